Background: an optimization exercise with open tools, aiming at small area, a short achievable clock period and few clock cycles. Do not read the settings as production practice. Where RTL was checked, it was by simulation tests only, not by an equivalence proof against the original. Runs are listed by start time; runs that overlapped did not see each other's results, and the first one shown may already differ from the original design. The series may have gaps, and a smaller design here may also do less where the tests do not look. No functional check of the RTL was part of runs 4, 13, 15, 17, 18 and 22. Power and IR drop assume default switching activity.

File: design/flow/run.sh
#!/bin/bash
# synth_recipe.tcl (not shown) runs the flow's synth.tcl, then flattens the netlist and writes it again
# the make line also repeats each setting of config.mk as NAME=value (left out here)
make -C /OpenROAD-flow-scripts/flow DESIGN_CONFIG=/design/flow/config.mk WORK_HOME=/design/flow/orfs CLKGATE_MAP_FILE= SYNTH_SCRIPT=/design/flow/synth_recipe.tcl finish
File: design/flow/design.v
`default_nettype none
package qsim_pkg;
  typedef enum logic [2:0] {
    IDLE,
    LOAD_HEADER,
    SETUP,
    STREAM,
    DRAIN,
    NEXT_GATE
  } seq_state_e;
  typedef logic signed [16-1:0] part_t;
  typedef logic [32-1:0] word_t;
  typedef logic [16-1:0] addr_t;
endpackage
`default_nettype wire
`timescale 1ns/1ps
`default_nettype none
module qsim_job_config
(
  input  wire                      clk,
  input  wire                      reset_n,
  input  wire                      capture_header,
  input  wire                      job_clear,
  input  wire                      gate_step,
  input  qsim_pkg::word_t               header_word,
  output logic [3-1:0] num_qubits,
  output logic                     gates_left_is_one,
  output qsim_pkg::addr_t                    gate_offset,
  output logic                     src_is_scratch
);
  logic [16-1:0] gates_left;
  qsim_pkg::addr_t                    gate_span;
  assign gate_span = 16'(1) << (2 * num_qubits);
  always_ff @(posedge clk) begin
    if (!reset_n) begin
      num_qubits <= '0;
      gates_left <= '0;
    end else if (capture_header) begin
      num_qubits <= header_word[32/2 +: 3];
      gates_left <= header_word[16-1:0];
    end else if (gate_step) begin
      gates_left <= gates_left - 1'b1;
    end
  end
  assign gates_left_is_one = (gates_left == 16'(1));
  always_ff @(posedge clk) begin
    if (!reset_n || job_clear) begin
      gate_offset    <= '0;
      src_is_scratch <= 1'b0;
    end else if (gate_step) begin
      gate_offset    <= gate_offset + gate_span;
      src_is_scratch <= !src_is_scratch;
    end
  end
endmodule
`default_nettype wire
`timescale 1ns/1ps
`default_nettype none
module qsim_seq
(
  input  wire  clk,
  input  wire  reset_n,
  input  wire  dut_valid,
  input  wire  gates_left_is_one,
  input  wire  walk_done,
  output logic dut_ready,
  output logic capture_header,
  output logic job_clear,
  output logic gate_step,
  output logic walk_start,
  output logic header_read
);
  qsim_pkg::seq_state_e state;
  qsim_pkg::seq_state_e state_next;
  always_ff @(posedge clk) begin
    if (!reset_n) begin
      state <= qsim_pkg::IDLE;
    end else begin
      state <= state_next;
    end
  end
  always_comb begin
    state_next     = state;
    dut_ready      = 1'b0;
    capture_header = 1'b0;
    job_clear      = 1'b0;
    gate_step      = 1'b0;
    walk_start     = 1'b0;
    header_read    = 1'b0;
    case (state)
      qsim_pkg::IDLE: begin
        dut_ready = 1'b1;
        if (dut_valid) begin
          state_next = qsim_pkg::LOAD_HEADER;
        end
      end
      qsim_pkg::LOAD_HEADER: begin
        header_read = 1'b1;
        job_clear   = 1'b1;
        state_next  = qsim_pkg::SETUP;
      end
      qsim_pkg::SETUP: begin
        capture_header = 1'b1;
        state_next     = qsim_pkg::STREAM;
      end
      qsim_pkg::STREAM: begin
        walk_start = 1'b1;
        state_next = qsim_pkg::DRAIN;
      end
      qsim_pkg::DRAIN: begin
        if (walk_done) begin
          state_next = qsim_pkg::NEXT_GATE;
        end
      end
      qsim_pkg::NEXT_GATE: begin
        if (gates_left_is_one) begin
          state_next = qsim_pkg::IDLE;
        end else begin
          gate_step  = 1'b1;
          state_next = qsim_pkg::STREAM;
        end
      end
      default: state_next = qsim_pkg::IDLE;
    endcase
  end
endmodule
`default_nettype wire
`timescale 1ns/1ps
`default_nettype none
module qsim_addr_gen
(
  input  wire                     clk,
  input  wire                     reset_n,
  input  wire                     walk_start,
  input  wire [3-1:0] num_qubits,
  input  qsim_pkg::addr_t              gate_offset,
  input  wire                     src_is_scratch,
  input  wire                     header_read,
  output qsim_pkg::addr_t                   gate_addr,
  output qsim_pkg::addr_t                   state_read_addr,
  output logic                    op_valid,
  output logic                    row_first,
  output logic                    op_from_scratch,
  output qsim_pkg::addr_t                   write_addr,
  output logic                    input_we,
  output logic                    scratch_we,
  output logic                    output_we,
  output qsim_pkg::addr_t                   output_addr,
  output logic                    walk_done
);
  localparam int RD_LAT = 1;
  localparam int WR_LAT = 1 + 3;
  localparam int ROW_W  = 4;
  localparam int CNT_W  = 16;
  logic [CNT_W-1:0] elem;
  logic [CNT_W-1:0] elem_last;
  logic             walking;
  logic [ROW_W-1:0] col_mask;
  logic [ROW_W-1:0] row;
  logic [ROW_W-1:0] col;
  logic             is_row_first;
  logic             is_row_last;
  logic             is_walk_last;
  assign elem_last = (CNT_W'(1) << (2 * num_qubits)) - 1'b1;
  assign col_mask  = ROW_W'((1 << num_qubits) - 1);
  assign row       = ROW_W'(elem >> num_qubits);
  assign col       = ROW_W'(elem) & col_mask;
  assign is_row_first = walking && (col == '0);
  assign is_row_last  = walking && (col == col_mask);
  assign is_walk_last = walking && (elem == elem_last);
  always_ff @(posedge clk) begin
    if (!reset_n) begin
      walking <= 1'b0;
      elem    <= '0;
    end else if (walk_start) begin
      walking <= 1'b1;
      elem    <= '0;
    end else if (walking) begin
      if (elem == elem_last) begin
        walking <= 1'b0;
      end else begin
        elem <= elem + 1'b1;
      end
    end
  end
  assign gate_addr = gate_offset + 16'(elem);
  always_comb begin
    if (header_read) begin
      state_read_addr = '0;
    end else if (src_is_scratch) begin
      state_read_addr = 16'(col);
    end else begin
      state_read_addr = 16'(col) + 1'b1;
    end
  end
  logic [RD_LAT-1:0] valid_pipe;
  logic [RD_LAT-1:0] first_pipe;
  logic [RD_LAT-1:0] scr_pipe;
  always_ff @(posedge clk) begin
    if (!reset_n) begin
      valid_pipe <= '0;
      first_pipe <= '0;
      scr_pipe   <= '0;
    end else begin
      valid_pipe[0] <= walking;
      first_pipe[0] <= is_row_first;
      scr_pipe[0]   <= src_is_scratch;
      for (int i = 1; i < RD_LAT; i++) begin
        valid_pipe[i] <= valid_pipe[i-1];
        first_pipe[i] <= first_pipe[i-1];
        scr_pipe[i]   <= scr_pipe[i-1];
      end
    end
  end
  assign op_valid        = valid_pipe[RD_LAT-1];
  assign row_first       = first_pipe[RD_LAT-1];
  assign op_from_scratch = scr_pipe[RD_LAT-1];
  logic [WR_LAT-1:0] wr_pipe;
  logic [WR_LAT-1:0] end_pipe;
  logic [WR_LAT-1:0] dst_in_pipe;
  logic [ROW_W-1:0]  row_pipe [WR_LAT];
  always_ff @(posedge clk) begin
    if (!reset_n) begin
      wr_pipe     <= '0;
      end_pipe    <= '0;
      dst_in_pipe <= '0;
      walk_done   <= 1'b0;
    end else begin
      wr_pipe[0]     <= is_row_last;
      end_pipe[0]    <= is_walk_last;
      dst_in_pipe[0] <= src_is_scratch;
      for (int i = 1; i < WR_LAT; i++) begin
        wr_pipe[i]     <= wr_pipe[i-1];
        end_pipe[i]    <= end_pipe[i-1];
        dst_in_pipe[i] <= dst_in_pipe[i-1];
      end
      walk_done <= end_pipe[WR_LAT-1];
    end
  end
  always_ff @(posedge clk) begin
    row_pipe[0] <= row;
    for (int i = 1; i < WR_LAT; i++) begin
      row_pipe[i] <= row_pipe[i-1];
    end
  end
  assign output_we   = wr_pipe[WR_LAT-1];
  assign input_we    = wr_pipe[WR_LAT-1] && dst_in_pipe[WR_LAT-1];
  assign scratch_we  = wr_pipe[WR_LAT-1] && !dst_in_pipe[WR_LAT-1];
  assign output_addr = 16'(row_pipe[WR_LAT-1]);
  assign write_addr  = dst_in_pipe[WR_LAT-1] ? output_addr + 1'b1 : output_addr;
endmodule
`default_nettype wire
`timescale 1ns/1ps
`default_nettype none
module qsim_cmac
(
  input  wire        clk,
  input  wire        reset_n,
  input  wire        op_valid,
  input  wire        row_first,
  input  wire        op_from_scratch,
  input  qsim_pkg::word_t input_data,
  input  qsim_pkg::word_t scratch_data,
  input  qsim_pkg::word_t gate_data,
  output qsim_pkg::word_t      acc
);
  localparam int FRAC = 13;
  localparam int PW   = 16;
  function automatic qsim_pkg::part_t scaled_mul(input qsim_pkg::part_t a, input qsim_pkg::part_t b);
    logic signed [2*PW-1:0] full;
    full = a * b;
    scaled_mul = PW'(full >>> FRAC);
  endfunction
  qsim_pkg::word_t state_op;
  qsim_pkg::part_t v_re;
  qsim_pkg::part_t v_im;
  qsim_pkg::part_t g_re;
  qsim_pkg::part_t g_im;
  assign state_op = op_from_scratch ? scratch_data : input_data;
  assign v_re     = state_op[32-1 -: PW];
  assign v_im     = state_op[PW-1:0];
  assign g_re     = gate_data[32-1 -: PW];
  assign g_im     = gate_data[PW-1:0];
  logic  s1_valid;
  logic  s1_first;
  qsim_pkg::part_t p_rr;
  qsim_pkg::part_t p_ii;
  qsim_pkg::part_t p_ri;
  qsim_pkg::part_t p_ir;
  always_ff @(posedge clk) begin
    if (!reset_n) begin
      s1_valid <= 1'b0;
      s1_first <= 1'b0;
    end else begin
      s1_valid <= op_valid;
      s1_first <= row_first;
    end
  end
  always_ff @(posedge clk) begin
    p_rr <= scaled_mul(g_re, v_re);
    p_ii <= scaled_mul(g_im, v_im);
    p_ri <= scaled_mul(g_re, v_im);
    p_ir <= scaled_mul(g_im, v_re);
  end
  logic  s2_valid;
  logic  s2_first;
  qsim_pkg::part_t prod_re;
  qsim_pkg::part_t prod_im;
  always_ff @(posedge clk) begin
    if (!reset_n) begin
      s2_valid <= 1'b0;
      s2_first <= 1'b0;
    end else begin
      s2_valid <= s1_valid;
      s2_first <= s1_first;
    end
  end
  always_ff @(posedge clk) begin
    prod_re <= p_rr - p_ii;
    prod_im <= p_ri + p_ir;
  end
  qsim_pkg::part_t acc_re;
  qsim_pkg::part_t acc_im;
  always_ff @(posedge clk) begin
    if (s2_valid) begin
      if (s2_first) begin
        acc_re <= prod_re;
        acc_im <= prod_im;
      end else begin
        acc_re <= acc_re + prod_re;
        acc_im <= acc_im + prod_im;
      end
    end
  end
  assign acc = {acc_re, acc_im};
endmodule
`default_nettype wire
`timescale 1ns/1ps
`default_nettype none
module qsim_top
(
  input  wire        clk,
  input  wire        reset_n,
  input  wire        dut_valid,
  output wire        dut_ready,
  output wire        q_state_input_sram_write_enable,
  output qsim_pkg::addr_t q_state_input_sram_write_address,
  output qsim_pkg::word_t q_state_input_sram_write_data,
  output qsim_pkg::addr_t q_state_input_sram_read_address,
  input  qsim_pkg::word_t q_state_input_sram_read_data,
  output wire        q_state_output_sram_write_enable,
  output qsim_pkg::addr_t q_state_output_sram_write_address,
  output qsim_pkg::word_t q_state_output_sram_write_data,
  input  qsim_pkg::word_t q_state_output_sram_read_data,
  output wire        scratchpad_sram_write_enable,
  output qsim_pkg::addr_t scratchpad_sram_write_address,
  output qsim_pkg::word_t scratchpad_sram_write_data,
  output qsim_pkg::addr_t scratchpad_sram_read_address,
  input  qsim_pkg::word_t scratchpad_sram_read_data,
  output qsim_pkg::addr_t q_gates_sram_read_address,
  input  qsim_pkg::word_t q_gates_sram_read_data
);
  logic                     capture_header;
  logic                     job_clear;
  logic                     gate_step;
  logic                     walk_start;
  logic                     walk_done;
  logic                     header_read;
  logic [3-1:0] num_qubits;
  logic                     gates_left_is_one;
  qsim_pkg::addr_t                    gate_offset;
  logic                     src_is_scratch;
  qsim_pkg::addr_t                    state_read_addr;
  qsim_pkg::addr_t                    write_addr;
  qsim_pkg::addr_t                    output_addr;
  logic                     op_valid;
  logic                     row_first;
  logic                     op_from_scratch;
  qsim_pkg::word_t                    acc;
  qsim_seq qsim_seq_i (
    .clk              (clk),
    .reset_n          (reset_n),
    .dut_valid        (dut_valid),
    .gates_left_is_one(gates_left_is_one),
    .walk_done        (walk_done),
    .dut_ready        (dut_ready),
    .capture_header   (capture_header),
    .job_clear        (job_clear),
    .gate_step        (gate_step),
    .walk_start       (walk_start),
    .header_read      (header_read)
  );
  qsim_job_config qsim_job_config_i (
    .clk              (clk),
    .reset_n          (reset_n),
    .capture_header   (capture_header),
    .job_clear        (job_clear),
    .gate_step        (gate_step),
    .header_word      (q_state_input_sram_read_data),
    .num_qubits       (num_qubits),
    .gates_left_is_one(gates_left_is_one),
    .gate_offset      (gate_offset),
    .src_is_scratch   (src_is_scratch)
  );
  qsim_addr_gen qsim_addr_gen_i (
    .clk            (clk),
    .reset_n        (reset_n),
    .walk_start     (walk_start),
    .num_qubits     (num_qubits),
    .gate_offset    (gate_offset),
    .src_is_scratch (src_is_scratch),
    .header_read    (header_read),
    .gate_addr      (q_gates_sram_read_address),
    .state_read_addr(state_read_addr),
    .op_valid       (op_valid),
    .row_first      (row_first),
    .op_from_scratch(op_from_scratch),
    .write_addr     (write_addr),
    .input_we       (q_state_input_sram_write_enable),
    .scratch_we     (scratchpad_sram_write_enable),
    .output_we      (q_state_output_sram_write_enable),
    .output_addr    (output_addr),
    .walk_done      (walk_done)
  );
  qsim_cmac qsim_cmac_i (
    .clk            (clk),
    .reset_n        (reset_n),
    .op_valid       (op_valid),
    .row_first      (row_first),
    .op_from_scratch(op_from_scratch),
    .input_data     (q_state_input_sram_read_data),
    .scratch_data   (scratchpad_sram_read_data),
    .gate_data      (q_gates_sram_read_data),
    .acc            (acc)
  );
  assign q_state_input_sram_read_address   = state_read_addr;
  assign scratchpad_sram_read_address      = state_read_addr;
  assign q_state_input_sram_write_address  = write_addr;
  assign scratchpad_sram_write_address     = write_addr;
  assign q_state_output_sram_write_address = output_addr;
  assign q_state_input_sram_write_data     = acc;
  assign scratchpad_sram_write_data        = acc;
  assign q_state_output_sram_write_data    = acc;
endmodule
`default_nettype wire
File: design/flow/constraint.sdc
create_clock -name core_clock -period 9.0 [get_ports {clk}]
set_input_delay 1.8000 -clock core_clock [delete_from_list [all_inputs] [get_ports {clk}]]
set_output_delay 1.8000 -clock core_clock [all_outputs]
set_load 0.01 [all_outputs]
File: design/flow/config.mk
export PLATFORM = sky130hd
export DESIGN_NAME = qsim_top
export DESIGN_NICKNAME = qsim_top
export VERILOG_FILES = /design/flow/design.v
export SDC_FILE = /design/flow/constraint.sdc
export NUM_CORES = 4
export LEC_CHECK = 0
export CAP_MARGIN = 20
export CORE_MARGIN = 2
export CORE_UTILIZATION = 40
export SLEW_MARGIN = 20
==> impl_metrics.py, run 1 <==
metrics = {
    "placement": {
        "dp_hpwl_mm": 96.84,
        "gp_routability_congestion": 0.8324,
        "portBuffers": 238,
        "postPlaceCellArea_mm2": 0.05147,
        "dp.cells": 6858,
    },
    "global_route": {
        "grt_start_max_net_pins": 59,
        "grt_pass1_vias": 36350,
        "overflow": 0,
        "grt_pass1_wl_mm": 197.0,
        "grt_usage_pct": 20.44,
        "antenna_found_initial": 5,
    },
    "cells_and_area": {
        "area_growth_pct": 10.65,
        "drive_gt1_share_pct": 5.134,
        "layout.cells.non_filler": 6913,
        "multi_input_area_mm2": 0.03676,
        "seq_area_mm2": 0.004707,
        "final_common_cell": "inv_1",
        "fin_area_mm2": 0.05257,
        "layout_common_cells": "inv_1 (1187), fa_1 (957), nand2_1 (605)",
        "fillerInstances": 11420,
        "final_nets": 6833,
    },
    "clocking": {
        "cts_tree": "done",
        "clock-root-buffer": "clkbuf_16",
        "clk_latency_ps": 620,
        "htree_levels": 1,
        "cts_inserted_buffers": 29,
        "cts.sinks": 219,
        "postCtsSetupBuffers": 0,
        "cts-resized-gates": 0,
        "hold_buffers": 0,
        "clkSlewWorstSetupHoldPaths_ps": 60,
        "cts_max_path_buffers": 3,
    },
    "synth": {
        "synth_edf_count": 32,
        "async_flop_share_pct": 0,
        "synth_area_mm2": 0.04751,
        "ys_warn_count": 5,
        "yosys-top-cells-area": "fa_1 (40%), ha_1 (10%), inv_1 (9.4%), dfxtp_1 (7.9%), and2_1 (5.9%)",
        "synthCells": 5259,
        "syn_avg_cell_area_um2": 9.034,
        "synth_top_area_share_pct": 40.33,
        "yosys.area.top_type": "fa_1",
        "ys.flop_type": "dfxtp_1",
        "seq_area_frac_synth_pct": 9.902,
        "synth_seq_cells": 219,
        "synth.distinct_cells": 84,
    },
    "setup_path": {
        "worstPathArrival_ps": 8840,
        "r2r_setup_slack_ps": 1400,
        "start_kind": "input port",
        "required_ps": 9540,
        "worstSetupEndpointType": "flip-flop",
        "critPathMaxFanout": 21,
        "critical_path_class": "input port to flip-flop",
    },
    "timing": {
        "slew_headroom_pct": 38.99,
        "rsz0062_at_grt": "no",
        "hold_viol_final": 0,
        "tns_ps": 0,
        "fin_worst_hold_slack_ps": 327.6,
        "finalCriticalPeriod_ps": 8304,
        "tightest_slew_ps": 915.2,
        "finalSetupViolations": 0,
        "finalClockSkew_ps": 24.51,
        "fmaxAchievable_mhz": 120.4,
        "fin_crit_sh_pct": 92.26,
        "drv_slew": 0,
    },
    "floorplan": {
        "die_w_um": 348.6,
        "pin_count": 327,
        "dieArea_mm2": 0.1215,
        "dieHeight_um": 348.6,
        "initial_core_util_pct": 40.29,
        "rows": 126,
        "core_area_mm2": 0.1179,
    },
    "routing": {
        "drt_iter0_drc": 1568,
        "routedWlPerCell_um": 17.04,
        "antenna_left": 0,
        "drc": 0,
        "via_per_inst": 4.846,
        "drt-total-wl_mm": 117.8,
        "drt-pass1-iter-count": 5,
        "dr_total_vias": 33500,
    },
    "flow_run": {
        "maxCapViolCount": 0,
    },
    "hold_path": {
        "hp-class": "flip-flop to flip-flop",
    },
    "status": {
        "status": "finished clean",
    },
}
## stage by stage
step                setup WS [ps]  util (%)
detailed placement          175.9     43.65
global route                355.4     44.57
floorplan                    1288         -
finish                      696.4     44.58
global placement            182.6     43.65
CTS                         783.6     44.57
## cells in the mapped netlist, types with 13 or more instances
| cell type | n |
|---|---|
| dfxtp_1 | 187 |
| or3_1 | 16 |
| xor2_1 | 63 |
| nand2b_1 | 18 |
| and2_1 | 451 |
| nand3_1 | 29 |
| inv_1 | 1187 |
| o21a_1 | 18 |
| nand2_1 | 605 |
| mux2i_1 | 13 |
| mux2_2 | 31 |
| clkbuf_1 | 219 |
| or2_2 | 22 |
| buf_4 | 130 |
| a21boi_0 | 17 |
| edfxtp_1 | 32 |
| nor2b_1 | 79 |
| a21o_1 | 29 |
| xnor2_1 | 155 |
| nor2_1 | 177 |
| and3_1 | 15 |
| fa_1 | 957 |
| nor3_1 | 44 |
| a21oi_1 | 97 |
| o21ai_0 | 86 |
| nand4_1 | 14 |
| a211oi_1 | 26 |
| ha_1 | 392 |
## path summary, 6_finish.rpt
kind,start,depth (start not counted),end
worst min register to register,qsim_addr_gen_i.row_pipe[2][0],0,qsim_addr_gen_i.row_pipe[3][0]
worst max-delay path,scratchpad_sram_read_data[1],23,qsim_cmac_i.p_ri[14]
worst max register to register,qsim_addr_gen_i.dst_in_pipe[0],24,qsim_cmac_i.p_ri[14]
worst min-delay path,qsim_addr_gen_i.row_pipe[2][0],0,qsim_addr_gen_i.row_pipe[3][0]
## kinds of logic (layout without fill, tap and decap cells)
family | Yosys count | in the layout | synth area share, %
xor gates and xnor gates | 218 | 218 | 4.019
adders and majority gates | 1350 | 1350 | 50.67
other | 1 | 57 | 0.007893
and+or+nand+nor | 1506 | 1506 | 15.70
buffers and inverters | 1544 | 1606 | 13.27
DFF | 219 | 219 | 9.902
AOI/OAI and AO/OA | 373 | 373 | 5.238
muxes | 48 | 48 | 1.198
## layout make-up
type,count,share of cell area (%)
Sequential cell,219,8.954
Timing Repair Buffer,365,6.893
Clock buffer,39,1.547
Clock inverter,15,0.5308
Multi-Input combinational cell,3551,69.94
Tap cell,1536,3.656
Inverter,1187,8.476
Antenna cell,1,0.004760
## critical path: stages
cell,delay [ps]
clkdlybuf4s50_1,570
mux2_2,630
buf_4,260
and2_1,160
fa_1,420
fa_1,500
ha_1,210
fa_1,480
inv_1,60
fa_1,410
inv_1,80
fa_1,430
ha_1,340
a211oi_1,230
nand2_1,80
o311a_1,410
a2111o_1,550
a41oi_2,370
a2111o_1,210
nand3_2,90
or2_4,250
a21oi_2,140
xnor2_1,130
## registers in the layout (all words and copies together) (netlist names), 3 cells and up
register                       count
qsim_addr_gen_i.elem              16
qsim_addr_gen_i.row_pipe          16
qsim_cmac_i.acc_im                16
qsim_cmac_i.acc_re                16
qsim_cmac_i.p_ii                  16
qsim_cmac_i.p_ir                  16
qsim_cmac_i.p_ri                  16
qsim_cmac_i.p_rr                  16
qsim_cmac_i.prod_im               16
qsim_cmac_i.prod_re               16
qsim_job_config_i.gate_offset     16
qsim_job_config_i.gates_left      16
qsim_addr_gen_i.dst_in_pipe        4
qsim_addr_gen_i.end_pipe           4
qsim_addr_gen_i.wr_pipe            4
qsim_job_config_i.num_qubits       3
qsim_seq_i.state                   3
## routing by layer
metal  vias up  routed length, um  global-route usage (%)
met3       113               5918                   2.169
li1      15630                  -                       -
met2       727              56490                   35.11
met4         4               3419                   5.199
met5         -                 29                       0
met1     17030              51970                   27.53
Testbench counts, summed over its fixed seeds: cycles 17,136.
Power of run 1 is not shown: the default activity estimate is doubtful for this run.
==> run 2: too many edits to list; what changed since run 1 <==
design/flow/design.v: 445 -> 2285 lines; modules unchanged: 0
  qsim_seq: edited, 68 -> 181 lines
  qsim_cmac: edited, 82 -> 2023 lines, shown in part
  qsim_top: edited, 105 -> 65 lines
  removed: qsim_job_config, qsim_addr_gen
  code outside the modules changed too, not shown
==> module qsim_seq as of run 2 <==
module qsim_seq
(
  input  wire         clk,
  input  wire         reset_n,
  input  wire         dut_valid,
  output logic        dut_ready,
  input  wire  [31:0] header_word,
  output logic [15:0] gate_addr,
  output logic [3:0]  col,           
  output logic [4:0]  col1,          
  output logic        src1,          
  output logic        first2,        
  output logic        input_we,
  output logic        scratch_we,
  output logic        output_we,
  output logic [3:0]  wrow,
  output logic [4:0]  wrow1
);
  localparam int PIPE = 5;
  logic        running;
  logic        first_cyc;
  logic [3:0]  mask;
  logic [15:0] gates_left;
  logic        gl_one;
  logic [3:0]  row;
  logic        src;
  logic [2:0]  stall;
  logic        first1, last1, done1;
  logic        last2, done2, src2;
  logic        last3, done3, src3;
  logic        done4;
  logic [3:0]  mask_e;
  logic [15:0] gl_e;
  logic        gl_one_e;
  logic [2:0]  hq;
  assign hq = header_word[18:16];
  always_comb begin
    if (first_cyc) begin
      case (hq)
        3'd0:    mask_e = 4'h0;
        3'd1:    mask_e = 4'h1;
        3'd2:    mask_e = 4'h3;
        3'd3:    mask_e = 4'h7;
        default: mask_e = 4'hf;
      endcase
      gl_e     = header_word[15:0];
      gl_one_e = (header_word[15:0] == 16'd1);
    end else begin
      mask_e   = mask;
      gl_e     = gates_left;
      gl_one_e = gl_one;
    end
  end
  logic issue;
  logic end_row;
  logic end_gate;
  logic [2:0] stall_n;
  assign issue    = running && (stall == 3'd0);
  assign end_row  = (col == mask_e);
  assign end_gate = end_row && (row == mask_e);
  always_comb begin
    case (mask_e)
      4'h0:    stall_n = 3'(PIPE - 1);
      4'h1:    stall_n = 3'(PIPE - 2);
      4'h3:    stall_n = 3'(PIPE - 4);
      default: stall_n = 3'd0;
    endcase
  end
  always_ff @(posedge clk) begin
    if (!reset_n) begin
      dut_ready <= 1'b1;
      running   <= 1'b0;
      first_cyc <= 1'b0;
      col1      <= '0;
      gate_addr <= '0;
      stall     <= '0;
    end else begin
      first_cyc <= 1'b0;
      if (dut_ready) begin
        if (dut_valid) begin
          dut_ready <= 1'b0;
          running   <= 1'b1;
          first_cyc <= 1'b1;
          col1      <= 5'd1;
          col       <= '0;
          row       <= '0;
          src       <= 1'b0;
          stall     <= '0;
        end
        gate_addr <= '0;
      end else begin
        if (done4) begin
          dut_ready <= 1'b1;
        end
        if (first_cyc) begin
          mask       <= mask_e;
          gates_left <= gl_e;
          gl_one     <= gl_one_e;
        end
        if (stall != 3'd0) begin
          stall <= stall - 1'b1;
        end
        if (issue) begin
          gate_addr <= gate_addr + 1'b1;
          if (end_row) begin
            col  <= '0;
            col1 <= 5'd1;
            row  <= end_gate ? 4'd0 : row + 1'b1;
          end else begin
            col  <= col + 1'b1;
            col1 <= col1 + 1'b1;
          end
          if (end_gate) begin
            if (gl_one_e) begin
              running <= 1'b0;
              col1    <= '0;
            end else begin
              gates_left <= gl_e - 1'b1;
              gl_one     <= (gl_e == 16'd2);
              src        <= !src;
              stall      <= stall_n;
            end
          end
        end
      end
    end
  end
  always_ff @(posedge clk) begin
    if (!reset_n) begin
      first1 <= 1'b0;
      last1  <= 1'b0;
      done1  <= 1'b0;
      first2 <= 1'b0;
      last2  <= 1'b0;
      done2  <= 1'b0;
      last3  <= 1'b0;
      done3  <= 1'b0;
      done4  <= 1'b0;
    end else begin
      first1 <= issue && (col == 4'd0);
      last1  <= issue && end_row;
      done1  <= issue && end_gate && gl_one_e;
      first2 <= first1;
      last2  <= last1;
      done2  <= done1;
      last3  <= last2;
      done3  <= done2;
      done4  <= done3;
    end
  end
  always_ff @(posedge clk) begin
    src1 <= src;
    src2 <= src1;
    src3 <= src2;
  end
  always_ff @(posedge clk) begin
    if (!reset_n) begin
      input_we   <= 1'b0;
      scratch_we <= 1'b0;
      output_we  <= 1'b0;
    end else begin
      output_we  <= last3;
      input_we   <= last3 && src3;
      scratch_we <= last3 && !src3;
    end
  end
  always_ff @(posedge clk) begin
    if (dut_ready) begin
      wrow  <= '0;
      wrow1 <= 5'd1;
    end else if (output_we) begin
      if (wrow == mask) begin
        wrow  <= '0;
        wrow1 <= 5'd1;
      end else begin
        wrow  <= wrow + 1'b1;
        wrow1 <= wrow1 + 1'b1;
      end
    end
  end
endmodule
==> module qsim_cmac, changes in run 2, first 55 of 2094 lines <==
@@ -1,82 +1,2023 @@
 module qsim_cmac
 (
   input  wire        clk,
-  input  wire        reset_n,
-  input  wire        op_valid,
-  input  wire        row_first,
-  input  wire        op_from_scratch,
-  input  qsim_pkg::word_t input_data,
-  input  qsim_pkg::word_t scratch_data,
-  input  qsim_pkg::word_t gate_data,
-  output qsim_pkg::word_t      acc
+  input  wire        src_scratch,    
+  input  wire        row_first,      
+  input  wire [31:0] input_data,
+  input  wire [31:0] scratch_data,
+  input  wire [31:0] gate_data,
+  output logic [31:0] acc
 );
-  localparam int FRAC = 13;
-  localparam int PW   = 16;
-  function automatic qsim_pkg::part_t scaled_mul(input qsim_pkg::part_t a, input qsim_pkg::part_t b);
-    logic signed [2*PW-1:0] full;
-    full = a * b;
-    scaled_mul = PW'(full >>> FRAC);
-  endfunction
-  qsim_pkg::word_t state_op;
-  qsim_pkg::part_t v_re;
-  qsim_pkg::part_t v_im;
-  qsim_pkg::part_t g_re;
-  qsim_pkg::part_t g_im;
-  assign state_op = op_from_scratch ? scratch_data : input_data;
-  assign v_re     = state_op[32-1 -: PW];
-  assign v_im     = state_op[PW-1:0];
-  assign g_re     = gate_data[32-1 -: PW];
-  assign g_im     = gate_data[PW-1:0];
-  logic  s1_valid;
-  logic  s1_first;
-  qsim_pkg::part_t p_rr;
-  qsim_pkg::part_t p_ii;
-  qsim_pkg::part_t p_ri;
-  qsim_pkg::part_t p_ir;
+  logic [31:0] g_q;
+  logic [7:0] vre_one, vre_two, vre_neg, vim_one, vim_two, vim_neg;
+  logic [31:0] v_in;
+  logic [16:0] vre_x, vim_x;
+  logic        first_m;
+  assign v_in  = src_scratch ? scratch_data : input_data;
+  assign vre_x = {v_in[31:16], 1'b0};
+  assign vim_x = {v_in[15:0], 1'b0};
   always_ff @(posedge clk) begin
-    if (!reset_n) begin
-      s1_valid <= 1'b0;
-      s1_first <= 1'b0;
-    end else begin
==> module qsim_top as of run 2 <==
module qsim_top
(
  input  wire        clk,
  input  wire        reset_n,
  input  wire        dut_valid,
  output wire        dut_ready,
  output wire        q_state_input_sram_write_enable,
  output qsim_pkg::addr_t q_state_input_sram_write_address,
  output qsim_pkg::word_t q_state_input_sram_write_data,
  output qsim_pkg::addr_t q_state_input_sram_read_address,
  input  qsim_pkg::word_t q_state_input_sram_read_data,
  output wire        q_state_output_sram_write_enable,
  output qsim_pkg::addr_t q_state_output_sram_write_address,
  output qsim_pkg::word_t q_state_output_sram_write_data,
  input  qsim_pkg::word_t q_state_output_sram_read_data,
  output wire        scratchpad_sram_write_enable,
  output qsim_pkg::addr_t scratchpad_sram_write_address,
  output qsim_pkg::word_t scratchpad_sram_write_data,
  output qsim_pkg::addr_t scratchpad_sram_read_address,
  input  qsim_pkg::word_t scratchpad_sram_read_data,
  output qsim_pkg::addr_t q_gates_sram_read_address,
  input  qsim_pkg::word_t q_gates_sram_read_data
);
  logic [3:0]  col;
  logic [4:0]  col1;
  logic        src1;
  logic        first2;
  logic [3:0]  wrow;
  logic [4:0]  wrow1;
  logic [31:0] acc;
  qsim_seq qsim_seq_i (
    .clk        (clk),
    .reset_n    (reset_n),
    .dut_valid  (dut_valid),
    .dut_ready  (dut_ready),
    .header_word(q_state_input_sram_read_data),
    .gate_addr  (q_gates_sram_read_address),
    .col        (col),
    .col1       (col1),
    .src1       (src1),
    .first2     (first2),
    .input_we   (q_state_input_sram_write_enable),
    .scratch_we (scratchpad_sram_write_enable),
    .output_we  (q_state_output_sram_write_enable),
    .wrow       (wrow),
    .wrow1      (wrow1)
  );
  qsim_cmac qsim_cmac_i (
    .clk         (clk),
    .src_scratch (src1),
    .row_first   (first2),
    .input_data  (q_state_input_sram_read_data),
    .scratch_data(scratchpad_sram_read_data),
    .gate_data   (q_gates_sram_read_data),
    .acc         (acc)
  );
  assign q_state_input_sram_read_address   = {11'd0, col1};
  assign scratchpad_sram_read_address      = {12'd0, col};
  assign q_state_input_sram_write_address  = {11'd0, wrow1};
  assign scratchpad_sram_write_address     = {12'd0, wrow};
  assign q_state_output_sram_write_address = {12'd0, wrow};
  assign q_state_input_sram_write_data     = acc;
  assign scratchpad_sram_write_data        = acc;
  assign q_state_output_sram_write_data    = acc;
endmodule
==> run 2 against run 1 <==
  * Still clean
  * Setup slack gained 1600 ps
  * Clock-buffer cell count up 18
  * Flip-flop and latch count up 137
  * Global-route usage up 3.8 points
  * Non-clock buffer count down 47
  * Clock skew grew 8.5 ps
  * Critical path type is now flip-flop to flip-flop
==> impl_metrics.py, run 2 <==
metrics = {
    "cells_and_area": {
        "layout_common_cells": "inv_1 (488), fa_1 (482), a22oi_1 (477)",
        "final_nets": 4019,
        "area_growth_pct": 12.51,
        "final_common_cell": "inv_1",
        "largestRegisters": "qsim_cmac_i.acc (32), qsim_cmac_i.g_q (32)",
        "drive_gt1_share_pct": 6.167,
        "layout.cells.non_filler": 4476,
        "fin_util_pct": 45.55,
    },
    "routing": {
        "drt_iter0_drc": 2244,
        "routedWlPerCell_um": 23.13,
        "drt-pass1-iter-count": 6,
        "dr_total_vias": 24650,
        "drt-total-wl_mm": 103.5,
        "antenna_left": 0,
        "via_per_inst": 5.507,
        "drc": 0,
    },
    "timing": {
        "rsz0062_at_grt": "no",
        "finalSetupViolations": 0,
        "worst_slack_ps": 2260,
        "finalClockSkew_ps": 33.03,
        "fin_worst_hold_slack_ps": 325.0,
        "slew_headroom_pct": 26.21,
        "finalCriticalPeriod_ps": 6740,
        "fin_crit_sh_pct": 74.89,
        "tns_ps": 0,
        "tightest_slew_ps": 1107,
        "hold_viol_final": 0,
        "fmaxAchievable_mhz": 148.4,
        "drv_slew": 0,
    },
    "synth": {
        "synth_edf_count": 30,
        "ys.flop_type": "dfxtp_1",
        "synth_top_area_share_pct": 28.94,
        "syn_avg_cell_area_um2": 9.919,
        "async_flop_share_pct": 0,
        "synth_seq_cells": 356,
        "synthCells": 3362,
        "yosys-top-cells-area": "fa_1 (29%), dfxtp_1 (20%), a22oi_1 (11%), xnor2_1 (10%), xor2_1 (6.6%)",
        "yosys.area.top_type": "fa_1",
        "seq_area_frac_synth_pct": 22.27,
        "yosysMostFrequentCell": "inv_1",
        "synth_area_mm2": 0.03335,
        "synth_commonest_cells": "inv_1 (488), fa_1 (482), a22oi_1 (477), xnor2_1 (384), dfxtp_1 (326)",
        "synth.distinct_cells": 63,
        "ys_warn_count": 2,
    },
    "clocking": {
        "clkSlewWorstSetupHoldPaths_ps": 60,
        "cts_inserted_buffers": 44,
        "clk_latency_ps": 610,
        "postCtsSetupBuffers": 0,
        "cts_tree": "done",
        "hold_buffers": 0,
        "htree_levels": 2,
        "clock-root-buffer": "clkbuf_16",
        "cts-resized-gates": 0,
        "cts_max_path_buffers": 3,
        "cts.sinks": 356,
    },
    "floorplan": {
        "core_area_mm2": 0.08237,
        "dieArea_mm2": 0.08569,
        "rows": 105,
        "dieHeight_um": 292.7,
        "initial_core_util_pct": 40.48,
        "pin_count": 327,
        "die_w_um": 292.7,
    },
    "placement": {
        "gp_routability_congestion": 0.8376,
        "pre_cts_ws_ps": 2251,
        "portBuffers": 236,
        "dp_hpwl_mm": 64.12,
        "dp.cells": 4393,
    },
    "flow_run": {
        "maxCapViolCount": 0,
    },
    "global_route": {
        "overflow": 0,
        "grt_usage_pct": 24.23,
        "antenna_found_initial": 2,
        "grt_pass1_wl_mm": 158.7,
        "grt_start_max_net_pins": 38,
        "grt_pass1_vias": 26070,
    },
    "power_and_ir_drop": {
        "leakagePower_nw": 15.42,
        "power.density_mw_per_mm2": 408.5,
        "ir_drop_v": 0.0003434,
    },
    "setup_path": {
        "critPathMaxFanout": 2,
        "worstSetupEndpointType": "flip-flop",
        "worstPathArrival_ps": 7220,
        "critical_path_class": "flip-flop to flip-flop",
        "required_ps": 9480,
        "start_kind": "flip-flop",
    },
    "hold_path": {
        "hp-class": "flip-flop to flip-flop",
    },
    "status": {
        "status": "finished clean",
    },
}
## run 2: final cells by class
class	instances	area, um^2
Fill cell	7748	44850
Multi-Input combinational cell	2156	22250
Tap cell	1070	1339
Sequential cell	356	7466
Antenna cell	1	2.502
Clock buffer	57	1232
Clock inverter	25	402.9
Timing Repair Buffer	318	2978
Inverter	493	1851
## run 2: logic make-up (layout without fill, tap and decap cells)
group	Yosys count	count (layout)	share of synthesized area, %
buf+inv	907	893	11.65
xor+xnor	636	636	16.70
compound gates	582	582	12.61
fa+ha+maj	519	519	30.32
flops	356	356	22.27
simple gates	307	307	4.773
mux	54	54	1.651
other cells	1	59	0.01125
## run 2: worst paths after layout
path                     start             endpoint  slack, ps  cells after the start
max          qsim_cmac_i.r1471  qsim_cmac_i.acc[15]       2260                     23
min reg2reg    qsim_seq_i.src2      qsim_seq_i.src3        320                      0
max reg2reg  qsim_cmac_i.r1471  qsim_cmac_i.acc[15]       2260                     23
min            qsim_seq_i.src2      qsim_seq_i.src3        320                      0
## run 2: power breakdown
group | leakage [nW] | internal [mW] | switching [mW]
clock network | 0.793 | 1.21 | 0.786
logic | 11.6 | 4.73 | 5.87
registers | 3.01 | 2.41 | 0.316
## run 2: critical path, cell delays in order (launching register included)
cell      delay (ps)
dfxtp_1          340
fa_1             180
inv_1             60
fa_1             440
fa_1             460
fa_1             460
fa_1             460
fa_1             470
nand4b_1         160
or4_1            580
fa_1             480
fa_1             420
inv_1             90
fa_1             270
inv_1             80
fa_1             360
inv_1             60
ha_1             180
a31oi_1          140
o21bai_1         260
a21oi_1          160
o21bai_1         240
a31oi_1          140
xnor2_1          130
## run 2: through the flow
| step | cell area (um^2) | power, mW |
|---|---|---|
| final | 37520 | 15.33 |
| after detailed placement | 35880 | 13.47 |
| after global routing | 37520 | 17.15 |
| after floorplan | 33560 | 10.52 |
| after global placement | 35880 | 13.22 |
| after CTS | 37520 | 15.54 |
## run 2: layer usage
layer | global-route usage, % | wire length [um] | up-vias
met1 | 30.26 | 39870 | 12280
met3 | 6.275 | 10970 | 331
li1 | - | - | 10560
met5 | 0 | 25 | -
met2 | 40.03 | 48240 | 1472
met4 | 9.619 | 4412 | 4
Testbench counts for the RTL of run 2, summed over its fixed seeds: cycles 16,312.
==> inputs of run 3 (changes only) <==
--- a/design/flow/config.mk
+++ b/design/flow/config.mk
@@ -8,4 +8,5 @@
 export CAP_MARGIN = 20
 export CORE_MARGIN = 2
 export CORE_UTILIZATION = 40
+export SETUP_SLACK_MARGIN = 5
 export SLEW_MARGIN = 20
==> run 3 against run 2 <==
  * Final area increased by 1.3%
  * First-iteration DRC count decreased by 0.27%
  * Critical path type unchanged
  * Critical endpoint unchanged
  * Still clean on timing, DRC and antenna
  * Sequential share of layout area decreased by 0.18 points
  * Final cell count increased by 0.38%
  * Core utilization increased by 0.60 points
  * Flip-flop and latch count unchanged
  * Synthesized area unchanged
  * Synthesized cell count unchanged
  * Setup slack improved by 1100 ps
  * Register-to-register slack improved by 1100 ps
  * Die area unchanged
==> impl_metrics.py, run 3 <==
metrics = {
    "status": {
        "status": "finished clean",
    },
    "cells_and_area": {
        "diodes": 0,
        "layout_common_cells": "inv_1 (478), a22oi_1 (477), fa_1 (456)",
        "largestRegisters": "qsim_cmac_i.acc (32), qsim_cmac_i.g_q (32)",
        "final_common_cell": "inv_1",
        "final_nets": 4038,
        "drive_gt1_share_pct": 8.881,
        "area_growth_pct": 14.00,
    },
    "timing": {
        "finalCriticalPeriod_ps": 5637,
        "slew_headroom_pct": 38.50,
        "worst_slack_ps": 3363,
        "fin_crit_sh_pct": 62.64,
        "fin_worst_hold_slack_ps": 325.1,
        "finalSetupViolations": 0,
        "fmaxAchievable_mhz": 177.4,
        "tns_ps": 0,
        "drv_slew": 0,
        "hold_viol_final": 0,
        "tightest_slew_ps": 914.7,
        "finalClockSkew_ps": 40.52,
        "rsz0062_at_grt": "yes",
    },
    "setup_path": {
        "ff2ff_path_depth": 22,
        "worstSetupEndpointType": "flip-flop",
        "r2r-start": "qsim_cmac_i.r1492",
        "crit_start": "qsim_cmac_i.r1492",
        "r2r_setup_slack_ps": 3360,
        "worstPathArrival_ps": 6130,
        "r2r_end": "qsim_cmac_i.acc[15]",
        "start_kind": "flip-flop",
        "required_ps": 9490,
        "critical_path_class": "flip-flop to flip-flop",
        "critPathMaxFanout": 2,
        "crit_path_end": "qsim_cmac_i.acc[15]",
    },
    "synth": {
        "synthCells": 3362,
        "synth_area_mm2": 0.03335,
        "yosysMostFrequentCell": "inv_1",
        "yosys-top-cells-area": "fa_1 (29%), dfxtp_1 (20%), a22oi_1 (11%), xnor2_1 (10%), xor2_1 (6.6%)",
        "synth_commonest_cells": "inv_1 (488), fa_1 (482), a22oi_1 (477), xnor2_1 (384), dfxtp_1 (326)",
        "seq_area_frac_synth_pct": 22.27,
        "synth_seq_cells": 356,
        "syn_avg_cell_area_um2": 9.919,
        "ys_warn_count": 2,
        "synth.distinct_cells": 63,
        "synth_edf_count": 30,
        "async_flop_share_pct": 0,
        "synth_top_area_share_pct": 28.94,
        "ys.flop_type": "dfxtp_1",
        "yosys.area.top_type": "fa_1",
    },
    "floorplan": {
        "core_area_mm2": 0.08237,
        "rows": 105,
        "pin_count": 327,
        "dieArea_mm2": 0.08569,
        "initial_core_util_pct": 40.48,
        "dieHeight_um": 292.7,
        "die_w_um": 292.7,
    },
    "routing": {
        "routedWlPerCell_um": 23.11,
        "drt-pass1-iter-count": 8,
        "via_per_inst": 5.499,
        "drt-total-wl_mm": 103.8,
        "dr_total_vias": 24710,
        "drt_iter0_drc": 2238,
        "antenna_left": 0,
        "drc": 0,
    },
    "clocking": {
        "htree_levels": 2,
        "hold_buffers": 0,
        "cts_max_path_buffers": 3,
        "clk_latency_ps": 630,
        "clock-root-buffer": "clkbuf_16",
        "cts_tree": "done",
        "clkSlewWorstSetupHoldPaths_ps": 70,
        "cts.sinks": 356,
        "cts_inserted_buffers": 43,
    },
    "placement": {
        "portBuffers": 236,
        "pre_cts_ws_ps": 3179,
        "dp_hpwl_mm": 62.39,
        "gp_routability_congestion": 0.8503,
    },
    "global_route": {
        "overflow": 0,
        "grt_pass1_vias": 26370,
        "grt_usage_pct": 24.42,
        "grt_pass1_wl_mm": 159.7,
        "grt_start_max_net_pins": 38,
        "antenna_found_initial": 2,
    },
    "flow_run": {
        "maxCapViolCount": 0,
    },
    "hold_path": {
        "hp-start": "qsim_seq_i.first2",
        "hp-class": "flip-flop to flip-flop",
    },
}
-- run 3: cell types whose count changed in the layout (fill, tap and decap cells not counted), moves of 6 or more --
cell,before,now
a21oi_1,17,11
inv_1,488,478
inv_4,0,6
buf_6,0,21
fa_1,482,456
clkbuf_1,7,1
dfxtp_4,0,9
clkinvlp_4,2,8
fa_2,0,26
dfxtp_1,295,288
-- run 3: how the worst min path moves through the flow --
stage	to	cells past startpoint
final	qsim_cmac_i.first_m	0
after global placement	qsim_seq_i.src3	0
after CTS	qsim_cmac_i.first_m	0
after detailed placement	qsim_cmac_i.first_m	0
after floorplan	qsim_cmac_i.first_m	0
after global routing	qsim_cmac_i.first_m	0
-- run 3: cells by family after synthesis --
| kind of cell | count (synthesis) | synth area share [%] |
|---|---|---|
| other | 1 | 0.01125 |
| buffers and inverters | 907 | 11.65 |
| xor gates and xnor gates | 636 | 16.70 |
| adders and majority gates | 519 | 30.32 |
| DFF | 356 | 22.27 |
| muxes | 54 | 1.651 |
| AOI/OAI and AO/OA | 582 | 12.61 |
| and+or+nand+nor | 307 | 4.773 |
-- run 3: routing by layer --
metal  part of all wire [%]  wire, um  vias up  GRT usage, %
met5                  0.013        13        -             0
met4                    4.6      4784        2         10.76
met3                     11     11370      337         6.761
met2                     46     47970     1440         39.56
met1                     38     39710    12310         30.46
li1                       -         -    10620             -
-- run 3: cell type report --
cell class | instances | area (um^2)
clock buffers | 50 | 1185
clock inverters | 30 | 361.6
fillers | 7798 | 44360
inverters | 493 | 1866
multi-input cells | 2156 | 22560
flip-flops and latches | 356 | 7497
well taps | 1070 | 1339
repair buffers | 338 | 3212
-- run 3: repair_timing --
| action | in CTS | in global routing |
|---|---|---|
| pin swaps | 9 | 14 |
| gates resized for setup | 28 | 49 |
| endpoints found under the setup margin | 43 | 57 |
| hold endpoints to repair | 0 | 0 |
| setup buffers | 11 | 14 |
-- run 3: per-stage QoR --
stage / instance area (um^2) / instances / utilization [%]
floorplan: 33720 / 3419 / -
global placement: 36010 / 4388 / 43.71
detailed placement: 36010 / 4388 / 43.71
CTS: 37720 / 4479 / 45.79
global route: 38020 / 4493 / 46.15
finish: 38020 / 4493 / 46.15
-- run 3: worst max-delay path, stage by stage, from the launching register on --
cell and delay [ps]:
dfxtp_2 340, fa_2 200, inv_2 50, fa_2 380, fa_2 350, fa_2 350, fa_1 470, or4_4 410
or4_4 450, fa_2 390, fa_2 360, inv_2 80, fa_2 270, inv_2 50, fa_2 330, inv_2 70
ha_4 150, a31oi_4 100, o21bai_4 150, a21oi_2 90, o21bai_1 190, a31oi_1 140, xnor2_1 140
Power of run 3 is not shown: the default activity estimate is doubtful for this run.
## Run 4: large edit since run 3, in outline
design/flow/design.v: 2285 -> 3033 lines; modules unchanged: 1
  qsim_seq: edited, 181 -> 175 lines
  qsim_cmac: edited, 2023 -> 2777 lines, shown in part
==> module qsim_seq, changes in run 4 <==
@@ -16,7 +16,8 @@
   output logic [3:0]  wrow,
   output logic [4:0]  wrow1
 );
-  localparam int PIPE = 5;
+  localparam int DP = 3;
+  localparam int PIPE = 3 + DP;
   logic        running;
   logic        first_cyc;
   logic [3:0]  mask;
@@ -26,9 +27,8 @@
   logic        src;
   logic [2:0]  stall;
   logic        first1, last1, done1;
-  logic        last2, done2, src2;
-  logic        last3, done3, src3;
-  logic        done4;
+  logic [DP-1:0] last_p, src_p;
+  logic [DP:0]   done_p;
   logic [3:0]  mask_e;
   logic [15:0] gl_e;
   logic        gl_one_e;
@@ -60,9 +60,10 @@
   assign end_gate = end_row && (row == mask_e);
   always_comb begin
     case (mask_e)
-      4'h0:    stall_n = 3'(PIPE - 1);
-      4'h1:    stall_n = 3'(PIPE - 2);
-      4'h3:    stall_n = 3'(PIPE - 4);
+      4'h0:    stall_n = (PIPE > 1) ? 3'(PIPE - 1) : 3'd0;
+      4'h1:    stall_n = (PIPE > 2) ? 3'(PIPE - 2) : 3'd0;
+      4'h3:    stall_n = (PIPE > 4) ? 3'(PIPE - 4) : 3'd0;
+      4'h7:    stall_n = (PIPE > 8) ? 3'(PIPE - 8) : 3'd0;
       default: stall_n = 3'd0;
     endcase
   end
@@ -89,7 +90,7 @@
         end
         gate_addr <= '0;
       end else begin
-        if (done4) begin
+        if (done_p[DP]) begin
           dut_ready <= 1'b1;
         end
         if (first_cyc) begin
@@ -131,27 +132,20 @@
       last1  <= 1'b0;
       done1  <= 1'b0;
       first2 <= 1'b0;
-      last2  <= 1'b0;
-      done2  <= 1'b0;
-      last3  <= 1'b0;
-      done3  <= 1'b0;
-      done4  <= 1'b0;
+      last_p <= '0;
+      done_p <= '0;
     end else begin
       first1 <= issue && (col == 4'd0);
       last1  <= issue && end_row;
       done1  <= issue && end_gate && gl_one_e;
       first2 <= first1;
-      last2  <= last1;
-      done2  <= done1;
-      last3  <= last2;
-      done3  <= done2;
-      done4  <= done3;
+      last_p <= {last_p, last1};
+      done_p <= {done_p, done1};
     end
   end
   always_ff @(posedge clk) begin
-    src1 <= src;
-    src2 <= src1;
-    src3 <= src2;
+    src1  <= src;
+    src_p <= {src_p, src1};
   end
   always_ff @(posedge clk) begin
     if (!reset_n) begin
@@ -159,9 +153,9 @@
       scratch_we <= 1'b0;
       output_we  <= 1'b0;
     end else begin
-      output_we  <= last3;
-      input_we   <= last3 && src3;
-      scratch_we <= last3 && !src3;
+      output_we  <= last_p[DP-1];
+      input_we   <= last_p[DP-1] && src_p[DP-1];
+      scratch_we <= last_p[DP-1] && !src_p[DP-1];
     end
   end
   always_ff @(posedge clk) begin
==> module qsim_cmac, changes in run 4, first 35 of 3578 lines <==
@@ -12,7 +12,8 @@
   logic [7:0] vre_one, vre_two, vre_neg, vim_one, vim_two, vim_neg;
   logic [31:0] v_in;
   logic [16:0] vre_x, vim_x;
-  logic        first_m;
+  logic [0:0] first_p;
+  logic        first_a;
   assign v_in  = src_scratch ? scratch_data : input_data;
   assign vre_x = {v_in[31:16], 1'b0};
   assign vim_x = {v_in[15:0], 1'b0};
@@ -27,6 +28,10 @@
       vim_neg[i] <= vim_x[2*i+2];
     end
   end
+  always_ff @(posedge clk) begin
+    first_p[0] <= row_first;
+  end
+  assign first_a = first_p[0];
   wire x1, x2, x3, x4, x5, x6, x7, x8, x9, x10, x11, x12;
   wire x13, x14, x15, x16, x17, x18, x19, x20, x21, x22, x23, x24;
   wire x25, x26, x27, x28, x29, x30, x31, x32, x33, x34, x35, x36;
@@ -77,95 +82,123 @@
   wire c565, s566, c567, s568, c569, s570, c571, s572, c573, s574, c575, s576;
   wire c577, s578, c579, s580, c581, s582, c583, s584, c585, s586, c587, s588;
   wire c589, s590, c591, s592, c593, s594, c595, s596, c597, s598, c599, s600;
-  wire c601, s602, c603, s604, c605, s606, c607, s608, c609, s610, c611, s612;
-  wire c613, s614, c615, s616, c617, s618, c619, s620, c621, s622, c623, s624;
-  wire c625, s626, c627, s628, c629, s630, c631, s632, c633, s634, c635, s636;
-  wire c637, s638, c639, s640, c641, s642, c643, s644, c645, s646, c647, s648;
-  wire c649, s650, c651, s652, c653, s654, c655, s656, c657, n658, n659, n660;
-  wire n661, n662, s663, c664, s665, c666, s667, c668, s669, c670, s671, c672;
-  wire s673, c674, s675, c676, s677, c678, s679, c680, s681, c682, s683, c684;
-  wire s685, c686, s687, c688, s689, c690, s691, c692, s693, c694, s695, c696;
-  wire s697, c698, s699, c700, s701, c702, s703, c704, s705, c706, s707, c708;
-  wire s709, c710, s711, c712, s713, c714, s715, c716, s717, c718, s719, c720;
==> run 4 against run 3 <==
  * Global-route usage shrank 1.5 points
  * Clock skew up 15 ps
  * Worst hold slack better by 1.3 ps
  * Largest cell class unchanged
  * Non-clock buffer count shrank 51
  * Fmax grew 47%
  * Sequential share of layout area up 1.5 points
  * Via count increased by 5.9%
  * Still clean
  * Setup slack gained 1800 ps
  * Core utilization shrank 1.0 points
  * Synthesized cell count rose by 8.1%
  * First-iteration DRC count is 7.9% lower
  * Final cell count is 7.3% higher
==> impl_metrics.py, run 4 <==
metrics = {
    "clocking": {
        "cts.sinks": 404,
        "cts_max_path_buffers": 3,
        "clkSlewWorstSetupHoldPaths_ps": 60,
        "htree_levels": 2,
        "clock-root-buffer": "clkbuf_16",
        "hold_buffers": 0,
        "cts_inserted_buffers": 49,
        "clk_latency_ps": 630,
        "cts_tree": "done",
    },
    "floorplan": {
        "rows": 109,
        "core_area_mm2": 0.08837,
        "die_w_um": 302.6,
        "pin_count": 327,
        "dieArea_mm2": 0.09158,
        "dieHeight_um": 302.6,
        "initial_core_util_pct": 40.36,
    },
    "timing": {
        "finalSetupViolations": 0,
        "tightest_slew_ps": 1110,
        "finalCriticalPeriod_ps": 3827,
        "rsz0062_at_grt": "no",
        "fmaxAchievable_mhz": 261.3,
        "tns_ps": 0,
        "hold_viol_final": 0,
        "fin_crit_sh_pct": 42.52,
        "finalClockSkew_ps": 56.01,
        "slew_headroom_pct": 26.00,
        "worst_slack_ps": 5173,
        "drv_slew": 0,
    },
    "cells_and_area": {
        "final_common_cell": "inv_1",
        "layout_common_cells": "inv_1 (497), a22oi_1 (473), fa_1 (452)",
        "area_growth_pct": 11.81,
        "fin_area_mm2": 0.03988,
        "final_nets": 4312,
        "layout.cells.non_filler": 4820,
        "drive_gt1_share_pct": 5.911,
    },
    "synth": {
        "seq_area_frac_synth_pct": 23.52,
        "synth_edf_count": 30,
        "async_flop_share_pct": 0,
        "yosysMostFrequentCell": "inv_1",
        "yosys-top-cells-area": "fa_1 (25%), dfxtp_1 (21%), xnor2_1 (10%), a22oi_1 (10%), inv_1 (5.3%)",
        "synthCells": 3635,
        "synth_seq_cells": 404,
        "syn_avg_cell_area_um2": 9.812,
        "synth_area_mm2": 0.03567,
        "ys_warn_count": 2,
        "synth_commonest_cells": "inv_1 (499), a22oi_1 (473), fa_1 (452), xnor2_1 (424), dfxtp_1 (374)",
        "yosys.area.top_type": "fa_1",
        "ys.flop_type": "dfxtp_1",
        "synth_top_area_share_pct": 25.37,
        "synth.distinct_cells": 63,
    },
    "global_route": {
        "grt_pass1_vias": 27480,
        "overflow": 0,
        "grt_usage_pct": 22.89,
        "grt_start_max_net_pins": 63,
        "grt_pass1_wl_mm": 161.5,
        "antenna_found_initial": 5,
    },
    "flow_run": {
        "maxCapViolCount": 0,
    },
    "routing": {
        "drt-total-wl_mm": 104.0,
        "dr_total_vias": 26160,
        "drc": 0,
        "drt_iter0_drc": 2061,
        "routedWlPerCell_um": 21.57,
        "antenna_left": 0,
        "drt-pass1-iter-count": 6,
        "via_per_inst": 5.427,
    },
    "setup_path": {
        "start_kind": "input port",
        "critPathMaxFanout": 18,
        "critical_path_class": "input port to flip-flop",
        "required_ps": 9560,
        "worstPathArrival_ps": 4390,
        "worstSetupEndpointType": "flip-flop",
    },
    "power_and_ir_drop": {
        "power_mw": 14.49,
        "ir_drop_v": 0.0001644,
        "power.density_mw_per_mm2": 363.4,
        "leakagePower_nw": 16.51,
    },
    "placement": {
        "gp_routability_congestion": 0.8651,
        "postPlaceCellArea_mm2": 0.03810,
        "dp_hpwl_mm": 65.00,
        "portBuffers": 236,
        "pre_cts_ws_ps": 4047,
        "dp.cells": 4727,
    },
    "status": {
        "status": "finished clean",
    },
    "hold_path": {
        "hp-class": "flip-flop to flip-flop",
    },
}
run 4: worst paths after layout:
kind	startpoint	endpoint	slack (ps)	cells past startpoint
setup reg to reg	qsim_cmac_i.vre_neg[3]	qsim_cmac_i.r2015	5260	7
hold / removal	qsim_seq_i.first2	qsim_cmac_i.first_p	330	0
setup / recovery	q_state_input_sram_read_data[17]	qsim_seq_i.stall[1]	5170	8
hold reg to reg	qsim_seq_i.first2	qsim_cmac_i.first_p	330	0
run 4: metal layers:
| metal | up-vias | global-route usage [%] | part of all wire [%] |
|---|---|---|---|
| li1 | 11520 | - | - |
| met3 | 314 | 5.249 | 10 |
| met1 | 12950 | 29.27 | 40 |
| met4 | 6 | 8.973 | 3.9 |
| met2 | 1367 | 37.55 | 46 |
| met5 | - | 0 | 0.039 |
run 4: layout make-up:
type | instances | area, um^2
diodes | 1 | 2.502
clock buffers | 70 | 1436
clock inverters | 19 | 276.5
fillers | 8538 | 48490
inverters | 504 | 1898
multi-input cells | 2370 | 23600
flip-flops and latches | 404 | 8462
well taps | 1165 | 1458
repair buffers | 287 | 2745
run 4: cell families (layout without fill, tap and decap cells):
logic type,Yosys count,count (layout),share of synthesized area [%]
xor gates and xnor gates,632,632,15.52
adders and majority gates,589,589,30.01
other,1,59,0.01051
and+or+nand+nor,386,386,5.399
AOI/OAI and AO/OA,654,654,13.08
muxes,51,51,1.459
buffers and inverters,918,880,11.00
DFF,404,404,23.52
run 4: repair_timing:
item	CTS	global route
cloned	0	0
setup buffers	3	0
resized for setup	3	7
pin swaps	1	2
endpoints found under the setup margin	19	25
run 4: report_power, final:
part | switching [mW] | internal (mW) | total [mW] | leakage [nW]
Clock | 0.829 | 1.26 | 2.09 | 0.841
Combinational | 4.98 | 4.17 | 9.14 | 12.3
Sequential | 0.541 | 2.72 | 3.26 | 3.42
Total | 6.35 | 8.14 | 14.5 | 16.5
run 4: per-stage QoR:
| step | hold WS (ps) | utilization, % |
|---|---|---|
| after floorplan | 309.6 | - |
| after global placement | 312.0 | 43.11 |
| after detailed placement | 312.0 | 43.11 |
| after CTS | 326.3 | 45.10 |
| after global routing | 327.5 | 45.12 |
| final | 326.4 | 45.13 |
run 4: worst max-delay path: stages:
cell and delay, ps:
clkdlybuf4s50_1 520, nand2_1 110, a31oi_2 290, xor2_1 160, nor4_4 440, nand3_4 280
or4_4 630, o211ai_2 150
==> inputs of run 5 (changes only) <==
--- a/design/flow/design.v
+++ b/design/flow/design.v
@@ -29,7 +29,8 @@
   localparam int PIPE = 3 + DP;
   logic        running;
   logic        first_cyc;
-  logic [3:0]  mask;
+  logic [2:0]  qn;            
+  logic [3:0]  mask;          
   logic [15:0] gates_left;
   logic        gl_one;
   logic [3:0]  row;
@@ -38,37 +39,26 @@
   logic        first1, last1, done1;
   logic [DP-1:0] last_p, src_p;
   logic [DP:0]   done_p;
-  logic [3:0]  mask_e;
-  logic [15:0] gl_e;
-  logic        gl_one_e;
   logic [2:0]  hq;
   assign hq = header_word[18:16];
   always_comb begin
-    if (first_cyc) begin
-      case (hq)
-        3'd0:    mask_e = 4'h0;
-        3'd1:    mask_e = 4'h1;
-        3'd2:    mask_e = 4'h3;
-        3'd3:    mask_e = 4'h7;
-        default: mask_e = 4'hf;
-      endcase
-      gl_e     = header_word[15:0];
-      gl_one_e = (header_word[15:0] == 16'd1);
-    end else begin
-      mask_e   = mask;
-      gl_e     = gates_left;
-      gl_one_e = gl_one;
-    end
+    case (qn)
+      3'd0:    mask = 4'h0;
+      3'd1:    mask = 4'h1;
+      3'd2:    mask = 4'h3;
+      3'd3:    mask = 4'h7;
+      default: mask = 4'hf;
+    endcase
   end
   logic issue;
   logic end_row;
   logic end_gate;
   logic [2:0] stall_n;
-  assign issue    = running && (stall == 3'd0);
-  assign end_row  = (col == mask_e);
-  assign end_gate = end_row && (row == mask_e);
+  assign issue    = running && (stall == 3'd0) && !(first_cyc && hq == 3'd0);
+  assign end_row  = !first_cyc && (col == mask);
+  assign end_gate = end_row && (row == mask);
   always_comb begin
-    case (mask_e)
+    case (mask)
       4'h0:    stall_n = (PIPE > 1) ? 3'(PIPE - 1) : 3'd0;
       4'h1:    stall_n = (PIPE > 2) ? 3'(PIPE - 2) : 3'd0;
       4'h3:    stall_n = (PIPE > 4) ? 3'(PIPE - 4) : 3'd0;
@@ -103,9 +93,9 @@
           dut_ready <= 1'b1;
         end
         if (first_cyc) begin
-          mask       <= mask_e;
-          gates_left <= gl_e;
-          gl_one     <= gl_one_e;
+          qn         <= hq;
+          gates_left <= header_word[15:0];
+          gl_one     <= (header_word[15:0] == 16'd1);
         end
         if (stall != 3'd0) begin
           stall <= stall - 1'b1;
@@ -121,12 +111,12 @@
             col1 <= col1 + 1'b1;
           end
           if (end_gate) begin
-            if (gl_one_e) begin
+            if (gl_one) begin
               running <= 1'b0;
               col1    <= '0;
             end else begin
-              gates_left <= gl_e - 1'b1;
-              gl_one     <= (gl_e == 16'd2);
+              gates_left <= gates_left - 1'b1;
+              gl_one     <= (gates_left == 16'd2);
               src        <= !src;
               stall      <= stall_n;
             end
@@ -146,7 +136,7 @@
     end else begin
       first1 <= issue && (col == 4'd0);
       last1  <= issue && end_row;
-      done1  <= issue && end_gate && gl_one_e;
+      done1  <= issue && end_gate && gl_one;
       first2 <= first1;
       last_p <= {last_p, last1};
       done_p <= {done_p, done1};
==> design/flow/flow/run.sh (new file) <==
#!/bin/bash
set -euo pipefail
export SETUP_SLACK_MARGIN=${MARGIN:-5.8}
sed '1s/-nofsm -noshare /-nofsm -noshare -noabc /' synth_recipe.tcl > synth_noabc.tcl
grep -q -- '-noabc' synth_noabc.tcl
sed 's#/synth_recipe\.tcl#/synth_noabc.tcl#g' standard.sh > standard_noabc.sh
grep -q 'synth_noabc.tcl' standard_noabc.sh
bash standard_noabc.sh > standard.log 2>&1
==> design/flow/standard.sh (new file) <==
#!/bin/bash
# synth_recipe.tcl (not shown) runs the flow's synth.tcl, then flattens the netlist and writes it again
# the make line also repeats each setting of config.mk as NAME=value (left out here)
make -C /OpenROAD-flow-scripts/flow DESIGN_CONFIG=/design/flow/config.mk WORK_HOME=/design/flow/orfs CLKGATE_MAP_FILE= SYNTH_SCRIPT=/design/flow/synth_recipe.tcl "${@:-finish}"
--- a/design/flow/config.mk
+++ b/design/flow/config.mk
@@ -8,5 +8,4 @@
 export CAP_MARGIN = 20
 export CORE_MARGIN = 2
 export CORE_UTILIZATION = 40
-export SETUP_SLACK_MARGIN = 5
 export SLEW_MARGIN = 20
removed: design/flow/run.sh
==> run 5 against run 4 <==
  * Power up 4.8%
  * Combinational power is 7.8% higher
  * Flip-flop and latch count down 1
  * Critical path type is now flip-flop to flip-flop
  * Critical endpoint is now qsim_cmac_i.r2072
==> impl_metrics.py, run 5 <==
metrics = {
    "status": {
        "status": "finished clean",
    },
    "global_route": {
        "overflow": 0,
        "grt_use_met2_pct": 39.18,
        "grt_usage_pct": 25.75,
        "grt_busiest_layer": "met2",
        "grt_util_met3_pct": 8.662,
        "grt_pass1_vias": 26630,
        "grt_use_met1_pct": 32.57,
        "antenna_found_initial": 0,
        "grt_start_max_net_pins": 48,
        "grt_pass1_wl_mm": 172.1,
    },
    "synth": {
        "synth_top_area_share_pct": 26.30,
        "synth.distinct_cells": 72,
        "yosysMostFrequentCell": "xnor2_1",
        "synth_seq_cells": 403,
        "synth_edf_count": 29,
        "synth_commonest_cells": "xnor2_1 (485), a22oi_1 (477), fa_1 (452), dfxtp_1 (374), clkbuf_1 (235)",
        "synthCells": 3267,
        "ys_warn_count": 2,
        "ys.flop_type": "dfxtp_1",
        "async_flop_share_pct": 0,
        "syn_avg_cell_area_um2": 10.53,
        "yosys-top-cells-area": "fa_1 (26%), dfxtp_1 (22%), xnor2_1 (12%), a22oi_1 (10%), ha_1 (4.2%)",
        "yosys.area.top_type": "fa_1",
        "synth_area_mm2": 0.03441,
        "seq_area_frac_synth_pct": 24.29,
    },
    "floorplan": {
        "rows": 107,
        "pin_count": 327,
        "die_w_um": 297.3,
        "dieArea_mm2": 0.08838,
        "initial_core_util_pct": 40.41,
        "core_area_mm2": 0.08515,
        "dieHeight_um": 297.3,
    },
    "setup_path": {
        "start_kind": "flip-flop",
        "worstPathArrival_ps": 3790,
        "ff2ff_path_depth": 8,
        "critPathMaxFanout": 8,
        "r2r_setup_slack_ps": 5700,
        "worstSetupEndpointType": "flip-flop",
        "required_ps": 9490,
        "r2r_end": "qsim_cmac_i.r2072",
        "r2r-start": "qsim_cmac_i.vre_one[0]",
        "critical_path_class": "flip-flop to flip-flop",
    },
    "clocking": {
        "clkSlewWorstSetupHoldPaths_ps": 60,
        "clk_latency_ps": 660,
        "cts_tree": "done",
        "clock-root-buffer": "clkbuf_16",
        "cts_max_path_buffers": 3,
        "cts.sinks": 403,
        "htree_levels": 2,
        "hold_buffers": 0,
        "cts_inserted_buffers": 51,
    },
    "timing": {
        "slew_headroom_pct": 48.01,
        "finalCriticalPeriod_ps": 3302,
        "finalClockSkew_ps": 68.89,
        "rsz0062_at_grt": "yes",
        "hold_viol_final": 0,
        "fin_crit_sh_pct": 36.69,
        "fmaxAchievable_mhz": 302.9,
        "fin_worst_hold_slack_ps": 327.2,
        "finalSetupViolations": 0,
        "drv_slew": 0,
        "tightest_slew_ps": 779.8,
        "tns_ps": 0,
    },
    "hold_path": {
        "whs_path_depth": 0,
        "hp-class": "flip-flop to flip-flop",
        "hp-start": "qsim_seq_i.src_p[0]",
        "hold-path-endpoint": "qsim_seq_i.src_p[1]",
    },
    "cells_and_area": {
        "final_common_cell": "xnor2_1",
        "drive_gt1_share_pct": 16.25,
        "final_nets": 4164,
        "layout_common_cells": "xnor2_1 (480), a22oi_1 (455), fa_1 (424)",
        "fin_area_mm2": 0.04253,
        "area_growth_pct": 23.60,
    },
    "power_and_ir_drop": {
        "power_mw": 15.19,
        "pwr-share-seq_pct": 20.3,
        "power_frac_comb_pct": 64.8,
        "clkPwrFrac_pct": 14.8,
        "power.density_mw_per_mm2": 357.2,
        "netSwitchingPower_mw": 6.541,
        "leakagePower_nw": 16.64,
        "swShare_pct": 43.06,
        "ir_drop_v": 0.0002166,
        "p_int_mw": 8.650,
    },
    "routing": {
        "drt_iter0_drc": 3595,
        "via_per_inst": 5.915,
        "dr_total_vias": 27540,
        "drc": 0,
        "drt-pass1-iter-count": 8,
        "routedWlPerCell_um": 26.81,
        "antenna_left": 0,
        "drt-total-wl_mm": 124.8,
    },
    "placement": {
        "postPlaceCellArea_mm2": 0.03681,
        "portBuffers": 236,
        "dp_hpwl_mm": 64.14,
        "gp_routability_congestion": 0.8469,
    },
    "flow_run": {
        "maxCapViolCount": 0,
    },
}
run 5: cell types whose count changed in the layout (fill, tap and decap cells not counted), moves of 47 or more:
cell             before  now
buf_12                0   76
buf_4                51  134
clkdlybuf4s50_1     236   94
dfxtp_4               1   48
dlygate4sd2_1         0  132
inv_1               497   99
xnor2_1             424  480
xor2_1              208  129
run 5: worst max path at each step:
stage                                          end  slack (ps)                        startpoint
after global routing             qsim_cmac_i.r2140        5650                qsim_cmac_i.g_q[2]
after global placement    qsim_seq_i.gates_left[2]        4550  q_state_input_sram_read_data[18]
after floorplan           qsim_seq_i.gates_left[4]        5580  q_state_input_sram_read_data[17]
after CTS                        qsim_cmac_i.r2140        5540                qsim_cmac_i.g_q[2]
final                            qsim_cmac_i.r2072        5700            qsim_cmac_i.vre_one[0]
after detailed placement  qsim_seq_i.gates_left[2]        4540  q_state_input_sram_read_data[18]
run 5: routing by layer:
metal / routed length, um / vias up / part of all wire [%]
li1: - / 11360 / -
met1: 46110 / 13610 / 37
met2: 54170 / 2052 / 43
met3: 16740 / 514 / 13
met4: 7716 / 2 / 6.2
met5: 66 / - / 0.053
run 5: repair_timing:
action | 4_1_cts | 5_1_grt
gates resized for setup | 308 | 154
pin swaps | 6 | 45
hold endpoints to repair | 0 | 0
setup buffers | 100 | 103
setup endpoints to repair | 308 | 59
gates cloned | 3 | 16
run 5: stage by stage:
stage                     instances  util, %  setup slack (ps)
final                          4655    49.95              5698
after global routing           4652    49.94              5652
after CTS                      4533    47.64              5545
after detailed placement       4334    43.24              4535
after global placement         4334    43.24              4548
after floorplan                3324        -              5575
run 5: power by group through the flow:
| stage | Clock, mW | Sequential, mW | Combinational, mW |
|---|---|---|---|
| floorplan | 0 | 3.03 | 6.67 |
| global placement | 0 | 3.24 | 9.07 |
| detailed placement | 0 | 3.25 | 9.26 |
| CTS | 2.30 | 3.11 | 9.50 |
| global route | 2.38 | 3.15 | 11.1 |
| finish | 2.25 | 3.09 | 9.85 |
run 5: cell families (layout without fill, tap and decap cells):
group	count (synthesis)	after routing	share of synthesized area, %
other	1	61	0.01090
AOI/OAI and AO/OA	684	684	14.31
DFF	403	403	24.29
and+or+nand+nor	417	418	6.389
buffers and inverters	523	706	7.185
xor gates and xnor gates	616	616	15.68
muxes	35	35	1.036
adders and majority gates	588	588	31.10
run 5: area by class of cell:
type,instances,area [um^2]
clock buffer,65,1454
antenna,3,7.507
timing repair buffer,510,6053
clock inverter,31,442.9
inverter,100,379.1
multi-input combinational,2399,24170
sequential,403,8594
fill,7780,42620
tap,1144,1431
run 5: critical path, stage by stage, from the launching register on:
cell and delay, ps:
dfxtp_4 370, buf_12 150, buf_4 180, o21ai_1 170, xor2_1 310, fa_1 520, fa_1 530, fa_1 460
fa_1 490
Testbench counts for the RTL of run 5, summed over its fixed seeds: cycles 16,392.
==> inputs of run 6 (changes only) <==
--- a/design/flow/flow/run.sh
+++ b/design/flow/flow/run.sh
@@ -1,6 +1,7 @@
 #!/bin/bash
 set -euo pipefail
 export SETUP_SLACK_MARGIN=${MARGIN:-5.8}
+export BUFFER_PORTS_ARGS="-buffer_cell sky130_fd_sc_hd__buf_2"
 sed '1s/-nofsm -noshare /-nofsm -noshare -noabc /' synth_recipe.tcl > synth_noabc.tcl
 grep -q -- '-noabc' synth_noabc.tcl
 sed 's#/synth_recipe\.tcl#/synth_noabc.tcl#g' standard.sh > standard_noabc.sh
==> run 6 against run 5 <==
  * Still clean
  * Non-clock buffer count is 2 lower
  * Register-to-register slack gained 40 ps
  * Synthesized cell count stayed put
  * Sequential power about the same
  * Global-route usage increased by 0.41 points
  * Largest cell class unchanged
  * Largest power group unchanged
==> impl_metrics.py, run 6 <==
metrics = {
    "cells_and_area": {
        "layout_common_cells": "xnor2_1 (475), a22oi_1 (445), fa_1 (424)",
        "fin_util_pct": 48.70,
        "fin_area_mm2": 0.04147,
        "drive_gt1_share_pct": 22.39,
        "final_nets": 4158,
        "final_common_cell": "xnor2_1",
        "fillerInstances": 7637,
        "layout.cells.non_filler": 4644,
        "area_growth_pct": 20.52,
    },
    "routing": {
        "drt_iter0_drc": 3807,
        "drt-total-wl_mm": 126.1,
        "antenna_left": 0,
        "routedWlPerCell_um": 27.15,
        "via_per_inst": 5.955,
        "dr_total_vias": 27650,
        "drc": 0,
        "drt-pass1-iter-count": 9,
    },
    "setup_path": {
        "critical_path_depth": 9,
        "crit_family": "adder cells",
        "cp_cell_sequence": "buf_12, buf_16, buf_12, a22oi_2, xor2_2, fa_1, fa_1, fa_2, fa_1",
        "r2r-start": "qsim_cmac_i.g_q[5]",
        "crit_path_end": "qsim_cmac_i.r2011",
        "critPathMaxFanout": 7,
        "cp_num_buf_inv": 3,
        "worstPathArrival_ps": 3740,
        "worstSetupEndpointType": "flip-flop",
        "start_kind": "flip-flop",
        "r2r_end": "qsim_cmac_i.r2011",
        "critical_path_class": "flip-flop to flip-flop",
        "critical_path.max_stage_delay_ps": 610,
        "worst_path_max_delay_cell": "fa_1",
        "r2r_setup_slack_ps": 5740,
        "crit_start": "qsim_cmac_i.g_q[5]",
        "crit_path_frequent_cell": "fa_1",
        "ff2ff_path_depth": 9,
        "required_ps": 9480,
    },
    "synth": {
        "yosysMostFrequentCell": "xnor2_1",
        "synth_commonest_cells": "xnor2_1 (485), a22oi_1 (477), fa_1 (452), dfxtp_1 (374), clkbuf_1 (235)",
        "yosys-top-cells-area": "fa_1 (26%), dfxtp_1 (22%), xnor2_1 (12%), a22oi_1 (10%), ha_1 (4.2%)",
        "synth_comb_area_leader": "adder cells",
        "synth_fa_ha_area_share_pct": 31.10,
        "async_flop_share_pct": 0,
        "synth_xor_area_share_pct": 15.68,
        "seq_area_frac_synth_pct": 24.29,
        "synth_edf_count": 29,
        "ys_warn_count": 2,
        "synth_seq_cells": 403,
        "synthSimpleGateAreaFrac_pct": 6.389,
        "synth.area.mux_share_pct": 1.036,
        "synth.distinct_cells": 72,
        "syn_avg_cell_area_um2": 10.53,
        "yosys.area.top_type": "fa_1",
        "synth_compound_area_share_pct": 14.31,
        "synth_area_mm2": 0.03441,
        "ys.flop_type": "dfxtp_1",
        "synth_top_area_share_pct": 26.30,
        "synthCells": 3267,
    },
    "status": {
        "status": "finished clean",
    },
    "global_route": {
        "grt_usage_pct": 26.17,
        "grt_start_max_net_pins": 48,
        "grt_pass1_wl_mm": 174.0,
        "grt_pass1_vias": 26620,
        "antenna_found_initial": 2,
        "overflow": 0,
    },
    "timing": {
        "fin_crit_sh_pct": 36.27,
        "finalClockSkew_ps": 39.47,
        "fmaxAchievable_mhz": 306.4,
        "finalCriticalPeriod_ps": 3264,
        "finalSetupViolations": 0,
        "hold_viol_final": 0,
        "rsz0062_at_grt": "yes",
        "tightest_slew_ps": 874.7,
        "slew_headroom_pct": 41.27,
        "tns_ps": 0,
        "drv_slew": 0,
    },
    "clocking": {
        "clock-root-buffer": "clkbuf_16",
        "clkSlewWorstSetupHoldPaths_ps": 60,
        "cts_tree": "done",
        "cts.sinks": 403,
        "clk_latency_ps": 630,
        "cts_max_path_buffers": 3,
        "cts_inserted_buffers": 48,
        "htree_levels": 2,
    },
    "power_and_ir_drop": {
        "swShare_pct": 43.61,
        "ir_drop_v": 0.0001841,
        "power_frac_comb_pct": 65.8,
        "netSwitchingPower_mw": 6.554,
        "power.density_mw_per_mm2": 362.4,
        "clkPwrFrac_pct": 13.6,
        "p_int_mw": 8.475,
        "leakagePower_nw": 16.41,
        "pwr-share-seq_pct": 20.6,
    },
    "placement": {
        "postPlaceCellArea_mm2": 0.03565,
        "portBuffers": 236,
        "dp_hpwl_mm": 64.18,
        "gp_routability_congestion": 0.8518,
        "dp.cells": 4337,
    },
    "floorplan": {
        "dieHeight_um": 297.3,
        "pin_count": 327,
        "rows": 107,
        "die_w_um": 297.3,
        "core_area_mm2": 0.08515,
        "dieArea_mm2": 0.08838,
        "initial_core_util_pct": 40.41,
    },
    "hold_path": {
        "hp-class": "flip-flop to flip-flop",
    },
    "flow_run": {
        "maxCapViolCount": 0,
    },
}
==> run 6: power groups by stage <==
stage                     registers, mW  clock network [mW]  logic (mW)
after floorplan                    3.03                   0        6.67
after global placement             3.22                   0        8.85
after detailed placement           3.24                   0        9.07
after CTS                          3.15                2.10        9.41
after global routing               3.16                2.17        11.1
final                              3.10                2.04        9.89
==> run 6: worst reg2reg max path, delay by kind of cell, from the launching register on <==
kind	cells	cell delay (ps)
compound gates	1	80
xor+xnor	1	210
fa+ha+maj	4	2000
buf+inv	3	470
flops	1	350
==> run 6: layout make-up <==
type / instances / area [um^2] / share of cell area (%)
clock inverters: 20 / 242.7 / 0.5853
diodes: 3 / 7.507 / 0.01810
clock buffers: 68 / 1439 / 3.470
flip-flops and latches: 403 / 8564 / 20.65
well taps: 1144 / 1431 / 3.452
multi-input cells: 2398 / 24250 / 58.47
repair buffers: 508 / 5162 / 12.45
inverters: 100 / 375.4 / 0.9051
==> run 6: cell families (layout without fill, tap and decap cells) <==
group,count (synthesis),count (layout)
multiplexers,35,35
flip-flops,403,403
buffers and inverters,523,696
adder cells (fa/ha/maj),588,588
AO/OA/AOI/OAI,684,684
AND/OR/NAND/NOR,417,417
XOR/XNOR,616,616
other,1,61
==> run 6: layer usage <==
layer,part of all wire (%),vias to the layer above,track usage [%],wire (um)
met5,0,-,0,0
met4,7.6,0,15.02,9531
met3,14,658,8.333,17530
met2,42,2220,39.22,52880
met1,37,13430,33.22,46120
li1,-,11350,-,-
==> run 6: through the flow <==
stage	power [mW]	setup WS, ps	hold slack (ps)
6_report	15.03	5736	324.4
5_1_grt	16.47	5687	328.8
4_1_cts	14.65	5670	325.2
3_5_place_dp	12.30	5021	312.0
3_3_place_gp	12.08	5088	311.2
2_1_floorplan	9.705	5575	309.6
==> run 6: what timing repair did <==
item,in CTS,in global routing
setup buffers,71,125
resized for setup,154,157
pin swaps,26,87
hold buffers,0,0
gates cloned,8,12
endpoints found under the setup margin,112,49
==> run 6: worst min path at each step <==
| stage | startpoint | end | slack [ps] | cells after the start |
|---|---|---|---|---|
| 2_1_floorplan | qsim_seq_i.first2 | qsim_cmac_i.first_p | 310 | 0 |
| 3_3_place_gp | qsim_seq_i.src_p[1] | qsim_seq_i.src_p[2] | 310 | 0 |
| 3_5_place_dp | qsim_seq_i.first2 | qsim_cmac_i.first_p | 310 | 0 |
| 4_1_cts | qsim_seq_i.first2 | qsim_cmac_i.first_p | 330 | 0 |
| 5_1_grt | qsim_seq_i.first2 | qsim_cmac_i.first_p | 330 | 0 |
| 6_report | qsim_seq_i.first2 | qsim_cmac_i.first_p | 320 | 0 |
==> inputs of run 7 (changes only) <==
--- a/design/flow/flow/run.sh
+++ b/design/flow/flow/run.sh
@@ -1,6 +1,6 @@
 #!/bin/bash
 set -euo pipefail
-export SETUP_SLACK_MARGIN=${MARGIN:-5.8}
+export SETUP_SLACK_MARGIN=${MARGIN:-6.0}
 export BUFFER_PORTS_ARGS="-buffer_cell sky130_fd_sc_hd__buf_2"
 sed '1s/-nofsm -noshare /-nofsm -noshare -noabc /' synth_recipe.tcl > synth_noabc.tcl
 grep -q -- '-noabc' synth_noabc.tcl
==> run 7 against run 6 <==
  * Highest routed layer is now met5
  * Worst hold slack worse by 1.1 ps
  * Power up 4.7%
  * Sequential power about the same
  * Fmax up 1.1%
  * Global-route usage is 2.0 points higher
  * Still clean on timing, DRC and antenna
  * Synthesized cell count unchanged
  * Critical path type unchanged
==> impl_metrics.py, run 7 <==
metrics = {
    "flow_run": {
        "maxCapViolCount": 0,
    },
    "setup_path": {
        "required_ps": 9500,
        "r2r_end": "qsim_cmac_i.r2140",
        "critical_path_class": "flip-flop to flip-flop",
        "worstPathArrival_ps": 3730,
        "crit_path_end": "qsim_cmac_i.r2140",
        "crit_start": "qsim_cmac_i.vre_two[2]",
        "worstSetupEndpointType": "flip-flop",
        "r2r_setup_slack_ps": 5770,
        "r2r-start": "qsim_cmac_i.vre_two[2]",
        "start_kind": "flip-flop",
        "ff2ff_path_depth": 12,
        "critPathMaxFanout": 32,
    },
    "cells_and_area": {
        "area_growth_pct": 28.21,
        "final_common_cell": "xnor2_1",
        "drive_gt1_share_pct": 32.57,
        "final_nets": 4228,
        "layout_common_cells": "xnor2_1 (454), a22oi_1 (328), fa_1 (316)",
    },
    "synth": {
        "synthCells": 3267,
        "yosys.area.top_type": "fa_1",
        "synth.distinct_cells": 72,
        "synth_commonest_cells": "xnor2_1 (485), a22oi_1 (477), fa_1 (452), dfxtp_1 (374), clkbuf_1 (235)",
        "yosysMostFrequentCell": "xnor2_1",
        "seq_area_frac_synth_pct": 24.29,
        "synth_seq_cells": 403,
        "synth_area_mm2": 0.03441,
        "yosys-top-cells-area": "fa_1 (26%), dfxtp_1 (22%), xnor2_1 (12%), a22oi_1 (10%), ha_1 (4.2%)",
        "syn_avg_cell_area_um2": 10.53,
        "ys.flop_type": "dfxtp_1",
        "ys_warn_count": 2,
        "synth_edf_count": 29,
        "synth_top_area_share_pct": 26.30,
        "async_flop_share_pct": 0,
    },
    "floorplan": {
        "core_area_mm2": 0.08515,
        "dieHeight_um": 297.3,
        "dieArea_mm2": 0.08838,
        "die_w_um": 297.3,
        "initial_core_util_pct": 40.41,
        "rows": 107,
        "pin_count": 327,
    },
    "timing": {
        "slew_headroom_pct": 47.04,
        "finalCriticalPeriod_ps": 3230,
        "drv_slew": 0,
        "fin_crit_sh_pct": 35.89,
        "rsz0062_at_grt": "yes",
        "tightest_slew_ps": 788.7,
        "tns_ps": 0,
        "hold_viol_final": 0,
        "fmaxAchievable_mhz": 309.6,
        "finalClockSkew_ps": 36.05,
        "fin_worst_hold_slack_ps": 323.2,
        "finalSetupViolations": 0,
    },
    "power_and_ir_drop": {
        "power_frac_comb_pct": 67.0,
        "netSwitchingPower_mw": 6.881,
        "pwr-share-seq_pct": 19.5,
        "p_int_mw": 8.857,
        "ir_drop_v": 0.0001986,
        "power_mw": 15.74,
        "leakagePower_nw": 17.18,
        "clkPwrFrac_pct": 13.5,
        "power.density_mw_per_mm2": 356.8,
        "swShare_pct": 43.72,
    },
    "global_route": {
        "grt_start_max_net_pins": 49,
        "overflow": 0,
        "grt_usage_pct": 28.20,
        "grt_pass1_vias": 28010,
        "grt_pass1_wl_mm": 185.6,
        "antenna_found_initial": 6,
    },
    "hold_path": {
        "hp-class": "flip-flop to flip-flop",
    },
    "routing": {
        "drt-total-wl_mm": 135.4,
        "drt-pass1-iter-count": 13,
        "dr_total_vias": 28900,
        "antenna_left": 0,
        "drc": 0,
        "via_per_inst": 6.124,
        "routedWlPerCell_um": 28.69,
        "drt_iter0_drc": 4060,
    },
    "placement": {
        "portBuffers": 236,
        "gp_routability_congestion": 0.8467,
        "dp_hpwl_mm": 63.73,
    },
    "clocking": {
        "cts_max_path_buffers": 3,
        "clk_latency_ps": 640,
        "cts_inserted_buffers": 49,
        "cts_tree": "done",
        "clock-root-buffer": "clkbuf_16",
        "cts.sinks": 403,
        "hold_buffers": 0,
        "htree_levels": 2,
        "clkSlewWorstSetupHoldPaths_ps": 60,
    },
    "status": {
        "status": "finished clean",
    },
}
[run 7: cell counts after synthesis]
Identical to the previous run, type by type.
[run 7: layer usage]
| layer | track usage, % | vias up | wire (um) |
|---|---|---|---|
| met5 | 0 | - | 334 |
| met4 | 16.67 | 13 | 11200 |
| met3 | 12.26 | 812 | 20660 |
| met2 | 41.20 | 2508 | 55400 |
| met1 | 34.40 | 14060 | 47790 |
| li1 | - | 11510 | - |
[run 7: kinds of logic after synthesis]
| kind of cell | synth area share (%) |
|---|---|
| multiplexers | 1.036 |
| buffers and inverters | 7.185 |
| flip-flops | 24.29 |
| AO/OA/AOI/OAI | 14.31 |
| AND/OR/NAND/NOR | 6.389 |
| adder cells (fa/ha/maj) | 31.10 |
| other | 0.01090 |
| XOR/XNOR | 15.68 |
[run 7: metrics by stage]
stage | setup WS, ps | util (%) | instances | area [um^2]
floorplan | 5575 | - | 3324 | 35000
global placement | 4868 | 41.85 | 4331 | 35640
detailed placement | 4886 | 41.85 | 4331 | 35640
CTS | 5822 | 49.33 | 4633 | 42000
global route | 5691 | 51.79 | 4713 | 44100
finish | 5770 | 51.81 | 4719 | 44110
[run 7: worst min-delay path by stage]
stage	slack, ps	depth (start not counted)	to	from
4_1_cts	330	0	qsim_cmac_i.first_p	qsim_seq_i.first2
3_5_place_dp	310	0	qsim_cmac_i.first_p	qsim_seq_i.first2
3_3_place_gp	310	0	qsim_cmac_i.first_p	qsim_seq_i.first2
5_1_grt	330	0	qsim_cmac_i.first_p	qsim_seq_i.first2
6_report	320	0	qsim_cmac_i.first_p	qsim_seq_i.first2
2_1_floorplan	310	0	qsim_cmac_i.first_p	qsim_seq_i.first2
[run 7: critical path: stages (launching register included)]
cell	delay (ps)
dfxtp_2	340
buf_12	240
a22oi_2	110
xnor2_2	160
fa_1	510
fa_1	590
ha_4	220
nor2_4	120
nor2_4	60
and3_4	180
a221o_1	310
a41oi_2	160
o211ai_1	110
[run 7: timing repair]
action                                 4_1_cts  5_1_grt
endpoints found under the hold margin        0        0
setup endpoints to repair                  209      102
setup buffers                              188       70
gates cloned                                24        9
gates resized for setup                    386      282
pin swaps                                  142      214
[run 7: area by class of cell]
type                            instances  area [um^2]
Fill cell                            7339        41030
Multi-Input combinational cell       2399        25420
Sequential cell                       403         8670
Timing Repair Buffer                  576         6444
Tap cell                             1144         1431
Clock buffer                           61         1374
Inverter                              100        379.1
Clock inverter                         29        374.1
Antenna cell                            7        17.52
[run 7: power groups by stage]
stage,logic (mW),clock network [mW],registers (mW)
after floorplan,6.71,0,3.03
after global placement,8.86,0,3.23
after detailed placement,9.05,0,3.25
after CTS,9.88,2.17,3.08
after global routing,11.7,2.24,3.13
final,10.5,2.12,3.07
==> inputs of run 8 (changes only) <==
--- a/design/flow/flow/run.sh
+++ b/design/flow/flow/run.sh
@@ -1,6 +1,6 @@
 #!/bin/bash
 set -euo pipefail
-export SETUP_SLACK_MARGIN=${MARGIN:-6.0}
+export SETUP_SLACK_MARGIN=${MARGIN:-5.5}
 export BUFFER_PORTS_ARGS="-buffer_cell sky130_fd_sc_hd__buf_2"
 sed '1s/-nofsm -noshare /-nofsm -noshare -noabc /' synth_recipe.tcl > synth_noabc.tcl
 grep -q -- '-noabc' synth_noabc.tcl
==> run 8 against run 7 <==
  * Still clean on timing, DRC and antenna
  * Global-route usage down 5.5 points
  * Synthesized cell count unchanged
  * Clock-buffer cell count up 10
  * Setup slack worse by 210 ps
  * Flip-flop and latch count unchanged
  * Synthesized area unchanged
  * Power down 9.0%
  * Sequential power up 3%
  * Fmax down 6.2%
  * Clock power about the same
  * Via count down 12%
  * Critical endpoint is now qsim_cmac_i.r2019
  * Largest cell class unchanged
  * Largest power group unchanged
==> impl_metrics.py, run 8 <==
metrics = {
    "status": {
        "status": "finished clean",
    },
    "routing": {
        "drt-pass1-iter-count": 6,
        "antenna_left": 0,
        "drc": 0,
        "via_per_inst": 5.684,
        "drt-total-wl_mm": 105.8,
        "drt_iter0_drc": 2662,
        "routedWlPerCell_um": 23.69,
        "dr_total_vias": 25400,
    },
    "synth": {
        "synthSimpleGateAreaFrac_pct": 6.389,
        "synth_comb_area_leader": "adder cells",
        "synthCells": 3267,
        "yosys.area.top_type": "fa_1",
        "seq_area_frac_synth_pct": 24.29,
        "synth_area_mm2": 0.03441,
        "synth_seq_cells": 403,
        "synth.distinct_cells": 72,
        "async_flop_share_pct": 0,
        "synth_xor_area_share_pct": 15.68,
        "synth_edf_count": 29,
        "ys.flop_type": "dfxtp_1",
        "synth.area.mux_share_pct": 1.036,
        "ys_warn_count": 2,
        "synth_top_area_share_pct": 26.30,
        "syn_avg_cell_area_um2": 10.53,
        "yosysMostFrequentCell": "xnor2_1",
        "synth_compound_area_share_pct": 14.31,
        "synth_commonest_cells": "xnor2_1 (485), a22oi_1 (477), fa_1 (452), dfxtp_1 (374), clkbuf_1 (235)",
        "synth_fa_ha_area_share_pct": 31.10,
        "yosys-top-cells-area": "fa_1 (26%), dfxtp_1 (22%), xnor2_1 (12%), a22oi_1 (10%), ha_1 (4.2%)",
    },
    "floorplan": {
        "initial_core_util_pct": 40.41,
        "core_area_mm2": 0.08515,
        "pin_count": 327,
        "dieArea_mm2": 0.08838,
        "rows": 107,
        "die_w_um": 297.3,
        "dieHeight_um": 297.3,
    },
    "global_route": {
        "grt_use_met1_pct": 29.81,
        "grt_start_max_net_pins": 49,
        "grt_pass1_vias": 25690,
        "grt_pass1_wl_mm": 155.9,
        "grt_usage_pct": 22.66,
        "grt_use_met2_pct": 36.31,
        "antenna_found_initial": 2,
        "grt_util_met3_pct": 5.142,
        "grt_busiest_layer": "met2",
        "overflow": 0,
    },
    "setup_path": {
        "required_ps": 9460,
        "critPathMaxFanout": 32,
        "start_kind": "flip-flop",
        "r2r-start": "qsim_cmac_i.vre_two[5]",
        "crit_path_frequent_cell": "fa_1",
        "cp_num_buf_inv": 0,
        "critical_path_class": "flip-flop to flip-flop",
        "cp_cell_sequence": "a22oi_1, xnor2_1, fa_1, fa_1, fa_1, fa_1",
        "crit_family": "adder cells",
        "worstPathArrival_ps": 3900,
        "r2r_end": "qsim_cmac_i.r2019",
        "ff2ff_path_depth": 6,
        "worst_path_max_delay_cell": "dfxtp_4",
        "critical_path.max_stage_delay_ps": 750,
        "worstSetupEndpointType": "flip-flop",
        "r2r_setup_slack_ps": 5560,
    },
    "cells_and_area": {
        "diodes": 0,
        "final_nets": 3983,
        "drive_gt1_share_pct": 15.46,
        "fin_area_mm2": 0.03821,
        "final_common_cell": "xnor2_1",
        "area_growth_pct": 11.05,
        "fillerInstances": 8041,
        "layout_common_cells": "xnor2_1 (485), a22oi_1 (476), fa_1 (451)",
    },
    "timing": {
        "finalClockSkew_ps": 63.35,
        "slew_headroom_pct": 41.86,
        "fin_crit_sh_pct": 38.25,
        "finalCriticalPeriod_ps": 3443,
        "drv_slew": 0,
        "tns_ps": 0,
        "rsz0062_at_grt": "no",
        "tightest_slew_ps": 865.9,
        "fmaxAchievable_mhz": 290.5,
        "finalSetupViolations": 0,
        "hold_viol_final": 0,
    },
    "clocking": {
        "cts_tree": "done",
        "cts.sinks": 403,
        "cts_inserted_buffers": 49,
        "clk_latency_ps": 650,
        "clkSlewWorstSetupHoldPaths_ps": 60,
        "cts_max_path_buffers": 3,
        "htree_levels": 2,
        "hold_buffers": 0,
        "clock-root-buffer": "clkbuf_16",
    },
    "placement": {
        "postPlaceCellArea_mm2": 0.03566,
        "dp_hpwl_mm": 64.10,
        "gp_routability_congestion": 0.8387,
        "portBuffers": 236,
    },
    "power_and_ir_drop": {
        "leakagePower_nw": 14.92,
        "ir_drop_v": 0.0002002,
        "power.density_mw_per_mm2": 374.7,
    },
    "flow_run": {
        "maxCapViolCount": 0,
    },
    "hold_path": {
        "hold-path-endpoint": "qsim_seq_i.src_p[2]",
        "hp-start": "qsim_seq_i.src_p[1]",
        "whs_path_depth": 0,
        "hp-class": "flip-flop to flip-flop",
    },
}
[run 8: cell counts after synthesis]
No cell type changed its count.
[run 8: area by class of cell]
cell class / instances / area [um^2] / area share (%)
Tap cell: 1144 / 1431 / 3.746
Clock buffer: 71 / 1460 / 3.821
Timing Repair Buffer: 332 / 2292 / 5.999
Multi-Input combinational cell: 2398 / 23820 / 62.35
Sequential cell: 403 / 8523 / 22.31
Clock inverter: 20 / 302.8 / 0.7925
Inverter: 100 / 375.4 / 0.9824
[run 8: worst max-delay path by stage]
stage,slack [ps],cells after the start,to,startpoint
2_1_floorplan,5510,7,qsim_seq_i.gates_left[4],q_state_input_sram_read_data[17]
3_3_place_gp,4980,7,qsim_seq_i.gates_left[2],q_state_input_sram_read_data[18]
3_5_place_dp,4990,7,qsim_seq_i.gates_left[2],q_state_input_sram_read_data[18]
4_1_cts,5490,9,qsim_cmac_i.r2051,qsim_cmac_i.vim_two[6]
5_1_grt,5490,12,qsim_cmac_i.r2140,qsim_cmac_i.g_q[7]
6_report,5560,6,qsim_cmac_i.r2019,qsim_cmac_i.vre_two[5]
[run 8: stage by stage]
step | total power [mW] | setup slack [ps] | std cells | util (%) | hold slack, ps
after CTS | 14.42 | 5488 | 4433 | 44.14 | 329.9
after floorplan | 9.695 | 5508 | 3324 | - | 309.6
after global routing | 15.91 | 5494 | 4468 | 44.87 | 340.6
final | 14.32 | 5557 | 4468 | 44.87 | 326.5
after global placement | 12.04 | 4983 | 4341 | 41.88 | 310.1
after detailed placement | 12.24 | 4987 | 4341 | 41.88 | 316.0
[run 8: metal layers]
layer,up-vias,wire (um)
li1,10970,-
met1,12550,41560
met2,1548,47680
met3,323,11440
met4,2,5130
met5,-,15
[run 8: kinds of logic after synthesis]
kind of cell / count (synthesis)
buffers and inverters: 523
flip-flops: 403
AO/OA/AOI/OAI: 684
AND/OR/NAND/NOR: 417
XOR/XNOR: 616
multiplexers: 35
adder cells (fa/ha/maj): 588
other: 1
[run 8: worst reg2reg max path, delay by kind of cell (launching register included)]
family	cells	cell delay (ps)
adder cells (fa/ha/maj)	4	2110
XOR/XNOR	1	190
AO/OA/AOI/OAI	1	230
flip-flops	1	750
[run 8: report_power, final]
| part | total, mW | switching (mW) | internal (mW) |
|---|---|---|---|
| clock | 2.09 | 0.832 | 1.26 |
| combinational | 9.06 | 4.91 | 4.15 |
| sequential | 3.17 | 0.458 | 2.71 |
| total | 14.3 | 6.20 | 8.12 |
[run 8: timing repair]
action | in CTS | in global routing
pin swaps | 0 | 4
gates cloned | 0 | 8
endpoints found under the setup margin | 54 | 34
setup buffers | 1 | 27
resized for setup | 43 | 64
==> inputs of run 9 (changes only) <==
--- a/design/flow/flow/run.sh
+++ b/design/flow/flow/run.sh
@@ -1,6 +1,6 @@
 #!/bin/bash
 set -euo pipefail
-export SETUP_SLACK_MARGIN=${MARGIN:-5.5}
+export SETUP_SLACK_MARGIN=${MARGIN:-5.7}
 export BUFFER_PORTS_ARGS="-buffer_cell sky130_fd_sc_hd__buf_2"
 sed '1s/-nofsm -noshare /-nofsm -noshare -noabc /' synth_recipe.tcl > synth_noabc.tcl
 grep -q -- '-noabc' synth_noabc.tcl
==> run 9 against run 8 <==
  * Still clean on timing, DRC and antenna
  * Register-to-register slack better by 60 ps
  * Synthesized area stayed put
  * Synthesized cell count did not move
  * Clock power is 2% lower
  * Global-route usage increased by 0.28 points
  * Power is 1.6% higher
  * Via count up 4.6%
  * Sequential power hardly changed
  * Worst hold slack worse by 0.62 ps
  * Final cell count grew 1.5%
  * Critical path type unchanged
  * Critical endpoint is now qsim_cmac_i.r2140
  * Largest power group unchanged
==> impl_metrics.py, run 9 <==
metrics = {
    "synth": {
        "synth_edf_count": 29,
        "ys_warn_count": 2,
        "ys.flop_type": "dfxtp_1",
        "synth_seq_cells": 403,
        "synth.distinct_cells": 72,
        "synth_top_area_share_pct": 26.30,
        "syn_avg_cell_area_um2": 10.53,
        "synthCells": 3267,
        "seq_area_frac_synth_pct": 24.29,
        "synth_area_mm2": 0.03441,
        "synth_commonest_cells": "xnor2_1 (485), a22oi_1 (477), fa_1 (452), dfxtp_1 (374), clkbuf_1 (235)",
        "yosysMostFrequentCell": "xnor2_1",
        "async_flop_share_pct": 0,
        "yosys.area.top_type": "fa_1",
        "yosys-top-cells-area": "fa_1 (26%), dfxtp_1 (22%), xnor2_1 (12%), a22oi_1 (10%), ha_1 (4.2%)",
    },
    "setup_path": {
        "r2r_setup_slack_ps": 5620,
        "r2r_end": "qsim_cmac_i.r2140",
        "start_kind": "flip-flop",
        "r2r-start": "qsim_cmac_i.vre_one[2]",
        "worstSetupEndpointType": "flip-flop",
        "critPathMaxFanout": 17,
        "critical_path_class": "flip-flop to flip-flop",
        "worstPathArrival_ps": 3870,
        "required_ps": 9490,
        "ff2ff_path_depth": 12,
    },
    "hold_path": {
        "hp-class": "flip-flop to flip-flop",
        "whs_path_depth": 0,
        "hold-path-endpoint": "qsim_cmac_i.first_p",
        "hp-start": "qsim_seq_i.first2",
    },
    "cells_and_area": {
        "drive_gt1_share_pct": 17.61,
        "final_common_cell": "xnor2_1",
        "area_growth_pct": 15.30,
        "final_nets": 4051,
        "fillerInstances": 7859,
        "layout_common_cells": "xnor2_1 (483), a22oi_1 (471), fa_1 (448)",
    },
    "floorplan": {
        "core_area_mm2": 0.08515,
        "pin_count": 327,
        "rows": 107,
        "dieHeight_um": 297.3,
        "dieArea_mm2": 0.08838,
        "initial_core_util_pct": 40.41,
        "die_w_um": 297.3,
    },
    "timing": {
        "finalSetupViolations": 0,
        "hold_viol_final": 0,
        "tightest_slew_ps": 840.1,
        "tns_ps": 0,
        "finalCriticalPeriod_ps": 3385,
        "drv_slew": 0,
        "worst_slack_ps": 5615,
        "fin_crit_sh_pct": 37.61,
        "finalClockSkew_ps": 32.11,
        "fmaxAchievable_mhz": 295.4,
        "slew_headroom_pct": 43.59,
        "rsz0062_at_grt": "yes",
    },
    "routing": {
        "antenna_left": 0,
        "drc": 0,
        "dr_total_vias": 26570,
        "routedWlPerCell_um": 25.92,
        "drt-pass1-iter-count": 9,
        "drt_iter0_drc": 3215,
        "drt-total-wl_mm": 117.6,
        "via_per_inst": 5.858,
    },
    "global_route": {
        "grt_usage_pct": 22.94,
        "grt_pass1_wl_mm": 157.5,
        "antenna_found_initial": 3,
        "grt_pass1_vias": 25750,
        "grt_use_met1_pct": 30.41,
        "grt_busiest_layer": "met2",
        "overflow": 0,
        "grt_use_met2_pct": 35.78,
        "grt_start_max_net_pins": 47,
        "grt_util_met3_pct": 6.084,
    },
    "clocking": {
        "cts.sinks": 403,
        "clock-root-buffer": "clkbuf_16",
        "clkSlewWorstSetupHoldPaths_ps": 60,
        "cts_tree": "done",
        "cts_max_path_buffers": 3,
        "htree_levels": 2,
        "cts_inserted_buffers": 49,
        "clk_latency_ps": 630,
    },
    "power_and_ir_drop": {
        "leakagePower_nw": 15.58,
        "power.density_mw_per_mm2": 366.6,
        "ir_drop_v": 0.0001995,
    },
    "placement": {
        "dp_hpwl_mm": 63.88,
        "gp_routability_congestion": 0.8445,
        "portBuffers": 236,
        "pre_cts_ws_ps": 4857,
    },
    "flow_run": {
        "maxCapViolCount": 0,
    },
    "status": {
        "status": "finished clean",
    },
}
[run 9: repair_timing]
| action | in CTS | in global routing |
|---|---|---|
| gates cloned | 0 | 13 |
| hold buffers | 0 | 0 |
| hold endpoints to repair | 0 | 0 |
| setup buffers | 5 | 90 |
| endpoints found under the setup margin | 113 | 59 |
| gates resized for setup | 78 | 126 |
| pin swaps | 0 | 11 |
[run 9: critical path: stages, from the launching register on]
cell	delay, ps
dfxtp_4	420
buf_12	210
a22oi_2	120
xnor2_2	170
fa_1	520
fa_1	490
ha_1	320
nor2_2	160
nor2_1	90
and3_1	200
a221o_1	290
a41oi_1	160
o211ai_1	110
[run 9: worst max path at each step]
stage                                          end  cells past startpoint                             start
after floorplan           qsim_seq_i.gates_left[4]                      7  q_state_input_sram_read_data[17]
after global placement         qsim_seq_i.stall[0]                      5                           reset_n
after detailed placement       qsim_seq_i.stall[0]                      5                           reset_n
after CTS                        qsim_cmac_i.r2140                     12                qsim_cmac_i.g_q[6]
after global routing             qsim_cmac_i.r2140                     12            qsim_cmac_i.vre_one[2]
final                            qsim_cmac_i.r2140                     12            qsim_cmac_i.vre_one[2]
[run 9: final cells by class]
class / count / area (um^2) / area share [%]
multi-input combinational: 2398 / 23900 / 60.25
sequential: 403 / 8533 / 21.51
timing repair buffer: 400 / 3736 / 9.417
clock buffer: 73 / 1449 / 3.652
tap: 1144 / 1431 / 3.608
inverter: 100 / 375.4 / 0.9461
clock inverter: 17 / 242.7 / 0.6118
antenna: 1 / 2.502 / 0.006308
[run 9: cell families after synthesis]
logic type      share of synthesized area (%)
compound gates                          14.31
xor+xnor                                15.68
fa+ha+maj                               31.10
buf+inv                                 7.185
flops                                   24.29
mux                                     1.036
other cells                           0.01090
simple gates                            6.389
[run 9: where the power goes]
group,internal (mW),switching [mW]
Clock,1.21,0.842
Sequential,2.71,0.426
Combinational,4.28,5.07
[run 9: layer usage]
layer,share of wire [%],up-vias,wire [um]
met5,0.023,-,27
met4,5.8,4,6768
met3,14,449,15930
met2,43,1915,50760
met1,38,13090,44090
li1,-,11120,-
[run 9: metrics by stage]
step | utilization (%) | instance area [um^2] | hold WS (ps) | power (mW) | instances
2_1_floorplan | - | 34690 | 309.6 | 9.700 | 3324
3_3_place_gp | 41.86 | 35650 | 311.2 | 12.04 | 4337
3_5_place_dp | 41.86 | 35650 | 314.2 | 12.21 | 4337
4_1_cts | 44.28 | 37710 | 328.3 | 14.38 | 4432
5_1_grt | 46.59 | 39670 | 327.6 | 15.99 | 4535
6_report | 46.59 | 39670 | 325.8 | 14.54 | 4536
==> inputs of run 10 (changes only) <==
--- a/design/flow/flow/run.sh
+++ b/design/flow/flow/run.sh
@@ -1,6 +1,6 @@
 #!/bin/bash
 set -euo pipefail
-export SETUP_SLACK_MARGIN=${MARGIN:-5.7}
+export SETUP_SLACK_MARGIN=${MARGIN:-5.4}
 export BUFFER_PORTS_ARGS="-buffer_cell sky130_fd_sc_hd__buf_2"
 sed '1s/-nofsm -noshare /-nofsm -noshare -noabc /' synth_recipe.tcl > synth_noabc.tcl
 grep -q -- '-noabc' synth_noabc.tcl
==> run 10 against run 9 <==
  * Still clean on timing, DRC and antenna
  * Synthesized cell count stayed put
  * Clock skew is 35 ps higher
  * Non-clock buffer count is 106 lower
  * Via count is 5.9% lower
  * Die area stayed put
  * Final cell count is 2.3% lower
  * Global-route usage is 0.19 points lower
  * Core utilization is 2.3 points lower
  * Sequential share of layout area is 1.1 points higher
  * Critical endpoint unchanged
  * Highest routed layer unchanged
==> impl_metrics.py, run 10 <==
metrics = {
    "setup_path": {
        "crit_family": "adder cells",
        "r2r_setup_slack_ps": 5520,
        "crit_path_frequent_cell": "fa_1",
        "critical_path_class": "flip-flop to flip-flop",
        "required_ps": 9510,
        "worstSetupEndpointType": "flip-flop",
        "cp_cell_sequence": "buf_4, xnor2_1, fa_1, fa_1, ha_1, nor2_2, nor2_1, and3_1, a221o_1, a41oi_1, o211ai_1",
        "worst_path_max_delay_cell": "buf_4",
        "critPathMaxFanout": 34,
        "critical_path.max_stage_delay_ps": 550,
        "worstPathArrival_ps": 3990,
        "start_kind": "flip-flop",
        "cp_num_buf_inv": 1,
    },
    "synth": {
        "yosysMostFrequentCell": "xnor2_1",
        "yosys.area.top_type": "fa_1",
        "yosys-top-cells-area": "fa_1 (26%), dfxtp_1 (22%), xnor2_1 (12%), a22oi_1 (10%), ha_1 (4.2%)",
        "synth_seq_cells": 403,
        "synth_area_mm2": 0.03441,
        "synth_top_area_share_pct": 26.30,
        "seq_area_frac_synth_pct": 24.29,
        "async_flop_share_pct": 0,
        "ys_warn_count": 2,
        "synth_commonest_cells": "xnor2_1 (485), a22oi_1 (477), fa_1 (452), dfxtp_1 (374), clkbuf_1 (235)",
        "synth.distinct_cells": 72,
        "ys.flop_type": "dfxtp_1",
        "synth_edf_count": 29,
        "syn_avg_cell_area_um2": 10.53,
        "synthCells": 3267,
    },
    "floorplan": {
        "die_w_um": 297.3,
        "initial_core_util_pct": 40.41,
        "pin_count": 327,
        "rows": 107,
        "dieHeight_um": 297.3,
        "dieArea_mm2": 0.08838,
        "core_area_mm2": 0.08515,
    },
    "timing": {
        "hold_viol_final": 0,
        "worst_slack_ps": 5520,
        "finalCriticalPeriod_ps": 3480,
        "tns_ps": 0,
        "fin_crit_sh_pct": 38.67,
        "slew_headroom_pct": 38.79,
        "tightest_slew_ps": 918.1,
        "rsz0062_at_grt": "no",
        "finalSetupViolations": 0,
        "drv_slew": 0,
        "fin_worst_hold_slack_ps": 328.4,
        "finalClockSkew_ps": 67.20,
        "fmaxAchievable_mhz": 287.3,
    },
    "clocking": {
        "cts_max_path_buffers": 3,
        "htree_levels": 2,
        "cts.sinks": 403,
        "cts_tree": "done",
        "clkSlewWorstSetupHoldPaths_ps": 60,
        "clock-root-buffer": "clkbuf_16",
        "clk_latency_ps": 650,
        "cts_inserted_buffers": 49,
        "hold_buffers": 0,
    },
    "placement": {
        "portBuffers": 236,
        "gp_routability_congestion": 0.8511,
        "dp.cells": 4338,
        "pre_cts_ws_ps": 4875,
        "dp_hpwl_mm": 64.64,
    },
    "routing": {
        "drt-pass1-iter-count": 7,
        "dr_total_vias": 24990,
        "via_per_inst": 5.640,
        "drt-total-wl_mm": 103.2,
        "routedWlPerCell_um": 23.28,
        "antenna_left": 0,
        "drt_iter0_drc": 2275,
        "drc": 0,
    },
    "power_and_ir_drop": {
        "power_mw": 14.35,
        "ir_drop_v": 0.0001712,
        "leakagePower_nw": 14.67,
        "power.density_mw_per_mm2": 381.0,
    },
    "cells_and_area": {
        "multi_input_area_mm2": 0.02380,
        "area_growth_pct": 9.491,
        "fillerInstances": 8102,
        "final_nets": 3945,
        "layout.cells.non_filler": 4431,
        "drive_gt1_share_pct": 14.48,
        "layout_common_cells": "xnor2_1 (485), a22oi_1 (477), fa_1 (452)",
        "diodes": 0,
        "final_common_cell": "xnor2_1",
        "seq_area_mm2": 0.008512,
    },
    "status": {
        "status": "finished clean",
    },
    "global_route": {
        "grt_util_met3_pct": 5.288,
        "grt_use_met1_pct": 29.98,
        "grt_pass1_vias": 25560,
        "overflow": 0,
        "grt_use_met2_pct": 36.21,
        "grt_usage_pct": 22.75,
        "grt_busiest_layer": "met2",
        "antenna_found_initial": 1,
        "grt_start_max_net_pins": 49,
        "grt_pass1_wl_mm": 156.2,
    },
    "flow_run": {
        "maxCapViolCount": 0,
    },
    "hold_path": {
        "hp-class": "flip-flop to flip-flop",
    },
}
run 10: timing repair:
| action | 4_1_cts | 5_1_grt |
|---|---|---|
| gates cloned | 0 | 1 |
| setup buffers | 0 | 0 |
| resized for setup | 20 | 51 |
| endpoints found under the setup margin | 32 | 40 |
run 10: cell families (layout without fill, tap and decap cells):
kind of cell               after synthesis  count (layout)  share of synthesized area, %
AOI/OAI and AO/OA                      684             684                         14.31
xor gates and xnor gates               616             616                         15.68
adders and majority gates              588             588                         31.10
buffers and inverters                  523             486                         7.185
DFF                                    403             403                         24.29
muxes                                   35              35                         1.036
other                                    1              58                       0.01090
and+or+nand+nor                        417             417                         6.389
run 10: cell type report:
cell class	instances	area share, %
Multi-Input combinational cell	2398	63.17
Sequential cell	403	22.59
Clock inverter	28	1.020
Inverter	100	0.9963
Timing Repair Buffer	294	4.646
Clock buffer	64	3.779
Tap cell	1144	3.799
run 10: metal layers:
| metal | share of wire [%] | vias to the layer above | wire [um] |
|---|---|---|---|
| met5 | 0.0078 | - | 8 |
| met4 | 3.9 | 2 | 4051 |
| met3 | 9.9 | 283 | 10190 |
| met2 | 46 | 1389 | 47580 |
| met1 | 40 | 12430 | 41320 |
| li1 | - | 10890 | - |
run 10: metrics by stage:
step	util, %	instance area [um^2]
floorplan	-	34620
global placement	41.86	35640
detailed placement	41.86	35640
CTS	44.04	37500
global route	44.25	37670
finish	44.25	37670
run 10: power breakdown:
| part | switching [mW] | internal [mW] |
|---|---|---|
| clock | 0.859 | 1.28 |
| sequential | 0.491 | 2.71 |
| combinational | 4.88 | 4.13 |
| total | 6.23 | 8.12 |
run 10: path summary, 6_finish.rpt:
check,startpoint,endpoint,cells after the start
max,qsim_cmac_i.vre_neg[0],qsim_cmac_i.r2140,11
min,qsim_seq_i.src_p[1],qsim_seq_i.src_p[2],0
max reg2reg,qsim_cmac_i.vre_neg[0],qsim_cmac_i.r2140,11
min reg2reg,qsim_seq_i.src_p[1],qsim_seq_i.src_p[2],0
run 10: worst register-to-register path, delay by kind of cell (launching register included):
| kind | cells | cell delay, ps |
|---|---|---|
| fa+ha+maj | 3 | 1300 |
| compound gates | 3 | 570 |
| flops | 1 | 310 |
| buf+inv | 1 | 550 |
| xor+xnor | 1 | 240 |
| simple gates | 3 | 430 |
==> inputs of run 11 (changes only) <==
--- a/design/flow/flow/run.sh
+++ b/design/flow/flow/run.sh
@@ -1,6 +1,6 @@
 #!/bin/bash
 set -euo pipefail
-export SETUP_SLACK_MARGIN=${MARGIN:-5.4}
+export SETUP_SLACK_MARGIN=${MARGIN:-5.3}
 export BUFFER_PORTS_ARGS="-buffer_cell sky130_fd_sc_hd__buf_2"
 sed '1s/-nofsm -noshare /-nofsm -noshare -noabc /' synth_recipe.tcl > synth_noabc.tcl
 grep -q -- '-noabc' synth_noabc.tcl
==> run 11 against run 10 <==
  * Still clean
  * Core utilization down 0.27 points
  * Combinational power about the same
  * Register-to-register slack worse by 200 ps
  * Synthesized area unchanged
  * Power down 0.51%
  * Global-route usage up 0.053 points
  * Worst hold slack worse by 5.2 ps
  * Sequential power about the same
  * Wire length down 0.29%
  * Critical endpoint is now qsim_cmac_i.r2011
  * Highest routed layer unchanged
==> impl_metrics.py, run 11 <==
metrics = {
    "flow_run": {
        "maxCapViolCount": 0,
    },
    "setup_path": {
        "critPathMaxFanout": 32,
        "required_ps": 9470,
        "worst_path_max_delay_cell": "dfxtp_2",
        "cp_cell_sequence": "a22oi_1, xor2_1, fa_1, fa_1, fa_1, fa_1",
        "start_kind": "flip-flop",
        "crit_path_frequent_cell": "fa_1",
        "cp_num_buf_inv": 0,
        "critical_path.max_stage_delay_ps": 1020,
        "worstSetupEndpointType": "flip-flop",
        "worstPathArrival_ps": 4150,
        "crit_family": "adder cells",
        "critical_path_class": "flip-flop to flip-flop",
    },
    "global_route": {
        "grt_pass1_wl_mm": 156.2,
        "grt_start_max_net_pins": 49,
        "grt_pass1_vias": 25240,
        "overflow": 0,
        "grt_usage_pct": 22.81,
        "antenna_found_initial": 3,
    },
    "floorplan": {
        "die_w_um": 297.3,
        "pin_count": 327,
        "initial_core_util_pct": 40.41,
        "dieHeight_um": 297.3,
        "dieArea_mm2": 0.08838,
        "rows": 107,
        "core_area_mm2": 0.08515,
    },
    "placement": {
        "pre_cts_ws_ps": 4865,
        "dp.cells": 4338,
        "postPlaceCellArea_mm2": 0.03564,
        "portBuffers": 236,
        "dp_hpwl_mm": 64.20,
        "gp_routability_congestion": 0.8529,
    },
    "timing": {
        "finalCriticalPeriod_ps": 3683,
        "fin_worst_hold_slack_ps": 323.2,
        "rsz0062_at_grt": "yes",
        "finalClockSkew_ps": 37.56,
        "drv_slew": 0,
        "fin_crit_sh_pct": 40.92,
        "finalSetupViolations": 0,
        "fmaxAchievable_mhz": 271.5,
        "worst_slack_ps": 5317,
        "tns_ps": 0,
        "hold_viol_final": 0,
        "tightest_slew_ps": 1053,
        "slew_headroom_pct": 29.78,
    },
    "synth": {
        "synth_area_mm2": 0.03441,
        "yosys-top-cells-area": "fa_1 (26%), dfxtp_1 (22%), xnor2_1 (12%), a22oi_1 (10%), ha_1 (4.2%)",
        "syn_avg_cell_area_um2": 10.53,
        "yosys.area.top_type": "fa_1",
        "synth.distinct_cells": 72,
        "synth_top_area_share_pct": 26.30,
        "synth_seq_cells": 403,
        "ys.flop_type": "dfxtp_1",
        "synth_commonest_cells": "xnor2_1 (485), a22oi_1 (477), fa_1 (452), dfxtp_1 (374), clkbuf_1 (235)",
        "synthCells": 3267,
        "async_flop_share_pct": 0,
        "synth_edf_count": 29,
        "yosysMostFrequentCell": "xnor2_1",
        "seq_area_frac_synth_pct": 24.29,
        "ys_warn_count": 2,
    },
    "cells_and_area": {
        "layout_common_cells": "xnor2_1 (485), a22oi_1 (477), fa_1 (452)",
        "layout.cells.non_filler": 4429,
        "area_growth_pct": 8.829,
        "final_nets": 3945,
        "fin_util_pct": 43.98,
        "final_common_cell": "xnor2_1",
        "drive_gt1_share_pct": 14.01,
        "fillerInstances": 8132,
        "fin_area_mm2": 0.03745,
    },
    "routing": {
        "antenna_left": 0,
        "drt-pass1-iter-count": 6,
        "via_per_inst": 5.660,
        "routedWlPerCell_um": 23.22,
        "dr_total_vias": 25070,
        "drc": 0,
        "drt-total-wl_mm": 102.9,
        "drt_iter0_drc": 2345,
    },
    "clocking": {
        "clk_latency_ps": 630,
        "cts_inserted_buffers": 50,
        "hold_buffers": 0,
        "clock-root-buffer": "clkbuf_16",
        "htree_levels": 2,
        "cts_max_path_buffers": 3,
        "cts_tree": "done",
        "cts.sinks": 403,
        "clkSlewWorstSetupHoldPaths_ps": 70,
    },
    "hold_path": {
        "hp-class": "flip-flop to flip-flop",
    },
    "power_and_ir_drop": {
        "ir_drop_v": 0.0001749,
        "power_mw": 14.28,
        "leakagePower_nw": 14.58,
        "power.density_mw_per_mm2": 381.4,
    },
    "status": {
        "status": "finished clean",
    },
}
-- run 11: layer usage --
layer  global-route usage [%]  share of wire (%)
met1                    30.17                 41
met3                    5.711                 10
met2                    36.51                 46
met5                        0              0.023
met4                    7.480                3.5
-- run 11: cell type report --
| class | instances | area [um^2] | area share, % |
|---|---|---|---|
| diodes | 1 | 2.502 | 0.006683 |
| clock inverters | 16 | 229.0 | 0.6115 |
| clock buffers | 74 | 1483 | 3.959 |
| multi-input cells | 2398 | 23790 | 63.54 |
| well taps | 1144 | 1431 | 3.823 |
| repair buffers | 293 | 1639 | 4.377 |
| flip-flops and latches | 403 | 8494 | 22.68 |
| inverters | 100 | 375.4 | 1.002 |
-- run 11: cell families after synthesis --
kind of cell	share of synthesized area, %
AOI/OAI and AO/OA	14.31
xor gates and xnor gates	15.68
adders and majority gates	31.10
buffers and inverters	7.185
DFF	24.29
muxes	1.036
other	0.01090
and+or+nand+nor	6.389
-- run 11: power by group --
group | switching (mW) | internal (mW)
Combinational | 4.91 | 4.13
Sequential | 0.463 | 2.71
Clock | 0.835 | 1.23
Total | 6.21 | 8.07
-- run 11: worst paths after layout --
| path | start | end | slack, ps | cells after the start |
|---|---|---|---|---|
| max | qsim_cmac_i.vim_two[4] | qsim_cmac_i.r2011 | 5320 | 6 |
| min | qsim_seq_i.first2 | qsim_cmac_i.first_p | 320 | 0 |
| max reg2reg | qsim_cmac_i.vim_two[4] | qsim_cmac_i.r2011 | 5320 | 6 |
| min reg2reg | qsim_seq_i.first2 | qsim_cmac_i.first_p | 320 | 0 |
-- run 11: repair_timing --
| item | CTS | global route |
|---|---|---|
| gates resized for setup | 3 | 32 |
| setup endpoints to repair | 10 | 20 |
| setup buffers | 0 | 0 |
==> inputs of run 12 (changes only) <==
--- a/design/flow/flow/run.sh
+++ b/design/flow/flow/run.sh
@@ -1,6 +1,6 @@
 #!/bin/bash
 set -euo pipefail
-export SETUP_SLACK_MARGIN=${MARGIN:-5.3}
+export SETUP_SLACK_MARGIN=${MARGIN:-5.5}
 export BUFFER_PORTS_ARGS="-buffer_cell sky130_fd_sc_hd__buf_2"
 sed '1s/-nofsm -noshare /-nofsm -noshare -noabc /' synth_recipe.tcl > synth_noabc.tcl
 grep -q -- '-noabc' synth_noabc.tcl
--- a/design/flow/config.mk
+++ b/design/flow/config.mk
@@ -5,6 +5,7 @@
 export SDC_FILE = /design/flow/constraint.sdc
 export NUM_CORES = 4
 export LEC_CHECK = 0
+export ABC_AREA = 1
 export CAP_MARGIN = 20
 export CORE_MARGIN = 2
 export CORE_UTILIZATION = 40
==> run 12 against run 11 <==
  * Still clean
  * Sequential power shrank 2%
  * Clock-buffer cell count shrank 7
  * Wire length grew 2.6%
  * Flip-flop and latch count is the same
  * Core utilization grew 0.52 points
  * Sequential share of layout area shrank 0.55 points
  * Final cell count grew 9.2%
  * Synthesized area is essentially flat
  * Setup slack gained 200 ps
  * Critical path depth grew 4
  * Power grew 5.0%
  * Largest power group unchanged
  * Highest routed layer is now met4
==> impl_metrics.py, run 12 <==
metrics = {
    "status": {
        "status": "finished clean",
    },
    "global_route": {
        "grt_start_max_net_pins": 52,
        "grt_usage_pct": 23.49,
        "grt_pass1_wl_mm": 161.1,
        "overflow": 0,
        "antenna_found_initial": 2,
        "grt_pass1_vias": 27130,
    },
    "synth": {
        "synthCells": 3600,
        "seq_area_frac_synth_pct": 24.31,
        "synth_compound_area_share_pct": 12.31,
        "synth_area_mm2": 0.03438,
        "synth_comb_area_leader": "adder cells",
        "async_flop_share_pct": 0,
        "synth_top_area_share_pct": 26.32,
        "yosys-top-cells-area": "fa_1 (26%), dfxtp_1 (22%), xor2_1 (15%), o22ai_1 (8.7%), ha_1 (4.2%)",
        "synth_xor_area_share_pct": 15.77,
        "synth_edf_count": 29,
        "ys_warn_count": 2,
        "ys.flop_type": "dfxtp_1",
        "synthSimpleGateAreaFrac_pct": 6.795,
        "synth_commonest_cells": "xor2_1 (592), o22ai_1 (479), fa_1 (452), dfxtp_1 (374), inv_1 (334)",
        "synth_seq_cells": 403,
        "yosysMostFrequentCell": "xor2_1",
        "syn_avg_cell_area_um2": 9.550,
        "yosys.area.top_type": "fa_1",
        "synth.area.mux_share_pct": 0.5823,
        "synth.distinct_cells": 54,
        "synth_fa_ha_area_share_pct": 30.60,
    },
    "clocking": {
        "clkSlewWorstSetupHoldPaths_ps": 60,
        "clk_latency_ps": 590,
        "cts_tree": "done",
        "hold_buffers": 0,
        "htree_levels": 2,
        "cts_inserted_buffers": 48,
        "cts.sinks": 403,
        "cts_max_path_buffers": 3,
        "clock-root-buffer": "clkbuf_16",
    },
    "setup_path": {
        "critPathMaxFanout": 35,
        "start_kind": "flip-flop",
        "worstSetupEndpointType": "flip-flop",
        "critical_path_class": "flip-flop to flip-flop",
        "worstPathArrival_ps": 3950,
        "required_ps": 9470,
    },
    "timing": {
        "hold_viol_final": 0,
        "slew_headroom_pct": 32.30,
        "tns_ps": 0,
        "finalSetupViolations": 0,
        "rsz0062_at_grt": "yes",
        "fin_crit_sh_pct": 38.69,
        "finalCriticalPeriod_ps": 3482,
        "drv_slew": 0,
        "finalClockSkew_ps": 20.41,
        "fmaxAchievable_mhz": 287.2,
        "tightest_slew_ps": 1005,
    },
    "power_and_ir_drop": {
        "netSwitchingPower_mw": 6.733,
        "pwr-share-seq_pct": 20.7,
        "clkPwrFrac_pct": 13.8,
        "power.density_mw_per_mm2": 395.8,
        "ir_drop_v": 0.0001677,
        "swShare_pct": 44.90,
        "power_frac_comb_pct": 65.5,
        "leakagePower_nw": 16.49,
        "p_int_mw": 8.262,
    },
    "cells_and_area": {
        "final_common_cell": "xor2_1",
        "layout_common_cells": "xor2_1 (588), o22ai_1 (479), fa_1 (450)",
        "area_growth_pct": 10.21,
        "layout.cells.non_filler": 4838,
        "final_nets": 4355,
        "drive_gt1_share_pct": 13.30,
    },
    "routing": {
        "drt-total-wl_mm": 105.5,
        "routedWlPerCell_um": 21.81,
        "drc": 0,
        "via_per_inst": 5.519,
        "drt_iter0_drc": 2548,
        "drt-pass1-iter-count": 9,
        "dr_total_vias": 26700,
        "antenna_left": 0,
    },
    "floorplan": {
        "die_w_um": 297.2,
        "core_area_mm2": 0.08515,
        "dieArea_mm2": 0.08831,
        "rows": 107,
        "dieHeight_um": 297.2,
        "pin_count": 327,
        "initial_core_util_pct": 40.38,
    },
    "flow_run": {
        "maxCapViolCount": 0,
    },
    "placement": {
        "portBuffers": 236,
        "gp_routability_congestion": 0.9343,
        "dp.cells": 4726,
        "dp_hpwl_mm": 72.01,
    },
    "hold_path": {
        "hp-class": "flip-flop to flip-flop",
    },
}
-- run 12: cell types whose count changed after synthesis, sizes merged, moves of 34 or more --
cell    delta
a21oi     +38
a22oi    -477
clkbuf    -34
inv      +246
nand2    +181
nor2      +88
nor2b     -56
o22ai    +476
xnor2    -458
xor2     +461
-- run 12: per-stage QoR --
| step | hold slack (ps) | total power [mW] | worst slack [ps] | utilization, % | area [um^2] |
|---|---|---|---|---|---|
| 2_1_floorplan | 309.6 | 10.13 | 5723 | - | 34590 |
| 3_3_place_gp | 313.8 | 12.63 | 4963 | 42.05 | 35810 |
| 3_5_place_dp | 313.4 | 12.93 | 4926 | 42.05 | 35810 |
| 4_1_cts | 327.7 | 15.11 | 5509 | 44.31 | 37730 |
| 5_1_grt | 338.4 | 16.71 | 5416 | 44.49 | 37880 |
| 6_report | 326.6 | 15.00 | 5518 | 44.50 | 37890 |
-- run 12: final cells by class --
class / instances / area (um^2)
Multi-Input combinational cell: 2515 / 22970
Timing Repair inverter: 1 / 5.005
Inverter: 352 / 1396
Antenna cell: 2 / 5.005
Clock buffer: 67 / 1364
Tap cell: 1144 / 1431
Sequential cell: 403 / 8388
Fill cell: 8314 / 47260
Timing Repair Buffer: 335 / 2024
Clock inverter: 19 / 309.0
-- run 12: layer usage --
layer  global-route usage (%)  up-vias  wire length [um]
met5                        0        -                 0
met4                    12.39        0              6035
met3                    6.902      365             11920
met2                    35.28     1640             45310
met1                    30.57    12950             42240
li1                         -    11750                 -
-- run 12: path summary, 6_finish.rpt --
path / startpoint / to / slack [ps] / depth (start not counted)
min: qsim_seq_i.first2 / qsim_cmac_i.first_p / 330 / 0
max: qsim_cmac_i.vre_neg[5] / qsim_cmac_i.r2051 / 5520 / 10
min reg2reg: qsim_seq_i.first2 / qsim_cmac_i.first_p / 330 / 0
max reg2reg: qsim_cmac_i.vre_neg[5] / qsim_cmac_i.r2051 / 5520 / 10
-- run 12: logic make-up after synthesis --
family                   after synthesis
flip-flops                           403
AND/OR/NAND/NOR                      553
XOR/XNOR                             619
other                                  1
multiplexers                          20
adder cells (fa/ha/maj)              570
buffers and inverters                739
AO/OA/AOI/OAI                        695
-- run 12: repair_timing --
| action | CTS | global route |
|---|---|---|
| setup endpoints to repair | 82 | 27 |
| cloned | 0 | 1 |
| setup buffers | 17 | 6 |
| gates resized for setup | 32 | 37 |
| hold endpoints to repair | 0 | 0 |
-- run 12: critical path: stages, from the launching register on --
cell,delay (ps)
dfxtp_2,310
buf_4,620
xor2_1,370
fa_1,510
fa_1,440
fa_1,380
xor2_1,200
xor2_1,210
nand2_1,70
nand2_1,170
inv_1,60
-- run 12: power by group through the flow --
stage | registers (mW) | logic (mW) | clock network, mW
after floorplan | 3.08 | 7.04 | 0
after global placement | 3.13 | 9.49 | 0
after detailed placement | 3.15 | 9.79 | 0
after CTS | 3.11 | 9.87 | 2.13
after global routing | 3.18 | 11.3 | 2.20
final | 3.11 | 9.82 | 2.07
==> inputs of run 13 (changes only) <==
--- a/design/flow/design.v
+++ b/design/flow/design.v
@@ -25,7 +25,7 @@
   output logic [3:0]  wrow,
   output logic [4:0]  wrow1
 );
-  localparam int DP = 3;
+  localparam int DP = 2;
   localparam int PIPE = 3 + DP;
   logic        running;
   logic        first_cyc;
@@ -2532,14 +2532,14 @@
   end
   wire k2141, k2142, k2143, k2144, k2145, k2146, k2147, k2148, k2149, k2150, k2151, k2152;
   wire k2153, k2154, k2155, k2156, k2157, k2158, k2159, k2160, k2161, k2162, k2163, k2164;
-  wire k2165, k2166, k2167, k2168, k2169, k2170, k2171, k2172, k2173, k2174, k2175, k2176;
-  wire k2177, k2178, k2179, k2180, k2181, k2182, k2183, k2184, k2185, k2186, k2187, k2188;
-  wire k2189, k2190, k2191, k2192, k2193, k2194, k2195, k2196, k2197, k2198, k2199, k2200;
-  wire k2201, k2202, k2203, k2204, g2205, p2206, g2207, p2208, g2209, p2210, g2211, p2212;
-  wire g2213, g2214, p2215, g2216, g2217, g2218, p2219, g2220, p2221, g2222, p2223, g2224;
-  wire p2225, g2226, g2227, p2228, g2229, g2230, n2231, g2232, p2233, g2234, p2235, g2236;
-  wire p2237, g2238, p2239, g2240, g2241, p2242, g2243, g2244, g2245, p2246, g2247, p2248;
-  wire g2249, p2250, g2251, p2252, g2253, g2254, p2255, g2256, g2257, s2258, c2259, s2260;
+  wire k2165, k2166, k2167, k2168, k2169, k2170, k2171, k2172, g2173, p2174, g2175, p2176;
+  wire g2177, p2178, g2179, p2180, g2181, g2182, p2183, g2184, g2185, g2186, p2187, g2188;
+  wire p2189, g2190, p2191, g2192, p2193, g2194, g2195, p2196, g2197, g2198, n2199, g2200;
+  wire p2201, g2202, p2203, g2204, p2205, g2206, p2207, g2208, g2209, p2210, g2211, g2212;
+  wire g2213, p2214, g2215, p2216, g2217, p2218, g2219, p2220, g2221, g2222, p2223, g2224;
+  wire g2225, s2226, c2227, s2228, c2229, s2230, c2231, s2232, c2233, s2234, c2235, s2236;
+  wire c2237, s2238, c2239, s2240, c2241, s2242, c2243, s2244, c2245, s2246, c2247, s2248;
+  wire c2249, s2250, c2251, s2252, c2253, s2254, c2255, s2256, c2257, s2258, c2259, s2260;
   wire c2261, s2262, c2263, s2264, c2265, s2266, c2267, s2268, c2269, s2270, c2271, s2272;
   wire c2273, s2274, c2275, s2276, c2277, s2278, c2279, s2280, c2281, s2282, c2283, s2284;
   wire c2285, s2286, c2287, s2288, c2289, s2290, c2291, s2292, c2293, s2294, c2295, s2296;
@@ -2553,403 +2553,300 @@
   wire c2381, s2382, c2383, s2384, c2385, s2386, c2387, s2388, c2389, s2390, c2391, s2392;
   wire c2393, s2394, c2395, s2396, c2397, s2398, c2399, s2400, c2401, s2402, c2403, s2404;
   wire c2405, s2406, c2407, s2408, c2409, s2410, c2411, s2412, c2413, s2414, c2415, s2416;
-  wire c2417, s2418, c2419, s2420, c2421, s2422, c2423, s2424, c2425, s2426, c2427, s2428;
-  wire c2429, s2430, c2431, s2432, c2433, s2434, c2435, s2436, c2437, s2438, c2439, s2440;
-  wire c2441, s2442, c2443, s2444, c2445, s2446, c2447, s2448, c2449, s2450, c2451, s2452;
-  wire c2453, s2454, c2455, s2456, c2457, s2458, c2459, s2460, c2461, s2462, c2463, s2464;
-  wire c2465, s2466, c2467, s2468, c2469, s2470, c2471, s2472, c2473, s2474, c2475, s2476;
-  wire c2477, s2478, c2479, s2480, c2481, s2482, c2483, s2484, c2485, s2486, c2487, s2488;
-  wire c2489, s2490, c2491, s2492, c2493, s2494, c2495, s2496, c2497, s2498, c2499, s2500;
-  wire c2501, s2502, c2503, s2504, c2505, s2506, c2507, s2508, c2509, s2510, c2511, s2512;
-  wire c2513, s2514, c2515, s2516, c2517, s2518, c2519;
-  assign k2141 = acc_s[16] & ~first_a;
-  assign k2142 = acc_c[16] & ~first_a;
-  assign k2143 = acc_s[17] & ~first_a;
-  assign k2144 = acc_c[17] & ~first_a;
-  assign k2145 = acc_s[18] & ~first_a;
-  assign k2146 = acc_c[18] & ~first_a;
-  assign k2147 = acc_s[19] & ~first_a;
-  assign k2148 = acc_c[19] & ~first_a;
-  assign k2149 = acc_s[20] & ~first_a;
-  assign k2150 = acc_c[20] & ~first_a;
-  assign k2151 = acc_s[21] & ~first_a;
-  assign k2152 = acc_c[21] & ~first_a;
-  assign k2153 = acc_s[22] & ~first_a;
-  assign k2154 = acc_c[22] & ~first_a;
-  assign k2155 = acc_s[23] & ~first_a;
-  assign k2156 = acc_c[23] & ~first_a;
-  assign k2157 = acc_s[24] & ~first_a;
-  assign k2158 = acc_c[24] & ~first_a;
-  assign k2159 = acc_s[25] & ~first_a;
-  assign k2160 = acc_c[25] & ~first_a;
-  assign k2161 = acc_s[26] & ~first_a;
-  assign k2162 = acc_c[26] & ~first_a;
-  assign k2163 = acc_s[27] & ~first_a;
-  assign k2164 = acc_c[27] & ~first_a;
-  assign k2165 = acc_s[28] & ~first_a;
-  assign k2166 = acc_c[28] & ~first_a;
-  assign k2167 = acc_s[29] & ~first_a;
-  assign k2168 = acc_c[29] & ~first_a;
-  assign k2169 = acc_s[30] & ~first_a;
-  assign k2170 = acc_c[30] & ~first_a;
-  assign k2171 = acc_s[31] & ~first_a;
-  assign k2172 = acc_c[31] & ~first_a;
-  assign k2173 = acc_s[0] & ~first_a;
-  assign k2174 = acc_c[0] & ~first_a;
-  assign k2175 = acc_s[1] & ~first_a;
-  assign k2176 = acc_c[1] & ~first_a;
-  assign k2177 = acc_s[2] & ~first_a;
-  assign k2178 = acc_c[2] & ~first_a;
-  assign k2179 = acc_s[3] & ~first_a;
-  assign k2180 = acc_c[3] & ~first_a;
-  assign k2181 = acc_s[4] & ~first_a;
-  assign k2182 = acc_c[4] & ~first_a;
-  assign k2183 = acc_s[5] & ~first_a;
-  assign k2184 = acc_c[5] & ~first_a;
-  assign k2185 = acc_s[6] & ~first_a;
-  assign k2186 = acc_c[6] & ~first_a;
-  assign k2187 = acc_s[7] & ~first_a;
-  assign k2188 = acc_c[7] & ~first_a;
-  assign k2189 = acc_s[8] & ~first_a;
-  assign k2190 = acc_c[8] & ~first_a;
-  assign k2191 = acc_s[9] & ~first_a;
-  assign k2192 = acc_c[9] & ~first_a;
-  assign k2193 = acc_s[10] & ~first_a;
-  assign k2194 = acc_c[10] & ~first_a;
-  assign k2195 = acc_s[11] & ~first_a;
-  assign k2196 = acc_c[11] & ~first_a;
-  assign k2197 = acc_s[12] & ~first_a;
-  assign k2198 = acc_c[12] & ~first_a;
-  assign k2199 = acc_s[13] & ~first_a;
-  assign k2200 = acc_c[13] & ~first_a;
-  assign k2201 = acc_s[14] & ~first_a;
-  assign k2202 = acc_c[14] & ~first_a;
-  assign k2203 = acc_s[15] & ~first_a;
-  assign k2204 = acc_c[15] & ~first_a;
-  assign g2205 = r2105 & r2106;
-  assign p2206 = r2105 | r2106;
-  assign g2207 = r2107 & r2108;
-  assign p2208 = r2107 | r2108;
-  assign g2209 = r2109 & r2110;
-  assign p2210 = r2109 | r2110;
-  assign g2211 = r2111 & r2112;
-  assign p2212 = r2111 | r2112;
-  assign g2213 = g2205 | (p2206 & r2113);
-  assign g2214 = g2209 | (p2210 & g2207);
-  assign p2215 = p2210 & p2208;
-  assign g2216 = g2214 | (p2215 & g2213);
-  assign g2217 = g2211 | (p2212 & g2216);
-  assign g2218 = r2114 & r2115;
-  assign p2219 = r2114 | r2115;
-  assign g2220 = r2116 & r2117;
-  assign p2221 = r2116 | r2117;
-  assign g2222 = r2118 & r2119;
-  assign p2223 = r2118 | r2119;
-  assign g2224 = r2120 & r2121;
-  assign p2225 = r2120 | r2121;
-  assign g2226 = g2218 | (p2219 & r2122);
-  assign g2227 = g2222 | (p2223 & g2220);
-  assign p2228 = p2223 & p2221;
-  assign g2229 = g2227 | (p2228 & g2226);
-  assign g2230 = g2224 | (p2225 & g2229);
-  assign n2231 = ~g2230;
-  assign g2232 = r2123 & r2124;
-  assign p2233 = r2123 | r2124;
-  assign g2234 = r2125 & r2126;
-  assign p2235 = r2125 | r2126;
-  assign g2236 = r2127 & r2128;
-  assign p2237 = r2127 | r2128;
-  assign g2238 = r2129 & r2130;
-  assign p2239 = r2129 | r2130;
-  assign g2240 = g2232 | (p2233 & r2131);
-  assign g2241 = g2236 | (p2237 & g2234);
-  assign p2242 = p2237 & p2235;
-  assign g2243 = g2241 | (p2242 & g2240);
-  assign g2244 = g2238 | (p2239 & g2243);
-  assign g2245 = r2132 & r2133;
-  assign p2246 = r2132 | r2133;
-  assign g2247 = r2134 & r2135;
-  assign p2248 = r2134 | r2135;
-  assign g2249 = r2136 & r2137;
-  assign p2250 = r2136 | r2137;
-  assign g2251 = r2138 & r2139;
-  assign p2252 = r2138 | r2139;
-  assign g2253 = g2245 | (p2246 & r2140);
-  assign g2254 = g2249 | (p2250 & g2247);
-  assign p2255 = p2250 & p2248;
-  assign g2256 = g2254 | (p2255 & g2253);
-  assign g2257 = g2251 | (p2252 & g2256);
-  assign s2258 = r1998 ^ r1999 ^ r2000;
-  assign c2259 = (r1998 & r1999) | (r1998 & r2000) | (r1999 & r2000);
-  assign s2260 = r2001 ^ r2002 ^ r2003;
-  assign c2261 = (r2001 & r2002) | (r2001 & r2003) | (r2002 & r2003);
-  assign s2262 = k2141 ^ k2142 ^ s2258;
-  assign c2263 = (k2141 & k2142) | (k2141 & s2258) | (k2142 & s2258);
-  assign s2264 = s2260 ^ g2217 ^ s2262;
-  assign c2265 = (s2260 & g2217) | (s2260 & s2262) | (g2217 & s2262);
-  assign s2266 = r2004 ^ r2005 ^ r2006;
-  assign c2267 = (r2004 & r2005) | (r2004 & r2006) | (r2005 & r2006);
-  assign s2268 = r2007 ^ k2143 ^ k2144;
-  assign c2269 = (r2007 & k2143) | (r2007 & k2144) | (k2143 & k2144);
-  assign s2270 = c2259 ^ c2261 ^ s2266;
-  assign c2271 = (c2259 & c2261) | (c2259 & s2266) | (c2261 & s2266);
-  assign s2272 = s2268 ^ c2263 ^ s2270;
-  assign c2273 = (s2268 & c2263) | (s2268 & s2270) | (c2263 & s2270);
-  assign s2274 = r2008 ^ r2009 ^ r2010;
-  assign c2275 = (r2008 & r2009) | (r2008 & r2010) | (r2009 & r2010);
-  assign s2276 = r2011 ^ k2145 ^ k2146;
-  assign c2277 = (r2011 & k2145) | (r2011 & k2146) | (k2145 & k2146);
-  assign s2278 = c2267 ^ s2274 ^ c2269;
-  assign c2279 = (c2267 & s2274) | (c2267 & c2269) | (s2274 & c2269);
+  wire c2417, s2418, c2419, s2420, c2421, s2422, c2423;
+  assign k2141 = acc[16] & ~first_a;
+  assign k2142 = acc[17] & ~first_a;
+  assign k2143 = acc[18] & ~first_a;
+  assign k2144 = acc[19] & ~first_a;
+  assign k2145 = acc[20] & ~first_a;
+  assign k2146 = acc[21] & ~first_a;
+  assign k2147 = acc[22] & ~first_a;
+  assign k2148 = acc[23] & ~first_a;
+  assign k2149 = acc[24] & ~first_a;
+  assign k2150 = acc[25] & ~first_a;
+  assign k2151 = acc[26] & ~first_a;
+  assign k2152 = acc[27] & ~first_a;
+  assign k2153 = acc[28] & ~first_a;
+  assign k2154 = acc[29] & ~first_a;
+  assign k2155 = acc[30] & ~first_a;
+  assign k2156 = acc[31] & ~first_a;
+  assign k2157 = acc[0] & ~first_a;
+  assign k2158 = acc[1] & ~first_a;
+  assign k2159 = acc[2] & ~first_a;
+  assign k2160 = acc[3] & ~first_a;
+  assign k2161 = acc[4] & ~first_a;
+  assign k2162 = acc[5] & ~first_a;
+  assign k2163 = acc[6] & ~first_a;
+  assign k2164 = acc[7] & ~first_a;
+  assign k2165 = acc[8] & ~first_a;
+  assign k2166 = acc[9] & ~first_a;
+  assign k2167 = acc[10] & ~first_a;
+  assign k2168 = acc[11] & ~first_a;
+  assign k2169 = acc[12] & ~first_a;
+  assign k2170 = acc[13] & ~first_a;
+  assign k2171 = acc[14] & ~first_a;
+  assign k2172 = acc[15] & ~first_a;
+  assign g2173 = r2105 & r2106;
+  assign p2174 = r2105 | r2106;
+  assign g2175 = r2107 & r2108;
+  assign p2176 = r2107 | r2108;
+  assign g2177 = r2109 & r2110;
+  assign p2178 = r2109 | r2110;
+  assign g2179 = r2111 & r2112;
+  assign p2180 = r2111 | r2112;
+  assign g2181 = g2173 | (p2174 & r2113);
+  assign g2182 = g2177 | (p2178 & g2175);
+  assign p2183 = p2178 & p2176;
+  assign g2184 = g2182 | (p2183 & g2181);
+  assign g2185 = g2179 | (p2180 & g2184);
+  assign g2186 = r2114 & r2115;
+  assign p2187 = r2114 | r2115;
+  assign g2188 = r2116 & r2117;
+  assign p2189 = r2116 | r2117;
+  assign g2190 = r2118 & r2119;
+  assign p2191 = r2118 | r2119;
+  assign g2192 = r2120 & r2121;
+  assign p2193 = r2120 | r2121;
+  assign g2194 = g2186 | (p2187 & r2122);
+  assign g2195 = g2190 | (p2191 & g2188);
+  assign p2196 = p2191 & p2189;
+  assign g2197 = g2195 | (p2196 & g2194);
+  assign g2198 = g2192 | (p2193 & g2197);
+  assign n2199 = ~g2198;
+  assign g2200 = r2123 & r2124;
+  assign p2201 = r2123 | r2124;
+  assign g2202 = r2125 & r2126;
+  assign p2203 = r2125 | r2126;
+  assign g2204 = r2127 & r2128;
+  assign p2205 = r2127 | r2128;
+  assign g2206 = r2129 & r2130;
+  assign p2207 = r2129 | r2130;
+  assign g2208 = g2200 | (p2201 & r2131);
+  assign g2209 = g2204 | (p2205 & g2202);
+  assign p2210 = p2205 & p2203;
+  assign g2211 = g2209 | (p2210 & g2208);
+  assign g2212 = g2206 | (p2207 & g2211);
+  assign g2213 = r2132 & r2133;
+  assign p2214 = r2132 | r2133;
+  assign g2215 = r2134 & r2135;
+  assign p2216 = r2134 | r2135;
+  assign g2217 = r2136 & r2137;
+  assign p2218 = r2136 | r2137;
+  assign g2219 = r2138 & r2139;
+  assign p2220 = r2138 | r2139;
+  assign g2221 = g2213 | (p2214 & r2140);
+  assign g2222 = g2217 | (p2218 & g2215);
+  assign p2223 = p2218 & p2216;
+  assign g2224 = g2222 | (p2223 & g2221);
+  assign g2225 = g2219 | (p2220 & g2224);
+  assign s2226 = r1998 ^ r1999 ^ r2000;
+  assign c2227 = (r1998 & r1999) | (r1998 & r2000) | (r1999 & r2000);
+  assign s2228 = r2001 ^ r2002 ^ r2003;
+  assign c2229 = (r2001 & r2002) | (r2001 & r2003) | (r2002 & r2003);
+  assign s2230 = k2141 ^ s2226 ^ s2228;
+  assign c2231 = (k2141 & s2226) | (k2141 & s2228) | (s2226 & s2228);
+  assign s2232 = r2004 ^ r2005 ^ r2006;
+  assign c2233 = (r2004 & r2005) | (r2004 & r2006) | (r2005 & r2006);
+  assign s2234 = r2007 ^ k2142 ^ c2227;
+  assign c2235 = (r2007 & k2142) | (r2007 & c2227) | (k2142 & c2227);
+  assign s2236 = c2229 ^ s2232 ^ c2231;
+  assign c2237 = (c2229 & s2232) | (c2229 & c2231) | (s2232 & c2231);
+  assign s2238 = r2008 ^ r2009 ^ r2010;
+  assign c2239 = (r2008 & r2009) | (r2008 & r2010) | (r2009 & r2010);
+  assign s2240 = r2011 ^ k2143 ^ c2233;
+  assign c2241 = (r2011 & k2143) | (r2011 & c2233) | (k2143 & c2233);
+  assign s2242 = s2238 ^ c2235 ^ s2240;
+  assign c2243 = (s2238 & c2235) | (s2238 & s2240) | (c2235 & s2240);
+  assign s2244 = r2012 ^ r2013 ^ r2014;
+  assign c2245 = (r2012 & r2013) | (r2012 & r2014) | (r2013 & r2014);
+  assign s2246 = r2015 ^ k2144 ^ c2239;
+  assign c2247 = (r2015 & k2144) | (r2015 & c2239) | (k2144 & c2239);
+  assign s2248 = s2244 ^ c2241 ^ s2246;
+  assign c2249 = (s2244 & c2241) | (s2244 & s2246) | (c2241 & s2246);
+  assign s2250 = r2016 ^ r2017 ^ r2018;
+  assign c2251 = (r2016 & r2017) | (r2016 & r2018) | (r2017 & r2018);
+  assign s2252 = r2019 ^ 1'b1 ^ k2145;
+  assign c2253 = (r2019 & 1'b1) | (r2019 & k2145) | (1'b1 & k2145);
+  assign s2254 = c2245 ^ s2250 ^ s2252;
+  assign c2255 = (c2245 & s2250) | (c2245 & s2252) | (s2250 & s2252);
+  assign s2256 = c2247 ^ s2254;
+  assign c2257 = c2247 & s2254;
+  assign s2258 = r2020 ^ r2021 ^ r2022;
+  assign c2259 = (r2020 & r2021) | (r2020 & r2022) | (r2021 & r2022);
+  assign s2260 = r2023 ^ r2024 ^ 1'b1;
+  assign c2261 = (r2023 & r2024) | (r2023 & 1'b1) | (r2024 & 1'b1);
+  assign s2262 = k2146 ^ c2251 ^ s2258;
+  assign c2263 = (k2146 & c2251) | (k2146 & s2258) | (c2251 & s2258);
+  assign s2264 = s2260 ^ c2253 ^ s2262;
+  assign c2265 = (s2260 & c2253) | (s2260 & s2262) | (c2253 & s2262);
+  assign s2266 = c2255 ^ s2264;
+  assign c2267 = c2255 & s2264;
+  assign s2268 = r2025 ^ r2026 ^ r2027;
+  assign c2269 = (r2025 & r2026) | (r2025 & r2027) | (r2026 & r2027);
+  assign s2270 = r2028 ^ k2147 ^ c2259;
+  assign c2271 = (r2028 & k2147) | (r2028 & c2259) | (k2147 & c2259);
+  assign s2272 = c2261 ^ s2268 ^ c2263;
+  assign c2273 = (c2261 & s2268) | (c2261 & c2263) | (s2268 & c2263);
+  assign s2274 = s2270 ^ c2265 ^ s2272;
+  assign c2275 = (s2270 & c2265) | (s2270 & s2272) | (c2265 & s2272);
+  assign s2276 = r2029 ^ r2030 ^ r2031;
+  assign c2277 = (r2029 & r2030) | (r2029 & r2031) | (r2030 & r2031);
+  assign s2278 = 1'b1 ^ k2148 ^ c2269;
+  assign c2279 = (1'b1 & k2148) | (1'b1 & c2269) | (k2148 & c2269);
   assign s2280 = s2276 ^ c2271 ^ s2278;
   assign c2281 = (s2276 & c2271) | (s2276 & s2278) | (c2271 & s2278);
-  assign s2282 = r2012 ^ r2013 ^ r2014;
-  assign c2283 = (r2012 & r2013) | (r2012 & r2014) | (r2013 & r2014);
-  assign s2284 = r2015 ^ k2147 ^ k2148;
-  assign c2285 = (r2015 & k2147) | (r2015 & k2148) | (k2147 & k2148);
-  assign s2286 = c2275 ^ s2282 ^ c2277;
-  assign c2287 = (c2275 & s2282) | (c2275 & c2277) | (s2282 & c2277);
-  assign s2288 = s2284 ^ c2279 ^ s2286;
-  assign c2289 = (s2284 & c2279) | (s2284 & s2286) | (c2279 & s2286);
-  assign s2290 = r2016 ^ r2017 ^ r2018;
-  assign c2291 = (r2016 & r2017) | (r2016 & r2018) | (r2017 & r2018);
-  assign s2292 = r2019 ^ 1'b1 ^ k2149;
-  assign c2293 = (r2019 & 1'b1) | (r2019 & k2149) | (1'b1 & k2149);
-  assign s2294 = k2150 ^ c2283 ^ s2290;
-  assign c2295 = (k2150 & c2283) | (k2150 & s2290) | (c2283 & s2290);
-  assign s2296 = c2285 ^ s2292 ^ s2294;
-  assign c2297 = (c2285 & s2292) | (c2285 & s2294) | (s2292 & s2294);
-  assign s2298 = c2287 ^ s2296;
-  assign c2299 = c2287 & s2296;
-  assign s2300 = r2020 ^ r2021 ^ r2022;
-  assign c2301 = (r2020 & r2021) | (r2020 & r2022) | (r2021 & r2022);
-  assign s2302 = r2023 ^ r2024 ^ 1'b1;
-  assign c2303 = (r2023 & r2024) | (r2023 & 1'b1) | (r2024 & 1'b1);
-  assign s2304 = k2151 ^ k2152 ^ c2291;
-  assign c2305 = (k2151 & k2152) | (k2151 & c2291) | (k2152 & c2291);
-  assign s2306 = s2300 ^ s2302 ^ c2293;
-  assign c2307 = (s2300 & s2302) | (s2300 & c2293) | (s2302 & c2293);
-  assign s2308 = c2295 ^ s2304 ^ s2306;
-  assign c2309 = (c2295 & s2304) | (c2295 & s2306) | (s2304 & s2306);
-  assign s2310 = c2297 ^ s2308;
-  assign c2311 = c2297 & s2308;
-  assign s2312 = r2025 ^ r2026 ^ r2027;
-  assign c2313 = (r2025 & r2026) | (r2025 & r2027) | (r2026 & r2027);
-  assign s2314 = r2028 ^ k2153 ^ k2154;
-  assign c2315 = (r2028 & k2153) | (r2028 & k2154) | (k2153 & k2154);
-  assign s2316 = c2301 ^ c2303 ^ s2312;
-  assign c2317 = (c2301 & c2303) | (c2301 & s2312) | (c2303 & s2312);
-  assign s2318 = s2314 ^ c2305 ^ s2316;
-  assign c2319 = (s2314 & c2305) | (s2314 & s2316) | (c2305 & s2316);
-  assign s2320 = c2307 ^ s2318 ^ c2309;
-  assign c2321 = (c2307 & s2318) | (c2307 & c2309) | (s2318 & c2309);
-  assign s2322 = r2029 ^ r2030 ^ r2031;
-  assign c2323 = (r2029 & r2030) | (r2029 & r2031) | (r2030 & r2031);
-  assign s2324 = 1'b1 ^ k2155 ^ k2156;
-  assign c2325 = (1'b1 & k2155) | (1'b1 & k2156) | (k2155 & k2156);
-  assign s2326 = c2313 ^ s2322 ^ c2315;
-  assign c2327 = (c2313 & s2322) | (c2313 & c2315) | (s2322 & c2315);
-  assign s2328 = s2324 ^ c2317 ^ s2326;
-  assign c2329 = (s2324 & c2317) | (s2324 & s2326) | (c2317 & s2326);
-  assign s2330 = c2319 ^ s2328;
-  assign c2331 = c2319 & s2328;
-  assign s2332 = r2032 ^ r2033 ^ r2034;
-  assign c2333 = (r2032 & r2033) | (r2032 & r2034) | (r2033 & r2034);
-  assign s2334 = k2157 ^ k2158 ^ c2323;
-  assign c2335 = (k2157 & k2158) | (k2157 & c2323) | (k2158 & c2323);
-  assign s2336 = s2332 ^ c2325 ^ s2334;
-  assign c2337 = (s2332 & c2325) | (s2332 & s2334) | (c2325 & s2334);
-  assign s2338 = c2327 ^ s2336 ^ c2329;
-  assign c2339 = (c2327 & s2336) | (c2327 & c2329) | (s2336 & c2329);
-  assign s2340 = r2035 ^ r2036 ^ r2037;
-  assign c2341 = (r2035 & r2036) | (r2035 & r2037) | (r2036 & r2037);
-  assign s2342 = r2038 ^ 1'b1 ^ k2159;
-  assign c2343 = (r2038 & 1'b1) | (r2038 & k2159) | (1'b1 & k2159);
-  assign s2344 = k2160 ^ c2333 ^ s2340;
-  assign c2345 = (k2160 & c2333) | (k2160 & s2340) | (c2333 & s2340);
-  assign s2346 = s2342 ^ c2335 ^ s2344;
-  assign c2347 = (s2342 & c2335) | (s2342 & s2344) | (c2335 & s2344);
-  assign s2348 = c2337 ^ s2346;
-  assign c2349 = c2337 & s2346;
-  assign s2350 = r2039 ^ r2040 ^ r2041;
-  assign c2351 = (r2039 & r2040) | (r2039 & r2041) | (r2040 & r2041);
-  assign s2352 = k2161 ^ k2162 ^ c2341;
-  assign c2353 = (k2161 & k2162) | (k2161 & c2341) | (k2162 & c2341);
-  assign s2354 = s2350 ^ c2343 ^ c2345;
-  assign c2355 = (s2350 & c2343) | (s2350 & c2345) | (c2343 & c2345);
-  assign s2356 = s2352 ^ c2347 ^ s2354;
-  assign c2357 = (s2352 & c2347) | (s2352 & s2354) | (c2347 & s2354);
-  assign s2358 = r2042 ^ r2043 ^ 1'b1;
-  assign c2359 = (r2042 & r2043) | (r2042 & 1'b1) | (r2043 & 1'b1);
-  assign s2360 = k2163 ^ k2164 ^ c2351;
-  assign c2361 = (k2163 & k2164) | (k2163 & c2351) | (k2164 & c2351);
-  assign s2362 = s2358 ^ c2353 ^ s2360;
-  assign c2363 = (s2358 & c2353) | (s2358 & s2360) | (c2353 & s2360);
-  assign s2364 = c2355 ^ s2362;
-  assign c2365 = c2355 & s2362;
-  assign s2366 = r2044 ^ r2045 ^ k2165;
-  assign c2367 = (r2044 & r2045) | (r2044 & k2165) | (r2045 & k2165);
-  assign s2368 = k2166 ^ c2359 ^ s2366;
-  assign c2369 = (k2166 & c2359) | (k2166 & s2366) | (c2359 & s2366);
-  assign s2370 = c2361 ^ s2368 ^ c2363;
-  assign c2371 = (c2361 & s2368) | (c2361 & c2363) | (s2368 & c2363);
-  assign s2372 = r2046 ^ r2047 ^ 1'b1;
-  assign c2373 = (r2046 & r2047) | (r2046 & 1'b1) | (r2047 & 1'b1);
-  assign s2374 = k2167 ^ k2168 ^ s2372;
-  assign c2375 = (k2167 & k2168) | (k2167 & s2372) | (k2168 & s2372);
-  assign s2376 = c2367 ^ s2374 ^ c2369;
-  assign c2377 = (c2367 & s2374) | (c2367 & c2369) | (s2374 & c2369);
-  assign s2378 = r2048 ^ r2049 ^ k2169;
-  assign c2379 = (r2048 & r2049) | (r2048 & k2169) | (r2049 & k2169);
-  assign s2380 = k2170 ^ c2373 ^ s2378;
-  assign c2381 = (k2170 & c2373) | (k2170 & s2378) | (c2373 & s2378);
-  assign s2382 = c2375 ^ s2380;
-  assign c2383 = c2375 & s2380;
-  assign s2384 = r2050 ^ r2051 ^ 1'b1;
-  assign c2385 = (r2050 & r2051) | (r2050 & 1'b1) | (r2051 & 1'b1);
-  assign s2386 = k2171 ^ k2172 ^ s2384;
-  assign c2387 = (k2171 & k2172) | (k2171 & s2384) | (k2172 & s2384);
-  assign s2388 = c2379 ^ s2386 ^ c2381;
-  assign c2389 = (c2379 & s2386) | (c2379 & c2381) | (s2386 & c2381);
-  assign s2390 = r2052 ^ r2053 ^ r2054;
-  assign c2391 = (r2052 & r2053) | (r2052 & r2054) | (r2053 & r2054);
-  assign s2392 = r2055 ^ k2173 ^ k2174;
-  assign c2393 = (r2055 & k2173) | (r2055 & k2174) | (k2173 & k2174);
-  assign s2394 = s2390 ^ s2392 ^ g2244;
-  assign c2395 = (s2390 & s2392) | (s2390 & g2244) | (s2392 & g2244);
-  assign s2396 = r2056 ^ r2057 ^ r2058;
-  assign c2397 = (r2056 & r2057) | (r2056 & r2058) | (r2057 & r2058);
-  assign s2398 = r2059 ^ r2060 ^ k2175;
-  assign c2399 = (r2059 & r2060) | (r2059 & k2175) | (r2060 & k2175);
-  assign s2400 = k2176 ^ c2391 ^ s2396;
-  assign c2401 = (k2176 & c2391) | (k2176 & s2396) | (c2391 & s2396);
-  assign s2402 = c2393 ^ s2398 ^ s2400;
-  assign c2403 = (c2393 & s2398) | (c2393 & s2400) | (s2398 & s2400);
-  assign s2404 = r2061 ^ r2062 ^ r2063;
-  assign c2405 = (r2061 & r2062) | (r2061 & r2063) | (r2062 & r2063);
-  assign s2406 = r2064 ^ k2177 ^ k2178;
-  assign c2407 = (r2064 & k2177) | (r2064 & k2178) | (k2177 & k2178);
-  assign s2408 = c2397 ^ s2404 ^ c2399;
-  assign c2409 = (c2397 & s2404) | (c2397 & c2399) | (s2404 & c2399);
-  assign s2410 = s2406 ^ c2401 ^ s2408;
-  assign c2411 = (s2406 & c2401) | (s2406 & s2408) | (c2401 & s2408);
-  assign s2412 = r2065 ^ r2066 ^ r2067;
-  assign c2413 = (r2065 & r2066) | (r2065 & r2067) | (r2066 & r2067);
-  assign s2414 = r2068 ^ k2179 ^ k2180;
-  assign c2415 = (r2068 & k2179) | (r2068 & k2180) | (k2179 & k2180);
-  assign s2416 = c2405 ^ s2412 ^ c2407;
-  assign c2417 = (c2405 & s2412) | (c2405 & c2407) | (s2412 & c2407);
-  assign s2418 = s2414 ^ c2409 ^ s2416;
-  assign c2419 = (s2414 & c2409) | (s2414 & s2416) | (c2409 & s2416);
-  assign s2420 = r2069 ^ r2070 ^ r2071;
-  assign c2421 = (r2069 & r2070) | (r2069 & r2071) | (r2070 & r2071);
-  assign s2422 = r2072 ^ 1'b1 ^ k2181;
-  assign c2423 = (r2072 & 1'b1) | (r2072 & k2181) | (1'b1 & k2181);
-  assign s2424 = k2182 ^ c2413 ^ s2420;
-  assign c2425 = (k2182 & c2413) | (k2182 & s2420) | (c2413 & s2420);
-  assign s2426 = c2415 ^ s2422 ^ s2424;
-  assign c2427 = (c2415 & s2422) | (c2415 & s2424) | (s2422 & s2424);
-  assign s2428 = c2417 ^ s2426;
-  assign c2429 = c2417 & s2426;
-  assign s2430 = r2073 ^ r2074 ^ r2075;
-  assign c2431 = (r2073 & r2074) | (r2073 & r2075) | (r2074 & r2075);
-  assign s2432 = r2076 ^ r2077 ^ 1'b1;
-  assign c2433 = (r2076 & r2077) | (r2076 & 1'b1) | (r2077 & 1'b1);
-  assign s2434 = k2183 ^ k2184 ^ c2421;
-  assign c2435 = (k2183 & k2184) | (k2183 & c2421) | (k2184 & c2421);
-  assign s2436 = s2430 ^ s2432 ^ c2423;
-  assign c2437 = (s2430 & s2432) | (s2430 & c2423) | (s2432 & c2423);
-  assign s2438 = c2425 ^ s2434 ^ s2436;
-  assign c2439 = (c2425 & s2434) | (c2425 & s2436) | (s2434 & s2436);
-  assign s2440 = c2427 ^ s2438;
-  assign c2441 = c2427 & s2438;
-  assign s2442 = r2078 ^ r2079 ^ r2080;
-  assign c2443 = (r2078 & r2079) | (r2078 & r2080) | (r2079 & r2080);
-  assign s2444 = r2081 ^ k2185 ^ k2186;
-  assign c2445 = (r2081 & k2185) | (r2081 & k2186) | (k2185 & k2186);
-  assign s2446 = c2431 ^ c2433 ^ s2442;
-  assign c2447 = (c2431 & c2433) | (c2431 & s2442) | (c2433 & s2442);
-  assign s2448 = s2444 ^ c2435 ^ s2446;
-  assign c2449 = (s2444 & c2435) | (s2444 & s2446) | (c2435 & s2446);
-  assign s2450 = c2437 ^ s2448 ^ c2439;
-  assign c2451 = (c2437 & s2448) | (c2437 & c2439) | (s2448 & c2439);
-  assign s2452 = r2082 ^ r2083 ^ r2084;
-  assign c2453 = (r2082 & r2083) | (r2082 & r2084) | (r2083 & r2084);
-  assign s2454 = 1'b1 ^ k2187 ^ k2188;
-  assign c2455 = (1'b1 & k2187) | (1'b1 & k2188) | (k2187 & k2188);
-  assign s2456 = c2443 ^ s2452 ^ c2445;
-  assign c2457 = (c2443 & s2452) | (c2443 & c2445) | (s2452 & c2445);
-  assign s2458 = s2454 ^ c2447 ^ s2456;
-  assign c2459 = (s2454 & c2447) | (s2454 & s2456) | (c2447 & s2456);
-  assign s2460 = c2449 ^ s2458;
-  assign c2461 = c2449 & s2458;
-  assign s2462 = r2085 ^ r2086 ^ r2087;
-  assign c2463 = (r2085 & r2086) | (r2085 & r2087) | (r2086 & r2087);
-  assign s2464 = k2189 ^ k2190 ^ c2453;
-  assign c2465 = (k2189 & k2190) | (k2189 & c2453) | (k2190 & c2453);
-  assign s2466 = s2462 ^ c2455 ^ s2464;
-  assign c2467 = (s2462 & c2455) | (s2462 & s2464) | (c2455 & s2464);
-  assign s2468 = c2457 ^ s2466 ^ c2459;
-  assign c2469 = (c2457 & s2466) | (c2457 & c2459) | (s2466 & c2459);
-  assign s2470 = r2088 ^ r2089 ^ r2090;
-  assign c2471 = (r2088 & r2089) | (r2088 & r2090) | (r2089 & r2090);
-  assign s2472 = r2091 ^ 1'b1 ^ k2191;
-  assign c2473 = (r2091 & 1'b1) | (r2091 & k2191) | (1'b1 & k2191);
-  assign s2474 = k2192 ^ c2463 ^ s2470;
-  assign c2475 = (k2192 & c2463) | (k2192 & s2470) | (c2463 & s2470);
-  assign s2476 = s2472 ^ c2465 ^ s2474;
-  assign c2477 = (s2472 & c2465) | (s2472 & s2474) | (c2465 & s2474);
-  assign s2478 = c2467 ^ s2476;
-  assign c2479 = c2467 & s2476;
-  assign s2480 = r2092 ^ r2093 ^ r2094;
-  assign c2481 = (r2092 & r2093) | (r2092 & r2094) | (r2093 & r2094);
-  assign s2482 = k2193 ^ k2194 ^ c2471;
-  assign c2483 = (k2193 & k2194) | (k2193 & c2471) | (k2194 & c2471);
-  assign s2484 = s2480 ^ c2473 ^ c2475;
-  assign c2485 = (s2480 & c2473) | (s2480 & c2475) | (c2473 & c2475);
-  assign s2486 = s2482 ^ c2477 ^ s2484;
-  assign c2487 = (s2482 & c2477) | (s2482 & s2484) | (c2477 & s2484);
-  assign s2488 = r2095 ^ r2096 ^ 1'b1;
-  assign c2489 = (r2095 & r2096) | (r2095 & 1'b1) | (r2096 & 1'b1);
-  assign s2490 = k2195 ^ k2196 ^ c2481;
-  assign c2491 = (k2195 & k2196) | (k2195 & c2481) | (k2196 & c2481);
-  assign s2492 = s2488 ^ c2483 ^ s2490;
-  assign c2493 = (s2488 & c2483) | (s2488 & s2490) | (c2483 & s2490);
-  assign s2494 = c2485 ^ s2492;
-  assign c2495 = c2485 & s2492;
-  assign s2496 = r2097 ^ r2098 ^ k2197;
-  assign c2497 = (r2097 & r2098) | (r2097 & k2197) | (r2098 & k2197);
-  assign s2498 = k2198 ^ c2489 ^ s2496;
-  assign c2499 = (k2198 & c2489) | (k2198 & s2496) | (c2489 & s2496);
-  assign s2500 = c2491 ^ s2498 ^ c2493;
-  assign c2501 = (c2491 & s2498) | (c2491 & c2493) | (s2498 & c2493);
-  assign s2502 = r2099 ^ r2100 ^ 1'b1;
-  assign c2503 = (r2099 & r2100) | (r2099 & 1'b1) | (r2100 & 1'b1);
-  assign s2504 = k2199 ^ k2200 ^ s2502;
-  assign c2505 = (k2199 & k2200) | (k2199 & s2502) | (k2200 & s2502);
-  assign s2506 = c2497 ^ s2504 ^ c2499;
-  assign c2507 = (c2497 & s2504) | (c2497 & c2499) | (s2504 & c2499);
-  assign s2508 = r2101 ^ r2102 ^ k2201;
-  assign c2509 = (r2101 & r2102) | (r2101 & k2201) | (r2102 & k2201);
-  assign s2510 = k2202 ^ c2503 ^ s2508;
-  assign c2511 = (k2202 & c2503) | (k2202 & s2508) | (c2503 & s2508);
-  assign s2512 = c2505 ^ s2510;
-  assign c2513 = c2505 & s2510;
-  assign s2514 = r2103 ^ r2104 ^ 1'b1;
-  assign c2515 = (r2103 & r2104) | (r2103 & 1'b1) | (r2104 & 1'b1);
-  assign s2516 = k2203 ^ k2204 ^ s2514;
-  assign c2517 = (k2203 & k2204) | (k2203 & s2514) | (k2204 & s2514);
-  assign s2518 = c2509 ^ s2516 ^ c2511;
-  assign c2519 = (c2509 & s2516) | (c2509 & c2511) | (s2516 & c2511);
-  wire [15:0] re_a = {c2383, s2382, s2376, c2365, s2364, c2349, s2348, c2331, s2330, c2311, c2299, c2289, c2281, c2273, c2265, n2231};
-  wire [15:0] re_b = {s2388, c2377, c2371, s2370, c2357, s2356, c2339, s2338, c2321, s2320, s2310, s2298, s2288, s2280, s2272, s2264};
-  wire [15:0] im_a = {c2513, s2512, s2506, c2495, s2494, c2479, s2478, c2461, s2460, c2441, c2429, c2419, c2411, c2403, c2395, g2257};
-  wire [15:0] im_b = {s2518, c2507, c2501, s2500, c2487, s2486, c2469, s2468, c2451, s2450, s2440, s2428, s2418, s2410, s2402, s2394};
-  logic [31:0] acc_s, acc_c;
+  assign s2282 = c2273 ^ s2280;
+  assign c2283 = c2273 & s2280;
+  assign s2284 = r2032 ^ r2033 ^ r2034;
+  assign c2285 = (r2032 & r2033) | (r2032 & r2034) | (r2033 & r2034);
+  assign s2286 = k2149 ^ c2277 ^ s2284;
+  assign c2287 = (k2149 & c2277) | (k2149 & s2284) | (c2277 & s2284);
+  assign s2288 = c2279 ^ s2286 ^ c2281;
+  assign c2289 = (c2279 & s2286) | (c2279 & c2281) | (s2286 & c2281);
+  assign s2290 = r2035 ^ r2036 ^ r2037;
+  assign c2291 = (r2035 & r2036) | (r2035 & r2037) | (r2036 & r2037);
+  assign s2292 = r2038 ^ 1'b1 ^ k2150;
+  assign c2293 = (r2038 & 1'b1) | (r2038 & k2150) | (1'b1 & k2150);
+  assign s2294 = c2285 ^ s2290 ^ s2292;
+  assign c2295 = (c2285 & s2290) | (c2285 & s2292) | (s2290 & s2292);
+  assign s2296 = c2287 ^ s2294;
+  assign c2297 = c2287 & s2294;
+  assign s2298 = r2039 ^ r2040 ^ r2041;
+  assign c2299 = (r2039 & r2040) | (r2039 & r2041) | (r2040 & r2041);
+  assign s2300 = k2151 ^ c2291 ^ s2298;
+  assign c2301 = (k2151 & c2291) | (k2151 & s2298) | (c2291 & s2298);
+  assign s2302 = c2293 ^ s2300 ^ c2295;
+  assign c2303 = (c2293 & s2300) | (c2293 & c2295) | (s2300 & c2295);
+  assign s2304 = r2042 ^ r2043 ^ 1'b1;
+  assign c2305 = (r2042 & r2043) | (r2042 & 1'b1) | (r2043 & 1'b1);
+  assign s2306 = k2152 ^ c2299 ^ s2304;
+  assign c2307 = (k2152 & c2299) | (k2152 & s2304) | (c2299 & s2304);
+  assign s2308 = c2301 ^ s2306;
+  assign c2309 = c2301 & s2306;
+  assign s2310 = r2044 ^ r2045 ^ k2153;
+  assign c2311 = (r2044 & r2045) | (r2044 & k2153) | (r2045 & k2153);
+  assign s2312 = c2305 ^ s2310 ^ c2307;
+  assign c2313 = (c2305 & s2310) | (c2305 & c2307) | (s2310 & c2307);
+  assign s2314 = r2046 ^ r2047 ^ 1'b1;
+  assign c2315 = (r2046 & r2047) | (r2046 & 1'b1) | (r2047 & 1'b1);
+  assign s2316 = k2154 ^ s2314 ^ c2311;
+  assign c2317 = (k2154 & s2314) | (k2154 & c2311) | (s2314 & c2311);
+  assign s2318 = r2048 ^ r2049 ^ k2155;
+  assign c2319 = (r2048 & r2049) | (r2048 & k2155) | (r2049 & k2155);
+  assign s2320 = c2315 ^ s2318;
+  assign c2321 = c2315 & s2318;
+  assign s2322 = r2050 ^ r2051 ^ 1'b1;
+  assign c2323 = (r2050 & r2051) | (r2050 & 1'b1) | (r2051 & 1'b1);
+  assign s2324 = k2156 ^ s2322 ^ c2319;
+  assign c2325 = (k2156 & s2322) | (k2156 & c2319) | (s2322 & c2319);
+  assign s2326 = r2052 ^ r2053 ^ r2054;
+  assign c2327 = (r2052 & r2053) | (r2052 & r2054) | (r2053 & r2054);
+  assign s2328 = r2055 ^ k2157 ^ s2326;
+  assign c2329 = (r2055 & k2157) | (r2055 & s2326) | (k2157 & s2326);
+  assign s2330 = r2056 ^ r2057 ^ r2058;
+  assign c2331 = (r2056 & r2057) | (r2056 & r2058) | (r2057 & r2058);
+  assign s2332 = r2059 ^ r2060 ^ k2158;
+  assign c2333 = (r2059 & r2060) | (r2059 & k2158) | (r2060 & k2158);
+  assign s2334 = c2327 ^ s2330 ^ s2332;
+  assign c2335 = (c2327 & s2330) | (c2327 & s2332) | (s2330 & s2332);
+  assign s2336 = r2061 ^ r2062 ^ r2063;
+  assign c2337 = (r2061 & r2062) | (r2061 & r2063) | (r2062 & r2063);
+  assign s2338 = r2064 ^ k2159 ^ c2331;
+  assign c2339 = (r2064 & k2159) | (r2064 & c2331) | (k2159 & c2331);
+  assign s2340 = s2336 ^ c2333 ^ s2338;
+  assign c2341 = (s2336 & c2333) | (s2336 & s2338) | (c2333 & s2338);
+  assign s2342 = r2065 ^ r2066 ^ r2067;
+  assign c2343 = (r2065 & r2066) | (r2065 & r2067) | (r2066 & r2067);
+  assign s2344 = r2068 ^ k2160 ^ c2337;
+  assign c2345 = (r2068 & k2160) | (r2068 & c2337) | (k2160 & c2337);
+  assign s2346 = s2342 ^ c2339 ^ s2344;
+  assign c2347 = (s2342 & c2339) | (s2342 & s2344) | (c2339 & s2344);
+  assign s2348 = r2069 ^ r2070 ^ r2071;
+  assign c2349 = (r2069 & r2070) | (r2069 & r2071) | (r2070 & r2071);
+  assign s2350 = r2072 ^ 1'b1 ^ k2161;
+  assign c2351 = (r2072 & 1'b1) | (r2072 & k2161) | (1'b1 & k2161);
+  assign s2352 = c2343 ^ s2348 ^ s2350;
+  assign c2353 = (c2343 & s2348) | (c2343 & s2350) | (s2348 & s2350);
+  assign s2354 = c2345 ^ s2352;
+  assign c2355 = c2345 & s2352;
+  assign s2356 = r2073 ^ r2074 ^ r2075;
+  assign c2357 = (r2073 & r2074) | (r2073 & r2075) | (r2074 & r2075);
+  assign s2358 = r2076 ^ r2077 ^ 1'b1;
+  assign c2359 = (r2076 & r2077) | (r2076 & 1'b1) | (r2077 & 1'b1);
+  assign s2360 = k2162 ^ c2349 ^ s2356;
+  assign c2361 = (k2162 & c2349) | (k2162 & s2356) | (c2349 & s2356);
+  assign s2362 = s2358 ^ c2351 ^ s2360;
+  assign c2363 = (s2358 & c2351) | (s2358 & s2360) | (c2351 & s2360);
+  assign s2364 = c2353 ^ s2362;
+  assign c2365 = c2353 & s2362;
+  assign s2366 = r2078 ^ r2079 ^ r2080;
+  assign c2367 = (r2078 & r2079) | (r2078 & r2080) | (r2079 & r2080);
+  assign s2368 = r2081 ^ k2163 ^ c2357;
+  assign c2369 = (r2081 & k2163) | (r2081 & c2357) | (k2163 & c2357);
+  assign s2370 = c2359 ^ s2366 ^ c2361;
+  assign c2371 = (c2359 & s2366) | (c2359 & c2361) | (s2366 & c2361);
+  assign s2372 = s2368 ^ c2363 ^ s2370;
+  assign c2373 = (s2368 & c2363) | (s2368 & s2370) | (c2363 & s2370);
+  assign s2374 = r2082 ^ r2083 ^ r2084;
+  assign c2375 = (r2082 & r2083) | (r2082 & r2084) | (r2083 & r2084);
+  assign s2376 = 1'b1 ^ k2164 ^ c2367;
+  assign c2377 = (1'b1 & k2164) | (1'b1 & c2367) | (k2164 & c2367);
+  assign s2378 = s2374 ^ c2369 ^ s2376;
+  assign c2379 = (s2374 & c2369) | (s2374 & s2376) | (c2369 & s2376);
+  assign s2380 = c2371 ^ s2378;
+  assign c2381 = c2371 & s2378;
+  assign s2382 = r2085 ^ r2086 ^ r2087;
+  assign c2383 = (r2085 & r2086) | (r2085 & r2087) | (r2086 & r2087);
+  assign s2384 = k2165 ^ c2375 ^ s2382;
+  assign c2385 = (k2165 & c2375) | (k2165 & s2382) | (c2375 & s2382);
+  assign s2386 = c2377 ^ s2384 ^ c2379;
+  assign c2387 = (c2377 & s2384) | (c2377 & c2379) | (s2384 & c2379);
+  assign s2388 = r2088 ^ r2089 ^ r2090;
+  assign c2389 = (r2088 & r2089) | (r2088 & r2090) | (r2089 & r2090);
+  assign s2390 = r2091 ^ 1'b1 ^ k2166;
+  assign c2391 = (r2091 & 1'b1) | (r2091 & k2166) | (1'b1 & k2166);
+  assign s2392 = c2383 ^ s2388 ^ s2390;
+  assign c2393 = (c2383 & s2388) | (c2383 & s2390) | (s2388 & s2390);
+  assign s2394 = c2385 ^ s2392;
+  assign c2395 = c2385 & s2392;
+  assign s2396 = r2092 ^ r2093 ^ r2094;
+  assign c2397 = (r2092 & r2093) | (r2092 & r2094) | (r2093 & r2094);
+  assign s2398 = k2167 ^ c2389 ^ s2396;
+  assign c2399 = (k2167 & c2389) | (k2167 & s2396) | (c2389 & s2396);
+  assign s2400 = c2391 ^ s2398 ^ c2393;
+  assign c2401 = (c2391 & s2398) | (c2391 & c2393) | (s2398 & c2393);
+  assign s2402 = r2095 ^ r2096 ^ 1'b1;
+  assign c2403 = (r2095 & r2096) | (r2095 & 1'b1) | (r2096 & 1'b1);
+  assign s2404 = k2168 ^ c2397 ^ s2402;
+  assign c2405 = (k2168 & c2397) | (k2168 & s2402) | (c2397 & s2402);
+  assign s2406 = c2399 ^ s2404;
+  assign c2407 = c2399 & s2404;
+  assign s2408 = r2097 ^ r2098 ^ k2169;
+  assign c2409 = (r2097 & r2098) | (r2097 & k2169) | (r2098 & k2169);
+  assign s2410 = c2403 ^ s2408 ^ c2405;
+  assign c2411 = (c2403 & s2408) | (c2403 & c2405) | (s2408 & c2405);
+  assign s2412 = r2099 ^ r2100 ^ 1'b1;
+  assign c2413 = (r2099 & r2100) | (r2099 & 1'b1) | (r2100 & 1'b1);
+  assign s2414 = k2170 ^ s2412 ^ c2409;
+  assign c2415 = (k2170 & s2412) | (k2170 & c2409) | (s2412 & c2409);
+  assign s2416 = r2101 ^ r2102 ^ k2171;
+  assign c2417 = (r2101 & r2102) | (r2101 & k2171) | (r2102 & k2171);
+  assign s2418 = c2413 ^ s2416;
+  assign c2419 = c2413 & s2416;
+  assign s2420 = r2103 ^ r2104 ^ 1'b1;
+  assign c2421 = (r2103 & r2104) | (r2103 & 1'b1) | (r2104 & 1'b1);
+  assign s2422 = k2172 ^ s2420 ^ c2417;
+  assign c2423 = (k2172 & s2420) | (k2172 & c2417) | (s2420 & c2417);
+  wire [15:0] re_a = {c2321, s2320, s2316, c2309, s2308, c2297, s2296, c2283, s2282, c2267, c2257, c2249, c2243, c2237, s2234, g2185};
+  wire [15:0] re_b = {s2324, c2317, c2313, s2312, c2303, s2302, c2289, s2288, c2275, s2274, s2266, s2256, s2248, s2242, s2236, s2230};
+  wire [16:0] re_sum = {re_a, 1'b1} + {re_b, n2199};
+  wire [15:0] re_new = re_sum[16:1];
+  wire [15:0] im_a = {c2419, s2418, s2414, c2407, s2406, c2395, s2394, c2381, s2380, c2365, c2355, c2347, c2341, c2335, c2329, g2212};
+  wire [15:0] im_b = {s2422, c2415, c2411, s2410, c2401, s2400, c2387, s2386, c2373, s2372, s2364, s2354, s2346, s2340, s2334, g2225};
+  wire [16:0] im_sum = {im_a, 1'b1} + {im_b, s2328};
+  wire [15:0] im_new = im_sum[16:1];
   always_ff @(posedge clk) begin
-    acc_s <= {re_a, im_a};
-    acc_c <= {re_b, im_b};
-    acc   <= {acc_s[31:16] + acc_c[31:16], acc_s[15:0] + acc_c[15:0]};
+    acc <= {re_new, im_new};
   end
 endmodule
 `default_nettype wire
--- a/design/flow/flow/run.sh
+++ b/design/flow/flow/run.sh
@@ -1,6 +1,6 @@
 #!/bin/bash
 set -euo pipefail
-export SETUP_SLACK_MARGIN=${MARGIN:-5.5}
+export SETUP_SLACK_MARGIN=${MARGIN:-5.4}
 export BUFFER_PORTS_ARGS="-buffer_cell sky130_fd_sc_hd__buf_2"
 sed '1s/-nofsm -noshare /-nofsm -noshare -noabc /' synth_recipe.tcl > synth_noabc.tcl
 grep -q -- '-noabc' synth_noabc.tcl
--- a/design/flow/config.mk
+++ b/design/flow/config.mk
@@ -5,7 +5,6 @@
 export SDC_FILE = /design/flow/constraint.sdc
 export NUM_CORES = 4
 export LEC_CHECK = 0
-export ABC_AREA = 1
 export CAP_MARGIN = 20
 export CORE_MARGIN = 2
 export CORE_UTILIZATION = 40
==> run 13 against run 12 <==
  * First-iteration DRC count fell by 2.5%
  * Still clean on timing, DRC and antenna
  * Flip-flop and latch count fell by 67
  * Register-to-register slack got worse by 230 ps
  * Critical path depth rose by 2
  * Synthesized cell count fell by 13%
  * Critical path type unchanged
  * Core utilization fell by 0.46 points
  * Wire length fell by 5.9%
==> impl_metrics.py, run 13 <==
metrics = {
    "hold_path": {
        "whs_path_depth": 0,
        "hp-class": "flip-flop to flip-flop",
        "hold-path-endpoint": "qsim_cmac_i.first_p",
        "hp-start": "qsim_seq_i.first2",
    },
    "setup_path": {
        "r2r-start": "qsim_cmac_i.r2131",
        "critical_path_class": "flip-flop to flip-flop",
        "ff2ff_path_depth": 12,
        "critical_path.max_stage_delay_ps": 400,
        "r2r_setup_slack_ps": 5290,
        "critPathMaxFanout": 3,
        "required_ps": 9510,
        "worst_path_max_delay_cell": "maj3_2",
        "crit_path_frequent_cell": "maj3_1",
        "cp_cell_sequence": "maj3_1, maj3_1, maj3_1, maj3_2, fa_2, a211oi_4, o21ai_2, a311oi_2, o21ai_2, a31o_2, a211oi_2, nor2_1",
        "worstSetupEndpointType": "flip-flop",
        "cp_num_buf_inv": 0,
        "r2r_end": "qsim_cmac_i.acc[13]",
        "start_kind": "flip-flop",
        "crit_start": "qsim_cmac_i.r2131",
        "crit_family": "adder cells",
        "worstPathArrival_ps": 4210,
    },
    "routing": {
        "drc": 0,
        "via_per_inst": 5.779,
        "routedWlPerCell_um": 23.59,
        "dr_total_vias": 24330,
        "drt-pass1-iter-count": 10,
        "drt-total-wl_mm": 99.31,
        "drt_iter0_drc": 2484,
        "antenna_left": 0,
    },
    "synth": {
        "synth_area_mm2": 0.03226,
        "syn_avg_cell_area_um2": 10.29,
        "ys_warn_count": 2,
        "yosys.area.top_type": "fa_1",
        "async_flop_share_pct": 0,
        "synth_commonest_cells": "xnor2_1 (484), a22oi_1 (479), fa_1 (422), dfxtp_1 (307), clkbuf_1 (236)",
        "synth.distinct_cells": 72,
        "synthCells": 3137,
        "synth_top_area_share_pct": 26.18,
        "yosysMostFrequentCell": "xnor2_1",
        "synth_seq_cells": 336,
        "ys.flop_type": "dfxtp_1",
        "synth_edf_count": 29,
        "yosys-top-cells-area": "fa_1 (26%), dfxtp_1 (19%), xnor2_1 (13%), a22oi_1 (11%), ha_1 (4.5%)",
        "seq_area_frac_synth_pct": 21.75,
    },
    "clocking": {
        "cts.sinks": 336,
        "clock-root-buffer": "clkbuf_16",
        "cts_max_path_buffers": 3,
        "cts_tree": "done",
        "hold_buffers": 0,
        "clkSlewWorstSetupHoldPaths_ps": 60,
        "cts_inserted_buffers": 42,
        "htree_levels": 2,
        "clk_latency_ps": 620,
    },
    "floorplan": {
        "dieHeight_um": 288.0,
        "initial_core_util_pct": 40.25,
        "rows": 104,
        "dieArea_mm2": 0.08295,
        "core_area_mm2": 0.08016,
        "pin_count": 327,
        "die_w_um": 288.0,
    },
    "timing": {
        "tightest_slew_ps": 1096,
        "fmaxAchievable_mhz": 269.7,
        "finalClockSkew_ps": 42.43,
        "finalCriticalPeriod_ps": 3707,
        "finalSetupViolations": 0,
        "rsz0062_at_grt": "yes",
        "fin_crit_sh_pct": 41.19,
        "slew_headroom_pct": 26.96,
        "hold_viol_final": 0,
        "tns_ps": 0,
        "drv_slew": 0,
    },
    "flow_run": {
        "maxCapViolCount": 0,
    },
    "global_route": {
        "antenna_found_initial": 10,
        "grt_pass1_wl_mm": 150.0,
        "grt_pass1_vias": 24900,
        "overflow": 0,
        "grt_start_max_net_pins": 38,
        "grt_usage_pct": 23.64,
    },
    "placement": {
        "dp_hpwl_mm": 61.36,
        "portBuffers": 236,
        "gp_routability_congestion": 0.8382,
    },
    "cells_and_area": {
        "layout_common_cells": "xnor2_1 (484), a22oi_1 (478), fa_1 (418)",
        "final_nets": 3783,
        "largestRegisters": "qsim_cmac_i.acc (32), qsim_cmac_i.g_q (32)",
        "final_common_cell": "xnor2_1",
        "drive_gt1_share_pct": 16.24,
        "area_growth_pct": 9.404,
        "fillerInstances": 7644,
    },
    "status": {
        "status": "finished clean",
    },
}
## run 13: cell types whose count changed after synthesis, moves of 173 or more
| cell | change |
|---|---|
| inv_1 | -222 |
| xor2_1 | -462 |
| xnor2_1 | +457 |
| a22oi_1 | +479 |
| nand2_1 | -173 |
| o22ai_1 | -475 |
## run 13: worst register-to-register path, stage by stage, from the launching register on
cell	delay (ps)
dfxtp_1	310
maj3_1	350
maj3_1	370
maj3_1	360
maj3_2	400
fa_2	400
a211oi_4	280
o21ai_2	120
a311oi_2	390
o21ai_2	140
a31o_2	260
a211oi_2	180
nor2_1	60
## run 13: cell families (layout without fill, tap and decap cells)
family          after synthesis  in the layout  synth area share, %
other cells                   1             60              0.01162
mux                          38             38                1.194
compound gates              691            691                15.62
simple gates                369            369                5.712
fa+ha+maj                   555            555                31.21
flops                       336            336                21.75
buf+inv                     533            486                7.833
xor+xnor                    614            614                16.67
## run 13: how the worst max path moves through the flow
stage,slack [ps],depth (start not counted),endpoint
after floorplan,5400,13,qsim_cmac_i.acc[12]
final,5290,12,qsim_cmac_i.acc[13]
after global placement,4860,12,qsim_cmac_i.acc[13]
after global routing,5210,12,qsim_cmac_i.acc[13]
after detailed placement,4820,8,qsim_seq_i.gates_left[9]
after CTS,5320,14,qsim_cmac_i.acc[13]
## run 13: routing by layer
| metal | vias up | track usage, % | routed length (um) |
|---|---|---|---|
| met5 | - | 0 | 106 |
| met4 | 16 | 8.329 | 3340 |
| met3 | 305 | 5.753 | 10740 |
| met2 | 1463 | 38.34 | 45890 |
| met1 | 12070 | 30.70 | 39230 |
| li1 | 10470 | - | - |
## run 13: area by class of cell
type,count,area [um^2],share of cell area (%)
Antenna cell,2,5.005,0.01418
Clock buffer,49,1117,3.165
Clock inverter,28,350.3,0.9925
Inverter,112,420.4,1.191
Multi-Input combinational cell,2325,23210,65.76
Sequential cell,336,7176,20.33
Tap cell,1060,1326,3.757
Timing Repair Buffer,297,1693,4.796
## run 13: what timing repair did
action                     CTS  global route
setup buffers                6             5
pin swaps                   33            17
gates resized for setup     47            39
setup endpoints to repair   21            54
## run 13: metrics by stage
| stage | hold slack (ps) | util (%) | worst slack (ps) | instances | area, um^2 |
|---|---|---|---|---|---|
| after CTS | 324.1 | 43.81 | 5324 | 4202 | 35120 |
| after global routing | 323.2 | 44.04 | 5207 | 4209 | 35300 |
| after floorplan | 309.6 | - | 5397 | 3194 | 32590 |
| after global placement | 315.7 | 41.72 | 4859 | 4119 | 33440 |
| final | 319.1 | 44.04 | 5293 | 4209 | 35300 |
| after detailed placement | 317.5 | 41.72 | 4824 | 4119 | 33440 |
Power of run 13 is not shown: the default activity estimate is doubtful for this run.
==> inputs of run 14 (changes only) <==
==> design/flow/design.v: back to that of run 5 <==
--- a/design/flow/config.mk
+++ b/design/flow/config.mk
@@ -8,4 +8,6 @@
 export CAP_MARGIN = 20
 export CORE_MARGIN = 2
 export CORE_UTILIZATION = 40
+export CTS_CLUSTER_DIAMETER = 80
+export CTS_CLUSTER_SIZE = 30
 export SLEW_MARGIN = 20
==> run 14 against run 13 <==
  * Critical path depth unchanged
  * Clock skew down 10 ps
  * Still clean on timing, DRC and antenna
  * Critical path type unchanged
  * Worst hold slack better by 17 ps
==> impl_metrics.py, run 14 <==
metrics = {
    "synth": {
        "synth_area_mm2": 0.03441,
        "yosys-top-cells-area": "fa_1 (26%), dfxtp_1 (22%), xnor2_1 (12%), a22oi_1 (10%), ha_1 (4.2%)",
        "synth_commonest_cells": "xnor2_1 (485), a22oi_1 (477), fa_1 (452), dfxtp_1 (374), clkbuf_1 (235)",
        "synth_edf_count": 29,
        "synth_top_area_share_pct": 26.30,
        "synthCells": 3267,
        "seq_area_frac_synth_pct": 24.29,
        "yosysMostFrequentCell": "xnor2_1",
        "synth.distinct_cells": 72,
        "ys.flop_type": "dfxtp_1",
        "async_flop_share_pct": 0,
        "yosys.area.top_type": "fa_1",
        "ys_warn_count": 2,
        "synth_seq_cells": 403,
        "syn_avg_cell_area_um2": 10.53,
    },
    "timing": {
        "rsz0062_at_grt": "no",
        "fin_crit_sh_pct": 38.91,
        "tightest_slew_ps": 1011,
        "slew_headroom_pct": 32.63,
        "hold_viol_final": 0,
        "tns_ps": 0,
        "fmaxAchievable_mhz": 285.6,
        "drv_slew": 0,
        "finalClockSkew_ps": 32.18,
        "fin_worst_hold_slack_ps": 336.3,
        "worst_slack_ps": 5498,
        "finalCriticalPeriod_ps": 3502,
        "finalSetupViolations": 0,
    },
    "routing": {
        "via_per_inst": 5.676,
        "drt_iter0_drc": 2334,
        "drt-pass1-iter-count": 6,
        "antenna_left": 0,
        "drt-total-wl_mm": 102.7,
        "drc": 0,
        "dr_total_vias": 24960,
        "routedWlPerCell_um": 23.35,
    },
    "hold_path": {
        "hold-path-endpoint": "qsim_seq_i.src_p[2]",
        "hp-class": "flip-flop to flip-flop",
        "whs_path_depth": 0,
        "hp-start": "qsim_seq_i.src_p[1]",
    },
    "floorplan": {
        "die_w_um": 297.3,
        "pin_count": 327,
        "initial_core_util_pct": 40.41,
        "dieArea_mm2": 0.08838,
        "rows": 107,
        "dieHeight_um": 297.3,
        "core_area_mm2": 0.08515,
    },
    "global_route": {
        "antenna_found_initial": 1,
        "grt_pass1_vias": 25400,
        "grt_pass1_wl_mm": 155.5,
        "grt_start_max_net_pins": 49,
        "overflow": 0,
        "grt_usage_pct": 22.61,
    },
    "setup_path": {
        "ff2ff_path_depth": 12,
        "r2r-start": "qsim_cmac_i.vre_one[1]",
        "crit_path_frequent_cell": "fa_1",
        "cp_cell_sequence": "buf_8, a22oi_1, xnor2_1, fa_1, fa_1, ha_1, nor2_2, nor2_1, and3_1, a221o_1, a41oi_1, o211ai_1",
        "r2r_setup_slack_ps": 5500,
        "start_kind": "flip-flop",
        "r2r_end": "qsim_cmac_i.r2140",
        "critical_path_class": "flip-flop to flip-flop",
        "worstSetupEndpointType": "flip-flop",
        "required_ps": 9500,
        "critPathMaxFanout": 35,
        "critical_path.max_stage_delay_ps": 490,
        "worstPathArrival_ps": 4010,
        "crit_start": "qsim_cmac_i.vre_one[1]",
        "worst_path_max_delay_cell": "fa_1",
    },
    "cells_and_area": {
        "seq_area_mm2": 0.008512,
        "layout_common_cells": "xnor2_1 (485), a22oi_1 (477), fa_1 (452)",
        "final_common_cell": "xnor2_1",
        "fin_util_pct": 43.59,
        "multi_input_area_mm2": 0.02379,
        "diodes": 0,
        "fin_area_mm2": 0.03711,
        "drive_gt1_share_pct": 13.62,
        "layout.cells.non_filler": 4397,
        "final_nets": 3928,
        "fillerInstances": 8153,
        "area_growth_pct": 7.865,
    },
    "clocking": {
        "cts_inserted_buffers": 30,
        "clk_latency_ps": 650,
        "cts_tree": "done",
        "hold_buffers": 0,
        "clock-root-buffer": "clkbuf_16",
        "htree_levels": 1,
        "cts_max_path_buffers": 3,
        "cts.sinks": 403,
        "clkSlewWorstSetupHoldPaths_ps": 100,
    },
    "power_and_ir_drop": {
        "leakagePower_nw": 14.38,
        "power_mw": 13.82,
        "ir_drop_v": 0.0001898,
        "power.density_mw_per_mm2": 372.5,
    },
    "placement": {
        "pre_cts_ws_ps": 4875,
        "postPlaceCellArea_mm2": 0.03564,
        "gp_routability_congestion": 0.8511,
        "dp_hpwl_mm": 64.64,
        "portBuffers": 236,
        "dp.cells": 4338,
    },
    "flow_run": {
        "maxCapViolCount": 0,
    },
    "status": {
        "status": "finished clean",
    },
}
## run 14: how the worst max path moves through the flow
stage                                endpoint  slack, ps  cells after the start
after global routing        qsim_cmac_i.r2140       5390                     12
final                       qsim_cmac_i.r2140       5500                     12
after global placement    qsim_seq_i.stall[0]       4910                      5
after floorplan             qsim_cmac_i.r2140       5410                     12
after CTS                   qsim_cmac_i.r2051       5380                      9
after detailed placement  qsim_seq_i.stall[0]       4870                      5
## run 14: metal layers
metal / GRT usage (%) / part of all wire (%) / vias to the layer above
met5: 0 / 0.0078 / -
li1: - / - / 10850
met4: 8.718 / 4.1 / 2
met3: 5.098 / 10 / 304
met1: 29.94 / 40 / 12400
met2: 35.97 / 46 / 1404
## run 14: repair_timing
item,4_1_cts,5_1_grt
pin swaps,0,1
cloned,0,1
gates resized for setup,28,47
setup buffers,0,2
setup endpoints to repair,28,32
## run 14: worst max-delay path, delay by kind of cell, from the launching register on
family                     cells  cell delay (ps)
AOI/OAI and AO/OA              4              730
adders and majority gates      3             1310
buffers and inverters          1              280
DFF                            1              340
xor gates and xnor gates       1              230
and+or+nand+nor                3              430
## run 14: cell type report
| type | count | area share [%] |
|---|---|---|
| timing repair buffer | 296 | 4.851 |
| sequential | 403 | 22.93 |
| multi-input combinational | 2398 | 64.11 |
| inverter | 100 | 1.011 |
| clock inverter | 25 | 1.146 |
| clock buffer | 31 | 2.090 |
| tap | 1144 | 3.857 |
## run 14: where the power goes
group	switching [mW]	internal [mW]
registers	0.491	2.71
clock network	0.837	0.760
logic	4.89	4.14
total	6.22	7.61
## run 14: cells by family after synthesis
family	after synthesis	synth area share, %
multiplexers	35	1.036
AND/OR/NAND/NOR	417	6.389
AO/OA/AOI/OAI	684	14.31
buffers and inverters	523	7.185
other	1	0.01090
adder cells (fa/ha/maj)	588	31.10
flip-flops	403	24.29
XOR/XNOR	616	15.68
Testbench counts for the RTL of run 14, summed over its fixed seeds: cycles 16,392.
==> inputs of run 15 (changes only) <==
==> design/flow/design.v: back to that of run 13 <==
--- a/design/flow/flow/run.sh
+++ b/design/flow/flow/run.sh
@@ -1,4 +1,12 @@
 #!/bin/bash
+# The standard layout (standard.sh) with these changes:
+#  - synthesis skips the quick "abc -fast" pass inside Yosys's synth (-noabc);
+#    otherwise that pass rewrites the generated full-adder trees so that
+#    extract_fa finds most adders with inverted inputs and outputs, which
+#    leaves several hundred inverters between the adder cells. Registers,
+#    flattening and renaming are as in synth_recipe.tcl.
+#  - every port still gets its buffer, but a plain buf_2 instead of the
+#    clkdlybuf4s50_1 that buffer_ports picks by itself.
 set -euo pipefail
 export SETUP_SLACK_MARGIN=${MARGIN:-5.4}
 export BUFFER_PORTS_ARGS="-buffer_cell sky130_fd_sc_hd__buf_2"
==> run 15 against run 14 <==
  * Final cell count is 4.9% lower
  * Critical endpoint is now qsim_cmac_i.acc[13]
  * Synthesized cell count is 4.0% lower
  * Flip-flop and latch count fell by 67
  * First-iteration DRC count down 6.3%
  * Synthesized area down 6.2%
  * Fmax fell by 4.8%
==> impl_metrics.py, run 15 <==
metrics = {
    "synth": {
        "yosys.area.top_type": "fa_1",
        "syn_avg_cell_area_um2": 10.29,
        "seq_area_frac_synth_pct": 21.75,
        "synth_top_area_share_pct": 26.18,
        "yosys-top-cells-area": "fa_1 (26%), dfxtp_1 (19%), xnor2_1 (13%), a22oi_1 (11%), ha_1 (4.5%)",
        "yosysMostFrequentCell": "xnor2_1",
        "ys_warn_count": 2,
        "synth_commonest_cells": "xnor2_1 (484), a22oi_1 (479), fa_1 (422), dfxtp_1 (307), clkbuf_1 (236)",
        "synth_area_mm2": 0.03226,
        "ys.flop_type": "dfxtp_1",
        "synth_seq_cells": 336,
        "synth_edf_count": 29,
        "async_flop_share_pct": 0,
        "synth.distinct_cells": 72,
        "synthCells": 3137,
    },
    "routing": {
        "drt-total-wl_mm": 99.53,
        "drt-pass1-iter-count": 7,
        "drc": 0,
        "antenna_left": 0,
        "routedWlPerCell_um": 23.80,
        "dr_total_vias": 24170,
        "via_per_inst": 5.780,
        "drt_iter0_drc": 2186,
    },
    "floorplan": {
        "rows": 104,
        "dieHeight_um": 288.0,
        "dieArea_mm2": 0.08295,
        "pin_count": 327,
        "die_w_um": 288.0,
        "initial_core_util_pct": 40.25,
        "core_area_mm2": 0.08016,
    },
    "clocking": {
        "cts.sinks": 336,
        "clock-root-buffer": "clkbuf_16",
        "clkSlewWorstSetupHoldPaths_ps": 110,
        "clk_latency_ps": 650,
        "hold_buffers": 0,
        "cts_tree": "done",
        "cts_inserted_buffers": 26,
        "cts_max_path_buffers": 3,
        "htree_levels": 1,
    },
    "global_route": {
        "overflow": 0,
        "grt_pass1_wl_mm": 149.1,
        "grt_start_max_net_pins": 38,
        "grt_pass1_vias": 24740,
        "antenna_found_initial": 11,
        "grt_usage_pct": 23.39,
    },
    "hold_path": {
        "hp-class": "flip-flop to flip-flop",
    },
    "cells_and_area": {
        "drive_gt1_share_pct": 15.61,
        "final_nets": 3768,
        "fillerInstances": 7669,
        "area_growth_pct": 8.198,
        "largestRegisters": "qsim_cmac_i.acc (32), qsim_cmac_i.g_q (32)",
        "layout_common_cells": "xnor2_1 (484), a22oi_1 (478), fa_1 (420)",
        "final_common_cell": "xnor2_1",
    },
    "timing": {
        "finalCriticalPeriod_ps": 3677,
        "rsz0062_at_grt": "yes",
        "slew_headroom_pct": 31.30,
        "tightest_slew_ps": 1031,
        "drv_slew": 0,
        "tns_ps": 0,
        "hold_viol_final": 0,
        "finalClockSkew_ps": 77.02,
        "finalSetupViolations": 0,
        "fmaxAchievable_mhz": 272.0,
        "fin_crit_sh_pct": 40.85,
    },
    "setup_path": {
        "critPathMaxFanout": 4,
        "worst_path_max_delay_cell": "fa_1",
        "start_kind": "flip-flop",
        "worstSetupEndpointType": "flip-flop",
        "critical_path_class": "flip-flop to flip-flop",
        "worstPathArrival_ps": 4220,
        "cp_cell_sequence": "fa_1, fa_1, fa_1, fa_1, ha_4, a311oi_2, o21ai_2, a31o_2, a211oi_2, nor2_1",
        "crit_path_frequent_cell": "fa_1",
        "critical_path.max_stage_delay_ps": 600,
        "required_ps": 9550,
    },
    "placement": {
        "gp_routability_congestion": 0.8382,
        "dp_hpwl_mm": 61.36,
        "portBuffers": 236,
    },
    "status": {
        "status": "finished clean",
    },
    "flow_run": {
        "maxCapViolCount": 0,
    },
}
[run 15: stage by stage]
| step | setup slack [ps] | hold WS [ps] | util [%] | instances | instance area (um^2) |
|---|---|---|---|---|---|
| 2_1_floorplan | 5397 | 309.6 | - | 3194 | 32590 |
| 3_3_place_gp | 4859 | 315.7 | 41.72 | 4119 | 33440 |
| 3_5_place_dp | 4824 | 317.5 | 41.72 | 4119 | 33440 |
| 4_1_cts | 5279 | 352.2 | 43.26 | 4173 | 34670 |
| 5_1_grt | 5190 | 352.8 | 43.55 | 4181 | 34910 |
| 6_report | 5323 | 343.6 | 43.55 | 4181 | 34910 |
[run 15: worst paths after layout]
kind                                         from             endpoint  slack (ps)  depth (start not counted)
worst min register to register  qsim_seq_i.first2  qsim_cmac_i.first_p         340                          0
worst max register to register  qsim_cmac_i.r2073  qsim_cmac_i.acc[13]        5320                         10
worst max-delay path            qsim_cmac_i.r2073  qsim_cmac_i.acc[13]        5320                         10
worst min-delay path            qsim_seq_i.first2  qsim_cmac_i.first_p         340                          0
[run 15: metal layers]
layer | up-vias | track usage, % | routed length, um
met4 | 18 | 7.539 | 3547
met3 | 292 | 5.277 | 10170
met1 | 12020 | 30.60 | 39610
met5 | - | 0 | 143
met2 | 1398 | 38.32 | 46060
li1 | 10440 | - | -
[run 15: worst max-delay path: cells and delay by family, from the launching register on]
family / cells / cell delay, ps
DFF: 1 / 340
AOI/OAI and AO/OA: 4 / 910
adders and majority gates: 5 / 2270
and+or+nand+nor: 1 / 60
[run 15: cells by family after synthesis]
kind of cell	share of synthesized area, %
buffers and inverters	7.833
AND/OR/NAND/NOR	5.712
other	0.01162
multiplexers	1.194
AO/OA/AOI/OAI	15.62
adder cells (fa/ha/maj)	31.21
flip-flops	21.75
XOR/XNOR	16.67
[run 15: timing repair]
| item | CTS | global route |
|---|---|---|
| gates resized for setup | 57 | 41 |
| pin swaps | 33 | 22 |
| cloned | 0 | 1 |
| setup endpoints to repair | 33 | 49 |
| setup buffers | 6 | 5 |
[run 15: cell type report]
class | count | area (um^2) | area share [%]
Timing Repair Buffer | 298 | 1775 | 5.086
Clock buffer | 30 | 695.7 | 1.993
Inverter | 112 | 420.4 | 1.204
Multi-Input combinational cell | 2325 | 23200 | 66.47
Sequential cell | 336 | 7182 | 20.57
Clock inverter | 18 | 300.3 | 0.8602
Antenna cell | 2 | 5.005 | 0.01434
Tap cell | 1060 | 1326 | 3.799
Power of run 15 is not shown: the default activity estimate is doubtful for this run.
## Run 16: large edit since run 15, in outline
design/flow/design.v: 2920 -> 2797 lines; modules unchanged: 1
  qsim_seq: edited, 165 -> 165 lines
  qsim_cmac: edited, 2674 -> 2551 lines, shown in part
==> module qsim_seq, changes in run 16 <==
@@ -16,7 +16,7 @@
   output logic [3:0]  wrow,
   output logic [4:0]  wrow1
 );
-  localparam int DP = 2;
+  localparam int DP = 3;
   localparam int PIPE = 3 + DP;
   logic        running;
   logic        first_cyc;
==> module qsim_cmac as of run 16, first 43 of 2551 lines <==
module qsim_cmac
(
  input  wire        clk,
  input  wire        src_scratch,    
  input  wire        row_first,      
  input  wire [31:0] input_data,
  input  wire [31:0] scratch_data,
  input  wire [31:0] gate_data,
  output logic [31:0] acc
);
  logic [31:0] g_q;
  logic [7:0] vre_one, vre_two, vre_neg, vim_one, vim_two, vim_neg;
  logic [31:0] v_in;
  logic [16:0] vre_x, vim_x;
  logic [1:0] first_p;
  logic        first_a;
  assign v_in  = src_scratch ? scratch_data : input_data;
  assign vre_x = {v_in[31:16], 1'b0};
  assign vim_x = {v_in[15:0], 1'b0};
  always_ff @(posedge clk) begin
    g_q <= gate_data;
    for (int i = 0; i < 8; i++) begin
      vre_one[i] <= vre_x[2*i+1] ^ vre_x[2*i];
      vre_two[i] <= (vre_x[2*i+2] & ~vre_x[2*i+1] & ~vre_x[2*i]) | (~vre_x[2*i+2] & vre_x[2*i+1] & vre_x[2*i]);
      vre_neg[i] <= vre_x[2*i+2];
      vim_one[i] <= vim_x[2*i+1] ^ vim_x[2*i];
      vim_two[i] <= (vim_x[2*i+2] & ~vim_x[2*i+1] & ~vim_x[2*i]) | (~vim_x[2*i+2] & vim_x[2*i+1] & vim_x[2*i]);
      vim_neg[i] <= vim_x[2*i+2];
    end
  end
  always_ff @(posedge clk) begin
    first_p <= {first_p[0:0], row_first};
  end
  assign first_a = first_p[1];
  wire x1, x2, x3, x4, x5, x6, x7, x8, x9, x10, x11, x12;
  wire x13, x14, x15, x16, x17, x18, x19, x20, x21, x22, x23, x24;
  wire x25, x26, x27, x28, x29, x30, x31, x32, x33, x34, x35, x36;
  wire x37, x38, x39, x40, x41, x42, x43, x44, x45, x46, x47, x48;
  wire x49, x50, x51, x52, x53, x54, x55, x56, x57, x58, x59, x60;
  wire x61, x62, x63, x64, x65, x66, x67, x68, x69, x70, x71, x72;
  wire x73, x74, x75, x76, x77, x78, x79, x80, x81, x82, x83, x84;
  wire x85, x86, x87, x88, x89, x90, x91, x92, x93, x94, x95, x96;
  wire x97, x98, x99, x100, x101, x102, x103, x104, x105, x106, x107, x108;
--- a/design/flow/flow/run.sh
+++ b/design/flow/flow/run.sh
@@ -8,7 +8,7 @@
 #  - every port still gets its buffer, but a plain buf_2 instead of the
 #    clkdlybuf4s50_1 that buffer_ports picks by itself.
 set -euo pipefail
-export SETUP_SLACK_MARGIN=${MARGIN:-5.4}
+export SETUP_SLACK_MARGIN=${MARGIN:-5.7}
 export BUFFER_PORTS_ARGS="-buffer_cell sky130_fd_sc_hd__buf_2"
 sed '1s/-nofsm -noshare /-nofsm -noshare -noabc /' synth_recipe.tcl > synth_noabc.tcl
 grep -q -- '-noabc' synth_noabc.tcl
==> run 16 against run 15 <==
  * Sequential share of layout area grew 5.1 points
  * Critical path depth shrank 5
  * Via count grew 3.1%
  * Setup slack gained 380 ps
  * Core utilization shrank 0.28 points
  * Register-to-register slack gained 380 ps
  * Wire length grew 6.8%
  * Final cell count grew 4.8%
  * Synthesized cell count grew 3.9%
  * Global-route usage shrank 0.31 points
  * Clock skew shrank 44 ps
==> impl_metrics.py, run 16 <==
metrics = {
    "clocking": {
        "cts_tree": "done",
        "clk_latency_ps": 670,
        "htree_levels": 1,
        "cts_inserted_buffers": 31,
        "clock-root-buffer": "clkbuf_16",
        "hold_buffers": 0,
        "cts.sinks": 460,
        "clkSlewWorstSetupHoldPaths_ps": 110,
        "cts_max_path_buffers": 3,
    },
    "setup_path": {
        "worst_path_max_delay_cell": "dfxtp_2",
        "required_ps": 9520,
        "critical_path_class": "flip-flop to flip-flop",
        "worstPathArrival_ps": 3810,
        "crit_path_frequent_cell": "fa_1",
        "worstSetupEndpointType": "flip-flop",
        "critical_path.max_stage_delay_ps": 1020,
        "start_kind": "flip-flop",
        "critPathMaxFanout": 34,
        "cp_num_buf_inv": 0,
        "cp_cell_sequence": "a22oi_1, xnor2_1, fa_1, fa_1, fa_1",
        "crit_family": "adder cells",
    },
    "synth": {
        "synth_top_area_share_pct": 24.76,
        "synth_seq_cells": 460,
        "synth_edf_count": 29,
        "yosysMostFrequentCell": "xnor2_1",
        "synth.distinct_cells": 73,
        "ys.flop_type": "dfxtp_1",
        "synth_area_mm2": 0.03485,
        "yosys.area.top_type": "dfxtp_1",
        "synthCells": 3259,
        "yosys-top-cells-area": "dfxtp_1 (25%), fa_1 (24%), xnor2_1 (12%), a22oi_1 (10%), ha_1 (4.7%)",
        "seq_area_frac_synth_pct": 27.26,
        "synth_commonest_cells": "xnor2_1 (485), a22oi_1 (479), dfxtp_1 (431), fa_1 (422), clkbuf_1 (230)",
        "async_flop_share_pct": 0,
        "ys_warn_count": 2,
        "syn_avg_cell_area_um2": 10.69,
    },
    "timing": {
        "finalSetupViolations": 0,
        "fin_crit_sh_pct": 36.60,
        "drv_slew": 0,
        "slew_headroom_pct": 26.93,
        "tightest_slew_ps": 1096,
        "finalCriticalPeriod_ps": 3294,
        "hold_viol_final": 0,
        "finalClockSkew_ps": 33.15,
        "fmaxAchievable_mhz": 303.6,
        "tns_ps": 0,
        "rsz0062_at_grt": "yes",
    },
    "global_route": {
        "overflow": 0,
        "grt_pass1_wl_mm": 158.8,
        "grt_start_max_net_pins": 37,
        "grt_pass1_vias": 25380,
        "antenna_found_initial": 2,
        "grt_usage_pct": 23.08,
    },
    "placement": {
        "dp_hpwl_mm": 64.32,
        "portBuffers": 236,
        "gp_routability_congestion": 0.8690,
    },
    "routing": {
        "drt_iter0_drc": 2605,
        "drt-total-wl_mm": 106.3,
        "drc": 0,
        "antenna_left": 0,
        "via_per_inst": 5.683,
        "drt-pass1-iter-count": 6,
        "routedWlPerCell_um": 24.25,
        "dr_total_vias": 24910,
    },
    "power_and_ir_drop": {
        "ir_drop_v": 0.0002308,
        "power_mw": 14.93,
        "leakagePower_nw": 14.60,
        "power.density_mw_per_mm2": 398.3,
    },
    "status": {
        "status": "finished clean",
    },
    "cells_and_area": {
        "largestRegisters": "qsim_cmac_i.acc (32), qsim_cmac_i.g_q (32)",
        "drive_gt1_share_pct": 13.94,
        "layout_common_cells": "xnor2_1 (485), a22oi_1 (479), fa_1 (422)",
        "final_nets": 3888,
        "fillerInstances": 8204,
        "diodes": 0,
        "final_common_cell": "xnor2_1",
        "area_growth_pct": 7.550,
    },
    "floorplan": {
        "core_area_mm2": 0.08662,
        "pin_count": 327,
        "rows": 108,
        "initial_core_util_pct": 40.24,
        "dieHeight_um": 299.2,
        "die_w_um": 299.2,
        "dieArea_mm2": 0.08951,
    },
    "hold_path": {
        "hp-class": "flip-flop to flip-flop",
    },
    "flow_run": {
        "maxCapViolCount": 0,
    },
}
## run 16: cell type report
class / count / area (um^2) / area share [%]
clock buffer: 33 / 783.3 / 2.090
multi-input combinational: 2318 / 23180 / 61.85
sequential: 460 / 9632 / 25.70
timing repair buffer: 277 / 1519 / 4.052
inverter: 115 / 431.7 / 1.152
clock inverter: 25 / 489.2 / 1.305
tap: 1155 / 1445 / 3.856
## run 16: worst paths after layout
check,startpoint,endpoint,slack (ps),depth (start not counted)
hold reg to reg,qsim_seq_i.src_p[1],qsim_seq_i.src_p[2],340,0
setup reg to reg,qsim_cmac_i.vim_one[3],qsim_cmac_i.r1666,5710,5
hold / removal,qsim_seq_i.src_p[1],qsim_seq_i.src_p[2],340,0
setup / recovery,qsim_cmac_i.vim_one[3],qsim_cmac_i.r1666,5710,5
## run 16: routing by layer
| metal | vias to the layer above | part of all wire [%] | GRT usage (%) |
|---|---|---|---|
| li1 | 10730 | - | - |
| met1 | 12400 | 41 | 30.76 |
| met2 | 1470 | 45 | 36.38 |
| met3 | 302 | 10 | 5.530 |
| met4 | 4 | 4.0 | 8.750 |
| met5 | - | 0.017 | 0 |
## run 16: what timing repair did
action                     in CTS  in global routing
pin swaps                       1                  5
gates cloned                    0                  2
setup endpoints to repair      14                 38
setup buffers                   1                  5
resized for setup              13                 21
## run 16: metrics by stage
| stage | std cells | worst slack (ps) | area (um^2) | util, % | hold WS (ps) |
|---|---|---|---|---|---|
| after global routing | 4383 | 5564 | 37480 | 43.27 | 350.3 |
| after detailed placement | 4317 | 5145 | 36020 | 41.58 | 312.1 |
| after CTS | 4376 | 5638 | 37340 | 43.11 | 339.3 |
| after floorplan | 3316 | 5334 | 35170 | - | 309.6 |
| final | 4383 | 5706 | 37480 | 43.27 | 338.7 |
| after global placement | 4317 | 5191 | 36020 | 41.58 | 310.0 |
## run 16: worst register-to-register path: stages, from the launching register on
cell     delay [ps]
dfxtp_2        1020
a22oi_1         280
xnor2_1         250
fa_1            510
fa_1            560
fa_1            520
## run 16: power by group
group,switching [mW],internal [mW]
clock network,0.973,0.770
registers,0.693,3.07
logic,5.07,4.35
## run 16: cells by family (layout without fill, tap and decap cells)
logic type / after synthesis / count (layout) / synth area share [%]
AO/OA/AOI/OAI: 668 / 668 / 13.88
XOR/XNOR: 620 / 620 / 15.58
adder cells (fa/ha/maj): 582 / 582 / 29.78
buffers and inverters: 539 / 450 / 7.284
flip-flops: 460 / 460 / 27.26
multiplexers: 40 / 40 / 1.181
other: 1 / 58 / 0.01076
AND/OR/NAND/NOR: 349 / 350 / 5.023
Testbench counts for the RTL of run 16, summed over its fixed seeds: cycles 16,392.
==> inputs of run 17 (changes only) <==
==> design/flow/design.v: back to that of run 13 <==
--- a/design/flow/flow/run.sh
+++ b/design/flow/flow/run.sh
@@ -5,11 +5,11 @@
 #    extract_fa finds most adders with inverted inputs and outputs, which
 #    leaves several hundred inverters between the adder cells. Registers,
 #    flattening and renaming are as in synth_recipe.tcl.
-#  - every port still gets its buffer, but a plain buf_2 instead of the
+#  - every port still gets its buffer, but a plain buf_1 instead of the
 #    clkdlybuf4s50_1 that buffer_ports picks by itself.
 set -euo pipefail
-export SETUP_SLACK_MARGIN=${MARGIN:-5.7}
-export BUFFER_PORTS_ARGS="-buffer_cell sky130_fd_sc_hd__buf_2"
+export SETUP_SLACK_MARGIN=${MARGIN:-5.4}
+export BUFFER_PORTS_ARGS="-buffer_cell sky130_fd_sc_hd__buf_1"
 sed '1s/-nofsm -noshare /-nofsm -noshare -noabc /' synth_recipe.tcl > synth_noabc.tcl
 grep -q -- '-noabc' synth_noabc.tcl
 sed 's#/synth_recipe\.tcl#/synth_noabc.tcl#g' standard.sh > standard_noabc.sh
==> run 17 against run 16 <==
  * Still clean on timing, DRC and antenna
  * First-iteration DRC count fell by 10%
  * Register-to-register slack got worse by 420 ps
  * Wire length fell by 5.8%
  * Fmax fell by 11%
  * Clock-buffer cell count fell by 6
  * Final area fell by 7.5%
  * Synthesized cell count fell by 3.7%
  * Flip-flop and latch count fell by 124
  * Critical endpoint is now qsim_cmac_i.acc[12]
  * Largest cell class unchanged
==> impl_metrics.py, run 17 <==
metrics = {
    "timing": {
        "finalClockSkew_ps": 26.53,
        "fmaxAchievable_mhz": 269.2,
        "fin_crit_sh_pct": 41.27,
        "hold_viol_final": 0,
        "tns_ps": 0,
        "slew_headroom_pct": 41.88,
        "drv_slew": 0,
        "tightest_slew_ps": 871.8,
        "finalSetupViolations": 0,
        "rsz0062_at_grt": "yes",
        "finalCriticalPeriod_ps": 3714,
    },
    "floorplan": {
        "die_w_um": 288.0,
        "dieHeight_um": 288.0,
        "initial_core_util_pct": 40.25,
        "pin_count": 327,
        "rows": 104,
        "core_area_mm2": 0.08016,
        "dieArea_mm2": 0.08295,
    },
    "routing": {
        "antenna_left": 0,
        "routedWlPerCell_um": 23.94,
        "drt-pass1-iter-count": 7,
        "drc": 0,
        "drt_iter0_drc": 2336,
        "drt-total-wl_mm": 100.1,
        "via_per_inst": 5.814,
        "dr_total_vias": 24320,
    },
    "global_route": {
        "grt_start_max_net_pins": 38,
        "grt_use_met2_pct": 38.12,
        "antenna_found_initial": 5,
        "overflow": 0,
        "grt_use_met1_pct": 30.93,
        "grt_usage_pct": 23.55,
        "grt_busiest_layer": "met2",
        "grt_pass1_wl_mm": 150.2,
        "grt_util_met3_pct": 5.365,
        "grt_pass1_vias": 24680,
    },
    "synth": {
        "async_flop_share_pct": 0,
        "syn_avg_cell_area_um2": 10.29,
        "synthCells": 3137,
        "synth_comb_area_leader": "adder cells",
        "synth_edf_count": 29,
        "ys.flop_type": "dfxtp_1",
        "synth_xor_area_share_pct": 16.67,
        "synth_fa_ha_area_share_pct": 31.21,
        "synth_top_area_share_pct": 26.18,
        "synth.area.mux_share_pct": 1.194,
        "yosysMostFrequentCell": "xnor2_1",
        "yosys-top-cells-area": "fa_1 (26%), dfxtp_1 (19%), xnor2_1 (13%), a22oi_1 (11%), ha_1 (4.5%)",
        "synth_seq_cells": 336,
        "seq_area_frac_synth_pct": 21.75,
        "synthSimpleGateAreaFrac_pct": 5.712,
        "synth.distinct_cells": 72,
        "synth_area_mm2": 0.03226,
        "synth_commonest_cells": "xnor2_1 (484), a22oi_1 (479), fa_1 (422), dfxtp_1 (307), clkbuf_1 (236)",
        "yosys.area.top_type": "fa_1",
        "synth_compound_area_share_pct": 15.62,
        "ys_warn_count": 2,
    },
    "cells_and_area": {
        "largestRegisters": "qsim_cmac_i.acc (32), qsim_cmac_i.g_q (32)",
        "layout_common_cells": "xnor2_1 (482), a22oi_1 (478), fa_1 (417)",
        "area_growth_pct": 7.473,
        "final_nets": 3773,
        "final_common_cell": "xnor2_1",
        "drive_gt1_share_pct": 8.325,
    },
    "setup_path": {
        "required_ps": 9540,
        "critPathMaxFanout": 4,
        "worstPathArrival_ps": 4260,
        "cp_cell_sequence": "maj3_1, maj3_1, maj3_1, maj3_2, ha_1, a21o_1, a21oi_2, o211ai_1, a221oi_4, a21oi_2, nor4_1, a311o_1",
        "worst_path_max_delay_cell": "a221oi_4",
        "cp_num_buf_inv": 0,
        "critical_path_class": "flip-flop to flip-flop",
        "critical_path.max_stage_delay_ps": 430,
        "crit_path_frequent_cell": "maj3_1",
        "worstSetupEndpointType": "flip-flop",
        "start_kind": "flip-flop",
        "crit_family": "adder cells",
    },
    "flow_run": {
        "maxCapViolCount": 0,
    },
    "status": {
        "status": "finished clean",
    },
    "placement": {
        "portBuffers": 236,
        "gp_routability_congestion": 0.8289,
        "dp_hpwl_mm": 61.55,
    },
    "clocking": {
        "clk_latency_ps": 610,
        "hold_buffers": 0,
        "clkSlewWorstSetupHoldPaths_ps": 100,
        "htree_levels": 1,
        "cts_tree": "done",
        "cts_inserted_buffers": 25,
        "cts_max_path_buffers": 3,
        "cts.sinks": 336,
        "clock-root-buffer": "clkbuf_16",
    },
    "hold_path": {
        "hp-class": "flip-flop to flip-flop",
    },
}
[run 17: changes by cell type after synthesis, sizes merged, moves of 6 or more]
cell    before  now
a21oi       35   47
a311oi       0   13
buf        194  185
clkbuf     230  236
dfxtp      431  307
ha         132  116
maj3        28   17
o31ai        3    9
[run 17: final timing paths]
kind                     startpoint             endpoint  slack, ps  cells past startpoint
setup reg to reg  qsim_cmac_i.r2131  qsim_cmac_i.acc[12]       5290                     12
hold / removal    qsim_seq_i.first2  qsim_cmac_i.first_p        330                      0
hold reg to reg   qsim_seq_i.first2  qsim_cmac_i.first_p        330                      0
setup / recovery  qsim_cmac_i.r2131  qsim_cmac_i.acc[12]       5290                     12
[run 17: worst reg2reg max path, stage by stage, from the launching register on]
cell and delay [ps]:
dfxtp_1 320, maj3_1 360, maj3_1 370, maj3_1 370, maj3_2 400, ha_1 300, a21o_1 190, a21oi_2 200
o211ai_1 240, a221oi_4 430, a21oi_2 140, nor4_1 200, a311o_1 150
[run 17: cells by family after synthesis]
family / Yosys count
mux: 38
buf+inv: 533
xor+xnor: 614
compound gates: 691
flops: 336
other cells: 1
simple gates: 369
fa+ha+maj: 555
[run 17: routing by layer]
layer,up-vias,wire (um)
li1,10440,-
met1,12170,39680
met2,1430,46220
met3,277,10710
met4,10,3469
met5,-,64
[run 17: what timing repair did]
action	4_1_cts	5_1_grt
gates cloned	0	1
gates resized for setup	42	65
endpoints found under the hold margin	0	0
pin swaps	34	18
setup buffers	8	8
setup endpoints to repair	44	64
[run 17: area by class of cell]
class	count	area, um^2
antenna	1	2.502
fill	7694	45480
sequential	336	7181
timing repair buffer	304	1539
tap	1060	1326
clock inverter	19	344.1
multi-input combinational	2325	23230
inverter	112	424.2
clock buffer	27	633.1
[run 17: metrics by stage]
step                hold slack [ps]  cell area [um^2]  instances  utilization (%)  setup slack [ps]
floorplan                     309.6             32590       3194                -              5397
global placement              312.2             33150       4120            41.36              4724
detailed placement            314.3             33150       4120            41.36              4688
CTS                           338.2             34340       4174            42.84              5313
global route                  334.4             34670       4183            43.26              5145
finish                        332.4             34680       4184            43.26              5286
Power of run 17 is not shown: the default activity estimate is doubtful for this run.
==> run 18: too many edits to list; what changed since run 17 <==
design/flow/design.v: 2920 -> 2799 lines; modules unchanged: 1
  qsim_seq: edited, 165 -> 165 lines
  qsim_cmac: edited, 2674 -> 2553 lines, shown in part
==> module qsim_seq, changes in run 18 <==
@@ -16,7 +16,7 @@
   output logic [3:0]  wrow,
   output logic [4:0]  wrow1
 );
-  localparam int DP = 2;
+  localparam int DP = 3;
   localparam int PIPE = 3 + DP;
   logic        running;
   logic        first_cyc;
==> module qsim_cmac, changes in run 18, first 46 of 5057 lines <==
@@ -8,30 +8,32 @@
   input  wire [31:0] gate_data,
   output logic [31:0] acc
 );
-  logic [31:0] g_q;
-  logic [7:0] vre_one, vre_two, vre_neg, vim_one, vim_two, vim_neg;
+  logic [31:0] g_q, v_q;
+  logic [7:0]  vre_one, vre_two, vim_one, vim_two, gre_one, gre_two, gim_one, gim_two;
   logic [31:0] v_in;
-  logic [16:0] vre_x, vim_x;
-  logic [0:0] first_p;
+  logic [1:0] first_p;
   logic        first_a;
-  assign v_in  = src_scratch ? scratch_data : input_data;
-  assign vre_x = {v_in[31:16], 1'b0};
-  assign vim_x = {v_in[15:0], 1'b0};
-  always_ff @(posedge clk) begin
-    g_q <= gate_data;
+  assign v_in = src_scratch ? scratch_data : input_data;
+  function automatic logic [15:0] booth(input logic [15:0] b);
+    logic [16:0] x;
+    x = {b, 1'b0};
     for (int i = 0; i < 8; i++) begin
-      vre_one[i] <= vre_x[2*i+1] ^ vre_x[2*i];
-      vre_two[i] <= (vre_x[2*i+2] & ~vre_x[2*i+1] & ~vre_x[2*i]) | (~vre_x[2*i+2] & vre_x[2*i+1] & vre_x[2*i]);
-      vre_neg[i] <= vre_x[2*i+2];
-      vim_one[i] <= vim_x[2*i+1] ^ vim_x[2*i];
-      vim_two[i] <= (vim_x[2*i+2] & ~vim_x[2*i+1] & ~vim_x[2*i]) | (~vim_x[2*i+2] & vim_x[2*i+1] & vim_x[2*i]);
-      vim_neg[i] <= vim_x[2*i+2];
+      booth[i]     = x[2*i+1] ^ x[2*i];
+      booth[8 + i] = (x[2*i+2] & ~x[2*i+1] & ~x[2*i]) | (~x[2*i+2] & x[2*i+1] & x[2*i]);
     end
+  endfunction
+  always_ff @(posedge clk) begin
+    g_q <= gate_data;
+    v_q <= v_in;
+    {vre_two, vre_one} <= booth(v_in[31:16]);
+    {vim_two, vim_one} <= booth(v_in[15:0]);
+    {gre_two, gre_one} <= booth(gate_data[31:16]);
+    {gim_two, gim_one} <= booth(gate_data[15:0]);
   end
   always_ff @(posedge clk) begin
-    first_p[0] <= row_first;
+    first_p <= {first_p[0:0], row_first};
   end
-  assign first_a = first_p[0];
--- a/design/flow/flow/run.sh
+++ b/design/flow/flow/run.sh
@@ -5,11 +5,11 @@
 #    extract_fa finds most adders with inverted inputs and outputs, which
 #    leaves several hundred inverters between the adder cells. Registers,
 #    flattening and renaming are as in synth_recipe.tcl.
-#  - every port still gets its buffer, but a plain buf_1 instead of the
+#  - every port still gets its buffer, but a plain buf_2 instead of the
 #    clkdlybuf4s50_1 that buffer_ports picks by itself.
 set -euo pipefail
-export SETUP_SLACK_MARGIN=${MARGIN:-5.4}
-export BUFFER_PORTS_ARGS="-buffer_cell sky130_fd_sc_hd__buf_1"
+export SETUP_SLACK_MARGIN=${MARGIN:-5.9}
+export BUFFER_PORTS_ARGS="-buffer_cell sky130_fd_sc_hd__buf_2"
 sed '1s/-nofsm -noshare /-nofsm -noshare -noabc /' synth_recipe.tcl > synth_noabc.tcl
 grep -q -- '-noabc' synth_noabc.tcl
 sed 's#/synth_recipe\.tcl#/synth_noabc.tcl#g' standard.sh > standard_noabc.sh
==> run 18 against run 17 <==
  * Final cell count increased by 11%
  * Final area rose by 14%
  * Worst hold slack improved by 5.9 ps
  * Global-route usage is 1.6 points lower
  * Critical path depth down 7
  * First-iteration DRC count grew 27%
  * Setup slack gained 620 ps
  * Wire length grew 4.3%
  * Die area grew 13%
  * Largest cell class unchanged
  * Highest routed layer unchanged
==> impl_metrics.py, run 18 <==
metrics = {
    "status": {
        "status": "finished clean",
    },
    "timing": {
        "finalSetupViolations": 0,
        "fmaxAchievable_mhz": 322.8,
        "finalClockSkew_ps": 41.49,
        "hold_viol_final": 0,
        "tightest_slew_ps": 994.6,
        "worst_slack_ps": 5902,
        "fin_crit_sh_pct": 34.42,
        "drv_slew": 0,
        "slew_headroom_pct": 33.70,
        "tns_ps": 0,
        "rsz0062_at_grt": "yes",
        "finalCriticalPeriod_ps": 3098,
    },
    "clocking": {
        "cts_tree": "done",
        "htree_levels": 2,
        "clkSlewWorstSetupHoldPaths_ps": 110,
        "clk_latency_ps": 610,
        "cts_inserted_buffers": 38,
        "cts.sinks": 504,
        "clock-root-buffer": "clkbuf_16",
        "hold_buffers": 0,
        "cts_max_path_buffers": 3,
    },
    "floorplan": {
        "dieHeight_um": 305.9,
        "pin_count": 327,
        "dieArea_mm2": 0.09358,
        "die_w_um": 305.9,
        "core_area_mm2": 0.09015,
        "rows": 110,
        "initial_core_util_pct": 40.44,
    },
    "synth": {
        "ys.flop_type": "dfxtp_1",
        "synth_area_mm2": 0.03646,
        "yosysMostFrequentCell": "xnor2_1",
        "seq_area_frac_synth_pct": 28.47,
        "yosys.area.top_type": "dfxtp_1",
        "async_flop_share_pct": 0,
        "synth_top_area_share_pct": 26.08,
        "ys_warn_count": 2,
        "synth.distinct_cells": 79,
        "synth_commonest_cells": "xnor2_1 (488), a22oi_1 (476), dfxtp_1 (475), fa_1 (422), clkbuf_1 (284)",
        "synth_seq_cells": 504,
        "synthCells": 3460,
        "yosys-top-cells-area": "dfxtp_1 (26%), fa_1 (23%), xnor2_1 (12%), a22oi_1 (9.8%), ha_1 (4.5%)",
        "syn_avg_cell_area_um2": 10.54,
        "synth_edf_count": 29,
    },
    "power_and_ir_drop": {
        "netSwitchingPower_mw": 6.868,
        "pwr-share-seq_pct": 25.1,
        "leakagePower_nw": 15.49,
        "clkPwrFrac_pct": 12.7,
        "power_frac_comb_pct": 62.2,
        "swShare_pct": 43.87,
        "power.density_mw_per_mm2": 394.8,
        "p_int_mw": 8.789,
        "ir_drop_v": 0.0003047,
    },
    "setup_path": {
        "required_ps": 9460,
        "start_kind": "flip-flop",
        "worstPathArrival_ps": 3560,
        "critical_path_class": "flip-flop to flip-flop",
        "critPathMaxFanout": 16,
        "worstSetupEndpointType": "flip-flop",
    },
    "global_route": {
        "grt_start_max_net_pins": 37,
        "grt_usage_pct": 21.98,
        "antenna_found_initial": 7,
        "grt_pass1_vias": 25430,
        "grt_pass1_wl_mm": 158.7,
        "overflow": 0,
    },
    "routing": {
        "drt-pass1-iter-count": 8,
        "routedWlPerCell_um": 22.57,
        "dr_total_vias": 25790,
        "antenna_left": 0,
        "drt-total-wl_mm": 104.4,
        "drt_iter0_drc": 2971,
        "drc": 0,
        "via_per_inst": 5.574,
    },
    "placement": {
        "portBuffers": 236,
        "dp_hpwl_mm": 72.13,
        "gp_routability_congestion": 0.8723,
        "pre_cts_ws_ps": 5120,
    },
    "cells_and_area": {
        "fillerInstances": 8529,
        "largestRegisters": "qsim_cmac_i.acc (32), qsim_cmac_i.g_q (30), qsim_cmac_i.v_q (30)",
        "largest_register_ffs": 32,
        "layout_common_cells": "xnor2_1 (488), a22oi_1 (476), fa_1 (420)",
        "area_growth_pct": 8.765,
        "top_register": "qsim_cmac_i.acc",
        "drive_gt1_share_pct": 14.47,
        "final_nets": 4105,
        "final_common_cell": "xnor2_1",
    },
    "flow_run": {
        "maxCapViolCount": 0,
    },
    "hold_path": {
        "hp-class": "flip-flop to flip-flop",
    },
}
## run 18: path summary, 6_finish.rpt
path	start	endpoint	slack, ps	cells after the start
worst min register to register	qsim_seq_i.src_p[0]	qsim_seq_i.src_p[1]	340	0
worst min-delay path	qsim_seq_i.src_p[0]	qsim_seq_i.src_p[1]	340	0
worst max register to register	qsim_cmac_i.vim_two[0]	qsim_cmac_i.r1607	5900	5
worst max-delay path	qsim_cmac_i.vim_two[0]	qsim_cmac_i.r1607	5900	5
## run 18: cells by family (layout without fill, tap and decap cells)
kind of cell,Yosys count,after routing,share of synthesized area [%]
AOI/OAI and AO/OA,717,717,14.08
xor gates and xnor gates,630,630,15.13
buffers and inverters,573,504,7.251
adders and majority gates,566,566,28.03
DFF,504,504,28.47
and+or+nand+nor,426,427,5.820
muxes,43,43,1.205
other,1,60,0.01029
## run 18: worst max-delay path, cell delays in order (launching register included)
cell	delay [ps]
dfxtp_1	790
o21ai_0	210
xnor2_1	380
fa_1	510
fa_1	560
fa_1	510
## run 18: power groups by stage
| stage | logic [mW] | registers [mW] | clock network [mW] |
|---|---|---|---|
| finish | 9.75 | 3.92 | 1.99 |
| global route | 11.1 | 4.02 | 2.14 |
| CTS | 9.46 | 3.92 | 2.05 |
| detailed placement | 9.16 | 3.97 | 0 |
| global placement | 9.03 | 3.95 | 0 |
| floorplan | 6.96 | 3.67 | 0 |
## run 18: area by class of cell
type	count	area, um^2	area share (%)
multi-input cells	2441	23950	60.39
flip-flops and latches	504	10480	26.44
repair buffers	292	1700	4.288
well taps	1176	1471	3.711
clock buffers	43	1011	2.549
inverters	143	536.8	1.354
clock inverters	26	496.7	1.253
diodes	2	5.005	0.01262
## run 18: metal layers
| layer | GRT usage [%] | routed length [um] |
|---|---|---|
| met1 | 30.93 | 44530 |
| met2 | 33.76 | 46490 |
| met3 | 4.348 | 9802 |
| met4 | 7.435 | 3557 |
| met5 | 0 | 57 |
## run 18: through the flow
stage | power (mW) | instances | cell area, um^2 | util [%] | hold slack, ps
6_report | 15.66 | 4627 | 39650 | 43.99 | 338.3
3_3_place_gp | 12.98 | 4536 | 37580 | 41.68 | 315.3
4_1_cts | 15.44 | 4623 | 39380 | 43.68 | 339.0
5_1_grt | 17.24 | 4625 | 39650 | 43.98 | 342.8
3_5_place_dp | 13.13 | 4536 | 37580 | 41.68 | 315.0
2_1_floorplan | 10.63 | 3517 | 36780 | - | 309.5
## run 18: repair_timing
item	4_1_cts	5_1_grt
setup buffers	16	2
resized for setup	36	100
gates cloned	2	0
setup endpoints to repair	91	70
pin swaps	3	18
==> inputs of run 19 (changes only) <==
==> design/flow/design.v: back to that of run 16 <==
--- a/design/flow/flow/run.sh
+++ b/design/flow/flow/run.sh
@@ -8,7 +8,7 @@
 #  - every port still gets its buffer, but a plain buf_2 instead of the
 #    clkdlybuf4s50_1 that buffer_ports picks by itself.
 set -euo pipefail
-export SETUP_SLACK_MARGIN=${MARGIN:-5.9}
+export SETUP_SLACK_MARGIN=${MARGIN:-6.1}
 export BUFFER_PORTS_ARGS="-buffer_cell sky130_fd_sc_hd__buf_2"
 sed '1s/-nofsm -noshare /-nofsm -noshare -noabc /' synth_recipe.tcl > synth_noabc.tcl
 grep -q -- '-noabc' synth_noabc.tcl
==> run 19 against run 18 <==
  * Clock-buffer cell count shrank 11
  * Sequential power shrank 3%
  * Power grew 4.4%
  * Fmax grew 2.5%
  * Critical path depth shrank 4
  * Worst hold slack lost 7.1 ps
==> impl_metrics.py, run 19 <==
metrics = {
    "status": {
        "status": "finished clean",
    },
    "synth": {
        "synth_compound_area_share_pct": 13.88,
        "synthSimpleGateAreaFrac_pct": 5.023,
        "synth_xor_area_share_pct": 15.58,
        "synth_edf_count": 29,
        "yosys-top-cells-area": "dfxtp_1 (25%), fa_1 (24%), xnor2_1 (12%), a22oi_1 (10%), ha_1 (4.7%)",
        "ys_warn_count": 2,
        "ys.flop_type": "dfxtp_1",
        "synthCells": 3259,
        "async_flop_share_pct": 0,
        "seq_area_frac_synth_pct": 27.26,
        "synth_fa_ha_area_share_pct": 29.78,
        "yosysMostFrequentCell": "xnor2_1",
        "synth_seq_cells": 460,
        "synth_comb_area_leader": "adder cells",
        "synth_commonest_cells": "xnor2_1 (485), a22oi_1 (479), dfxtp_1 (431), fa_1 (422), clkbuf_1 (230)",
        "syn_avg_cell_area_um2": 10.69,
        "synth_area_mm2": 0.03485,
        "synth.area.mux_share_pct": 1.181,
        "synth_top_area_share_pct": 24.76,
        "synth.distinct_cells": 73,
        "yosys.area.top_type": "dfxtp_1",
    },
    "timing": {
        "fin_crit_sh_pct": 33.59,
        "tns_ps": 0,
        "finalSetupViolations": 0,
        "rsz0062_at_grt": "yes",
        "finalClockSkew_ps": 70.02,
        "finalCriticalPeriod_ps": 3023,
        "hold_viol_final": 0,
        "fmaxAchievable_mhz": 330.8,
        "slew_headroom_pct": 43.12,
        "drv_slew": 0,
        "tightest_slew_ps": 845.5,
    },
    "floorplan": {
        "die_w_um": 299.2,
        "dieArea_mm2": 0.08951,
        "dieHeight_um": 299.2,
        "core_area_mm2": 0.08662,
        "pin_count": 327,
        "initial_core_util_pct": 40.24,
        "rows": 108,
    },
    "power_and_ir_drop": {
        "power.density_mw_per_mm2": 403.8,
        "ir_drop_v": 0.0003116,
        "leakagePower_nw": 15.71,
    },
    "clocking": {
        "clkSlewWorstSetupHoldPaths_ps": 100,
        "cts.sinks": 460,
        "clk_latency_ps": 660,
        "cts_inserted_buffers": 31,
        "cts_max_path_buffers": 3,
        "htree_levels": 1,
        "clock-root-buffer": "clkbuf_16",
        "cts_tree": "done",
    },
    "setup_path": {
        "cp_cell_sequence": "buf_2",
        "worstSetupEndpointType": "output pin",
        "worstPathArrival_ps": 1220,
        "start_kind": "flip-flop",
        "critPathMaxFanout": 2,
        "critical_path_class": "flip-flop to output pin",
        "crit_family": "flip-flops",
        "required_ps": 7200,
        "worst_path_max_delay_cell": "edfxtp_1",
        "critical_path.max_stage_delay_ps": 410,
        "cp_num_buf_inv": 1,
    },
    "routing": {
        "dr_total_vias": 25750,
        "drt-pass1-iter-count": 8,
        "drc": 0,
        "routedWlPerCell_um": 25.01,
        "antenna_left": 0,
        "via_per_inst": 5.705,
        "drt-total-wl_mm": 112.9,
        "drt_iter0_drc": 2764,
    },
    "cells_and_area": {
        "final_nets": 4019,
        "largestRegisters": "qsim_cmac_i.acc (32), qsim_cmac_i.g_q (32)",
        "layout_common_cells": "xnor2_1 (485), a22oi_1 (479), fa_1 (418)",
        "area_growth_pct": 16.13,
        "layout.cells.non_filler": 4514,
        "drive_gt1_share_pct": 21.41,
        "final_common_cell": "xnor2_1",
        "diodes": 0,
    },
    "flow_run": {
        "maxCapViolCount": 0,
    },
    "global_route": {
        "antenna_found_initial": 2,
        "grt_pass1_vias": 25860,
        "grt_pass1_wl_mm": 158.5,
        "overflow": 0,
        "grt_usage_pct": 22.83,
        "grt_start_max_net_pins": 37,
    },
    "placement": {
        "gp_routability_congestion": 0.8734,
        "dp.cells": 4320,
        "portBuffers": 236,
        "dp_hpwl_mm": 62.62,
    },
    "hold_path": {
        "hp-class": "flip-flop to flip-flop",
    },
}
==> run 19: cell count changes in the layout (fill, tap and decap cells not counted), sizes merged, moves of 9 or more <==
cell,previous run,this run
a2111oi,10,1
inv,155,130
nor2,99,81
dfxtp,475,431
o22ai,14,3
a21oi,47,35
nand2,121,89
maj3,12,28
o21ai,84,71
a211oi,14,3
clkbuf,43,32
buf,291,406
nor3,32,16
==> run 19: cell type report <==
type,count,area [um^2]
fillers,7966,46150
clock inverters,26,380.4
well taps,1155,1445
inverters,115,435.4
flip-flops and latches,460,9883
clock buffers,32,779.5
multi-input cells,2319,23680
repair buffers,407,3865
==> run 19: stage by stage <==
stage	hold WS (ps)	power, mW	util (%)	setup slack (ps)	instance area (um^2)
final	331.2	16.34	46.72	5977	40470
after global routing	343.5	17.88	46.72	5883	40470
after CTS	333.3	15.75	45.49	5929	39400
after detailed placement	312.1	12.98	41.64	5038	36070
after global placement	310.5	12.80	41.64	5052	36070
after floorplan	309.5	10.49	-	5334	35260
==> run 19: metal layers <==
metal	track usage (%)	share of wire (%)
met5	0	0.012
met4	7.393	4.8
met3	5.371	12
met2	36.52	44
met1	30.53	39
==> run 19: final timing paths <==
kind,start,slack [ps],cells past startpoint,to
setup / recovery,qsim_seq_i.col[1],5980,1,scratchpad_sram_read_address[1]
hold / removal,qsim_cmac_i.first_p[0],330,0,qsim_cmac_i.first_p[1]
setup reg to reg,qsim_cmac_i.first_p[1],6020,13,qsim_cmac_i.acc[14]
hold reg to reg,qsim_cmac_i.first_p[0],330,0,qsim_cmac_i.first_p[1]
==> run 19: cell families after synthesis <==
logic type / Yosys count
and+or+nand+nor: 349
adders and majority gates: 582
buffers and inverters: 539
xor gates and xnor gates: 620
muxes: 40
AOI/OAI and AO/OA: 668
DFF: 460
other: 1
==> run 19: what timing repair did <==
item,4_1_cts,5_1_grt
setup endpoints to repair,330,221
pin swaps,30,43
endpoints found under the hold margin,0,0
hold buffers,0,0
resized for setup,370,74
gates cloned,4,0
setup buffers,78,54
==> run 19: power breakdown <==
group          internal, mW  switching (mW)  leakage [nW]
Combinational          5.40            5.53          11.2
Clock                 0.715           0.906         0.551
Sequential             3.11           0.672          3.93
Total                  9.23            7.11          15.7
Testbench counts for the RTL of run 19, summed over its fixed seeds: cycles 16,392.
==> inputs of run 20 (changes only) <==
--- a/design/flow/flow/run.sh
+++ b/design/flow/flow/run.sh
@@ -8,7 +8,7 @@
 #  - every port still gets its buffer, but a plain buf_2 instead of the
 #    clkdlybuf4s50_1 that buffer_ports picks by itself.
 set -euo pipefail
-export SETUP_SLACK_MARGIN=${MARGIN:-6.1}
+export SETUP_SLACK_MARGIN=${MARGIN:-5.9}
 export BUFFER_PORTS_ARGS="-buffer_cell sky130_fd_sc_hd__buf_2"
 sed '1s/-nofsm -noshare /-nofsm -noshare -noabc /' synth_recipe.tcl > synth_noabc.tcl
 grep -q -- '-noabc' synth_noabc.tcl
==> run 20 against run 19 <==
  * Worst hold slack gained 7.0 ps
  * Synthesized area is the same
  * Fmax is 0.86% lower
  * Non-clock buffer count fell by 107
  * Power fell by 6.7%
  * Critical endpoint is now q_gates_sram_read_address[3]
  * Critical path type unchanged
  * Largest cell class unchanged
  * Setup slack worse by 26 ps
  * Sequential power about the same
==> impl_metrics.py, run 20 <==
metrics = {
    "synth": {
        "synth_seq_cells": 460,
        "synth.distinct_cells": 73,
        "synth.area.mux_share_pct": 1.181,
        "async_flop_share_pct": 0,
        "seq_area_frac_synth_pct": 27.26,
        "synth_commonest_cells": "xnor2_1 (485), a22oi_1 (479), dfxtp_1 (431), fa_1 (422), clkbuf_1 (230)",
        "synth_area_mm2": 0.03485,
        "synth_fa_ha_area_share_pct": 29.78,
        "yosys-top-cells-area": "dfxtp_1 (25%), fa_1 (24%), xnor2_1 (12%), a22oi_1 (10%), ha_1 (4.7%)",
        "ys.flop_type": "dfxtp_1",
        "syn_avg_cell_area_um2": 10.69,
        "yosysMostFrequentCell": "xnor2_1",
        "yosys.area.top_type": "dfxtp_1",
        "synth_top_area_share_pct": 24.76,
        "synthSimpleGateAreaFrac_pct": 5.023,
        "synth_xor_area_share_pct": 15.58,
        "synthCells": 3259,
        "synth_edf_count": 29,
        "synth_compound_area_share_pct": 13.88,
        "ys_warn_count": 2,
        "synth_comb_area_leader": "adder cells",
    },
    "hold_path": {
        "whs_path_depth": 0,
        "hp-class": "flip-flop to flip-flop",
        "hp-start": "qsim_seq_i.src_p[1]",
        "hold-path-endpoint": "qsim_seq_i.src_p[2]",
    },
    "status": {
        "status": "finished clean",
    },
    "global_route": {
        "grt_usage_pct": 23.27,
        "overflow": 0,
        "antenna_found_initial": 4,
        "grt_start_max_net_pins": 37,
        "grt_pass1_wl_mm": 160.2,
        "grt_pass1_vias": 25680,
    },
    "setup_path": {
        "worst_path_max_delay_cell": "dfxtp_1",
        "worstPathArrival_ps": 1250,
        "cp_cell_sequence": "buf_2",
        "r2r-start": "qsim_cmac_i.r1763",
        "r2r_setup_slack_ps": 5980,
        "critical_path.max_stage_delay_ps": 420,
        "critPathMaxFanout": 4,
        "worstSetupEndpointType": "output pin",
        "critical_path_class": "flip-flop to output pin",
        "crit_family": "flip-flops",
        "required_ps": 7200,
        "r2r_end": "qsim_cmac_i.r2137",
        "cp_num_buf_inv": 1,
        "start_kind": "flip-flop",
        "ff2ff_path_depth": 8,
    },
    "routing": {
        "drc": 0,
        "antenna_left": 0,
        "routedWlPerCell_um": 24.06,
        "drt-pass1-iter-count": 7,
        "drt_iter0_drc": 2594,
        "drt-total-wl_mm": 105.9,
        "via_per_inst": 5.684,
        "dr_total_vias": 25010,
    },
    "cells_and_area": {
        "diodes": 0,
        "drive_gt1_share_pct": 16.27,
        "final_nets": 3908,
        "fillerInstances": 8228,
        "fin_area_mm2": 0.03785,
        "area_growth_pct": 8.609,
        "final_common_cell": "xnor2_1",
        "layout_common_cells": "xnor2_1 (485), a22oi_1 (479), fa_1 (421)",
        "largestRegisters": "qsim_cmac_i.acc (32), qsim_cmac_i.g_q (32)",
        "layout.cells.non_filler": 4400,
    },
    "timing": {
        "fin_worst_hold_slack_ps": 338.2,
        "drv_slew": 0,
        "tightest_slew_ps": 957.2,
        "slew_headroom_pct": 36.19,
        "finalClockSkew_ps": 49.48,
        "finalSetupViolations": 0,
        "fmaxAchievable_mhz": 328.0,
        "tns_ps": 0,
        "finalCriticalPeriod_ps": 3049,
        "rsz0062_at_grt": "yes",
        "fin_crit_sh_pct": 33.88,
        "hold_viol_final": 0,
    },
    "clocking": {
        "hold_buffers": 0,
        "htree_levels": 1,
        "cts.sinks": 460,
        "cts_inserted_buffers": 28,
        "clock-root-buffer": "clkbuf_16",
        "cts_tree": "done",
        "cts_max_path_buffers": 3,
        "clk_latency_ps": 670,
        "clkSlewWorstSetupHoldPaths_ps": 110,
    },
    "power_and_ir_drop": {
        "leakagePower_nw": 14.69,
        "ir_drop_v": 0.0002826,
        "power_mw": 15.25,
        "power.density_mw_per_mm2": 402.8,
    },
    "floorplan": {
        "initial_core_util_pct": 40.24,
        "dieHeight_um": 299.2,
        "pin_count": 327,
        "die_w_um": 299.2,
        "rows": 108,
        "dieArea_mm2": 0.08951,
        "core_area_mm2": 0.08662,
    },
    "flow_run": {
        "maxCapViolCount": 0,
    },
    "placement": {
        "postPlaceCellArea_mm2": 0.03604,
        "gp_routability_congestion": 0.8354,
        "dp_hpwl_mm": 64.24,
        "dp.cells": 4318,
        "portBuffers": 236,
    },
}
run 20: cells by family (layout without fill, tap and decap cells):
logic type | after synthesis | in the layout
XOR/XNOR | 620 | 620
AO/OA/AOI/OAI | 668 | 668
AND/OR/NAND/NOR | 349 | 350
multiplexers | 40 | 40
other | 1 | 58
adder cells (fa/ha/maj) | 582 | 582
buffers and inverters | 539 | 467
flip-flops | 460 | 460
run 20: routing by layer:
metal	up-vias	global-route usage, %	part of all wire [%]
li1	10760	-	-
met1	12460	31.40	41
met2	1473	37.14	45
met3	309	4.660	10
met4	4	8.321	4.1
met5	-	0	0.019
run 20: area by class of cell:
| class | instances | area [um^2] | area share, % |
|---|---|---|---|
| Tap cell | 1155 | 1445 | 3.818 |
| Timing Repair Buffer | 300 | 1710 | 4.519 |
| Clock inverter | 23 | 380.4 | 1.005 |
| Inverter | 115 | 431.7 | 1.140 |
| Clock buffer | 29 | 725.7 | 1.917 |
| Multi-Input combinational cell | 2318 | 23420 | 61.87 |
| Sequential cell | 460 | 9739 | 25.73 |
run 20: worst max-delay path by stage:
stage                                               to                        startpoint  cells past startpoint
after floorplan              qsim_seq_i.gates_left[12]  q_state_input_sram_read_data[18]                      7
after global placement        qsim_seq_i.gates_left[0]  q_state_input_sram_read_data[18]                      6
after detailed placement      qsim_seq_i.gates_left[0]  q_state_input_sram_read_data[18]                      6
after CTS                          qsim_cmac_i.acc[31]            qsim_cmac_i.first_p[1]                     14
after global routing               qsim_cmac_i.acc[28]            qsim_cmac_i.first_p[1]                     12
final                     q_gates_sram_read_address[3]           qsim_seq_i.gate_addr[3]                      1
run 20: where the power goes:
group	switching, mW	total [mW]	internal, mW
clock network	0.889	1.59	0.696
logic	5.23	9.88	4.65
registers	0.706	3.78	3.07
run 20: timing repair:
action	in CTS	in global routing
gates resized for setup	63	75
pin swaps	5	10
gates cloned	2	0
setup endpoints to repair	131	97
endpoints found under the hold margin	0	0
setup buffers	17	11
run 20: metrics by stage:
| stage | utilization (%) | setup WS, ps |
|---|---|---|
| after floorplan | - | 5334 |
| after global placement | 41.61 | 5199 |
| after detailed placement | 41.61 | 5192 |
| after CTS | 43.27 | 5765 |
| after global routing | 43.70 | 5883 |
| final | 43.70 | 5951 |
==> inputs of run 21 (changes only) <==
--- a/design/flow/flow/run.sh
+++ b/design/flow/flow/run.sh
@@ -8,7 +8,7 @@
 #  - every port still gets its buffer, but a plain buf_2 instead of the
 #    clkdlybuf4s50_1 that buffer_ports picks by itself.
 set -euo pipefail
-export SETUP_SLACK_MARGIN=${MARGIN:-5.9}
+export SETUP_SLACK_MARGIN=${MARGIN:-6.0}
 export BUFFER_PORTS_ARGS="-buffer_cell sky130_fd_sc_hd__buf_2"
 sed '1s/-nofsm -noshare /-nofsm -noshare -noabc /' synth_recipe.tcl > synth_noabc.tcl
 grep -q -- '-noabc' synth_noabc.tcl
==> run 21 against run 20 <==
  * Via count grew 1.4%
  * Sequential power grew 1%
  * Clock power increased by 6%
  * Sequential share of layout area is 0.69 points lower
  * Clock-buffer cell count up 2
  * Still clean on timing, DRC and antenna
  * Final area grew 4.1%
  * Core utilization rose by 1.8 points
  * Fmax decreased by 0.24%
  * Critical path depth stayed put
  * Combinational power up 8%
==> impl_metrics.py, run 21 <==
metrics = {
    "timing": {
        "finalSetupViolations": 0,
        "drv_slew": 0,
        "fmaxAchievable_mhz": 327.2,
        "slew_headroom_pct": 34.46,
        "rsz0062_at_grt": "yes",
        "worst_slack_ps": 5944,
        "tns_ps": 0,
        "tightest_slew_ps": 981.7,
        "finalCriticalPeriod_ps": 3056,
        "finalClockSkew_ps": 62.93,
        "fin_crit_sh_pct": 33.96,
        "hold_viol_final": 0,
    },
    "setup_path": {
        "cp_cell_sequence": "buf_2",
        "required_ps": 7200,
        "cp_num_buf_inv": 1,
        "start_kind": "flip-flop",
        "critical_path.max_stage_delay_ps": 420,
        "critPathMaxFanout": 2,
        "worstPathArrival_ps": 1260,
        "worst_path_max_delay_cell": "edfxtp_1",
        "critical_path_class": "flip-flop to output pin",
        "worstSetupEndpointType": "output pin",
        "crit_family": "flip-flops",
        "r2r_setup_slack_ps": 5970,
    },
    "routing": {
        "drt-pass1-iter-count": 7,
        "routedWlPerCell_um": 24.64,
        "drt_iter0_drc": 2562,
        "antenna_left": 0,
        "via_per_inst": 5.671,
        "drt-total-wl_mm": 110.2,
        "dr_total_vias": 25360,
        "drc": 0,
    },
    "synth": {
        "yosysMostFrequentCell": "xnor2_1",
        "synthCells": 3259,
        "synth_edf_count": 29,
        "synth_top_area_share_pct": 24.76,
        "synth_seq_cells": 460,
        "synth_commonest_cells": "xnor2_1 (485), a22oi_1 (479), dfxtp_1 (431), fa_1 (422), clkbuf_1 (230)",
        "seq_area_frac_synth_pct": 27.26,
        "syn_avg_cell_area_um2": 10.69,
        "yosys.area.top_type": "dfxtp_1",
        "synth_area_mm2": 0.03485,
        "async_flop_share_pct": 0,
        "ys.flop_type": "dfxtp_1",
        "yosys-top-cells-area": "dfxtp_1 (25%), fa_1 (24%), xnor2_1 (12%), a22oi_1 (10%), ha_1 (4.7%)",
        "synth.distinct_cells": 73,
        "ys_warn_count": 2,
    },
    "floorplan": {
        "pin_count": 327,
        "core_area_mm2": 0.08662,
        "die_w_um": 299.2,
        "rows": 108,
        "initial_core_util_pct": 40.24,
        "dieHeight_um": 299.2,
        "dieArea_mm2": 0.08951,
    },
    "global_route": {
        "grt_pass1_vias": 25970,
        "grt_start_max_net_pins": 37,
        "grt_usage_pct": 23.52,
        "grt_pass1_wl_mm": 162.0,
        "antenna_found_initial": 3,
        "overflow": 0,
    },
    "clocking": {
        "cts_tree": "done",
        "htree_levels": 1,
        "cts_max_path_buffers": 3,
        "cts.sinks": 460,
        "clkSlewWorstSetupHoldPaths_ps": 110,
        "clock-root-buffer": "clkbuf_16",
        "clk_latency_ps": 680,
        "hold_buffers": 0,
        "cts_inserted_buffers": 30,
    },
    "cells_and_area": {
        "fin_area_mm2": 0.03939,
        "area_growth_pct": 13.03,
        "layout_common_cells": "xnor2_1 (485), a22oi_1 (479), fa_1 (417)",
        "largestRegisters": "qsim_cmac_i.acc (32), qsim_cmac_i.g_q (32)",
        "drive_gt1_share_pct": 20.09,
        "final_common_cell": "xnor2_1",
        "final_nets": 3976,
    },
    "placement": {
        "gp_routability_congestion": 0.8278,
        "portBuffers": 236,
        "dp_hpwl_mm": 63.90,
        "postPlaceCellArea_mm2": 0.03605,
        "pre_cts_ws_ps": 5168,
    },
    "flow_run": {
        "maxCapViolCount": 0,
    },
    "power_and_ir_drop": {
        "power.density_mw_per_mm2": 411.1,
        "leakagePower_nw": 15.29,
        "ir_drop_v": 0.0003029,
    },
    "status": {
        "status": "finished clean",
    },
    "hold_path": {
        "hp-class": "flip-flop to flip-flop",
    },
}
run 21: report_power, final:
part	total [mW]	internal, mW	switching, mW	leakage (nW)
registers	3.82	3.10	0.719	3.93
logic	10.7	5.20	5.49	10.8
clock network	1.68	0.744	0.939	0.577
total	16.2	9.05	7.15	15.3
run 21: timing repair:
item	4_1_cts	5_1_grt
gates cloned	3	0
resized for setup	242	90
pin swaps	34	34
endpoints found under the setup margin	282	150
setup buffers	68	24
run 21: per-stage QoR:
step	power, mW	cells	hold slack, ps	util [%]
after floorplan	10.38	3316	309.5	-
after global placement	12.79	4319	310.5	41.61
after detailed placement	13.03	4319	313.2	41.61
after CTS	15.73	4446	339.7	44.67
after global routing	17.65	4472	353.6	45.48
final	16.20	4472	340.0	45.48
run 21: logic make-up (layout without fill, tap and decap cells):
| kind of cell | Yosys count | in the layout | share of synthesized area [%] |
|---|---|---|---|
| other cells | 1 | 60 | 0.01076 |
| buf+inv | 539 | 537 | 7.284 |
| simple gates | 349 | 350 | 5.023 |
| compound gates | 668 | 668 | 13.88 |
| fa+ha+maj | 582 | 582 | 29.78 |
| mux | 40 | 40 | 1.181 |
| flops | 460 | 460 | 27.26 |
| xor+xnor | 620 | 620 | 15.58 |
run 21: layout make-up:
type | count | area, um^2
sequential | 460 | 9866
fill | 8057 | 47230
inverter | 115 | 431.7
antenna | 2 | 5.005
clock inverter | 25 | 471.7
tap | 1155 | 1445
clock buffer | 31 | 764.5
multi-input combinational | 2318 | 23590
timing repair buffer | 366 | 2823
run 21: worst paths after layout:
check | startpoint | endpoint | cells after the start
max reg2reg | qsim_cmac_i.first_p[1] | qsim_cmac_i.acc[14] | 14
max | qsim_seq_i.col[1] | scratchpad_sram_read_address[1] | 1
min reg2reg | qsim_seq_i.src_p[0] | qsim_seq_i.src_p[1] | 0
min | qsim_seq_i.src_p[0] | qsim_seq_i.src_p[1] | 0
run 21: metal layers:
metal / up-vias / wire length (um) / track usage [%]
li1: 10900 / - / -
met1: 12520 / 43230 / 30.99
met2: 1557 / 49930 / 37.73
met3: 375 / 11390 / 4.784
met4: 0 / 5656 / 9.869
met5: - / 0 / 0
==> run 22: too many edits to list; what changed since run 21 <==
design/flow/design.v: 2797 -> 3040 lines; modules unchanged: 2
  qsim_cmac: edited, 2551 -> 2794 lines, shown in part
==> module qsim_cmac as of run 22, first 43 of 2794 lines <==
module qsim_cmac
(
  input  wire        clk,
  input  wire        src_scratch,    
  input  wire        row_first,      
  input  wire [31:0] input_data,
  input  wire [31:0] scratch_data,
  input  wire [31:0] gate_data,
  output logic [31:0] acc
);
  logic [31:0] g_q;
  logic [7:0] vre_one, vre_two, vre_neg, vim_one, vim_two, vim_neg;
  logic [31:0] v_in;
  logic [16:0] vre_x, vim_x;
  logic [1:0] first_p;
  logic        first_a;
  assign v_in  = src_scratch ? scratch_data : input_data;
  assign vre_x = {v_in[31:16], 1'b0};
  assign vim_x = {v_in[15:0], 1'b0};
  always_ff @(posedge clk) begin
    g_q <= gate_data;
    for (int i = 0; i < 8; i++) begin
      vre_one[i] <= vre_x[2*i+1] ^ vre_x[2*i];
      vre_two[i] <= (vre_x[2*i+2] & ~vre_x[2*i+1] & ~vre_x[2*i]) | (~vre_x[2*i+2] & vre_x[2*i+1] & vre_x[2*i]);
      vre_neg[i] <= vre_x[2*i+2];
      vim_one[i] <= vim_x[2*i+1] ^ vim_x[2*i];
      vim_two[i] <= (vim_x[2*i+2] & ~vim_x[2*i+1] & ~vim_x[2*i]) | (~vim_x[2*i+2] & vim_x[2*i+1] & vim_x[2*i]);
      vim_neg[i] <= vim_x[2*i+2];
    end
  end
  always_ff @(posedge clk) begin
    first_p <= {first_p[0:0], row_first};
  end
  assign first_a = first_p[1];
  wire x1, x2, x3, x4, x5, x6, x7, x8, x9, x10, x11, x12;
  wire x13, x14, x15, x16, x17, x18, x19, x20, x21, x22, x23, x24;
  wire x25, x26, x27, x28, x29, x30, x31, x32, x33, x34, x35, x36;
  wire x37, x38, x39, x40, x41, x42, x43, x44, x45, x46, x47, x48;
  wire x49, x50, x51, x52, x53, x54, x55, x56, x57, x58, x59, x60;
  wire x61, x62, x63, x64, x65, x66, x67, x68, x69, x70, x71, x72;
  wire x73, x74, x75, x76, x77, x78, x79, x80, x81, x82, x83, x84;
  wire x85, x86, x87, x88, x89, x90, x91, x92, x93, x94, x95, x96;
  wire x97, x98, x99, x100, x101, x102, x103, x104, x105, x106, x107, x108;
--- a/design/flow/flow/run.sh
+++ b/design/flow/flow/run.sh
@@ -8,7 +8,7 @@
 #  - every port still gets its buffer, but a plain buf_2 instead of the
 #    clkdlybuf4s50_1 that buffer_ports picks by itself.
 set -euo pipefail
-export SETUP_SLACK_MARGIN=${MARGIN:-6.0}
+export SETUP_SLACK_MARGIN=${MARGIN:-5.9}
 export BUFFER_PORTS_ARGS="-buffer_cell sky130_fd_sc_hd__buf_2"
 sed '1s/-nofsm -noshare /-nofsm -noshare -noabc /' synth_recipe.tcl > synth_noabc.tcl
 grep -q -- '-noabc' synth_noabc.tcl
==> run 22 against run 21 <==
  * Wire length grew 13%
  * Register-to-register slack lost 130 ps
  * Die area shrank 2.8%
  * Worst hold slack lost 2.9 ps
  * Setup slack lost 100 ps
  * Final area grew 4.4%
  * Synthesized cell count shrank 0.86%
  * Sequential power shrank 19%
  * First-iteration DRC count grew 44%
  * Global-route usage grew 2.4 points
  * Synthesized area shrank 2.8%
==> impl_metrics.py, run 22 <==
metrics = {
    "status": {
        "status": "finished clean",
    },
    "synth": {
        "async_flop_share_pct": 0,
        "synthCells": 3231,
        "synth_top_area_share_pct": 24.83,
        "synth.distinct_cells": 79,
        "yosys.area.top_type": "fa_1",
        "syn_avg_cell_area_um2": 10.48,
        "synth_edf_count": 29,
        "ys.flop_type": "dfxtp_1",
        "yosys-top-cells-area": "fa_1 (25%), dfxtp_1 (22%), xnor2_1 (12%), a22oi_1 (11%), ha_1 (5.1%)",
        "seq_area_frac_synth_pct": 24.74,
        "ys_warn_count": 2,
        "yosysMostFrequentCell": "xnor2_1",
        "synth_seq_cells": 404,
        "synth_commonest_cells": "xnor2_1 (483), a22oi_1 (480), fa_1 (420), dfxtp_1 (375), clkbuf_1 (235)",
        "synth_area_mm2": 0.03387,
    },
    "clocking": {
        "cts_inserted_buffers": 27,
        "clkSlewWorstSetupHoldPaths_ps": 110,
        "hold_buffers": 0,
        "htree_levels": 1,
        "cts_tree": "done",
        "cts.sinks": 404,
        "clock-root-buffer": "clkbuf_16",
        "clk_latency_ps": 660,
        "cts_max_path_buffers": 3,
    },
    "routing": {
        "via_per_inst": 5.990,
        "antenna_left": 0,
        "drt-pass1-iter-count": 8,
        "drt-total-wl_mm": 124.9,
        "drc": 0,
        "dr_total_vias": 27410,
        "drt_iter0_drc": 3691,
        "routedWlPerCell_um": 27.29,
    },
    "setup_path": {
        "cp_num_buf_inv": 1,
        "r2r_end": "qsim_cmac_i.r2051",
        "worstPathArrival_ps": 3710,
        "ff2ff_path_depth": 10,
        "worst_path_max_delay_cell": "fa_2",
        "required_ps": 9550,
        "r2r_setup_slack_ps": 5840,
        "cp_cell_sequence": "buf_12, o21ai_2, xor2_1, fa_2, fa_2, fa_2, xor2_1, xnor2_1, xnor2_1, xnor2_1",
        "worstSetupEndpointType": "flip-flop",
        "crit_family": "adder cells",
        "start_kind": "flip-flop",
        "crit_start": "qsim_cmac_i.vre_one[5]",
        "r2r-start": "qsim_cmac_i.vre_one[5]",
        "critPathMaxFanout": 17,
        "critical_path.max_stage_delay_ps": 490,
        "critical_path_class": "flip-flop to flip-flop",
    },
    "flow_run": {
        "maxCapViolCount": 0,
    },
    "global_route": {
        "grt_start_max_net_pins": 39,
        "grt_pass1_wl_mm": 169.4,
        "grt_usage_pct": 25.97,
        "antenna_found_initial": 1,
        "overflow": 0,
        "grt_pass1_vias": 26150,
    },
    "timing": {
        "fin_worst_hold_slack_ps": 337.1,
        "rsz0062_at_grt": "yes",
        "drv_slew": 0,
        "finalCriticalPeriod_ps": 3161,
        "fin_crit_sh_pct": 35.12,
        "slew_headroom_pct": 33.40,
        "hold_viol_final": 0,
        "tns_ps": 0,
        "finalClockSkew_ps": 58.43,
        "tightest_slew_ps": 999.0,
        "fmaxAchievable_mhz": 316.4,
        "finalSetupViolations": 0,
    },
    "cells_and_area": {
        "layout_common_cells": "xnor2_1 (471), a22oi_1 (436), fa_1 (369)",
        "final_common_cell": "xnor2_1",
        "area_growth_pct": 21.41,
        "drive_gt1_share_pct": 25.46,
        "fin_area_mm2": 0.04112,
        "final_nets": 4109,
        "largestRegisters": "qsim_cmac_i.acc (32), qsim_cmac_i.g_q (32)",
    },
    "hold_path": {
        "hp-start": "qsim_seq_i.src_p[1]",
        "hold-path-endpoint": "qsim_seq_i.src_p[2]",
        "hp-class": "flip-flop to flip-flop",
        "whs_path_depth": 0,
    },
    "floorplan": {
        "die_w_um": 295.0,
        "dieArea_mm2": 0.08701,
        "dieHeight_um": 295.0,
        "rows": 106,
        "initial_core_util_pct": 40.47,
        "pin_count": 327,
        "core_area_mm2": 0.08369,
    },
    "power_and_ir_drop": {
        "power_mw": 15.94,
        "leakagePower_nw": 16.08,
        "ir_drop_v": 0.0002414,
        "power.density_mw_per_mm2": 387.8,
    },
    "placement": {
        "gp_routability_congestion": 0.8670,
        "portBuffers": 236,
        "dp_hpwl_mm": 62.35,
        "postPlaceCellArea_mm2": 0.03510,
    },
}
[run 22: metal layers]
metal	global-route usage [%]	vias up	share of wire (%)
met5	0	-	0.010
met4	13.66	2	7.3
met3	8.480	629	15
met2	39.46	2240	42
met1	32.89	13320	36
li1	-	11220	-
[run 22: power breakdown]
| part | internal [mW] | switching, mW |
|---|---|---|
| Sequential | 2.68 | 0.393 |
| Clock | 0.651 | 0.852 |
| Combinational | 5.40 | 5.96 |
| Total | 8.74 | 7.21 |
[run 22: worst max path at each step]
stage	endpoint	slack [ps]	depth (start not counted)
after global placement	qsim_seq_i.gates_left[7]	5080	6
after CTS	qsim_cmac_i.r2051	5810	9
after floorplan	qsim_seq_i.gates_left[15]	5560	7
after global routing	qsim_cmac_i.r2051	5790	10
after detailed placement	qsim_seq_i.gates_left[12]	5080	6
final	qsim_cmac_i.r2051	5840	10
[run 22: kinds of logic (layout without fill, tap and decap cells)]
| family | count (synthesis) | in the layout | share of synthesized area [%] |
|---|---|---|---|
| AO/OA/AOI/OAI | 700 | 700 | 15.04 |
| XOR/XNOR | 619 | 619 | 16.01 |
| adder cells (fa/ha/maj) | 576 | 576 | 30.46 |
| buffers and inverters | 542 | 695 | 7.452 |
| flip-flops | 404 | 404 | 24.74 |
| AND/OR/NAND/NOR | 352 | 352 | 5.176 |
| multiplexers | 37 | 37 | 1.119 |
| other | 1 | 60 | 0.01107 |
[run 22: cell type report]
class | count | area [um^2]
sequential | 404 | 8632
clock buffer | 28 | 689.4
timing repair buffer | 525 | 5494
inverter | 120 | 450.4
fill | 7464 | 42570
antenna | 2 | 5.005
multi-input combinational | 2342 | 24050
tap | 1134 | 1419
clock inverter | 22 | 384.1
[run 22: repair_timing]
item                                   CTS  global route
pin swaps                                5           131
setup endpoints to repair              160            83
gates resized for setup                165           243
setup buffers                          136            86
endpoints found under the hold margin    0             0
gates cloned                             2            21
[run 22: stage by stage]
stage	setup WS [ps]	utilization (%)	instances
4_1_cts	5812	46.41	4468
6_report	5839	49.13	4577
5_1_grt	5790	49.13	4575
3_5_place_dp	5079	41.94	4280
3_3_place_gp	5084	41.94	4280
2_1_floorplan	5563	-	3288
[run 22: worst reg2reg max path, cell delays in order (launching register included)]
cell     delay [ps]
dfxtp_4         400
buf_12          170
o21ai_2         180
xor2_1          270
fa_2            490
fa_2            370
fa_2            390
xor2_1          180
xnor2_1         210
xnor2_1         110
xnor2_1         300
==> inputs of run 23 (changes only) <==
==> design/flow/design.v: back to that of run 16 <==
--- a/design/flow/flow/run.sh
+++ b/design/flow/flow/run.sh
@@ -8,7 +8,7 @@
 #  - every port still gets its buffer, but a plain buf_2 instead of the
 #    clkdlybuf4s50_1 that buffer_ports picks by itself.
 set -euo pipefail
-export SETUP_SLACK_MARGIN=${MARGIN:-5.9}
+export SETUP_SLACK_MARGIN=${MARGIN:-5.8}
 export BUFFER_PORTS_ARGS="-buffer_cell sky130_fd_sc_hd__buf_2"
 sed '1s/-nofsm -noshare /-nofsm -noshare -noabc /' synth_recipe.tcl > synth_noabc.tcl
 grep -q -- '-noabc' synth_noabc.tcl
==> run 23 against run 22 <==
  * Critical path depth is 4 lower
  * Setup slack worse by 17 ps
  * Sequential share of layout area up 4.7 points
  * Combinational power fell by 16%
  * Power is 6.4% lower
  * Die area is 2.9% higher
  * Fmax down 0.53%
  * Final area down 8.3%
  * Final cell count fell by 3.8%
  * Core utilization is 5.6 points lower
  * Clock-buffer cell count is 4 higher
==> impl_metrics.py, run 23 <==
metrics = {
    "status": {
        "status": "finished clean",
    },
    "placement": {
        "portBuffers": 236,
        "dp_hpwl_mm": 63.91,
        "pre_cts_ws_ps": 5142,
        "postPlaceCellArea_mm2": 0.03608,
        "gp_routability_congestion": 0.8268,
    },
    "cells_and_area": {
        "fillerInstances": 8153,
        "final_nets": 3906,
        "drive_gt1_share_pct": 15.03,
        "final_common_cell": "xnor2_1",
        "fin_area_mm2": 0.03772,
        "area_growth_pct": 8.229,
        "largestRegisters": "qsim_cmac_i.acc (32), qsim_cmac_i.g_q (32)",
        "layout_common_cells": "xnor2_1 (485), a22oi_1 (479), fa_1 (422)",
    },
    "setup_path": {
        "r2r-start": "qsim_cmac_i.g_q[30]",
        "critical_path_class": "flip-flop to flip-flop",
        "worstSetupEndpointType": "flip-flop",
        "critical_path_depth": 6,
        "ff2ff_path_depth": 6,
        "crit_start": "qsim_cmac_i.g_q[30]",
        "r2r_end": "qsim_cmac_i.r1592",
        "critPathMaxFanout": 30,
        "cp_cell_sequence": "a22oi_1, xor2_1, fa_1, inv_1, fa_1, fa_1",
        "cp_num_buf_inv": 1,
        "worst_path_max_delay_cell": "dfxtp_2",
        "r2r_setup_slack_ps": 5820,
        "crit_family": "adder cells",
        "crit_path_end": "qsim_cmac_i.r1592",
        "start_kind": "flip-flop",
        "crit_path_frequent_cell": "fa_1",
        "worstPathArrival_ps": 3700,
        "critical_path.max_stage_delay_ps": 890,
        "required_ps": 9520,
    },
    "timing": {
        "drv_slew": 0,
        "worst_slack_ps": 5822,
        "rsz0062_at_grt": "yes",
        "finalClockSkew_ps": 63.39,
        "finalSetupViolations": 0,
        "tns_ps": 0,
        "hold_viol_final": 0,
        "finalCriticalPeriod_ps": 3178,
        "fin_crit_sh_pct": 35.31,
        "fin_worst_hold_slack_ps": 333.3,
        "fmaxAchievable_mhz": 314.7,
        "slew_headroom_pct": 30.16,
        "tightest_slew_ps": 1046,
    },
    "synth": {
        "synth_commonest_cells": "xnor2_1 (485), a22oi_1 (479), dfxtp_1 (431), fa_1 (422), clkbuf_1 (230)",
        "yosysMostFrequentCell": "xnor2_1",
        "synth_top_area_share_pct": 24.76,
        "seq_area_frac_synth_pct": 27.26,
        "synthCells": 3259,
        "synth_area_mm2": 0.03485,
        "ys_warn_count": 2,
        "synth_seq_cells": 460,
        "yosys-top-cells-area": "dfxtp_1 (25%), fa_1 (24%), xnor2_1 (12%), a22oi_1 (10%), ha_1 (4.7%)",
        "async_flop_share_pct": 0,
        "synth_edf_count": 29,
        "syn_avg_cell_area_um2": 10.69,
        "yosys.area.top_type": "dfxtp_1",
        "synth.distinct_cells": 73,
        "ys.flop_type": "dfxtp_1",
    },
    "floorplan": {
        "pin_count": 327,
        "die_w_um": 299.2,
        "dieHeight_um": 299.2,
        "initial_core_util_pct": 40.24,
        "rows": 108,
        "dieArea_mm2": 0.08951,
        "core_area_mm2": 0.08662,
    },
    "global_route": {
        "overflow": 0,
        "grt_start_max_net_pins": 37,
        "antenna_found_initial": 3,
        "grt_usage_pct": 22.95,
        "grt_pass1_wl_mm": 158.3,
        "grt_pass1_vias": 25450,
    },
    "clocking": {
        "cts_max_path_buffers": 3,
        "htree_levels": 1,
        "hold_buffers": 0,
        "cts_tree": "done",
        "clk_latency_ps": 690,
        "clock-root-buffer": "clkbuf_16",
        "cts_inserted_buffers": 31,
        "clkSlewWorstSetupHoldPaths_ps": 110,
        "cts.sinks": 460,
    },
    "flow_run": {
        "maxCapViolCount": 0,
    },
    "routing": {
        "drt_iter0_drc": 2437,
        "drt-pass1-iter-count": 6,
        "drc": 0,
        "drt-total-wl_mm": 105.2,
        "routedWlPerCell_um": 23.89,
        "dr_total_vias": 24710,
        "antenna_left": 0,
        "via_per_inst": 5.612,
    },
    "power_and_ir_drop": {
        "ir_drop_v": 0.0002365,
        "power.density_mw_per_mm2": 395.7,
        "leakagePower_nw": 14.68,
        "power_mw": 14.92,
    },
    "hold_path": {
        "hp-class": "flip-flop to flip-flop",
        "hp-start": "qsim_cmac_i.first_p[0]",
    },
}
==> run 23: how the worst min path moves through the flow <==
stage / to / depth (start not counted) / slack [ps]
after floorplan: qsim_cmac_i.first_p[0] / 0 / 310
after global placement: qsim_seq_i.src_p[1] / 0 / 310
after detailed placement: qsim_seq_i.src_p[1] / 0 / 320
after CTS: qsim_cmac_i.first_p[1] / 0 / 340
after global routing: qsim_cmac_i.first_p[1] / 0 / 330
final: qsim_cmac_i.first_p[1] / 0 / 330
==> run 23: power by group <==
group | internal (mW) | switching (mW) | leakage [nW]
Clock | 0.720 | 0.934 | 0.567
Combinational | 4.42 | 5.12 | 10.2
Sequential | 3.07 | 0.658 | 3.90
==> run 23: cells by family after synthesis <==
kind of cell             after synthesis  synth area share (%)
AO/OA/AOI/OAI                        668                 13.88
XOR/XNOR                             620                 15.58
adder cells (fa/ha/maj)              582                 29.78
buffers and inverters                539                 7.284
flip-flops                           460                 27.26
multiplexers                          40                 1.181
other                                  1               0.01076
AND/OR/NAND/NOR                      349                 5.023
==> run 23: routing by layer <==
layer / wire (um) / GRT usage, %
met1: 43120 / 30.63
met2: 48210 / 36.76
met3: 10130 / 4.871
met4: 3628 / 8.310
met5: 61 / 0.3704
==> run 23: timing repair <==
item	in CTS	in global routing
setup endpoints to repair	31	91
gates resized for setup	21	53
pin swaps	2	7
setup buffers	4	12
cloned	2	1
==> run 23: final cells by class <==
cell class,instances,area [um^2],share of cell area (%)
Antenna cell,1,2.502,0.006634
Clock buffer,32,779.5,2.067
Clock inverter,26,415.4,1.101
Inverter,115,431.7,1.144
Multi-Input combinational cell,2318,23290,61.74
Sequential cell,460,9679,25.66
Tap cell,1155,1445,3.831
Timing Repair Buffer,295,1679,4.452
==> run 23: per-stage QoR <==
stage	util [%]	instances
floorplan	-	3316
detailed placement	41.65	4324
global route	43.55	4402
CTS	43.19	4388
global placement	41.65	4324
finish	43.55	4402
Testbench counts for the RTL of run 23, summed over its fixed seeds: cycles 16,392.
==> inputs of run 24 (changes only) <==
--- a/design/flow/flow/run.sh
+++ b/design/flow/flow/run.sh
@@ -8,7 +8,7 @@
 #  - every port still gets its buffer, but a plain buf_2 instead of the
 #    clkdlybuf4s50_1 that buffer_ports picks by itself.
 set -euo pipefail
-export SETUP_SLACK_MARGIN=${MARGIN:-5.8}
+export SETUP_SLACK_MARGIN=${MARGIN:-5.95}
 export BUFFER_PORTS_ARGS="-buffer_cell sky130_fd_sc_hd__buf_2"
 sed '1s/-nofsm -noshare /-nofsm -noshare -noabc /' synth_recipe.tcl > synth_noabc.tcl
 grep -q -- '-noabc' synth_noabc.tcl
==> run 24 against run 23 <==
  * Critical path depth grew 6
  * Core utilization rose by 0.65 points
  * First-iteration DRC count down 3.7%
  * Register-to-register slack improved by 90 ps
  * Power grew 5.7%
  * Via count is 0.55% higher
  * Largest cell class unchanged
==> impl_metrics.py, run 24 <==
metrics = {
    "floorplan": {
        "core_area_mm2": 0.08662,
        "pin_count": 327,
        "rows": 108,
        "die_w_um": 299.2,
        "dieHeight_um": 299.2,
        "initial_core_util_pct": 40.24,
        "dieArea_mm2": 0.08951,
    },
    "clocking": {
        "cts.sinks": 460,
        "cts_tree": "done",
        "cts_max_path_buffers": 3,
        "clock-root-buffer": "clkbuf_16",
        "clk_latency_ps": 680,
        "htree_levels": 1,
        "cts_inserted_buffers": 30,
        "clkSlewWorstSetupHoldPaths_ps": 110,
        "hold_buffers": 0,
    },
    "cells_and_area": {
        "final_nets": 3919,
        "fin_area_mm2": 0.03828,
        "largestRegisters": "qsim_cmac_i.acc (32), qsim_cmac_i.g_q (32)",
        "layout_common_cells": "xnor2_1 (485), a22oi_1 (479), fa_1 (416)",
        "diodes": 0,
        "final_common_cell": "xnor2_1",
        "fillerInstances": 8166,
        "drive_gt1_share_pct": 18.26,
        "area_growth_pct": 9.844,
    },
    "routing": {
        "drt-total-wl_mm": 103.4,
        "via_per_inst": 5.629,
        "drt-pass1-iter-count": 6,
        "drc": 0,
        "antenna_left": 0,
        "routedWlPerCell_um": 23.44,
        "dr_total_vias": 24840,
        "drt_iter0_drc": 2346,
    },
    "global_route": {
        "antenna_found_initial": 1,
        "grt_pass1_vias": 25270,
        "grt_pass1_wl_mm": 156.5,
        "overflow": 0,
        "grt_usage_pct": 22.58,
        "grt_start_max_net_pins": 37,
    },
    "hold_path": {
        "hold-path-endpoint": "qsim_seq_i.src_p[1]",
        "hp-start": "qsim_seq_i.src_p[0]",
        "hp-class": "flip-flop to flip-flop",
        "whs_path_depth": 0,
    },
    "setup_path": {
        "crit_path_frequent_cell": "a21o_1",
        "critical_path.max_stage_delay_ps": 550,
        "crit_family": "compound AO/OA/AOI/OAI gates",
        "required_ps": 9570,
        "cp_cell_sequence": "buf_12, nor2b_4, fa_2, ha_4, ha_4, a21o_1, a21o_1, o311ai_2, nand3_2, a21o_1, a21oi_2, xnor2_1",
        "r2r-start": "qsim_cmac_i.first_p[1]",
        "r2r_setup_slack_ps": 5920,
        "cp_num_buf_inv": 1,
        "worst_path_max_delay_cell": "fa_2",
        "start_kind": "flip-flop",
        "critPathMaxFanout": 5,
        "critical_path_class": "flip-flop to flip-flop",
        "worstSetupEndpointType": "flip-flop",
        "worstPathArrival_ps": 3650,
        "r2r_end": "qsim_cmac_i.acc[31]",
        "ff2ff_path_depth": 12,
    },
    "synth": {
        "synth_top_area_share_pct": 24.76,
        "synth_seq_cells": 460,
        "ys.flop_type": "dfxtp_1",
        "synthCells": 3259,
        "yosysMostFrequentCell": "xnor2_1",
        "synth_commonest_cells": "xnor2_1 (485), a22oi_1 (479), dfxtp_1 (431), fa_1 (422), clkbuf_1 (230)",
        "ys_warn_count": 2,
        "yosys-top-cells-area": "dfxtp_1 (25%), fa_1 (24%), xnor2_1 (12%), a22oi_1 (10%), ha_1 (4.7%)",
        "synth.distinct_cells": 73,
        "synth_area_mm2": 0.03485,
        "synth_edf_count": 29,
        "syn_avg_cell_area_um2": 10.69,
        "yosys.area.top_type": "dfxtp_1",
        "seq_area_frac_synth_pct": 27.26,
        "async_flop_share_pct": 0,
    },
    "timing": {
        "finalSetupViolations": 0,
        "fmaxAchievable_mhz": 324.3,
        "drv_slew": 0,
        "slew_headroom_pct": 30.88,
        "tightest_slew_ps": 1037,
        "finalCriticalPeriod_ps": 3084,
        "tns_ps": 0,
        "fin_crit_sh_pct": 34.27,
        "hold_viol_final": 0,
        "finalClockSkew_ps": 66.02,
        "rsz0062_at_grt": "yes",
    },
    "placement": {
        "portBuffers": 236,
        "dp_hpwl_mm": 63.09,
        "gp_routability_congestion": 0.8659,
        "postPlaceCellArea_mm2": 0.03603,
    },
    "flow_run": {
        "maxCapViolCount": 0,
    },
    "power_and_ir_drop": {
        "ir_drop_v": 0.0002809,
        "power.density_mw_per_mm2": 412.1,
        "leakagePower_nw": 14.82,
    },
    "status": {
        "status": "finished clean",
    },
}
[run 24: changes by cell type in the layout (fill, tap and decap cells not counted), moves of 9 or more]
| cell | previous run | this run |
|---|---|---|
| dfxtp_1 | 359 | 311 |
| dfxtp_4 | 36 | 61 |
| dfxtp_2 | 36 | 59 |
| ha_1 | 126 | 113 |
| ha_4 | 5 | 17 |
| buf_4 | 56 | 65 |
[run 24: timing repair]
item,CTS,global route
setup endpoints to repair,207,121
pin swaps,10,41
gates resized for setup,125,98
hold endpoints to repair,0,0
cloned,2,1
setup buffers,24,11
[run 24: per-stage QoR]
| step | util (%) | hold slack (ps) | instances | setup slack [ps] | total power, mW |
|---|---|---|---|---|---|
| floorplan | - | 309.5 | 3316 | 5334 | 10.38 |
| global placement | 41.60 | 310.4 | 4319 | 5182 | 12.75 |
| detailed placement | 41.60 | 312.1 | 4319 | 5166 | 12.94 |
| CTS | 43.61 | 339.4 | 4401 | 5806 | 15.07 |
| global route | 44.20 | 349.0 | 4413 | 5810 | 17.30 |
| finish | 44.20 | 337.7 | 4413 | 5916 | 15.77 |
[run 24: final cells by class]
cell class	instances	area, um^2	area share [%]
sequential	460	9802	25.60
clock buffer	30	750.7	1.961
inverter	115	431.7	1.128
timing repair buffer	309	1817	4.746
multi-input combinational	2318	23610	61.68
tap	1155	1445	3.775
clock inverter	26	424.2	1.108
[run 24: cells by family (layout without fill, tap and decap cells)]
kind of cell | count (synthesis) | in the layout | share of synthesized area [%]
AOI/OAI and AO/OA | 668 | 668 | 13.88
xor gates and xnor gates | 620 | 620 | 15.58
adders and majority gates | 582 | 582 | 29.78
buffers and inverters | 539 | 480 | 7.284
DFF | 460 | 460 | 27.26
and+or+nand+nor | 349 | 350 | 5.023
muxes | 40 | 40 | 1.181
other | 1 | 58 | 0.01076
[run 24: worst max path at each step]
stage / endpoint / cells after the start / start / slack [ps]
finish: qsim_cmac_i.acc[31] / 12 / qsim_cmac_i.first_p[1] / 5920
global route: qsim_cmac_i.acc[31] / 12 / qsim_cmac_i.first_p[1] / 5810
CTS: qsim_cmac_i.acc[31] / 14 / qsim_cmac_i.first_p[1] / 5810
detailed placement: qsim_seq_i.gates_left[0] / 6 / q_state_input_sram_read_data[18] / 5170
global placement: qsim_seq_i.gates_left[0] / 6 / q_state_input_sram_read_data[18] / 5180
floorplan: qsim_seq_i.gates_left[12] / 7 / q_state_input_sram_read_data[18] / 5330
[run 24: metal layers]
layer	global-route usage [%]	routed length, um	vias to the layer above
li1	-	-	10800
met3	4.675	9935	242
met5	0	0	-
met4	7.595	3690	0
met2	36.03	47280	1348
met1	30.58	42530	12450
[run 24: where the power goes]
| group | leakage (nW) | total, mW | switching [mW] | internal [mW] |
|---|---|---|---|---|
| registers | 3.92 | 3.78 | 0.697 | 3.08 |
| clock network | 0.563 | 1.64 | 0.913 | 0.726 |
| logic | 10.3 | 10.4 | 5.36 | 4.99 |
==> inputs of run 25 (changes only) <==
--- a/design/flow/flow/run.sh
+++ b/design/flow/flow/run.sh
@@ -8,7 +8,7 @@
 #  - every port still gets its buffer, but a plain buf_2 instead of the
 #    clkdlybuf4s50_1 that buffer_ports picks by itself.
 set -euo pipefail
-export SETUP_SLACK_MARGIN=${MARGIN:-5.95}
+export SETUP_SLACK_MARGIN=${MARGIN:-5.9}
 export BUFFER_PORTS_ARGS="-buffer_cell sky130_fd_sc_hd__buf_2"
 sed '1s/-nofsm -noshare /-nofsm -noshare -noabc /' synth_recipe.tcl > synth_noabc.tcl
 grep -q -- '-noabc' synth_noabc.tcl
--- a/design/flow/config.mk
+++ b/design/flow/config.mk
@@ -5,6 +5,7 @@
 export SDC_FILE = /design/flow/constraint.sdc
 export NUM_CORES = 4
 export LEC_CHECK = 0
+export ABC_AREA = 1
 export CAP_MARGIN = 20
 export CORE_MARGIN = 2
 export CORE_UTILIZATION = 40
==> run 25 against run 24 <==
  * Setup slack got worse by 41 ps
  * Critical path depth down 6
  * Final area is essentially flat
  * Synthesized cell count grew 11%
  * Synthesized area increased by 0.73%
  * Clock skew fell by 35 ps
==> impl_metrics.py, run 25 <==
metrics = {
    "cells_and_area": {
        "final_common_cell": "xor2_1",
        "drive_gt1_share_pct": 13.74,
        "multi_input_area_mm2": 0.02267,
        "fillerInstances": 8377,
        "final_nets": 4360,
        "area_growth_pct": 9.110,
        "layout_common_cells": "xor2_1 (591), o22ai_1 (479), fa_1 (422)",
        "seq_area_mm2": 0.009529,
        "layout.cells.non_filler": 4853,
        "largestRegisters": "qsim_cmac_i.acc (32), qsim_cmac_i.g_q (32)",
    },
    "global_route": {
        "antenna_found_initial": 2,
        "overflow": 0,
        "grt_start_max_net_pins": 55,
        "grt_usage_pct": 23.48,
        "grt_pass1_wl_mm": 162.0,
        "grt_pass1_vias": 26200,
    },
    "setup_path": {
        "crit_path_frequent_cell": "fa_1",
        "required_ps": 9580,
        "critical_path.max_stage_delay_ps": 620,
        "cp_cell_sequence": "buf_4, inv_2, xor2_1, fa_1, fa_1, fa_1",
        "worst_path_max_delay_cell": "xor2_1",
        "worstPathArrival_ps": 3710,
        "start_kind": "flip-flop",
        "critical_path_class": "flip-flop to flip-flop",
        "cp_num_buf_inv": 2,
        "critPathMaxFanout": 27,
        "crit_family": "adder cells",
        "worstSetupEndpointType": "flip-flop",
    },
    "flow_run": {
        "maxCapViolCount": 0,
    },
    "synth": {
        "ys_warn_count": 2,
        "synth_top_area_share_pct": 24.58,
        "synthCells": 3629,
        "yosysMostFrequentCell": "xor2_1",
        "synth_commonest_cells": "xor2_1 (597), o22ai_1 (479), dfxtp_1 (431), fa_1 (422), inv_1 (303)",
        "seq_area_frac_synth_pct": 27.06,
        "synth_area_mm2": 0.03511,
        "syn_avg_cell_area_um2": 9.674,
        "yosys-top-cells-area": "dfxtp_1 (25%), fa_1 (24%), xor2_1 (15%), o22ai_1 (8.5%), ha_1 (4.7%)",
        "yosys.area.top_type": "dfxtp_1",
        "synth.distinct_cells": 59,
        "synth_seq_cells": 460,
        "synth_edf_count": 29,
        "ys.flop_type": "dfxtp_1",
        "async_flop_share_pct": 0,
    },
    "floorplan": {
        "initial_core_util_pct": 40.40,
        "die_w_um": 300.3,
        "dieHeight_um": 300.3,
        "dieArea_mm2": 0.09015,
        "core_area_mm2": 0.08689,
        "pin_count": 327,
        "rows": 108,
    },
    "routing": {
        "via_per_inst": 5.511,
        "drc": 0,
        "drt_iter0_drc": 2835,
        "drt-pass1-iter-count": 6,
        "antenna_left": 0,
        "routedWlPerCell_um": 22.20,
        "dr_total_vias": 26740,
        "drt-total-wl_mm": 107.7,
    },
    "timing": {
        "finalCriticalPeriod_ps": 3125,
        "tightest_slew_ps": 830.9,
        "tns_ps": 0,
        "fin_crit_sh_pct": 34.72,
        "rsz0062_at_grt": "yes",
        "hold_viol_final": 0,
        "fmaxAchievable_mhz": 320.0,
        "drv_slew": 0,
        "slew_headroom_pct": 44.02,
        "finalClockSkew_ps": 30.88,
        "finalSetupViolations": 0,
    },
    "clocking": {
        "cts_max_path_buffers": 3,
        "clk_latency_ps": 640,
        "cts_tree": "done",
        "clock-root-buffer": "clkbuf_16",
        "cts.sinks": 460,
        "clkSlewWorstSetupHoldPaths_ps": 110,
        "htree_levels": 1,
        "cts_inserted_buffers": 31,
    },
    "status": {
        "status": "finished clean",
    },
    "placement": {
        "portBuffers": 236,
        "gp_routability_congestion": 0.9348,
        "dp_hpwl_mm": 72.94,
        "dp.cells": 4764,
    },
    "hold_path": {
        "hp-class": "flip-flop to flip-flop",
    },
}
## run 25: changes by cell type after synthesis, sizes merged, moves of 36 or more
| cell | before | now |
|---|---|---|
| a22oi | 479 | 0 |
| o22ai | 3 | 479 |
| xor2 | 135 | 597 |
| xnor2 | 485 | 25 |
| inv | 115 | 317 |
| nand2 | 89 | 290 |
| nor2 | 81 | 174 |
| a21oi | 35 | 71 |
## run 25: logic make-up (layout without fill, tap and decap cells)
| kind of cell | count (synthesis) | after routing | share of synthesized area, % |
|---|---|---|---|
| flops | 460 | 460 | 27.06 |
| mux | 15 | 15 | 0.4348 |
| other cells | 1 | 59 | 0.01068 |
| compound gates | 689 | 689 | 11.96 |
| simple gates | 580 | 580 | 7.071 |
| buf+inv | 707 | 718 | 9.152 |
| xor+xnor | 622 | 622 | 15.52 |
| fa+ha+maj | 555 | 555 | 28.80 |
## run 25: final cells by class
type,count,share of cell area [%]
antenna,1,0.006533
clock buffer,33,2.126
clock inverter,22,1.192
inverter,322,3.410
multi-input combinational,2519,59.18
sequential,460,24.88
tap,1155,3.773
timing repair buffer,340,5.416
timing repair inverter,1,0.01960
## run 25: what timing repair did
item / 4_1_cts / 5_1_grt
hold buffers: 0 / 0
endpoints found under the setup margin: 127 / 81
cloned: 0 / 1
setup buffers: 27 / 5
gates resized for setup: 36 / 39
pin swaps: 0 / 0
## run 25: final timing paths
path | start | endpoint | slack [ps] | depth (start not counted)
setup / recovery | qsim_cmac_i.vim_neg[2] | qsim_cmac_i.r1627 | 5880 | 6
setup reg to reg | qsim_cmac_i.vim_neg[2] | qsim_cmac_i.r1627 | 5880 | 6
hold reg to reg | qsim_seq_i.src_p[0] | qsim_seq_i.src_p[1] | 340 | 0
hold / removal | qsim_seq_i.src_p[0] | qsim_seq_i.src_p[1] | 340 | 0
## run 25: per-stage QoR
| stage | instance area [um^2] | hold slack [ps] | setup slack (ps) | util, % |
|---|---|---|---|---|
| after CTS | 38140 | 346.2 | 5732 | 43.90 |
| final | 38300 | 339.9 | 5875 | 44.08 |
| after floorplan | 35320 | 309.6 | 5964 | - |
| after global placement | 36510 | 312.9 | 5378 | 42.02 |
| after detailed placement | 36510 | 319.1 | 5362 | 42.02 |
| after global routing | 38300 | 350.6 | 5845 | 44.08 |
## run 25: per-layer routing
| metal | global-route usage [%] | share of wire [%] | up-vias | wire length (um) |
|---|---|---|---|---|
| li1 | - | - | 11820 | - |
| met1 | 31.44 | 41 | 12980 | 44060 |
| met2 | 36.24 | 44 | 1617 | 47290 |
| met3 | 5.766 | 10 | 323 | 11230 |
| met4 | 9.857 | 4.8 | 0 | 5146 |
| met5 | 0 | 0 | - | 0 |
Power of run 25 is not shown: the default activity estimate is doubtful for this run.
==> inputs of run 26 (changes only) <==
--- a/design/flow/flow/run.sh
+++ b/design/flow/flow/run.sh
@@ -14,4 +14,4 @@
 grep -q -- '-noabc' synth_noabc.tcl
 sed 's#/synth_recipe\.tcl#/synth_noabc.tcl#g' standard.sh > standard_noabc.sh
 grep -q 'synth_noabc.tcl' standard_noabc.sh
-bash standard_noabc.sh > standard.log 2>&1
+bash standard.sh > standard.log 2>&1
--- a/design/flow/config.mk
+++ b/design/flow/config.mk
@@ -5,7 +5,6 @@
 export SDC_FILE = /design/flow/constraint.sdc
 export NUM_CORES = 4
 export LEC_CHECK = 0
-export ABC_AREA = 1
 export CAP_MARGIN = 20
 export CORE_MARGIN = 2
 export CORE_UTILIZATION = 40
==> run 26 against run 25 <==
  * Still clean
  * Flip-flop and latch count is the same
  * Critical path depth did not move
  * Worst hold slack got worse by 0.77 ps
  * Non-clock buffer count is 46 lower
  * Global-route usage down 0.13 points
  * Register-to-register slack improved by 40 ps
  * Final area rose by 2.9%
  * Final cell count is 0.56% lower
  * Setup slack improved by 44 ps
  * Clock skew up 11 ps
  * Synthesized cell count increased by 0.80%
  * Highest routed layer is now met5
==> impl_metrics.py, run 26 <==
metrics = {
    "power_and_ir_drop": {
        "power.density_mw_per_mm2": 415.3,
        "leakagePower_nw": 16.76,
        "ir_drop_v": 0.0003233,
    },
    "routing": {
        "drt-pass1-iter-count": 6,
        "dr_total_vias": 26670,
        "routedWlPerCell_um": 22.82,
        "drc": 0,
        "via_per_inst": 5.527,
        "drt_iter0_drc": 2530,
        "drt-total-wl_mm": 110.2,
        "antenna_left": 0,
    },
    "synth": {
        "syn_avg_cell_area_um2": 9.933,
        "yosysMostFrequentCell": "inv_1",
        "yosys.area.top_type": "dfxtp_1",
        "seq_area_frac_synth_pct": 26.14,
        "yosys-top-cells-area": "dfxtp_1 (24%), fa_1 (23%), xnor2_1 (10%), a22oi_1 (9.8%), inv_1 (5.3%)",
        "ys_warn_count": 2,
        "synth_seq_cells": 460,
        "async_flop_share_pct": 0,
        "synth_top_area_share_pct": 23.75,
        "synth_area_mm2": 0.03634,
        "synth_edf_count": 29,
        "synth_commonest_cells": "inv_1 (512), a22oi_1 (475), dfxtp_1 (431), xnor2_1 (424), fa_1 (422)",
        "synthCells": 3658,
        "synth.distinct_cells": 77,
        "ys.flop_type": "dfxtp_1",
    },
    "hold_path": {
        "hp-start": "qsim_seq_i.src_p[0]",
        "hp-class": "flip-flop to flip-flop",
    },
    "cells_and_area": {
        "drive_gt1_share_pct": 14.44,
        "fin_util_pct": 43.78,
        "final_common_cell": "inv_1",
        "final_nets": 4309,
        "area_growth_pct": 8.454,
        "largestRegisters": "qsim_cmac_i.acc (32), qsim_cmac_i.g_q (32)",
        "layout.cells.non_filler": 4826,
        "layout_common_cells": "inv_1 (507), a22oi_1 (475), xnor2_1 (422)",
        "diodes": 0,
    },
    "floorplan": {
        "dieHeight_um": 305.4,
        "die_w_um": 305.4,
        "rows": 110,
        "dieArea_mm2": 0.09327,
        "pin_count": 327,
        "core_area_mm2": 0.09001,
        "initial_core_util_pct": 40.37,
    },
    "clocking": {
        "cts_tree": "done",
        "htree_levels": 1,
        "clk_latency_ps": 640,
        "cts_max_path_buffers": 3,
        "cts_inserted_buffers": 29,
        "clkSlewWorstSetupHoldPaths_ps": 110,
        "cts.sinks": 460,
        "hold_buffers": 0,
        "clock-root-buffer": "clkbuf_16",
    },
    "global_route": {
        "grt_pass1_wl_mm": 168.2,
        "overflow": 0,
        "antenna_found_initial": 2,
        "grt_start_max_net_pins": 37,
        "grt_usage_pct": 23.35,
        "grt_pass1_vias": 27780,
    },
    "placement": {
        "portBuffers": 236,
        "dp.cells": 4746,
        "dp_hpwl_mm": 67.69,
        "gp_routability_congestion": 0.8332,
    },
    "setup_path": {
        "worst_path_max_delay_cell": "dfxtp_2",
        "critical_path_class": "flip-flop to flip-flop",
        "crit_start": "qsim_cmac_i.vre_two[7]",
        "critPathMaxFanout": 28,
        "r2r-start": "qsim_cmac_i.vre_two[7]",
        "crit_path_frequent_cell": "fa_1",
        "worstSetupEndpointType": "flip-flop",
        "required_ps": 9470,
        "cp_num_buf_inv": 1,
        "critical_path.max_stage_delay_ps": 990,
        "crit_family": "adder cells",
        "cp_cell_sequence": "a22oi_1, xnor2_1, fa_1, inv_1, fa_1, fa_1",
        "start_kind": "flip-flop",
        "worstPathArrival_ps": 3550,
    },
    "timing": {
        "drv_slew": 0,
        "fin_crit_sh_pct": 34.23,
        "finalClockSkew_ps": 42.10,
        "rsz0062_at_grt": "yes",
        "tns_ps": 0,
        "finalCriticalPeriod_ps": 3081,
        "slew_headroom_pct": 34.58,
        "hold_viol_final": 0,
        "fmaxAchievable_mhz": 324.6,
        "tightest_slew_ps": 981.3,
        "finalSetupViolations": 0,
    },
    "status": {
        "status": "finished clean",
    },
    "flow_run": {
        "maxCapViolCount": 0,
    },
}
run 26: changes by cell type in the layout (fill, tap and decap cells not counted), sizes merged, moves of 26 or more:
cell,previous run,this run
o22ai,479,2
inv,311,526
nand2,290,88
xor2,597,187
buf,340,294
a22oi,0,475
nor2,174,76
xnor2,25,424
a21oi,71,45
o21ai,94,64
run 26: power by group:
part	internal, mW	switching (mW)
Clock	0.704	0.901
Sequential	3.07	0.703
Combinational	4.96	6.03
Total	8.73	7.63
run 26: final timing paths:
kind                            slack [ps]  depth (start not counted)             endpoint
worst min-delay path                   340                          0  qsim_seq_i.src_p[1]
worst max register to register        5920                          6    qsim_cmac_i.r1619
worst max-delay path                  5920                          6    qsim_cmac_i.r1619
worst min register to register         340                          0  qsim_seq_i.src_p[1]
run 26: metal layers:
layer,wire (um),share of wire (%),vias to the layer above,global-route usage [%]
met5,21,0.019,-,0
met2,50060,45,1656,37.77
met1,43460,39,12960,30.24
met3,11730,11,407,5.089
li1,-,-,11650,-
met4,4877,4.4,4,9.692
run 26: repair_timing:
| action | CTS | global route |
|---|---|---|
| pin swaps | 14 | 18 |
| setup buffers | 20 | 4 |
| endpoints found under the setup margin | 146 | 80 |
| cloned | 2 | 0 |
| gates resized for setup | 86 | 60 |
run 26: area by class of cell:
| class | count | area (um^2) |
|---|---|---|
| clock buffer | 29 | 725.7 |
| clock inverter | 25 | 426.7 |
| fill | 8743 | 50600 |
| inverter | 515 | 1952 |
| multi-input combinational | 2326 | 23430 |
| sequential | 460 | 9733 |
| tap | 1176 | 1471 |
| timing repair buffer | 294 | 1664 |
| timing repair inverter | 1 | 5.005 |
run 26: stage by stage:
stage,hold WS [ps],worst slack [ps],power (mW),area [um^2]
after global routing,352.7,5753,18.06,39410
after CTS,343.2,5799,15.94,39150
after detailed placement,315.0,4819,13.87,37520
after floorplan,309.6,5451,10.88,36630
final,339.2,5919,16.36,39410
after global placement,312.3,4883,13.62,37520
run 26: logic make-up (layout without fill, tap and decap cells):
group / after synthesis / in the layout / synth area share [%]
muxes: 32 / 32 / 0.8987
DFF: 460 / 460 / 26.14
adders and majority gates: 569 / 569 / 28.19
buffers and inverters: 929 / 864 / 11.04
AOI/OAI and AO/OA: 698 / 698 / 14.00
other: 1 / 58 / 0.01032
xor gates and xnor gates: 611 / 611 / 14.73
and+or+nand+nor: 358 / 358 / 5.000
==> inputs of run 27 (changes only) <==
==> design/flow/run.sh (new file) <==
#!/bin/bash
# synth_recipe.tcl (not shown) runs the flow's synth.tcl, then flattens the netlist and writes it again
# the make line also repeats each setting of config.mk as NAME=value (left out here)
make -C /OpenROAD-flow-scripts/flow DESIGN_CONFIG=/design/flow/config.mk WORK_HOME=/design/flow/orfs CLKGATE_MAP_FILE= SYNTH_SCRIPT=/design/flow/synth_recipe.tcl finish
--- a/design/flow/config.mk
+++ b/design/flow/config.mk
@@ -10,4 +10,5 @@
 export CORE_UTILIZATION = 40
 export CTS_CLUSTER_DIAMETER = 80
 export CTS_CLUSTER_SIZE = 30
+export SETUP_SLACK_MARGIN = 5
 export SLEW_MARGIN = 20
removed: design/flow/flow/run.sh
removed: design/flow/standard.sh
==> run 27 against run 26 <==
  * Critical path depth down 5
  * Sequential share of layout area fell by 0.65 points
  * Wire length decreased by 0.56%
  * Final area grew 1.1%
  * Clock skew decreased by 0.52 ps
  * Critical endpoint is now dut_ready
  * Largest power group unchanged
==> impl_metrics.py, run 27 <==
metrics = {
    "status": {
        "status": "finished clean",
    },
    "synth": {
        "synth_top_area_share_pct": 23.75,
        "seq_area_frac_synth_pct": 26.14,
        "ys.flop_type": "dfxtp_1",
        "ys_warn_count": 2,
        "synth.distinct_cells": 77,
        "synth_edf_count": 29,
        "synth_seq_cells": 460,
        "async_flop_share_pct": 0,
        "synthCells": 3658,
        "yosys.area.top_type": "dfxtp_1",
        "synth_area_mm2": 0.03634,
        "yosysMostFrequentCell": "inv_1",
        "synth_commonest_cells": "inv_1 (512), a22oi_1 (475), dfxtp_1 (431), xnor2_1 (424), fa_1 (422)",
        "yosys-top-cells-area": "dfxtp_1 (24%), fa_1 (23%), xnor2_1 (10%), a22oi_1 (9.8%), inv_1 (5.3%)",
        "syn_avg_cell_area_um2": 9.933,
    },
    "routing": {
        "drt_iter0_drc": 2687,
        "drt-pass1-iter-count": 6,
        "antenna_left": 0,
        "drc": 0,
        "dr_total_vias": 26730,
        "routedWlPerCell_um": 22.81,
        "drt-total-wl_mm": 109.5,
        "via_per_inst": 5.565,
    },
    "hold_path": {
        "hp-class": "flip-flop to flip-flop",
        "whs_path_depth": 0,
        "hold-path-endpoint": "qsim_seq_i.src_p[1]",
        "hp-start": "qsim_seq_i.src_p[0]",
    },
    "setup_path": {
        "critPathMaxFanout": 16,
        "start_kind": "flip-flop",
        "cp_num_buf_inv": 1,
        "worst_path_max_delay_cell": "dfxtp_1",
        "ff2ff_path_depth": 10,
        "crit_family": "flip-flops",
        "required_ps": 7200,
        "cp_cell_sequence": "clkdlybuf4s50_1",
        "worstPathArrival_ps": 2040,
        "critical_path.max_stage_delay_ps": 730,
        "critical_path_class": "flip-flop to output pin",
        "r2r_end": "qsim_cmac_i.acc[31]",
        "r2r-start": "qsim_cmac_i.first_p[1]",
        "worstSetupEndpointType": "output pin",
        "r2r_setup_slack_ps": 5290,
    },
    "power_and_ir_drop": {
        "power_mw": 15.55,
        "power.density_mw_per_mm2": 390.2,
        "leakagePower_nw": 16.52,
        "ir_drop_v": 0.0003077,
    },
    "floorplan": {
        "initial_core_util_pct": 40.37,
        "dieArea_mm2": 0.09327,
        "pin_count": 327,
        "core_area_mm2": 0.09001,
        "die_w_um": 305.4,
        "rows": 110,
        "dieHeight_um": 305.4,
    },
    "cells_and_area": {
        "area_growth_pct": 9.645,
        "final_nets": 4284,
        "fin_area_mm2": 0.03984,
        "layout_common_cells": "inv_1 (508), a22oi_1 (475), xnor2_1 (424)",
        "drive_gt1_share_pct": 5.323,
        "largestRegisters": "qsim_cmac_i.acc (32), qsim_cmac_i.g_q (32)",
        "final_common_cell": "inv_1",
    },
    "global_route": {
        "overflow": 0,
        "antenna_found_initial": 5,
        "grt_usage_pct": 23.19,
        "grt_pass1_wl_mm": 167.0,
        "grt_pass1_vias": 27520,
        "grt_start_max_net_pins": 38,
    },
    "clocking": {
        "clk_latency_ps": 660,
        "cts_tree": "done",
        "cts_inserted_buffers": 30,
        "cts.sinks": 460,
        "clock-root-buffer": "clkbuf_16",
        "clkSlewWorstSetupHoldPaths_ps": 110,
        "hold_buffers": 0,
        "postCtsSetupBuffers": 0,
        "htree_levels": 1,
        "cts_max_path_buffers": 3,
        "cts-resized-gates": 3,
    },
    "timing": {
        "finalClockSkew_ps": 41.58,
        "fin_crit_sh_pct": 42.71,
        "finalCriticalPeriod_ps": 3844,
        "tightest_slew_ps": 1211,
        "rsz0062_at_grt": "no",
        "worst_slack_ps": 5156,
        "slew_headroom_pct": 19.27,
        "finalSetupViolations": 0,
        "fmaxAchievable_mhz": 260.1,
        "drv_slew": 0,
        "tns_ps": 0,
        "fin_worst_hold_slack_ps": 328.9,
        "hold_viol_final": 0,
    },
    "placement": {
        "portBuffers": 236,
        "postPlaceCellArea_mm2": 0.03863,
        "gp_routability_congestion": 0.8273,
        "dp_hpwl_mm": 67.22,
        "pre_cts_ws_ps": 4132,
    },
    "flow_run": {
        "maxCapViolCount": 0,
    },
}
run 27: logic make-up after synthesis:
logic type      Yosys count  share of synthesized area [%]
simple gates            358                          5.000
fa+ha+maj               569                          28.19
mux                      32                         0.8987
xor+xnor                611                          14.73
flops                   460                          26.14
buf+inv                 929                          11.04
other cells               1                        0.01032
compound gates          698                          14.00
run 27: through the flow:
step / utilization (%) / cells
3_3_place_gp: 42.92 / 4746
2_1_floorplan: - / 3715
3_5_place_dp: 42.92 / 4746
6_report: 44.26 / 4803
5_1_grt: 44.26 / 4803
4_1_cts: 44.26 / 4802
run 27: final cells by class:
cell class                      instances  area, um^2
Antenna cell                            1       2.502
Clock inverter                         24       410.4
Fill cell                            8691       50170
Tap cell                             1176        1471
Timing Repair Buffer                  269        2610
Multi-Input combinational cell       2326       23050
Clock buffer                           32       779.5
Inverter                              515        1937
Sequential cell                       460        9579
run 27: per-layer routing:
layer,track usage (%),share of wire (%),wire [um]
met1,30.24,41,44500
met2,37.02,44,48500
met3,4.846,10,11120
met4,10.53,4.9,5390
met5,0,0.023,25
run 27: worst max-delay path by stage:
stage                                                 from                         to  cells after the start
after detailed placement                           reset_n           qsim_seq_i.qn[2]                      4
final                                 qsim_seq_i.dut_ready                  dut_ready                      1
after CTS                             qsim_seq_i.dut_ready                  dut_ready                      1
after global routing                               reset_n        qsim_seq_i.stall[0]                      6
after global placement                             reset_n           qsim_seq_i.qn[1]                      4
after floorplan           q_state_input_sram_read_data[17]  qsim_seq_i.gates_left[12]                      8
run 27: power by group:
group | internal (mW) | total (mW) | switching (mW)
Combinational | 4.54 | 10.1 | 5.57
Sequential | 3.07 | 3.77 | 0.697
Clock | 0.746 | 1.67 | 0.924
==> inputs of run 28 (changes only) <==
==> design/flow/flow/run.sh (new file) <==
#!/bin/bash
# The standard layout (standard.sh) with these changes:
#  - synthesis skips the quick "abc -fast" pass inside Yosys's synth (-noabc);
#    otherwise that pass rewrites the generated full-adder trees so that
#    extract_fa finds most adders with inverted inputs and outputs, which
#    leaves several hundred inverters between the adder cells. Registers,
#    flattening and renaming are as in synth_recipe.tcl.
#  - every port still gets its buffer, but a plain buf_2 instead of the
#    clkdlybuf4s50_1 that buffer_ports picks by itself.
set -euo pipefail
export SETUP_SLACK_MARGIN=${MARGIN:-5.9}
export BUFFER_PORTS_ARGS="-buffer_cell sky130_fd_sc_hd__buf_2"
sed '1s/-nofsm -noshare /-nofsm -noshare -noabc /' synth_recipe.tcl > synth_noabc.tcl
grep -q -- '-noabc' synth_noabc.tcl
sed 's#/synth_recipe\.tcl#/synth_noabc.tcl#g' standard.sh > standard_noabc.sh
grep -q 'synth_noabc.tcl' standard_noabc.sh
bash standard_noabc.sh > standard.log 2>&1
==> design/flow/standard.sh (new file) <==
#!/bin/bash
# synth_recipe.tcl (not shown) runs the flow's synth.tcl, then flattens the netlist and writes it again
# the make line also repeats each setting of config.mk as NAME=value (left out here)
make -C /OpenROAD-flow-scripts/flow DESIGN_CONFIG=/design/flow/config.mk WORK_HOME=/design/flow/orfs CLKGATE_MAP_FILE= SYNTH_SCRIPT=/design/flow/synth_recipe.tcl "${@:-finish}"
--- a/design/flow/config.mk
+++ b/design/flow/config.mk
@@ -8,7 +8,4 @@
 export CAP_MARGIN = 20
 export CORE_MARGIN = 2
 export CORE_UTILIZATION = 40
-export CTS_CLUSTER_DIAMETER = 80
-export CTS_CLUSTER_SIZE = 30
-export SETUP_SLACK_MARGIN = 5
 export SLEW_MARGIN = 20
removed: design/flow/run.sh
==> run 28 against run 27 <==
  * Final area fell by 3.1%
  * Via count fell by 5.7%
  * Clock power rose by 39%
  * Sequential share of layout area rose by 1.1 points
  * Sequential power barely moved
  * Global-route usage rose by 0.39 points
  * Fmax rose by 25%
  * Worst hold slack got worse by 2.6 ps
  * Register-to-register slack improved by 620 ps
  * Largest power group unchanged
==> impl_metrics.py, run 28 <==
metrics = {
    "status": {
        "status": "finished clean",
    },
    "setup_path": {
        "start_kind": "flip-flop",
        "crit_path_end": "qsim_cmac_i.r1592",
        "critical_path_class": "flip-flop to flip-flop",
        "crit_start": "qsim_cmac_i.vim_two[1]",
        "r2r-start": "qsim_cmac_i.vim_two[1]",
        "r2r_setup_slack_ps": 5910,
        "ff2ff_path_depth": 5,
        "required_ps": 9480,
        "critPathMaxFanout": 32,
        "worstSetupEndpointType": "flip-flop",
        "r2r_end": "qsim_cmac_i.r1592",
        "worstPathArrival_ps": 3570,
    },
    "clocking": {
        "clk_latency_ps": 660,
        "clkSlewWorstSetupHoldPaths_ps": 60,
        "clock-root-buffer": "clkbuf_16",
        "cts_tree": "done",
        "cts_inserted_buffers": 53,
        "htree_levels": 2,
        "cts.sinks": 460,
        "cts_max_path_buffers": 3,
    },
    "synth": {
        "synth_seq_cells": 460,
        "synthCells": 3259,
        "synth_compound_area_share_pct": 13.88,
        "ys.flop_type": "dfxtp_1",
        "synth_area_mm2": 0.03485,
        "synth_edf_count": 29,
        "async_flop_share_pct": 0,
        "synth_xor_area_share_pct": 15.58,
        "synthSimpleGateAreaFrac_pct": 5.023,
        "ys_warn_count": 2,
        "synth.distinct_cells": 73,
        "yosys-top-cells-area": "dfxtp_1 (25%), fa_1 (24%), xnor2_1 (12%), a22oi_1 (10%), ha_1 (4.7%)",
        "synth_fa_ha_area_share_pct": 29.78,
        "seq_area_frac_synth_pct": 27.26,
        "synth.area.mux_share_pct": 1.181,
        "synth_top_area_share_pct": 24.76,
        "yosys.area.top_type": "dfxtp_1",
        "synth_comb_area_leader": "adder cells",
        "syn_avg_cell_area_um2": 10.69,
        "synth_commonest_cells": "xnor2_1 (485), a22oi_1 (479), dfxtp_1 (431), fa_1 (422), clkbuf_1 (230)",
        "yosysMostFrequentCell": "xnor2_1",
    },
    "power_and_ir_drop": {
        "power.density_mw_per_mm2": 414.1,
        "power_mw": 15.98,
        "ir_drop_v": 0.0003280,
        "leakagePower_nw": 15.03,
    },
    "timing": {
        "fin_worst_hold_slack_ps": 326.2,
        "tns_ps": 0,
        "finalSetupViolations": 0,
        "slew_headroom_pct": 32.93,
        "hold_viol_final": 0,
        "rsz0062_at_grt": "yes",
        "fmaxAchievable_mhz": 324.0,
        "worst_slack_ps": 5913,
        "finalClockSkew_ps": 61.19,
        "drv_slew": 0,
        "fin_crit_sh_pct": 34.30,
        "tightest_slew_ps": 1006,
        "finalCriticalPeriod_ps": 3087,
    },
    "cells_and_area": {
        "layout.cells.non_filler": 4443,
        "largestRegisters": "qsim_cmac_i.acc (32), qsim_cmac_i.g_q (32)",
        "area_growth_pct": 10.76,
        "fillerInstances": 8150,
        "drive_gt1_share_pct": 16.88,
        "final_common_cell": "xnor2_1",
        "final_nets": 3929,
        "layout_common_cells": "xnor2_1 (485), a22oi_1 (479), fa_1 (421)",
        "diodes": 0,
    },
    "routing": {
        "routedWlPerCell_um": 24.07,
        "dr_total_vias": 25210,
        "drt_iter0_drc": 2591,
        "antenna_left": 0,
        "drt-total-wl_mm": 106.9,
        "via_per_inst": 5.675,
        "drt-pass1-iter-count": 6,
        "drc": 0,
    },
    "global_route": {
        "grt_pass1_wl_mm": 161.9,
        "grt_pass1_vias": 26010,
        "grt_start_max_net_pins": 37,
        "antenna_found_initial": 4,
        "overflow": 0,
        "grt_usage_pct": 23.58,
    },
    "flow_run": {
        "maxCapViolCount": 0,
    },
    "floorplan": {
        "pin_count": 327,
        "rows": 108,
        "die_w_um": 299.2,
        "dieHeight_um": 299.2,
        "dieArea_mm2": 0.08951,
        "initial_core_util_pct": 40.24,
        "core_area_mm2": 0.08662,
    },
    "placement": {
        "dp.cells": 4318,
        "pre_cts_ws_ps": 5192,
        "gp_routability_congestion": 0.8354,
        "portBuffers": 236,
        "dp_hpwl_mm": 64.24,
    },
    "hold_path": {
        "hp-class": "flip-flop to flip-flop",
    },
}
==> run 28: cell types whose count changed after synthesis, moves of 7 or more <==
cell and change:
a21oi_1 -10, maj3_1 +10, buf_1 +15, xor2_1 -52, a211oi_1 -8, inv_1 -397, o21ai_0 +7, xnor2_1 +61
o21a_1 -10
==> run 28: layout make-up <==
type                    count  area [um^2]  area share (%)
repair buffers            296         1668           4.321
clock buffers              59         1400           3.627
clock inverters            40        505.5           1.310
flip-flops and latches    460         9723           25.19
multi-input cells        2318        23430           60.69
well taps                1155         1445           3.744
inverters                 115        431.7           1.118
==> run 28: worst min path at each step <==
stage / start / end / slack [ps] / cells after the start
6_report: qsim_seq_i.src_p[1] / qsim_seq_i.src_p[2] / 330 / 0
5_1_grt: qsim_seq_i.src_p[1] / qsim_seq_i.src_p[2] / 340 / 0
3_5_place_dp: qsim_seq_i.src_p[0] / qsim_seq_i.src_p[1] / 310 / 0
2_1_floorplan: qsim_seq_i.first2 / qsim_cmac_i.first_p[0] / 310 / 0
4_1_cts: qsim_seq_i.src_p[0] / qsim_seq_i.src_p[1] / 330 / 0
3_3_place_gp: qsim_seq_i.src_p[1] / qsim_seq_i.src_p[2] / 310 / 0
==> run 28: power breakdown <==
part / switching [mW] / total [mW] / internal (mW) / leakage, nW
registers: 0.709 / 3.79 / 3.08 / 3.90
logic: 5.25 / 9.88 / 4.63 / 10.2
clock network: 0.972 / 2.32 / 1.35 / 0.907
total: 6.93 / 16.0 / 9.06 / 15.0
==> run 28: metrics by stage <==
| step | area (um^2) | utilization (%) |
|---|---|---|
| after detailed placement | 36040 | 41.61 |
| after floorplan | 35190 | - |
| after global placement | 36040 | 41.61 |
| final | 38600 | 44.56 |
| after CTS | 38300 | 44.22 |
| after global routing | 38600 | 44.56 |
==> run 28: repair_timing <==
action | CTS | global route
hold buffers | 0 | 0
pin swaps | 6 | 11
setup buffers | 15 | 9
gates cloned | 2 | 0
setup endpoints to repair | 102 | 95
gates resized for setup | 57 | 60
==> run 28: kinds of logic (layout without fill, tap and decap cells) <==
| kind of cell | count (synthesis) | in the layout |
|---|---|---|
| xor+xnor | 620 | 620 |
| simple gates | 349 | 350 |
| buf+inv | 539 | 510 |
| flops | 460 | 460 |
| fa+ha+maj | 582 | 582 |
| other cells | 1 | 58 |
| compound gates | 668 | 668 |
| mux | 40 | 40 |
==> run 28: metal layers <==
layer	share of wire, %	GRT usage (%)	up-vias
li1	-	-	10820
met1	40	31.10	12580
met2	45	37.41	1486
met3	10	5.574	318
met4	4.3	9.345	4
met5	0.017	0.2646	-
==> run 28: critical path, stage by stage (launching register included) <==
cell and delay (ps):
dfxtp_2 930, a22oi_1 180, xor2_1 220, fa_1 630
fa_1 480, fa_1 510
==> inputs of run 29 (changes only) <==
--- a/design/flow/config.mk
+++ b/design/flow/config.mk
@@ -8,4 +8,6 @@
 export CAP_MARGIN = 20
 export CORE_MARGIN = 2
 export CORE_UTILIZATION = 40
+export CTS_CLUSTER_DIAMETER = 60
+export CTS_CLUSTER_SIZE = 24
 export SLEW_MARGIN = 20
==> run 29 against run 28 <==
  * Wire length decreased by 0.44%
  * Fmax down 0.30%
  * Flip-flop and latch count is the same
  * Worst hold slack better by 5.3 ps
  * Clock power fell by 8%
  * Critical path depth is the same
  * Core utilization shrank 0.24 points
  * First-iteration DRC count is essentially flat
  * Combinational power decreased by 1%
  * Register-to-register slack barely moved
  * Critical path type unchanged
  * Synthesized cell count is the same
  * Global-route usage down 0.11 points
==> impl_metrics.py, run 29 <==
metrics = {
    "routing": {
        "met1_length_mm": 43.03,
        "routedWlPerCell_um": 24.00,
        "dr_total_vias": 25140,
        "wl_met2_mm": 48.12,
        "highest_layer": "met5",
        "antenna_left": 0,
        "via_per_inst": 5.669,
        "drc": 0,
        "drt-total-wl_mm": 106.5,
        "drt_iter0_drc": 2589,
        "routed-wl-met3_mm": 10.98,
        "drt-pass1-iter-count": 7,
    },
    "synth": {
        "synth_top_area_share_pct": 24.76,
        "synth_commonest_cells": "xnor2_1 (485), a22oi_1 (479), dfxtp_1 (431), fa_1 (422), clkbuf_1 (230)",
        "seq_area_frac_synth_pct": 27.26,
        "yosys-top-cells-area": "dfxtp_1 (25%), fa_1 (24%), xnor2_1 (12%), a22oi_1 (10%), ha_1 (4.7%)",
        "async_flop_share_pct": 0,
        "synthCells": 3259,
        "synth_seq_cells": 460,
        "synth.distinct_cells": 73,
        "synth_area_mm2": 0.03485,
        "yosysMostFrequentCell": "xnor2_1",
        "synth_edf_count": 29,
        "syn_avg_cell_area_um2": 10.69,
        "ys.flop_type": "dfxtp_1",
        "yosys.area.top_type": "dfxtp_1",
        "ys_warn_count": 2,
    },
    "power_and_ir_drop": {
        "power_frac_comb_pct": 62.3,
        "clkPwrFrac_pct": 13.6,
        "p_int_mw": 8.755,
        "power.density_mw_per_mm2": 408.5,
        "ir_drop_v": 0.0003296,
        "leakagePower_nw": 14.98,
        "netSwitchingPower_mw": 6.929,
        "pwr-share-seq_pct": 24.1,
        "swShare_pct": 44.18,
    },
    "cells_and_area": {
        "layout_common_cells": "xnor2_1 (485), a22oi_1 (479), fa_1 (421)",
        "fin_area_mm2": 0.03840,
        "drive_gt1_share_pct": 16.40,
        "final_common_cell": "xnor2_1",
        "final_nets": 3926,
        "diodes": 0,
        "largestRegisters": "qsim_cmac_i.acc (32), qsim_cmac_i.g_q (32)",
        "area_growth_pct": 10.17,
    },
    "setup_path": {
        "critPathMaxFanout": 32,
        "worstSetupEndpointType": "flip-flop",
        "ff2ff_path_depth": 5,
        "worst_path_max_delay_cell": "dfxtp_2",
        "critical_path_class": "flip-flop to flip-flop",
        "start_kind": "flip-flop",
        "crit_path_frequent_cell": "fa_1",
        "critical_path.max_stage_delay_ps": 940,
        "worstPathArrival_ps": 3600,
        "cp_cell_sequence": "a22oi_1, xor2_1, fa_1, fa_1, fa_1",
        "required_ps": 9500,
    },
    "clocking": {
        "cts_tree": "done",
        "clock-root-buffer": "clkbuf_16",
        "clk_latency_ps": 640,
        "cts_inserted_buffers": 47,
        "cts.sinks": 460,
        "htree_levels": 2,
        "clkSlewWorstSetupHoldPaths_ps": 80,
        "cts_max_path_buffers": 3,
    },
    "placement": {
        "postPlaceCellArea_mm2": 0.03604,
        "gp_routability_congestion": 0.8354,
        "dp_hpwl_mm": 64.24,
        "portBuffers": 236,
    },
    "timing": {
        "hold_viol_final": 0,
        "fin_crit_sh_pct": 34.40,
        "drv_slew": 0,
        "slew_headroom_pct": 34.90,
        "fmaxAchievable_mhz": 323.0,
        "tightest_slew_ps": 976.5,
        "finalClockSkew_ps": 42.23,
        "finalCriticalPeriod_ps": 3096,
        "rsz0062_at_grt": "yes",
        "finalSetupViolations": 0,
        "tns_ps": 0,
    },
    "global_route": {
        "overflow": 0,
        "grt_usage_pct": 23.48,
        "grt_start_max_net_pins": 37,
        "grt_pass1_vias": 25950,
        "grt_pass1_wl_mm": 161.2,
        "antenna_found_initial": 5,
    },
    "status": {
        "status": "finished clean",
    },
    "flow_run": {
        "maxCapViolCount": 0,
    },
    "floorplan": {
        "dieHeight_um": 299.2,
        "pin_count": 327,
        "dieArea_mm2": 0.08951,
        "rows": 108,
        "core_area_mm2": 0.08662,
        "initial_core_util_pct": 40.24,
        "die_w_um": 299.2,
    },
    "hold_path": {
        "hp-class": "flip-flop to flip-flop",
        "whs_path_depth": 0,
    },
}
## run 29: cell counts after synthesis
Identical to the previous run, type by type.
## run 29: logic make-up (layout without fill, tap and decap cells)
kind of cell             after synthesis  count (layout)  synth area share, %
AO/OA/AOI/OAI                        668             668                13.88
XOR/XNOR                             620             620                15.58
adder cells (fa/ha/maj)              582             582                29.78
buffers and inverters                539             501                7.284
flip-flops                           460             460                27.26
AND/OR/NAND/NOR                      349             351                5.023
multiplexers                          40              40                1.181
other                                  1              58              0.01076
## run 29: path summary, 6_finish.rpt
| check | from | to | slack, ps |
|---|---|---|---|
| worst max-delay path | qsim_cmac_i.vim_two[1] | qsim_cmac_i.r1592 | 5900 |
| worst min-delay path | qsim_seq_i.src_p[1] | qsim_seq_i.src_p[2] | 330 |
| worst max register to register | qsim_cmac_i.vim_two[1] | qsim_cmac_i.r1592 | 5900 |
| worst min register to register | qsim_seq_i.src_p[1] | qsim_seq_i.src_p[2] | 330 |
## run 29: per-layer routing
layer  vias to the layer above  global-route usage, %
met5                         -                 0.2646
met4                         4                  8.821
met3                       317                  5.342
met2                      1538                  37.30
met1                     12460                  31.23
li1                      10820                      -
## run 29: power groups by stage
stage	Clock [mW]	Combinational (mW)	Sequential, mW
6_report	2.14	9.77	3.78
5_1_grt	2.29	11.1	3.86
4_1_cts	2.20	9.41	3.78
3_5_place_dp	0	9.21	3.82
3_3_place_gp	0	9.00	3.80
2_1_floorplan	0	6.92	3.46
## run 29: worst max-delay path: cells and delay by family (launching register included)
family | cells | cell delay [ps]
compound gates | 1 | 180
flops | 1 | 940
xor+xnor | 1 | 220
fa+ha+maj | 3 | 1610
## run 29: what timing repair did
action	in CTS	in global routing
hold buffers	0	0
pin swaps	4	8
setup buffers	15	11
gates cloned	2	1
setup endpoints to repair	120	90
gates resized for setup	54	54
## run 29: final cells by class
cell class,count,area [um^2]
fillers,8173,48220
multi-input cells,2319,23370
flip-flops and latches,460,9724
repair buffers,298,1688
well taps,1155,1445
clock buffers,51,1211
clock inverters,37,528.0
inverters,115,431.7
## run 29: per-stage QoR
stage | util, % | total power [mW] | instances | worst slack [ps] | hold slack, ps
floorplan | - | 10.38 | 3316 | 5334 | 309.6
global placement | 41.61 | 12.80 | 4318 | 5199 | 310.0
detailed placement | 41.61 | 13.03 | 4318 | 5192 | 312.1
CTS | 43.97 | 15.39 | 4423 | 5758 | 332.1
global route | 44.33 | 17.28 | 4435 | 5799 | 345.3
finish | 44.33 | 15.68 | 4435 | 5904 | 331.6
==> inputs of run 30 (changes only) <==
--- a/design/flow/flow/run.sh
+++ b/design/flow/flow/run.sh
@@ -5,11 +5,11 @@
 #    extract_fa finds most adders with inverted inputs and outputs, which
 #    leaves several hundred inverters between the adder cells. Registers,
 #    flattening and renaming are as in synth_recipe.tcl.
-#  - every port still gets its buffer, but a plain buf_2 instead of the
+#  - every port still gets its buffer, but a plain buf_4 instead of the
 #    clkdlybuf4s50_1 that buffer_ports picks by itself.
 set -euo pipefail
 export SETUP_SLACK_MARGIN=${MARGIN:-5.9}
-export BUFFER_PORTS_ARGS="-buffer_cell sky130_fd_sc_hd__buf_2"
+export BUFFER_PORTS_ARGS="-buffer_cell sky130_fd_sc_hd__buf_4"
 sed '1s/-nofsm -noshare /-nofsm -noshare -noabc /' synth_recipe.tcl > synth_noabc.tcl
 grep -q -- '-noabc' synth_noabc.tcl
 sed 's#/synth_recipe\.tcl#/synth_noabc.tcl#g' standard.sh > standard_noabc.sh
--- a/design/flow/config.mk
+++ b/design/flow/config.mk
@@ -8,6 +8,6 @@
 export CAP_MARGIN = 20
 export CORE_MARGIN = 2
 export CORE_UTILIZATION = 40
-export CTS_CLUSTER_DIAMETER = 60
-export CTS_CLUSTER_SIZE = 24
+export CTS_CLUSTER_DIAMETER = 80
+export CTS_CLUSTER_SIZE = 30
 export SLEW_MARGIN = 20
==> run 30 against run 29 <==
  * Non-clock buffer count unchanged
  * Via count down 0.79%
  * First-iteration DRC count down 6.3%
  * Clock-buffer cell count down 14
  * Critical path depth up 1
  * Setup slack better by 33 ps
  * Register-to-register slack better by 80 ps
  * Combinational power about the same
  * Critical path type is now input port to flip-flop
  * Largest cell class unchanged
  * Largest power group unchanged
  * Highest routed layer is now met4
==> impl_metrics.py, run 30 <==
metrics = {
    "cells_and_area": {
        "largestRegisters": "qsim_cmac_i.acc (32), qsim_cmac_i.g_q (32)",
        "multi_input_area_mm2": 0.02334,
        "fillerInstances": 8104,
        "final_common_cell": "xnor2_1",
        "drive_gt1_share_pct": 15.55,
        "layout_common_cells": "xnor2_1 (485), a22oi_1 (479), fa_1 (421)",
        "fin_area_mm2": 0.03849,
        "seq_area_mm2": 0.009721,
        "final_nets": 3912,
        "diodes": 0,
        "area_growth_pct": 10.45,
    },
    "routing": {
        "antenna_left": 0,
        "dr_total_vias": 24940,
        "highest_layer": "met4",
        "met1_length_mm": 42.26,
        "drt_iter0_drc": 2427,
        "via_per_inst": 5.659,
        "wl_met2_mm": 48.32,
        "routedWlPerCell_um": 23.93,
        "routed-wl-met3_mm": 10.71,
        "drt-pass1-iter-count": 6,
        "drt-total-wl_mm": 105.5,
        "drc": 0,
    },
    "setup_path": {
        "r2r_end": "qsim_cmac_i.acc[31]",
        "crit_family": "simple AND/OR/NAND/NOR gates",
        "critical_path.max_stage_delay_ps": 550,
        "worst_path_max_delay_cell": "or4b_4",
        "start_kind": "input port",
        "critical_path_class": "input port to flip-flop",
        "critPathMaxFanout": 10,
        "critical_path_depth": 6,
        "r2r_setup_slack_ps": 5980,
        "cp_num_buf_inv": 1,
        "ff2ff_path_depth": 13,
        "r2r-start": "qsim_cmac_i.first_p[1]",
        "worstSetupEndpointType": "flip-flop",
        "cp_cell_sequence": "buf_4, or4b_4, and3_4, and3_4, mux2_4, o221a_4",
        "required_ps": 9380,
        "worstPathArrival_ps": 3440,
        "crit_path_frequent_cell": "and3_4",
    },
    "synth": {
        "synth_top_area_share_pct": 24.76,
        "yosysMostFrequentCell": "xnor2_1",
        "synth.distinct_cells": 73,
        "synth_seq_cells": 460,
        "yosys-top-cells-area": "dfxtp_1 (25%), fa_1 (24%), xnor2_1 (12%), a22oi_1 (10%), ha_1 (4.7%)",
        "synth_area_mm2": 0.03485,
        "synth_edf_count": 29,
        "synthCells": 3259,
        "syn_avg_cell_area_um2": 10.69,
        "ys.flop_type": "dfxtp_1",
        "seq_area_frac_synth_pct": 27.26,
        "async_flop_share_pct": 0,
        "ys_warn_count": 2,
        "synth_commonest_cells": "xnor2_1 (485), a22oi_1 (479), dfxtp_1 (431), fa_1 (422), clkbuf_1 (230)",
        "yosys.area.top_type": "dfxtp_1",
    },
    "power_and_ir_drop": {
        "ir_drop_v": 0.0002402,
        "leakagePower_nw": 14.92,
        "power.density_mw_per_mm2": 398.4,
    },
    "global_route": {
        "grt_pass1_wl_mm": 159.3,
        "grt_start_max_net_pins": 37,
        "grt_usage_pct": 23.15,
        "overflow": 0,
        "antenna_found_initial": 0,
        "grt_pass1_vias": 25790,
    },
    "clocking": {
        "clkSlewWorstSetupHoldPaths_ps": 100,
        "cts.sinks": 460,
        "cts_tree": "done",
        "htree_levels": 2,
        "clock-root-buffer": "clkbuf_16",
        "cts_max_path_buffers": 3,
        "clk_latency_ps": 620,
        "cts_inserted_buffers": 34,
    },
    "hold_path": {
        "whs_path_depth": 0,
        "hp-start": "qsim_seq_i.src_p[1]",
        "hold-path-endpoint": "qsim_seq_i.src_p[2]",
        "hp-class": "flip-flop to flip-flop",
    },
    "timing": {
        "finalCriticalPeriod_ps": 3063,
        "hold_viol_final": 0,
        "fin_crit_sh_pct": 34.03,
        "rsz0062_at_grt": "yes",
        "finalSetupViolations": 0,
        "fmaxAchievable_mhz": 326.5,
        "slew_headroom_pct": 35.95,
        "finalClockSkew_ps": 46.56,
        "tns_ps": 0,
        "tightest_slew_ps": 960.8,
        "drv_slew": 0,
    },
    "placement": {
        "dp_hpwl_mm": 64.23,
        "gp_routability_congestion": 0.8383,
        "portBuffers": 236,
        "postPlaceCellArea_mm2": 0.03664,
    },
    "floorplan": {
        "dieHeight_um": 299.2,
        "die_w_um": 299.2,
        "initial_core_util_pct": 40.24,
        "core_area_mm2": 0.08662,
        "pin_count": 327,
        "dieArea_mm2": 0.08951,
        "rows": 108,
    },
    "status": {
        "status": "finished clean",
    },
    "flow_run": {
        "maxCapViolCount": 0,
    },
}
## run 30: layout make-up
| type | count | share of cell area [%] |
|---|---|---|
| Sequential cell | 460 | 25.25 |
| Clock buffer | 37 | 2.266 |
| Timing Repair Buffer | 298 | 5.913 |
| Inverter | 115 | 1.121 |
| Tap cell | 1155 | 3.754 |
| Clock inverter | 25 | 1.066 |
| Multi-Input combinational cell | 2318 | 60.63 |
## run 30: worst max path at each step
stage | from | endpoint | slack [ps]
CTS | qsim_cmac_i.first_p[1] | qsim_cmac_i.acc[28] | 5780
global route | qsim_cmac_i.first_p[1] | qsim_cmac_i.acc[28] | 5750
detailed placement | q_state_input_sram_read_data[18] | qsim_seq_i.gates_left[0] | 5160
floorplan | q_state_input_sram_read_data[18] | qsim_seq_i.gates_left[12] | 5330
finish | q_state_input_sram_read_data[18] | qsim_seq_i.gates_left[12] | 5940
global placement | q_state_input_sram_read_data[18] | qsim_seq_i.gates_left[0] | 5160
## run 30: cells by family (layout without fill, tap and decap cells)
group | after synthesis | after routing | synth area share [%]
mux | 40 | 40 | 1.181
fa+ha+maj | 582 | 582 | 29.78
xor+xnor | 620 | 620 | 15.58
other cells | 1 | 58 | 0.01076
flops | 460 | 460 | 27.26
buf+inv | 539 | 475 | 7.284
simple gates | 349 | 350 | 5.023
compound gates | 668 | 668 | 13.88
## run 30: power breakdown
part / switching [mW] / total [mW] / internal [mW]
combinational: 5.15 / 9.79 / 4.64
sequential: 0.706 / 3.78 / 3.07
clock: 0.966 / 1.77 / 0.805
total: 6.82 / 15.3 / 8.51
## run 30: layer usage
layer	vias to the layer above	track usage, %
li1	10780	-
met1	12420	30.03
met2	1460	37.33
met3	286	5.479
met4	0	9.179
met5	-	0
## run 30: what timing repair did
action                     4_1_cts  5_1_grt
setup buffers                   15       10
pin swaps                        4        9
hold buffers                     0        0
gates resized for setup         52       54
cloned                           2        0
setup endpoints to repair      107       76
## run 30: per-stage QoR
step | power [mW] | hold slack (ps) | setup slack (ps) | instances | util [%]
global placement | 12.92 | 309.5 | 5160 | 4319 | 42.30
CTS | 15.09 | 338.0 | 5782 | 4398 | 44.11
detailed placement | 13.15 | 312.1 | 5160 | 4319 | 42.30
global route | 16.87 | 348.7 | 5748 | 4408 | 44.44
finish | 15.34 | 336.9 | 5937 | 4408 | 44.44
floorplan | 10.38 | 309.6 | 5334 | 3316 | -
## run 30: worst register-to-register path, stage by stage (launching register included)
cell	delay (ps)
dfxtp_4	370
buf_12	150
nor2b_4	80
fa_1	410
inv_1	80
fa_1	410
inv_1	110
ha_4	240
a21o_1	190
o311ai_2	290
nand3_1	170
a21o_1	200
a21oi_2	140
xnor2_1	120
==> inputs of run 31 (changes only) <==
--- a/design/flow/flow/run.sh
+++ b/design/flow/flow/run.sh
@@ -5,11 +5,11 @@
 #    extract_fa finds most adders with inverted inputs and outputs, which
 #    leaves several hundred inverters between the adder cells. Registers,
 #    flattening and renaming are as in synth_recipe.tcl.
-#  - every port still gets its buffer, but a plain buf_4 instead of the
+#  - every port still gets its buffer, but a plain buf_2 instead of the
 #    clkdlybuf4s50_1 that buffer_ports picks by itself.
 set -euo pipefail
 export SETUP_SLACK_MARGIN=${MARGIN:-5.9}
-export BUFFER_PORTS_ARGS="-buffer_cell sky130_fd_sc_hd__buf_4"
+export BUFFER_PORTS_ARGS="-buffer_cell sky130_fd_sc_hd__buf_2"
 sed '1s/-nofsm -noshare /-nofsm -noshare -noabc /' synth_recipe.tcl > synth_noabc.tcl
 grep -q -- '-noabc' synth_noabc.tcl
 sed 's#/synth_recipe\.tcl#/synth_noabc.tcl#g' standard.sh > standard_noabc.sh
--- a/design/flow/config.mk
+++ b/design/flow/config.mk
@@ -7,7 +7,7 @@
 export LEC_CHECK = 0
 export CAP_MARGIN = 20
 export CORE_MARGIN = 2
-export CORE_UTILIZATION = 40
+export CORE_UTILIZATION = 35
 export CTS_CLUSTER_DIAMETER = 80
 export CTS_CLUSTER_SIZE = 30
 export SLEW_MARGIN = 20
==> run 31 against run 30 <==
  * Via count decreased by 0.21%
  * Highest routed layer unchanged
  * Still clean on timing, DRC and antenna
  * Synthesized cell count unchanged
  * Largest cell class unchanged
  * Die area rose by 14%
==> impl_metrics.py, run 31 <==
metrics = {
    "power_and_ir_drop": {
        "ir_drop_v": 0.0002232,
        "power.density_mw_per_mm2": 403.8,
        "netSwitchingPower_mw": 6.876,
        "swShare_pct": 44.54,
        "power_frac_comb_pct": 64.5,
        "p_int_mw": 8.562,
        "power_mw": 15.44,
        "pwr-share-seq_pct": 24.1,
        "clkPwrFrac_pct": 11.4,
        "leakagePower_nw": 14.81,
    },
    "timing": {
        "drv_slew": 0,
        "worst_slack_ps": 5905,
        "finalClockSkew_ps": 41.61,
        "fmaxAchievable_mhz": 323.1,
        "tns_ps": 0,
        "slew_headroom_pct": 39.07,
        "finalCriticalPeriod_ps": 3095,
        "finalSetupViolations": 0,
        "fin_worst_hold_slack_ps": 330.0,
        "tightest_slew_ps": 914.0,
        "hold_viol_final": 0,
        "rsz0062_at_grt": "yes",
        "fin_crit_sh_pct": 34.39,
    },
    "routing": {
        "routedWlPerCell_um": 22.94,
        "drc": 0,
        "highest_layer": "met4",
        "dr_total_vias": 24890,
        "drt-total-wl_mm": 104.3,
        "drt-pass1-iter-count": 6,
        "routed-wl-met3_mm": 9.453,
        "drt_iter0_drc": 2118,
        "via_per_inst": 5.472,
        "wl_met2_mm": 48.03,
        "antenna_left": 0,
        "met1_length_mm": 42.67,
    },
    "global_route": {
        "grt_pass1_vias": 25320,
        "antenna_found_initial": 1,
        "grt_pass1_wl_mm": 156.8,
        "grt_usage_pct": 19.90,
        "grt_start_max_net_pins": 37,
        "overflow": 0,
    },
    "synth": {
        "synth_seq_cells": 460,
        "yosysMostFrequentCell": "xnor2_1",
        "ys_warn_count": 2,
        "async_flop_share_pct": 0,
        "synth_area_mm2": 0.03485,
        "synthCells": 3259,
        "synth.distinct_cells": 73,
        "syn_avg_cell_area_um2": 10.69,
        "synth_edf_count": 29,
        "seq_area_frac_synth_pct": 27.26,
        "yosys.area.top_type": "dfxtp_1",
        "synth_top_area_share_pct": 24.76,
        "ys.flop_type": "dfxtp_1",
        "synth_commonest_cells": "xnor2_1 (485), a22oi_1 (479), dfxtp_1 (431), fa_1 (422), clkbuf_1 (230)",
        "yosys-top-cells-area": "dfxtp_1 (25%), fa_1 (24%), xnor2_1 (12%), a22oi_1 (10%), ha_1 (4.7%)",
    },
    "clocking": {
        "cts_max_path_buffers": 3,
        "cts_inserted_buffers": 34,
        "clock-root-buffer": "clkbuf_16",
        "clkSlewWorstSetupHoldPaths_ps": 100,
        "cts.sinks": 460,
        "clk_latency_ps": 600,
        "cts_tree": "done",
        "htree_levels": 2,
    },
    "setup_path": {
        "critical_path_class": "input port to flip-flop",
        "required_ps": 9370,
        "ff2ff_path_depth": 12,
        "r2r_end": "qsim_cmac_i.acc[15]",
        "crit_start": "q_state_input_sram_read_data[18]",
        "start_kind": "input port",
        "r2r_setup_slack_ps": 5970,
        "critPathMaxFanout": 5,
        "r2r-start": "qsim_cmac_i.first_p[1]",
        "crit_path_end": "qsim_seq_i.gates_left[14]",
        "worstSetupEndpointType": "flip-flop",
        "worstPathArrival_ps": 3460,
    },
    "cells_and_area": {
        "drive_gt1_share_pct": 16.41,
        "layout.cells.non_filler": 4549,
        "multi_input_area_mm2": 0.02343,
        "largestRegisters": "qsim_cmac_i.acc (32), qsim_cmac_i.g_q (32)",
        "final_common_cell": "xnor2_1",
        "layout_common_cells": "xnor2_1 (485), a22oi_1 (479), fa_1 (420)",
        "area_growth_pct": 9.715,
        "fin_area_mm2": 0.03824,
        "final_nets": 3920,
        "fin_util_pct": 38.79,
        "seq_area_mm2": 0.009699,
        "fillerInstances": 9508,
    },
    "placement": {
        "pre_cts_ws_ps": 5056,
        "gp_routability_congestion": 0.8286,
        "dp.cells": 4461,
        "portBuffers": 236,
        "postPlaceCellArea_mm2": 0.03627,
        "dp_hpwl_mm": 65.72,
    },
    "floorplan": {
        "dieHeight_um": 319.6,
        "dieArea_mm2": 0.1021,
        "rows": 115,
        "pin_count": 327,
        "core_area_mm2": 0.09856,
        "die_w_um": 319.6,
        "initial_core_util_pct": 35.36,
    },
    "status": {
        "status": "finished clean",
    },
    "flow_run": {
        "maxCapViolCount": 0,
    },
    "hold_path": {
        "hp-class": "flip-flop to flip-flop",
    },
}
[run 31: logic make-up after synthesis]
kind of cell,share of synthesized area [%]
AO/OA/AOI/OAI,13.88
XOR/XNOR,15.58
adder cells (fa/ha/maj),29.78
buffers and inverters,7.284
flip-flops,27.26
AND/OR/NAND/NOR,5.023
multiplexers,1.181
other,0.01076
[run 31: what timing repair did]
item / 4_1_cts / 5_1_grt
hold buffers: 0 / 0
setup endpoints to repair: 91 / 114
setup buffers: 11 / 10
gates cloned: 3 / 1
pin swaps: 3 / 20
gates resized for setup: 46 / 82
[run 31: power by group through the flow]
stage	clock network [mW]	logic (mW)	registers (mW)
global route	1.90	11.3	3.81
detailed placement	0	9.21	3.78
global placement	0	9.04	3.76
finish	1.76	9.95	3.73
floorplan	0	6.92	3.46
CTS	1.82	9.35	3.73
[run 31: worst min path at each step]
stage                           start                endpoint  slack (ps)  cells past startpoint
2_1_floorplan       qsim_seq_i.first2  qsim_cmac_i.first_p[0]         310                      0
3_3_place_gp      qsim_seq_i.src_p[0]     qsim_seq_i.src_p[1]         310                      0
3_5_place_dp   qsim_cmac_i.first_p[0]  qsim_cmac_i.first_p[1]         310                      0
4_1_cts        qsim_cmac_i.first_p[0]  qsim_cmac_i.first_p[1]         330                      0
5_1_grt           qsim_seq_i.src_p[0]     qsim_seq_i.src_p[1]         340                      0
6_report       qsim_cmac_i.first_p[0]  qsim_cmac_i.first_p[1]         330                      0
[run 31: cell type report]
class / instances / share of cell area (%)
well taps: 1287 / 4.211
multi-input cells: 2319 / 61.26
clock inverters: 27 / 1.152
clock buffers: 35 / 2.235
flip-flops and latches: 460 / 25.37
repair buffers: 305 / 4.637
diodes: 1 / 0.006544
inverters: 115 / 1.129
[run 31: layer usage]
| metal | vias to the layer above | global-route usage, % |
|---|---|---|
| met5 | - | 0 |
| met1 | 12400 | 26.21 |
| met3 | 267 | 4.072 |
| met2 | 1407 | 31.85 |
| met4 | 0 | 8.218 |
| li1 | 10820 | - |
[run 31: critical path, cell delays in order]
cell and delay, ps:
buf_4 150, or4b_4 550, and3_4 200, and3_4 230
mux2_4 310, o221a_4 210
==> inputs of run 32 (changes only) <==
--- a/design/flow/config.mk
+++ b/design/flow/config.mk
@@ -7,7 +7,7 @@
 export LEC_CHECK = 0
 export CAP_MARGIN = 20
 export CORE_MARGIN = 2
-export CORE_UTILIZATION = 35
+export CORE_UTILIZATION = 45
 export CTS_CLUSTER_DIAMETER = 80
 export CTS_CLUSTER_SIZE = 30
 export SLEW_MARGIN = 20
==> run 32 against run 31 <==
  * Core utilization rose by 11 points
  * Power rose by 0.65%
  * Clock skew rose by 7.4 ps
  * Combinational power barely moved
  * Non-clock buffer count rose by 19
  * Critical endpoint is now qsim_cmac_i.acc[15]
  * Clock-buffer cell count fell by 4
  * Still clean on timing, DRC and antenna
  * Register-to-register slack got worse by 70 ps
  * Clock power fell by about 10%
  * Final area fell by 0.62%
==> impl_metrics.py, run 32 <==
metrics = {
    "clocking": {
        "cts.sinks": 460,
        "clkSlewWorstSetupHoldPaths_ps": 100,
        "htree_levels": 1,
        "clock-root-buffer": "clkbuf_16",
        "cts_tree": "done",
        "clk_latency_ps": 650,
        "cts_max_path_buffers": 3,
        "cts_inserted_buffers": 29,
    },
    "setup_path": {
        "critical_path_class": "flip-flop to flip-flop",
        "required_ps": 9520,
        "worstPathArrival_ps": 3620,
        "critPathMaxFanout": 7,
        "worstSetupEndpointType": "flip-flop",
        "start_kind": "flip-flop",
    },
    "power_and_ir_drop": {
        "power.density_mw_per_mm2": 408.9,
        "pwr-share-seq_pct": 23.6,
        "swShare_pct": 44.29,
        "ir_drop_v": 0.0002681,
        "power_frac_comb_pct": 66.2,
        "p_int_mw": 8.657,
        "netSwitchingPower_mw": 6.882,
        "leakagePower_nw": 14.81,
        "clkPwrFrac_pct": 10.2,
    },
    "synth": {
        "ys_warn_count": 2,
        "synthCells": 3259,
        "synth_area_mm2": 0.03485,
        "synth_commonest_cells": "xnor2_1 (485), a22oi_1 (479), dfxtp_1 (431), fa_1 (422), clkbuf_1 (230)",
        "synth_top_area_share_pct": 24.76,
        "ys.flop_type": "dfxtp_1",
        "syn_avg_cell_area_um2": 10.69,
        "synth_edf_count": 29,
        "seq_area_frac_synth_pct": 27.26,
        "async_flop_share_pct": 0,
        "synth.distinct_cells": 73,
        "yosys.area.top_type": "dfxtp_1",
        "synth_seq_cells": 460,
        "yosysMostFrequentCell": "xnor2_1",
        "yosys-top-cells-area": "dfxtp_1 (25%), fa_1 (24%), xnor2_1 (12%), a22oi_1 (10%), ha_1 (4.7%)",
    },
    "cells_and_area": {
        "final_nets": 3934,
        "largestRegisters": "qsim_cmac_i.acc (32), qsim_cmac_i.g_q (32)",
        "area_growth_pct": 9.040,
        "final_common_cell": "xnor2_1",
        "layout_common_cells": "xnor2_1 (485), a22oi_1 (479), fa_1 (419)",
        "drive_gt1_share_pct": 16.76,
    },
    "timing": {
        "tns_ps": 0,
        "finalClockSkew_ps": 48.98,
        "finalCriticalPeriod_ps": 3097,
        "fin_crit_sh_pct": 34.41,
        "drv_slew": 0,
        "fmaxAchievable_mhz": 322.9,
        "rsz0062_at_grt": "yes",
        "worst_slack_ps": 5903,
        "hold_viol_final": 0,
        "tightest_slew_ps": 1032,
        "finalSetupViolations": 0,
        "slew_headroom_pct": 31.11,
    },
    "floorplan": {
        "dieHeight_um": 282.3,
        "initial_core_util_pct": 45.21,
        "rows": 102,
        "pin_count": 327,
        "die_w_um": 282.3,
        "core_area_mm2": 0.07708,
        "dieArea_mm2": 0.07969,
    },
    "global_route": {
        "grt_start_max_net_pins": 37,
        "grt_busiest_layer": "met2",
        "overflow": 0,
        "grt_use_met2_pct": 41.04,
        "grt_pass1_vias": 26640,
        "grt_util_met3_pct": 5.327,
        "grt_use_met1_pct": 32.85,
        "antenna_found_initial": 1,
        "grt_pass1_wl_mm": 156.5,
        "grt_usage_pct": 25.39,
    },
    "flow_run": {
        "maxCapViolCount": 0,
    },
    "routing": {
        "via_per_inst": 5.921,
        "drt-total-wl_mm": 103.5,
        "drc": 0,
        "dr_total_vias": 25530,
        "drt_iter0_drc": 2519,
        "drt-pass1-iter-count": 10,
        "antenna_left": 0,
        "routedWlPerCell_um": 24.02,
    },
    "hold_path": {
        "hp-class": "flip-flop to flip-flop",
    },
    "placement": {
        "dp_hpwl_mm": 64.70,
        "gp_routability_congestion": 0.8492,
        "portBuffers": 236,
        "pre_cts_ws_ps": 4979,
    },
    "status": {
        "status": "finished clean",
    },
}
-- run 32: changes by cell type in the layout (fill, tap and decap cells not counted), moves of 3 or more --
cell | before | now
inv_6 | 7 | 2
dfxtp_4 | 41 | 38
ha_4 | 7 | 14
clkbuf_16 | 35 | 31
inv_1 | 110 | 107
ha_1 | 120 | 115
dfxtp_2 | 37 | 31
buf_4 | 65 | 83
dfxtp_1 | 353 | 362
-- run 32: area by class of cell --
cell class | instances | area (um^2)
Clock buffer | 31 | 754.5
Antenna cell | 1 | 2.502
Sequential cell | 460 | 9681
Fill cell | 6977 | 39080
Tap cell | 1040 | 1301
Timing Repair Buffer | 324 | 1904
Clock inverter | 21 | 379.1
Inverter | 115 | 435.4
Multi-Input combinational cell | 2319 | 23540
-- run 32: cell families (layout without fill, tap and decap cells) --
| family | Yosys count | after routing | synth area share (%) |
|---|---|---|---|
| buf+inv | 539 | 491 | 7.284 |
| xor+xnor | 620 | 620 | 15.58 |
| other cells | 1 | 59 | 0.01076 |
| simple gates | 349 | 351 | 5.023 |
| fa+ha+maj | 582 | 582 | 29.78 |
| compound gates | 668 | 668 | 13.88 |
| mux | 40 | 40 | 1.181 |
| flops | 460 | 460 | 27.26 |
-- run 32: final timing paths --
path / startpoint / end / slack (ps) / cells after the start
max: qsim_cmac_i.first_p[1] / qsim_cmac_i.acc[15] / 5900 / 13
min: qsim_cmac_i.first_p[0] / qsim_cmac_i.first_p[1] / 330 / 0
max reg2reg: qsim_cmac_i.first_p[1] / qsim_cmac_i.acc[15] / 5900 / 13
min reg2reg: qsim_cmac_i.first_p[0] / qsim_cmac_i.first_p[1] / 330 / 0
-- run 32: power by group through the flow --
| stage | Clock (mW) | Sequential (mW) | Combinational, mW |
|---|---|---|---|
| after floorplan | 0 | 3.46 | 6.92 |
| after global placement | 0 | 3.68 | 8.95 |
| after detailed placement | 0 | 3.71 | 9.20 |
| after CTS | 1.63 | 3.66 | 9.50 |
| after global routing | 1.71 | 3.75 | 11.6 |
| final | 1.58 | 3.66 | 10.3 |
-- run 32: worst max-delay path: stages, from the launching register on --
cell and delay [ps]:
dfxtp_4 420, buf_12 170, buf_4 160, nand2b_1 150, fa_1 480, inv_1 60, ha_4 290, nand4_1 120
o221a_4 260, o211ai_1 240, a31oi_2 150, o21bai_2 250, o22ai_2 110, xnor2_1 130
-- run 32: timing repair --
action / CTS / global route
endpoints found under the hold margin: 0 / 0
pin swaps: 5 / 28
gates cloned: 2 / 2
gates resized for setup: 48 / 90
endpoints found under the setup margin: 88 / 98
hold buffers: 0 / 0
setup buffers: 16 / 24
-- run 32: stage by stage --
stage	utilization [%]	instance area (um^2)	power, mW	std cells	hold WS, ps
after CTS	48.51	37390	14.79	4284	331.7
after detailed placement	46.65	35960	12.92	4214	312.1
after global routing	49.30	38000	17.08	4310	342.9
after global placement	46.65	35960	12.63	4214	311.4
final	49.30	38000	15.54	4311	331.3
after floorplan	-	35190	10.38	3316	309.6
-- run 32: layer usage --
metal	vias to the layer above	routed length, um
met4	0	4821
met3	315	9975
met2	1548	48210
met1	12830	40530
li1	10840	-
met5	-	0

==> afterwards: timing with drivers on the ports <==
The flow's constraints put no driver on any port. The routed layouts listed below were extracted and timed again, unchanged, in two steps.
Step 1 (the two cells are an assumption about what drives the block):
set clk [get_ports {clk}]
set_driving_cell -lib_cell sky130_fd_sc_hd__clkbuf_16 $clk
set_driving_cell -lib_cell sky130_fd_sc_hd__buf_2 [delete_from_list [all_inputs] $clk]
Step 2 times the ports against the registers' clock, not the clock port: input delays grow and output delays shrink by t, the midpoint of the rising clock arrivals with the driver on.
a / b / c = ideal ports / drivers / drivers and shift; a / b = the first two.
run	t (ns)	setup slack, ns	worst hold slack (ns)	worst register clock-pin slew, ns	worst slew at a driven data input, ns
run 1	0.679	0.696 / 0.740 / 0.061	0.328 / 0.328 / 0.328	0.07 / 0.07	0.10
run 2	0.662	2.260 / 2.260 / 2.260	0.325 / 0.325 / 0.325	0.06 / 0.06	0.07
run 3	0.674	3.363 / 3.363 / 3.363	0.325 / 0.325 / 0.325	0.08 / 0.08	0.07
run 4	0.671	5.173 / 5.215 / 4.544	0.326 / 0.326 / 0.326	0.07 / 0.07	0.06
run 5	0.700	5.698 / 5.698 / 5.188	0.327 / 0.327 / 0.327	0.07 / 0.07	0.05
run 6	0.680	5.736 / 5.736 / 5.246	0.324 / 0.324 / 0.324	0.07 / 0.07	0.05
run 7	0.696	5.770 / 5.770 / 5.369	0.323 / 0.323 / 0.323	0.07 / 0.07	0.05
run 8	0.682	5.557 / 5.557 / 5.080	0.326 / 0.326 / 0.326	0.06 / 0.06	0.06
run 9	0.688	5.615 / 5.615 / 5.218	0.326 / 0.326 / 0.326	0.08 / 0.08	0.05
run 10	0.681	5.520 / 5.520 / 5.027	0.328 / 0.328 / 0.328	0.07 / 0.07	0.06
run 11	0.683	5.317 / 5.317 / 4.944	0.323 / 0.323 / 0.323	0.07 / 0.07	0.06
run 12	0.655	5.518 / 5.518 / 5.069	0.327 / 0.327 / 0.327	0.07 / 0.07	0.07
run 13	0.660	5.293 / 5.293 / 5.039	0.319 / 0.319 / 0.319	0.07 / 0.07	0.07
run 14	0.699	5.498 / 5.498 / 4.982	0.336 / 0.336 / 0.336	0.11 / 0.11	0.06
run 15	0.674	5.323 / 5.323 / 5.030	0.344 / 0.344 / 0.344	0.11 / 0.11	0.07
run 16	0.720	5.706 / 5.706 / 5.233	0.339 / 0.339 / 0.339	0.11 / 0.11	0.07
run 17	0.659	5.286 / 5.286 / 4.948	0.332 / 0.332 / 0.332	0.11 / 0.11	0.08
run 18	0.654	5.902 / 5.902 / 5.301	0.338 / 0.338 / 0.338	0.11 / 0.11	0.11
run 19	0.693	5.977 / 5.913 / 5.361	0.331 / 0.331 / 0.331	0.11 / 0.11	0.09
run 20	0.709	5.951 / 5.888 / 5.291	0.338 / 0.338 / 0.338	0.12 / 0.12	0.09
run 21	0.718	5.944 / 5.874 / 5.349	0.340 / 0.340 / 0.340	0.11 / 0.11	0.09
run 22	0.692	5.839 / 5.839 / 5.327	0.337 / 0.337 / 0.337	0.11 / 0.11	0.07
run 23	0.724	5.822 / 5.788 / 5.230	0.333 / 0.333 / 0.333	0.11 / 0.11	0.09
run 24	0.715	5.916 / 5.879 / 5.284	0.338 / 0.338 / 0.338	0.11 / 0.11	0.08
run 25	0.692	5.875 / 5.875 / 5.395	0.340 / 0.340 / 0.340	0.11 / 0.11	0.06
run 26	0.683	5.919 / 5.894 / 5.281	0.339 / 0.339 / 0.339	0.12 / 0.12	0.07
run 27	0.704	5.156 / 5.090 / 4.545	0.329 / 0.329 / 0.329	0.11 / 0.11	0.07
run 28	0.699	5.913 / 5.882 / 5.271	0.326 / 0.326 / 0.326	0.07 / 0.07	0.09
run 29	0.691	5.904 / 5.897 / 5.287	0.332 / 0.332 / 0.332	0.08 / 0.08	0.09
run 30	0.661	5.937 / 5.916 / 5.316	0.337 / 0.337 / 0.337	0.11 / 0.11	0.07
run 31	0.649	5.905 / 5.902 / 5.301	0.330 / 0.330 / 0.330	0.11 / 0.11	0.06
run 32	0.693	5.903 / 5.873 / 5.281	0.331 / 0.331 / 0.331	0.11 / 0.11	0.07
After both steps every run listed still meets setup and hold. For run 20, which loses most, drivers alone change the setup slack by -0.063 ns; drivers and shift together by -0.660 ns.
